Source: an optimization exercise on an open RTL-to-GDS flow (aim: small area). Production flows keep margins and buffers that such runs may drop.
At most, simulation tests tie the RTL to the original design; equivalence was not proved.
Runs are listed by start time; runs that overlapped did not see each other's results, and the first one shown may already differ from the original design.
Some runs may be left out. An edit can pass the tests and still lose a function that they never use.
No functional check of the RTL was part of runs 1 to 3.

<file path="flow/design.v">
`default_nettype none
package cordic_num_pkg;
    localparam int UNUSED = 0;
endpackage
`default_nettype wire
`default_nettype none
package cordic_ctl_pkg;
    localparam int UNUSED = 0;
endpackage
`default_nettype wire
`timescale 1ns/1ps
`default_nettype none
module cordic_top (
    input  logic               i_clk,
    input  logic               i_reset,
    input  logic               i_valid,
    input  logic signed [31:0] i_x,
    input  logic signed [31:0] i_y,
    input  logic signed [31:0] i_angle,
    output logic               o_valid,
    output logic signed [31:0] o_x,
    output logic signed [31:0] o_y
);
    logic [1:0] q0;
    assign q0 = i_angle[31:30];
    logic flip0, odd0, exact0;
    assign flip0  = q0[1] ^ q0[0];
    assign odd0   = q0[0];
    assign exact0 = (i_angle[29:0] == 30'd0);
    logic ny0;
    assign ny0 = exact0 ? q0[1] : flip0;   
    logic signed [30:0] z0;
    assign z0 = {i_angle[30], i_angle[29:0]};   
    logic signed [31:0] xex, yex;
    assign xex = odd0 ? {i_y[30:0], 1'b0} : {i_x[30:0], 1'b0};
    assign yex = odd0 ? {i_x[30:0], 1'b0} : {i_y[30:0], 1'b0};
    logic d0;
    assign d0 = z0[30];
    logic signed [29:0] z1;
    logic signed [29:0] zp1, zm1;
    assign zp1 = 30'(add_c(32'(z0), 32'd536870912, 1'b0));
    assign zm1 = 30'(add_c(32'(z0), ~32'd536870912, 1'b1));
    assign z1 = d0 ? zp1 : zm1;
    logic d1;
    assign d1 = z1[29];
    logic p0;
    assign p0 = ~d0;
    logic signed [31:0] xf0, yf0;
    assign xf0 = i_x;
    assign yf0 = i_y ^ {32{p0}};
    logic signed [29:0] z2;
    logic signed [29:0] zp2, zm2;
    assign zp2 = 30'(add_c(32'(z1), 32'd316933406, 1'b0));
    assign zm2 = 30'(add_c(32'(z1), ~32'd316933406, 1'b1));
    assign z2 = d1 ? zp2 : zm2;
    logic d2;
    assign d2 = z2[29];
    logic signed [31:0] x1, y1, tx0, ty0;
    assign ty0 = yf0 >>> 0;
    assign tx0 = xf0 >>> 0;
    logic fy0;
    assign fy0 = d0 ^ ~d1;
    assign x1 = add_c(xf0, ty0, p0);
    assign y1 = add_x(~yf0, tx0, 1'b0, fy0);
    logic cy1;
    assign cy1 = ~p0 ^ fy0;
    logic signed [28:0] z3;
    logic signed [28:0] zp3, zm3;
    assign zp3 = 29'(add_c(32'(z2), 32'd167458907, 1'b0));
    assign zm3 = 29'(add_c(32'(z2), ~32'd167458907, 1'b1));
    assign z3 = d2 ? zp3 : zm3;
    logic d3;
    assign d3 = z3[28];
    logic signed [31:0] x2, y2, tx1, ty1;
    assign ty1 = y1 >>> 1;
    assign tx1 = x1 >>> 1;
    logic fy1;
    assign fy1 = d1 ^ ~d2;
    assign x2 = add_c(x1, ty1, cy1);
    assign y2 = add_x(~y1, tx1, 1'b0, fy1);
    logic cy2;
    assign cy2 = ~cy1 ^ fy1;
    logic signed [31:0] xs2, ys2;
    logic cxs2, cys2;
    assign xs2 = exact0 ? xex : x2;
    assign ys2 = exact0 ? yex : y2;
    assign cxs2 = ~exact0 & 1'b0;
    assign cys2 = ~exact0 & cy2;
    logic signed [31:0] x_r2;
    logic signed [31:0] y_r2;
    logic signed [28:0] z_r2;
    logic [0:0] d2_r2;
    logic [0:0] cx_r2;
    logic [0:0] cy_r2;
    logic [0:0] flip_r2;
    logic [0:0] ex_r2;
    logic [0:0] q1_r2;
    logic d3_r2;
    assign d3_r2 = z_r2[28];
    logic v_r2;
    logic signed [27:0] z4;
    logic signed [27:0] zp4, zm4;
    assign zp4 = 28'(add_c(32'(z_r2), 32'd85004756, 1'b0));
    assign zm4 = 28'(add_c(32'(z_r2), ~32'd85004756, 1'b1));
    assign z4 = d3_r2 ? zp4 : zm4;
    logic d4;
    assign d4 = z4[27];
    logic signed [31:0] x3, y3, tx2, ty2;
    logic signed [31:0] sy2, sx2;
    assign sy2 = y_r2 >>> 2;
    assign sx2 = x_r2 >>> 2;
    assign ty2 = sy2 & {32{~ex_r2}};
    assign tx2 = sx2 & {32{~ex_r2}};
    logic fy2;
    assign fy2 = d2_r2 ^ ~d3_r2;
    assign x3 = add_c(x_r2, ty2, cy_r2 & ~ex_r2);
    assign y3 = add_x(~y_r2, tx2, cx_r2 & ~ex_r2, fy2);
    logic cy3;
    assign cy3 = ~cy_r2 ^ fy2;
    logic signed [26:0] z5;
    logic signed [26:0] zp5, zm5;
    assign zp5 = 27'(add_c(32'(z4), 32'd42667331, 1'b0));
    assign zm5 = 27'(add_c(32'(z4), ~32'd42667331, 1'b1));
    assign z5 = d4 ? zp5 : zm5;
    logic d5;
    assign d5 = z5[26];
    logic signed [31:0] x4, y4, tx3, ty3;
    logic signed [31:0] sy3, sx3;
    assign sy3 = y3 >>> 3;
    assign sx3 = x3 >>> 3;
    assign ty3 = sy3 & {32{~ex_r2}};
    assign tx3 = sx3 & {32{~ex_r2}};
    logic fy3;
    assign fy3 = d3_r2 ^ ~d4;
    assign x4 = add_c(x3, ty3, cy3 & ~ex_r2);
    assign y4 = add_x(~y3, tx3, cx_r2 & ~ex_r2, fy3);
    logic cy4;
    assign cy4 = ~cy3 ^ fy3;
    logic signed [31:0] x_r4;
    logic signed [31:0] y_r4;
    logic signed [26:0] z_r4;
    logic [0:0] d4_r4;
    logic [0:0] cx_r4;
    logic [0:0] cy_r4;
    logic [0:0] flip_r4;
    logic [0:0] ex_r4;
    logic [0:0] q1_r4;
    logic d5_r4;
    assign d5_r4 = z_r4[26];
    logic v_r4;
    logic signed [25:0] z6;
    logic signed [25:0] zp6, zm6;
    assign zp6 = 26'(add_c(32'(z_r4), 32'd21354465, 1'b0));
    assign zm6 = 26'(add_c(32'(z_r4), ~32'd21354465, 1'b1));
    assign z6 = d5_r4 ? zp6 : zm6;
    logic d6;
    assign d6 = z6[25];
    logic signed [31:0] x5, y5, tx4, ty4;
    logic signed [31:0] sy4, sx4;
    assign sy4 = y_r4 >>> 4;
    assign sx4 = x_r4 >>> 4;
    assign ty4 = sy4 & {32{~ex_r4}};
    assign tx4 = sx4 & {32{~ex_r4}};
    logic fy4;
    assign fy4 = d4_r4 ^ ~d5_r4;
    assign x5 = add_c(x_r4, ty4, cy_r4 & ~ex_r4);
    assign y5 = add_x(~y_r4, tx4, cx_r4 & ~ex_r4, fy4);
    logic cy5;
    assign cy5 = ~cy_r4 ^ fy4;
    logic signed [24:0] z7;
    logic signed [24:0] zp7, zm7;
    assign zp7 = 25'(add_c(32'(z6), 32'd10679838, 1'b0));
    assign zm7 = 25'(add_c(32'(z6), ~32'd10679838, 1'b1));
    assign z7 = d6 ? zp7 : zm7;
    logic d7;
    assign d7 = z7[24];
    logic signed [31:0] x6, y6, tx5, ty5;
    logic signed [31:0] sy5, sx5;
    assign sy5 = y5 >>> 5;
    assign sx5 = x5 >>> 5;
    assign ty5 = sy5 & {32{~ex_r4}};
    assign tx5 = sx5 & {32{~ex_r4}};
    logic fy5;
    assign fy5 = d5_r4 ^ ~d6;
    assign x6 = add_c(x5, ty5, cy5 & ~ex_r4);
    assign y6 = add_x(~y5, tx5, cx_r4 & ~ex_r4, fy5);
    logic cy6;
    assign cy6 = ~cy5 ^ fy5;
    logic signed [31:0] x_r6;
    logic signed [31:0] y_r6;
    logic signed [24:0] z_r6;
    logic [0:0] d6_r6;
    logic [0:0] cx_r6;
    logic [0:0] cy_r6;
    logic [0:0] flip_r6;
    logic [0:0] ex_r6;
    logic [0:0] q1_r6;
    logic d7_r6;
    assign d7_r6 = z_r6[24];
    logic v_r6;
    logic signed [23:0] z8;
    logic signed [23:0] zp8, zm8;
    assign zp8 = 24'(add_c(32'(z_r6), 32'd5340245, 1'b0));
    assign zm8 = 24'(add_c(32'(z_r6), ~32'd5340245, 1'b1));
    assign z8 = d7_r6 ? zp8 : zm8;
    logic d8;
    assign d8 = z8[23];
    logic signed [31:0] x7, y7, tx6, ty6;
    logic signed [31:0] sy6, sx6;
    assign sy6 = y_r6 >>> 6;
    assign sx6 = x_r6 >>> 6;
    assign ty6 = sy6 & {32{~ex_r6}};
    assign tx6 = sx6 & {32{~ex_r6}};
    logic fy6;
    assign fy6 = d6_r6 ^ ~d7_r6;
    assign x7 = add_c(x_r6, ty6, cy_r6 & ~ex_r6);
    assign y7 = add_x(~y_r6, tx6, cx_r6 & ~ex_r6, fy6);
    logic cy7;
    assign cy7 = ~cy_r6 ^ fy6;
    logic signed [22:0] z9;
    logic signed [22:0] zp9, zm9;
    assign zp9 = 23'(add_c(32'(z8), 32'd2670163, 1'b0));
    assign zm9 = 23'(add_c(32'(z8), ~32'd2670163, 1'b1));
    assign z9 = d8 ? zp9 : zm9;
    logic d9;
    assign d9 = z9[22];
    logic signed [31:0] x8, y8, tx7, ty7;
    logic signed [31:0] sy7, sx7;
    assign sy7 = y7 >>> 7;
    assign sx7 = x7 >>> 7;
    assign ty7 = sy7 & {32{~ex_r6}};
    assign tx7 = sx7 & {32{~ex_r6}};
    logic fy7;
    assign fy7 = d7_r6 ^ ~d8;
    assign x8 = add_c(x7, ty7, cy7 & ~ex_r6);
    assign y8 = add_x(~y7, tx7, cx_r6 & ~ex_r6, fy7);
    logic cy8;
    assign cy8 = ~cy7 ^ fy7;
    logic signed [31:0] x_r8;
    logic signed [31:0] y_r8;
    logic signed [22:0] z_r8;
    logic [0:0] d8_r8;
    logic [0:0] cx_r8;
    logic [0:0] cy_r8;
    logic [0:0] flip_r8;
    logic [0:0] ex_r8;
    logic [0:0] q1_r8;
    logic d9_r8;
    assign d9_r8 = z_r8[22];
    logic v_r8;
    logic signed [21:0] z10;
    logic signed [21:0] zp10, zm10;
    assign zp10 = 22'(add_c(32'(z_r8), 32'd1335087, 1'b0));
    assign zm10 = 22'(add_c(32'(z_r8), ~32'd1335087, 1'b1));
    assign z10 = d9_r8 ? zp10 : zm10;
    logic d10;
    assign d10 = z10[21];
    logic signed [31:0] x9, y9, tx8, ty8;
    logic signed [31:0] sy8, sx8;
    assign sy8 = y_r8 >>> 8;
    assign sx8 = x_r8 >>> 8;
    assign ty8 = sy8 & {32{~ex_r8}};
    assign tx8 = sx8 & {32{~ex_r8}};
    logic fy8;
    assign fy8 = d8_r8 ^ ~d9_r8;
    assign x9 = add_c(x_r8, ty8, cy_r8 & ~ex_r8);
    assign y9 = add_x(~y_r8, tx8, cx_r8 & ~ex_r8, fy8);
    logic cy9;
    assign cy9 = ~cy_r8 ^ fy8;
    logic signed [20:0] z11;
    logic signed [20:0] zp11, zm11;
    assign zp11 = 21'(add_c(32'(z10), 32'd667544, 1'b0));
    assign zm11 = 21'(add_c(32'(z10), ~32'd667544, 1'b1));
    assign z11 = d10 ? zp11 : zm11;
    logic d11;
    assign d11 = z11[20];
    logic signed [31:0] x10, y10, tx9, ty9;
    logic signed [31:0] sy9, sx9;
    assign sy9 = y9 >>> 9;
    assign sx9 = x9 >>> 9;
    assign ty9 = sy9 & {32{~ex_r8}};
    assign tx9 = sx9 & {32{~ex_r8}};
    logic fy9;
    assign fy9 = d9_r8 ^ ~d10;
    assign x10 = add_c(x9, ty9, cy9 & ~ex_r8);
    assign y10 = add_x(~y9, tx9, cx_r8 & ~ex_r8, fy9);
    logic cy10;
    assign cy10 = ~cy9 ^ fy9;
    logic signed [31:0] x_r10;
    logic signed [31:0] y_r10;
    logic signed [20:0] z_r10;
    logic [0:0] d10_r10;
    logic [0:0] cx_r10;
    logic [0:0] cy_r10;
    logic [0:0] flip_r10;
    logic [0:0] ex_r10;
    logic [0:0] q1_r10;
    logic d11_r10;
    assign d11_r10 = z_r10[20];
    logic v_r10;
    logic signed [19:0] z12;
    logic signed [19:0] zp12, zm12;
    assign zp12 = 20'(add_c(32'(z_r10), 32'd333772, 1'b0));
    assign zm12 = 20'(add_c(32'(z_r10), ~32'd333772, 1'b1));
    assign z12 = d11_r10 ? zp12 : zm12;
    logic d12;
    assign d12 = z12[19];
    logic signed [31:0] x11, y11, tx10, ty10;
    logic signed [31:0] sy10, sx10;
    assign sy10 = y_r10 >>> 10;
    assign sx10 = x_r10 >>> 10;
    assign ty10 = sy10 & {32{~ex_r10}};
    assign tx10 = sx10 & {32{~ex_r10}};
    logic fy10;
    assign fy10 = d10_r10 ^ ~d11_r10;
    assign x11 = add_c(x_r10, ty10, cy_r10 & ~ex_r10);
    assign y11 = add_x(~y_r10, tx10, cx_r10 & ~ex_r10, fy10);
    logic cy11;
    assign cy11 = ~cy_r10 ^ fy10;
    logic signed [18:0] z13;
    logic signed [18:0] zp13, zm13;
    assign zp13 = 19'(add_c(32'(z12), 32'd166886, 1'b0));
    assign zm13 = 19'(add_c(32'(z12), ~32'd166886, 1'b1));
    assign z13 = d12 ? zp13 : zm13;
    logic d13;
    assign d13 = z13[18];
    logic signed [31:0] x12, y12, tx11, ty11;
    logic signed [31:0] sy11, sx11;
    assign sy11 = y11 >>> 11;
    assign sx11 = x11 >>> 11;
    assign ty11 = sy11 & {32{~ex_r10}};
    assign tx11 = sx11 & {32{~ex_r10}};
    logic fy11;
    assign fy11 = d11_r10 ^ ~d12;
    assign x12 = add_c(x11, ty11, cy11 & ~ex_r10);
    assign y12 = add_x(~y11, tx11, cx_r10 & ~ex_r10, fy11);
    logic cy12;
    assign cy12 = ~cy11 ^ fy11;
    logic signed [31:0] x_r12;
    logic signed [31:0] y_r12;
    logic signed [18:0] z_r12;
    logic [0:0] d12_r12;
    logic [0:0] cx_r12;
    logic [0:0] cy_r12;
    logic [0:0] flip_r12;
    logic [0:0] ex_r12;
    logic [0:0] q1_r12;
    logic d13_r12;
    assign d13_r12 = z_r12[18];
    logic v_r12;
    logic signed [17:0] z14;
    logic signed [17:0] zp14, zm14;
    assign zp14 = 18'(add_c(32'(z_r12), 32'd83443, 1'b0));
    assign zm14 = 18'(add_c(32'(z_r12), ~32'd83443, 1'b1));
    assign z14 = d13_r12 ? zp14 : zm14;
    logic d14;
    assign d14 = z14[17];
    logic signed [31:0] x13, y13, tx12, ty12;
    logic signed [31:0] sy12, sx12;
    assign sy12 = y_r12 >>> 12;
    assign sx12 = x_r12 >>> 12;
    assign ty12 = sy12 & {32{~ex_r12}};
    assign tx12 = sx12 & {32{~ex_r12}};
    logic fy12;
    assign fy12 = d12_r12 ^ ~d13_r12;
    assign x13 = add_c(x_r12, ty12, cy_r12 & ~ex_r12);
    assign y13 = add_x(~y_r12, tx12, cx_r12 & ~ex_r12, fy12);
    logic cy13;
    assign cy13 = ~cy_r12 ^ fy12;
    logic signed [16:0] z15;
    logic signed [16:0] zp15, zm15;
    assign zp15 = 17'(add_c(32'(z14), 32'd41722, 1'b0));
    assign zm15 = 17'(add_c(32'(z14), ~32'd41722, 1'b1));
    assign z15 = d14 ? zp15 : zm15;
    logic d15;
    assign d15 = z15[16];
    logic signed [31:0] x14, y14, tx13, ty13;
    logic signed [31:0] sy13, sx13;
    assign sy13 = y13 >>> 13;
    assign sx13 = x13 >>> 13;
    assign ty13 = sy13 & {32{~ex_r12}};
    assign tx13 = sx13 & {32{~ex_r12}};
    logic fy13;
    assign fy13 = d13_r12 ^ ~d14;
    assign x14 = add_c(x13, ty13, cy13 & ~ex_r12);
    assign y14 = add_x(~y13, tx13, cx_r12 & ~ex_r12, fy13);
    logic cy14;
    assign cy14 = ~cy13 ^ fy13;
    logic signed [31:0] x_r14;
    logic signed [31:0] y_r14;
    logic [0:0] d14_r14;
    logic [0:0] d15_r14;
    logic [0:0] cx_r14;
    logic [0:0] cy_r14;
    logic [0:0] flip_r14;
    logic [0:0] ex_r14;
    logic [0:0] q1_r14;
    logic v_r14;
    logic signed [31:0] x15, y15, tx14, ty14;
    logic signed [31:0] sy14, sx14;
    assign sy14 = y_r14 >>> 14;
    assign sx14 = x_r14 >>> 14;
    assign ty14 = sy14 & {32{~ex_r14}};
    assign tx14 = sx14 & {32{~ex_r14}};
    logic fy14;
    assign fy14 = d14_r14 ^ ~d15_r14;
    assign x15 = add_c(x_r14, ty14, cy_r14 & ~ex_r14);
    assign y15 = add_x(~y_r14, tx14, cx_r14 & ~ex_r14, fy14);
    logic cy15;
    assign cy15 = ~cy_r14 ^ fy14;
    logic signed [31:0] x16, y16, tx15, ty15;
    logic signed [31:0] sy15, sx15;
    assign sy15 = y15 >>> 15;
    assign sx15 = x15 >>> 15;
    assign ty15 = sy15 & {32{~ex_r14}};
    assign tx15 = sx15 & {32{~ex_r14}};
    assign x16 = add_c(x15, ty15, cy15 & ~ex_r14);
    assign y16 = add_x(~y15, tx15, cx_r14 & ~ex_r14, 1'b0);
    logic cy16;
    assign cy16 = ~cy15 ^ 1'b0;
    logic signed [31:0] x_r16;
    logic signed [31:0] y_r16;
    logic [0:0] cx_r16;
    logic [0:0] cy_r16;
    logic [0:0] flip_r16;
    logic [0:0] ex_r16;
    logic [0:0] q1_r16;
    logic v_r16;
    logic signed [30:0] g0x, g0y;
    assign g0x = 31'(x_r16 >>> 1);
    assign g0y = 31'(y_r16 >>> 1);
    logic signed [30:0] g1x, gt1x, gs1x;
    assign gs1x = g0x >>> 3;
    assign gt1x = gs1x & {31{~ex_r16}};
    assign g1x = 31'(add_c(32'(g0x), 32'(gt1x), cx_r16 & ~ex_r16));
    logic signed [30:0] g1y, gt1y, gs1y;
    assign gs1y = g0y >>> 3;
    assign gt1y = gs1y & {31{~ex_r16}};
    assign g1y = 31'(add_c(32'(g0y), 32'(gt1y), cy_r16 & ~ex_r16));
    logic signed [30:0] g2x, gt2x, gs2x;
    assign gs2x = g1x >>> 4;
    assign gt2x = gs2x & {31{~ex_r16}};
    assign g2x = 31'(add_c(32'(g1x), 32'(gt2x), cx_r16 & ~ex_r16));
    logic signed [30:0] g2y, gt2y, gs2y;
    assign gs2y = g1y >>> 4;
    assign gt2y = gs2y & {31{~ex_r16}};
    assign g2y = 31'(add_c(32'(g1y), 32'(gt2y), cy_r16 & ~ex_r16));
    logic signed [30:0] x_r18;
    logic signed [30:0] y_r18;
    logic [0:0] cx_r18;
    logic [0:0] cy_r18;
    logic [0:0] flip_r18;
    logic [0:0] ex_r18;
    logic [0:0] q1_r18;
    logic v_r18;
    logic signed [30:0] g3x, gt3x, gs3x;
    assign gs3x = x_r18 >>> 6;
    assign gt3x = gs3x & {31{~ex_r18}};
    assign g3x = 31'(add_c(32'(x_r18), 32'(gt3x), cx_r18 & ~ex_r18));
    logic signed [30:0] g3y, gt3y, gs3y;
    assign gs3y = y_r18 >>> 6;
    assign gt3y = gs3y & {31{~ex_r18}};
    assign g3y = 31'(add_c(32'(y_r18), 32'(gt3y), cy_r18 & ~ex_r18));
    logic signed [30:0] g4x, gt4x, gs4x;
    assign gs4x = g3x >>> 9;
    assign gt4x = gs4x & {31{~ex_r18}};
    assign g4x = 31'(add_c(32'(g3x), 32'(gt4x), cx_r18 & ~ex_r18));
    logic signed [30:0] g4y, gt4y, gs4y;
    assign gs4y = g3y >>> 9;
    assign gt4y = gs4y & {31{~ex_r18}};
    assign g4y = 31'(add_c(32'(g3y), 32'(gt4y), cy_r18 & ~ex_r18));
    logic signed [30:0] x_r20;
    logic signed [30:0] y_r20;
    logic [0:0] cx_r20;
    logic [0:0] cy_r20;
    logic [0:0] flip_r20;
    logic [0:0] ex_r20;
    logic [0:0] q1_r20;
    logic v_r20;
    logic signed [30:0] g5x, gt5x, gs5x;
    assign gs5x = x_r20 >>> 10;
    assign gt5x = ~gs5x & {31{~ex_r20}};
    assign g5x = 31'(add_c(32'(x_r20), 32'(gt5x), ~cx_r20 & ~ex_r20));
    logic signed [30:0] g5y, gt5y, gs5y;
    assign gs5y = y_r20 >>> 10;
    assign gt5y = ~gs5y & {31{~ex_r20}};
    assign g5y = 31'(add_c(32'(y_r20), 32'(gt5y), ~cy_r20 & ~ex_r20));
    logic signed [30:0] g6x, gt6x, gs6x;
    assign gs6x = g5x >>> 11;
    assign gt6x = ~gs6x & {31{~ex_r20}};
    assign g6x = 31'(add_c(32'(g5x), 32'(gt6x), ~cx_r20 & ~ex_r20));
    logic signed [30:0] g6y, gt6y, gs6y;
    assign gs6y = g5y >>> 11;
    assign gt6y = ~gs6y & {31{~ex_r20}};
    assign g6y = 31'(add_c(32'(g5y), 32'(gt6y), ~cy_r20 & ~ex_r20));
    logic signed [30:0] x_r22;
    logic signed [30:0] y_r22;
    logic [0:0] cx_r22;
    logic [0:0] cy_r22;
    logic [0:0] flip_r22;
    logic [0:0] ex_r22;
    logic [0:0] q1_r22;
    logic v_r22;
    logic signed [30:0] fax, fbx, fx, fsx;
    logic fnx;
    assign fnx = cx_r22 ^ flip_r22;
    assign fsx = x_r22 >>> 14;
    assign fax = x_r22 ^ {31{fnx}};
    assign fbx = ex_r22 ? {31{~flip_r22}} : (fsx ^ {31{~fnx}});
    assign fx = 31'(add_f(32'(fax), 32'(fbx), 1'b1));
    logic signed [30:0] fay, fby, fy, fsy;
    logic fny;
    assign fny = cy_r22 ^ q1_r22;
    assign fsy = y_r22 >>> 14;
    assign fay = y_r22 ^ {31{fny}};
    assign fby = ex_r22 ? {31{~q1_r22}} : (fsy ^ {31{~fny}});
    assign fy = 31'(add_f(32'(fay), 32'(fby), 1'b1));
    assign o_x = {fx[30], fx};
    assign o_y = {fy[30], fy};
    assign o_valid = v_r22;
    always_ff @(posedge i_clk) begin
        x_r2 <= xs2;
        y_r2 <= ys2;
        z_r2 <= z3;
        d2_r2 <= d2;
        cx_r2 <= cxs2;
        cy_r2 <= cys2;
        flip_r2 <= flip0;
        ex_r2 <= exact0;
        q1_r2 <= ny0;
        x_r4 <= x4;
        y_r4 <= y4;
        z_r4 <= z5;
        d4_r4 <= d4;
        cx_r4 <= cx_r2;
        cy_r4 <= cy4;
        flip_r4 <= flip_r2;
        ex_r4 <= ex_r2;
        q1_r4 <= q1_r2;
        x_r6 <= x6;
        y_r6 <= y6;
        z_r6 <= z7;
        d6_r6 <= d6;
        cx_r6 <= cx_r4;
        cy_r6 <= cy6;
        flip_r6 <= flip_r4;
        ex_r6 <= ex_r4;
        q1_r6 <= q1_r4;
        x_r8 <= x8;
        y_r8 <= y8;
        z_r8 <= z9;
        d8_r8 <= d8;
        cx_r8 <= cx_r6;
        cy_r8 <= cy8;
        flip_r8 <= flip_r6;
        ex_r8 <= ex_r6;
        q1_r8 <= q1_r6;
        x_r10 <= x10;
        y_r10 <= y10;
        z_r10 <= z11;
        d10_r10 <= d10;
        cx_r10 <= cx_r8;
        cy_r10 <= cy10;
        flip_r10 <= flip_r8;
        ex_r10 <= ex_r8;
        q1_r10 <= q1_r8;
        x_r12 <= x12;
        y_r12 <= y12;
        z_r12 <= z13;
        d12_r12 <= d12;
        cx_r12 <= cx_r10;
        cy_r12 <= cy12;
        flip_r12 <= flip_r10;
        ex_r12 <= ex_r10;
        q1_r12 <= q1_r10;
        x_r14 <= x14;
        y_r14 <= y14;
        d14_r14 <= d14;
        d15_r14 <= d15;
        cx_r14 <= cx_r12;
        cy_r14 <= cy14;
        flip_r14 <= flip_r12;
        ex_r14 <= ex_r12;
        q1_r14 <= q1_r12;
        x_r16 <= x16;
        y_r16 <= y16;
        cx_r16 <= cx_r14;
        cy_r16 <= cy16;
        flip_r16 <= flip_r14;
        ex_r16 <= ex_r14;
        q1_r16 <= q1_r14;
        x_r18 <= g2x;
        y_r18 <= g2y;
        cx_r18 <= cx_r16;
        cy_r18 <= cy_r16;
        flip_r18 <= flip_r16;
        ex_r18 <= ex_r16;
        q1_r18 <= q1_r16;
        x_r20 <= g4x;
        y_r20 <= g4y;
        cx_r20 <= cx_r18;
        cy_r20 <= cy_r18;
        flip_r20 <= flip_r18;
        ex_r20 <= ex_r18;
        q1_r20 <= q1_r18;
        x_r22 <= g6x;
        y_r22 <= g6y;
        cx_r22 <= cx_r20;
        cy_r22 <= cy_r20;
        flip_r22 <= flip_r20;
        ex_r22 <= ex_r20;
        q1_r22 <= q1_r20;
    end
    always_ff @(posedge i_clk or negedge i_reset) begin
        if (!i_reset) begin
            v_r2 <= 1'b0;
            v_r4 <= 1'b0;
            v_r6 <= 1'b0;
            v_r8 <= 1'b0;
            v_r10 <= 1'b0;
            v_r12 <= 1'b0;
            v_r14 <= 1'b0;
            v_r16 <= 1'b0;
            v_r18 <= 1'b0;
            v_r20 <= 1'b0;
            v_r22 <= 1'b0;
        end else begin
            v_r2 <= i_valid;
            v_r4 <= v_r2;
            v_r6 <= v_r4;
            v_r8 <= v_r6;
            v_r10 <= v_r8;
            v_r12 <= v_r10;
            v_r14 <= v_r12;
            v_r16 <= v_r14;
            v_r18 <= v_r16;
            v_r20 <= v_r18;
            v_r22 <= v_r20;
        end
    end
    function automatic logic [31:0] add_c(input logic [31:0] a, input logic [31:0] b, input logic c);
        logic [31:0] p, g, gg, pp;
        p = a ^ b;
        g = a & b;
        g[0] = g[0] | (p[0] & c);
        gg = g; pp = p;
        begin : lvl_7
            logic [31:0] g2, p2;
            g2 = gg; p2 = pp;
            g2[1] = gg[1] | (pp[1] & gg[0]); p2[1] = pp[1] & pp[0];
            g2[3] = gg[3] | (pp[3] & gg[2]); p2[3] = pp[3] & pp[2];
            g2[5] = gg[5] | (pp[5] & gg[4]); p2[5] = pp[5] & pp[4];
            g2[7] = gg[7] | (pp[7] & gg[6]); p2[7] = pp[7] & pp[6];
            g2[9] = gg[9] | (pp[9] & gg[8]); p2[9] = pp[9] & pp[8];
            g2[11] = gg[11] | (pp[11] & gg[10]); p2[11] = pp[11] & pp[10];
            g2[13] = gg[13] | (pp[13] & gg[12]); p2[13] = pp[13] & pp[12];
            g2[15] = gg[15] | (pp[15] & gg[14]); p2[15] = pp[15] & pp[14];
            g2[17] = gg[17] | (pp[17] & gg[16]); p2[17] = pp[17] & pp[16];
            g2[19] = gg[19] | (pp[19] & gg[18]); p2[19] = pp[19] & pp[18];
            g2[21] = gg[21] | (pp[21] & gg[20]); p2[21] = pp[21] & pp[20];
            g2[23] = gg[23] | (pp[23] & gg[22]); p2[23] = pp[23] & pp[22];
            g2[25] = gg[25] | (pp[25] & gg[24]); p2[25] = pp[25] & pp[24];
            g2[27] = gg[27] | (pp[27] & gg[26]); p2[27] = pp[27] & pp[26];
            g2[29] = gg[29] | (pp[29] & gg[28]); p2[29] = pp[29] & pp[28];
            g2[31] = gg[31] | (pp[31] & gg[30]); p2[31] = pp[31] & pp[30];
            gg = g2; pp = p2;
        end
        begin : lvl_28
            logic [31:0] g2, p2;
            g2 = gg; p2 = pp;
            g2[2] = gg[2] | (pp[2] & gg[1]); p2[2] = pp[2] & pp[1];
            g2[3] = gg[3] | (pp[3] & gg[1]); p2[3] = pp[3] & pp[1];
            g2[6] = gg[6] | (pp[6] & gg[5]); p2[6] = pp[6] & pp[5];
            g2[7] = gg[7] | (pp[7] & gg[5]); p2[7] = pp[7] & pp[5];
            g2[10] = gg[10] | (pp[10] & gg[9]); p2[10] = pp[10] & pp[9];
            g2[11] = gg[11] | (pp[11] & gg[9]); p2[11] = pp[11] & pp[9];
            g2[14] = gg[14] | (pp[14] & gg[13]); p2[14] = pp[14] & pp[13];
            g2[15] = gg[15] | (pp[15] & gg[13]); p2[15] = pp[15] & pp[13];
            g2[18] = gg[18] | (pp[18] & gg[17]); p2[18] = pp[18] & pp[17];
            g2[19] = gg[19] | (pp[19] & gg[17]); p2[19] = pp[19] & pp[17];
            g2[22] = gg[22] | (pp[22] & gg[21]); p2[22] = pp[22] & pp[21];
            g2[23] = gg[23] | (pp[23] & gg[21]); p2[23] = pp[23] & pp[21];
            g2[26] = gg[26] | (pp[26] & gg[25]); p2[26] = pp[26] & pp[25];
            g2[27] = gg[27] | (pp[27] & gg[25]); p2[27] = pp[27] & pp[25];
            g2[30] = gg[30] | (pp[30] & gg[29]); p2[30] = pp[30] & pp[29];
            g2[31] = gg[31] | (pp[31] & gg[29]); p2[31] = pp[31] & pp[29];
            gg = g2; pp = p2;
        end
        begin : lvl_49
            logic [31:0] g2, p2;
            g2 = gg; p2 = pp;
            g2[4] = gg[4] | (pp[4] & gg[3]); p2[4] = pp[4] & pp[3];
            g2[5] = gg[5] | (pp[5] & gg[3]); p2[5] = pp[5] & pp[3];
            g2[6] = gg[6] | (pp[6] & gg[3]); p2[6] = pp[6] & pp[3];
            g2[7] = gg[7] | (pp[7] & gg[3]); p2[7] = pp[7] & pp[3];
            g2[12] = gg[12] | (pp[12] & gg[11]); p2[12] = pp[12] & pp[11];
            g2[13] = gg[13] | (pp[13] & gg[11]); p2[13] = pp[13] & pp[11];
            g2[14] = gg[14] | (pp[14] & gg[11]); p2[14] = pp[14] & pp[11];
            g2[15] = gg[15] | (pp[15] & gg[11]); p2[15] = pp[15] & pp[11];
            g2[20] = gg[20] | (pp[20] & gg[19]); p2[20] = pp[20] & pp[19];
            g2[21] = gg[21] | (pp[21] & gg[19]); p2[21] = pp[21] & pp[19];
            g2[22] = gg[22] | (pp[22] & gg[19]); p2[22] = pp[22] & pp[19];
            g2[23] = gg[23] | (pp[23] & gg[19]); p2[23] = pp[23] & pp[19];
            g2[28] = gg[28] | (pp[28] & gg[27]); p2[28] = pp[28] & pp[27];
            g2[29] = gg[29] | (pp[29] & gg[27]); p2[29] = pp[29] & pp[27];
            g2[30] = gg[30] | (pp[30] & gg[27]); p2[30] = pp[30] & pp[27];
            g2[31] = gg[31] | (pp[31] & gg[27]); p2[31] = pp[31] & pp[27];
            gg = g2; pp = p2;
        end
        begin : lvl_70
            logic [31:0] g2, p2;
            g2 = gg; p2 = pp;
            g2[8] = gg[8] | (pp[8] & gg[7]); p2[8] = pp[8] & pp[7];
            g2[9] = gg[9] | (pp[9] & gg[7]); p2[9] = pp[9] & pp[7];
            g2[10] = gg[10] | (pp[10] & gg[7]); p2[10] = pp[10] & pp[7];
            g2[11] = gg[11] | (pp[11] & gg[7]); p2[11] = pp[11] & pp[7];
            g2[12] = gg[12] | (pp[12] & gg[7]); p2[12] = pp[12] & pp[7];
            g2[13] = gg[13] | (pp[13] & gg[7]); p2[13] = pp[13] & pp[7];
            g2[14] = gg[14] | (pp[14] & gg[7]); p2[14] = pp[14] & pp[7];
            g2[15] = gg[15] | (pp[15] & gg[7]); p2[15] = pp[15] & pp[7];
            g2[24] = gg[24] | (pp[24] & gg[23]); p2[24] = pp[24] & pp[23];
            g2[25] = gg[25] | (pp[25] & gg[23]); p2[25] = pp[25] & pp[23];
            g2[26] = gg[26] | (pp[26] & gg[23]); p2[26] = pp[26] & pp[23];
            g2[27] = gg[27] | (pp[27] & gg[23]); p2[27] = pp[27] & pp[23];
            g2[28] = gg[28] | (pp[28] & gg[23]); p2[28] = pp[28] & pp[23];
            g2[29] = gg[29] | (pp[29] & gg[23]); p2[29] = pp[29] & pp[23];
            g2[30] = gg[30] | (pp[30] & gg[23]); p2[30] = pp[30] & pp[23];
            g2[31] = gg[31] | (pp[31] & gg[23]); p2[31] = pp[31] & pp[23];
            gg = g2; pp = p2;
        end
        begin : lvl_91
            logic [31:0] g2, p2;
            g2 = gg; p2 = pp;
            g2[16] = gg[16] | (pp[16] & gg[15]); p2[16] = pp[16] & pp[15];
            g2[17] = gg[17] | (pp[17] & gg[15]); p2[17] = pp[17] & pp[15];
            g2[18] = gg[18] | (pp[18] & gg[15]); p2[18] = pp[18] & pp[15];
            g2[19] = gg[19] | (pp[19] & gg[15]); p2[19] = pp[19] & pp[15];
            g2[20] = gg[20] | (pp[20] & gg[15]); p2[20] = pp[20] & pp[15];
            g2[21] = gg[21] | (pp[21] & gg[15]); p2[21] = pp[21] & pp[15];
            g2[22] = gg[22] | (pp[22] & gg[15]); p2[22] = pp[22] & pp[15];
            g2[23] = gg[23] | (pp[23] & gg[15]); p2[23] = pp[23] & pp[15];
            g2[24] = gg[24] | (pp[24] & gg[15]); p2[24] = pp[24] & pp[15];
            g2[25] = gg[25] | (pp[25] & gg[15]); p2[25] = pp[25] & pp[15];
            g2[26] = gg[26] | (pp[26] & gg[15]); p2[26] = pp[26] & pp[15];
            g2[27] = gg[27] | (pp[27] & gg[15]); p2[27] = pp[27] & pp[15];
            g2[28] = gg[28] | (pp[28] & gg[15]); p2[28] = pp[28] & pp[15];
            g2[29] = gg[29] | (pp[29] & gg[15]); p2[29] = pp[29] & pp[15];
            g2[30] = gg[30] | (pp[30] & gg[15]); p2[30] = pp[30] & pp[15];
            g2[31] = gg[31] | (pp[31] & gg[15]); p2[31] = pp[31] & pp[15];
            gg = g2; pp = p2;
        end
        add_c = p ^ {gg[30:0], c};
    endfunction
    function automatic logic [31:0] add_x(input logic [31:0] a, input logic [31:0] b, input logic c, input logic f);
        logic [31:0] p, g, gg, pp;
        p = a ^ b;
        g = a & b;
        g[0] = g[0] | (p[0] & c);
        gg = g; pp = p;
        begin : lvl_7
            logic [31:0] g2, p2;
            g2 = gg; p2 = pp;
            g2[1] = gg[1] | (pp[1] & gg[0]); p2[1] = pp[1] & pp[0];
            g2[3] = gg[3] | (pp[3] & gg[2]); p2[3] = pp[3] & pp[2];
            g2[5] = gg[5] | (pp[5] & gg[4]); p2[5] = pp[5] & pp[4];
            g2[7] = gg[7] | (pp[7] & gg[6]); p2[7] = pp[7] & pp[6];
            g2[9] = gg[9] | (pp[9] & gg[8]); p2[9] = pp[9] & pp[8];
            g2[11] = gg[11] | (pp[11] & gg[10]); p2[11] = pp[11] & pp[10];
            g2[13] = gg[13] | (pp[13] & gg[12]); p2[13] = pp[13] & pp[12];
            g2[15] = gg[15] | (pp[15] & gg[14]); p2[15] = pp[15] & pp[14];
            g2[17] = gg[17] | (pp[17] & gg[16]); p2[17] = pp[17] & pp[16];
            g2[19] = gg[19] | (pp[19] & gg[18]); p2[19] = pp[19] & pp[18];
            g2[21] = gg[21] | (pp[21] & gg[20]); p2[21] = pp[21] & pp[20];
            g2[23] = gg[23] | (pp[23] & gg[22]); p2[23] = pp[23] & pp[22];
            g2[25] = gg[25] | (pp[25] & gg[24]); p2[25] = pp[25] & pp[24];
            g2[27] = gg[27] | (pp[27] & gg[26]); p2[27] = pp[27] & pp[26];
            g2[29] = gg[29] | (pp[29] & gg[28]); p2[29] = pp[29] & pp[28];
            g2[31] = gg[31] | (pp[31] & gg[30]); p2[31] = pp[31] & pp[30];
            gg = g2; pp = p2;
        end
        begin : lvl_28
            logic [31:0] g2, p2;
            g2 = gg; p2 = pp;
            g2[2] = gg[2] | (pp[2] & gg[1]); p2[2] = pp[2] & pp[1];
            g2[3] = gg[3] | (pp[3] & gg[1]); p2[3] = pp[3] & pp[1];
            g2[6] = gg[6] | (pp[6] & gg[5]); p2[6] = pp[6] & pp[5];
            g2[7] = gg[7] | (pp[7] & gg[5]); p2[7] = pp[7] & pp[5];
            g2[10] = gg[10] | (pp[10] & gg[9]); p2[10] = pp[10] & pp[9];
            g2[11] = gg[11] | (pp[11] & gg[9]); p2[11] = pp[11] & pp[9];
            g2[14] = gg[14] | (pp[14] & gg[13]); p2[14] = pp[14] & pp[13];
            g2[15] = gg[15] | (pp[15] & gg[13]); p2[15] = pp[15] & pp[13];
            g2[18] = gg[18] | (pp[18] & gg[17]); p2[18] = pp[18] & pp[17];
            g2[19] = gg[19] | (pp[19] & gg[17]); p2[19] = pp[19] & pp[17];
            g2[22] = gg[22] | (pp[22] & gg[21]); p2[22] = pp[22] & pp[21];
            g2[23] = gg[23] | (pp[23] & gg[21]); p2[23] = pp[23] & pp[21];
            g2[26] = gg[26] | (pp[26] & gg[25]); p2[26] = pp[26] & pp[25];
            g2[27] = gg[27] | (pp[27] & gg[25]); p2[27] = pp[27] & pp[25];
            g2[30] = gg[30] | (pp[30] & gg[29]); p2[30] = pp[30] & pp[29];
            g2[31] = gg[31] | (pp[31] & gg[29]); p2[31] = pp[31] & pp[29];
            gg = g2; pp = p2;
        end
        begin : lvl_49
            logic [31:0] g2, p2;
            g2 = gg; p2 = pp;
            g2[4] = gg[4] | (pp[4] & gg[3]); p2[4] = pp[4] & pp[3];
            g2[5] = gg[5] | (pp[5] & gg[3]); p2[5] = pp[5] & pp[3];
            g2[6] = gg[6] | (pp[6] & gg[3]); p2[6] = pp[6] & pp[3];
            g2[7] = gg[7] | (pp[7] & gg[3]); p2[7] = pp[7] & pp[3];
            g2[12] = gg[12] | (pp[12] & gg[11]); p2[12] = pp[12] & pp[11];
            g2[13] = gg[13] | (pp[13] & gg[11]); p2[13] = pp[13] & pp[11];
            g2[14] = gg[14] | (pp[14] & gg[11]); p2[14] = pp[14] & pp[11];
            g2[15] = gg[15] | (pp[15] & gg[11]); p2[15] = pp[15] & pp[11];
            g2[20] = gg[20] | (pp[20] & gg[19]); p2[20] = pp[20] & pp[19];
            g2[21] = gg[21] | (pp[21] & gg[19]); p2[21] = pp[21] & pp[19];
            g2[22] = gg[22] | (pp[22] & gg[19]); p2[22] = pp[22] & pp[19];
            g2[23] = gg[23] | (pp[23] & gg[19]); p2[23] = pp[23] & pp[19];
            g2[28] = gg[28] | (pp[28] & gg[27]); p2[28] = pp[28] & pp[27];
            g2[29] = gg[29] | (pp[29] & gg[27]); p2[29] = pp[29] & pp[27];
            g2[30] = gg[30] | (pp[30] & gg[27]); p2[30] = pp[30] & pp[27];
            g2[31] = gg[31] | (pp[31] & gg[27]); p2[31] = pp[31] & pp[27];
            gg = g2; pp = p2;
        end
        begin : lvl_70
            logic [31:0] g2, p2;
            g2 = gg; p2 = pp;
            g2[8] = gg[8] | (pp[8] & gg[7]); p2[8] = pp[8] & pp[7];
            g2[9] = gg[9] | (pp[9] & gg[7]); p2[9] = pp[9] & pp[7];
            g2[10] = gg[10] | (pp[10] & gg[7]); p2[10] = pp[10] & pp[7];
            g2[11] = gg[11] | (pp[11] & gg[7]); p2[11] = pp[11] & pp[7];
            g2[12] = gg[12] | (pp[12] & gg[7]); p2[12] = pp[12] & pp[7];
            g2[13] = gg[13] | (pp[13] & gg[7]); p2[13] = pp[13] & pp[7];
            g2[14] = gg[14] | (pp[14] & gg[7]); p2[14] = pp[14] & pp[7];
            g2[15] = gg[15] | (pp[15] & gg[7]); p2[15] = pp[15] & pp[7];
            g2[24] = gg[24] | (pp[24] & gg[23]); p2[24] = pp[24] & pp[23];
            g2[25] = gg[25] | (pp[25] & gg[23]); p2[25] = pp[25] & pp[23];
            g2[26] = gg[26] | (pp[26] & gg[23]); p2[26] = pp[26] & pp[23];
            g2[27] = gg[27] | (pp[27] & gg[23]); p2[27] = pp[27] & pp[23];
            g2[28] = gg[28] | (pp[28] & gg[23]); p2[28] = pp[28] & pp[23];
            g2[29] = gg[29] | (pp[29] & gg[23]); p2[29] = pp[29] & pp[23];
            g2[30] = gg[30] | (pp[30] & gg[23]); p2[30] = pp[30] & pp[23];
            g2[31] = gg[31] | (pp[31] & gg[23]); p2[31] = pp[31] & pp[23];
            gg = g2; pp = p2;
        end
        begin : lvl_91
            logic [31:0] g2, p2;
            g2 = gg; p2 = pp;
            g2[16] = gg[16] | (pp[16] & gg[15]); p2[16] = pp[16] & pp[15];
            g2[17] = gg[17] | (pp[17] & gg[15]); p2[17] = pp[17] & pp[15];
            g2[18] = gg[18] | (pp[18] & gg[15]); p2[18] = pp[18] & pp[15];
            g2[19] = gg[19] | (pp[19] & gg[15]); p2[19] = pp[19] & pp[15];
            g2[20] = gg[20] | (pp[20] & gg[15]); p2[20] = pp[20] & pp[15];
            g2[21] = gg[21] | (pp[21] & gg[15]); p2[21] = pp[21] & pp[15];
            g2[22] = gg[22] | (pp[22] & gg[15]); p2[22] = pp[22] & pp[15];
            g2[23] = gg[23] | (pp[23] & gg[15]); p2[23] = pp[23] & pp[15];
            g2[24] = gg[24] | (pp[24] & gg[15]); p2[24] = pp[24] & pp[15];
            g2[25] = gg[25] | (pp[25] & gg[15]); p2[25] = pp[25] & pp[15];
            g2[26] = gg[26] | (pp[26] & gg[15]); p2[26] = pp[26] & pp[15];
            g2[27] = gg[27] | (pp[27] & gg[15]); p2[27] = pp[27] & pp[15];
            g2[28] = gg[28] | (pp[28] & gg[15]); p2[28] = pp[28] & pp[15];
            g2[29] = gg[29] | (pp[29] & gg[15]); p2[29] = pp[29] & pp[15];
            g2[30] = gg[30] | (pp[30] & gg[15]); p2[30] = pp[30] & pp[15];
            g2[31] = gg[31] | (pp[31] & gg[15]); p2[31] = pp[31] & pp[15];
            gg = g2; pp = p2;
        end
        add_x = (p ^ {32{f}}) ^ {gg[30:0], c};
    endfunction
    function automatic logic [31:0] add_f(input logic [31:0] a, input logic [31:0] b, input logic c);
        logic [31:0] p, g, gg, pp;
        p = a ^ b;
        g = a & b;
        g[0] = g[0] | (p[0] & c);
        gg = g; pp = p;
        begin : lvl_7
            logic [31:0] g2, p2;
            g2 = gg; p2 = pp;
            g2[1] = gg[1] | (pp[1] & gg[0]); p2[1] = pp[1] & pp[0];
            g2[2] = gg[2] | (pp[2] & gg[1]); p2[2] = pp[2] & pp[1];
            g2[3] = gg[3] | (pp[3] & gg[2]); p2[3] = pp[3] & pp[2];
            g2[4] = gg[4] | (pp[4] & gg[3]); p2[4] = pp[4] & pp[3];
            g2[5] = gg[5] | (pp[5] & gg[4]); p2[5] = pp[5] & pp[4];
            g2[6] = gg[6] | (pp[6] & gg[5]); p2[6] = pp[6] & pp[5];
            g2[7] = gg[7] | (pp[7] & gg[6]); p2[7] = pp[7] & pp[6];
            g2[8] = gg[8] | (pp[8] & gg[7]); p2[8] = pp[8] & pp[7];
            g2[9] = gg[9] | (pp[9] & gg[8]); p2[9] = pp[9] & pp[8];
            g2[10] = gg[10] | (pp[10] & gg[9]); p2[10] = pp[10] & pp[9];
            g2[11] = gg[11] | (pp[11] & gg[10]); p2[11] = pp[11] & pp[10];
            g2[12] = gg[12] | (pp[12] & gg[11]); p2[12] = pp[12] & pp[11];
            g2[13] = gg[13] | (pp[13] & gg[12]); p2[13] = pp[13] & pp[12];
            g2[14] = gg[14] | (pp[14] & gg[13]); p2[14] = pp[14] & pp[13];
            g2[15] = gg[15] | (pp[15] & gg[14]); p2[15] = pp[15] & pp[14];
            g2[16] = gg[16] | (pp[16] & gg[15]); p2[16] = pp[16] & pp[15];
            g2[17] = gg[17] | (pp[17] & gg[16]); p2[17] = pp[17] & pp[16];
            g2[18] = gg[18] | (pp[18] & gg[17]); p2[18] = pp[18] & pp[17];
            g2[19] = gg[19] | (pp[19] & gg[18]); p2[19] = pp[19] & pp[18];
            g2[20] = gg[20] | (pp[20] & gg[19]); p2[20] = pp[20] & pp[19];
            g2[21] = gg[21] | (pp[21] & gg[20]); p2[21] = pp[21] & pp[20];
            g2[22] = gg[22] | (pp[22] & gg[21]); p2[22] = pp[22] & pp[21];
            g2[23] = gg[23] | (pp[23] & gg[22]); p2[23] = pp[23] & pp[22];
            g2[24] = gg[24] | (pp[24] & gg[23]); p2[24] = pp[24] & pp[23];
            g2[25] = gg[25] | (pp[25] & gg[24]); p2[25] = pp[25] & pp[24];
            g2[26] = gg[26] | (pp[26] & gg[25]); p2[26] = pp[26] & pp[25];
            g2[27] = gg[27] | (pp[27] & gg[26]); p2[27] = pp[27] & pp[26];
            g2[28] = gg[28] | (pp[28] & gg[27]); p2[28] = pp[28] & pp[27];
            g2[29] = gg[29] | (pp[29] & gg[28]); p2[29] = pp[29] & pp[28];
            g2[30] = gg[30] | (pp[30] & gg[29]); p2[30] = pp[30] & pp[29];
            g2[31] = gg[31] | (pp[31] & gg[30]); p2[31] = pp[31] & pp[30];
            gg = g2; pp = p2;
        end
        begin : lvl_43
            logic [31:0] g2, p2;
            g2 = gg; p2 = pp;
            g2[2] = gg[2] | (pp[2] & gg[0]); p2[2] = pp[2] & pp[0];
            g2[3] = gg[3] | (pp[3] & gg[1]); p2[3] = pp[3] & pp[1];
            g2[4] = gg[4] | (pp[4] & gg[2]); p2[4] = pp[4] & pp[2];
            g2[5] = gg[5] | (pp[5] & gg[3]); p2[5] = pp[5] & pp[3];
            g2[6] = gg[6] | (pp[6] & gg[4]); p2[6] = pp[6] & pp[4];
            g2[7] = gg[7] | (pp[7] & gg[5]); p2[7] = pp[7] & pp[5];
            g2[8] = gg[8] | (pp[8] & gg[6]); p2[8] = pp[8] & pp[6];
            g2[9] = gg[9] | (pp[9] & gg[7]); p2[9] = pp[9] & pp[7];
            g2[10] = gg[10] | (pp[10] & gg[8]); p2[10] = pp[10] & pp[8];
            g2[11] = gg[11] | (pp[11] & gg[9]); p2[11] = pp[11] & pp[9];
            g2[12] = gg[12] | (pp[12] & gg[10]); p2[12] = pp[12] & pp[10];
            g2[13] = gg[13] | (pp[13] & gg[11]); p2[13] = pp[13] & pp[11];
            g2[14] = gg[14] | (pp[14] & gg[12]); p2[14] = pp[14] & pp[12];
            g2[15] = gg[15] | (pp[15] & gg[13]); p2[15] = pp[15] & pp[13];
            g2[16] = gg[16] | (pp[16] & gg[14]); p2[16] = pp[16] & pp[14];
            g2[17] = gg[17] | (pp[17] & gg[15]); p2[17] = pp[17] & pp[15];
            g2[18] = gg[18] | (pp[18] & gg[16]); p2[18] = pp[18] & pp[16];
            g2[19] = gg[19] | (pp[19] & gg[17]); p2[19] = pp[19] & pp[17];
            g2[20] = gg[20] | (pp[20] & gg[18]); p2[20] = pp[20] & pp[18];
            g2[21] = gg[21] | (pp[21] & gg[19]); p2[21] = pp[21] & pp[19];
            g2[22] = gg[22] | (pp[22] & gg[20]); p2[22] = pp[22] & pp[20];
            g2[23] = gg[23] | (pp[23] & gg[21]); p2[23] = pp[23] & pp[21];
            g2[24] = gg[24] | (pp[24] & gg[22]); p2[24] = pp[24] & pp[22];
            g2[25] = gg[25] | (pp[25] & gg[23]); p2[25] = pp[25] & pp[23];
            g2[26] = gg[26] | (pp[26] & gg[24]); p2[26] = pp[26] & pp[24];
            g2[27] = gg[27] | (pp[27] & gg[25]); p2[27] = pp[27] & pp[25];
            g2[28] = gg[28] | (pp[28] & gg[26]); p2[28] = pp[28] & pp[26];
            g2[29] = gg[29] | (pp[29] & gg[27]); p2[29] = pp[29] & pp[27];
            g2[30] = gg[30] | (pp[30] & gg[28]); p2[30] = pp[30] & pp[28];
            g2[31] = gg[31] | (pp[31] & gg[29]); p2[31] = pp[31] & pp[29];
            gg = g2; pp = p2;
        end
        begin : lvl_78
            logic [31:0] g2, p2;
            g2 = gg; p2 = pp;
            g2[4] = gg[4] | (pp[4] & gg[0]); p2[4] = pp[4] & pp[0];
            g2[5] = gg[5] | (pp[5] & gg[1]); p2[5] = pp[5] & pp[1];
            g2[6] = gg[6] | (pp[6] & gg[2]); p2[6] = pp[6] & pp[2];
            g2[7] = gg[7] | (pp[7] & gg[3]); p2[7] = pp[7] & pp[3];
            g2[8] = gg[8] | (pp[8] & gg[4]); p2[8] = pp[8] & pp[4];
            g2[9] = gg[9] | (pp[9] & gg[5]); p2[9] = pp[9] & pp[5];
            g2[10] = gg[10] | (pp[10] & gg[6]); p2[10] = pp[10] & pp[6];
            g2[11] = gg[11] | (pp[11] & gg[7]); p2[11] = pp[11] & pp[7];
            g2[12] = gg[12] | (pp[12] & gg[8]); p2[12] = pp[12] & pp[8];
            g2[13] = gg[13] | (pp[13] & gg[9]); p2[13] = pp[13] & pp[9];
            g2[14] = gg[14] | (pp[14] & gg[10]); p2[14] = pp[14] & pp[10];
            g2[15] = gg[15] | (pp[15] & gg[11]); p2[15] = pp[15] & pp[11];
            g2[16] = gg[16] | (pp[16] & gg[12]); p2[16] = pp[16] & pp[12];
            g2[17] = gg[17] | (pp[17] & gg[13]); p2[17] = pp[17] & pp[13];
            g2[18] = gg[18] | (pp[18] & gg[14]); p2[18] = pp[18] & pp[14];
            g2[19] = gg[19] | (pp[19] & gg[15]); p2[19] = pp[19] & pp[15];
            g2[20] = gg[20] | (pp[20] & gg[16]); p2[20] = pp[20] & pp[16];
            g2[21] = gg[21] | (pp[21] & gg[17]); p2[21] = pp[21] & pp[17];
            g2[22] = gg[22] | (pp[22] & gg[18]); p2[22] = pp[22] & pp[18];
            g2[23] = gg[23] | (pp[23] & gg[19]); p2[23] = pp[23] & pp[19];
            g2[24] = gg[24] | (pp[24] & gg[20]); p2[24] = pp[24] & pp[20];
            g2[25] = gg[25] | (pp[25] & gg[21]); p2[25] = pp[25] & pp[21];
            g2[26] = gg[26] | (pp[26] & gg[22]); p2[26] = pp[26] & pp[22];
            g2[27] = gg[27] | (pp[27] & gg[23]); p2[27] = pp[27] & pp[23];
            g2[28] = gg[28] | (pp[28] & gg[24]); p2[28] = pp[28] & pp[24];
            g2[29] = gg[29] | (pp[29] & gg[25]); p2[29] = pp[29] & pp[25];
            g2[30] = gg[30] | (pp[30] & gg[26]); p2[30] = pp[30] & pp[26];
            g2[31] = gg[31] | (pp[31] & gg[27]); p2[31] = pp[31] & pp[27];
            gg = g2; pp = p2;
        end
        begin : lvl_111
            logic [31:0] g2, p2;
            g2 = gg; p2 = pp;
            g2[8] = gg[8] | (pp[8] & gg[0]); p2[8] = pp[8] & pp[0];
            g2[9] = gg[9] | (pp[9] & gg[1]); p2[9] = pp[9] & pp[1];
            g2[10] = gg[10] | (pp[10] & gg[2]); p2[10] = pp[10] & pp[2];
            g2[11] = gg[11] | (pp[11] & gg[3]); p2[11] = pp[11] & pp[3];
            g2[12] = gg[12] | (pp[12] & gg[4]); p2[12] = pp[12] & pp[4];
            g2[13] = gg[13] | (pp[13] & gg[5]); p2[13] = pp[13] & pp[5];
            g2[14] = gg[14] | (pp[14] & gg[6]); p2[14] = pp[14] & pp[6];
            g2[15] = gg[15] | (pp[15] & gg[7]); p2[15] = pp[15] & pp[7];
            g2[16] = gg[16] | (pp[16] & gg[8]); p2[16] = pp[16] & pp[8];
            g2[17] = gg[17] | (pp[17] & gg[9]); p2[17] = pp[17] & pp[9];
            g2[18] = gg[18] | (pp[18] & gg[10]); p2[18] = pp[18] & pp[10];
            g2[19] = gg[19] | (pp[19] & gg[11]); p2[19] = pp[19] & pp[11];
            g2[20] = gg[20] | (pp[20] & gg[12]); p2[20] = pp[20] & pp[12];
            g2[21] = gg[21] | (pp[21] & gg[13]); p2[21] = pp[21] & pp[13];
            g2[22] = gg[22] | (pp[22] & gg[14]); p2[22] = pp[22] & pp[14];
            g2[23] = gg[23] | (pp[23] & gg[15]); p2[23] = pp[23] & pp[15];
            g2[24] = gg[24] | (pp[24] & gg[16]); p2[24] = pp[24] & pp[16];
            g2[25] = gg[25] | (pp[25] & gg[17]); p2[25] = pp[25] & pp[17];
            g2[26] = gg[26] | (pp[26] & gg[18]); p2[26] = pp[26] & pp[18];
            g2[27] = gg[27] | (pp[27] & gg[19]); p2[27] = pp[27] & pp[19];
            g2[28] = gg[28] | (pp[28] & gg[20]); p2[28] = pp[28] & pp[20];
            g2[29] = gg[29] | (pp[29] & gg[21]); p2[29] = pp[29] & pp[21];
            g2[30] = gg[30] | (pp[30] & gg[22]); p2[30] = pp[30] & pp[22];
            g2[31] = gg[31] | (pp[31] & gg[23]); p2[31] = pp[31] & pp[23];
            gg = g2; pp = p2;
        end
        begin : lvl_140
            logic [31:0] g2, p2;
            g2 = gg; p2 = pp;
            g2[16] = gg[16] | (pp[16] & gg[0]); p2[16] = pp[16] & pp[0];
            g2[17] = gg[17] | (pp[17] & gg[1]); p2[17] = pp[17] & pp[1];
            g2[18] = gg[18] | (pp[18] & gg[2]); p2[18] = pp[18] & pp[2];
            g2[19] = gg[19] | (pp[19] & gg[3]); p2[19] = pp[19] & pp[3];
            g2[20] = gg[20] | (pp[20] & gg[4]); p2[20] = pp[20] & pp[4];
            g2[21] = gg[21] | (pp[21] & gg[5]); p2[21] = pp[21] & pp[5];
            g2[22] = gg[22] | (pp[22] & gg[6]); p2[22] = pp[22] & pp[6];
            g2[23] = gg[23] | (pp[23] & gg[7]); p2[23] = pp[23] & pp[7];
            g2[24] = gg[24] | (pp[24] & gg[8]); p2[24] = pp[24] & pp[8];
            g2[25] = gg[25] | (pp[25] & gg[9]); p2[25] = pp[25] & pp[9];
            g2[26] = gg[26] | (pp[26] & gg[10]); p2[26] = pp[26] & pp[10];
            g2[27] = gg[27] | (pp[27] & gg[11]); p2[27] = pp[27] & pp[11];
            g2[28] = gg[28] | (pp[28] & gg[12]); p2[28] = pp[28] & pp[12];
            g2[29] = gg[29] | (pp[29] & gg[13]); p2[29] = pp[29] & pp[13];
            g2[30] = gg[30] | (pp[30] & gg[14]); p2[30] = pp[30] & pp[14];
            g2[31] = gg[31] | (pp[31] & gg[15]); p2[31] = pp[31] & pp[15];
            gg = g2; pp = p2;
        end
        add_f = p ^ {gg[30:0], c};
    endfunction
endmodule
`default_nettype wire
</file>
<file path="flow/run.sh">
#!/bin/bash
# synth_recipe.tcl (not shown) runs the flow's synth.tcl, then flattens the netlist and writes it again
# the make line also repeats each setting of config.mk as NAME=value (left out here)
make -C /OpenROAD-flow-scripts/flow DESIGN_CONFIG=/design/flow/config.mk WORK_HOME=/design/flow/orfs CLKGATE_MAP_FILE= SYNTH_SCRIPT=/design/flow/synth_recipe.tcl finish
</file>
<file path="flow/config.mk">
export PLATFORM = sky130hd
export DESIGN_NAME = cordic_top
export DESIGN_NICKNAME = cordic_top
export VERILOG_FILES = /design/flow/design.v
export SDC_FILE = /design/flow/constraint.sdc
export NUM_CORES = 4
export LEC_CHECK = 0
export CAP_MARGIN = 20
export CORE_MARGIN = 2
export CORE_UTILIZATION = 40
export GPL_TIMING_DRIVEN = 0
export SLEW_MARGIN = 20
</file>
<file path="flow/constraint.sdc">
create_clock -name core_clock -period 6.0 [get_ports {i_clk}]
set_input_delay 1.2000 -clock core_clock [delete_from_list [all_inputs] [get_ports {i_clk}]]
set_output_delay 1.2000 -clock core_clock [all_outputs]
set_load 0.01 [all_outputs]
</file>
==> results of run 1 <==
==> final cells by class <==
type,count,area [um2]
Sequential cell,903,18180
Tap cell,3150,3941
Timing Repair Buffer,658,5555
Clock buffer,138,3068
Buffer,248,1886
Antenna cell,12,30.03
Clock inverter,64,827.0
Inverter,863,3254
Multi-Input combinational cell,9348,77450
Fill cell,22410,121400
==> worst max-delay path: cells and delay by family (launching register included) <==
kind                     cells  cell delay [ns]
AO/OA/AOI/OAI               15             2.99
adder cells (fa/ha/maj)      3             0.92
flip-flops                   1             0.38
XOR/XNOR                     3             0.53
AND/OR/NAND/NOR              6             1.00
buffers and inverters        3             0.50
==> timing repair <==
item	CTS	global route
endpoints found under the hold margin	0	0
gates cloned	0	3
resized for setup	751	568
setup buffers	282	225
pin swaps	342	432
endpoints found under the setup margin	467	224
==> sequential cells by signal, indices dropped and copies added (netlist names), 32 cells and up <==
signal  flops
x_r10      32
x_r12      32
x_r14      32
x_r2       32
x_r4       32
x_r6       32
x_r8       32
y_r10      32
y_r12      32
y_r14      32
y_r2       32
y_r4       32
y_r6       32
y_r8       32
==> cell families after synthesis <==
kind of cell / after synthesis / synth area share [%]
simple gates: 3202 / 17.01
compound gates: 2290 / 15.73
xor+xnor: 2032 / 18.84
fa+ha+maj: 1643 / 22.94
buf+inv: 1124 / 4.467
flops: 903 / 19.09
mux: 180 / 1.912
other cells: 1 / 0.003949
==> synth_stat cells (158+ instances only) <==
| cell type | count | area share (%) |
|---|---|---|
| a21o_1 | 366 | 2.9 |
| a21oi_1 | 677 | 3.6 |
| clkbuf_1 | 214 | 0.85 |
| dfxtp_1 | 892 | 19 |
| fa_1 | 164 | 3.5 |
| ha_1 | 1479 | 19 |
| inv_1 | 859 | 3.4 |
| mux2i_1 | 169 | 1.8 |
| nand2_1 | 371 | 1.5 |
| nand2b_1 | 180 | 1.2 |
| nand3_1 | 158 | 0.83 |
| nor2_1 | 1062 | 4.2 |
| nor2b_1 | 658 | 4.3 |
| nor3_1 | 237 | 1.2 |
| o21a_1 | 191 | 1.5 |
| o21ai_0 | 400 | 2.1 |
| xnor2_1 | 1488 | 14 |
| xor2_1 | 537 | 5.0 |
==> worst paths after layout <==
check	from	to	slack (ns)	depth (start not counted)
setup / recovery	ex_r10	y_r12[31]	-0.44	30
hold / removal	flip_r16	flip_r18	0.33	0
hold reg to reg	flip_r16	flip_r18	0.33	0
max in group asynchronous	i_reset	v_r8	4.91	1
setup reg to reg	ex_r10	y_r12[31]	-0.44	30
min in group asynchronous	i_reset	v_r2	0.76	1
==> routing by layer <==
layer / routed length, um / GRT usage [%]
met1: 108200 / 23.16
met4: 15690 / 11.51
met5: 0 / 0
met3: 8501 / 2.366
met2: 136200 / 39.45
==> stage by stage <==
| stage | hold slack, ns | TNS (ns) |
|---|---|---|
| 2_1_floorplan | 0.3096 | -1.988 |
| 3_3_place_gp | 0.3112 | -359.04 |
| 3_5_place_dp | 0.3121 | -390.41 |
| 4_1_cts | 0.3264 | -9.098 |
| 5_1_grt | 0.3335 | -21.41 |
| 6_report | 0.3253 | -7.270 |
==> results.py, run 1 <==
metrics = {
    "timing": {
        "clock_skew_ns": 0.04587,
        "rsz0062_at_grt": "true",
        "period_share_pct": 107.4,
        "setup_viol": 30,
        "fmax_mhz": 155.2,
        "period_needed_ns": 6.443,
        "setup_ws_ns": -0.4425,
        "tightest_slew_ns": 1.215,
        "hold_viol": 0,
        "slew_violations": 0,
        "max_slew_margin_pct": 18.39,
    },
    "setup_path": {
        "critPathMaxFanout": 7,
        "critPathRequiredTime_ns": 6.66,
        "cp_common_cell": "a21o_1",
        "slowest_delay_ns": 0.40,
        "path_class": "reg -> reg",
        "crit_path_start_kind": "register",
        "end_kind": "register",
        "crit_arrival_ns": 7.10,
        "crit_path_top_delay_cell": "fa_2",
    },
    "cells_and_area": {
        "final_core_util_pct": 48.46,
        "fin_cells": 15380,
        "final_area_um2": 114200,
        "layout-drive-gt1-share_pct": 14.02,
        "area_growth_pct": 20.25,
        "final_common_cell": "ha_1",
        "mostFrequentLayoutCells": "1434 x ha_1, 1390 x xnor2_1, 1012 x nor2_1, 877 x dfxtp_1, 850 x inv_1",
        "num-nets-final": 13870,
    },
    "synth": {
        "synth-edff-count": 0,
        "ys_seq_area_share_pct": 19.09,
        "synth-async-reset-ratio_pct": 1.218,
        "syn_avg_cell_area_um2": 8.348,
        "yosysWarnings": 1,
        "yosysUniqueCellTypes": 89,
        "ys_seq_elements": 903,
        "syn_area_um2": 94960,
        "ys.flop_type": "dfxtp_1",
        "synthCells": 11380,
    },
    "route": {
        "dr.pass1.iters": 6,
        "ant_nets": 0,
        "viasPerCell": 5.242,
        "routed_wl_um": 268500,
        "vias": 80640,
        "drt_first_iter_violations": 3315,
        "drc": 0,
        "post_drt_wl_per_cell_um": 17.46,
    },
    "clock_tree": {
        "cts_buffer_depth": 3,
        "path_clk_slew_ns": 0.06,
        "hold_buffers": 0,
        "htree_num_levels": 3,
        "numCtsBuffers": 109,
        "clk_latency_ns": 0.79,
        "root_buffer": "clkbuf_16",
        "cts_sinks": 903,
        "cts_tree": "built",
    },
    "placement": {
        "placed_area_um2": 101000,
        "gp_congestion": 0.9302,
        "dpl.hpwl_um": 219800,
        "dpl.cell_count": 14680,
        "port-buffer-count": 157,
        "pre_cts_ws_ns": -2.435,
    },
    "status": {
        "status": "complete, but fails checks",
        "so_faults": "negative setup slack",
    },
    "die": {
        "num_rows": 178,
        "dieArea_um2": 241300,
        "initial_core_util_pct": 40.30,
        "core_area_um2": 235600,
        "die_y_um": 491.2,
        "die_x_um": 491.2,
        "ios": 164,
    },
    "min_path": {
        "min_path_type": "reg -> reg",
    },
    "global_routing": {
        "antenna_found_initial": 12,
        "grt-ovfl-total": 0,
        "grt_max_degree": 20,
        "grt_pass1_wl_um": 418000,
        "gr-usage-all-layers_pct": 21.14,
        "grt_pass1_vias": 81760,
    },
    "job": {
        "maxCapViolCount": 0,
    },
}
Power of run 1 is left out: the tool's default activity adds up to more than one toggle a clock period on the data nets, which glitch-free logic cannot reach.
==> run 2, diff against run 1 <==
--- a/flow/design.v
+++ b/flow/design.v
@@ -409,89 +409,98 @@
     logic cy15;
     assign cy15 = ~cy_r14 ^ fy14;
+    logic signed [31:0] x_r15;
+    logic signed [31:0] y_r15;
+    logic [0:0] d15_r15;
+    logic [0:0] cx_r15;
+    logic [0:0] cy_r15;
+    logic [0:0] flip_r15;
+    logic [0:0] ex_r15;
+    logic [0:0] q1_r15;
+    logic v_r15;
     logic signed [31:0] x16, y16, tx15, ty15;
     logic signed [31:0] sy15, sx15;
-    assign sy15 = y15 >>> 15;
-    assign sx15 = x15 >>> 15;
-    assign ty15 = sy15 & {32{~ex_r14}};
-    assign tx15 = sx15 & {32{~ex_r14}};
-    assign x16 = add_c(x15, ty15, cy15 & ~ex_r14);
-    assign y16 = add_x(~y15, tx15, cx_r14 & ~ex_r14, 1'b0);
+    assign sy15 = y_r15 >>> 15;
+    assign sx15 = x_r15 >>> 15;
+    assign ty15 = sy15 & {32{~ex_r15}};
+    assign tx15 = sx15 & {32{~ex_r15}};
+    assign x16 = add_c(x_r15, ty15, cy_r15 & ~ex_r15);
+    assign y16 = add_x(~y_r15, tx15, cx_r15 & ~ex_r15, 1'b0);
     logic cy16;
-    assign cy16 = ~cy15 ^ 1'b0;
-    logic signed [31:0] x_r16;
-    logic signed [31:0] y_r16;
-    logic [0:0] cx_r16;
-    logic [0:0] cy_r16;
-    logic [0:0] flip_r16;
-    logic [0:0] ex_r16;
-    logic [0:0] q1_r16;
-    logic v_r16;
+    assign cy16 = ~cy_r15 ^ 1'b0;
     logic signed [30:0] g0x, g0y;
-    assign g0x = 31'(x_r16 >>> 1);
-    assign g0y = 31'(y_r16 >>> 1);
+    assign g0x = 31'(x16 >>> 1);
+    assign g0y = 31'(y16 >>> 1);
     logic signed [30:0] g1x, gt1x, gs1x;
     assign gs1x = g0x >>> 3;
-    assign gt1x = gs1x & {31{~ex_r16}};
-    assign g1x = 31'(add_c(32'(g0x), 32'(gt1x), cx_r16 & ~ex_r16));
+    assign gt1x = gs1x & {31{~ex_r15}};
+    assign g1x = 31'(add_c(32'(g0x), 32'(gt1x), cx_r15 & ~ex_r15));
     logic signed [30:0] g1y, gt1y, gs1y;
     assign gs1y = g0y >>> 3;
-    assign gt1y = gs1y & {31{~ex_r16}};
-    assign g1y = 31'(add_c(32'(g0y), 32'(gt1y), cy_r16 & ~ex_r16));
+    assign gt1y = gs1y & {31{~ex_r15}};
+    assign g1y = 31'(add_c(32'(g0y), 32'(gt1y), cy16 & ~ex_r15));
+    logic signed [30:0] x_r17;
+    logic signed [30:0] y_r17;
+    logic [0:0] cx_r17;
+    logic [0:0] cy_r17;
+    logic [0:0] flip_r17;
+    logic [0:0] ex_r17;
+    logic [0:0] q1_r17;
+    logic v_r17;
     logic signed [30:0] g2x, gt2x, gs2x;
-    assign gs2x = g1x >>> 4;
-    assign gt2x = gs2x & {31{~ex_r16}};
-    assign g2x = 31'(add_c(32'(g1x), 32'(gt2x), cx_r16 & ~ex_r16));
+    assign gs2x = x_r17 >>> 4;
+    assign gt2x = gs2x & {31{~ex_r17}};
+    assign g2x = 31'(add_c(32'(x_r17), 32'(gt2x), cx_r17 & ~ex_r17));
     logic signed [30:0] g2y, gt2y, gs2y;
-    assign gs2y = g1y >>> 4;
-    assign gt2y = gs2y & {31{~ex_r16}};
-    assign g2y = 31'(add_c(32'(g1y), 32'(gt2y), cy_r16 & ~ex_r16));
-    logic signed [30:0] x_r18;
-    logic signed [30:0] y_r18;
-    logic [0:0] cx_r18;
-    logic [0:0] cy_r18;
-    logic [0:0] flip_r18;
-    logic [0:0] ex_r18;
-    logic [0:0] q1_r18;
-    logic v_r18;
+    assign gs2y = y_r17 >>> 4;
+    assign gt2y = gs2y & {31{~ex_r17}};
+    assign g2y = 31'(add_c(32'(y_r17), 32'(gt2y), cy_r17 & ~ex_r17));
     logic signed [30:0] g3x, gt3x, gs3x;
-    assign gs3x = x_r18 >>> 6;
-    assign gt3x = gs3x & {31{~ex_r18}};
-    assign g3x = 31'(add_c(32'(x_r18), 32'(gt3x), cx_r18 & ~ex_r18));
+    assign gs3x = g2x >>> 6;
+    assign gt3x = gs3x & {31{~ex_r17}};
+    assign g3x = 31'(add_c(32'(g2x), 32'(gt3x), cx_r17 & ~ex_r17));
     logic signed [30:0] g3y, gt3y, gs3y;
-    assign gs3y = y_r18 >>> 6;
-    assign gt3y = gs3y & {31{~ex_r18}};
-    assign g3y = 31'(add_c(32'(y_r18), 32'(gt3y), cy_r18 & ~ex_r18));
+    assign gs3y = g2y >>> 6;
+    assign gt3y = gs3y & {31{~ex_r17}};
+    assign g3y = 31'(add_c(32'(g2y), 32'(gt3y), cy_r17 & ~ex_r17));
+    logic signed [30:0] x_r19;
+    logic signed [30:0] y_r19;
+    logic [0:0] cx_r19;
+    logic [0:0] cy_r19;
+    logic [0:0] flip_r19;
+    logic [0:0] ex_r19;
+    logic [0:0] q1_r19;
+    logic v_r19;
     logic signed [30:0] g4x, gt4x, gs4x;
-    assign gs4x = g3x >>> 9;
-    assign gt4x = gs4x & {31{~ex_r18}};
-    assign g4x = 31'(add_c(32'(g3x), 32'(gt4x), cx_r18 & ~ex_r18));
+    assign gs4x = x_r19 >>> 9;
+    assign gt4x = gs4x & {31{~ex_r19}};
+    assign g4x = 31'(add_c(32'(x_r19), 32'(gt4x), cx_r19 & ~ex_r19));
     logic signed [30:0] g4y, gt4y, gs4y;
-    assign gs4y = g3y >>> 9;
-    assign gt4y = gs4y & {31{~ex_r18}};
-    assign g4y = 31'(add_c(32'(g3y), 32'(gt4y), cy_r18 & ~ex_r18));
-    logic signed [30:0] x_r20;
-    logic signed [30:0] y_r20;
-    logic [0:0] cx_r20;
-    logic [0:0] cy_r20;
-    logic [0:0] flip_r20;
-    logic [0:0] ex_r20;
-    logic [0:0] q1_r20;
-    logic v_r20;
+    assign gs4y = y_r19 >>> 9;
+    assign gt4y = gs4y & {31{~ex_r19}};
+    assign g4y = 31'(add_c(32'(y_r19), 32'(gt4y), cy_r19 & ~ex_r19));
     logic signed [30:0] g5x, gt5x, gs5x;
-    assign gs5x = x_r20 >>> 10;
-    assign gt5x = ~gs5x & {31{~ex_r20}};
-    assign g5x = 31'(add_c(32'(x_r20), 32'(gt5x), ~cx_r20 & ~ex_r20));
+    assign gs5x = g4x >>> 10;
+    assign gt5x = ~gs5x & {31{~ex_r19}};
+    assign g5x = 31'(add_c(32'(g4x), 32'(gt5x), ~cx_r19 & ~ex_r19));
     logic signed [30:0] g5y, gt5y, gs5y;
-    assign gs5y = y_r20 >>> 10;
-    assign gt5y = ~gs5y & {31{~ex_r20}};
-    assign g5y = 31'(add_c(32'(y_r20), 32'(gt5y), ~cy_r20 & ~ex_r20));
+    assign gs5y = g4y >>> 10;
+    assign gt5y = ~gs5y & {31{~ex_r19}};
+    assign g5y = 31'(add_c(32'(g4y), 32'(gt5y), ~cy_r19 & ~ex_r19));
+    logic signed [30:0] x_r21;
+    logic signed [30:0] y_r21;
+    logic [0:0] cx_r21;
+    logic [0:0] cy_r21;
+    logic [0:0] flip_r21;
+    logic [0:0] ex_r21;
+    logic [0:0] q1_r21;
+    logic v_r21;
     logic signed [30:0] g6x, gt6x, gs6x;
-    assign gs6x = g5x >>> 11;
-    assign gt6x = ~gs6x & {31{~ex_r20}};
-    assign g6x = 31'(add_c(32'(g5x), 32'(gt6x), ~cx_r20 & ~ex_r20));
+    assign gs6x = x_r21 >>> 11;
+    assign gt6x = ~gs6x & {31{~ex_r21}};
+    assign g6x = 31'(add_c(32'(x_r21), 32'(gt6x), ~cx_r21 & ~ex_r21));
     logic signed [30:0] g6y, gt6y, gs6y;
-    assign gs6y = g5y >>> 11;
-    assign gt6y = ~gs6y & {31{~ex_r20}};
-    assign g6y = 31'(add_c(32'(g5y), 32'(gt6y), ~cy_r20 & ~ex_r20));
+    assign gs6y = y_r21 >>> 11;
+    assign gt6y = ~gs6y & {31{~ex_r21}};
+    assign g6y = 31'(add_c(32'(y_r21), 32'(gt6y), ~cy_r21 & ~ex_r21));
     logic signed [30:0] x_r22;
     logic signed [30:0] y_r22;
@@ -583,32 +592,40 @@
         ex_r14 <= ex_r12;
         q1_r14 <= q1_r12;
-        x_r16 <= x16;
-        y_r16 <= y16;
-        cx_r16 <= cx_r14;
-        cy_r16 <= cy16;
-        flip_r16 <= flip_r14;
-        ex_r16 <= ex_r14;
-        q1_r16 <= q1_r14;
-        x_r18 <= g2x;
-        y_r18 <= g2y;
-        cx_r18 <= cx_r16;
-        cy_r18 <= cy_r16;
-        flip_r18 <= flip_r16;
-        ex_r18 <= ex_r16;
-        q1_r18 <= q1_r16;
-        x_r20 <= g4x;
-        y_r20 <= g4y;
-        cx_r20 <= cx_r18;
-        cy_r20 <= cy_r18;
-        flip_r20 <= flip_r18;
-        ex_r20 <= ex_r18;
-        q1_r20 <= q1_r18;
+        x_r15 <= x15;
+        y_r15 <= y15;
+        d15_r15 <= d15_r14;
+        cx_r15 <= cx_r14;
+        cy_r15 <= cy15;
+        flip_r15 <= flip_r14;
+        ex_r15 <= ex_r14;
+        q1_r15 <= q1_r14;
+        x_r17 <= g1x;
+        y_r17 <= g1y;
+        cx_r17 <= cx_r15;
+        cy_r17 <= cy16;
+        flip_r17 <= flip_r15;
+        ex_r17 <= ex_r15;
+        q1_r17 <= q1_r15;
+        x_r19 <= g3x;
+        y_r19 <= g3y;
+        cx_r19 <= cx_r17;
+        cy_r19 <= cy_r17;
+        flip_r19 <= flip_r17;
+        ex_r19 <= ex_r17;
+        q1_r19 <= q1_r17;
+        x_r21 <= g5x;
+        y_r21 <= g5y;
+        cx_r21 <= cx_r19;
+        cy_r21 <= cy_r19;
+        flip_r21 <= flip_r19;
+        ex_r21 <= ex_r19;
+        q1_r21 <= q1_r19;
         x_r22 <= g6x;
         y_r22 <= g6y;
-        cx_r22 <= cx_r20;
-        cy_r22 <= cy_r20;
-        flip_r22 <= flip_r20;
-        ex_r22 <= ex_r20;
-        q1_r22 <= q1_r20;
+        cx_r22 <= cx_r21;
+        cy_r22 <= cy_r21;
+        flip_r22 <= flip_r21;
+        ex_r22 <= ex_r21;
+        q1_r22 <= q1_r21;
     end
     always_ff @(posedge i_clk or negedge i_reset) begin
@@ -621,7 +638,8 @@
             v_r12 <= 1'b0;
             v_r14 <= 1'b0;
-            v_r16 <= 1'b0;
-            v_r18 <= 1'b0;
-            v_r20 <= 1'b0;
+            v_r15 <= 1'b0;
+            v_r17 <= 1'b0;
+            v_r19 <= 1'b0;
+            v_r21 <= 1'b0;
             v_r22 <= 1'b0;
         end else begin
@@ -633,8 +651,9 @@
             v_r12 <= v_r10;
             v_r14 <= v_r12;
-            v_r16 <= v_r14;
-            v_r18 <= v_r16;
-            v_r20 <= v_r18;
-            v_r22 <= v_r20;
+            v_r15 <= v_r14;
+            v_r17 <= v_r15;
+            v_r19 <= v_r17;
+            v_r21 <= v_r19;
+            v_r22 <= v_r21;
         end
     end
--- a/flow/config.mk
+++ b/flow/config.mk
@@ -8,5 +8,5 @@
 export CAP_MARGIN = 20
 export CORE_MARGIN = 2
-export CORE_UTILIZATION = 40
+export CORE_UTILIZATION = 60
 export GPL_TIMING_DRIVEN = 0
 export SLEW_MARGIN = 20
==> results.py, run 2 <==
metrics = {
    "status": {
        "status": "complete, but fails checks",
        "so_faults": "negative setup slack",
    },
    "setup_path": {
        "cp_top_family": "compound AO/OA/AOI/OAI gates",
        "crit_path_start_kind": "register",
        "cp_common_cell": "nor2b_1",
        "ff2ff_path_depth": 32,
        "reg2reg_to": "y_r12[31]",
        "path_class": "reg -> reg",
        "worstReg2RegStart": "ex_r10",
        "path_buf_inv": 5,
        "slowest_delay_ns": 0.46,
        "end_kind": "register",
        "crit_arrival_ns": 7.06,
        "crit_path_top_delay_cell": "xnor2_1",
        "critPathMaxFanout": 6,
        "critPathRequiredTime_ns": 6.64,
        "regToRegSetupSlack_ns": -0.43,
    },
    "route": {
        "drc": 0,
        "post_drt_wl_per_cell_um": 18.48,
        "vias": 83710,
        "viasPerCell": 5.742,
        "dr.pass1.iters": 8,
        "drt_first_iter_violations": 5100,
        "ant_nets": 0,
        "routed_wl_um": 269500,
    },
    "timing": {
        "setup_ws_ns": -0.4267,
        "fin_tns_setup_ns": -2.791,
        "fmax_mhz": 155.6,
        "hold_slack_ns": 0.3241,
        "period_share_pct": 107.1,
        "max_slew_margin_pct": 23.76,
        "slew_violations": 0,
        "period_needed_ns": 6.427,
        "hold_viol": 0,
        "clock_skew_ns": 0.03028,
        "tightest_slew_ns": 1.135,
        "setup_viol": 15,
        "rsz0062_at_grt": "true",
    },
    "die": {
        "ios": 164,
        "core_area_um2": 162400,
        "dieArea_um2": 166300,
        "die_y_um": 407.8,
        "die_x_um": 407.8,
        "initial_core_util_pct": 60.25,
        "num_rows": 148,
    },
    "clock_tree": {
        "clk_latency_ns": 0.77,
        "numCtsBuffers": 110,
        "hold_buffers": 0,
        "root_buffer": "clkbuf_16",
        "path_clk_slew_ns": 0.07,
        "htree_num_levels": 3,
        "cts_buffer_depth": 3,
        "cts_tree": "built",
        "cts_sinks": 972,
    },
    "synth": {
        "syn_avg_cell_area_um2": 8.378,
        "synth-async-reset-ratio_pct": 1.235,
        "yosys-top-cells-area": "dfxtp_1 20%, ha_1 19%, xnor2_1 13%, xor2_1 5.1%, nor2_1 4.2%",
        "synth_top_cell_by_area": "dfxtp_1",
        "synthCells": 11680,
        "synth-edff-count": 0,
        "yosysTopAreaCellShare_pct": 19.64,
        "yosysWarnings": 1,
        "yosysUniqueCellTypes": 110,
        "ys.flop_type": "dfxtp_1",
        "ys_seq_elements": 972,
        "yosysMostFrequentCell": "ha_1",
        "yosys-top-cells-count": "1489 x ha_1, 1434 x xnor2_1, 1103 x nor2_1",
        "syn_area_um2": 97840,
        "ys_seq_area_share_pct": 19.95,
    },
    "cells_and_area": {
        "fillers": 13090,
        "final_common_cell": "ha_1",
        "ff_latch_area_um2": 19560,
        "final_core_util_pct": 70.32,
        "multiInputGateArea_um2": 78110,
        "area_growth_pct": 16.72,
        "final_area_um2": 114200,
        "layout-drive-gt1-share_pct": 12.30,
        "num-nets-final": 14060,
        "mostFrequentLayoutCells": "1447 x ha_1, 1359 x xnor2_1, 1058 x nor2_1, 948 x dfxtp_1, 893 x inv_1",
    },
    "min_path": {
        "min_path_type": "reg -> reg",
        "hold_depth": 0,
        "hp-start": "q1_r21",
        "whs_endpoint": "q1_r22",
    },
    "global_routing": {
        "grt_pass1_vias": 82250,
        "grt_pass1_wl_um": 422600,
        "antenna_found_initial": 15,
        "grt_max_degree": 17,
        "grt-ovfl-total": 0,
        "gr-usage-all-layers_pct": 30.95,
    },
    "placement": {
        "port-buffer-count": 155,
        "gp_congestion": 0.9523,
        "dpl.hpwl_um": 218500,
        "placed_area_um2": 102500,
    },
    "job": {
        "maxCapViolCount": 0,
    },
}
==> run 2: cells by family after synthesis <==
logic type                 share of synthesized area [%]
buffers and inverters                              4.758
AOI/OAI and AO/OA                                  16.22
xor gates and xnor gates                           18.15
muxes                                              1.833
DFF                                                19.95
adders and majority gates                          22.48
and+or+nand+nor                                    16.60
other                                           0.003833
==> run 2: per-stage QoR <==
step / setup WS [ns] / instances
floorplan: -0.4926 / 11680
global placement: -1.894 / 14010
detailed placement: -1.912 / 14010
CTS: -0.3403 / 14400
global route: -0.6549 / 14580
finish: -0.4267 / 14580
==> run 2: cell type report <==
cell class              count  area share [%]
multi-input cells        9510           68.40
diodes                      6         0.01315
clock buffers             128           2.548
plain buffers             276           1.614
well taps                2175           2.383
clock inverters            80           1.051
flip-flops and latches    972           17.13
repair buffers            526           3.883
inverters                 905           2.981
==> run 2: metal layers <==
metal	track usage (%)	wire, um
met1	40.21	119500
met2	52.80	126700
met3	2.990	12750
met4	12.05	10560
met5	0	13
==> run 2: repair_timing <==
item,CTS,global route
resized for setup,611,618
setup buffers,185,187
setup endpoints to repair,428,212
pin swaps,225,401
==> run 2: worst max path at each step <==
stage,start,end,slack (ns),cells after the start
6_report,ex_r10,y_r12[31],-0.43,32
5_1_grt,ex_r12,y_r14[31],-0.65,29
4_1_cts,ex_r10,y_r12[31],-0.34,35
3_5_place_dp,i_angle[30],x_r2[31],-1.91,26
3_3_place_gp,i_angle[30],x_r2[31],-1.89,26
2_1_floorplan,i_angle[30],y_r2[31],-0.49,25
Power of run 2 is left out for the same reason.
==> run 3, diff against run 2 <==
--- a/flow/design.v
+++ b/flow/design.v
@@ -61,7 +61,8 @@
     logic fy0;
     assign fy0 = d0 ^ ~d1;
+    logic cx1, cy1;
     assign x1 = add_c(xf0, ty0, p0);
     assign y1 = add_x(~yf0, tx0, 1'b0, fy0);
-    logic cy1;
+    assign cx1 = 1'b0;
     assign cy1 = ~p0 ^ fy0;
     logic signed [28:0] z3;
@@ -77,13 +78,14 @@
     logic fy1;
     assign fy1 = d1 ^ ~d2;
-    assign x2 = add_c(x1, ty1, cy1);
-    assign y2 = add_x(~y1, tx1, 1'b0, fy1);
-    logic cy2;
-    assign cy2 = ~cy1 ^ fy1;
+    logic cx2, cy2;
+    assign x2 = add_x(x1, ty1, cy1, fy1);
+    assign y2 = add_c(~y1, tx1, cx1);
+    assign cx2 = cx1 ^ fy1;
+    assign cy2 = ~cy1;
     logic signed [31:0] xs2, ys2;
     logic cxs2, cys2;
     assign xs2 = exact0 ? xex : x2;
     assign ys2 = exact0 ? yex : y2;
-    assign cxs2 = ~exact0 & 1'b0;
+    assign cxs2 = ~exact0 & cx2;
     assign cys2 = ~exact0 & cy2;
     logic signed [31:0] x_r2;
@@ -114,7 +116,8 @@
     logic fy2;
     assign fy2 = d2_r2 ^ ~d3_r2;
+    logic cx3, cy3;
     assign x3 = add_c(x_r2, ty2, cy_r2 & ~ex_r2);
     assign y3 = add_x(~y_r2, tx2, cx_r2 & ~ex_r2, fy2);
-    logic cy3;
+    assign cx3 = cx_r2;
     assign cy3 = ~cy_r2 ^ fy2;
     logic signed [26:0] z5;
@@ -133,8 +136,9 @@
     logic fy3;
     assign fy3 = d3_r2 ^ ~d4;
-    assign x4 = add_c(x3, ty3, cy3 & ~ex_r2);
-    assign y4 = add_x(~y3, tx3, cx_r2 & ~ex_r2, fy3);
-    logic cy4;
-    assign cy4 = ~cy3 ^ fy3;
+    logic cx4, cy4;
+    assign x4 = add_x(x3, ty3, cy3 & ~ex_r2, fy3);
+    assign y4 = add_c(~y3, tx3, cx3 & ~ex_r2);
+    assign cx4 = cx3 ^ fy3;
+    assign cy4 = ~cy3;
     logic signed [31:0] x_r4;
     logic signed [31:0] y_r4;
@@ -164,7 +168,8 @@
     logic fy4;
     assign fy4 = d4_r4 ^ ~d5_r4;
+    logic cx5, cy5;
     assign x5 = add_c(x_r4, ty4, cy_r4 & ~ex_r4);
     assign y5 = add_x(~y_r4, tx4, cx_r4 & ~ex_r4, fy4);
-    logic cy5;
+    assign cx5 = cx_r4;
     assign cy5 = ~cy_r4 ^ fy4;
     logic signed [24:0] z7;
@@ -183,8 +188,9 @@
     logic fy5;
     assign fy5 = d5_r4 ^ ~d6;
-    assign x6 = add_c(x5, ty5, cy5 & ~ex_r4);
-    assign y6 = add_x(~y5, tx5, cx_r4 & ~ex_r4, fy5);
-    logic cy6;
-    assign cy6 = ~cy5 ^ fy5;
+    logic cx6, cy6;
+    assign x6 = add_x(x5, ty5, cy5 & ~ex_r4, fy5);
+    assign y6 = add_c(~y5, tx5, cx5 & ~ex_r4);
+    assign cx6 = cx5 ^ fy5;
+    assign cy6 = ~cy5;
     logic signed [31:0] x_r6;
     logic signed [31:0] y_r6;
@@ -214,7 +220,8 @@
     logic fy6;
     assign fy6 = d6_r6 ^ ~d7_r6;
+    logic cx7, cy7;
     assign x7 = add_c(x_r6, ty6, cy_r6 & ~ex_r6);
     assign y7 = add_x(~y_r6, tx6, cx_r6 & ~ex_r6, fy6);
-    logic cy7;
+    assign cx7 = cx_r6;
     assign cy7 = ~cy_r6 ^ fy6;
     logic signed [22:0] z9;
@@ -233,8 +240,9 @@
     logic fy7;
     assign fy7 = d7_r6 ^ ~d8;
-    assign x8 = add_c(x7, ty7, cy7 & ~ex_r6);
-    assign y8 = add_x(~y7, tx7, cx_r6 & ~ex_r6, fy7);
-    logic cy8;
-    assign cy8 = ~cy7 ^ fy7;
+    logic cx8, cy8;
+    assign x8 = add_x(x7, ty7, cy7 & ~ex_r6, fy7);
+    assign y8 = add_c(~y7, tx7, cx7 & ~ex_r6);
+    assign cx8 = cx7 ^ fy7;
+    assign cy8 = ~cy7;
     logic signed [31:0] x_r8;
     logic signed [31:0] y_r8;
@@ -264,7 +272,8 @@
     logic fy8;
     assign fy8 = d8_r8 ^ ~d9_r8;
+    logic cx9, cy9;
     assign x9 = add_c(x_r8, ty8, cy_r8 & ~ex_r8);
     assign y9 = add_x(~y_r8, tx8, cx_r8 & ~ex_r8, fy8);
-    logic cy9;
+    assign cx9 = cx_r8;
     assign cy9 = ~cy_r8 ^ fy8;
     logic signed [20:0] z11;
@@ -283,8 +292,9 @@
     logic fy9;
     assign fy9 = d9_r8 ^ ~d10;
-    assign x10 = add_c(x9, ty9, cy9 & ~ex_r8);
-    assign y10 = add_x(~y9, tx9, cx_r8 & ~ex_r8, fy9);
-    logic cy10;
-    assign cy10 = ~cy9 ^ fy9;
+    logic cx10, cy10;
+    assign x10 = add_x(x9, ty9, cy9 & ~ex_r8, fy9);
+    assign y10 = add_c(~y9, tx9, cx9 & ~ex_r8);
+    assign cx10 = cx9 ^ fy9;
+    assign cy10 = ~cy9;
     logic signed [31:0] x_r10;
     logic signed [31:0] y_r10;
@@ -314,7 +324,8 @@
     logic fy10;
     assign fy10 = d10_r10 ^ ~d11_r10;
+    logic cx11, cy11;
     assign x11 = add_c(x_r10, ty10, cy_r10 & ~ex_r10);
     assign y11 = add_x(~y_r10, tx10, cx_r10 & ~ex_r10, fy10);
-    logic cy11;
+    assign cx11 = cx_r10;
     assign cy11 = ~cy_r10 ^ fy10;
     logic signed [18:0] z13;
@@ -333,8 +344,9 @@
     logic fy11;
     assign fy11 = d11_r10 ^ ~d12;
-    assign x12 = add_c(x11, ty11, cy11 & ~ex_r10);
-    assign y12 = add_x(~y11, tx11, cx_r10 & ~ex_r10, fy11);
-    logic cy12;
-    assign cy12 = ~cy11 ^ fy11;
+    logic cx12, cy12;
+    assign x12 = add_x(x11, ty11, cy11 & ~ex_r10, fy11);
+    assign y12 = add_c(~y11, tx11, cx11 & ~ex_r10);
+    assign cx12 = cx11 ^ fy11;
+    assign cy12 = ~cy11;
     logic signed [31:0] x_r12;
     logic signed [31:0] y_r12;
@@ -364,7 +376,8 @@
     logic fy12;
     assign fy12 = d12_r12 ^ ~d13_r12;
+    logic cx13, cy13;
     assign x13 = add_c(x_r12, ty12, cy_r12 & ~ex_r12);
     assign y13 = add_x(~y_r12, tx12, cx_r12 & ~ex_r12, fy12);
-    logic cy13;
+    assign cx13 = cx_r12;
     assign cy13 = ~cy_r12 ^ fy12;
     logic signed [16:0] z15;
@@ -383,8 +396,9 @@
     logic fy13;
     assign fy13 = d13_r12 ^ ~d14;
-    assign x14 = add_c(x13, ty13, cy13 & ~ex_r12);
-    assign y14 = add_x(~y13, tx13, cx_r12 & ~ex_r12, fy13);
-    logic cy14;
-    assign cy14 = ~cy13 ^ fy13;
+    logic cx14, cy14;
+    assign x14 = add_x(x13, ty13, cy13 & ~ex_r12, fy13);
+    assign y14 = add_c(~y13, tx13, cx13 & ~ex_r12);
+    assign cx14 = cx13 ^ fy13;
+    assign cy14 = ~cy13;
     logic signed [31:0] x_r14;
     logic signed [31:0] y_r14;
@@ -405,102 +419,95 @@
     logic fy14;
     assign fy14 = d14_r14 ^ ~d15_r14;
+    logic cx15, cy15;
     assign x15 = add_c(x_r14, ty14, cy_r14 & ~ex_r14);
     assign y15 = add_x(~y_r14, tx14, cx_r14 & ~ex_r14, fy14);
-    logic cy15;
+    assign cx15 = cx_r14;
     assign cy15 = ~cy_r14 ^ fy14;
-    logic signed [31:0] x_r15;
-    logic signed [31:0] y_r15;
-    logic [0:0] d15_r15;
-    logic [0:0] cx_r15;
-    logic [0:0] cy_r15;
-    logic [0:0] flip_r15;
-    logic [0:0] ex_r15;
-    logic [0:0] q1_r15;
-    logic v_r15;
     logic signed [31:0] x16, y16, tx15, ty15;
     logic signed [31:0] sy15, sx15;
-    assign sy15 = y_r15 >>> 15;
-    assign sx15 = x_r15 >>> 15;
-    assign ty15 = sy15 & {32{~ex_r15}};
-    assign tx15 = sx15 & {32{~ex_r15}};
-    assign x16 = add_c(x_r15, ty15, cy_r15 & ~ex_r15);
-    assign y16 = add_x(~y_r15, tx15, cx_r15 & ~ex_r15, 1'b0);
-    logic cy16;
-    assign cy16 = ~cy_r15 ^ 1'b0;
+    assign sy15 = y15 >>> 15;
+    assign sx15 = x15 >>> 15;
+    assign ty15 = sy15 & {32{~ex_r14}};
+    assign tx15 = sx15 & {32{~ex_r14}};
+    logic cx16, cy16;
+    assign x16 = add_x(x15, ty15, cy15 & ~ex_r14, 1'b0);
+    assign y16 = add_c(~y15, tx15, cx15 & ~ex_r14);
+    assign cx16 = cx15 ^ 1'b0;
+    assign cy16 = ~cy15;
+    logic signed [31:0] x_r16;
+    logic signed [31:0] y_r16;
+    logic [0:0] cx_r16;
+    logic [0:0] cy_r16;
+    logic [0:0] flip_r16;
+    logic [0:0] ex_r16;
+    logic [0:0] q1_r16;
+    logic v_r16;
     logic signed [30:0] g0x, g0y;
-    assign g0x = 31'(x16 >>> 1);
-    assign g0y = 31'(y16 >>> 1);
+    assign g0x = 31'(x_r16 >>> 1);
+    assign g0y = 31'(y_r16 >>> 1);
     logic signed [30:0] g1x, gt1x, gs1x;
     assign gs1x = g0x >>> 3;
-    assign gt1x = gs1x & {31{~ex_r15}};
-    assign g1x = 31'(add_c(32'(g0x), 32'(gt1x), cx_r15 & ~ex_r15));
+    assign gt1x = gs1x & {31{~ex_r16}};
+    assign g1x = 31'(add_c(32'(g0x), 32'(gt1x), cx_r16 & ~ex_r16));
     logic signed [30:0] g1y, gt1y, gs1y;
     assign gs1y = g0y >>> 3;
-    assign gt1y = gs1y & {31{~ex_r15}};
-    assign g1y = 31'(add_c(32'(g0y), 32'(gt1y), cy16 & ~ex_r15));
-    logic signed [30:0] x_r17;
-    logic signed [30:0] y_r17;
-    logic [0:0] cx_r17;
-    logic [0:0] cy_r17;
-    logic [0:0] flip_r17;
-    logic [0:0] ex_r17;
-    logic [0:0] q1_r17;
-    logic v_r17;
+    assign gt1y = gs1y & {31{~ex_r16}};
+    assign g1y = 31'(add_c(32'(g0y), 32'(gt1y), cy_r16 & ~ex_r16));
     logic signed [30:0] g2x, gt2x, gs2x;
-    assign gs2x = x_r17 >>> 4;
-    assign gt2x = gs2x & {31{~ex_r17}};
-    assign g2x = 31'(add_c(32'(x_r17), 32'(gt2x), cx_r17 & ~ex_r17));
+    assign gs2x = g1x >>> 4;
+    assign gt2x = gs2x & {31{~ex_r16}};
+    assign g2x = 31'(add_c(32'(g1x), 32'(gt2x), cx_r16 & ~ex_r16));
     logic signed [30:0] g2y, gt2y, gs2y;
-    assign gs2y = y_r17 >>> 4;
-    assign gt2y = gs2y & {31{~ex_r17}};
-    assign g2y = 31'(add_c(32'(y_r17), 32'(gt2y), cy_r17 & ~ex_r17));
+    assign gs2y = g1y >>> 4;
+    assign gt2y = gs2y & {31{~ex_r16}};
+    assign g2y = 31'(add_c(32'(g1y), 32'(gt2y), cy_r16 & ~ex_r16));
+    logic signed [30:0] x_r18;
+    logic signed [30:0] y_r18;
+    logic [0:0] cx_r18;
+    logic [0:0] cy_r18;
+    logic [0:0] flip_r18;
+    logic [0:0] ex_r18;
+    logic [0:0] q1_r18;
+    logic v_r18;
     logic signed [30:0] g3x, gt3x, gs3x;
-    assign gs3x = g2x >>> 6;
-    assign gt3x = gs3x & {31{~ex_r17}};
-    assign g3x = 31'(add_c(32'(g2x), 32'(gt3x), cx_r17 & ~ex_r17));
+    assign gs3x = x_r18 >>> 6;
+    assign gt3x = gs3x & {31{~ex_r18}};
+    assign g3x = 31'(add_c(32'(x_r18), 32'(gt3x), cx_r18 & ~ex_r18));
     logic signed [30:0] g3y, gt3y, gs3y;
-    assign gs3y = g2y >>> 6;
-    assign gt3y = gs3y & {31{~ex_r17}};
-    assign g3y = 31'(add_c(32'(g2y), 32'(gt3y), cy_r17 & ~ex_r17));
-    logic signed [30:0] x_r19;
-    logic signed [30:0] y_r19;
-    logic [0:0] cx_r19;
-    logic [0:0] cy_r19;
-    logic [0:0] flip_r19;
-    logic [0:0] ex_r19;
-    logic [0:0] q1_r19;
-    logic v_r19;
+    assign gs3y = y_r18 >>> 6;
+    assign gt3y = gs3y & {31{~ex_r18}};
+    assign g3y = 31'(add_c(32'(y_r18), 32'(gt3y), cy_r18 & ~ex_r18));
     logic signed [30:0] g4x, gt4x, gs4x;
-    assign gs4x = x_r19 >>> 9;
-    assign gt4x = gs4x & {31{~ex_r19}};
-    assign g4x = 31'(add_c(32'(x_r19), 32'(gt4x), cx_r19 & ~ex_r19));
+    assign gs4x = g3x >>> 9;
+    assign gt4x = gs4x & {31{~ex_r18}};
+    assign g4x = 31'(add_c(32'(g3x), 32'(gt4x), cx_r18 & ~ex_r18));
     logic signed [30:0] g4y, gt4y, gs4y;
-    assign gs4y = y_r19 >>> 9;
-    assign gt4y = gs4y & {31{~ex_r19}};
-    assign g4y = 31'(add_c(32'(y_r19), 32'(gt4y), cy_r19 & ~ex_r19));
+    assign gs4y = g3y >>> 9;
+    assign gt4y = gs4y & {31{~ex_r18}};
+    assign g4y = 31'(add_c(32'(g3y), 32'(gt4y), cy_r18 & ~ex_r18));
+    logic signed [30:0] x_r20;
+    logic signed [30:0] y_r20;
+    logic [0:0] cx_r20;
+    logic [0:0] cy_r20;
+    logic [0:0] flip_r20;
+    logic [0:0] ex_r20;
+    logic [0:0] q1_r20;
+    logic v_r20;
     logic signed [30:0] g5x, gt5x, gs5x;
-    assign gs5x = g4x >>> 10;
-    assign gt5x = ~gs5x & {31{~ex_r19}};
-    assign g5x = 31'(add_c(32'(g4x), 32'(gt5x), ~cx_r19 & ~ex_r19));
+    assign gs5x = x_r20 >>> 10;
+    assign gt5x = ~gs5x & {31{~ex_r20}};
+    assign g5x = 31'(add_c(32'(x_r20), 32'(gt5x), ~cx_r20 & ~ex_r20));
     logic signed [30:0] g5y, gt5y, gs5y;
-    assign gs5y = g4y >>> 10;
-    assign gt5y = ~gs5y & {31{~ex_r19}};
-    assign g5y = 31'(add_c(32'(g4y), 32'(gt5y), ~cy_r19 & ~ex_r19));
-    logic signed [30:0] x_r21;
-    logic signed [30:0] y_r21;
-    logic [0:0] cx_r21;
-    logic [0:0] cy_r21;
-    logic [0:0] flip_r21;
-    logic [0:0] ex_r21;
-    logic [0:0] q1_r21;
-    logic v_r21;
+    assign gs5y = y_r20 >>> 10;
+    assign gt5y = ~gs5y & {31{~ex_r20}};
+    assign g5y = 31'(add_c(32'(y_r20), 32'(gt5y), ~cy_r20 & ~ex_r20));
     logic signed [30:0] g6x, gt6x, gs6x;
-    assign gs6x = x_r21 >>> 11;
-    assign gt6x = ~gs6x & {31{~ex_r21}};
-    assign g6x = 31'(add_c(32'(x_r21), 32'(gt6x), ~cx_r21 & ~ex_r21));
+    assign gs6x = g5x >>> 11;
+    assign gt6x = ~gs6x & {31{~ex_r20}};
+    assign g6x = 31'(add_c(32'(g5x), 32'(gt6x), ~cx_r20 & ~ex_r20));
     logic signed [30:0] g6y, gt6y, gs6y;
-    assign gs6y = y_r21 >>> 11;
-    assign gt6y = ~gs6y & {31{~ex_r21}};
-    assign g6y = 31'(add_c(32'(y_r21), 32'(gt6y), ~cy_r21 & ~ex_r21));
+    assign gs6y = g5y >>> 11;
+    assign gt6y = ~gs6y & {31{~ex_r20}};
+    assign g6y = 31'(add_c(32'(g5y), 32'(gt6y), ~cy_r20 & ~ex_r20));
     logic signed [30:0] x_r22;
     logic signed [30:0] y_r22;
@@ -542,5 +549,5 @@
         z_r4 <= z5;
         d4_r4 <= d4;
-        cx_r4 <= cx_r2;
+        cx_r4 <= cx4;
         cy_r4 <= cy4;
         flip_r4 <= flip_r2;
@@ -551,5 +558,5 @@
         z_r6 <= z7;
         d6_r6 <= d6;
-        cx_r6 <= cx_r4;
+        cx_r6 <= cx6;
         cy_r6 <= cy6;
         flip_r6 <= flip_r4;
@@ -560,5 +567,5 @@
         z_r8 <= z9;
         d8_r8 <= d8;
-        cx_r8 <= cx_r6;
+        cx_r8 <= cx8;
         cy_r8 <= cy8;
         flip_r8 <= flip_r6;
@@ -569,5 +576,5 @@
         z_r10 <= z11;
         d10_r10 <= d10;
-        cx_r10 <= cx_r8;
+        cx_r10 <= cx10;
         cy_r10 <= cy10;
         flip_r10 <= flip_r8;
@@ -578,5 +585,5 @@
         z_r12 <= z13;
         d12_r12 <= d12;
-        cx_r12 <= cx_r10;
+        cx_r12 <= cx12;
         cy_r12 <= cy12;
         flip_r12 <= flip_r10;
@@ -587,45 +594,37 @@
         d14_r14 <= d14;
         d15_r14 <= d15;
-        cx_r14 <= cx_r12;
+        cx_r14 <= cx14;
         cy_r14 <= cy14;
         flip_r14 <= flip_r12;
         ex_r14 <= ex_r12;
         q1_r14 <= q1_r12;
-        x_r15 <= x15;
-        y_r15 <= y15;
-        d15_r15 <= d15_r14;
-        cx_r15 <= cx_r14;
-        cy_r15 <= cy15;
-        flip_r15 <= flip_r14;
-        ex_r15 <= ex_r14;
-        q1_r15 <= q1_r14;
-        x_r17 <= g1x;
-        y_r17 <= g1y;
-        cx_r17 <= cx_r15;
-        cy_r17 <= cy16;
-        flip_r17 <= flip_r15;
-        ex_r17 <= ex_r15;
-        q1_r17 <= q1_r15;
-        x_r19 <= g3x;
-        y_r19 <= g3y;
-        cx_r19 <= cx_r17;
-        cy_r19 <= cy_r17;
-        flip_r19 <= flip_r17;
-        ex_r19 <= ex_r17;
-        q1_r19 <= q1_r17;
-        x_r21 <= g5x;
-        y_r21 <= g5y;
-        cx_r21 <= cx_r19;
-        cy_r21 <= cy_r19;
-        flip_r21 <= flip_r19;
-        ex_r21 <= ex_r19;
-        q1_r21 <= q1_r19;
+        x_r16 <= x16;
+        y_r16 <= y16;
+        cx_r16 <= cx16;
+        cy_r16 <= cy16;
+        flip_r16 <= flip_r14;
+        ex_r16 <= ex_r14;
+        q1_r16 <= q1_r14;
+        x_r18 <= g2x;
+        y_r18 <= g2y;
+        cx_r18 <= cx_r16;
+        cy_r18 <= cy_r16;
+        flip_r18 <= flip_r16;
+        ex_r18 <= ex_r16;
+        q1_r18 <= q1_r16;
+        x_r20 <= g4x;
+        y_r20 <= g4y;
+        cx_r20 <= cx_r18;
+        cy_r20 <= cy_r18;
+        flip_r20 <= flip_r18;
+        ex_r20 <= ex_r18;
+        q1_r20 <= q1_r18;
         x_r22 <= g6x;
         y_r22 <= g6y;
-        cx_r22 <= cx_r21;
-        cy_r22 <= cy_r21;
-        flip_r22 <= flip_r21;
-        ex_r22 <= ex_r21;
-        q1_r22 <= q1_r21;
+        cx_r22 <= cx_r20;
+        cy_r22 <= cy_r20;
+        flip_r22 <= flip_r20;
+        ex_r22 <= ex_r20;
+        q1_r22 <= q1_r20;
     end
     always_ff @(posedge i_clk or negedge i_reset) begin
@@ -638,8 +637,7 @@
             v_r12 <= 1'b0;
             v_r14 <= 1'b0;
-            v_r15 <= 1'b0;
-            v_r17 <= 1'b0;
-            v_r19 <= 1'b0;
-            v_r21 <= 1'b0;
+            v_r16 <= 1'b0;
+            v_r18 <= 1'b0;
+            v_r20 <= 1'b0;
             v_r22 <= 1'b0;
         end else begin
@@ -651,9 +649,8 @@
             v_r12 <= v_r10;
             v_r14 <= v_r12;
-            v_r15 <= v_r14;
-            v_r17 <= v_r15;
-            v_r19 <= v_r17;
-            v_r21 <= v_r19;
-            v_r22 <= v_r21;
+            v_r16 <= v_r14;
+            v_r18 <= v_r16;
+            v_r20 <= v_r18;
+            v_r22 <= v_r20;
         end
     end
--- a/flow/config.mk
+++ b/flow/config.mk
@@ -8,5 +8,6 @@
 export CAP_MARGIN = 20
 export CORE_MARGIN = 2
-export CORE_UTILIZATION = 60
+export CORE_UTILIZATION = 40
 export GPL_TIMING_DRIVEN = 0
+export SETUP_SLACK_MARGIN = 0.2
 export SLEW_MARGIN = 20
==> results.py, run 3 <==
metrics = {
    "die": {
        "num_rows": 179,
        "die_x_um": 493.9,
        "core_area_um2": 238300,
        "initial_core_util_pct": 40.29,
        "ios": 164,
        "dieArea_um2": 243900,
        "die_y_um": 493.9,
    },
    "setup_path": {
        "slowest_delay_ns": 0.39,
        "critPathMaxFanout": 5,
        "crit_arrival_ns": 7.11,
        "crit_path_start_kind": "register",
        "path_class": "reg -> reg",
        "cp_common_cell": "a21o_1",
        "cp_top_family": "compound AO/OA/AOI/OAI gates",
        "critPathRequiredTime_ns": 6.63,
        "path_buf_inv": 4,
        "end_kind": "register",
        "crit_path_top_delay_cell": "o311a_1",
    },
    "cells_and_area": {
        "area_growth_pct": 23.75,
        "final_common_cell": "ha_1",
        "mostFrequentLayoutCells": "1434 x ha_1, 1354 x xnor2_1, 987 x nor2_1, 889 x dfxtp_1, 851 x inv_1",
        "num-nets-final": 14190,
        "layout-drive-gt1-share_pct": 18.01,
        "fillers": 22300,
    },
    "global_routing": {
        "grt_max_degree": 18,
        "antenna_found_initial": 12,
        "gr-usage-all-layers_pct": 21.58,
        "grt_pass1_wl_um": 431800,
        "grt-ovfl-total": 0,
        "grt_pass1_vias": 82910,
    },
    "synth": {
        "yosysWarnings": 1,
        "synth_top_cell_by_area": "ha_1",
        "ys_seq_area_share_pct": 19.12,
        "yosysTopAreaCellShare_pct": 19.39,
        "synth-async-reset-ratio_pct": 1.204,
        "ys_seq_elements": 914,
        "yosysUniqueCellTypes": 114,
        "synth-edff-count": 0,
        "yosys-top-cells-count": "1488 x ha_1, 1476 x xnor2_1, 1057 x nor2_1",
        "yosys-top-cells-area": "ha_1 19%, dfxtp_1 19%, xnor2_1 13%, xor2_1 5.0%, nor2_1 4.1%",
        "ys.flop_type": "dfxtp_1",
        "yosysMostFrequentCell": "ha_1",
        "synthCells": 11450,
        "syn_avg_cell_area_um2": 8.388,
        "syn_area_um2": 96000,
    },
    "route": {
        "dr.pass1.iters": 7,
        "ant_nets": 0,
        "drc": 0,
        "post_drt_wl_per_cell_um": 17.55,
        "routed_wl_um": 275400,
        "drt_first_iter_violations": 3999,
        "viasPerCell": 5.272,
        "vias": 82730,
    },
    "timing": {
        "hold_slack_ns": 0.2818,
        "period_share_pct": 108.1,
        "tightest_slew_ns": 1.119,
        "slew_violations": 0,
        "hold_viol": 0,
        "setup_viol": 33,
        "setup_ws_ns": -0.4849,
        "period_needed_ns": 6.485,
        "fmax_mhz": 154.2,
        "max_slew_margin_pct": 24.85,
        "clock_skew_ns": 0.07151,
        "rsz0062_at_grt": "true",
    },
    "min_path": {
        "min_path_type": "reg -> reg",
    },
    "clock_tree": {
        "htree_num_levels": 3,
        "clk_latency_ns": 0.79,
        "hold_buffers": 0,
        "root_buffer": "clkbuf_16",
        "numCtsBuffers": 105,
        "cts_buffer_depth": 3,
        "path_clk_slew_ns": 0.06,
        "cts_tree": "built",
        "cts_sinks": 914,
    },
    "placement": {
        "gp_congestion": 0.9110,
        "port-buffer-count": 156,
        "dpl.hpwl_um": 219900,
    },
    "status": {
        "status": "complete, but fails checks",
        "so_faults": "negative setup slack",
    },
    "job": {
        "maxCapViolCount": 0,
    },
}
-- run 3: cell types whose count changed after synthesis, moves of 25 or more --
cell | previous run | this run
a211oi_1 | 78 | 53
clkbuf_1 | 238 | 194
dfxtp_1 | 960 | 903
inv_1 | 902 | 858
nor2_1 | 1103 | 1057
nor2b_1 | 587 | 559
o21ai_0 | 375 | 347
o21ai_1 | 3 | 36
xnor2_1 | 1434 | 1476
-- run 3: cell type report --
type / count / area (um2) / share of cell area, %
inverter: 867 / 3283 / 2.763
timing repair buffer: 888 / 7256 / 6.107
clock inverter: 61 / 865.8 / 0.7288
sequential: 914 / 18390 / 15.48
clock buffer: 130 / 2863 / 2.410
antenna: 2 / 5.005 / 0.004213
multi-input combinational: 9396 / 79920 / 67.27
buffer: 267 / 2257 / 1.900
tap: 3167 / 3963 / 3.335
-- run 3: worst register-to-register path: cells and delay by family, from the launching register on --
family	cells	cell delay (ns)
AO/OA/AOI/OAI	18	3.98
adder cells (fa/ha/maj)	3	0.63
AND/OR/NAND/NOR	5	0.56
buffers and inverters	4	0.50
flip-flops	1	0.38
XOR/XNOR	2	0.33
-- run 3: worst paths after layout --
path,start,endpoint,slack [ns],depth (start not counted)
max reg2reg,ex_r12,y_r14[31],-0.48,32
min,q1_r14,q1_r16,0.28,0
max in group asynchronous,i_reset,v_r10,4.90,1
max,ex_r12,y_r14[31],-0.48,32
min reg2reg,q1_r14,q1_r16,0.28,0
min in group asynchronous,i_reset,v_r8,0.74,1
-- run 3: metal layers --
| layer | up-vias | part of all wire, % | track usage [%] |
|---|---|---|---|
| li1 | 41260 | - | - |
| met4 | 6 | 2.6 | 5.911 |
| met2 | 1341 | 49 | 38.34 |
| met1 | 39750 | 45 | 27.54 |
| met5 | - | 0.013 | 0 |
| met3 | 373 | 3.6 | 2.182 |
-- run 3: timing repair --
| action | in CTS | in global routing |
|---|---|---|
| resized for setup | 1096 | 635 |
| pin swaps | 564 | 634 |
| setup buffers | 467 | 260 |
| gates cloned | 0 | 4 |
| setup endpoints to repair | 488 | 298 |
-- run 3: cells by family (layout without fill, tap and decap cells) --
group	after synthesis	after routing	share of synthesized area, %
AND/OR/NAND/NOR	3161	3161	16.47
AO/OA/AOI/OAI	2338	2338	16.12
XOR/XNOR	2045	2045	18.91
adder cells (fa/ha/maj)	1648	1648	22.72
buffers and inverters	1135	2213	4.521
flip-flops	914	914	19.12
multiplexers	203	203	2.132
other	1	3	0.003906
-- run 3: through the flow --
| stage | setup slack [ns] | std cells | setup TNS (ns) | util, % | area (um2) |
|---|---|---|---|---|---|
| detailed placement | -2.374 | 14770 | -315.41 | 42.86 | 102100 |
| finish | -0.4849 | 15690 | -5.625 | 49.86 | 118800 |
| CTS | -0.4231 | 15430 | -5.479 | 47.77 | 113800 |
| global placement | -2.298 | 14770 | -293.85 | 42.84 | 102100 |
| global route | -0.7645 | 15690 | -19.15 | 49.86 | 118800 |
| floorplan | -0.2262 | 11450 | -0.2296 | - | 96570 |
Power of run 3 is left out for the same reason.
==> run 4, diff against run 3 <==
--- a/flow/design.v
+++ b/flow/design.v
@@ -273,6 +273,6 @@
     assign fy8 = d8_r8 ^ ~d9_r8;
     logic cx9, cy9;
-    assign x9 = add_c(x_r8, ty8, cy_r8 & ~ex_r8);
-    assign y9 = add_x(~y_r8, tx8, cx_r8 & ~ex_r8, fy8);
+    assign x9 = add_k(x_r8, ty8, cy_r8 & ~ex_r8);
+    assign y9 = add_kx(~y_r8, tx8, cx_r8 & ~ex_r8, fy8);
     assign cx9 = cx_r8;
     assign cy9 = ~cy_r8 ^ fy8;
@@ -293,6 +293,6 @@
     assign fy9 = d9_r8 ^ ~d10;
     logic cx10, cy10;
-    assign x10 = add_x(x9, ty9, cy9 & ~ex_r8, fy9);
-    assign y10 = add_c(~y9, tx9, cx9 & ~ex_r8);
+    assign x10 = add_kx(x9, ty9, cy9 & ~ex_r8, fy9);
+    assign y10 = add_k(~y9, tx9, cx9 & ~ex_r8);
     assign cx10 = cx9 ^ fy9;
     assign cy10 = ~cy9;
@@ -325,6 +325,6 @@
     assign fy10 = d10_r10 ^ ~d11_r10;
     logic cx11, cy11;
-    assign x11 = add_c(x_r10, ty10, cy_r10 & ~ex_r10);
-    assign y11 = add_x(~y_r10, tx10, cx_r10 & ~ex_r10, fy10);
+    assign x11 = add_k(x_r10, ty10, cy_r10 & ~ex_r10);
+    assign y11 = add_kx(~y_r10, tx10, cx_r10 & ~ex_r10, fy10);
     assign cx11 = cx_r10;
     assign cy11 = ~cy_r10 ^ fy10;
@@ -345,6 +345,6 @@
     assign fy11 = d11_r10 ^ ~d12;
     logic cx12, cy12;
-    assign x12 = add_x(x11, ty11, cy11 & ~ex_r10, fy11);
-    assign y12 = add_c(~y11, tx11, cx11 & ~ex_r10);
+    assign x12 = add_kx(x11, ty11, cy11 & ~ex_r10, fy11);
+    assign y12 = add_k(~y11, tx11, cx11 & ~ex_r10);
     assign cx12 = cx11 ^ fy11;
     assign cy12 = ~cy11;
@@ -377,6 +377,6 @@
     assign fy12 = d12_r12 ^ ~d13_r12;
     logic cx13, cy13;
-    assign x13 = add_c(x_r12, ty12, cy_r12 & ~ex_r12);
-    assign y13 = add_x(~y_r12, tx12, cx_r12 & ~ex_r12, fy12);
+    assign x13 = add_k(x_r12, ty12, cy_r12 & ~ex_r12);
+    assign y13 = add_kx(~y_r12, tx12, cx_r12 & ~ex_r12, fy12);
     assign cx13 = cx_r12;
     assign cy13 = ~cy_r12 ^ fy12;
@@ -397,6 +397,6 @@
     assign fy13 = d13_r12 ^ ~d14;
     logic cx14, cy14;
-    assign x14 = add_x(x13, ty13, cy13 & ~ex_r12, fy13);
-    assign y14 = add_c(~y13, tx13, cx13 & ~ex_r12);
+    assign x14 = add_kx(x13, ty13, cy13 & ~ex_r12, fy13);
+    assign y14 = add_k(~y13, tx13, cx13 & ~ex_r12);
     assign cx14 = cx13 ^ fy13;
     assign cy14 = ~cy13;
@@ -420,6 +420,6 @@
     assign fy14 = d14_r14 ^ ~d15_r14;
     logic cx15, cy15;
-    assign x15 = add_c(x_r14, ty14, cy_r14 & ~ex_r14);
-    assign y15 = add_x(~y_r14, tx14, cx_r14 & ~ex_r14, fy14);
+    assign x15 = add_k(x_r14, ty14, cy_r14 & ~ex_r14);
+    assign y15 = add_kx(~y_r14, tx14, cx_r14 & ~ex_r14, fy14);
     assign cx15 = cx_r14;
     assign cy15 = ~cy_r14 ^ fy14;
@@ -431,6 +431,6 @@
     assign tx15 = sx15 & {32{~ex_r14}};
     logic cx16, cy16;
-    assign x16 = add_x(x15, ty15, cy15 & ~ex_r14, 1'b0);
-    assign y16 = add_c(~y15, tx15, cx15 & ~ex_r14);
+    assign x16 = add_kx(x15, ty15, cy15 & ~ex_r14, 1'b0);
+    assign y16 = add_k(~y15, tx15, cx15 & ~ex_r14);
     assign cx16 = cx15 ^ 1'b0;
     assign cy16 = ~cy15;
@@ -768,4 +768,328 @@
         add_c = p ^ {gg[30:0], c};
     endfunction
+    function automatic logic [31:0] add_k(input logic [31:0] a, input logic [31:0] b, input logic c);
+        logic [31:0] p, g, gg, pp;
+        p = a ^ b;
+        g = a & b;
+        g[0] = g[0] | (p[0] & c);
+        gg = g; pp = p;
+        begin : lvl_7
+            logic [31:0] g2, p2;
+            g2 = gg; p2 = pp;
+            g2[1] = gg[1] | (pp[1] & gg[0]); p2[1] = pp[1] & pp[0];
+            g2[2] = gg[2] | (pp[2] & gg[1]); p2[2] = pp[2] & pp[1];
+            g2[3] = gg[3] | (pp[3] & gg[2]); p2[3] = pp[3] & pp[2];
+            g2[4] = gg[4] | (pp[4] & gg[3]); p2[4] = pp[4] & pp[3];
+            g2[5] = gg[5] | (pp[5] & gg[4]); p2[5] = pp[5] & pp[4];
+            g2[6] = gg[6] | (pp[6] & gg[5]); p2[6] = pp[6] & pp[5];
+            g2[7] = gg[7] | (pp[7] & gg[6]); p2[7] = pp[7] & pp[6];
+            g2[8] = gg[8] | (pp[8] & gg[7]); p2[8] = pp[8] & pp[7];
+            g2[9] = gg[9] | (pp[9] & gg[8]); p2[9] = pp[9] & pp[8];
+            g2[10] = gg[10] | (pp[10] & gg[9]); p2[10] = pp[10] & pp[9];
+            g2[11] = gg[11] | (pp[11] & gg[10]); p2[11] = pp[11] & pp[10];
+            g2[12] = gg[12] | (pp[12] & gg[11]); p2[12] = pp[12] & pp[11];
+            g2[13] = gg[13] | (pp[13] & gg[12]); p2[13] = pp[13] & pp[12];
+            g2[14] = gg[14] | (pp[14] & gg[13]); p2[14] = pp[14] & pp[13];
+            g2[15] = gg[15] | (pp[15] & gg[14]); p2[15] = pp[15] & pp[14];
+            g2[16] = gg[16] | (pp[16] & gg[15]); p2[16] = pp[16] & pp[15];
+            g2[17] = gg[17] | (pp[17] & gg[16]); p2[17] = pp[17] & pp[16];
+            g2[18] = gg[18] | (pp[18] & gg[17]); p2[18] = pp[18] & pp[17];
+            g2[19] = gg[19] | (pp[19] & gg[18]); p2[19] = pp[19] & pp[18];
+            g2[20] = gg[20] | (pp[20] & gg[19]); p2[20] = pp[20] & pp[19];
+            g2[21] = gg[21] | (pp[21] & gg[20]); p2[21] = pp[21] & pp[20];
+            g2[22] = gg[22] | (pp[22] & gg[21]); p2[22] = pp[22] & pp[21];
+            g2[23] = gg[23] | (pp[23] & gg[22]); p2[23] = pp[23] & pp[22];
+            g2[24] = gg[24] | (pp[24] & gg[23]); p2[24] = pp[24] & pp[23];
+            g2[25] = gg[25] | (pp[25] & gg[24]); p2[25] = pp[25] & pp[24];
+            g2[26] = gg[26] | (pp[26] & gg[25]); p2[26] = pp[26] & pp[25];
+            g2[27] = gg[27] | (pp[27] & gg[26]); p2[27] = pp[27] & pp[26];
+            g2[28] = gg[28] | (pp[28] & gg[27]); p2[28] = pp[28] & pp[27];
+            g2[29] = gg[29] | (pp[29] & gg[28]); p2[29] = pp[29] & pp[28];
+            g2[30] = gg[30] | (pp[30] & gg[29]); p2[30] = pp[30] & pp[29];
+            g2[31] = gg[31] | (pp[31] & gg[30]); p2[31] = pp[31] & pp[30];
+            gg = g2; pp = p2;
+        end
+        begin : lvl_43
+            logic [31:0] g2, p2;
+            g2 = gg; p2 = pp;
+            g2[2] = gg[2] | (pp[2] & gg[0]); p2[2] = pp[2] & pp[0];
+            g2[3] = gg[3] | (pp[3] & gg[1]); p2[3] = pp[3] & pp[1];
+            g2[4] = gg[4] | (pp[4] & gg[2]); p2[4] = pp[4] & pp[2];
+            g2[5] = gg[5] | (pp[5] & gg[3]); p2[5] = pp[5] & pp[3];
+            g2[6] = gg[6] | (pp[6] & gg[4]); p2[6] = pp[6] & pp[4];
+            g2[7] = gg[7] | (pp[7] & gg[5]); p2[7] = pp[7] & pp[5];
+            g2[8] = gg[8] | (pp[8] & gg[6]); p2[8] = pp[8] & pp[6];
+            g2[9] = gg[9] | (pp[9] & gg[7]); p2[9] = pp[9] & pp[7];
+            g2[10] = gg[10] | (pp[10] & gg[8]); p2[10] = pp[10] & pp[8];
+            g2[11] = gg[11] | (pp[11] & gg[9]); p2[11] = pp[11] & pp[9];
+            g2[12] = gg[12] | (pp[12] & gg[10]); p2[12] = pp[12] & pp[10];
+            g2[13] = gg[13] | (pp[13] & gg[11]); p2[13] = pp[13] & pp[11];
+            g2[14] = gg[14] | (pp[14] & gg[12]); p2[14] = pp[14] & pp[12];
+            g2[15] = gg[15] | (pp[15] & gg[13]); p2[15] = pp[15] & pp[13];
+            g2[16] = gg[16] | (pp[16] & gg[14]); p2[16] = pp[16] & pp[14];
+            g2[17] = gg[17] | (pp[17] & gg[15]); p2[17] = pp[17] & pp[15];
+            g2[18] = gg[18] | (pp[18] & gg[16]); p2[18] = pp[18] & pp[16];
+            g2[19] = gg[19] | (pp[19] & gg[17]); p2[19] = pp[19] & pp[17];
+            g2[20] = gg[20] | (pp[20] & gg[18]); p2[20] = pp[20] & pp[18];
+            g2[21] = gg[21] | (pp[21] & gg[19]); p2[21] = pp[21] & pp[19];
+            g2[22] = gg[22] | (pp[22] & gg[20]); p2[22] = pp[22] & pp[20];
+            g2[23] = gg[23] | (pp[23] & gg[21]); p2[23] = pp[23] & pp[21];
+            g2[24] = gg[24] | (pp[24] & gg[22]); p2[24] = pp[24] & pp[22];
+            g2[25] = gg[25] | (pp[25] & gg[23]); p2[25] = pp[25] & pp[23];
+            g2[26] = gg[26] | (pp[26] & gg[24]); p2[26] = pp[26] & pp[24];
+            g2[27] = gg[27] | (pp[27] & gg[25]); p2[27] = pp[27] & pp[25];
+            g2[28] = gg[28] | (pp[28] & gg[26]); p2[28] = pp[28] & pp[26];
+            g2[29] = gg[29] | (pp[29] & gg[27]); p2[29] = pp[29] & pp[27];
+            g2[30] = gg[30] | (pp[30] & gg[28]); p2[30] = pp[30] & pp[28];
+            g2[31] = gg[31] | (pp[31] & gg[29]); p2[31] = pp[31] & pp[29];
+            gg = g2; pp = p2;
+        end
+        begin : lvl_78
+            logic [31:0] g2, p2;
+            g2 = gg; p2 = pp;
+            g2[4] = gg[4] | (pp[4] & gg[0]); p2[4] = pp[4] & pp[0];
+            g2[5] = gg[5] | (pp[5] & gg[1]); p2[5] = pp[5] & pp[1];
+            g2[6] = gg[6] | (pp[6] & gg[2]); p2[6] = pp[6] & pp[2];
+            g2[7] = gg[7] | (pp[7] & gg[3]); p2[7] = pp[7] & pp[3];
+            g2[8] = gg[8] | (pp[8] & gg[4]); p2[8] = pp[8] & pp[4];
+            g2[9] = gg[9] | (pp[9] & gg[5]); p2[9] = pp[9] & pp[5];
+            g2[10] = gg[10] | (pp[10] & gg[6]); p2[10] = pp[10] & pp[6];
+            g2[11] = gg[11] | (pp[11] & gg[7]); p2[11] = pp[11] & pp[7];
+            g2[12] = gg[12] | (pp[12] & gg[8]); p2[12] = pp[12] & pp[8];
+            g2[13] = gg[13] | (pp[13] & gg[9]); p2[13] = pp[13] & pp[9];
+            g2[14] = gg[14] | (pp[14] & gg[10]); p2[14] = pp[14] & pp[10];
+            g2[15] = gg[15] | (pp[15] & gg[11]); p2[15] = pp[15] & pp[11];
+            g2[16] = gg[16] | (pp[16] & gg[12]); p2[16] = pp[16] & pp[12];
+            g2[17] = gg[17] | (pp[17] & gg[13]); p2[17] = pp[17] & pp[13];
+            g2[18] = gg[18] | (pp[18] & gg[14]); p2[18] = pp[18] & pp[14];
+            g2[19] = gg[19] | (pp[19] & gg[15]); p2[19] = pp[19] & pp[15];
+            g2[20] = gg[20] | (pp[20] & gg[16]); p2[20] = pp[20] & pp[16];
+            g2[21] = gg[21] | (pp[21] & gg[17]); p2[21] = pp[21] & pp[17];
+            g2[22] = gg[22] | (pp[22] & gg[18]); p2[22] = pp[22] & pp[18];
+            g2[23] = gg[23] | (pp[23] & gg[19]); p2[23] = pp[23] & pp[19];
+            g2[24] = gg[24] | (pp[24] & gg[20]); p2[24] = pp[24] & pp[20];
+            g2[25] = gg[25] | (pp[25] & gg[21]); p2[25] = pp[25] & pp[21];
+            g2[26] = gg[26] | (pp[26] & gg[22]); p2[26] = pp[26] & pp[22];
+            g2[27] = gg[27] | (pp[27] & gg[23]); p2[27] = pp[27] & pp[23];
+            g2[28] = gg[28] | (pp[28] & gg[24]); p2[28] = pp[28] & pp[24];
+            g2[29] = gg[29] | (pp[29] & gg[25]); p2[29] = pp[29] & pp[25];
+            g2[30] = gg[30] | (pp[30] & gg[26]); p2[30] = pp[30] & pp[26];
+            g2[31] = gg[31] | (pp[31] & gg[27]); p2[31] = pp[31] & pp[27];
+            gg = g2; pp = p2;
+        end
+        begin : lvl_111
+            logic [31:0] g2, p2;
+            g2 = gg; p2 = pp;
+            g2[8] = gg[8] | (pp[8] & gg[0]); p2[8] = pp[8] & pp[0];
+            g2[9] = gg[9] | (pp[9] & gg[1]); p2[9] = pp[9] & pp[1];
+            g2[10] = gg[10] | (pp[10] & gg[2]); p2[10] = pp[10] & pp[2];
+            g2[11] = gg[11] | (pp[11] & gg[3]); p2[11] = pp[11] & pp[3];
+            g2[12] = gg[12] | (pp[12] & gg[4]); p2[12] = pp[12] & pp[4];
+            g2[13] = gg[13] | (pp[13] & gg[5]); p2[13] = pp[13] & pp[5];
+            g2[14] = gg[14] | (pp[14] & gg[6]); p2[14] = pp[14] & pp[6];
+            g2[15] = gg[15] | (pp[15] & gg[7]); p2[15] = pp[15] & pp[7];
+            g2[16] = gg[16] | (pp[16] & gg[8]); p2[16] = pp[16] & pp[8];
+            g2[17] = gg[17] | (pp[17] & gg[9]); p2[17] = pp[17] & pp[9];
+            g2[18] = gg[18] | (pp[18] & gg[10]); p2[18] = pp[18] & pp[10];
+            g2[19] = gg[19] | (pp[19] & gg[11]); p2[19] = pp[19] & pp[11];
+            g2[20] = gg[20] | (pp[20] & gg[12]); p2[20] = pp[20] & pp[12];
+            g2[21] = gg[21] | (pp[21] & gg[13]); p2[21] = pp[21] & pp[13];
+            g2[22] = gg[22] | (pp[22] & gg[14]); p2[22] = pp[22] & pp[14];
+            g2[23] = gg[23] | (pp[23] & gg[15]); p2[23] = pp[23] & pp[15];
+            g2[24] = gg[24] | (pp[24] & gg[16]); p2[24] = pp[24] & pp[16];
+            g2[25] = gg[25] | (pp[25] & gg[17]); p2[25] = pp[25] & pp[17];
+            g2[26] = gg[26] | (pp[26] & gg[18]); p2[26] = pp[26] & pp[18];
+            g2[27] = gg[27] | (pp[27] & gg[19]); p2[27] = pp[27] & pp[19];
+            g2[28] = gg[28] | (pp[28] & gg[20]); p2[28] = pp[28] & pp[20];
+            g2[29] = gg[29] | (pp[29] & gg[21]); p2[29] = pp[29] & pp[21];
+            g2[30] = gg[30] | (pp[30] & gg[22]); p2[30] = pp[30] & pp[22];
+            g2[31] = gg[31] | (pp[31] & gg[23]); p2[31] = pp[31] & pp[23];
+            gg = g2; pp = p2;
+        end
+        begin : lvl_140
+            logic [31:0] g2, p2;
+            g2 = gg; p2 = pp;
+            g2[16] = gg[16] | (pp[16] & gg[0]); p2[16] = pp[16] & pp[0];
+            g2[17] = gg[17] | (pp[17] & gg[1]); p2[17] = pp[17] & pp[1];
+            g2[18] = gg[18] | (pp[18] & gg[2]); p2[18] = pp[18] & pp[2];
+            g2[19] = gg[19] | (pp[19] & gg[3]); p2[19] = pp[19] & pp[3];
+            g2[20] = gg[20] | (pp[20] & gg[4]); p2[20] = pp[20] & pp[4];
+            g2[21] = gg[21] | (pp[21] & gg[5]); p2[21] = pp[21] & pp[5];
+            g2[22] = gg[22] | (pp[22] & gg[6]); p2[22] = pp[22] & pp[6];
+            g2[23] = gg[23] | (pp[23] & gg[7]); p2[23] = pp[23] & pp[7];
+            g2[24] = gg[24] | (pp[24] & gg[8]); p2[24] = pp[24] & pp[8];
+            g2[25] = gg[25] | (pp[25] & gg[9]); p2[25] = pp[25] & pp[9];
+            g2[26] = gg[26] | (pp[26] & gg[10]); p2[26] = pp[26] & pp[10];
+            g2[27] = gg[27] | (pp[27] & gg[11]); p2[27] = pp[27] & pp[11];
+            g2[28] = gg[28] | (pp[28] & gg[12]); p2[28] = pp[28] & pp[12];
+            g2[29] = gg[29] | (pp[29] & gg[13]); p2[29] = pp[29] & pp[13];
+            g2[30] = gg[30] | (pp[30] & gg[14]); p2[30] = pp[30] & pp[14];
+            g2[31] = gg[31] | (pp[31] & gg[15]); p2[31] = pp[31] & pp[15];
+            gg = g2; pp = p2;
+        end
+        add_k = p ^ {gg[30:0], c};
+    endfunction
+    function automatic logic [31:0] add_kx(input logic [31:0] a, input logic [31:0] b, input logic c, input logic f);
+        logic [31:0] p, g, gg, pp;
+        p = a ^ b;
+        g = a & b;
+        g[0] = g[0] | (p[0] & c);
+        gg = g; pp = p;
+        begin : lvl_7
+            logic [31:0] g2, p2;
+            g2 = gg; p2 = pp;
+            g2[1] = gg[1] | (pp[1] & gg[0]); p2[1] = pp[1] & pp[0];
+            g2[2] = gg[2] | (pp[2] & gg[1]); p2[2] = pp[2] & pp[1];
+            g2[3] = gg[3] | (pp[3] & gg[2]); p2[3] = pp[3] & pp[2];
+            g2[4] = gg[4] | (pp[4] & gg[3]); p2[4] = pp[4] & pp[3];
+            g2[5] = gg[5] | (pp[5] & gg[4]); p2[5] = pp[5] & pp[4];
+            g2[6] = gg[6] | (pp[6] & gg[5]); p2[6] = pp[6] & pp[5];
+            g2[7] = gg[7] | (pp[7] & gg[6]); p2[7] = pp[7] & pp[6];
+            g2[8] = gg[8] | (pp[8] & gg[7]); p2[8] = pp[8] & pp[7];
+            g2[9] = gg[9] | (pp[9] & gg[8]); p2[9] = pp[9] & pp[8];
+            g2[10] = gg[10] | (pp[10] & gg[9]); p2[10] = pp[10] & pp[9];
+            g2[11] = gg[11] | (pp[11] & gg[10]); p2[11] = pp[11] & pp[10];
+            g2[12] = gg[12] | (pp[12] & gg[11]); p2[12] = pp[12] & pp[11];
+            g2[13] = gg[13] | (pp[13] & gg[12]); p2[13] = pp[13] & pp[12];
+            g2[14] = gg[14] | (pp[14] & gg[13]); p2[14] = pp[14] & pp[13];
+            g2[15] = gg[15] | (pp[15] & gg[14]); p2[15] = pp[15] & pp[14];
+            g2[16] = gg[16] | (pp[16] & gg[15]); p2[16] = pp[16] & pp[15];
+            g2[17] = gg[17] | (pp[17] & gg[16]); p2[17] = pp[17] & pp[16];
+            g2[18] = gg[18] | (pp[18] & gg[17]); p2[18] = pp[18] & pp[17];
+            g2[19] = gg[19] | (pp[19] & gg[18]); p2[19] = pp[19] & pp[18];
+            g2[20] = gg[20] | (pp[20] & gg[19]); p2[20] = pp[20] & pp[19];
+            g2[21] = gg[21] | (pp[21] & gg[20]); p2[21] = pp[21] & pp[20];
+            g2[22] = gg[22] | (pp[22] & gg[21]); p2[22] = pp[22] & pp[21];
+            g2[23] = gg[23] | (pp[23] & gg[22]); p2[23] = pp[23] & pp[22];
+            g2[24] = gg[24] | (pp[24] & gg[23]); p2[24] = pp[24] & pp[23];
+            g2[25] = gg[25] | (pp[25] & gg[24]); p2[25] = pp[25] & pp[24];
+            g2[26] = gg[26] | (pp[26] & gg[25]); p2[26] = pp[26] & pp[25];
+            g2[27] = gg[27] | (pp[27] & gg[26]); p2[27] = pp[27] & pp[26];
+            g2[28] = gg[28] | (pp[28] & gg[27]); p2[28] = pp[28] & pp[27];
+            g2[29] = gg[29] | (pp[29] & gg[28]); p2[29] = pp[29] & pp[28];
+            g2[30] = gg[30] | (pp[30] & gg[29]); p2[30] = pp[30] & pp[29];
+            g2[31] = gg[31] | (pp[31] & gg[30]); p2[31] = pp[31] & pp[30];
+            gg = g2; pp = p2;
+        end
+        begin : lvl_43
+            logic [31:0] g2, p2;
+            g2 = gg; p2 = pp;
+            g2[2] = gg[2] | (pp[2] & gg[0]); p2[2] = pp[2] & pp[0];
+            g2[3] = gg[3] | (pp[3] & gg[1]); p2[3] = pp[3] & pp[1];
+            g2[4] = gg[4] | (pp[4] & gg[2]); p2[4] = pp[4] & pp[2];
+            g2[5] = gg[5] | (pp[5] & gg[3]); p2[5] = pp[5] & pp[3];
+            g2[6] = gg[6] | (pp[6] & gg[4]); p2[6] = pp[6] & pp[4];
+            g2[7] = gg[7] | (pp[7] & gg[5]); p2[7] = pp[7] & pp[5];
+            g2[8] = gg[8] | (pp[8] & gg[6]); p2[8] = pp[8] & pp[6];
+            g2[9] = gg[9] | (pp[9] & gg[7]); p2[9] = pp[9] & pp[7];
+            g2[10] = gg[10] | (pp[10] & gg[8]); p2[10] = pp[10] & pp[8];
+            g2[11] = gg[11] | (pp[11] & gg[9]); p2[11] = pp[11] & pp[9];
+            g2[12] = gg[12] | (pp[12] & gg[10]); p2[12] = pp[12] & pp[10];
+            g2[13] = gg[13] | (pp[13] & gg[11]); p2[13] = pp[13] & pp[11];
+            g2[14] = gg[14] | (pp[14] & gg[12]); p2[14] = pp[14] & pp[12];
+            g2[15] = gg[15] | (pp[15] & gg[13]); p2[15] = pp[15] & pp[13];
+            g2[16] = gg[16] | (pp[16] & gg[14]); p2[16] = pp[16] & pp[14];
+            g2[17] = gg[17] | (pp[17] & gg[15]); p2[17] = pp[17] & pp[15];
+            g2[18] = gg[18] | (pp[18] & gg[16]); p2[18] = pp[18] & pp[16];
+            g2[19] = gg[19] | (pp[19] & gg[17]); p2[19] = pp[19] & pp[17];
+            g2[20] = gg[20] | (pp[20] & gg[18]); p2[20] = pp[20] & pp[18];
+            g2[21] = gg[21] | (pp[21] & gg[19]); p2[21] = pp[21] & pp[19];
+            g2[22] = gg[22] | (pp[22] & gg[20]); p2[22] = pp[22] & pp[20];
+            g2[23] = gg[23] | (pp[23] & gg[21]); p2[23] = pp[23] & pp[21];
+            g2[24] = gg[24] | (pp[24] & gg[22]); p2[24] = pp[24] & pp[22];
+            g2[25] = gg[25] | (pp[25] & gg[23]); p2[25] = pp[25] & pp[23];
+            g2[26] = gg[26] | (pp[26] & gg[24]); p2[26] = pp[26] & pp[24];
+            g2[27] = gg[27] | (pp[27] & gg[25]); p2[27] = pp[27] & pp[25];
+            g2[28] = gg[28] | (pp[28] & gg[26]); p2[28] = pp[28] & pp[26];
+            g2[29] = gg[29] | (pp[29] & gg[27]); p2[29] = pp[29] & pp[27];
+            g2[30] = gg[30] | (pp[30] & gg[28]); p2[30] = pp[30] & pp[28];
+            g2[31] = gg[31] | (pp[31] & gg[29]); p2[31] = pp[31] & pp[29];
+            gg = g2; pp = p2;
+        end
+        begin : lvl_78
+            logic [31:0] g2, p2;
+            g2 = gg; p2 = pp;
+            g2[4] = gg[4] | (pp[4] & gg[0]); p2[4] = pp[4] & pp[0];
+            g2[5] = gg[5] | (pp[5] & gg[1]); p2[5] = pp[5] & pp[1];
+            g2[6] = gg[6] | (pp[6] & gg[2]); p2[6] = pp[6] & pp[2];
+            g2[7] = gg[7] | (pp[7] & gg[3]); p2[7] = pp[7] & pp[3];
+            g2[8] = gg[8] | (pp[8] & gg[4]); p2[8] = pp[8] & pp[4];
+            g2[9] = gg[9] | (pp[9] & gg[5]); p2[9] = pp[9] & pp[5];
+            g2[10] = gg[10] | (pp[10] & gg[6]); p2[10] = pp[10] & pp[6];
+            g2[11] = gg[11] | (pp[11] & gg[7]); p2[11] = pp[11] & pp[7];
+            g2[12] = gg[12] | (pp[12] & gg[8]); p2[12] = pp[12] & pp[8];
+            g2[13] = gg[13] | (pp[13] & gg[9]); p2[13] = pp[13] & pp[9];
+            g2[14] = gg[14] | (pp[14] & gg[10]); p2[14] = pp[14] & pp[10];
+            g2[15] = gg[15] | (pp[15] & gg[11]); p2[15] = pp[15] & pp[11];
+            g2[16] = gg[16] | (pp[16] & gg[12]); p2[16] = pp[16] & pp[12];
+            g2[17] = gg[17] | (pp[17] & gg[13]); p2[17] = pp[17] & pp[13];
+            g2[18] = gg[18] | (pp[18] & gg[14]); p2[18] = pp[18] & pp[14];
+            g2[19] = gg[19] | (pp[19] & gg[15]); p2[19] = pp[19] & pp[15];
+            g2[20] = gg[20] | (pp[20] & gg[16]); p2[20] = pp[20] & pp[16];
+            g2[21] = gg[21] | (pp[21] & gg[17]); p2[21] = pp[21] & pp[17];
+            g2[22] = gg[22] | (pp[22] & gg[18]); p2[22] = pp[22] & pp[18];
+            g2[23] = gg[23] | (pp[23] & gg[19]); p2[23] = pp[23] & pp[19];
+            g2[24] = gg[24] | (pp[24] & gg[20]); p2[24] = pp[24] & pp[20];
+            g2[25] = gg[25] | (pp[25] & gg[21]); p2[25] = pp[25] & pp[21];
+            g2[26] = gg[26] | (pp[26] & gg[22]); p2[26] = pp[26] & pp[22];
+            g2[27] = gg[27] | (pp[27] & gg[23]); p2[27] = pp[27] & pp[23];
+            g2[28] = gg[28] | (pp[28] & gg[24]); p2[28] = pp[28] & pp[24];
+            g2[29] = gg[29] | (pp[29] & gg[25]); p2[29] = pp[29] & pp[25];
+            g2[30] = gg[30] | (pp[30] & gg[26]); p2[30] = pp[30] & pp[26];
+            g2[31] = gg[31] | (pp[31] & gg[27]); p2[31] = pp[31] & pp[27];
+            gg = g2; pp = p2;
+        end
+        begin : lvl_111
+            logic [31:0] g2, p2;
+            g2 = gg; p2 = pp;
+            g2[8] = gg[8] | (pp[8] & gg[0]); p2[8] = pp[8] & pp[0];
+            g2[9] = gg[9] | (pp[9] & gg[1]); p2[9] = pp[9] & pp[1];
+            g2[10] = gg[10] | (pp[10] & gg[2]); p2[10] = pp[10] & pp[2];
+            g2[11] = gg[11] | (pp[11] & gg[3]); p2[11] = pp[11] & pp[3];
+            g2[12] = gg[12] | (pp[12] & gg[4]); p2[12] = pp[12] & pp[4];
+            g2[13] = gg[13] | (pp[13] & gg[5]); p2[13] = pp[13] & pp[5];
+            g2[14] = gg[14] | (pp[14] & gg[6]); p2[14] = pp[14] & pp[6];
+            g2[15] = gg[15] | (pp[15] & gg[7]); p2[15] = pp[15] & pp[7];
+            g2[16] = gg[16] | (pp[16] & gg[8]); p2[16] = pp[16] & pp[8];
+            g2[17] = gg[17] | (pp[17] & gg[9]); p2[17] = pp[17] & pp[9];
+            g2[18] = gg[18] | (pp[18] & gg[10]); p2[18] = pp[18] & pp[10];
+            g2[19] = gg[19] | (pp[19] & gg[11]); p2[19] = pp[19] & pp[11];
+            g2[20] = gg[20] | (pp[20] & gg[12]); p2[20] = pp[20] & pp[12];
+            g2[21] = gg[21] | (pp[21] & gg[13]); p2[21] = pp[21] & pp[13];
+            g2[22] = gg[22] | (pp[22] & gg[14]); p2[22] = pp[22] & pp[14];
+            g2[23] = gg[23] | (pp[23] & gg[15]); p2[23] = pp[23] & pp[15];
+            g2[24] = gg[24] | (pp[24] & gg[16]); p2[24] = pp[24] & pp[16];
+            g2[25] = gg[25] | (pp[25] & gg[17]); p2[25] = pp[25] & pp[17];
+            g2[26] = gg[26] | (pp[26] & gg[18]); p2[26] = pp[26] & pp[18];
+            g2[27] = gg[27] | (pp[27] & gg[19]); p2[27] = pp[27] & pp[19];
+            g2[28] = gg[28] | (pp[28] & gg[20]); p2[28] = pp[28] & pp[20];
+            g2[29] = gg[29] | (pp[29] & gg[21]); p2[29] = pp[29] & pp[21];
+            g2[30] = gg[30] | (pp[30] & gg[22]); p2[30] = pp[30] & pp[22];
+            g2[31] = gg[31] | (pp[31] & gg[23]); p2[31] = pp[31] & pp[23];
+            gg = g2; pp = p2;
+        end
+        begin : lvl_140
+            logic [31:0] g2, p2;
+            g2 = gg; p2 = pp;
+            g2[16] = gg[16] | (pp[16] & gg[0]); p2[16] = pp[16] & pp[0];
+            g2[17] = gg[17] | (pp[17] & gg[1]); p2[17] = pp[17] & pp[1];
+            g2[18] = gg[18] | (pp[18] & gg[2]); p2[18] = pp[18] & pp[2];
+            g2[19] = gg[19] | (pp[19] & gg[3]); p2[19] = pp[19] & pp[3];
+            g2[20] = gg[20] | (pp[20] & gg[4]); p2[20] = pp[20] & pp[4];
+            g2[21] = gg[21] | (pp[21] & gg[5]); p2[21] = pp[21] & pp[5];
+            g2[22] = gg[22] | (pp[22] & gg[6]); p2[22] = pp[22] & pp[6];
+            g2[23] = gg[23] | (pp[23] & gg[7]); p2[23] = pp[23] & pp[7];
+            g2[24] = gg[24] | (pp[24] & gg[8]); p2[24] = pp[24] & pp[8];
+            g2[25] = gg[25] | (pp[25] & gg[9]); p2[25] = pp[25] & pp[9];
+            g2[26] = gg[26] | (pp[26] & gg[10]); p2[26] = pp[26] & pp[10];
+            g2[27] = gg[27] | (pp[27] & gg[11]); p2[27] = pp[27] & pp[11];
+            g2[28] = gg[28] | (pp[28] & gg[12]); p2[28] = pp[28] & pp[12];
+            g2[29] = gg[29] | (pp[29] & gg[13]); p2[29] = pp[29] & pp[13];
+            g2[30] = gg[30] | (pp[30] & gg[14]); p2[30] = pp[30] & pp[14];
+            g2[31] = gg[31] | (pp[31] & gg[15]); p2[31] = pp[31] & pp[15];
+            gg = g2; pp = p2;
+        end
+        add_kx = (p ^ {32{f}}) ^ {gg[30:0], c};
+    endfunction
     function automatic logic [31:0] add_x(input logic [31:0] a, input logic [31:0] b, input logic c, input logic f);
         logic [31:0] p, g, gg, pp;
--- a/flow/config.mk
+++ b/flow/config.mk
@@ -10,4 +10,3 @@
 export CORE_UTILIZATION = 40
 export GPL_TIMING_DRIVEN = 0
-export SETUP_SLACK_MARGIN = 0.2
 export SLEW_MARGIN = 20
==> results.py, run 4 <==
metrics = {
    "setup_path": {
        "path_class": "reg -> reg",
        "critPathMaxFanout": 5,
        "reg2reg_to": "x_r14[31]",
        "worstReg2RegStart": "ex_r12",
        "crit_path_start_kind": "register",
        "crit_arrival_ns": 7.33,
        "regToRegSetupSlack_ns": -0.68,
        "cp_common_cell": "a21o_1",
        "ff2ff_path_depth": 30,
        "slowest_delay_ns": 0.44,
        "critPathRequiredTime_ns": 6.65,
        "end_kind": "register",
        "crit_path_top_delay_cell": "or4_4",
    },
    "clock_tree": {
        "clk_latency_ns": 0.79,
        "numCtsBuffers": 111,
        "hold_buffers": 0,
        "path_clk_slew_ns": 0.07,
        "cts_sinks": 914,
        "root_buffer": "clkbuf_16",
        "cts_tree": "built",
        "cts_buffer_depth": 3,
        "htree_num_levels": 3,
    },
    "cells_and_area": {
        "area_growth_pct": 22.41,
        "fin_cells": 16180,
        "layout-drive-gt1-share_pct": 16.33,
        "num-nets-final": 14580,
        "mostFrequentLayoutCells": "1441 x ha_1, 1377 x xnor2_1, 1085 x nor2_1, 888 x dfxtp_1, 770 x inv_1",
        "final_common_cell": "ha_1",
    },
    "synth": {
        "yosys-top-cells-area": "ha_1 19%, dfxtp_1 18%, xnor2_1 13%, xor2_1 4.8%, nor2_1 4.3%",
        "synth_top_cell_by_area": "ha_1",
        "ys_seq_area_share_pct": 18.61,
        "ys.flop_type": "dfxtp_1",
        "ys_seq_elements": 914,
        "synthCells": 11940,
        "syn_area_um2": 98620,
        "synth-edff-count": 0,
        "yosysMostFrequentCell": "xnor2_1",
        "synth-async-reset-ratio_pct": 1.204,
        "yosys-top-cells-count": "1501 x xnor2_1, 1500 x ha_1, 1139 x nor2_1",
        "yosysUniqueCellTypes": 130,
        "yosysTopAreaCellShare_pct": 19.03,
        "yosysWarnings": 1,
        "syn_avg_cell_area_um2": 8.259,
    },
    "global_routing": {
        "gr-usage-all-layers_pct": 20.76,
        "grt_pass1_wl_um": 425700,
        "antenna_found_initial": 3,
        "grt_pass1_vias": 80380,
        "grt_max_degree": 20,
        "grt-ovfl-total": 0,
    },
    "timing": {
        "hold_slack_ns": 0.3254,
        "setup_ws_ns": -0.6796,
        "fin_tns_setup_ns": -5.928,
        "period_needed_ns": 6.680,
        "slew_violations": 0,
        "tightest_slew_ns": 1.130,
        "fmax_mhz": 149.7,
        "max_slew_margin_pct": 24.15,
        "setup_viol": 34,
        "hold_viol": 0,
        "rsz0062_at_grt": "true",
        "period_share_pct": 111.3,
        "clock_skew_ns": 0.05978,
    },
    "placement": {
        "dpl.hpwl_um": 218300,
        "pre_cts_ws_ns": -2.286,
        "gp_congestion": 0.8989,
        "port-buffer-count": 155,
        "dpl.cell_count": 15320,
    },
    "die": {
        "initial_core_util_pct": 40.18,
        "ios": 164,
        "core_area_um2": 245500,
        "dieArea_um2": 250600,
        "die_y_um": 500.6,
        "num_rows": 182,
        "die_x_um": 500.6,
    },
    "route": {
        "routed_wl_um": 273600,
        "dr.pass1.iters": 6,
        "vias": 84250,
        "post_drt_wl_per_cell_um": 16.91,
        "drc": 0,
        "ant_nets": 0,
        "viasPerCell": 5.208,
        "drt_first_iter_violations": 4242,
    },
    "status": {
        "so_faults": "negative setup slack",
        "status": "complete, but fails checks",
    },
    "min_path": {
        "hp-start": "flip_r20",
        "whs_endpoint": "flip_r22",
        "hold_depth": 0,
        "min_path_type": "reg -> reg",
    },
    "job": {
        "maxCapViolCount": 0,
    },
}
## run 4: area by class of cell
class | count | area (um2)
well taps | 3220 | 4029
repair buffers | 824 | 6803
plain buffers | 273 | 2009
clock inverters | 73 | 1059
fillers | 23350 | 124800
flip-flops and latches | 914 | 18390
diodes | 1 | 2.502
multi-input cells | 9944 | 82440
clock buffers | 136 | 2992
inverters | 790 | 2998
## run 4: how the worst max path moves through the flow
| stage | start | endpoint | depth (start not counted) |
|---|---|---|---|
| after floorplan | i_angle[30] | x_r2[31] | 28 |
| after global placement | i_angle[29] | y_r2[31] | 22 |
| after detailed placement | i_angle[29] | y_r2[31] | 22 |
| after CTS | ex_r12 | x_r14[31] | 30 |
| after global routing | ex_r12 | x_r14[31] | 30 |
| final | ex_r12 | x_r14[31] | 30 |
## run 4: critical path, delay by kind of cell, from the launching register on
family / cells / cell delay (ns)
flip-flops: 1 / 0.36
buffers and inverters: 4 / 0.52
AND/OR/NAND/NOR: 5 / 1.17
XOR/XNOR: 2 / 0.48
AO/OA/AOI/OAI: 17 / 3.50
adder cells (fa/ha/maj): 2 / 0.54
## run 4: routing by layer
metal	global-route usage (%)	vias up	share of wire, %
li1	-	43240	-
met1	26.18	39240	45
met2	36.95	1366	49
met3	1.767	399	3.2
met4	6.915	0	3.2
met5	0	-	0
## run 4: logic make-up (layout without fill, tap and decap cells)
kind of cell | count (synthesis) | count (layout) | share of synthesized area (%)
compound gates | 2576 | 2576 | 17.08
simple gates | 3474 | 3474 | 17.76
fa+ha+maj | 1624 | 1624 | 21.55
xor+xnor | 2062 | 2062 | 18.64
flops | 914 | 914 | 18.61
buf+inv | 1083 | 2096 | 4.242
mux | 207 | 207 | 2.120
other cells | 1 | 2 | 0.003802
## run 4: stage by stage
step	util, %	area [um2]
3_3_place_gp	42.63	104700
5_1_grt	49.18	120700
3_5_place_dp	42.65	104700
6_report	49.18	120700
2_1_floorplan	-	99080
4_1_cts	47.28	116100
## run 4: repair_timing
action,CTS,global route
hold endpoints to repair,0,0
pin swaps,414,601
setup buffers,423,284
setup endpoints to repair,484,234
gates resized for setup,974,631
Power of run 4 is left out for the same reason.
==> run 5, diff against run 4 <==
--- a/flow/design.v
+++ b/flow/design.v
@@ -66,448 +66,462 @@
     assign cx1 = 1'b0;
     assign cy1 = ~p0 ^ fy0;
+    logic signed [31:0] xs1, ys1;
+    logic cxs1, cys1;
+    assign xs1 = exact0 ? xex : x1;
+    assign ys1 = exact0 ? yex : y1;
+    assign cxs1 = ~exact0 & cx1;
+    assign cys1 = ~exact0 & cy1;
+    logic signed [31:0] x_r1;
+    logic signed [31:0] y_r1;
+    logic signed [29:0] z_r1;
+    logic [0:0] d1_r1;
+    logic [0:0] cx_r1;
+    logic [0:0] cy_r1;
+    logic [0:0] flip_r1;
+    logic [0:0] ex_r1;
+    logic [0:0] q1_r1;
+    logic d2_r1;
+    assign d2_r1 = z_r1[29];
+    logic v_r1;
     logic signed [28:0] z3;
     logic signed [28:0] zp3, zm3;
-    assign zp3 = 29'(add_c(32'(z2), 32'd167458907, 1'b0));
-    assign zm3 = 29'(add_c(32'(z2), ~32'd167458907, 1'b1));
-    assign z3 = d2 ? zp3 : zm3;
+    assign zp3 = 29'(add_c(32'(z_r1), 32'd167458907, 1'b0));
+    assign zm3 = 29'(add_c(32'(z_r1), ~32'd167458907, 1'b1));
+    assign z3 = d2_r1 ? zp3 : zm3;
     logic d3;
     assign d3 = z3[28];
     logic signed [31:0] x2, y2, tx1, ty1;
-    assign ty1 = y1 >>> 1;
-    assign tx1 = x1 >>> 1;
+    logic signed [31:0] sy1, sx1;
+    assign sy1 = y_r1 >>> 1;
+    assign sx1 = x_r1 >>> 1;
+    assign ty1 = sy1 & {32{~ex_r1}};
+    assign tx1 = sx1 & {32{~ex_r1}};
     logic fy1;
-    assign fy1 = d1 ^ ~d2;
+    assign fy1 = d1_r1 ^ ~d2_r1;
     logic cx2, cy2;
-    assign x2 = add_x(x1, ty1, cy1, fy1);
-    assign y2 = add_c(~y1, tx1, cx1);
-    assign cx2 = cx1 ^ fy1;
-    assign cy2 = ~cy1;
-    logic signed [31:0] xs2, ys2;
-    logic cxs2, cys2;
-    assign xs2 = exact0 ? xex : x2;
-    assign ys2 = exact0 ? yex : y2;
-    assign cxs2 = ~exact0 & cx2;
-    assign cys2 = ~exact0 & cy2;
-    logic signed [31:0] x_r2;
-    logic signed [31:0] y_r2;
-    logic signed [28:0] z_r2;
-    logic [0:0] d2_r2;
-    logic [0:0] cx_r2;
-    logic [0:0] cy_r2;
-    logic [0:0] flip_r2;
-    logic [0:0] ex_r2;
-    logic [0:0] q1_r2;
-    logic d3_r2;
-    assign d3_r2 = z_r2[28];
-    logic v_r2;
+    assign x2 = add_x(x_r1, ty1, cy_r1 & ~ex_r1, fy1);
+    assign y2 = add_c(~y_r1, tx1, cx_r1 & ~ex_r1);
+    assign cx2 = cx_r1 ^ fy1;
+    assign cy2 = ~cy_r1;
     logic signed [27:0] z4;
     logic signed [27:0] zp4, zm4;
-    assign zp4 = 28'(add_c(32'(z_r2), 32'd85004756, 1'b0));
-    assign zm4 = 28'(add_c(32'(z_r2), ~32'd85004756, 1'b1));
-    assign z4 = d3_r2 ? zp4 : zm4;
+    assign zp4 = 28'(add_c(32'(z3), 32'd85004756, 1'b0));
+    assign zm4 = 28'(add_c(32'(z3), ~32'd85004756, 1'b1));
+    assign z4 = d3 ? zp4 : zm4;
     logic d4;
     assign d4 = z4[27];
     logic signed [31:0] x3, y3, tx2, ty2;
     logic signed [31:0] sy2, sx2;
-    assign sy2 = y_r2 >>> 2;
-    assign sx2 = x_r2 >>> 2;
-    assign ty2 = sy2 & {32{~ex_r2}};
-    assign tx2 = sx2 & {32{~ex_r2}};
+    assign sy2 = y2 >>> 2;
+    assign sx2 = x2 >>> 2;
+    assign ty2 = sy2 & {32{~ex_r1}};
+    assign tx2 = sx2 & {32{~ex_r1}};
     logic fy2;
-    assign fy2 = d2_r2 ^ ~d3_r2;
+    assign fy2 = d2_r1 ^ ~d3;
     logic cx3, cy3;
-    assign x3 = add_c(x_r2, ty2, cy_r2 & ~ex_r2);
-    assign y3 = add_x(~y_r2, tx2, cx_r2 & ~ex_r2, fy2);
-    assign cx3 = cx_r2;
-    assign cy3 = ~cy_r2 ^ fy2;
+    assign x3 = add_c(x2, ty2, cy2 & ~ex_r1);
+    assign y3 = add_x(~y2, tx2, cx2 & ~ex_r1, fy2);
+    assign cx3 = cx2;
+    assign cy3 = ~cy2 ^ fy2;
+    logic signed [31:0] x_r3;
+    logic signed [31:0] y_r3;
+    logic signed [27:0] z_r3;
+    logic [0:0] d3_r3;
+    logic [0:0] cx_r3;
+    logic [0:0] cy_r3;
+    logic [0:0] flip_r3;
+    logic [0:0] ex_r3;
+    logic [0:0] q1_r3;
+    logic d4_r3;
+    assign d4_r3 = z_r3[27];
+    logic v_r3;
     logic signed [26:0] z5;
     logic signed [26:0] zp5, zm5;
-    assign zp5 = 27'(add_c(32'(z4), 32'd42667331, 1'b0));
-    assign zm5 = 27'(add_c(32'(z4), ~32'd42667331, 1'b1));
-    assign z5 = d4 ? zp5 : zm5;
+    assign zp5 = 27'(add_c(32'(z_r3), 32'd42667331, 1'b0));
+    assign zm5 = 27'(add_c(32'(z_r3), ~32'd42667331, 1'b1));
+    assign z5 = d4_r3 ? zp5 : zm5;
     logic d5;
     assign d5 = z5[26];
     logic signed [31:0] x4, y4, tx3, ty3;
     logic signed [31:0] sy3, sx3;
-    assign sy3 = y3 >>> 3;
-    assign sx3 = x3 >>> 3;
-    assign ty3 = sy3 & {32{~ex_r2}};
-    assign tx3 = sx3 & {32{~ex_r2}};
+    assign sy3 = y_r3 >>> 3;
+    assign sx3 = x_r3 >>> 3;
+    assign ty3 = sy3 & {32{~ex_r3}};
+    assign tx3 = sx3 & {32{~ex_r3}};
     logic fy3;
-    assign fy3 = d3_r2 ^ ~d4;
+    assign fy3 = d3_r3 ^ ~d4_r3;
     logic cx4, cy4;
-    assign x4 = add_x(x3, ty3, cy3 & ~ex_r2, fy3);
-    assign y4 = add_c(~y3, tx3, cx3 & ~ex_r2);
-    assign cx4 = cx3 ^ fy3;
-    assign cy4 = ~cy3;
-    logic signed [31:0] x_r4;
-    logic signed [31:0] y_r4;
-    logic signed [26:0] z_r4;
-    logic [0:0] d4_r4;
-    logic [0:0] cx_r4;
-    logic [0:0] cy_r4;
-    logic [0:0] flip_r4;
-    logic [0:0] ex_r4;
-    logic [0:0] q1_r4;
-    logic d5_r4;
-    assign d5_r4 = z_r4[26];
-    logic v_r4;
+    assign x4 = add_x(x_r3, ty3, cy_r3 & ~ex_r3, fy3);
+    assign y4 = add_c(~y_r3, tx3, cx_r3 & ~ex_r3);
+    assign cx4 = cx_r3 ^ fy3;
+    assign cy4 = ~cy_r3;
     logic signed [25:0] z6;
     logic signed [25:0] zp6, zm6;
-    assign zp6 = 26'(add_c(32'(z_r4), 32'd21354465, 1'b0));
-    assign zm6 = 26'(add_c(32'(z_r4), ~32'd21354465, 1'b1));
-    assign z6 = d5_r4 ? zp6 : zm6;
+    assign zp6 = 26'(add_c(32'(z5), 32'd21354465, 1'b0));
+    assign zm6 = 26'(add_c(32'(z5), ~32'd21354465, 1'b1));
+    assign z6 = d5 ? zp6 : zm6;
     logic d6;
     assign d6 = z6[25];
     logic signed [31:0] x5, y5, tx4, ty4;
     logic signed [31:0] sy4, sx4;
-    assign sy4 = y_r4 >>> 4;
-    assign sx4 = x_r4 >>> 4;
-    assign ty4 = sy4 & {32{~ex_r4}};
-    assign tx4 = sx4 & {32{~ex_r4}};
+    assign sy4 = y4 >>> 4;
+    assign sx4 = x4 >>> 4;
+    assign ty4 = sy4 & {32{~ex_r3}};
+    assign tx4 = sx4 & {32{~ex_r3}};
     logic fy4;
-    assign fy4 = d4_r4 ^ ~d5_r4;
+    assign fy4 = d4_r3 ^ ~d5;
     logic cx5, cy5;
-    assign x5 = add_c(x_r4, ty4, cy_r4 & ~ex_r4);
-    assign y5 = add_x(~y_r4, tx4, cx_r4 & ~ex_r4, fy4);
-    assign cx5 = cx_r4;
-    assign cy5 = ~cy_r4 ^ fy4;
+    assign x5 = add_c(x4, ty4, cy4 & ~ex_r3);
+    assign y5 = add_x(~y4, tx4, cx4 & ~ex_r3, fy4);
+    assign cx5 = cx4;
+    assign cy5 = ~cy4 ^ fy4;
+    logic signed [31:0] x_r5;
+    logic signed [31:0] y_r5;
+    logic signed [25:0] z_r5;
+    logic [0:0] d5_r5;
+    logic [0:0] cx_r5;
+    logic [0:0] cy_r5;
+    logic [0:0] flip_r5;
+    logic [0:0] ex_r5;
+    logic [0:0] q1_r5;
+    logic d6_r5;
+    assign d6_r5 = z_r5[25];
+    logic v_r5;
     logic signed [24:0] z7;
     logic signed [24:0] zp7, zm7;
-    assign zp7 = 25'(add_c(32'(z6), 32'd10679838, 1'b0));
-    assign zm7 = 25'(add_c(32'(z6), ~32'd10679838, 1'b1));
-    assign z7 = d6 ? zp7 : zm7;
+    assign zp7 = 25'(add_c(32'(z_r5), 32'd10679838, 1'b0));
+    assign zm7 = 25'(add_c(32'(z_r5), ~32'd10679838, 1'b1));
+    assign z7 = d6_r5 ? zp7 : zm7;
     logic d7;
     assign d7 = z7[24];
     logic signed [31:0] x6, y6, tx5, ty5;
     logic signed [31:0] sy5, sx5;
-    assign sy5 = y5 >>> 5;
-    assign sx5 = x5 >>> 5;
-    assign ty5 = sy5 & {32{~ex_r4}};
-    assign tx5 = sx5 & {32{~ex_r4}};
+    assign sy5 = y_r5 >>> 5;
+    assign sx5 = x_r5 >>> 5;
+    assign ty5 = sy5 & {32{~ex_r5}};
+    assign tx5 = sx5 & {32{~ex_r5}};
     logic fy5;
-    assign fy5 = d5_r4 ^ ~d6;
+    assign fy5 = d5_r5 ^ ~d6_r5;
     logic cx6, cy6;
-    assign x6 = add_x(x5, ty5, cy5 & ~ex_r4, fy5);
-    assign y6 = add_c(~y5, tx5, cx5 & ~ex_r4);
-    assign cx6 = cx5 ^ fy5;
-    assign cy6 = ~cy5;
-    logic signed [31:0] x_r6;
-    logic signed [31:0] y_r6;
-    logic signed [24:0] z_r6;
-    logic [0:0] d6_r6;
-    logic [0:0] cx_r6;
-    logic [0:0] cy_r6;
-    logic [0:0] flip_r6;
-    logic [0:0] ex_r6;
-    logic [0:0] q1_r6;
-    logic d7_r6;
-    assign d7_r6 = z_r6[24];
-    logic v_r6;
+    assign x6 = add_x(x_r5, ty5, cy_r5 & ~ex_r5, fy5);
+    assign y6 = add_c(~y_r5, tx5, cx_r5 & ~ex_r5);
+    assign cx6 = cx_r5 ^ fy5;
+    assign cy6 = ~cy_r5;
     logic signed [23:0] z8;
     logic signed [23:0] zp8, zm8;
-    assign zp8 = 24'(add_c(32'(z_r6), 32'd5340245, 1'b0));
-    assign zm8 = 24'(add_c(32'(z_r6), ~32'd5340245, 1'b1));
-    assign z8 = d7_r6 ? zp8 : zm8;
+    assign zp8 = 24'(add_c(32'(z7), 32'd5340245, 1'b0));
+    assign zm8 = 24'(add_c(32'(z7), ~32'd5340245, 1'b1));
+    assign z8 = d7 ? zp8 : zm8;
     logic d8;
     assign d8 = z8[23];
     logic signed [31:0] x7, y7, tx6, ty6;
     logic signed [31:0] sy6, sx6;
-    assign sy6 = y_r6 >>> 6;
-    assign sx6 = x_r6 >>> 6;
-    assign ty6 = sy6 & {32{~ex_r6}};
-    assign tx6 = sx6 & {32{~ex_r6}};
+    assign sy6 = y6 >>> 6;
+    assign sx6 = x6 >>> 6;
+    assign ty6 = sy6 & {32{~ex_r5}};
+    assign tx6 = sx6 & {32{~ex_r5}};
     logic fy6;
-    assign fy6 = d6_r6 ^ ~d7_r6;
+    assign fy6 = d6_r5 ^ ~d7;
     logic cx7, cy7;
-    assign x7 = add_c(x_r6, ty6, cy_r6 & ~ex_r6);
-    assign y7 = add_x(~y_r6, tx6, cx_r6 & ~ex_r6, fy6);
-    assign cx7 = cx_r6;
-    assign cy7 = ~cy_r6 ^ fy6;
+    assign x7 = add_c(x6, ty6, cy6 & ~ex_r5);
+    assign y7 = add_x(~y6, tx6, cx6 & ~ex_r5, fy6);
+    assign cx7 = cx6;
+    assign cy7 = ~cy6 ^ fy6;
+    logic signed [31:0] x_r7;
+    logic signed [31:0] y_r7;
+    logic signed [23:0] z_r7;
+    logic [0:0] d7_r7;
+    logic [0:0] cx_r7;
+    logic [0:0] cy_r7;
+    logic [0:0] flip_r7;
+    logic [0:0] ex_r7;
+    logic [0:0] q1_r7;
+    logic d8_r7;
+    assign d8_r7 = z_r7[23];
+    logic v_r7;
     logic signed [22:0] z9;
     logic signed [22:0] zp9, zm9;
-    assign zp9 = 23'(add_c(32'(z8), 32'd2670163, 1'b0));
-    assign zm9 = 23'(add_c(32'(z8), ~32'd2670163, 1'b1));
-    assign z9 = d8 ? zp9 : zm9;
+    assign zp9 = 23'(add_c(32'(z_r7), 32'd2670163, 1'b0));
+    assign zm9 = 23'(add_c(32'(z_r7), ~32'd2670163, 1'b1));
+    assign z9 = d8_r7 ? zp9 : zm9;
     logic d9;
     assign d9 = z9[22];
     logic signed [31:0] x8, y8, tx7, ty7;
     logic signed [31:0] sy7, sx7;
-    assign sy7 = y7 >>> 7;
-    assign sx7 = x7 >>> 7;
-    assign ty7 = sy7 & {32{~ex_r6}};
-    assign tx7 = sx7 & {32{~ex_r6}};
+    assign sy7 = y_r7 >>> 7;
+    assign sx7 = x_r7 >>> 7;
+    assign ty7 = sy7 & {32{~ex_r7}};
+    assign tx7 = sx7 & {32{~ex_r7}};
     logic fy7;
-    assign fy7 = d7_r6 ^ ~d8;
+    assign fy7 = d7_r7 ^ ~d8_r7;
     logic cx8, cy8;
-    assign x8 = add_x(x7, ty7, cy7 & ~ex_r6, fy7);
-    assign y8 = add_c(~y7, tx7, cx7 & ~ex_r6);
-    assign cx8 = cx7 ^ fy7;
-    assign cy8 = ~cy7;
-    logic signed [31:0] x_r8;
-    logic signed [31:0] y_r8;
-    logic signed [22:0] z_r8;
-    logic [0:0] d8_r8;
-    logic [0:0] cx_r8;
-    logic [0:0] cy_r8;
-    logic [0:0] flip_r8;
-    logic [0:0] ex_r8;
-    logic [0:0] q1_r8;
-    logic d9_r8;
-    assign d9_r8 = z_r8[22];
-    logic v_r8;
+    assign x8 = add_x(x_r7, ty7, cy_r7 & ~ex_r7, fy7);
+    assign y8 = add_c(~y_r7, tx7, cx_r7 & ~ex_r7);
+    assign cx8 = cx_r7 ^ fy7;
+    assign cy8 = ~cy_r7;
     logic signed [21:0] z10;
     logic signed [21:0] zp10, zm10;
-    assign zp10 = 22'(add_c(32'(z_r8), 32'd1335087, 1'b0));
-    assign zm10 = 22'(add_c(32'(z_r8), ~32'd1335087, 1'b1));
-    assign z10 = d9_r8 ? zp10 : zm10;
+    assign zp10 = 22'(add_c(32'(z9), 32'd1335087, 1'b0));
+    assign zm10 = 22'(add_c(32'(z9), ~32'd1335087, 1'b1));
+    assign z10 = d9 ? zp10 : zm10;
     logic d10;
     assign d10 = z10[21];
     logic signed [31:0] x9, y9, tx8, ty8;
     logic signed [31:0] sy8, sx8;
-    assign sy8 = y_r8 >>> 8;
-    assign sx8 = x_r8 >>> 8;
-    assign ty8 = sy8 & {32{~ex_r8}};
-    assign tx8 = sx8 & {32{~ex_r8}};
+    assign sy8 = y8 >>> 8;
+    assign sx8 = x8 >>> 8;
+    assign ty8 = sy8 & {32{~ex_r7}};
+    assign tx8 = sx8 & {32{~ex_r7}};
     logic fy8;
-    assign fy8 = d8_r8 ^ ~d9_r8;
+    assign fy8 = d8_r7 ^ ~d9;
     logic cx9, cy9;
-    assign x9 = add_k(x_r8, ty8, cy_r8 & ~ex_r8);
-    assign y9 = add_kx(~y_r8, tx8, cx_r8 & ~ex_r8, fy8);
-    assign cx9 = cx_r8;
-    assign cy9 = ~cy_r8 ^ fy8;
+    assign x9 = add_c(x8, ty8, cy8 & ~ex_r7);
+    assign y9 = add_x(~y8, tx8, cx8 & ~ex_r7, fy8);
+    assign cx9 = cx8;
+    assign cy9 = ~cy8 ^ fy8;
+    logic signed [31:0] x_r9;
+    logic signed [31:0] y_r9;
+    logic signed [21:0] z_r9;
+    logic [0:0] d9_r9;
+    logic [0:0] cx_r9;
+    logic [0:0] cy_r9;
+    logic [0:0] flip_r9;
+    logic [0:0] ex_r9;
+    logic [0:0] q1_r9;
+    logic d10_r9;
+    assign d10_r9 = z_r9[21];
+    logic v_r9;
     logic signed [20:0] z11;
     logic signed [20:0] zp11, zm11;
-    assign zp11 = 21'(add_c(32'(z10), 32'd667544, 1'b0));
-    assign zm11 = 21'(add_c(32'(z10), ~32'd667544, 1'b1));
-    assign z11 = d10 ? zp11 : zm11;
+    assign zp11 = 21'(add_c(32'(z_r9), 32'd667544, 1'b0));
+    assign zm11 = 21'(add_c(32'(z_r9), ~32'd667544, 1'b1));
+    assign z11 = d10_r9 ? zp11 : zm11;
     logic d11;
     assign d11 = z11[20];
     logic signed [31:0] x10, y10, tx9, ty9;
     logic signed [31:0] sy9, sx9;
-    assign sy9 = y9 >>> 9;
-    assign sx9 = x9 >>> 9;
-    assign ty9 = sy9 & {32{~ex_r8}};
-    assign tx9 = sx9 & {32{~ex_r8}};
+    assign sy9 = y_r9 >>> 9;
+    assign sx9 = x_r9 >>> 9;
+    assign ty9 = sy9 & {32{~ex_r9}};
+    assign tx9 = sx9 & {32{~ex_r9}};
     logic fy9;
-    assign fy9 = d9_r8 ^ ~d10;
+    assign fy9 = d9_r9 ^ ~d10_r9;
     logic cx10, cy10;
-    assign x10 = add_kx(x9, ty9, cy9 & ~ex_r8, fy9);
-    assign y10 = add_k(~y9, tx9, cx9 & ~ex_r8);
-    assign cx10 = cx9 ^ fy9;
-    assign cy10 = ~cy9;
-    logic signed [31:0] x_r10;
-    logic signed [31:0] y_r10;
-    logic signed [20:0] z_r10;
-    logic [0:0] d10_r10;
-    logic [0:0] cx_r10;
-    logic [0:0] cy_r10;
-    logic [0:0] flip_r10;
-    logic [0:0] ex_r10;
-    logic [0:0] q1_r10;
-    logic d11_r10;
-    assign d11_r10 = z_r10[20];
-    logic v_r10;
+    assign x10 = add_kx(x_r9, ty9, cy_r9 & ~ex_r9, fy9);
+    assign y10 = add_k(~y_r9, tx9, cx_r9 & ~ex_r9);
+    assign cx10 = cx_r9 ^ fy9;
+    assign cy10 = ~cy_r9;
     logic signed [19:0] z12;
     logic signed [19:0] zp12, zm12;
-    assign zp12 = 20'(add_c(32'(z_r10), 32'd333772, 1'b0));
-    assign zm12 = 20'(add_c(32'(z_r10), ~32'd333772, 1'b1));
-    assign z12 = d11_r10 ? zp12 : zm12;
+    assign zp12 = 20'(add_c(32'(z11), 32'd333772, 1'b0));
+    assign zm12 = 20'(add_c(32'(z11), ~32'd333772, 1'b1));
+    assign z12 = d11 ? zp12 : zm12;
     logic d12;
     assign d12 = z12[19];
     logic signed [31:0] x11, y11, tx10, ty10;
     logic signed [31:0] sy10, sx10;
-    assign sy10 = y_r10 >>> 10;
-    assign sx10 = x_r10 >>> 10;
-    assign ty10 = sy10 & {32{~ex_r10}};
-    assign tx10 = sx10 & {32{~ex_r10}};
+    assign sy10 = y10 >>> 10;
+    assign sx10 = x10 >>> 10;
+    assign ty10 = sy10 & {32{~ex_r9}};
+    assign tx10 = sx10 & {32{~ex_r9}};
     logic fy10;
-    assign fy10 = d10_r10 ^ ~d11_r10;
+    assign fy10 = d10_r9 ^ ~d11;
     logic cx11, cy11;
-    assign x11 = add_k(x_r10, ty10, cy_r10 & ~ex_r10);
-    assign y11 = add_kx(~y_r10, tx10, cx_r10 & ~ex_r10, fy10);
-    assign cx11 = cx_r10;
-    assign cy11 = ~cy_r10 ^ fy10;
+    assign x11 = add_k(x10, ty10, cy10 & ~ex_r9);
+    assign y11 = add_kx(~y10, tx10, cx10 & ~ex_r9, fy10);
+    assign cx11 = cx10;
+    assign cy11 = ~cy10 ^ fy10;
+    logic signed [31:0] x_r11;
+    logic signed [31:0] y_r11;
+    logic signed [19:0] z_r11;
+    logic [0:0] d11_r11;
+    logic [0:0] cx_r11;
+    logic [0:0] cy_r11;
+    logic [0:0] flip_r11;
+    logic [0:0] ex_r11;
+    logic [0:0] q1_r11;
+    logic d12_r11;
+    assign d12_r11 = z_r11[19];
+    logic v_r11;
     logic signed [18:0] z13;
     logic signed [18:0] zp13, zm13;
-    assign zp13 = 19'(add_c(32'(z12), 32'd166886, 1'b0));
-    assign zm13 = 19'(add_c(32'(z12), ~32'd166886, 1'b1));
-    assign z13 = d12 ? zp13 : zm13;
+    assign zp13 = 19'(add_c(32'(z_r11), 32'd166886, 1'b0));
+    assign zm13 = 19'(add_c(32'(z_r11), ~32'd166886, 1'b1));
+    assign z13 = d12_r11 ? zp13 : zm13;
     logic d13;
     assign d13 = z13[18];
     logic signed [31:0] x12, y12, tx11, ty11;
     logic signed [31:0] sy11, sx11;
-    assign sy11 = y11 >>> 11;
-    assign sx11 = x11 >>> 11;
-    assign ty11 = sy11 & {32{~ex_r10}};
-    assign tx11 = sx11 & {32{~ex_r10}};
+    assign sy11 = y_r11 >>> 11;
+    assign sx11 = x_r11 >>> 11;
+    assign ty11 = sy11 & {32{~ex_r11}};
+    assign tx11 = sx11 & {32{~ex_r11}};
     logic fy11;
-    assign fy11 = d11_r10 ^ ~d12;
+    assign fy11 = d11_r11 ^ ~d12_r11;
     logic cx12, cy12;
-    assign x12 = add_kx(x11, ty11, cy11 & ~ex_r10, fy11);
-    assign y12 = add_k(~y11, tx11, cx11 & ~ex_r10);
-    assign cx12 = cx11 ^ fy11;
-    assign cy12 = ~cy11;
-    logic signed [31:0] x_r12;
-    logic signed [31:0] y_r12;
-    logic signed [18:0] z_r12;
-    logic [0:0] d12_r12;
-    logic [0:0] cx_r12;
-    logic [0:0] cy_r12;
-    logic [0:0] flip_r12;
-    logic [0:0] ex_r12;
-    logic [0:0] q1_r12;
-    logic d13_r12;
-    assign d13_r12 = z_r12[18];
-    logic v_r12;
+    assign x12 = add_kx(x_r11, ty11, cy_r11 & ~ex_r11, fy11);
+    assign y12 = add_k(~y_r11, tx11, cx_r11 & ~ex_r11);
+    assign cx12 = cx_r11 ^ fy11;
+    assign cy12 = ~cy_r11;
     logic signed [17:0] z14;
     logic signed [17:0] zp14, zm14;
-    assign zp14 = 18'(add_c(32'(z_r12), 32'd83443, 1'b0));
-    assign zm14 = 18'(add_c(32'(z_r12), ~32'd83443, 1'b1));
-    assign z14 = d13_r12 ? zp14 : zm14;
+    assign zp14 = 18'(add_c(32'(z13), 32'd83443, 1'b0));
+    assign zm14 = 18'(add_c(32'(z13), ~32'd83443, 1'b1));
+    assign z14 = d13 ? zp14 : zm14;
     logic d14;
     assign d14 = z14[17];
     logic signed [31:0] x13, y13, tx12, ty12;
     logic signed [31:0] sy12, sx12;
-    assign sy12 = y_r12 >>> 12;
-    assign sx12 = x_r12 >>> 12;
-    assign ty12 = sy12 & {32{~ex_r12}};
-    assign tx12 = sx12 & {32{~ex_r12}};
+    assign sy12 = y12 >>> 12;
+    assign sx12 = x12 >>> 12;
+    assign ty12 = sy12 & {32{~ex_r11}};
+    assign tx12 = sx12 & {32{~ex_r11}};
     logic fy12;
-    assign fy12 = d12_r12 ^ ~d13_r12;
+    assign fy12 = d12_r11 ^ ~d13;
     logic cx13, cy13;
-    assign x13 = add_k(x_r12, ty12, cy_r12 & ~ex_r12);
-    assign y13 = add_kx(~y_r12, tx12, cx_r12 & ~ex_r12, fy12);
-    assign cx13 = cx_r12;
-    assign cy13 = ~cy_r12 ^ fy12;
+    assign x13 = add_k(x12, ty12, cy12 & ~ex_r11);
+    assign y13 = add_kx(~y12, tx12, cx12 & ~ex_r11, fy12);
+    assign cx13 = cx12;
+    assign cy13 = ~cy12 ^ fy12;
+    logic signed [31:0] x_r13;
+    logic signed [31:0] y_r13;
+    logic signed [17:0] z_r13;
+    logic [0:0] d13_r13;
+    logic [0:0] cx_r13;
+    logic [0:0] cy_r13;
+    logic [0:0] flip_r13;
+    logic [0:0] ex_r13;
+    logic [0:0] q1_r13;
+    logic d14_r13;
+    assign d14_r13 = z_r13[17];
+    logic v_r13;
     logic signed [16:0] z15;
     logic signed [16:0] zp15, zm15;
-    assign zp15 = 17'(add_c(32'(z14), 32'd41722, 1'b0));
-    assign zm15 = 17'(add_c(32'(z14), ~32'd41722, 1'b1));
-    assign z15 = d14 ? zp15 : zm15;
+    assign zp15 = 17'(add_c(32'(z_r13), 32'd41722, 1'b0));
+    assign zm15 = 17'(add_c(32'(z_r13), ~32'd41722, 1'b1));
+    assign z15 = d14_r13 ? zp15 : zm15;
     logic d15;
     assign d15 = z15[16];
     logic signed [31:0] x14, y14, tx13, ty13;
     logic signed [31:0] sy13, sx13;
-    assign sy13 = y13 >>> 13;
-    assign sx13 = x13 >>> 13;
-    assign ty13 = sy13 & {32{~ex_r12}};
-    assign tx13 = sx13 & {32{~ex_r12}};
+    assign sy13 = y_r13 >>> 13;
+    assign sx13 = x_r13 >>> 13;
+    assign ty13 = sy13 & {32{~ex_r13}};
+    assign tx13 = sx13 & {32{~ex_r13}};
     logic fy13;
-    assign fy13 = d13_r12 ^ ~d14;
+    assign fy13 = d13_r13 ^ ~d14_r13;
     logic cx14, cy14;
-    assign x14 = add_kx(x13, ty13, cy13 & ~ex_r12, fy13);
-    assign y14 = add_k(~y13, tx13, cx13 & ~ex_r12);
-    assign cx14 = cx13 ^ fy13;
-    assign cy14 = ~cy13;
-    logic signed [31:0] x_r14;
-    logic signed [31:0] y_r14;
-    logic [0:0] d14_r14;
-    logic [0:0] d15_r14;
-    logic [0:0] cx_r14;
-    logic [0:0] cy_r14;
-    logic [0:0] flip_r14;
-    logic [0:0] ex_r14;
-    logic [0:0] q1_r14;
-    logic v_r14;
+    assign x14 = add_kx(x_r13, ty13, cy_r13 & ~ex_r13, fy13);
+    assign y14 = add_k(~y_r13, tx13, cx_r13 & ~ex_r13);
+    assign cx14 = cx_r13 ^ fy13;
+    assign cy14 = ~cy_r13;
     logic signed [31:0] x15, y15, tx14, ty14;
     logic signed [31:0] sy14, sx14;
-    assign sy14 = y_r14 >>> 14;
-    assign sx14 = x_r14 >>> 14;
-    assign ty14 = sy14 & {32{~ex_r14}};
-    assign tx14 = sx14 & {32{~ex_r14}};
+    assign sy14 = y14 >>> 14;
+    assign sx14 = x14 >>> 14;
+    assign ty14 = sy14 & {32{~ex_r13}};
+    assign tx14 = sx14 & {32{~ex_r13}};
     logic fy14;
-    assign fy14 = d14_r14 ^ ~d15_r14;
+    assign fy14 = d14_r13 ^ ~d15;
     logic cx15, cy15;
-    assign x15 = add_k(x_r14, ty14, cy_r14 & ~ex_r14);
-    assign y15 = add_kx(~y_r14, tx14, cx_r14 & ~ex_r14, fy14);
-    assign cx15 = cx_r14;
-    assign cy15 = ~cy_r14 ^ fy14;
+    assign x15 = add_k(x14, ty14, cy14 & ~ex_r13);
+    assign y15 = add_kx(~y14, tx14, cx14 & ~ex_r13, fy14);
+    assign cx15 = cx14;
+    assign cy15 = ~cy14 ^ fy14;
+    logic signed [31:0] x_r15;
+    logic signed [31:0] y_r15;
+    logic [0:0] d15_r15;
+    logic [0:0] cx_r15;
+    logic [0:0] cy_r15;
+    logic [0:0] flip_r15;
+    logic [0:0] ex_r15;
+    logic [0:0] q1_r15;
+    logic v_r15;
     logic signed [31:0] x16, y16, tx15, ty15;
     logic signed [31:0] sy15, sx15;
-    assign sy15 = y15 >>> 15;
-    assign sx15 = x15 >>> 15;
-    assign ty15 = sy15 & {32{~ex_r14}};
-    assign tx15 = sx15 & {32{~ex_r14}};
+    assign sy15 = y_r15 >>> 15;
+    assign sx15 = x_r15 >>> 15;
+    assign ty15 = sy15 & {32{~ex_r15}};
+    assign tx15 = sx15 & {32{~ex_r15}};
     logic cx16, cy16;
-    assign x16 = add_kx(x15, ty15, cy15 & ~ex_r14, 1'b0);
-    assign y16 = add_k(~y15, tx15, cx15 & ~ex_r14);
-    assign cx16 = cx15 ^ 1'b0;
-    assign cy16 = ~cy15;
-    logic signed [31:0] x_r16;
-    logic signed [31:0] y_r16;
-    logic [0:0] cx_r16;
-    logic [0:0] cy_r16;
-    logic [0:0] flip_r16;
-    logic [0:0] ex_r16;
-    logic [0:0] q1_r16;
-    logic v_r16;
+    assign x16 = add_kx(x_r15, ty15, cy_r15 & ~ex_r15, 1'b0);
+    assign y16 = add_k(~y_r15, tx15, cx_r15 & ~ex_r15);
+    assign cx16 = cx_r15 ^ 1'b0;
+    assign cy16 = ~cy_r15;
     logic signed [30:0] g0x, g0y;
-    assign g0x = 31'(x_r16 >>> 1);
-    assign g0y = 31'(y_r16 >>> 1);
+    assign g0x = 31'(x16 >>> 1);
+    assign g0y = 31'(y16 >>> 1);
     logic signed [30:0] g1x, gt1x, gs1x;
     assign gs1x = g0x >>> 3;
-    assign gt1x = gs1x & {31{~ex_r16}};
-    assign g1x = 31'(add_c(32'(g0x), 32'(gt1x), cx_r16 & ~ex_r16));
+    assign gt1x = gs1x & {31{~ex_r15}};
+    assign g1x = 31'(add_c(32'(g0x), 32'(gt1x), cx16 & ~ex_r15));
     logic signed [30:0] g1y, gt1y, gs1y;
     assign gs1y = g0y >>> 3;
-    assign gt1y = gs1y & {31{~ex_r16}};
-    assign g1y = 31'(add_c(32'(g0y), 32'(gt1y), cy_r16 & ~ex_r16));
+    assign gt1y = gs1y & {31{~ex_r15}};
+    assign g1y = 31'(add_c(32'(g0y), 32'(gt1y), cy16 & ~ex_r15));
+    logic signed [30:0] x_r17;
+    logic signed [30:0] y_r17;
+    logic [0:0] cx_r17;
+    logic [0:0] cy_r17;
+    logic [0:0] flip_r17;
+    logic [0:0] ex_r17;
+    logic [0:0] q1_r17;
+    logic v_r17;
     logic signed [30:0] g2x, gt2x, gs2x;
-    assign gs2x = g1x >>> 4;
-    assign gt2x = gs2x & {31{~ex_r16}};
-    assign g2x = 31'(add_c(32'(g1x), 32'(gt2x), cx_r16 & ~ex_r16));
+    assign gs2x = x_r17 >>> 4;
+    assign gt2x = gs2x & {31{~ex_r17}};
+    assign g2x = 31'(add_c(32'(x_r17), 32'(gt2x), cx_r17 & ~ex_r17));
     logic signed [30:0] g2y, gt2y, gs2y;
-    assign gs2y = g1y >>> 4;
-    assign gt2y = gs2y & {31{~ex_r16}};
-    assign g2y = 31'(add_c(32'(g1y), 32'(gt2y), cy_r16 & ~ex_r16));
-    logic signed [30:0] x_r18;
-    logic signed [30:0] y_r18;
-    logic [0:0] cx_r18;
-    logic [0:0] cy_r18;
-    logic [0:0] flip_r18;
-    logic [0:0] ex_r18;
-    logic [0:0] q1_r18;
-    logic v_r18;
+    assign gs2y = y_r17 >>> 4;
+    assign gt2y = gs2y & {31{~ex_r17}};
+    assign g2y = 31'(add_c(32'(y_r17), 32'(gt2y), cy_r17 & ~ex_r17));
     logic signed [30:0] g3x, gt3x, gs3x;
-    assign gs3x = x_r18 >>> 6;
-    assign gt3x = gs3x & {31{~ex_r18}};
-    assign g3x = 31'(add_c(32'(x_r18), 32'(gt3x), cx_r18 & ~ex_r18));
+    assign gs3x = g2x >>> 6;
+    assign gt3x = gs3x & {31{~ex_r17}};
+    assign g3x = 31'(add_c(32'(g2x), 32'(gt3x), cx_r17 & ~ex_r17));
     logic signed [30:0] g3y, gt3y, gs3y;
-    assign gs3y = y_r18 >>> 6;
-    assign gt3y = gs3y & {31{~ex_r18}};
-    assign g3y = 31'(add_c(32'(y_r18), 32'(gt3y), cy_r18 & ~ex_r18));
+    assign gs3y = g2y >>> 6;
+    assign gt3y = gs3y & {31{~ex_r17}};
+    assign g3y = 31'(add_c(32'(g2y), 32'(gt3y), cy_r17 & ~ex_r17));
+    logic signed [30:0] x_r19;
+    logic signed [30:0] y_r19;
+    logic [0:0] cx_r19;
+    logic [0:0] cy_r19;
+    logic [0:0] flip_r19;
+    logic [0:0] ex_r19;
+    logic [0:0] q1_r19;
+    logic v_r19;
     logic signed [30:0] g4x, gt4x, gs4x;
-    assign gs4x = g3x >>> 9;
-    assign gt4x = gs4x & {31{~ex_r18}};
-    assign g4x = 31'(add_c(32'(g3x), 32'(gt4x), cx_r18 & ~ex_r18));
+    assign gs4x = x_r19 >>> 9;
+    assign gt4x = gs4x & {31{~ex_r19}};
+    assign g4x = 31'(add_c(32'(x_r19), 32'(gt4x), cx_r19 & ~ex_r19));
     logic signed [30:0] g4y, gt4y, gs4y;
-    assign gs4y = g3y >>> 9;
-    assign gt4y = gs4y & {31{~ex_r18}};
-    assign g4y = 31'(add_c(32'(g3y), 32'(gt4y), cy_r18 & ~ex_r18));
-    logic signed [30:0] x_r20;
-    logic signed [30:0] y_r20;
-    logic [0:0] cx_r20;
-    logic [0:0] cy_r20;
-    logic [0:0] flip_r20;
-    logic [0:0] ex_r20;
-    logic [0:0] q1_r20;
-    logic v_r20;
+    assign gs4y = y_r19 >>> 9;
+    assign gt4y = gs4y & {31{~ex_r19}};
+    assign g4y = 31'(add_c(32'(y_r19), 32'(gt4y), cy_r19 & ~ex_r19));
     logic signed [30:0] g5x, gt5x, gs5x;
-    assign gs5x = x_r20 >>> 10;
-    assign gt5x = ~gs5x & {31{~ex_r20}};
-    assign g5x = 31'(add_c(32'(x_r20), 32'(gt5x), ~cx_r20 & ~ex_r20));
+    assign gs5x = g4x >>> 10;
+    assign gt5x = ~gs5x & {31{~ex_r19}};
+    assign g5x = 31'(add_c(32'(g4x), 32'(gt5x), ~cx_r19 & ~ex_r19));
     logic signed [30:0] g5y, gt5y, gs5y;
-    assign gs5y = y_r20 >>> 10;
-    assign gt5y = ~gs5y & {31{~ex_r20}};
-    assign g5y = 31'(add_c(32'(y_r20), 32'(gt5y), ~cy_r20 & ~ex_r20));
+    assign gs5y = g4y >>> 10;
+    assign gt5y = ~gs5y & {31{~ex_r19}};
+    assign g5y = 31'(add_c(32'(g4y), 32'(gt5y), ~cy_r19 & ~ex_r19));
+    logic signed [30:0] x_r21;
+    logic signed [30:0] y_r21;
+    logic [0:0] cx_r21;
+    logic [0:0] cy_r21;
+    logic [0:0] flip_r21;
+    logic [0:0] ex_r21;
+    logic [0:0] q1_r21;
+    logic v_r21;
     logic signed [30:0] g6x, gt6x, gs6x;
-    assign gs6x = g5x >>> 11;
-    assign gt6x = ~gs6x & {31{~ex_r20}};
-    assign g6x = 31'(add_c(32'(g5x), 32'(gt6x), ~cx_r20 & ~ex_r20));
+    assign gs6x = x_r21 >>> 11;
+    assign gt6x = ~gs6x & {31{~ex_r21}};
+    assign g6x = 31'(add_c(32'(x_r21), 32'(gt6x), ~cx_r21 & ~ex_r21));
     logic signed [30:0] g6y, gt6y, gs6y;
-    assign gs6y = g5y >>> 11;
-    assign gt6y = ~gs6y & {31{~ex_r20}};
-    assign g6y = 31'(add_c(32'(g5y), 32'(gt6y), ~cy_r20 & ~ex_r20));
+    assign gs6y = y_r21 >>> 11;
+    assign gt6y = ~gs6y & {31{~ex_r21}};
+    assign g6y = 31'(add_c(32'(y_r21), 32'(gt6y), ~cy_r21 & ~ex_r21));
     logic signed [30:0] x_r22;
     logic signed [30:0] y_r22;
@@ -536,121 +550,131 @@
     assign o_valid = v_r22;
     always_ff @(posedge i_clk) begin
-        x_r2 <= xs2;
-        y_r2 <= ys2;
-        z_r2 <= z3;
-        d2_r2 <= d2;
-        cx_r2 <= cxs2;
-        cy_r2 <= cys2;
-        flip_r2 <= flip0;
-        ex_r2 <= exact0;
-        q1_r2 <= ny0;
-        x_r4 <= x4;
-        y_r4 <= y4;
-        z_r4 <= z5;
-        d4_r4 <= d4;
-        cx_r4 <= cx4;
-        cy_r4 <= cy4;
-        flip_r4 <= flip_r2;
-        ex_r4 <= ex_r2;
-        q1_r4 <= q1_r2;
-        x_r6 <= x6;
-        y_r6 <= y6;
-        z_r6 <= z7;
-        d6_r6 <= d6;
-        cx_r6 <= cx6;
-        cy_r6 <= cy6;
-        flip_r6 <= flip_r4;
-        ex_r6 <= ex_r4;
-        q1_r6 <= q1_r4;
-        x_r8 <= x8;
-        y_r8 <= y8;
-        z_r8 <= z9;
-        d8_r8 <= d8;
-        cx_r8 <= cx8;
-        cy_r8 <= cy8;
-        flip_r8 <= flip_r6;
-        ex_r8 <= ex_r6;
-        q1_r8 <= q1_r6;
-        x_r10 <= x10;
-        y_r10 <= y10;
-        z_r10 <= z11;
-        d10_r10 <= d10;
-        cx_r10 <= cx10;
-        cy_r10 <= cy10;
-        flip_r10 <= flip_r8;
-        ex_r10 <= ex_r8;
-        q1_r10 <= q1_r8;
-        x_r12 <= x12;
-        y_r12 <= y12;
-        z_r12 <= z13;
-        d12_r12 <= d12;
-        cx_r12 <= cx12;
-        cy_r12 <= cy12;
-        flip_r12 <= flip_r10;
-        ex_r12 <= ex_r10;
-        q1_r12 <= q1_r10;
-        x_r14 <= x14;
-        y_r14 <= y14;
-        d14_r14 <= d14;
-        d15_r14 <= d15;
-        cx_r14 <= cx14;
-        cy_r14 <= cy14;
-        flip_r14 <= flip_r12;
-        ex_r14 <= ex_r12;
-        q1_r14 <= q1_r12;
-        x_r16 <= x16;
-        y_r16 <= y16;
-        cx_r16 <= cx16;
-        cy_r16 <= cy16;
-        flip_r16 <= flip_r14;
-        ex_r16 <= ex_r14;
-        q1_r16 <= q1_r14;
-        x_r18 <= g2x;
-        y_r18 <= g2y;
-        cx_r18 <= cx_r16;
-        cy_r18 <= cy_r16;
-        flip_r18 <= flip_r16;
-        ex_r18 <= ex_r16;
-        q1_r18 <= q1_r16;
-        x_r20 <= g4x;
-        y_r20 <= g4y;
-        cx_r20 <= cx_r18;
-        cy_r20 <= cy_r18;
-        flip_r20 <= flip_r18;
-        ex_r20 <= ex_r18;
-        q1_r20 <= q1_r18;
+        x_r1 <= xs1;
+        y_r1 <= ys1;
+        z_r1 <= z2;
+        d1_r1 <= d1;
+        cx_r1 <= cxs1;
+        cy_r1 <= cys1;
+        flip_r1 <= flip0;
+        ex_r1 <= exact0;
+        q1_r1 <= ny0;
+        x_r3 <= x3;
+        y_r3 <= y3;
+        z_r3 <= z4;
+        d3_r3 <= d3;
+        cx_r3 <= cx3;
+        cy_r3 <= cy3;
+        flip_r3 <= flip_r1;
+        ex_r3 <= ex_r1;
+        q1_r3 <= q1_r1;
+        x_r5 <= x5;
+        y_r5 <= y5;
+        z_r5 <= z6;
+        d5_r5 <= d5;
+        cx_r5 <= cx5;
+        cy_r5 <= cy5;
+        flip_r5 <= flip_r3;
+        ex_r5 <= ex_r3;
+        q1_r5 <= q1_r3;
+        x_r7 <= x7;
+        y_r7 <= y7;
+        z_r7 <= z8;
+        d7_r7 <= d7;
+        cx_r7 <= cx7;
+        cy_r7 <= cy7;
+        flip_r7 <= flip_r5;
+        ex_r7 <= ex_r5;
+        q1_r7 <= q1_r5;
+        x_r9 <= x9;
+        y_r9 <= y9;
+        z_r9 <= z10;
+        d9_r9 <= d9;
+        cx_r9 <= cx9;
+        cy_r9 <= cy9;
+        flip_r9 <= flip_r7;
+        ex_r9 <= ex_r7;
+        q1_r9 <= q1_r7;
+        x_r11 <= x11;
+        y_r11 <= y11;
+        z_r11 <= z12;
+        d11_r11 <= d11;
+        cx_r11 <= cx11;
+        cy_r11 <= cy11;
+        flip_r11 <= flip_r9;
+        ex_r11 <= ex_r9;
+        q1_r11 <= q1_r9;
+        x_r13 <= x13;
+        y_r13 <= y13;
+        z_r13 <= z14;
+        d13_r13 <= d13;
+        cx_r13 <= cx13;
+        cy_r13 <= cy13;
+        flip_r13 <= flip_r11;
+        ex_r13 <= ex_r11;
+        q1_r13 <= q1_r11;
+        x_r15 <= x15;
+        y_r15 <= y15;
+        d15_r15 <= d15;
+        cx_r15 <= cx15;
+        cy_r15 <= cy15;
+        flip_r15 <= flip_r13;
+        ex_r15 <= ex_r13;
+        q1_r15 <= q1_r13;
+        x_r17 <= g1x;
+        y_r17 <= g1y;
+        cx_r17 <= cx16;
+        cy_r17 <= cy16;
+        flip_r17 <= flip_r15;
+        ex_r17 <= ex_r15;
+        q1_r17 <= q1_r15;
+        x_r19 <= g3x;
+        y_r19 <= g3y;
+        cx_r19 <= cx_r17;
+        cy_r19 <= cy_r17;
+        flip_r19 <= flip_r17;
+        ex_r19 <= ex_r17;
+        q1_r19 <= q1_r17;
+        x_r21 <= g5x;
+        y_r21 <= g5y;
+        cx_r21 <= cx_r19;
+        cy_r21 <= cy_r19;
+        flip_r21 <= flip_r19;
+        ex_r21 <= ex_r19;
+        q1_r21 <= q1_r19;
         x_r22 <= g6x;
         y_r22 <= g6y;
-        cx_r22 <= cx_r20;
-        cy_r22 <= cy_r20;
-        flip_r22 <= flip_r20;
-        ex_r22 <= ex_r20;
-        q1_r22 <= q1_r20;
+        cx_r22 <= cx_r21;
+        cy_r22 <= cy_r21;
+        flip_r22 <= flip_r21;
+        ex_r22 <= ex_r21;
+        q1_r22 <= q1_r21;
     end
     always_ff @(posedge i_clk or negedge i_reset) begin
         if (!i_reset) begin
-            v_r2 <= 1'b0;
-            v_r4 <= 1'b0;
-            v_r6 <= 1'b0;
-            v_r8 <= 1'b0;
-            v_r10 <= 1'b0;
-            v_r12 <= 1'b0;
-            v_r14 <= 1'b0;
-            v_r16 <= 1'b0;
-            v_r18 <= 1'b0;
-            v_r20 <= 1'b0;
+            v_r1 <= 1'b0;
+            v_r3 <= 1'b0;
+            v_r5 <= 1'b0;
+            v_r7 <= 1'b0;
+            v_r9 <= 1'b0;
+            v_r11 <= 1'b0;
+            v_r13 <= 1'b0;
+            v_r15 <= 1'b0;
+            v_r17 <= 1'b0;
+            v_r19 <= 1'b0;
+            v_r21 <= 1'b0;
             v_r22 <= 1'b0;
         end else begin
-            v_r2 <= i_valid;
-            v_r4 <= v_r2;
-            v_r6 <= v_r4;
-            v_r8 <= v_r6;
-            v_r10 <= v_r8;
-            v_r12 <= v_r10;
-            v_r14 <= v_r12;
-            v_r16 <= v_r14;
-            v_r18 <= v_r16;
-            v_r20 <= v_r18;
-            v_r22 <= v_r20;
+            v_r1 <= i_valid;
+            v_r3 <= v_r1;
+            v_r5 <= v_r3;
+            v_r7 <= v_r5;
+            v_r9 <= v_r7;
+            v_r11 <= v_r9;
+            v_r13 <= v_r11;
+            v_r15 <= v_r13;
+            v_r17 <= v_r15;
+            v_r19 <= v_r17;
+            v_r21 <= v_r19;
+            v_r22 <= v_r21;
         end
     end
==> results.py, run 5 <==
metrics = {
    "status": {
        "status": "complete, but fails checks",
        "so_faults": "negative setup slack",
    },
    "timing": {
        "period_needed_ns": 6.120,
        "fin_tns_setup_ns": -0.5562,
        "max_slew_margin_pct": 24.77,
        "period_share_pct": 102.0,
        "slew_violations": 0,
        "fmax_mhz": 163.4,
        "rsz0062_at_grt": "true",
        "setup_ws_ns": -0.1199,
        "tightest_slew_ns": 1.120,
        "hold_viol": 0,
        "setup_viol": 10,
        "clock_skew_ns": 0.03023,
    },
    "setup_path": {
        "path_class": "reg -> reg",
        "critPathMaxFanout": 7,
        "critPathRequiredTime_ns": 6.67,
        "cp_top_family": "compound AO/OA/AOI/OAI gates",
        "slowest_delay_ns": 0.46,
        "end_kind": "register",
        "crit_path_start_kind": "register",
        "cp_common_cell": "a21oi_2",
        "crit_arrival_ns": 6.79,
        "path_buf_inv": 5,
        "crit_path_top_delay_cell": "dfxtp_4",
    },
    "route": {
        "post_drt_wl_per_cell_um": 16.99,
        "vias": 84160,
        "viasPerCell": 5.161,
        "ant_nets": 0,
        "dr.pass1.iters": 5,
        "drc": 0,
        "routed_wl_um": 277100,
        "drt_first_iter_violations": 3893,
    },
    "synth": {
        "yosys-top-cells-count": "1495 x ha_1, 1438 x xnor2_1, 1135 x nor2_1",
        "ys_seq_elements": 1005,
        "yosysMostFrequentCell": "ha_1",
        "syn_avg_cell_area_um2": 8.313,
        "yosysWarnings": 1,
        "synth-edff-count": 0,
        "synth-async-reset-ratio_pct": 1.194,
        "yosysUniqueCellTypes": 103,
        "synthCells": 12110,
        "yosys-top-cells-area": "dfxtp_1 20%, ha_1 19%, xnor2_1 13%, xor2_1 5.3%, a21oi_1 4.3%",
        "yosysTopAreaCellShare_pct": 19.75,
        "syn_area_um2": 100600,
        "ys.flop_type": "dfxtp_1",
        "synth_top_cell_by_area": "dfxtp_1",
        "ys_seq_area_share_pct": 20.05,
    },
    "clock_tree": {
        "htree_num_levels": 4,
        "cts_buffer_depth": 3,
        "clk_latency_ns": 0.79,
        "numCtsBuffers": 130,
        "path_clk_slew_ns": 0.06,
        "hold_buffers": 0,
        "cts_tree": "built",
        "cts_sinks": 1005,
        "root_buffer": "clkbuf_16",
    },
    "cells_and_area": {
        "area_growth_pct": 19.10,
        "fillers": 24470,
        "final_common_cell": "ha_1",
        "num-nets-final": 14590,
        "layout-drive-gt1-share_pct": 13.10,
        "mostFrequentLayoutCells": "1449 x ha_1, 1349 x xnor2_1, 1081 x nor2_1, 979 x dfxtp_1, 850 x inv_1",
        "final_core_util_pct": 47.81,
        "fin_cells": 16310,
    },
    "global_routing": {
        "antenna_found_initial": 8,
        "gr-usage-all-layers_pct": 20.63,
        "grt_max_degree": 20,
        "grt-ovfl-total": 0,
        "grt_pass1_vias": 80170,
        "grt_pass1_wl_um": 428800,
    },
    "placement": {
        "gp_congestion": 0.9427,
        "dpl.hpwl_um": 224900,
        "pre_cts_ws_ns": -2.607,
        "port-buffer-count": 161,
        "dpl.cell_count": 15620,
    },
    "die": {
        "num_rows": 184,
        "dieArea_um2": 255600,
        "initial_core_util_pct": 40.14,
        "core_area_um2": 250700,
        "ios": 164,
        "die_y_um": 505.6,
        "die_x_um": 505.6,
    },
    "job": {
        "maxCapViolCount": 0,
    },
    "min_path": {
        "min_path_type": "reg -> reg",
    },
}
-- run 5: cell count changes after synthesis, moves of 35 or more --
cell | before | now
dfxtp_1 | 903 | 993
a21oi_1 | 781 | 869
inv_1 | 785 | 858
xor2_1 | 536 | 606
xnor2_1 | 1501 | 1438
a21o_1 | 409 | 462
nand2_1 | 460 | 410
nor3_1 | 247 | 197
nor2b_1 | 600 | 641
mux2i_1 | 192 | 157
-- run 5: stage by stage --
stage	hold slack, ns	area (um2)
finish	0.3174	119900
global route	0.3219	119900
CTS	0.3212	116000
detailed placement	0.3121	106600
global placement	0.3100	106500
floorplan	0.3096	100700
-- run 5: cell type report --
class	instances	area, um2	share of cell area (%)
Antenna cell	5	12.51	0.01044
Tap cell	3348	4189	3.495
Inverter	864	3263	2.723
Timing Repair Buffer	630	5281	4.406
Multi-Input combinational cell	9954	80800	67.42
Buffer	270	1819	1.518
Clock buffer	169	3601	3.004
Sequential cell	1005	20220	16.87
Clock inverter	62	664.4	0.5543
-- run 5: what timing repair did --
| action | CTS | global route |
|---|---|---|
| cloned | 2 | 3 |
| pin swaps | 308 | 454 |
| setup buffers | 253 | 209 |
| endpoints found under the setup margin | 482 | 171 |
| gates resized for setup | 779 | 535 |
-- run 5: final timing paths --
kind                         start       end  slack [ns]  depth (start not counted)
setup / recovery             ex_r7  x_r9[28]       -0.12                         30
hold / removal              q1_r21    q1_r22        0.32                          0
setup reg to reg             ex_r7  x_r9[28]       -0.12                         30
hold reg to reg             q1_r21    q1_r22        0.32                          0
max in group asynchronous  i_reset     v_r21        4.90                          1
min in group asynchronous  i_reset      v_r1        0.75                          1
-- run 5: logic make-up after synthesis --
family	count (synthesis)	share of synthesized area [%]
buffers and inverters	1148	4.329
muxes	170	1.707
adders and majority gates	1635	21.35
and+or+nand+nor	3368	16.89
AOI/OAI and AO/OA	2716	17.47
DFF	1005	20.05
xor gates and xnor gates	2063	18.19
other	1	0.003726
-- run 5: layer usage --
| layer | routed length [um] | part of all wire (%) | track usage, % | up-vias |
|---|---|---|---|---|
| met4 | 10800 | 3.9 | 7.626 | 2 |
| met1 | 122300 | 44 | 25.71 | 38860 |
| met5 | 13 | 0.0047 | 0 | - |
| met2 | 133000 | 48 | 36.34 | 1565 |
| met3 | 11030 | 4.0 | 2.269 | 472 |
| li1 | - | - | - | 43270 |
Power of run 5 is left out for the same reason.
==> run 6, diff against run 5 <==
--- a/flow/design.v
+++ b/flow/design.v
@@ -104,24 +104,36 @@
     assign cx2 = cx_r1 ^ fy1;
     assign cy2 = ~cy_r1;
+    logic signed [31:0] x_r2;
+    logic signed [31:0] y_r2;
+    logic signed [28:0] z_r2;
+    logic [0:0] d2_r2;
+    logic [0:0] cx_r2;
+    logic [0:0] cy_r2;
+    logic [0:0] flip_r2;
+    logic [0:0] ex_r2;
+    logic [0:0] q1_r2;
+    logic d3_r2;
+    assign d3_r2 = z_r2[28];
+    logic v_r2;
     logic signed [27:0] z4;
     logic signed [27:0] zp4, zm4;
-    assign zp4 = 28'(add_c(32'(z3), 32'd85004756, 1'b0));
-    assign zm4 = 28'(add_c(32'(z3), ~32'd85004756, 1'b1));
-    assign z4 = d3 ? zp4 : zm4;
+    assign zp4 = 28'(add_c(32'(z_r2), 32'd85004756, 1'b0));
+    assign zm4 = 28'(add_c(32'(z_r2), ~32'd85004756, 1'b1));
+    assign z4 = d3_r2 ? zp4 : zm4;
     logic d4;
     assign d4 = z4[27];
     logic signed [31:0] x3, y3, tx2, ty2;
     logic signed [31:0] sy2, sx2;
-    assign sy2 = y2 >>> 2;
-    assign sx2 = x2 >>> 2;
-    assign ty2 = sy2 & {32{~ex_r1}};
-    assign tx2 = sx2 & {32{~ex_r1}};
+    assign sy2 = y_r2 >>> 2;
+    assign sx2 = x_r2 >>> 2;
+    assign ty2 = sy2 & {32{~ex_r2}};
+    assign tx2 = sx2 & {32{~ex_r2}};
     logic fy2;
-    assign fy2 = d2_r1 ^ ~d3;
+    assign fy2 = d2_r2 ^ ~d3_r2;
     logic cx3, cy3;
-    assign x3 = add_c(x2, ty2, cy2 & ~ex_r1);
-    assign y3 = add_x(~y2, tx2, cx2 & ~ex_r1, fy2);
-    assign cx3 = cx2;
-    assign cy3 = ~cy2 ^ fy2;
+    assign x3 = add_c(x_r2, ty2, cy_r2 & ~ex_r2);
+    assign y3 = add_x(~y_r2, tx2, cx_r2 & ~ex_r2, fy2);
+    assign cx3 = cx_r2;
+    assign cy3 = ~cy_r2 ^ fy2;
     logic signed [31:0] x_r3;
     logic signed [31:0] y_r3;
@@ -156,24 +168,36 @@
     assign cx4 = cx_r3 ^ fy3;
     assign cy4 = ~cy_r3;
+    logic signed [31:0] x_r4;
+    logic signed [31:0] y_r4;
+    logic signed [26:0] z_r4;
+    logic [0:0] d4_r4;
+    logic [0:0] cx_r4;
+    logic [0:0] cy_r4;
+    logic [0:0] flip_r4;
+    logic [0:0] ex_r4;
+    logic [0:0] q1_r4;
+    logic d5_r4;
+    assign d5_r4 = z_r4[26];
+    logic v_r4;
     logic signed [25:0] z6;
     logic signed [25:0] zp6, zm6;
-    assign zp6 = 26'(add_c(32'(z5), 32'd21354465, 1'b0));
-    assign zm6 = 26'(add_c(32'(z5), ~32'd21354465, 1'b1));
-    assign z6 = d5 ? zp6 : zm6;
+    assign zp6 = 26'(add_c(32'(z_r4), 32'd21354465, 1'b0));
+    assign zm6 = 26'(add_c(32'(z_r4), ~32'd21354465, 1'b1));
+    assign z6 = d5_r4 ? zp6 : zm6;
     logic d6;
     assign d6 = z6[25];
     logic signed [31:0] x5, y5, tx4, ty4;
     logic signed [31:0] sy4, sx4;
-    assign sy4 = y4 >>> 4;
-    assign sx4 = x4 >>> 4;
-    assign ty4 = sy4 & {32{~ex_r3}};
-    assign tx4 = sx4 & {32{~ex_r3}};
+    assign sy4 = y_r4 >>> 4;
+    assign sx4 = x_r4 >>> 4;
+    assign ty4 = sy4 & {32{~ex_r4}};
+    assign tx4 = sx4 & {32{~ex_r4}};
     logic fy4;
-    assign fy4 = d4_r3 ^ ~d5;
+    assign fy4 = d4_r4 ^ ~d5_r4;
     logic cx5, cy5;
-    assign x5 = add_c(x4, ty4, cy4 & ~ex_r3);
-    assign y5 = add_x(~y4, tx4, cx4 & ~ex_r3, fy4);
-    assign cx5 = cx4;
-    assign cy5 = ~cy4 ^ fy4;
+    assign x5 = add_c(x_r4, ty4, cy_r4 & ~ex_r4);
+    assign y5 = add_x(~y_r4, tx4, cx_r4 & ~ex_r4, fy4);
+    assign cx5 = cx_r4;
+    assign cy5 = ~cy_r4 ^ fy4;
     logic signed [31:0] x_r5;
     logic signed [31:0] y_r5;
@@ -208,24 +232,36 @@
     assign cx6 = cx_r5 ^ fy5;
     assign cy6 = ~cy_r5;
+    logic signed [31:0] x_r6;
+    logic signed [31:0] y_r6;
+    logic signed [24:0] z_r6;
+    logic [0:0] d6_r6;
+    logic [0:0] cx_r6;
+    logic [0:0] cy_r6;
+    logic [0:0] flip_r6;
+    logic [0:0] ex_r6;
+    logic [0:0] q1_r6;
+    logic d7_r6;
+    assign d7_r6 = z_r6[24];
+    logic v_r6;
     logic signed [23:0] z8;
     logic signed [23:0] zp8, zm8;
-    assign zp8 = 24'(add_c(32'(z7), 32'd5340245, 1'b0));
-    assign zm8 = 24'(add_c(32'(z7), ~32'd5340245, 1'b1));
-    assign z8 = d7 ? zp8 : zm8;
+    assign zp8 = 24'(add_c(32'(z_r6), 32'd5340245, 1'b0));
+    assign zm8 = 24'(add_c(32'(z_r6), ~32'd5340245, 1'b1));
+    assign z8 = d7_r6 ? zp8 : zm8;
     logic d8;
     assign d8 = z8[23];
     logic signed [31:0] x7, y7, tx6, ty6;
     logic signed [31:0] sy6, sx6;
-    assign sy6 = y6 >>> 6;
-    assign sx6 = x6 >>> 6;
-    assign ty6 = sy6 & {32{~ex_r5}};
-    assign tx6 = sx6 & {32{~ex_r5}};
+    assign sy6 = y_r6 >>> 6;
+    assign sx6 = x_r6 >>> 6;
+    assign ty6 = sy6 & {32{~ex_r6}};
+    assign tx6 = sx6 & {32{~ex_r6}};
     logic fy6;
-    assign fy6 = d6_r5 ^ ~d7;
+    assign fy6 = d6_r6 ^ ~d7_r6;
     logic cx7, cy7;
-    assign x7 = add_c(x6, ty6, cy6 & ~ex_r5);
-    assign y7 = add_x(~y6, tx6, cx6 & ~ex_r5, fy6);
-    assign cx7 = cx6;
-    assign cy7 = ~cy6 ^ fy6;
+    assign x7 = add_c(x_r6, ty6, cy_r6 & ~ex_r6);
+    assign y7 = add_x(~y_r6, tx6, cx_r6 & ~ex_r6, fy6);
+    assign cx7 = cx_r6;
+    assign cy7 = ~cy_r6 ^ fy6;
     logic signed [31:0] x_r7;
     logic signed [31:0] y_r7;
@@ -260,24 +296,36 @@
     assign cx8 = cx_r7 ^ fy7;
     assign cy8 = ~cy_r7;
+    logic signed [31:0] x_r8;
+    logic signed [31:0] y_r8;
+    logic signed [22:0] z_r8;
+    logic [0:0] d8_r8;
+    logic [0:0] cx_r8;
+    logic [0:0] cy_r8;
+    logic [0:0] flip_r8;
+    logic [0:0] ex_r8;
+    logic [0:0] q1_r8;
+    logic d9_r8;
+    assign d9_r8 = z_r8[22];
+    logic v_r8;
     logic signed [21:0] z10;
     logic signed [21:0] zp10, zm10;
-    assign zp10 = 22'(add_c(32'(z9), 32'd1335087, 1'b0));
-    assign zm10 = 22'(add_c(32'(z9), ~32'd1335087, 1'b1));
-    assign z10 = d9 ? zp10 : zm10;
+    assign zp10 = 22'(add_c(32'(z_r8), 32'd1335087, 1'b0));
+    assign zm10 = 22'(add_c(32'(z_r8), ~32'd1335087, 1'b1));
+    assign z10 = d9_r8 ? zp10 : zm10;
     logic d10;
     assign d10 = z10[21];
     logic signed [31:0] x9, y9, tx8, ty8;
     logic signed [31:0] sy8, sx8;
-    assign sy8 = y8 >>> 8;
-    assign sx8 = x8 >>> 8;
-    assign ty8 = sy8 & {32{~ex_r7}};
-    assign tx8 = sx8 & {32{~ex_r7}};
+    assign sy8 = y_r8 >>> 8;
+    assign sx8 = x_r8 >>> 8;
+    assign ty8 = sy8 & {32{~ex_r8}};
+    assign tx8 = sx8 & {32{~ex_r8}};
     logic fy8;
-    assign fy8 = d8_r7 ^ ~d9;
+    assign fy8 = d8_r8 ^ ~d9_r8;
     logic cx9, cy9;
-    assign x9 = add_c(x8, ty8, cy8 & ~ex_r7);
-    assign y9 = add_x(~y8, tx8, cx8 & ~ex_r7, fy8);
-    assign cx9 = cx8;
-    assign cy9 = ~cy8 ^ fy8;
+    assign x9 = add_c(x_r8, ty8, cy_r8 & ~ex_r8);
+    assign y9 = add_x(~y_r8, tx8, cx_r8 & ~ex_r8, fy8);
+    assign cx9 = cx_r8;
+    assign cy9 = ~cy_r8 ^ fy8;
     logic signed [31:0] x_r9;
     logic signed [31:0] y_r9;
@@ -308,28 +356,40 @@
     assign fy9 = d9_r9 ^ ~d10_r9;
     logic cx10, cy10;
-    assign x10 = add_kx(x_r9, ty9, cy_r9 & ~ex_r9, fy9);
-    assign y10 = add_k(~y_r9, tx9, cx_r9 & ~ex_r9);
+    assign x10 = add_x(x_r9, ty9, cy_r9 & ~ex_r9, fy9);
+    assign y10 = add_c(~y_r9, tx9, cx_r9 & ~ex_r9);
     assign cx10 = cx_r9 ^ fy9;
     assign cy10 = ~cy_r9;
+    logic signed [31:0] x_r10;
+    logic signed [31:0] y_r10;
+    logic signed [20:0] z_r10;
+    logic [0:0] d10_r10;
+    logic [0:0] cx_r10;
+    logic [0:0] cy_r10;
+    logic [0:0] flip_r10;
+    logic [0:0] ex_r10;
+    logic [0:0] q1_r10;
+    logic d11_r10;
+    assign d11_r10 = z_r10[20];
+    logic v_r10;
     logic signed [19:0] z12;
     logic signed [19:0] zp12, zm12;
-    assign zp12 = 20'(add_c(32'(z11), 32'd333772, 1'b0));
-    assign zm12 = 20'(add_c(32'(z11), ~32'd333772, 1'b1));
-    assign z12 = d11 ? zp12 : zm12;
+    assign zp12 = 20'(add_c(32'(z_r10), 32'd333772, 1'b0));
+    assign zm12 = 20'(add_c(32'(z_r10), ~32'd333772, 1'b1));
+    assign z12 = d11_r10 ? zp12 : zm12;
     logic d12;
     assign d12 = z12[19];
     logic signed [31:0] x11, y11, tx10, ty10;
     logic signed [31:0] sy10, sx10;
-    assign sy10 = y10 >>> 10;
-    assign sx10 = x10 >>> 10;
-    assign ty10 = sy10 & {32{~ex_r9}};
-    assign tx10 = sx10 & {32{~ex_r9}};
+    assign sy10 = y_r10 >>> 10;
+    assign sx10 = x_r10 >>> 10;
+    assign ty10 = sy10 & {32{~ex_r10}};
+    assign tx10 = sx10 & {32{~ex_r10}};
     logic fy10;
-    assign fy10 = d10_r9 ^ ~d11;
+    assign fy10 = d10_r10 ^ ~d11_r10;
     logic cx11, cy11;
-    assign x11 = add_k(x10, ty10, cy10 & ~ex_r9);
-    assign y11 = add_kx(~y10, tx10, cx10 & ~ex_r9, fy10);
-    assign cx11 = cx10;
-    assign cy11 = ~cy10 ^ fy10;
+    assign x11 = add_c(x_r10, ty10, cy_r10 & ~ex_r10);
+    assign y11 = add_x(~y_r10, tx10, cx_r10 & ~ex_r10, fy10);
+    assign cx11 = cx_r10;
+    assign cy11 = ~cy_r10 ^ fy10;
     logic signed [31:0] x_r11;
     logic signed [31:0] y_r11;
@@ -360,28 +420,40 @@
     assign fy11 = d11_r11 ^ ~d12_r11;
     logic cx12, cy12;
-    assign x12 = add_kx(x_r11, ty11, cy_r11 & ~ex_r11, fy11);
-    assign y12 = add_k(~y_r11, tx11, cx_r11 & ~ex_r11);
+    assign x12 = add_x(x_r11, ty11, cy_r11 & ~ex_r11, fy11);
+    assign y12 = add_c(~y_r11, tx11, cx_r11 & ~ex_r11);
     assign cx12 = cx_r11 ^ fy11;
     assign cy12 = ~cy_r11;
+    logic signed [31:0] x_r12;
+    logic signed [31:0] y_r12;
+    logic signed [18:0] z_r12;
+    logic [0:0] d12_r12;
+    logic [0:0] cx_r12;
+    logic [0:0] cy_r12;
+    logic [0:0] flip_r12;
+    logic [0:0] ex_r12;
+    logic [0:0] q1_r12;
+    logic d13_r12;
+    assign d13_r12 = z_r12[18];
+    logic v_r12;
     logic signed [17:0] z14;
     logic signed [17:0] zp14, zm14;
-    assign zp14 = 18'(add_c(32'(z13), 32'd83443, 1'b0));
-    assign zm14 = 18'(add_c(32'(z13), ~32'd83443, 1'b1));
-    assign z14 = d13 ? zp14 : zm14;
+    assign zp14 = 18'(add_c(32'(z_r12), 32'd83443, 1'b0));
+    assign zm14 = 18'(add_c(32'(z_r12), ~32'd83443, 1'b1));
+    assign z14 = d13_r12 ? zp14 : zm14;
     logic d14;
     assign d14 = z14[17];
     logic signed [31:0] x13, y13, tx12, ty12;
     logic signed [31:0] sy12, sx12;
-    assign sy12 = y12 >>> 12;
-    assign sx12 = x12 >>> 12;
-    assign ty12 = sy12 & {32{~ex_r11}};
-    assign tx12 = sx12 & {32{~ex_r11}};
+    assign sy12 = y_r12 >>> 12;
+    assign sx12 = x_r12 >>> 12;
+    assign ty12 = sy12 & {32{~ex_r12}};
+    assign tx12 = sx12 & {32{~ex_r12}};
     logic fy12;
-    assign fy12 = d12_r11 ^ ~d13;
+    assign fy12 = d12_r12 ^ ~d13_r12;
     logic cx13, cy13;
-    assign x13 = add_k(x12, ty12, cy12 & ~ex_r11);
-    assign y13 = add_kx(~y12, tx12, cx12 & ~ex_r11, fy12);
-    assign cx13 = cx12;
-    assign cy13 = ~cy12 ^ fy12;
+    assign x13 = add_c(x_r12, ty12, cy_r12 & ~ex_r12);
+    assign y13 = add_x(~y_r12, tx12, cx_r12 & ~ex_r12, fy12);
+    assign cx13 = cx_r12;
+    assign cy13 = ~cy_r12 ^ fy12;
     logic signed [31:0] x_r13;
     logic signed [31:0] y_r13;
@@ -412,21 +484,31 @@
     assign fy13 = d13_r13 ^ ~d14_r13;
     logic cx14, cy14;
-    assign x14 = add_kx(x_r13, ty13, cy_r13 & ~ex_r13, fy13);
-    assign y14 = add_k(~y_r13, tx13, cx_r13 & ~ex_r13);
+    assign x14 = add_x(x_r13, ty13, cy_r13 & ~ex_r13, fy13);
+    assign y14 = add_c(~y_r13, tx13, cx_r13 & ~ex_r13);
     assign cx14 = cx_r13 ^ fy13;
     assign cy14 = ~cy_r13;
+    logic signed [31:0] x_r14;
+    logic signed [31:0] y_r14;
+    logic [0:0] d14_r14;
+    logic [0:0] d15_r14;
+    logic [0:0] cx_r14;
+    logic [0:0] cy_r14;
+    logic [0:0] flip_r14;
+    logic [0:0] ex_r14;
+    logic [0:0] q1_r14;
+    logic v_r14;
     logic signed [31:0] x15, y15, tx14, ty14;
     logic signed [31:0] sy14, sx14;
-    assign sy14 = y14 >>> 14;
-    assign sx14 = x14 >>> 14;
-    assign ty14 = sy14 & {32{~ex_r13}};
-    assign tx14 = sx14 & {32{~ex_r13}};
+    assign sy14 = y_r14 >>> 14;
+    assign sx14 = x_r14 >>> 14;
+    assign ty14 = sy14 & {32{~ex_r14}};
+    assign tx14 = sx14 & {32{~ex_r14}};
     logic fy14;
-    assign fy14 = d14_r13 ^ ~d15;
+    assign fy14 = d14_r14 ^ ~d15_r14;
     logic cx15, cy15;
-    assign x15 = add_k(x14, ty14, cy14 & ~ex_r13);
-    assign y15 = add_kx(~y14, tx14, cx14 & ~ex_r13, fy14);
-    assign cx15 = cx14;
-    assign cy15 = ~cy14 ^ fy14;
+    assign x15 = add_c(x_r14, ty14, cy_r14 & ~ex_r14);
+    assign y15 = add_x(~y_r14, tx14, cx_r14 & ~ex_r14, fy14);
+    assign cx15 = cx_r14;
+    assign cy15 = ~cy_r14 ^ fy14;
     logic signed [31:0] x_r15;
     logic signed [31:0] y_r15;
@@ -445,83 +527,83 @@
     assign tx15 = sx15 & {32{~ex_r15}};
     logic cx16, cy16;
-    assign x16 = add_kx(x_r15, ty15, cy_r15 & ~ex_r15, 1'b0);
-    assign y16 = add_k(~y_r15, tx15, cx_r15 & ~ex_r15);
+    assign x16 = add_x(x_r15, ty15, cy_r15 & ~ex_r15, 1'b0);
+    assign y16 = add_c(~y_r15, tx15, cx_r15 & ~ex_r15);
     assign cx16 = cx_r15 ^ 1'b0;
     assign cy16 = ~cy_r15;
+    logic signed [31:0] x_r16;
+    logic signed [31:0] y_r16;
+    logic [0:0] cx_r16;
+    logic [0:0] cy_r16;
+    logic [0:0] flip_r16;
+    logic [0:0] ex_r16;
+    logic [0:0] q1_r16;
+    logic v_r16;
     logic signed [30:0] g0x, g0y;
-    assign g0x = 31'(x16 >>> 1);
-    assign g0y = 31'(y16 >>> 1);
+    assign g0x = 31'(x_r16 >>> 1);
+    assign g0y = 31'(y_r16 >>> 1);
     logic signed [30:0] g1x, gt1x, gs1x;
     assign gs1x = g0x >>> 3;
-    assign gt1x = gs1x & {31{~ex_r15}};
-    assign g1x = 31'(add_c(32'(g0x), 32'(gt1x), cx16 & ~ex_r15));
+    assign gt1x = gs1x & {31{~ex_r16}};
+    assign g1x = 31'(add_c(32'(g0x), 32'(gt1x), cx_r16 & ~ex_r16));
     logic signed [30:0] g1y, gt1y, gs1y;
     assign gs1y = g0y >>> 3;
-    assign gt1y = gs1y & {31{~ex_r15}};
-    assign g1y = 31'(add_c(32'(g0y), 32'(gt1y), cy16 & ~ex_r15));
-    logic signed [30:0] x_r17;
-    logic signed [30:0] y_r17;
-    logic [0:0] cx_r17;
-    logic [0:0] cy_r17;
-    logic [0:0] flip_r17;
-    logic [0:0] ex_r17;
-    logic [0:0] q1_r17;
-    logic v_r17;
+    assign gt1y = gs1y & {31{~ex_r16}};
+    assign g1y = 31'(add_c(32'(g0y), 32'(gt1y), cy_r16 & ~ex_r16));
     logic signed [30:0] g2x, gt2x, gs2x;
-    assign gs2x = x_r17 >>> 4;
-    assign gt2x = gs2x & {31{~ex_r17}};
-    assign g2x = 31'(add_c(32'(x_r17), 32'(gt2x), cx_r17 & ~ex_r17));
+    assign gs2x = g1x >>> 4;
+    assign gt2x = gs2x & {31{~ex_r16}};
+    assign g2x = 31'(add_c(32'(g1x), 32'(gt2x), cx_r16 & ~ex_r16));
     logic signed [30:0] g2y, gt2y, gs2y;
-    assign gs2y = y_r17 >>> 4;
-    assign gt2y = gs2y & {31{~ex_r17}};
-    assign g2y = 31'(add_c(32'(y_r17), 32'(gt2y), cy_r17 & ~ex_r17));
+    assign gs2y = g1y >>> 4;
+    assign gt2y = gs2y & {31{~ex_r16}};
+    assign g2y = 31'(add_c(32'(g1y), 32'(gt2y), cy_r16 & ~ex_r16));
+    logic signed [30:0] x_r18;
+    logic signed [30:0] y_r18;
+    logic [0:0] cx_r18;
+    logic [0:0] cy_r18;
+    logic [0:0] flip_r18;
+    logic [0:0] ex_r18;
+    logic [0:0] q1_r18;
+    logic v_r18;
     logic signed [30:0] g3x, gt3x, gs3x;
-    assign gs3x = g2x >>> 6;
-    assign gt3x = gs3x & {31{~ex_r17}};
-    assign g3x = 31'(add_c(32'(g2x), 32'(gt3x), cx_r17 & ~ex_r17));
+    assign gs3x = x_r18 >>> 6;
+    assign gt3x = gs3x & {31{~ex_r18}};
+    assign g3x = 31'(add_c(32'(x_r18), 32'(gt3x), cx_r18 & ~ex_r18));
     logic signed [30:0] g3y, gt3y, gs3y;
-    assign gs3y = g2y >>> 6;
-    assign gt3y = gs3y & {31{~ex_r17}};
-    assign g3y = 31'(add_c(32'(g2y), 32'(gt3y), cy_r17 & ~ex_r17));
-    logic signed [30:0] x_r19;
-    logic signed [30:0] y_r19;
-    logic [0:0] cx_r19;
-    logic [0:0] cy_r19;
-    logic [0:0] flip_r19;
-    logic [0:0] ex_r19;
-    logic [0:0] q1_r19;
-    logic v_r19;
+    assign gs3y = y_r18 >>> 6;
+    assign gt3y = gs3y & {31{~ex_r18}};
+    assign g3y = 31'(add_c(32'(y_r18), 32'(gt3y), cy_r18 & ~ex_r18));
     logic signed [30:0] g4x, gt4x, gs4x;
-    assign gs4x = x_r19 >>> 9;
-    assign gt4x = gs4x & {31{~ex_r19}};
-    assign g4x = 31'(add_c(32'(x_r19), 32'(gt4x), cx_r19 & ~ex_r19));
+    assign gs4x = g3x >>> 9;
+    assign gt4x = gs4x & {31{~ex_r18}};
+    assign g4x = 31'(add_c(32'(g3x), 32'(gt4x), cx_r18 & ~ex_r18));
     logic signed [30:0] g4y, gt4y, gs4y;
-    assign gs4y = y_r19 >>> 9;
-    assign gt4y = gs4y & {31{~ex_r19}};
-    assign g4y = 31'(add_c(32'(y_r19), 32'(gt4y), cy_r19 & ~ex_r19));
+    assign gs4y = g3y >>> 9;
+    assign gt4y = gs4y & {31{~ex_r18}};
+    assign g4y = 31'(add_c(32'(g3y), 32'(gt4y), cy_r18 & ~ex_r18));
+    logic signed [30:0] x_r20;
+    logic signed [30:0] y_r20;
+    logic [0:0] cx_r20;
+    logic [0:0] cy_r20;
+    logic [0:0] flip_r20;
+    logic [0:0] ex_r20;
+    logic [0:0] q1_r20;
+    logic v_r20;
     logic signed [30:0] g5x, gt5x, gs5x;
-    assign gs5x = g4x >>> 10;
-    assign gt5x = ~gs5x & {31{~ex_r19}};
-    assign g5x = 31'(add_c(32'(g4x), 32'(gt5x), ~cx_r19 & ~ex_r19));
+    assign gs5x = x_r20 >>> 10;
+    assign gt5x = ~gs5x & {31{~ex_r20}};
+    assign g5x = 31'(add_c(32'(x_r20), 32'(gt5x), ~cx_r20 & ~ex_r20));
     logic signed [30:0] g5y, gt5y, gs5y;
-    assign gs5y = g4y >>> 10;
-    assign gt5y = ~gs5y & {31{~ex_r19}};
-    assign g5y = 31'(add_c(32'(g4y), 32'(gt5y), ~cy_r19 & ~ex_r19));
-    logic signed [30:0] x_r21;
-    logic signed [30:0] y_r21;
-    logic [0:0] cx_r21;
-    logic [0:0] cy_r21;
-    logic [0:0] flip_r21;
-    logic [0:0] ex_r21;
-    logic [0:0] q1_r21;
-    logic v_r21;
+    assign gs5y = y_r20 >>> 10;
+    assign gt5y = ~gs5y & {31{~ex_r20}};
+    assign g5y = 31'(add_c(32'(y_r20), 32'(gt5y), ~cy_r20 & ~ex_r20));
     logic signed [30:0] g6x, gt6x, gs6x;
-    assign gs6x = x_r21 >>> 11;
-    assign gt6x = ~gs6x & {31{~ex_r21}};
-    assign g6x = 31'(add_c(32'(x_r21), 32'(gt6x), ~cx_r21 & ~ex_r21));
+    assign gs6x = g5x >>> 11;
+    assign gt6x = ~gs6x & {31{~ex_r20}};
+    assign g6x = 31'(add_c(32'(g5x), 32'(gt6x), ~cx_r20 & ~ex_r20));
     logic signed [30:0] g6y, gt6y, gs6y;
-    assign gs6y = y_r21 >>> 11;
-    assign gt6y = ~gs6y & {31{~ex_r21}};
-    assign g6y = 31'(add_c(32'(y_r21), 32'(gt6y), ~cy_r21 & ~ex_r21));
+    assign gs6y = g5y >>> 11;
+    assign gt6y = ~gs6y & {31{~ex_r20}};
+    assign g6y = 31'(add_c(32'(g5y), 32'(gt6y), ~cy_r20 & ~ex_r20));
     logic signed [30:0] x_r22;
     logic signed [30:0] y_r22;
@@ -559,122 +641,199 @@
         ex_r1 <= exact0;
         q1_r1 <= ny0;
+        x_r2 <= x2;
+        y_r2 <= y2;
+        z_r2 <= z3;
+        d2_r2 <= d2_r1;
+        cx_r2 <= cx2;
+        cy_r2 <= cy2;
+        flip_r2 <= flip_r1;
+        ex_r2 <= ex_r1;
+        q1_r2 <= q1_r1;
         x_r3 <= x3;
         y_r3 <= y3;
         z_r3 <= z4;
-        d3_r3 <= d3;
+        d3_r3 <= d3_r2;
         cx_r3 <= cx3;
         cy_r3 <= cy3;
-        flip_r3 <= flip_r1;
-        ex_r3 <= ex_r1;
-        q1_r3 <= q1_r1;
+        flip_r3 <= flip_r2;
+        ex_r3 <= ex_r2;
+        q1_r3 <= q1_r2;
+        x_r4 <= x4;
+        y_r4 <= y4;
+        z_r4 <= z5;
+        d4_r4 <= d4_r3;
+        cx_r4 <= cx4;
+        cy_r4 <= cy4;
+        flip_r4 <= flip_r3;
+        ex_r4 <= ex_r3;
+        q1_r4 <= q1_r3;
         x_r5 <= x5;
         y_r5 <= y5;
         z_r5 <= z6;
-        d5_r5 <= d5;
+        d5_r5 <= d5_r4;
         cx_r5 <= cx5;
         cy_r5 <= cy5;
-        flip_r5 <= flip_r3;
-        ex_r5 <= ex_r3;
-        q1_r5 <= q1_r3;
+        flip_r5 <= flip_r4;
+        ex_r5 <= ex_r4;
+        q1_r5 <= q1_r4;
+        x_r6 <= x6;
+        y_r6 <= y6;
+        z_r6 <= z7;
+        d6_r6 <= d6_r5;
+        cx_r6 <= cx6;
+        cy_r6 <= cy6;
+        flip_r6 <= flip_r5;
+        ex_r6 <= ex_r5;
+        q1_r6 <= q1_r5;
         x_r7 <= x7;
         y_r7 <= y7;
         z_r7 <= z8;
-        d7_r7 <= d7;
+        d7_r7 <= d7_r6;
         cx_r7 <= cx7;
         cy_r7 <= cy7;
-        flip_r7 <= flip_r5;
-        ex_r7 <= ex_r5;
-        q1_r7 <= q1_r5;
+        flip_r7 <= flip_r6;
+        ex_r7 <= ex_r6;
+        q1_r7 <= q1_r6;
+        x_r8 <= x8;
+        y_r8 <= y8;
+        z_r8 <= z9;
+        d8_r8 <= d8_r7;
+        cx_r8 <= cx8;
+        cy_r8 <= cy8;
+        flip_r8 <= flip_r7;
+        ex_r8 <= ex_r7;
+        q1_r8 <= q1_r7;
         x_r9 <= x9;
         y_r9 <= y9;
         z_r9 <= z10;
-        d9_r9 <= d9;
+        d9_r9 <= d9_r8;
         cx_r9 <= cx9;
         cy_r9 <= cy9;
-        flip_r9 <= flip_r7;
-        ex_r9 <= ex_r7;
-        q1_r9 <= q1_r7;
+        flip_r9 <= flip_r8;
+        ex_r9 <= ex_r8;
+        q1_r9 <= q1_r8;
+        x_r10 <= x10;
+        y_r10 <= y10;
+        z_r10 <= z11;
+        d10_r10 <= d10_r9;
+        cx_r10 <= cx10;
+        cy_r10 <= cy10;
+        flip_r10 <= flip_r9;
+        ex_r10 <= ex_r9;
+        q1_r10 <= q1_r9;
         x_r11 <= x11;
         y_r11 <= y11;
         z_r11 <= z12;
-        d11_r11 <= d11;
+        d11_r11 <= d11_r10;
         cx_r11 <= cx11;
         cy_r11 <= cy11;
-        flip_r11 <= flip_r9;
-        ex_r11 <= ex_r9;
-        q1_r11 <= q1_r9;
+        flip_r11 <= flip_r10;
+        ex_r11 <= ex_r10;
+        q1_r11 <= q1_r10;
+        x_r12 <= x12;
+        y_r12 <= y12;
+        z_r12 <= z13;
+        d12_r12 <= d12_r11;
+        cx_r12 <= cx12;
+        cy_r12 <= cy12;
+        flip_r12 <= flip_r11;
+        ex_r12 <= ex_r11;
+        q1_r12 <= q1_r11;
         x_r13 <= x13;
         y_r13 <= y13;
         z_r13 <= z14;
-        d13_r13 <= d13;
+        d13_r13 <= d13_r12;
         cx_r13 <= cx13;
         cy_r13 <= cy13;
-        flip_r13 <= flip_r11;
-        ex_r13 <= ex_r11;
-        q1_r13 <= q1_r11;
+        flip_r13 <= flip_r12;
+        ex_r13 <= ex_r12;
+        q1_r13 <= q1_r12;
+        x_r14 <= x14;
+        y_r14 <= y14;
+        d14_r14 <= d14_r13;
+        d15_r14 <= d15;
+        cx_r14 <= cx14;
+        cy_r14 <= cy14;
+        flip_r14 <= flip_r13;
+        ex_r14 <= ex_r13;
+        q1_r14 <= q1_r13;
         x_r15 <= x15;
         y_r15 <= y15;
-        d15_r15 <= d15;
+        d15_r15 <= d15_r14;
         cx_r15 <= cx15;
         cy_r15 <= cy15;
-        flip_r15 <= flip_r13;
-        ex_r15 <= ex_r13;
-        q1_r15 <= q1_r13;
-        x_r17 <= g1x;
-        y_r17 <= g1y;
-        cx_r17 <= cx16;
-        cy_r17 <= cy16;
-        flip_r17 <= flip_r15;
-        ex_r17 <= ex_r15;
-        q1_r17 <= q1_r15;
-        x_r19 <= g3x;
-        y_r19 <= g3y;
-        cx_r19 <= cx_r17;
-        cy_r19 <= cy_r17;
-        flip_r19 <= flip_r17;
-        ex_r19 <= ex_r17;
-        q1_r19 <= q1_r17;
-        x_r21 <= g5x;
-        y_r21 <= g5y;
-        cx_r21 <= cx_r19;
-        cy_r21 <= cy_r19;
-        flip_r21 <= flip_r19;
-        ex_r21 <= ex_r19;
-        q1_r21 <= q1_r19;
+        flip_r15 <= flip_r14;
+        ex_r15 <= ex_r14;
+        q1_r15 <= q1_r14;
+        x_r16 <= x16;
+        y_r16 <= y16;
+        cx_r16 <= cx16;
+        cy_r16 <= cy16;
+        flip_r16 <= flip_r15;
+        ex_r16 <= ex_r15;
+        q1_r16 <= q1_r15;
+        x_r18 <= g2x;
+        y_r18 <= g2y;
+        cx_r18 <= cx_r16;
+        cy_r18 <= cy_r16;
+        flip_r18 <= flip_r16;
+        ex_r18 <= ex_r16;
+        q1_r18 <= q1_r16;
+        x_r20 <= g4x;
+        y_r20 <= g4y;
+        cx_r20 <= cx_r18;
+        cy_r20 <= cy_r18;
+        flip_r20 <= flip_r18;
+        ex_r20 <= ex_r18;
+        q1_r20 <= q1_r18;
         x_r22 <= g6x;
         y_r22 <= g6y;
-        cx_r22 <= cx_r21;
-        cy_r22 <= cy_r21;
-        flip_r22 <= flip_r21;
-        ex_r22 <= ex_r21;
-        q1_r22 <= q1_r21;
+        cx_r22 <= cx_r20;
+        cy_r22 <= cy_r20;
+        flip_r22 <= flip_r20;
+        ex_r22 <= ex_r20;
+        q1_r22 <= q1_r20;
     end
     always_ff @(posedge i_clk or negedge i_reset) begin
         if (!i_reset) begin
             v_r1 <= 1'b0;
+            v_r2 <= 1'b0;
             v_r3 <= 1'b0;
+            v_r4 <= 1'b0;
             v_r5 <= 1'b0;
+            v_r6 <= 1'b0;
             v_r7 <= 1'b0;
+            v_r8 <= 1'b0;
             v_r9 <= 1'b0;
+            v_r10 <= 1'b0;
             v_r11 <= 1'b0;
+            v_r12 <= 1'b0;
             v_r13 <= 1'b0;
+            v_r14 <= 1'b0;
             v_r15 <= 1'b0;
-            v_r17 <= 1'b0;
-            v_r19 <= 1'b0;
-            v_r21 <= 1'b0;
+            v_r16 <= 1'b0;
+            v_r18 <= 1'b0;
+            v_r20 <= 1'b0;
             v_r22 <= 1'b0;
         end else begin
             v_r1 <= i_valid;
-            v_r3 <= v_r1;
-            v_r5 <= v_r3;
-            v_r7 <= v_r5;
-            v_r9 <= v_r7;
-            v_r11 <= v_r9;
-            v_r13 <= v_r11;
-            v_r15 <= v_r13;
-            v_r17 <= v_r15;
-            v_r19 <= v_r17;
-            v_r21 <= v_r19;
-            v_r22 <= v_r21;
+            v_r2 <= v_r1;
+            v_r3 <= v_r2;
+            v_r4 <= v_r3;
+            v_r5 <= v_r4;
+            v_r6 <= v_r5;
+            v_r7 <= v_r6;
+            v_r8 <= v_r7;
+            v_r9 <= v_r8;
+            v_r10 <= v_r9;
+            v_r11 <= v_r10;
+            v_r12 <= v_r11;
+            v_r13 <= v_r12;
+            v_r14 <= v_r13;
+            v_r15 <= v_r14;
+            v_r16 <= v_r15;
+            v_r18 <= v_r16;
+            v_r20 <= v_r18;
+            v_r22 <= v_r20;
         end
     end
@@ -792,328 +951,4 @@
         add_c = p ^ {gg[30:0], c};
     endfunction
-    function automatic logic [31:0] add_k(input logic [31:0] a, input logic [31:0] b, input logic c);
-        logic [31:0] p, g, gg, pp;
-        p = a ^ b;
-        g = a & b;
-        g[0] = g[0] | (p[0] & c);
-        gg = g; pp = p;
-        begin : lvl_7
-            logic [31:0] g2, p2;
-            g2 = gg; p2 = pp;
-            g2[1] = gg[1] | (pp[1] & gg[0]); p2[1] = pp[1] & pp[0];
-            g2[2] = gg[2] | (pp[2] & gg[1]); p2[2] = pp[2] & pp[1];
-            g2[3] = gg[3] | (pp[3] & gg[2]); p2[3] = pp[3] & pp[2];
-            g2[4] = gg[4] | (pp[4] & gg[3]); p2[4] = pp[4] & pp[3];
-            g2[5] = gg[5] | (pp[5] & gg[4]); p2[5] = pp[5] & pp[4];
-            g2[6] = gg[6] | (pp[6] & gg[5]); p2[6] = pp[6] & pp[5];
-            g2[7] = gg[7] | (pp[7] & gg[6]); p2[7] = pp[7] & pp[6];
-            g2[8] = gg[8] | (pp[8] & gg[7]); p2[8] = pp[8] & pp[7];
-            g2[9] = gg[9] | (pp[9] & gg[8]); p2[9] = pp[9] & pp[8];
-            g2[10] = gg[10] | (pp[10] & gg[9]); p2[10] = pp[10] & pp[9];
-            g2[11] = gg[11] | (pp[11] & gg[10]); p2[11] = pp[11] & pp[10];
-            g2[12] = gg[12] | (pp[12] & gg[11]); p2[12] = pp[12] & pp[11];
-            g2[13] = gg[13] | (pp[13] & gg[12]); p2[13] = pp[13] & pp[12];
-            g2[14] = gg[14] | (pp[14] & gg[13]); p2[14] = pp[14] & pp[13];
-            g2[15] = gg[15] | (pp[15] & gg[14]); p2[15] = pp[15] & pp[14];
-            g2[16] = gg[16] | (pp[16] & gg[15]); p2[16] = pp[16] & pp[15];
-            g2[17] = gg[17] | (pp[17] & gg[16]); p2[17] = pp[17] & pp[16];
-            g2[18] = gg[18] | (pp[18] & gg[17]); p2[18] = pp[18] & pp[17];
-            g2[19] = gg[19] | (pp[19] & gg[18]); p2[19] = pp[19] & pp[18];
-            g2[20] = gg[20] | (pp[20] & gg[19]); p2[20] = pp[20] & pp[19];
-            g2[21] = gg[21] | (pp[21] & gg[20]); p2[21] = pp[21] & pp[20];
-            g2[22] = gg[22] | (pp[22] & gg[21]); p2[22] = pp[22] & pp[21];
-            g2[23] = gg[23] | (pp[23] & gg[22]); p2[23] = pp[23] & pp[22];
-            g2[24] = gg[24] | (pp[24] & gg[23]); p2[24] = pp[24] & pp[23];
-            g2[25] = gg[25] | (pp[25] & gg[24]); p2[25] = pp[25] & pp[24];
-            g2[26] = gg[26] | (pp[26] & gg[25]); p2[26] = pp[26] & pp[25];
-            g2[27] = gg[27] | (pp[27] & gg[26]); p2[27] = pp[27] & pp[26];
-            g2[28] = gg[28] | (pp[28] & gg[27]); p2[28] = pp[28] & pp[27];
-            g2[29] = gg[29] | (pp[29] & gg[28]); p2[29] = pp[29] & pp[28];
-            g2[30] = gg[30] | (pp[30] & gg[29]); p2[30] = pp[30] & pp[29];
-            g2[31] = gg[31] | (pp[31] & gg[30]); p2[31] = pp[31] & pp[30];
-            gg = g2; pp = p2;
-        end
-        begin : lvl_43
-            logic [31:0] g2, p2;
-            g2 = gg; p2 = pp;
-            g2[2] = gg[2] | (pp[2] & gg[0]); p2[2] = pp[2] & pp[0];
-            g2[3] = gg[3] | (pp[3] & gg[1]); p2[3] = pp[3] & pp[1];
-            g2[4] = gg[4] | (pp[4] & gg[2]); p2[4] = pp[4] & pp[2];
-            g2[5] = gg[5] | (pp[5] & gg[3]); p2[5] = pp[5] & pp[3];
-            g2[6] = gg[6] | (pp[6] & gg[4]); p2[6] = pp[6] & pp[4];
-            g2[7] = gg[7] | (pp[7] & gg[5]); p2[7] = pp[7] & pp[5];
-            g2[8] = gg[8] | (pp[8] & gg[6]); p2[8] = pp[8] & pp[6];
-            g2[9] = gg[9] | (pp[9] & gg[7]); p2[9] = pp[9] & pp[7];
-            g2[10] = gg[10] | (pp[10] & gg[8]); p2[10] = pp[10] & pp[8];
-            g2[11] = gg[11] | (pp[11] & gg[9]); p2[11] = pp[11] & pp[9];
-            g2[12] = gg[12] | (pp[12] & gg[10]); p2[12] = pp[12] & pp[10];
-            g2[13] = gg[13] | (pp[13] & gg[11]); p2[13] = pp[13] & pp[11];
-            g2[14] = gg[14] | (pp[14] & gg[12]); p2[14] = pp[14] & pp[12];
-            g2[15] = gg[15] | (pp[15] & gg[13]); p2[15] = pp[15] & pp[13];
-            g2[16] = gg[16] | (pp[16] & gg[14]); p2[16] = pp[16] & pp[14];
-            g2[17] = gg[17] | (pp[17] & gg[15]); p2[17] = pp[17] & pp[15];
-            g2[18] = gg[18] | (pp[18] & gg[16]); p2[18] = pp[18] & pp[16];
-            g2[19] = gg[19] | (pp[19] & gg[17]); p2[19] = pp[19] & pp[17];
-            g2[20] = gg[20] | (pp[20] & gg[18]); p2[20] = pp[20] & pp[18];
-            g2[21] = gg[21] | (pp[21] & gg[19]); p2[21] = pp[21] & pp[19];
-            g2[22] = gg[22] | (pp[22] & gg[20]); p2[22] = pp[22] & pp[20];
-            g2[23] = gg[23] | (pp[23] & gg[21]); p2[23] = pp[23] & pp[21];
-            g2[24] = gg[24] | (pp[24] & gg[22]); p2[24] = pp[24] & pp[22];
-            g2[25] = gg[25] | (pp[25] & gg[23]); p2[25] = pp[25] & pp[23];
-            g2[26] = gg[26] | (pp[26] & gg[24]); p2[26] = pp[26] & pp[24];
-            g2[27] = gg[27] | (pp[27] & gg[25]); p2[27] = pp[27] & pp[25];
-            g2[28] = gg[28] | (pp[28] & gg[26]); p2[28] = pp[28] & pp[26];
-            g2[29] = gg[29] | (pp[29] & gg[27]); p2[29] = pp[29] & pp[27];
-            g2[30] = gg[30] | (pp[30] & gg[28]); p2[30] = pp[30] & pp[28];
-            g2[31] = gg[31] | (pp[31] & gg[29]); p2[31] = pp[31] & pp[29];
-            gg = g2; pp = p2;
-        end
-        begin : lvl_78
-            logic [31:0] g2, p2;
-            g2 = gg; p2 = pp;
-            g2[4] = gg[4] | (pp[4] & gg[0]); p2[4] = pp[4] & pp[0];
-            g2[5] = gg[5] | (pp[5] & gg[1]); p2[5] = pp[5] & pp[1];
-            g2[6] = gg[6] | (pp[6] & gg[2]); p2[6] = pp[6] & pp[2];
-            g2[7] = gg[7] | (pp[7] & gg[3]); p2[7] = pp[7] & pp[3];
-            g2[8] = gg[8] | (pp[8] & gg[4]); p2[8] = pp[8] & pp[4];
-            g2[9] = gg[9] | (pp[9] & gg[5]); p2[9] = pp[9] & pp[5];
-            g2[10] = gg[10] | (pp[10] & gg[6]); p2[10] = pp[10] & pp[6];
-            g2[11] = gg[11] | (pp[11] & gg[7]); p2[11] = pp[11] & pp[7];
-            g2[12] = gg[12] | (pp[12] & gg[8]); p2[12] = pp[12] & pp[8];
-            g2[13] = gg[13] | (pp[13] & gg[9]); p2[13] = pp[13] & pp[9];
-            g2[14] = gg[14] | (pp[14] & gg[10]); p2[14] = pp[14] & pp[10];
-            g2[15] = gg[15] | (pp[15] & gg[11]); p2[15] = pp[15] & pp[11];
-            g2[16] = gg[16] | (pp[16] & gg[12]); p2[16] = pp[16] & pp[12];
-            g2[17] = gg[17] | (pp[17] & gg[13]); p2[17] = pp[17] & pp[13];
-            g2[18] = gg[18] | (pp[18] & gg[14]); p2[18] = pp[18] & pp[14];
-            g2[19] = gg[19] | (pp[19] & gg[15]); p2[19] = pp[19] & pp[15];
-            g2[20] = gg[20] | (pp[20] & gg[16]); p2[20] = pp[20] & pp[16];
-            g2[21] = gg[21] | (pp[21] & gg[17]); p2[21] = pp[21] & pp[17];
-            g2[22] = gg[22] | (pp[22] & gg[18]); p2[22] = pp[22] & pp[18];
-            g2[23] = gg[23] | (pp[23] & gg[19]); p2[23] = pp[23] & pp[19];
-            g2[24] = gg[24] | (pp[24] & gg[20]); p2[24] = pp[24] & pp[20];
-            g2[25] = gg[25] | (pp[25] & gg[21]); p2[25] = pp[25] & pp[21];
-            g2[26] = gg[26] | (pp[26] & gg[22]); p2[26] = pp[26] & pp[22];
-            g2[27] = gg[27] | (pp[27] & gg[23]); p2[27] = pp[27] & pp[23];
-            g2[28] = gg[28] | (pp[28] & gg[24]); p2[28] = pp[28] & pp[24];
-            g2[29] = gg[29] | (pp[29] & gg[25]); p2[29] = pp[29] & pp[25];
-            g2[30] = gg[30] | (pp[30] & gg[26]); p2[30] = pp[30] & pp[26];
-            g2[31] = gg[31] | (pp[31] & gg[27]); p2[31] = pp[31] & pp[27];
-            gg = g2; pp = p2;
-        end
-        begin : lvl_111
-            logic [31:0] g2, p2;
-            g2 = gg; p2 = pp;
-            g2[8] = gg[8] | (pp[8] & gg[0]); p2[8] = pp[8] & pp[0];
-            g2[9] = gg[9] | (pp[9] & gg[1]); p2[9] = pp[9] & pp[1];
-            g2[10] = gg[10] | (pp[10] & gg[2]); p2[10] = pp[10] & pp[2];
-            g2[11] = gg[11] | (pp[11] & gg[3]); p2[11] = pp[11] & pp[3];
-            g2[12] = gg[12] | (pp[12] & gg[4]); p2[12] = pp[12] & pp[4];
-            g2[13] = gg[13] | (pp[13] & gg[5]); p2[13] = pp[13] & pp[5];
-            g2[14] = gg[14] | (pp[14] & gg[6]); p2[14] = pp[14] & pp[6];
-            g2[15] = gg[15] | (pp[15] & gg[7]); p2[15] = pp[15] & pp[7];
-            g2[16] = gg[16] | (pp[16] & gg[8]); p2[16] = pp[16] & pp[8];
-            g2[17] = gg[17] | (pp[17] & gg[9]); p2[17] = pp[17] & pp[9];
-            g2[18] = gg[18] | (pp[18] & gg[10]); p2[18] = pp[18] & pp[10];
-            g2[19] = gg[19] | (pp[19] & gg[11]); p2[19] = pp[19] & pp[11];
-            g2[20] = gg[20] | (pp[20] & gg[12]); p2[20] = pp[20] & pp[12];
-            g2[21] = gg[21] | (pp[21] & gg[13]); p2[21] = pp[21] & pp[13];
-            g2[22] = gg[22] | (pp[22] & gg[14]); p2[22] = pp[22] & pp[14];
-            g2[23] = gg[23] | (pp[23] & gg[15]); p2[23] = pp[23] & pp[15];
-            g2[24] = gg[24] | (pp[24] & gg[16]); p2[24] = pp[24] & pp[16];
-            g2[25] = gg[25] | (pp[25] & gg[17]); p2[25] = pp[25] & pp[17];
-            g2[26] = gg[26] | (pp[26] & gg[18]); p2[26] = pp[26] & pp[18];
-            g2[27] = gg[27] | (pp[27] & gg[19]); p2[27] = pp[27] & pp[19];
-            g2[28] = gg[28] | (pp[28] & gg[20]); p2[28] = pp[28] & pp[20];
-            g2[29] = gg[29] | (pp[29] & gg[21]); p2[29] = pp[29] & pp[21];
-            g2[30] = gg[30] | (pp[30] & gg[22]); p2[30] = pp[30] & pp[22];
-            g2[31] = gg[31] | (pp[31] & gg[23]); p2[31] = pp[31] & pp[23];
-            gg = g2; pp = p2;
-        end
-        begin : lvl_140
-            logic [31:0] g2, p2;
-            g2 = gg; p2 = pp;
-            g2[16] = gg[16] | (pp[16] & gg[0]); p2[16] = pp[16] & pp[0];
-            g2[17] = gg[17] | (pp[17] & gg[1]); p2[17] = pp[17] & pp[1];
-            g2[18] = gg[18] | (pp[18] & gg[2]); p2[18] = pp[18] & pp[2];
-            g2[19] = gg[19] | (pp[19] & gg[3]); p2[19] = pp[19] & pp[3];
-            g2[20] = gg[20] | (pp[20] & gg[4]); p2[20] = pp[20] & pp[4];
-            g2[21] = gg[21] | (pp[21] & gg[5]); p2[21] = pp[21] & pp[5];
-            g2[22] = gg[22] | (pp[22] & gg[6]); p2[22] = pp[22] & pp[6];
-            g2[23] = gg[23] | (pp[23] & gg[7]); p2[23] = pp[23] & pp[7];
-            g2[24] = gg[24] | (pp[24] & gg[8]); p2[24] = pp[24] & pp[8];
-            g2[25] = gg[25] | (pp[25] & gg[9]); p2[25] = pp[25] & pp[9];
-            g2[26] = gg[26] | (pp[26] & gg[10]); p2[26] = pp[26] & pp[10];
-            g2[27] = gg[27] | (pp[27] & gg[11]); p2[27] = pp[27] & pp[11];
-            g2[28] = gg[28] | (pp[28] & gg[12]); p2[28] = pp[28] & pp[12];
-            g2[29] = gg[29] | (pp[29] & gg[13]); p2[29] = pp[29] & pp[13];
-            g2[30] = gg[30] | (pp[30] & gg[14]); p2[30] = pp[30] & pp[14];
-            g2[31] = gg[31] | (pp[31] & gg[15]); p2[31] = pp[31] & pp[15];
-            gg = g2; pp = p2;
-        end
-        add_k = p ^ {gg[30:0], c};
-    endfunction
-    function automatic logic [31:0] add_kx(input logic [31:0] a, input logic [31:0] b, input logic c, input logic f);
-        logic [31:0] p, g, gg, pp;
-        p = a ^ b;
-        g = a & b;
-        g[0] = g[0] | (p[0] & c);
-        gg = g; pp = p;
-        begin : lvl_7
-            logic [31:0] g2, p2;
-            g2 = gg; p2 = pp;
-            g2[1] = gg[1] | (pp[1] & gg[0]); p2[1] = pp[1] & pp[0];
-            g2[2] = gg[2] | (pp[2] & gg[1]); p2[2] = pp[2] & pp[1];
-            g2[3] = gg[3] | (pp[3] & gg[2]); p2[3] = pp[3] & pp[2];
-            g2[4] = gg[4] | (pp[4] & gg[3]); p2[4] = pp[4] & pp[3];
-            g2[5] = gg[5] | (pp[5] & gg[4]); p2[5] = pp[5] & pp[4];
-            g2[6] = gg[6] | (pp[6] & gg[5]); p2[6] = pp[6] & pp[5];
-            g2[7] = gg[7] | (pp[7] & gg[6]); p2[7] = pp[7] & pp[6];
-            g2[8] = gg[8] | (pp[8] & gg[7]); p2[8] = pp[8] & pp[7];
-            g2[9] = gg[9] | (pp[9] & gg[8]); p2[9] = pp[9] & pp[8];
-            g2[10] = gg[10] | (pp[10] & gg[9]); p2[10] = pp[10] & pp[9];
-            g2[11] = gg[11] | (pp[11] & gg[10]); p2[11] = pp[11] & pp[10];
-            g2[12] = gg[12] | (pp[12] & gg[11]); p2[12] = pp[12] & pp[11];
-            g2[13] = gg[13] | (pp[13] & gg[12]); p2[13] = pp[13] & pp[12];
-            g2[14] = gg[14] | (pp[14] & gg[13]); p2[14] = pp[14] & pp[13];
-            g2[15] = gg[15] | (pp[15] & gg[14]); p2[15] = pp[15] & pp[14];
-            g2[16] = gg[16] | (pp[16] & gg[15]); p2[16] = pp[16] & pp[15];
-            g2[17] = gg[17] | (pp[17] & gg[16]); p2[17] = pp[17] & pp[16];
-            g2[18] = gg[18] | (pp[18] & gg[17]); p2[18] = pp[18] & pp[17];
-            g2[19] = gg[19] | (pp[19] & gg[18]); p2[19] = pp[19] & pp[18];
-            g2[20] = gg[20] | (pp[20] & gg[19]); p2[20] = pp[20] & pp[19];
-            g2[21] = gg[21] | (pp[21] & gg[20]); p2[21] = pp[21] & pp[20];
-            g2[22] = gg[22] | (pp[22] & gg[21]); p2[22] = pp[22] & pp[21];
-            g2[23] = gg[23] | (pp[23] & gg[22]); p2[23] = pp[23] & pp[22];
-            g2[24] = gg[24] | (pp[24] & gg[23]); p2[24] = pp[24] & pp[23];
-            g2[25] = gg[25] | (pp[25] & gg[24]); p2[25] = pp[25] & pp[24];
-            g2[26] = gg[26] | (pp[26] & gg[25]); p2[26] = pp[26] & pp[25];
-            g2[27] = gg[27] | (pp[27] & gg[26]); p2[27] = pp[27] & pp[26];
-            g2[28] = gg[28] | (pp[28] & gg[27]); p2[28] = pp[28] & pp[27];
-            g2[29] = gg[29] | (pp[29] & gg[28]); p2[29] = pp[29] & pp[28];
-            g2[30] = gg[30] | (pp[30] & gg[29]); p2[30] = pp[30] & pp[29];
-            g2[31] = gg[31] | (pp[31] & gg[30]); p2[31] = pp[31] & pp[30];
-            gg = g2; pp = p2;
-        end
-        begin : lvl_43
-            logic [31:0] g2, p2;
-            g2 = gg; p2 = pp;
-            g2[2] = gg[2] | (pp[2] & gg[0]); p2[2] = pp[2] & pp[0];
-            g2[3] = gg[3] | (pp[3] & gg[1]); p2[3] = pp[3] & pp[1];
-            g2[4] = gg[4] | (pp[4] & gg[2]); p2[4] = pp[4] & pp[2];
-            g2[5] = gg[5] | (pp[5] & gg[3]); p2[5] = pp[5] & pp[3];
-            g2[6] = gg[6] | (pp[6] & gg[4]); p2[6] = pp[6] & pp[4];
-            g2[7] = gg[7] | (pp[7] & gg[5]); p2[7] = pp[7] & pp[5];
-            g2[8] = gg[8] | (pp[8] & gg[6]); p2[8] = pp[8] & pp[6];
-            g2[9] = gg[9] | (pp[9] & gg[7]); p2[9] = pp[9] & pp[7];
-            g2[10] = gg[10] | (pp[10] & gg[8]); p2[10] = pp[10] & pp[8];
-            g2[11] = gg[11] | (pp[11] & gg[9]); p2[11] = pp[11] & pp[9];
-            g2[12] = gg[12] | (pp[12] & gg[10]); p2[12] = pp[12] & pp[10];
-            g2[13] = gg[13] | (pp[13] & gg[11]); p2[13] = pp[13] & pp[11];
-            g2[14] = gg[14] | (pp[14] & gg[12]); p2[14] = pp[14] & pp[12];
-            g2[15] = gg[15] | (pp[15] & gg[13]); p2[15] = pp[15] & pp[13];
-            g2[16] = gg[16] | (pp[16] & gg[14]); p2[16] = pp[16] & pp[14];
-            g2[17] = gg[17] | (pp[17] & gg[15]); p2[17] = pp[17] & pp[15];
-            g2[18] = gg[18] | (pp[18] & gg[16]); p2[18] = pp[18] & pp[16];
-            g2[19] = gg[19] | (pp[19] & gg[17]); p2[19] = pp[19] & pp[17];
-            g2[20] = gg[20] | (pp[20] & gg[18]); p2[20] = pp[20] & pp[18];
-            g2[21] = gg[21] | (pp[21] & gg[19]); p2[21] = pp[21] & pp[19];
-            g2[22] = gg[22] | (pp[22] & gg[20]); p2[22] = pp[22] & pp[20];
-            g2[23] = gg[23] | (pp[23] & gg[21]); p2[23] = pp[23] & pp[21];
-            g2[24] = gg[24] | (pp[24] & gg[22]); p2[24] = pp[24] & pp[22];
-            g2[25] = gg[25] | (pp[25] & gg[23]); p2[25] = pp[25] & pp[23];
-            g2[26] = gg[26] | (pp[26] & gg[24]); p2[26] = pp[26] & pp[24];
-            g2[27] = gg[27] | (pp[27] & gg[25]); p2[27] = pp[27] & pp[25];
-            g2[28] = gg[28] | (pp[28] & gg[26]); p2[28] = pp[28] & pp[26];
-            g2[29] = gg[29] | (pp[29] & gg[27]); p2[29] = pp[29] & pp[27];
-            g2[30] = gg[30] | (pp[30] & gg[28]); p2[30] = pp[30] & pp[28];
-            g2[31] = gg[31] | (pp[31] & gg[29]); p2[31] = pp[31] & pp[29];
-            gg = g2; pp = p2;
-        end
-        begin : lvl_78
-            logic [31:0] g2, p2;
-            g2 = gg; p2 = pp;
-            g2[4] = gg[4] | (pp[4] & gg[0]); p2[4] = pp[4] & pp[0];
-            g2[5] = gg[5] | (pp[5] & gg[1]); p2[5] = pp[5] & pp[1];
-            g2[6] = gg[6] | (pp[6] & gg[2]); p2[6] = pp[6] & pp[2];
-            g2[7] = gg[7] | (pp[7] & gg[3]); p2[7] = pp[7] & pp[3];
-            g2[8] = gg[8] | (pp[8] & gg[4]); p2[8] = pp[8] & pp[4];
-            g2[9] = gg[9] | (pp[9] & gg[5]); p2[9] = pp[9] & pp[5];
-            g2[10] = gg[10] | (pp[10] & gg[6]); p2[10] = pp[10] & pp[6];
-            g2[11] = gg[11] | (pp[11] & gg[7]); p2[11] = pp[11] & pp[7];
-            g2[12] = gg[12] | (pp[12] & gg[8]); p2[12] = pp[12] & pp[8];
-            g2[13] = gg[13] | (pp[13] & gg[9]); p2[13] = pp[13] & pp[9];
-            g2[14] = gg[14] | (pp[14] & gg[10]); p2[14] = pp[14] & pp[10];
-            g2[15] = gg[15] | (pp[15] & gg[11]); p2[15] = pp[15] & pp[11];
-            g2[16] = gg[16] | (pp[16] & gg[12]); p2[16] = pp[16] & pp[12];
-            g2[17] = gg[17] | (pp[17] & gg[13]); p2[17] = pp[17] & pp[13];
-            g2[18] = gg[18] | (pp[18] & gg[14]); p2[18] = pp[18] & pp[14];
-            g2[19] = gg[19] | (pp[19] & gg[15]); p2[19] = pp[19] & pp[15];
-            g2[20] = gg[20] | (pp[20] & gg[16]); p2[20] = pp[20] & pp[16];
-            g2[21] = gg[21] | (pp[21] & gg[17]); p2[21] = pp[21] & pp[17];
-            g2[22] = gg[22] | (pp[22] & gg[18]); p2[22] = pp[22] & pp[18];
-            g2[23] = gg[23] | (pp[23] & gg[19]); p2[23] = pp[23] & pp[19];
-            g2[24] = gg[24] | (pp[24] & gg[20]); p2[24] = pp[24] & pp[20];
-            g2[25] = gg[25] | (pp[25] & gg[21]); p2[25] = pp[25] & pp[21];
-            g2[26] = gg[26] | (pp[26] & gg[22]); p2[26] = pp[26] & pp[22];
-            g2[27] = gg[27] | (pp[27] & gg[23]); p2[27] = pp[27] & pp[23];
-            g2[28] = gg[28] | (pp[28] & gg[24]); p2[28] = pp[28] & pp[24];
-            g2[29] = gg[29] | (pp[29] & gg[25]); p2[29] = pp[29] & pp[25];
-            g2[30] = gg[30] | (pp[30] & gg[26]); p2[30] = pp[30] & pp[26];
-            g2[31] = gg[31] | (pp[31] & gg[27]); p2[31] = pp[31] & pp[27];
-            gg = g2; pp = p2;
-        end
-        begin : lvl_111
-            logic [31:0] g2, p2;
-            g2 = gg; p2 = pp;
-            g2[8] = gg[8] | (pp[8] & gg[0]); p2[8] = pp[8] & pp[0];
-            g2[9] = gg[9] | (pp[9] & gg[1]); p2[9] = pp[9] & pp[1];
-            g2[10] = gg[10] | (pp[10] & gg[2]); p2[10] = pp[10] & pp[2];
-            g2[11] = gg[11] | (pp[11] & gg[3]); p2[11] = pp[11] & pp[3];
-            g2[12] = gg[12] | (pp[12] & gg[4]); p2[12] = pp[12] & pp[4];
-            g2[13] = gg[13] | (pp[13] & gg[5]); p2[13] = pp[13] & pp[5];
-            g2[14] = gg[14] | (pp[14] & gg[6]); p2[14] = pp[14] & pp[6];
-            g2[15] = gg[15] | (pp[15] & gg[7]); p2[15] = pp[15] & pp[7];
-            g2[16] = gg[16] | (pp[16] & gg[8]); p2[16] = pp[16] & pp[8];
-            g2[17] = gg[17] | (pp[17] & gg[9]); p2[17] = pp[17] & pp[9];
-            g2[18] = gg[18] | (pp[18] & gg[10]); p2[18] = pp[18] & pp[10];
-            g2[19] = gg[19] | (pp[19] & gg[11]); p2[19] = pp[19] & pp[11];
-            g2[20] = gg[20] | (pp[20] & gg[12]); p2[20] = pp[20] & pp[12];
-            g2[21] = gg[21] | (pp[21] & gg[13]); p2[21] = pp[21] & pp[13];
-            g2[22] = gg[22] | (pp[22] & gg[14]); p2[22] = pp[22] & pp[14];
-            g2[23] = gg[23] | (pp[23] & gg[15]); p2[23] = pp[23] & pp[15];
-            g2[24] = gg[24] | (pp[24] & gg[16]); p2[24] = pp[24] & pp[16];
-            g2[25] = gg[25] | (pp[25] & gg[17]); p2[25] = pp[25] & pp[17];
-            g2[26] = gg[26] | (pp[26] & gg[18]); p2[26] = pp[26] & pp[18];
-            g2[27] = gg[27] | (pp[27] & gg[19]); p2[27] = pp[27] & pp[19];
-            g2[28] = gg[28] | (pp[28] & gg[20]); p2[28] = pp[28] & pp[20];
-            g2[29] = gg[29] | (pp[29] & gg[21]); p2[29] = pp[29] & pp[21];
-            g2[30] = gg[30] | (pp[30] & gg[22]); p2[30] = pp[30] & pp[22];
-            g2[31] = gg[31] | (pp[31] & gg[23]); p2[31] = pp[31] & pp[23];
-            gg = g2; pp = p2;
-        end
-        begin : lvl_140
-            logic [31:0] g2, p2;
-            g2 = gg; p2 = pp;
-            g2[16] = gg[16] | (pp[16] & gg[0]); p2[16] = pp[16] & pp[0];
-            g2[17] = gg[17] | (pp[17] & gg[1]); p2[17] = pp[17] & pp[1];
-            g2[18] = gg[18] | (pp[18] & gg[2]); p2[18] = pp[18] & pp[2];
-            g2[19] = gg[19] | (pp[19] & gg[3]); p2[19] = pp[19] & pp[3];
-            g2[20] = gg[20] | (pp[20] & gg[4]); p2[20] = pp[20] & pp[4];
-            g2[21] = gg[21] | (pp[21] & gg[5]); p2[21] = pp[21] & pp[5];
-            g2[22] = gg[22] | (pp[22] & gg[6]); p2[22] = pp[22] & pp[6];
-            g2[23] = gg[23] | (pp[23] & gg[7]); p2[23] = pp[23] & pp[7];
-            g2[24] = gg[24] | (pp[24] & gg[8]); p2[24] = pp[24] & pp[8];
-            g2[25] = gg[25] | (pp[25] & gg[9]); p2[25] = pp[25] & pp[9];
-            g2[26] = gg[26] | (pp[26] & gg[10]); p2[26] = pp[26] & pp[10];
-            g2[27] = gg[27] | (pp[27] & gg[11]); p2[27] = pp[27] & pp[11];
-            g2[28] = gg[28] | (pp[28] & gg[12]); p2[28] = pp[28] & pp[12];
-            g2[29] = gg[29] | (pp[29] & gg[13]); p2[29] = pp[29] & pp[13];
-            g2[30] = gg[30] | (pp[30] & gg[14]); p2[30] = pp[30] & pp[14];
-            g2[31] = gg[31] | (pp[31] & gg[15]); p2[31] = pp[31] & pp[15];
-            gg = g2; pp = p2;
-        end
-        add_kx = (p ^ {32{f}}) ^ {gg[30:0], c};
-    endfunction
     function automatic logic [31:0] add_x(input logic [31:0] a, input logic [31:0] b, input logic c, input logic f);
         logic [31:0] p, g, gg, pp;
--- a/flow/config.mk
+++ b/flow/config.mk
@@ -8,5 +8,5 @@
 export CAP_MARGIN = 20
 export CORE_MARGIN = 2
-export CORE_UTILIZATION = 40
+export CORE_UTILIZATION = 60
 export GPL_TIMING_DRIVEN = 0
 export SLEW_MARGIN = 20
==> results.py, run 6 <==
metrics = {
    "synth": {
        "synth_compound_area_share_pct": 13.31,
        "synth_top_cell_by_area": "dfxtp_1",
        "yosysWarnings": 1,
        "ys.flop_type": "dfxtp_1",
        "syn_avg_cell_area_um2": 8.912,
        "yosysTopAreaCellShare_pct": 29.38,
        "ys_seq_area_share_pct": 29.81,
        "synthAdderAreaFrac_pct": 19.64,
        "ys_seq_elements": 1647,
        "yosys-top-cells-area": "dfxtp_1 29%, ha_1 17%, xnor2_1 11%, xor2_1 4.9%, nor2_1 3.8%",
        "synth-edff-count": 0,
        "synthCells": 12450,
        "synth-async-reset-ratio_pct": 1.154,
        "synth.area.mux_share_pct": 1.697,
        "yosys-top-cells-count": "1628 x dfxtp_1, 1476 x ha_1, 1392 x xnor2_1",
        "yosysUniqueCellTypes": 93,
        "yosys.area_share.simple_pct": 15.05,
        "syn_area_um2": 110900,
        "yosysMostFrequentCell": "dfxtp_1",
        "yosys.area_share.xor_xnor_pct": 15.89,
        "synth_comb_area_leader": "adder cells",
    },
    "global_routing": {
        "grt-ovfl-total": 0,
        "grt_pass1_wl_um": 442700,
        "grt_max_degree": 20,
        "gr-usage-all-layers_pct": 29.25,
        "grt_pass1_vias": 85080,
        "antenna_found_initial": 5,
    },
    "timing": {
        "clock_skew_ns": 0.02414,
        "max_slew_margin_pct": 24.06,
        "fin_tns_setup_ns": -1.387,
        "hold_viol": 0,
        "tightest_slew_ns": 1.135,
        "fmax_mhz": 159.2,
        "rsz0062_at_grt": "true",
        "period_share_pct": 104.7,
        "setup_viol": 12,
        "period_needed_ns": 6.282,
        "slew_violations": 0,
        "setup_ws_ns": -0.2823,
    },
    "route": {
        "dr.pass1.iters": 5,
        "dr_wl_met3_um": 11180,
        "post_drt_wl_per_cell_um": 18.11,
        "vias": 85740,
        "met1Wirelength_um": 124700,
        "viasPerCell": 5.488,
        "ant_nets": 0,
        "drt_first_iter_violations": 4170,
        "routed_wl_um": 283000,
        "routed.top_layer": "met5",
        "met2_length_um": 137900,
        "drc": 0,
    },
    "setup_path": {
        "critPathRequiredTime_ns": 4.80,
        "path_class": "reg -> out",
        "slowest_delay_ns": 0.36,
        "end_kind": "output pin",
        "crit_arrival_ns": 5.08,
        "crit_path_top_delay_cell": "dfxtp_4",
        "crit_path_start_kind": "register",
        "cp_top_family": "compound AO/OA/AOI/OAI gates",
        "critPathMaxFanout": 4,
        "crit_chain": "xnor2_4, buf_8, xor2_2, ha_2, inv_2, fa_2, a21o_1, a21oi_2, o21bai_1, a21oi_2, o31ai_2, a21o_1, o311a_1, o41ai_4, o21ai_2, o41ai_4, o21ai_1, a21oi_1, xor2_1, buf_4, buf_6",
        "path_buf_inv": 4,
    },
    "cells_and_area": {
        "final_core_util_pct": 68.39,
        "area_growth_pct": 13.11,
        "layout-drive-gt1-share_pct": 7.851,
        "multiInputGateArea_um2": 74530,
        "ff_latch_area_um2": 33090,
        "fillers": 14790,
        "final_common_cell": "dfxtp_1",
        "mostFrequentLayoutCells": "1620 x dfxtp_1, 1464 x ha_1, 1355 x xnor2_1, 1103 x nor2_1, 1056 x inv_1",
        "num-nets-final": 14760,
    },
    "die": {
        "core_area_um2": 183500,
        "num_rows": 157,
        "die_x_um": 434.0,
        "initial_core_util_pct": 60.47,
        "ios": 164,
        "die_y_um": 434.0,
        "dieArea_um2": 188400,
    },
    "placement": {
        "dpl.hpwl_um": 229300,
        "port-buffer-count": 158,
        "gp_congestion": 0.9540,
        "pre_cts_ws_ns": -1.963,
    },
    "clock_tree": {
        "root_buffer": "clkbuf_16",
        "numCtsBuffers": 175,
        "cts_sinks": 1647,
        "hold_buffers": 0,
        "clk_latency_ns": 0.83,
        "cts_tree": "built",
        "htree_num_levels": 4,
        "path_clk_slew_ns": 0.06,
        "cts_buffer_depth": 3,
    },
    "status": {
        "status": "complete, but fails checks",
        "so_faults": "negative setup slack",
    },
    "job": {
        "maxCapViolCount": 0,
    },
    "min_path": {
        "min_path_type": "reg -> reg",
    },
}
==> run 6: layer usage <==
layer	track usage, %	vias up
met3	3.152	502
met5	0	-
met2	52.01	1685
met1	36.85	40460
li1	-	43090
met4	9.426	2
==> run 6: worst paths after layout <==
check | to | slack (ns) | depth (start not counted) | start
worst max-delay path | o_x[31] | -0.28 | 21 | cx_r22
min in group asynchronous | v_r18 | 0.84 | 1 | i_reset
max in group asynchronous | v_r6 | 4.69 | 1 | i_reset
worst min register to register | q1_r12 | 0.32 | 0 | q1_r11
worst max register to register | y_r22[29] | -0.22 | 32 | ex_r20
worst min-delay path | q1_r12 | 0.32 | 0 | q1_r11
==> run 6: through the flow <==
step | std cells | hold slack [ns] | area (um2)
finish | 15620 | 0.3223 | 125500
global route | 15620 | 0.3207 | 125500
CTS | 15520 | 0.3246 | 124100
detailed placement | 15070 | 0.3121 | 115800
global placement | 15070 | 0.3102 | 115700
floorplan | 12450 | 0.3096 | 111100
==> run 6: timing repair <==
item                       in CTS  in global routing
setup endpoints to repair     181                111
setup buffers                 133                104
pin swaps                     152                214
gates resized for setup       363                226
==> run 6: cells by family after synthesis <==
logic type | after synthesis
mux | 187
buf+inv | 1353
compound gates | 2284
xor+xnor | 2013
fa+ha+maj | 1642
flops | 1647
simple gates | 3321
other cells | 1
==> run 6: cell type report <==
type,count,area share [%]
buffer,278,1.041
tap,2464,2.457
clock buffer,233,3.954
inverter,1068,3.203
sequential,1647,26.37
antenna,2,0.003988
timing repair buffer,395,2.667
multi-input combinational,9449,59.39
clock inverter,87,0.9094
==> run 6: worst register-to-register path: cells and delay by family (launching register included) <==
| family | cells | cell delay (ns) |
|---|---|---|
| AND/OR/NAND/NOR | 10 | 1.76 |
| buffers and inverters | 3 | 0.36 |
| XOR/XNOR | 2 | 0.32 |
| adder cells (fa/ha/maj) | 3 | 0.90 |
| multiplexers | 1 | 0.18 |
| flip-flops | 1 | 0.37 |
| AO/OA/AOI/OAI | 13 | 2.28 |
Power of run 6 is left out for the same reason.
==> run 7, diff against run 6 <==
--- a/flow/design.v
+++ b/flow/design.v
@@ -72,68 +72,81 @@
     assign cxs1 = ~exact0 & cx1;
     assign cys1 = ~exact0 & cy1;
+    logic signed [28:0] z3;
+    logic signed [28:0] zp3, zm3;
+    assign zp3 = 29'(add_c(32'(z2), 32'd167458907, 1'b0));
+    assign zm3 = 29'(add_c(32'(z2), ~32'd167458907, 1'b1));
+    assign z3 = d2 ? zp3 : zm3;
+    logic d3;
+    assign d3 = z3[28];
+    logic signed [31:0] x2, y2, tx1, ty1;
+    logic signed [31:0] sy1, sx1;
+    assign sy1 = ys1 >>> 1;
+    assign sx1 = xs1 >>> 1;
+    assign ty1 = sy1 & {32{~exact0}};
+    assign tx1 = sx1 & {32{~exact0}};
+    logic fy1;
+    assign fy1 = d1 ^ ~d2;
+    logic cx2, cy2;
+    logic [16:0] xl2, yl2;
+    assign xl2 = add_h(xs1[15:0], ty1[15:0], cys1 & ~exact0, fy1);
+    assign yl2 = add_h(~ys1[15:0], tx1[15:0], cxs1 & ~exact0, 1'b0);
+    logic signed [31:0] xm2, ym2;
+    assign xm2 = {xs1[31:16], xl2[15:0]};
+    assign ym2 = {ys1[31:16], yl2[15:0]};
+    logic kx2, ky2, fxk2, fyk2;
+    assign kx2 = xl2[16];
+    assign ky2 = yl2[16];
+    assign fxk2 = fy1;
+    assign fyk2 = 1'b0;
+    assign cx2 = cxs1 ^ fy1;
+    assign cy2 = ~cys1 ^ 1'b0;
     logic signed [31:0] x_r1;
     logic signed [31:0] y_r1;
-    logic signed [29:0] z_r1;
+    logic signed [28:0] z_r1;
     logic [0:0] d1_r1;
+    logic [0:0] d2_r1;
     logic [0:0] cx_r1;
     logic [0:0] cy_r1;
+    logic [0:0] kx_r1;
+    logic [0:0] ky_r1;
+    logic [0:0] fxk_r1;
+    logic [0:0] fyk_r1;
     logic [0:0] flip_r1;
     logic [0:0] ex_r1;
     logic [0:0] q1_r1;
-    logic d2_r1;
-    assign d2_r1 = z_r1[29];
+    logic d3_r1;
+    assign d3_r1 = z_r1[28];
     logic v_r1;
-    logic signed [28:0] z3;
-    logic signed [28:0] zp3, zm3;
-    assign zp3 = 29'(add_c(32'(z_r1), 32'd167458907, 1'b0));
-    assign zm3 = 29'(add_c(32'(z_r1), ~32'd167458907, 1'b1));
-    assign z3 = d2_r1 ? zp3 : zm3;
-    logic d3;
-    assign d3 = z3[28];
-    logic signed [31:0] x2, y2, tx1, ty1;
-    logic signed [31:0] sy1, sx1;
-    assign sy1 = y_r1 >>> 1;
-    assign sx1 = x_r1 >>> 1;
-    assign ty1 = sy1 & {32{~ex_r1}};
-    assign tx1 = sx1 & {32{~ex_r1}};
-    logic fy1;
-    assign fy1 = d1_r1 ^ ~d2_r1;
-    logic cx2, cy2;
-    assign x2 = add_x(x_r1, ty1, cy_r1 & ~ex_r1, fy1);
-    assign y2 = add_c(~y_r1, tx1, cx_r1 & ~ex_r1);
-    assign cx2 = cx_r1 ^ fy1;
-    assign cy2 = ~cy_r1;
-    logic signed [31:0] x_r2;
-    logic signed [31:0] y_r2;
-    logic signed [28:0] z_r2;
-    logic [0:0] d2_r2;
-    logic [0:0] cx_r2;
-    logic [0:0] cy_r2;
-    logic [0:0] flip_r2;
-    logic [0:0] ex_r2;
-    logic [0:0] q1_r2;
-    logic d3_r2;
-    assign d3_r2 = z_r2[28];
-    logic v_r2;
+    logic signed [31:0] sxh1, syh1;
+    assign syh1 = y_r1 >>> 1;
+    assign sxh1 = x_r1 >>> 1;
+    logic [15:0] tyh1, txh1;
+    assign tyh1 = syh1[31:16] & {16{~ex_r1}};
+    assign txh1 = sxh1[31:16] & {16{~ex_r1}};
+    logic [16:0] xh2, yh2;
+    assign xh2 = add_h(x_r1[31:16], tyh1, kx_r1, fxk_r1);
+    assign yh2 = add_h(~y_r1[31:16], txh1, ky_r1, fyk_r1);
+    assign x2 = {xh2[15:0], x_r1[15:0]};
+    assign y2 = {yh2[15:0], y_r1[15:0]};
     logic signed [27:0] z4;
     logic signed [27:0] zp4, zm4;
-    assign zp4 = 28'(add_c(32'(z_r2), 32'd85004756, 1'b0));
-    assign zm4 = 28'(add_c(32'(z_r2), ~32'd85004756, 1'b1));
-    assign z4 = d3_r2 ? zp4 : zm4;
+    assign zp4 = 28'(add_c(32'(z_r1), 32'd85004756, 1'b0));
+    assign zm4 = 28'(add_c(32'(z_r1), ~32'd85004756, 1'b1));
+    assign z4 = d3_r1 ? zp4 : zm4;
     logic d4;
     assign d4 = z4[27];
     logic signed [31:0] x3, y3, tx2, ty2;
     logic signed [31:0] sy2, sx2;
-    assign sy2 = y_r2 >>> 2;
-    assign sx2 = x_r2 >>> 2;
-    assign ty2 = sy2 & {32{~ex_r2}};
-    assign tx2 = sx2 & {32{~ex_r2}};
+    assign sy2 = y2 >>> 2;
+    assign sx2 = x2 >>> 2;
+    assign ty2 = sy2 & {32{~ex_r1}};
+    assign tx2 = sx2 & {32{~ex_r1}};
     logic fy2;
-    assign fy2 = d2_r2 ^ ~d3_r2;
+    assign fy2 = d2_r1 ^ ~d3_r1;
     logic cx3, cy3;
-    assign x3 = add_c(x_r2, ty2, cy_r2 & ~ex_r2);
-    assign y3 = add_x(~y_r2, tx2, cx_r2 & ~ex_r2, fy2);
-    assign cx3 = cx_r2;
-    assign cy3 = ~cy_r2 ^ fy2;
+    assign x3 = add_c(x2, ty2, cy_r1 & ~ex_r1);
+    assign y3 = add_x(~y2, tx2, cx_r1 & ~ex_r1, fy2);
+    assign cx3 = cx_r1;
+    assign cy3 = ~cy_r1 ^ fy2;
     logic signed [31:0] x_r3;
     logic signed [31:0] y_r3;
@@ -168,68 +181,81 @@
     assign cx4 = cx_r3 ^ fy3;
     assign cy4 = ~cy_r3;
+    logic signed [25:0] z6;
+    logic signed [25:0] zp6, zm6;
+    assign zp6 = 26'(add_c(32'(z5), 32'd21354465, 1'b0));
+    assign zm6 = 26'(add_c(32'(z5), ~32'd21354465, 1'b1));
+    assign z6 = d5 ? zp6 : zm6;
+    logic d6;
+    assign d6 = z6[25];
+    logic signed [31:0] x5, y5, tx4, ty4;
+    logic signed [31:0] sy4, sx4;
+    assign sy4 = y4 >>> 4;
+    assign sx4 = x4 >>> 4;
+    assign ty4 = sy4 & {32{~ex_r3}};
+    assign tx4 = sx4 & {32{~ex_r3}};
+    logic fy4;
+    assign fy4 = d4_r3 ^ ~d5;
+    logic cx5, cy5;
+    logic [16:0] xl5, yl5;
+    assign xl5 = add_h(x4[15:0], ty4[15:0], cy4 & ~ex_r3, 1'b0);
+    assign yl5 = add_h(~y4[15:0], tx4[15:0], cx4 & ~ex_r3, fy4);
+    logic signed [31:0] xm5, ym5;
+    assign xm5 = {x4[31:16], xl5[15:0]};
+    assign ym5 = {y4[31:16], yl5[15:0]};
+    logic kx5, ky5, fxk5, fyk5;
+    assign kx5 = xl5[16];
+    assign ky5 = yl5[16];
+    assign fxk5 = 1'b0;
+    assign fyk5 = fy4;
+    assign cx5 = cx4 ^ 1'b0;
+    assign cy5 = ~cy4 ^ fy4;
     logic signed [31:0] x_r4;
     logic signed [31:0] y_r4;
-    logic signed [26:0] z_r4;
+    logic signed [25:0] z_r4;
     logic [0:0] d4_r4;
+    logic [0:0] d5_r4;
     logic [0:0] cx_r4;
     logic [0:0] cy_r4;
+    logic [0:0] kx_r4;
+    logic [0:0] ky_r4;
+    logic [0:0] fxk_r4;
+    logic [0:0] fyk_r4;
     logic [0:0] flip_r4;
     logic [0:0] ex_r4;
     logic [0:0] q1_r4;
-    logic d5_r4;
-    assign d5_r4 = z_r4[26];
+    logic d6_r4;
+    assign d6_r4 = z_r4[25];
     logic v_r4;
-    logic signed [25:0] z6;
-    logic signed [25:0] zp6, zm6;
-    assign zp6 = 26'(add_c(32'(z_r4), 32'd21354465, 1'b0));
-    assign zm6 = 26'(add_c(32'(z_r4), ~32'd21354465, 1'b1));
-    assign z6 = d5_r4 ? zp6 : zm6;
-    logic d6;
-    assign d6 = z6[25];
-    logic signed [31:0] x5, y5, tx4, ty4;
-    logic signed [31:0] sy4, sx4;
-    assign sy4 = y_r4 >>> 4;
-    assign sx4 = x_r4 >>> 4;
-    assign ty4 = sy4 & {32{~ex_r4}};
-    assign tx4 = sx4 & {32{~ex_r4}};
-    logic fy4;
-    assign fy4 = d4_r4 ^ ~d5_r4;
-    logic cx5, cy5;
-    assign x5 = add_c(x_r4, ty4, cy_r4 & ~ex_r4);
-    assign y5 = add_x(~y_r4, tx4, cx_r4 & ~ex_r4, fy4);
-    assign cx5 = cx_r4;
-    assign cy5 = ~cy_r4 ^ fy4;
-    logic signed [31:0] x_r5;
-    logic signed [31:0] y_r5;
-    logic signed [25:0] z_r5;
-    logic [0:0] d5_r5;
-    logic [0:0] cx_r5;
-    logic [0:0] cy_r5;
-    logic [0:0] flip_r5;
-    logic [0:0] ex_r5;
-    logic [0:0] q1_r5;
-    logic d6_r5;
-    assign d6_r5 = z_r5[25];
-    logic v_r5;
+    logic signed [31:0] sxh4, syh4;
+    assign syh4 = y_r4 >>> 4;
+    assign sxh4 = x_r4 >>> 4;
+    logic [15:0] tyh4, txh4;
+    assign tyh4 = syh4[31:16] & {16{~ex_r4}};
+    assign txh4 = sxh4[31:16] & {16{~ex_r4}};
+    logic [16:0] xh5, yh5;
+    assign xh5 = add_h(x_r4[31:16], tyh4, kx_r4, fxk_r4);
+    assign yh5 = add_h(~y_r4[31:16], txh4, ky_r4, fyk_r4);
+    assign x5 = {xh5[15:0], x_r4[15:0]};
+    assign y5 = {yh5[15:0], y_r4[15:0]};
     logic signed [24:0] z7;
     logic signed [24:0] zp7, zm7;
-    assign zp7 = 25'(add_c(32'(z_r5), 32'd10679838, 1'b0));
-    assign zm7 = 25'(add_c(32'(z_r5), ~32'd10679838, 1'b1));
-    assign z7 = d6_r5 ? zp7 : zm7;
+    assign zp7 = 25'(add_c(32'(z_r4), 32'd10679838, 1'b0));
+    assign zm7 = 25'(add_c(32'(z_r4), ~32'd10679838, 1'b1));
+    assign z7 = d6_r4 ? zp7 : zm7;
     logic d7;
     assign d7 = z7[24];
     logic signed [31:0] x6, y6, tx5, ty5;
     logic signed [31:0] sy5, sx5;
-    assign sy5 = y_r5 >>> 5;
-    assign sx5 = x_r5 >>> 5;
-    assign ty5 = sy5 & {32{~ex_r5}};
-    assign tx5 = sx5 & {32{~ex_r5}};
+    assign sy5 = y5 >>> 5;
+    assign sx5 = x5 >>> 5;
+    assign ty5 = sy5 & {32{~ex_r4}};
+    assign tx5 = sx5 & {32{~ex_r4}};
     logic fy5;
-    assign fy5 = d5_r5 ^ ~d6_r5;
+    assign fy5 = d5_r4 ^ ~d6_r4;
     logic cx6, cy6;
-    assign x6 = add_x(x_r5, ty5, cy_r5 & ~ex_r5, fy5);
-    assign y6 = add_c(~y_r5, tx5, cx_r5 & ~ex_r5);
-    assign cx6 = cx_r5 ^ fy5;
-    assign cy6 = ~cy_r5;
+    assign x6 = add_x(x5, ty5, cy_r4 & ~ex_r4, fy5);
+    assign y6 = add_c(~y5, tx5, cx_r4 & ~ex_r4);
+    assign cx6 = cx_r4 ^ fy5;
+    assign cy6 = ~cy_r4;
     logic signed [31:0] x_r6;
     logic signed [31:0] y_r6;
@@ -264,68 +290,81 @@
     assign cx7 = cx_r6;
     assign cy7 = ~cy_r6 ^ fy6;
+    logic signed [22:0] z9;
+    logic signed [22:0] zp9, zm9;
+    assign zp9 = 23'(add_c(32'(z8), 32'd2670163, 1'b0));
+    assign zm9 = 23'(add_c(32'(z8), ~32'd2670163, 1'b1));
+    assign z9 = d8 ? zp9 : zm9;
+    logic d9;
+    assign d9 = z9[22];
+    logic signed [31:0] x8, y8, tx7, ty7;
+    logic signed [31:0] sy7, sx7;
+    assign sy7 = y7 >>> 7;
+    assign sx7 = x7 >>> 7;
+    assign ty7 = sy7 & {32{~ex_r6}};
+    assign tx7 = sx7 & {32{~ex_r6}};
+    logic fy7;
+    assign fy7 = d7_r6 ^ ~d8;
+    logic cx8, cy8;
+    logic [16:0] xl8, yl8;
+    assign xl8 = add_h(x7[15:0], ty7[15:0], cy7 & ~ex_r6, fy7);
+    assign yl8 = add_h(~y7[15:0], tx7[15:0], cx7 & ~ex_r6, 1'b0);
+    logic signed [31:0] xm8, ym8;
+    assign xm8 = {x7[31:16], xl8[15:0]};
+    assign ym8 = {y7[31:16], yl8[15:0]};
+    logic kx8, ky8, fxk8, fyk8;
+    assign kx8 = xl8[16];
+    assign ky8 = yl8[16];
+    assign fxk8 = fy7;
+    assign fyk8 = 1'b0;
+    assign cx8 = cx7 ^ fy7;
+    assign cy8 = ~cy7 ^ 1'b0;
     logic signed [31:0] x_r7;
     logic signed [31:0] y_r7;
-    logic signed [23:0] z_r7;
+    logic signed [22:0] z_r7;
     logic [0:0] d7_r7;
+    logic [0:0] d8_r7;
     logic [0:0] cx_r7;
     logic [0:0] cy_r7;
+    logic [0:0] kx_r7;
+    logic [0:0] ky_r7;
+    logic [0:0] fxk_r7;
+    logic [0:0] fyk_r7;
     logic [0:0] flip_r7;
     logic [0:0] ex_r7;
     logic [0:0] q1_r7;
-    logic d8_r7;
-    assign d8_r7 = z_r7[23];
+    logic d9_r7;
+    assign d9_r7 = z_r7[22];
     logic v_r7;
-    logic signed [22:0] z9;
-    logic signed [22:0] zp9, zm9;
-    assign zp9 = 23'(add_c(32'(z_r7), 32'd2670163, 1'b0));
-    assign zm9 = 23'(add_c(32'(z_r7), ~32'd2670163, 1'b1));
-    assign z9 = d8_r7 ? zp9 : zm9;
-    logic d9;
-    assign d9 = z9[22];
-    logic signed [31:0] x8, y8, tx7, ty7;
-    logic signed [31:0] sy7, sx7;
-    assign sy7 = y_r7 >>> 7;
-    assign sx7 = x_r7 >>> 7;
-    assign ty7 = sy7 & {32{~ex_r7}};
-    assign tx7 = sx7 & {32{~ex_r7}};
-    logic fy7;
-    assign fy7 = d7_r7 ^ ~d8_r7;
-    logic cx8, cy8;
-    assign x8 = add_x(x_r7, ty7, cy_r7 & ~ex_r7, fy7);
-    assign y8 = add_c(~y_r7, tx7, cx_r7 & ~ex_r7);
-    assign cx8 = cx_r7 ^ fy7;
-    assign cy8 = ~cy_r7;
-    logic signed [31:0] x_r8;
-    logic signed [31:0] y_r8;
-    logic signed [22:0] z_r8;
-    logic [0:0] d8_r8;
-    logic [0:0] cx_r8;
-    logic [0:0] cy_r8;
-    logic [0:0] flip_r8;
-    logic [0:0] ex_r8;
-    logic [0:0] q1_r8;
-    logic d9_r8;
-    assign d9_r8 = z_r8[22];
-    logic v_r8;
+    logic signed [31:0] sxh7, syh7;
+    assign syh7 = y_r7 >>> 7;
+    assign sxh7 = x_r7 >>> 7;
+    logic [15:0] tyh7, txh7;
+    assign tyh7 = syh7[31:16] & {16{~ex_r7}};
+    assign txh7 = sxh7[31:16] & {16{~ex_r7}};
+    logic [16:0] xh8, yh8;
+    assign xh8 = add_h(x_r7[31:16], tyh7, kx_r7, fxk_r7);
+    assign yh8 = add_h(~y_r7[31:16], txh7, ky_r7, fyk_r7);
+    assign x8 = {xh8[15:0], x_r7[15:0]};
+    assign y8 = {yh8[15:0], y_r7[15:0]};
     logic signed [21:0] z10;
     logic signed [21:0] zp10, zm10;
-    assign zp10 = 22'(add_c(32'(z_r8), 32'd1335087, 1'b0));
-    assign zm10 = 22'(add_c(32'(z_r8), ~32'd1335087, 1'b1));
-    assign z10 = d9_r8 ? zp10 : zm10;
+    assign zp10 = 22'(add_c(32'(z_r7), 32'd1335087, 1'b0));
+    assign zm10 = 22'(add_c(32'(z_r7), ~32'd1335087, 1'b1));
+    assign z10 = d9_r7 ? zp10 : zm10;
     logic d10;
     assign d10 = z10[21];
     logic signed [31:0] x9, y9, tx8, ty8;
     logic signed [31:0] sy8, sx8;
-    assign sy8 = y_r8 >>> 8;
-    assign sx8 = x_r8 >>> 8;
-    assign ty8 = sy8 & {32{~ex_r8}};
-    assign tx8 = sx8 & {32{~ex_r8}};
+    assign sy8 = y8 >>> 8;
+    assign sx8 = x8 >>> 8;
+    assign ty8 = sy8 & {32{~ex_r7}};
+    assign tx8 = sx8 & {32{~ex_r7}};
     logic fy8;
-    assign fy8 = d8_r8 ^ ~d9_r8;
+    assign fy8 = d8_r7 ^ ~d9_r7;
     logic cx9, cy9;
-    assign x9 = add_c(x_r8, ty8, cy_r8 & ~ex_r8);
-    assign y9 = add_x(~y_r8, tx8, cx_r8 & ~ex_r8, fy8);
-    assign cx9 = cx_r8;
-    assign cy9 = ~cy_r8 ^ fy8;
+    assign x9 = add_c(x8, ty8, cy_r7 & ~ex_r7);
+    assign y9 = add_x(~y8, tx8, cx_r7 & ~ex_r7, fy8);
+    assign cx9 = cx_r7;
+    assign cy9 = ~cy_r7 ^ fy8;
     logic signed [31:0] x_r9;
     logic signed [31:0] y_r9;
@@ -360,68 +399,81 @@
     assign cx10 = cx_r9 ^ fy9;
     assign cy10 = ~cy_r9;
+    logic signed [19:0] z12;
+    logic signed [19:0] zp12, zm12;
+    assign zp12 = 20'(add_c(32'(z11), 32'd333772, 1'b0));
+    assign zm12 = 20'(add_c(32'(z11), ~32'd333772, 1'b1));
+    assign z12 = d11 ? zp12 : zm12;
+    logic d12;
+    assign d12 = z12[19];
+    logic signed [31:0] x11, y11, tx10, ty10;
+    logic signed [31:0] sy10, sx10;
+    assign sy10 = y10 >>> 10;
+    assign sx10 = x10 >>> 10;
+    assign ty10 = sy10 & {32{~ex_r9}};
+    assign tx10 = sx10 & {32{~ex_r9}};
+    logic fy10;
+    assign fy10 = d10_r9 ^ ~d11;
+    logic cx11, cy11;
+    logic [16:0] xl11, yl11;
+    assign xl11 = add_h(x10[15:0], ty10[15:0], cy10 & ~ex_r9, 1'b0);
+    assign yl11 = add_h(~y10[15:0], tx10[15:0], cx10 & ~ex_r9, fy10);
+    logic signed [31:0] xm11, ym11;
+    assign xm11 = {x10[31:16], xl11[15:0]};
+    assign ym11 = {y10[31:16], yl11[15:0]};
+    logic kx11, ky11, fxk11, fyk11;
+    assign kx11 = xl11[16];
+    assign ky11 = yl11[16];
+    assign fxk11 = 1'b0;
+    assign fyk11 = fy10;
+    assign cx11 = cx10 ^ 1'b0;
+    assign cy11 = ~cy10 ^ fy10;
     logic signed [31:0] x_r10;
     logic signed [31:0] y_r10;
-    logic signed [20:0] z_r10;
+    logic signed [19:0] z_r10;
     logic [0:0] d10_r10;
+    logic [0:0] d11_r10;
     logic [0:0] cx_r10;
     logic [0:0] cy_r10;
+    logic [0:0] kx_r10;
+    logic [0:0] ky_r10;
+    logic [0:0] fxk_r10;
+    logic [0:0] fyk_r10;
     logic [0:0] flip_r10;
     logic [0:0] ex_r10;
     logic [0:0] q1_r10;
-    logic d11_r10;
-    assign d11_r10 = z_r10[20];
+    logic d12_r10;
+    assign d12_r10 = z_r10[19];
     logic v_r10;
-    logic signed [19:0] z12;
-    logic signed [19:0] zp12, zm12;
-    assign zp12 = 20'(add_c(32'(z_r10), 32'd333772, 1'b0));
-    assign zm12 = 20'(add_c(32'(z_r10), ~32'd333772, 1'b1));
-    assign z12 = d11_r10 ? zp12 : zm12;
-    logic d12;
-    assign d12 = z12[19];
-    logic signed [31:0] x11, y11, tx10, ty10;
-    logic signed [31:0] sy10, sx10;
-    assign sy10 = y_r10 >>> 10;
-    assign sx10 = x_r10 >>> 10;
-    assign ty10 = sy10 & {32{~ex_r10}};
-    assign tx10 = sx10 & {32{~ex_r10}};
-    logic fy10;
-    assign fy10 = d10_r10 ^ ~d11_r10;
-    logic cx11, cy11;
-    assign x11 = add_c(x_r10, ty10, cy_r10 & ~ex_r10);
-    assign y11 = add_x(~y_r10, tx10, cx_r10 & ~ex_r10, fy10);
-    assign cx11 = cx_r10;
-    assign cy11 = ~cy_r10 ^ fy10;
-    logic signed [31:0] x_r11;
-    logic signed [31:0] y_r11;
-    logic signed [19:0] z_r11;
-    logic [0:0] d11_r11;
-    logic [0:0] cx_r11;
-    logic [0:0] cy_r11;
-    logic [0:0] flip_r11;
-    logic [0:0] ex_r11;
-    logic [0:0] q1_r11;
-    logic d12_r11;
-    assign d12_r11 = z_r11[19];
-    logic v_r11;
+    logic signed [31:0] sxh10, syh10;
+    assign syh10 = y_r10 >>> 10;
+    assign sxh10 = x_r10 >>> 10;
+    logic [15:0] tyh10, txh10;
+    assign tyh10 = syh10[31:16] & {16{~ex_r10}};
+    assign txh10 = sxh10[31:16] & {16{~ex_r10}};
+    logic [16:0] xh11, yh11;
+    assign xh11 = add_h(x_r10[31:16], tyh10, kx_r10, fxk_r10);
+    assign yh11 = add_h(~y_r10[31:16], txh10, ky_r10, fyk_r10);
+    assign x11 = {xh11[15:0], x_r10[15:0]};
+    assign y11 = {yh11[15:0], y_r10[15:0]};
     logic signed [18:0] z13;
     logic signed [18:0] zp13, zm13;
-    assign zp13 = 19'(add_c(32'(z_r11), 32'd166886, 1'b0));
-    assign zm13 = 19'(add_c(32'(z_r11), ~32'd166886, 1'b1));
-    assign z13 = d12_r11 ? zp13 : zm13;
+    assign zp13 = 19'(add_c(32'(z_r10), 32'd166886, 1'b0));
+    assign zm13 = 19'(add_c(32'(z_r10), ~32'd166886, 1'b1));
+    assign z13 = d12_r10 ? zp13 : zm13;
     logic d13;
     assign d13 = z13[18];
     logic signed [31:0] x12, y12, tx11, ty11;
     logic signed [31:0] sy11, sx11;
-    assign sy11 = y_r11 >>> 11;
-    assign sx11 = x_r11 >>> 11;
-    assign ty11 = sy11 & {32{~ex_r11}};
-    assign tx11 = sx11 & {32{~ex_r11}};
+    assign sy11 = y11 >>> 11;
+    assign sx11 = x11 >>> 11;
+    assign ty11 = sy11 & {32{~ex_r10}};
+    assign tx11 = sx11 & {32{~ex_r10}};
     logic fy11;
-    assign fy11 = d11_r11 ^ ~d12_r11;
+    assign fy11 = d11_r10 ^ ~d12_r10;
     logic cx12, cy12;
-    assign x12 = add_x(x_r11, ty11, cy_r11 & ~ex_r11, fy11);
-    assign y12 = add_c(~y_r11, tx11, cx_r11 & ~ex_r11);
-    assign cx12 = cx_r11 ^ fy11;
-    assign cy12 = ~cy_r11;
+    assign x12 = add_x(x11, ty11, cy_r10 & ~ex_r10, fy11);
+    assign y12 = add_c(~y11, tx11, cx_r10 & ~ex_r10);
+    assign cx12 = cx_r10 ^ fy11;
+    assign cy12 = ~cy_r10;
     logic signed [31:0] x_r12;
     logic signed [31:0] y_r12;
@@ -456,59 +508,72 @@
     assign cx13 = cx_r12;
     assign cy13 = ~cy_r12 ^ fy12;
+    logic signed [16:0] z15;
+    logic signed [16:0] zp15, zm15;
+    assign zp15 = 17'(add_c(32'(z14), 32'd41722, 1'b0));
+    assign zm15 = 17'(add_c(32'(z14), ~32'd41722, 1'b1));
+    assign z15 = d14 ? zp15 : zm15;
+    logic d15;
+    assign d15 = z15[16];
+    logic signed [31:0] x14, y14, tx13, ty13;
+    logic signed [31:0] sy13, sx13;
+    assign sy13 = y13 >>> 13;
+    assign sx13 = x13 >>> 13;
+    assign ty13 = sy13 & {32{~ex_r12}};
+    assign tx13 = sx13 & {32{~ex_r12}};
+    logic fy13;
+    assign fy13 = d13_r12 ^ ~d14;
+    logic cx14, cy14;
+    logic [16:0] xl14, yl14;
+    assign xl14 = add_h(x13[15:0], ty13[15:0], cy13 & ~ex_r12, fy13);
+    assign yl14 = add_h(~y13[15:0], tx13[15:0], cx13 & ~ex_r12, 1'b0);
+    logic signed [31:0] xm14, ym14;
+    assign xm14 = {x13[31:16], xl14[15:0]};
+    assign ym14 = {y13[31:16], yl14[15:0]};
+    logic kx14, ky14, fxk14, fyk14;
+    assign kx14 = xl14[16];
+    assign ky14 = yl14[16];
+    assign fxk14 = fy13;
+    assign fyk14 = 1'b0;
+    assign cx14 = cx13 ^ fy13;
+    assign cy14 = ~cy13 ^ 1'b0;
     logic signed [31:0] x_r13;
     logic signed [31:0] y_r13;
-    logic signed [17:0] z_r13;
     logic [0:0] d13_r13;
+    logic [0:0] d14_r13;
+    logic [0:0] d15_r13;
     logic [0:0] cx_r13;
     logic [0:0] cy_r13;
+    logic [0:0] kx_r13;
+    logic [0:0] ky_r13;
+    logic [0:0] fxk_r13;
+    logic [0:0] fyk_r13;
     logic [0:0] flip_r13;
     logic [0:0] ex_r13;
     logic [0:0] q1_r13;
-    logic d14_r13;
-    assign d14_r13 = z_r13[17];
     logic v_r13;
-    logic signed [16:0] z15;
-    logic signed [16:0] zp15, zm15;
-    assign zp15 = 17'(add_c(32'(z_r13), 32'd41722, 1'b0));
-    assign zm15 = 17'(add_c(32'(z_r13), ~32'd41722, 1'b1));
-    assign z15 = d14_r13 ? zp15 : zm15;
-    logic d15;
-    assign d15 = z15[16];
-    logic signed [31:0] x14, y14, tx13, ty13;
-    logic signed [31:0] sy13, sx13;
-    assign sy13 = y_r13 >>> 13;
-    assign sx13 = x_r13 >>> 13;
-    assign ty13 = sy13 & {32{~ex_r13}};
-    assign tx13 = sx13 & {32{~ex_r13}};
-    logic fy13;
-    assign fy13 = d13_r13 ^ ~d14_r13;
-    logic cx14, cy14;
-    assign x14 = add_x(x_r13, ty13, cy_r13 & ~ex_r13, fy13);
-    assign y14 = add_c(~y_r13, tx13, cx_r13 & ~ex_r13);
-    assign cx14 = cx_r13 ^ fy13;
-    assign cy14 = ~cy_r13;
-    logic signed [31:0] x_r14;
-    logic signed [31:0] y_r14;
-    logic [0:0] d14_r14;
-    logic [0:0] d15_r14;
-    logic [0:0] cx_r14;
-    logic [0:0] cy_r14;
-    logic [0:0] flip_r14;
-    logic [0:0] ex_r14;
-    logic [0:0] q1_r14;
-    logic v_r14;
+    logic signed [31:0] sxh13, syh13;
+    assign syh13 = y_r13 >>> 13;
+    assign sxh13 = x_r13 >>> 13;
+    logic [15:0] tyh13, txh13;
+    assign tyh13 = syh13[31:16] & {16{~ex_r13}};
+    assign txh13 = sxh13[31:16] & {16{~ex_r13}};
+    logic [16:0] xh14, yh14;
+    assign xh14 = add_h(x_r13[31:16], tyh13, kx_r13, fxk_r13);
+    assign yh14 = add_h(~y_r13[31:16], txh13, ky_r13, fyk_r13);
+    assign x14 = {xh14[15:0], x_r13[15:0]};
+    assign y14 = {yh14[15:0], y_r13[15:0]};
     logic signed [31:0] x15, y15, tx14, ty14;
     logic signed [31:0] sy14, sx14;
-    assign sy14 = y_r14 >>> 14;
-    assign sx14 = x_r14 >>> 14;
-    assign ty14 = sy14 & {32{~ex_r14}};
-    assign tx14 = sx14 & {32{~ex_r14}};
+    assign sy14 = y14 >>> 14;
+    assign sx14 = x14 >>> 14;
+    assign ty14 = sy14 & {32{~ex_r13}};
+    assign tx14 = sx14 & {32{~ex_r13}};
     logic fy14;
-    assign fy14 = d14_r14 ^ ~d15_r14;
+    assign fy14 = d14_r13 ^ ~d15_r13;
     logic cx15, cy15;
-    assign x15 = add_c(x_r14, ty14, cy_r14 & ~ex_r14);
-    assign y15 = add_x(~y_r14, tx14, cx_r14 & ~ex_r14, fy14);
-    assign cx15 = cx_r14;
-    assign cy15 = ~cy_r14 ^ fy14;
+    assign x15 = add_c(x14, ty14, cy_r13 & ~ex_r13);
+    assign y15 = add_x(~y14, tx14, cx_r13 & ~ex_r13, fy14);
+    assign cx15 = cx_r13;
+    assign cy15 = ~cy_r13 ^ fy14;
     logic signed [31:0] x_r15;
     logic signed [31:0] y_r15;
@@ -632,138 +697,118 @@
     assign o_valid = v_r22;
     always_ff @(posedge i_clk) begin
-        x_r1 <= xs1;
-        y_r1 <= ys1;
-        z_r1 <= z2;
+        x_r1 <= xm2;
+        y_r1 <= ym2;
+        z_r1 <= z3;
         d1_r1 <= d1;
-        cx_r1 <= cxs1;
-        cy_r1 <= cys1;
+        d2_r1 <= d2;
+        cx_r1 <= cx2;
+        cy_r1 <= cy2;
+        kx_r1 <= kx2;
+        ky_r1 <= ky2;
+        fxk_r1 <= fxk2;
+        fyk_r1 <= fyk2;
         flip_r1 <= flip0;
         ex_r1 <= exact0;
         q1_r1 <= ny0;
-        x_r2 <= x2;
-        y_r2 <= y2;
-        z_r2 <= z3;
-        d2_r2 <= d2_r1;
-        cx_r2 <= cx2;
-        cy_r2 <= cy2;
-        flip_r2 <= flip_r1;
-        ex_r2 <= ex_r1;
-        q1_r2 <= q1_r1;
         x_r3 <= x3;
         y_r3 <= y3;
         z_r3 <= z4;
-        d3_r3 <= d3_r2;
+        d3_r3 <= d3_r1;
         cx_r3 <= cx3;
         cy_r3 <= cy3;
-        flip_r3 <= flip_r2;
-        ex_r3 <= ex_r2;
-        q1_r3 <= q1_r2;
-        x_r4 <= x4;
-        y_r4 <= y4;
-        z_r4 <= z5;
+        flip_r3 <= flip_r1;
+        ex_r3 <= ex_r1;
+        q1_r3 <= q1_r1;
+        x_r4 <= xm5;
+        y_r4 <= ym5;
+        z_r4 <= z6;
         d4_r4 <= d4_r3;
-        cx_r4 <= cx4;
-        cy_r4 <= cy4;
+        d5_r4 <= d5;
+        cx_r4 <= cx5;
+        cy_r4 <= cy5;
+        kx_r4 <= kx5;
+        ky_r4 <= ky5;
+        fxk_r4 <= fxk5;
+        fyk_r4 <= fyk5;
         flip_r4 <= flip_r3;
         ex_r4 <= ex_r3;
         q1_r4 <= q1_r3;
-        x_r5 <= x5;
-        y_r5 <= y5;
-        z_r5 <= z6;
-        d5_r5 <= d5_r4;
-        cx_r5 <= cx5;
-        cy_r5 <= cy5;
-        flip_r5 <= flip_r4;
-        ex_r5 <= ex_r4;
-        q1_r5 <= q1_r4;
         x_r6 <= x6;
         y_r6 <= y6;
         z_r6 <= z7;
-        d6_r6 <= d6_r5;
+        d6_r6 <= d6_r4;
         cx_r6 <= cx6;
         cy_r6 <= cy6;
-        flip_r6 <= flip_r5;
-        ex_r6 <= ex_r5;
-        q1_r6 <= q1_r5;
-        x_r7 <= x7;
-        y_r7 <= y7;
-        z_r7 <= z8;
+        flip_r6 <= flip_r4;
+        ex_r6 <= ex_r4;
+        q1_r6 <= q1_r4;
+        x_r7 <= xm8;
+        y_r7 <= ym8;
+        z_r7 <= z9;
         d7_r7 <= d7_r6;
-        cx_r7 <= cx7;
-        cy_r7 <= cy7;
+        d8_r7 <= d8;
+        cx_r7 <= cx8;
+        cy_r7 <= cy8;
+        kx_r7 <= kx8;
+        ky_r7 <= ky8;
+        fxk_r7 <= fxk8;
+        fyk_r7 <= fyk8;
         flip_r7 <= flip_r6;
         ex_r7 <= ex_r6;
         q1_r7 <= q1_r6;
-        x_r8 <= x8;
-        y_r8 <= y8;
-        z_r8 <= z9;
-        d8_r8 <= d8_r7;
-        cx_r8 <= cx8;
-        cy_r8 <= cy8;
-        flip_r8 <= flip_r7;
-        ex_r8 <= ex_r7;
-        q1_r8 <= q1_r7;
         x_r9 <= x9;
         y_r9 <= y9;
         z_r9 <= z10;
-        d9_r9 <= d9_r8;
+        d9_r9 <= d9_r7;
         cx_r9 <= cx9;
         cy_r9 <= cy9;
-        flip_r9 <= flip_r8;
-        ex_r9 <= ex_r8;
-        q1_r9 <= q1_r8;
-        x_r10 <= x10;
-        y_r10 <= y10;
-        z_r10 <= z11;
+        flip_r9 <= flip_r7;
+        ex_r9 <= ex_r7;
+        q1_r9 <= q1_r7;
+        x_r10 <= xm11;
+        y_r10 <= ym11;
+        z_r10 <= z12;
         d10_r10 <= d10_r9;
-        cx_r10 <= cx10;
-        cy_r10 <= cy10;
+        d11_r10 <= d11;
+        cx_r10 <= cx11;
+        cy_r10 <= cy11;
+        kx_r10 <= kx11;
+        ky_r10 <= ky11;
+        fxk_r10 <= fxk11;
+        fyk_r10 <= fyk11;
         flip_r10 <= flip_r9;
         ex_r10 <= ex_r9;
         q1_r10 <= q1_r9;
-        x_r11 <= x11;
-        y_r11 <= y11;
-        z_r11 <= z12;
-        d11_r11 <= d11_r10;
-        cx_r11 <= cx11;
-        cy_r11 <= cy11;
-        flip_r11 <= flip_r10;
-        ex_r11 <= ex_r10;
-        q1_r11 <= q1_r10;
         x_r12 <= x12;
         y_r12 <= y12;
         z_r12 <= z13;
-        d12_r12 <= d12_r11;
+        d12_r12 <= d12_r10;
         cx_r12 <= cx12;
         cy_r12 <= cy12;
-        flip_r12 <= flip_r11;
-        ex_r12 <= ex_r11;
-        q1_r12 <= q1_r11;
-        x_r13 <= x13;
-        y_r13 <= y13;
-        z_r13 <= z14;
+        flip_r12 <= flip_r10;
+        ex_r12 <= ex_r10;
+        q1_r12 <= q1_r10;
+        x_r13 <= xm14;
+        y_r13 <= ym14;
         d13_r13 <= d13_r12;
-        cx_r13 <= cx13;
-        cy_r13 <= cy13;
+        d14_r13 <= d14;
+        d15_r13 <= d15;
+        cx_r13 <= cx14;
+        cy_r13 <= cy14;
+        kx_r13 <= kx14;
+        ky_r13 <= ky14;
+        fxk_r13 <= fxk14;
+        fyk_r13 <= fyk14;
         flip_r13 <= flip_r12;
         ex_r13 <= ex_r12;
         q1_r13 <= q1_r12;
-        x_r14 <= x14;
-        y_r14 <= y14;
-        d14_r14 <= d14_r13;
-        d15_r14 <= d15;
-        cx_r14 <= cx14;
-        cy_r14 <= cy14;
-        flip_r14 <= flip_r13;
-        ex_r14 <= ex_r13;
-        q1_r14 <= q1_r13;
         x_r15 <= x15;
         y_r15 <= y15;
-        d15_r15 <= d15_r14;
+        d15_r15 <= d15_r13;
         cx_r15 <= cx15;
         cy_r15 <= cy15;
-        flip_r15 <= flip_r14;
-        ex_r15 <= ex_r14;
-        q1_r15 <= q1_r14;
+        flip_r15 <= flip_r13;
+        ex_r15 <= ex_r13;
+        q1_r15 <= q1_r13;
         x_r16 <= x16;
         y_r16 <= y16;
@@ -798,17 +843,12 @@
         if (!i_reset) begin
             v_r1 <= 1'b0;
-            v_r2 <= 1'b0;
             v_r3 <= 1'b0;
             v_r4 <= 1'b0;
-            v_r5 <= 1'b0;
             v_r6 <= 1'b0;
             v_r7 <= 1'b0;
-            v_r8 <= 1'b0;
             v_r9 <= 1'b0;
             v_r10 <= 1'b0;
-            v_r11 <= 1'b0;
             v_r12 <= 1'b0;
             v_r13 <= 1'b0;
-            v_r14 <= 1'b0;
             v_r15 <= 1'b0;
             v_r16 <= 1'b0;
@@ -818,18 +858,13 @@
         end else begin
             v_r1 <= i_valid;
-            v_r2 <= v_r1;
-            v_r3 <= v_r2;
+            v_r3 <= v_r1;
             v_r4 <= v_r3;
-            v_r5 <= v_r4;
-            v_r6 <= v_r5;
+            v_r6 <= v_r4;
             v_r7 <= v_r6;
-            v_r8 <= v_r7;
-            v_r9 <= v_r8;
+            v_r9 <= v_r7;
             v_r10 <= v_r9;
-            v_r11 <= v_r10;
-            v_r12 <= v_r11;
+            v_r12 <= v_r10;
             v_r13 <= v_r12;
-            v_r14 <= v_r13;
-            v_r15 <= v_r14;
+            v_r15 <= v_r13;
             v_r16 <= v_r15;
             v_r18 <= v_r16;
@@ -951,4 +986,64 @@
         add_c = p ^ {gg[30:0], c};
     endfunction
+    function automatic logic [16:0] add_h(input logic [15:0] a, input logic [15:0] b, input logic c, input logic f);
+        logic [15:0] p, g, gg, pp;
+        p = a ^ b;
+        g = a & b;
+        g[0] = g[0] | (p[0] & c);
+        gg = g; pp = p;
+        begin : hlvl_0
+            logic [15:0] g2, p2;
+            g2 = gg; p2 = pp;
+            g2[1] = gg[1] | (pp[1] & gg[0]); p2[1] = pp[1] & pp[0];
+            g2[3] = gg[3] | (pp[3] & gg[2]); p2[3] = pp[3] & pp[2];
+            g2[5] = gg[5] | (pp[5] & gg[4]); p2[5] = pp[5] & pp[4];
+            g2[7] = gg[7] | (pp[7] & gg[6]); p2[7] = pp[7] & pp[6];
+            g2[9] = gg[9] | (pp[9] & gg[8]); p2[9] = pp[9] & pp[8];
+            g2[11] = gg[11] | (pp[11] & gg[10]); p2[11] = pp[11] & pp[10];
+            g2[13] = gg[13] | (pp[13] & gg[12]); p2[13] = pp[13] & pp[12];
+            g2[15] = gg[15] | (pp[15] & gg[14]); p2[15] = pp[15] & pp[14];
+            gg = g2; pp = p2;
+        end
+        begin : hlvl_1
+            logic [15:0] g2, p2;
+            g2 = gg; p2 = pp;
+            g2[2] = gg[2] | (pp[2] & gg[1]); p2[2] = pp[2] & pp[1];
+            g2[3] = gg[3] | (pp[3] & gg[1]); p2[3] = pp[3] & pp[1];
+            g2[6] = gg[6] | (pp[6] & gg[5]); p2[6] = pp[6] & pp[5];
+            g2[7] = gg[7] | (pp[7] & gg[5]); p2[7] = pp[7] & pp[5];
+            g2[10] = gg[10] | (pp[10] & gg[9]); p2[10] = pp[10] & pp[9];
+            g2[11] = gg[11] | (pp[11] & gg[9]); p2[11] = pp[11] & pp[9];
+            g2[14] = gg[14] | (pp[14] & gg[13]); p2[14] = pp[14] & pp[13];
+            g2[15] = gg[15] | (pp[15] & gg[13]); p2[15] = pp[15] & pp[13];
+            gg = g2; pp = p2;
+        end
+        begin : hlvl_2
+            logic [15:0] g2, p2;
+            g2 = gg; p2 = pp;
+            g2[4] = gg[4] | (pp[4] & gg[3]); p2[4] = pp[4] & pp[3];
+            g2[5] = gg[5] | (pp[5] & gg[3]); p2[5] = pp[5] & pp[3];
+            g2[6] = gg[6] | (pp[6] & gg[3]); p2[6] = pp[6] & pp[3];
+            g2[7] = gg[7] | (pp[7] & gg[3]); p2[7] = pp[7] & pp[3];
+            g2[12] = gg[12] | (pp[12] & gg[11]); p2[12] = pp[12] & pp[11];
+            g2[13] = gg[13] | (pp[13] & gg[11]); p2[13] = pp[13] & pp[11];
+            g2[14] = gg[14] | (pp[14] & gg[11]); p2[14] = pp[14] & pp[11];
+            g2[15] = gg[15] | (pp[15] & gg[11]); p2[15] = pp[15] & pp[11];
+            gg = g2; pp = p2;
+        end
+        begin : hlvl_3
+            logic [15:0] g2, p2;
+            g2 = gg; p2 = pp;
+            g2[8] = gg[8] | (pp[8] & gg[7]); p2[8] = pp[8] & pp[7];
+            g2[9] = gg[9] | (pp[9] & gg[7]); p2[9] = pp[9] & pp[7];
+            g2[10] = gg[10] | (pp[10] & gg[7]); p2[10] = pp[10] & pp[7];
+            g2[11] = gg[11] | (pp[11] & gg[7]); p2[11] = pp[11] & pp[7];
+            g2[12] = gg[12] | (pp[12] & gg[7]); p2[12] = pp[12] & pp[7];
+            g2[13] = gg[13] | (pp[13] & gg[7]); p2[13] = pp[13] & pp[7];
+            g2[14] = gg[14] | (pp[14] & gg[7]); p2[14] = pp[14] & pp[7];
+            g2[15] = gg[15] | (pp[15] & gg[7]); p2[15] = pp[15] & pp[7];
+            gg = g2; pp = p2;
+        end
+        add_h = {gg[15], (p ^ {16{f}}) ^ {gg[14:0], c}};
+    endfunction
     function automatic logic [31:0] add_x(input logic [31:0] a, input logic [31:0] b, input logic c, input logic f);
         logic [31:0] p, g, gg, pp;
==> results.py, run 7 <==
metrics = {
    "die": {
        "dieArea_um2": 172000,
        "num_rows": 150,
        "ios": 164,
        "initial_core_util_pct": 60.46,
        "core_area_um2": 167400,
        "die_y_um": 414.7,
        "die_x_um": 414.7,
    },
    "synth": {
        "ys_seq_elements": 1188,
        "yosysTopAreaCellShare_pct": 23.22,
        "synth-async-reset-ratio_pct": 1.178,
        "synthCells": 11690,
        "synth-edff-count": 0,
        "ys_seq_area_share_pct": 23.57,
        "synth_top_cell_by_area": "dfxtp_1",
        "yosys-top-cells-area": "dfxtp_1 23%, ha_1 18%, xnor2_1 12%, xor2_1 5.4%, nor2b_1 3.9%",
        "yosysMostFrequentCell": "ha_1",
        "syn_area_um2": 101200,
        "syn_avg_cell_area_um2": 8.656,
        "ys.flop_type": "dfxtp_1",
        "yosysWarnings": 1,
        "yosysUniqueCellTypes": 111,
        "yosys-top-cells-count": "1478 x ha_1, 1393 x xnor2_1, 1174 x dfxtp_1",
    },
    "timing": {
        "slew_violations": 0,
        "setup_viol": 9,
        "fmax_mhz": 157.3,
        "max_slew_margin_pct": 15.74,
        "period_share_pct": 106.0,
        "hold_viol": 0,
        "period_needed_ns": 6.358,
        "clock_skew_ns": 0.02305,
        "rsz0062_at_grt": "true",
        "setup_ws_ns": -0.3580,
        "tightest_slew_ns": 1.232,
    },
    "route": {
        "vias": 82330,
        "ant_nets": 0,
        "post_drt_wl_per_cell_um": 18.33,
        "dr.pass1.iters": 6,
        "drt_first_iter_violations": 4478,
        "drc": 0,
        "viasPerCell": 5.665,
        "routed_wl_um": 266400,
    },
    "setup_path": {
        "crit_path_top_delay_cell": "o41ai_4",
        "reg2reg_to": "y_r22[30]",
        "critPathRequiredTime_ns": 6.66,
        "ff2ff_path_depth": 28,
        "worstReg2RegStart": "ex_r20",
        "end_kind": "register",
        "path_class": "reg -> reg",
        "path_buf_inv": 5,
        "cp_top_family": "compound AO/OA/AOI/OAI gates",
        "crit_path_start_kind": "register",
        "critPathMaxFanout": 4,
        "cp_common_cell": "a21o_1",
        "regToRegSetupSlack_ns": -0.36,
        "slowest_delay_ns": 0.44,
        "crit_arrival_ns": 7.01,
    },
    "cells_and_area": {
        "num-nets-final": 13990,
        "fillers": 13580,
        "mostFrequentLayoutCells": "1465 x ha_1, 1346 x xnor2_1, 1160 x dfxtp_1, 1014 x nor2_1, 911 x inv_1",
        "area_growth_pct": 14.00,
        "layout-drive-gt1-share_pct": 9.442,
        "final_common_cell": "ha_1",
        "final_core_util_pct": 68.93,
        "final_area_um2": 115400,
    },
    "min_path": {
        "hp-start": "z_r9[0]",
        "hold_depth": 0,
        "min_path_type": "reg -> reg",
        "whs_endpoint": "z_r10[0]",
    },
    "clock_tree": {
        "cts_sinks": 1188,
        "clk_latency_ns": 0.79,
        "hold_buffers": 0,
        "root_buffer": "clkbuf_16",
        "htree_num_levels": 4,
        "numCtsBuffers": 134,
        "cts_tree": "built",
        "cts_buffer_depth": 3,
        "path_clk_slew_ns": 0.06,
    },
    "global_routing": {
        "grt-ovfl-total": 0,
        "grt_pass1_wl_um": 420400,
        "gr-usage-all-layers_pct": 29.82,
        "grt_pass1_vias": 81570,
        "grt_max_degree": 20,
        "antenna_found_initial": 6,
    },
    "placement": {
        "placed_area_um2": 105700,
        "port-buffer-count": 155,
        "dpl.hpwl_um": 215700,
        "gp_congestion": 0.9306,
    },
    "status": {
        "so_faults": "negative setup slack",
        "status": "complete, but fails checks",
    },
    "job": {
        "maxCapViolCount": 0,
    },
}
-- run 7: cell families (layout without fill, tap and decap cells) --
family / count (synthesis) / in the layout / share of synthesized area (%)
xor gates and xnor gates: 2021 / 2021 / 17.60
muxes: 191 / 191 / 1.936
other: 1 / 3 / 0.003705
DFF: 1188 / 1188 / 23.57
buffers and inverters: 1195 / 1829 / 4.476
adders and majority gates: 1662 / 1662 / 21.91
and+or+nand+nor: 3169 / 3169 / 15.82
AOI/OAI and AO/OA: 2267 / 2267 / 14.69
-- run 7: layout make-up --
class,count,area [um2],share of cell area [%]
Multi-Input combinational cell,9311,75420,65.36
Timing Repair Buffer,409,3552,3.078
Antenna cell,2,5.005,0.004337
Clock buffer,176,3890,3.371
Inverter,919,3461,2.999
Buffer,264,1594,1.381
Clock inverter,61,815.8,0.7070
Tap cell,2204,2758,2.390
Sequential cell,1188,23900,20.71
-- run 7: worst max-delay path by stage --
| stage | slack (ns) | end | from | cells after the start |
|---|---|---|---|---|
| after detailed placement | -2.00 | x_r1[15] | i_angle[29] | 25 |
| after global routing | -0.61 | y_r22[30] | ex_r20 | 30 |
| after global placement | -2.26 | x_r1[15] | i_angle[29] | 23 |
| after CTS | -0.27 | y_r22[30] | ex_r20 | 30 |
| after floorplan | -0.08 | y_r15[31] | ex_r13 | 25 |
| final | -0.36 | y_r22[30] | ex_r20 | 28 |
-- run 7: metrics by stage --
stage	hold WS (ns)	setup TNS (ns)	setup WS [ns]	std cells
2_1_floorplan	0.3096	-0.1573	-0.08136	11690
3_3_place_gp	0.3098	-209.34	-2.256	14050
3_5_place_dp	0.3121	-233.23	-1.999	14060
4_1_cts	0.3170	-0.9203	-0.2713	14400
5_1_grt	0.3296	-6.543	-0.6143	14530
6_report	0.3130	-1.746	-0.3580	14530
-- run 7: metal layers --
metal,track usage (%),share of wire (%),vias up
met5,0,0,-
met4,8.345,2.6,0
met3,3.338,4.5,425
met2,52.05,48,1718
met1,38.79,45,39250
li1,-,-,40930
-- run 7: what timing repair did --
item | in CTS | in global routing
setup buffers | 114 | 133
resized for setup | 441 | 370
cloned | 3 | 1
endpoints found under the setup margin | 354 | 160
pin swaps | 139 | 224
Power of run 7 is left out for the same reason.
==> run 8, diff against run 7 <==
--- a/flow/design.v
+++ b/flow/design.v
@@ -639,12 +639,20 @@
     assign gt3y = gs3y & {31{~ex_r18}};
     assign g3y = 31'(add_c(32'(y_r18), 32'(gt3y), cy_r18 & ~ex_r18));
+    logic signed [30:0] x_r19;
+    logic signed [30:0] y_r19;
+    logic [0:0] cx_r19;
+    logic [0:0] cy_r19;
+    logic [0:0] flip_r19;
+    logic [0:0] ex_r19;
+    logic [0:0] q1_r19;
+    logic v_r19;
     logic signed [30:0] g4x, gt4x, gs4x;
-    assign gs4x = g3x >>> 9;
-    assign gt4x = gs4x & {31{~ex_r18}};
-    assign g4x = 31'(add_c(32'(g3x), 32'(gt4x), cx_r18 & ~ex_r18));
+    assign gs4x = x_r19 >>> 9;
+    assign gt4x = gs4x & {31{~ex_r19}};
+    assign g4x = 31'(add_c(32'(x_r19), 32'(gt4x), cx_r19 & ~ex_r19));
     logic signed [30:0] g4y, gt4y, gs4y;
-    assign gs4y = g3y >>> 9;
-    assign gt4y = gs4y & {31{~ex_r18}};
-    assign g4y = 31'(add_c(32'(g3y), 32'(gt4y), cy_r18 & ~ex_r18));
+    assign gs4y = y_r19 >>> 9;
+    assign gt4y = gs4y & {31{~ex_r19}};
+    assign g4y = 31'(add_c(32'(y_r19), 32'(gt4y), cy_r19 & ~ex_r19));
     logic signed [30:0] x_r20;
     logic signed [30:0] y_r20;
@@ -663,12 +671,20 @@
     assign gt5y = ~gs5y & {31{~ex_r20}};
     assign g5y = 31'(add_c(32'(y_r20), 32'(gt5y), ~cy_r20 & ~ex_r20));
+    logic signed [30:0] x_r21;
+    logic signed [30:0] y_r21;
+    logic [0:0] cx_r21;
+    logic [0:0] cy_r21;
+    logic [0:0] flip_r21;
+    logic [0:0] ex_r21;
+    logic [0:0] q1_r21;
+    logic v_r21;
     logic signed [30:0] g6x, gt6x, gs6x;
-    assign gs6x = g5x >>> 11;
-    assign gt6x = ~gs6x & {31{~ex_r20}};
-    assign g6x = 31'(add_c(32'(g5x), 32'(gt6x), ~cx_r20 & ~ex_r20));
+    assign gs6x = x_r21 >>> 11;
+    assign gt6x = ~gs6x & {31{~ex_r21}};
+    assign g6x = 31'(add_c(32'(x_r21), 32'(gt6x), ~cx_r21 & ~ex_r21));
     logic signed [30:0] g6y, gt6y, gs6y;
-    assign gs6y = g5y >>> 11;
-    assign gt6y = ~gs6y & {31{~ex_r20}};
-    assign g6y = 31'(add_c(32'(g5y), 32'(gt6y), ~cy_r20 & ~ex_r20));
+    assign gs6y = y_r21 >>> 11;
+    assign gt6y = ~gs6y & {31{~ex_r21}};
+    assign g6y = 31'(add_c(32'(y_r21), 32'(gt6y), ~cy_r21 & ~ex_r21));
     logic signed [30:0] x_r22;
     logic signed [30:0] y_r22;
@@ -825,18 +841,32 @@
         ex_r18 <= ex_r16;
         q1_r18 <= q1_r16;
+        x_r19 <= g3x;
+        y_r19 <= g3y;
+        cx_r19 <= cx_r18;
+        cy_r19 <= cy_r18;
+        flip_r19 <= flip_r18;
+        ex_r19 <= ex_r18;
+        q1_r19 <= q1_r18;
         x_r20 <= g4x;
         y_r20 <= g4y;
-        cx_r20 <= cx_r18;
-        cy_r20 <= cy_r18;
-        flip_r20 <= flip_r18;
-        ex_r20 <= ex_r18;
-        q1_r20 <= q1_r18;
+        cx_r20 <= cx_r19;
+        cy_r20 <= cy_r19;
+        flip_r20 <= flip_r19;
+        ex_r20 <= ex_r19;
+        q1_r20 <= q1_r19;
+        x_r21 <= g5x;
+        y_r21 <= g5y;
+        cx_r21 <= cx_r20;
+        cy_r21 <= cy_r20;
+        flip_r21 <= flip_r20;
+        ex_r21 <= ex_r20;
+        q1_r21 <= q1_r20;
         x_r22 <= g6x;
         y_r22 <= g6y;
-        cx_r22 <= cx_r20;
-        cy_r22 <= cy_r20;
-        flip_r22 <= flip_r20;
-        ex_r22 <= ex_r20;
-        q1_r22 <= q1_r20;
+        cx_r22 <= cx_r21;
+        cy_r22 <= cy_r21;
+        flip_r22 <= flip_r21;
+        ex_r22 <= ex_r21;
+        q1_r22 <= q1_r21;
     end
     always_ff @(posedge i_clk or negedge i_reset) begin
@@ -854,5 +884,7 @@
             v_r16 <= 1'b0;
             v_r18 <= 1'b0;
+            v_r19 <= 1'b0;
             v_r20 <= 1'b0;
+            v_r21 <= 1'b0;
             v_r22 <= 1'b0;
         end else begin
@@ -869,6 +901,8 @@
             v_r16 <= v_r15;
             v_r18 <= v_r16;
-            v_r20 <= v_r18;
-            v_r22 <= v_r20;
+            v_r19 <= v_r18;
+            v_r20 <= v_r19;
+            v_r21 <= v_r20;
+            v_r22 <= v_r21;
         end
     end
--- a/flow/config.mk
+++ b/flow/config.mk
@@ -8,5 +8,5 @@
 export CAP_MARGIN = 20
 export CORE_MARGIN = 2
-export CORE_UTILIZATION = 60
+export CORE_UTILIZATION = 45
 export GPL_TIMING_DRIVEN = 0
 export SLEW_MARGIN = 20
==> results.py, run 8 <==
metrics = {
    "status": {
        "status": "complete, but fails checks",
        "so_faults": "negative setup slack",
    },
    "synth": {
        "yosys-top-cells-count": "1474 x ha_1, 1384 x xnor2_1, 1308 x dfxtp_1",
        "synthCells": 11910,
        "ys_seq_area_share_pct": 25.42,
        "yosysWarnings": 1,
        "yosysMostFrequentCell": "ha_1",
        "synth-async-reset-ratio_pct": 1.208,
        "synth_top_cell_by_area": "dfxtp_1",
        "ys.flop_type": "dfxtp_1",
        "syn_area_um2": 104600,
        "ys_seq_elements": 1324,
        "yosys-top-cells-area": "dfxtp_1 25%, ha_1 18%, xnor2_1 12%, xor2_1 5.2%, nor2_1 3.6%",
        "yosysTopAreaCellShare_pct": 25.04,
        "synth-edff-count": 0,
        "syn_avg_cell_area_um2": 8.783,
        "yosysUniqueCellTypes": 102,
    },
    "timing": {
        "slew_violations": 0,
        "clock_skew_ns": 0.03842,
        "rsz0062_at_grt": "true",
        "fin_tns_setup_ns": -0.02511,
        "max_slew_margin_pct": 29.77,
        "period_share_pct": 100.2,
        "hold_viol": 0,
        "fmax_mhz": 166.3,
        "tightest_slew_ns": 1.051,
        "period_needed_ns": 6.014,
        "setup_ws_ns": -0.01404,
        "setup_viol": 2,
    },
    "setup_path": {
        "crit_arrival_ns": 4.81,
        "path_class": "reg -> out",
        "end_kind": "output pin",
        "cp_top_family": "compound AO/OA/AOI/OAI gates",
        "crit_path_start_kind": "register",
        "critPathMaxFanout": 4,
        "crit_path_top_delay_cell": "dfxtp_4",
        "critPathRequiredTime_ns": 4.80,
        "crit_chain": "xnor2_4, buf_6, xnor2_4, mux2_4, ha_4, inv_2, fa_2, a21o_1, a21o_1, a221oi_4, o211ai_1, a41o_1, o41ai_4, buf_4, o221ai_4, nand2b_4, buf_4, buf_6, a31oi_4, xnor2_1, buf_2",
        "path_buf_inv": 6,
        "slowest_delay_ns": 0.37,
    },
    "placement": {
        "port-buffer-count": 157,
        "gp_congestion": 0.8912,
        "pre_cts_ws_ns": -1.738,
        "dpl.hpwl_um": 225700,
    },
    "cells_and_area": {
        "final_common_cell": "ha_1",
        "final_core_util_pct": 51.17,
        "ff_latch_area_um2": 26620,
        "num-nets-final": 14080,
        "fillers": 21490,
        "multiInputGateArea_um2": 74840,
        "layout-drive-gt1-share_pct": 6.894,
        "area_growth_pct": 12.79,
        "mostFrequentLayoutCells": "1463 x ha_1, 1357 x xnor2_1, 1295 x dfxtp_1, 999 x nor2_1, 934 x inv_1",
    },
    "clock_tree": {
        "cts_buffer_depth": 3,
        "clk_latency_ns": 0.84,
        "cts_sinks": 1324,
        "root_buffer": "clkbuf_16",
        "path_clk_slew_ns": 0.06,
        "numCtsBuffers": 154,
        "htree_num_levels": 4,
        "cts_tree": "built",
    },
    "die": {
        "die_y_um": 486.1,
        "initial_core_util_pct": 45.36,
        "ios": 164,
        "num_rows": 176,
        "core_area_um2": 230600,
        "dieArea_um2": 236300,
        "die_x_um": 486.1,
    },
    "route": {
        "dr.pass1.iters": 6,
        "routed_wl_um": 271300,
        "ant_nets": 0,
        "drt_first_iter_violations": 4030,
        "drc": 0,
        "vias": 82110,
        "viasPerCell": 5.306,
        "post_drt_wl_per_cell_um": 17.53,
    },
    "global_routing": {
        "grt_pass1_vias": 82520,
        "gr-usage-all-layers_pct": 22.46,
        "grt-ovfl-total": 0,
        "grt_max_degree": 20,
        "grt_pass1_wl_um": 433300,
        "antenna_found_initial": 5,
    },
    "job": {
        "maxCapViolCount": 0,
    },
    "min_path": {
        "min_path_type": "reg -> reg",
    },
}
run 8: area by class of cell:
type / instances / area share, %
timing repair buffer: 270 / 2.072
clock buffer: 214 / 3.740
tap: 3026 / 3.209
buffer: 265 / 1.138
antenna: 2 / 0.004242
multi-input combinational: 9366 / 63.44
sequential: 1324 / 22.56
clock inverter: 66 / 0.8262
inverter: 941 / 3.007
run 8: kinds of logic after synthesis:
family / Yosys count / synth area share [%]
and+or+nand+nor: 3180 / 15.36
AOI/OAI and AO/OA: 2320 / 14.71
xor gates and xnor gates: 2012 / 16.99
adders and majority gates: 1662 / 21.23
DFF: 1324 / 25.42
buffers and inverters: 1218 / 4.426
muxes: 191 / 1.853
other: 1 / 0.003586
run 8: metrics by stage:
stage	instance area, um2	hold WS, ns	cells
5_1_grt	118000	0.3271	15470
6_report	118000	0.3215	15470
4_1_cts	116900	0.3222	15420
2_1_floorplan	104600	0.3096	11910
3_5_place_dp	110000	0.3121	15090
3_3_place_gp	110000	0.3119	15090
run 8: path summary, 6_finish.rpt:
kind                              start  endpoint  slack (ns)  cells after the start
worst max-delay path             cy_r22   o_y[26]       -0.01                     21
worst min-delay path              q1_r9    q1_r10        0.32                      0
worst max register to register    ex_r7  y_r9[31]        0.21                     22
worst min register to register    q1_r9    q1_r10        0.32                      0
max in group asynchronous       i_reset     v_r13        4.76                      1
min in group asynchronous       i_reset     v_r21        0.81                      1
run 8: metal layers:
layer | share of wire (%) | global-route usage, % | up-vias
li1 | - | - | 41590
met1 | 47 | 29.15 | 38890
met2 | 48 | 39.39 | 1249
met3 | 3.1 | 2.302 | 384
met4 | 2.5 | 6.100 | 6
met5 | 0.014 | 0 | -
run 8: timing repair:
item / 4_1_cts / 5_1_grt
pin swaps: 56 / 83
setup buffers: 52 / 58
gates resized for setup: 313 / 231
hold buffers: 0 / 0
setup endpoints to repair: 284 / 137
Power of run 8 is left out for the same reason.
==> run 9, diff against run 8 <==
--- a/flow/design.v
+++ b/flow/design.v
@@ -687,8 +687,18 @@
     assign gt6y = ~gs6y & {31{~ex_r21}};
     assign g6y = 31'(add_c(32'(y_r21), 32'(gt6y), ~cy_r21 & ~ex_r21));
+    logic pax, pbx;
+    assign pax = cx_r21 ^ flip_r21;
+    assign pbx = ex_r21 ? ~flip_r21 : ~(cx_r21 ^ flip_r21);
+    logic pay, pby;
+    assign pay = cy_r21 ^ q1_r21;
+    assign pby = ex_r21 ? ~q1_r21 : ~(cy_r21 ^ q1_r21);
     logic signed [30:0] x_r22;
     logic signed [30:0] y_r22;
     logic [0:0] cx_r22;
     logic [0:0] cy_r22;
+    logic [0:0] pax_r22;
+    logic [0:0] pbx_r22;
+    logic [0:0] pay_r22;
+    logic [0:0] pby_r22;
     logic [0:0] flip_r22;
     logic [0:0] ex_r22;
@@ -696,16 +706,12 @@
     logic v_r22;
     logic signed [30:0] fax, fbx, fx, fsx;
-    logic fnx;
-    assign fnx = cx_r22 ^ flip_r22;
     assign fsx = x_r22 >>> 14;
-    assign fax = x_r22 ^ {31{fnx}};
-    assign fbx = ex_r22 ? {31{~flip_r22}} : (fsx ^ {31{~fnx}});
+    assign fax = x_r22 ^ {31{pax_r22}};
+    assign fbx = (fsx & {31{~ex_r22}}) ^ {31{pbx_r22}};
     assign fx = 31'(add_f(32'(fax), 32'(fbx), 1'b1));
     logic signed [30:0] fay, fby, fy, fsy;
-    logic fny;
-    assign fny = cy_r22 ^ q1_r22;
     assign fsy = y_r22 >>> 14;
-    assign fay = y_r22 ^ {31{fny}};
-    assign fby = ex_r22 ? {31{~q1_r22}} : (fsy ^ {31{~fny}});
+    assign fay = y_r22 ^ {31{pay_r22}};
+    assign fby = (fsy & {31{~ex_r22}}) ^ {31{pby_r22}};
     assign fy = 31'(add_f(32'(fay), 32'(fby), 1'b1));
     assign o_x = {fx[30], fx};
@@ -866,4 +872,8 @@
         cx_r22 <= cx_r21;
         cy_r22 <= cy_r21;
+        pax_r22 <= pax;
+        pbx_r22 <= pbx;
+        pay_r22 <= pay;
+        pby_r22 <= pby;
         flip_r22 <= flip_r21;
         ex_r22 <= ex_r21;
==> results.py, run 9 <==
metrics = {
    "cells_and_area": {
        "mostFrequentLayoutCells": "1468 x ha_1, 1351 x xnor2_1, 1293 x dfxtp_1, 1100 x nor2_1, 913 x inv_1",
        "final_core_util_pct": 51.16,
        "area_growth_pct": 13.37,
        "final_common_cell": "ha_1",
        "num-nets-final": 14030,
        "layout-drive-gt1-share_pct": 6.954,
    },
    "synth": {
        "ys.flop_type": "dfxtp_1",
        "synthCells": 11850,
        "ys_seq_elements": 1324,
        "yosys-top-cells-count": "1474 x ha_1, 1371 x xnor2_1, 1308 x dfxtp_1",
        "syn_avg_cell_area_um2": 8.738,
        "yosysWarnings": 1,
        "synth-edff-count": 0,
        "yosys-top-cells-area": "dfxtp_1 25%, ha_1 18%, xnor2_1 12%, xor2_1 5.5%, nor2_1 4.0%",
        "yosysUniqueCellTypes": 98,
        "synth-async-reset-ratio_pct": 1.208,
        "syn_area_um2": 103500,
        "synth_top_cell_by_area": "dfxtp_1",
        "ys_seq_area_share_pct": 25.67,
        "yosysMostFrequentCell": "ha_1",
        "yosysTopAreaCellShare_pct": 25.29,
    },
    "clock_tree": {
        "cts_sinks": 1324,
        "hold_buffers": 0,
        "clk_latency_ns": 0.84,
        "path_clk_slew_ns": 0.06,
        "htree_num_levels": 4,
        "numCtsBuffers": 155,
        "cts_tree": "built",
        "cts_buffer_depth": 3,
        "root_buffer": "clkbuf_16",
    },
    "route": {
        "drt_first_iter_violations": 3677,
        "vias": 81310,
        "drc": 0,
        "post_drt_wl_per_cell_um": 17.05,
        "viasPerCell": 5.271,
        "dr.pass1.iters": 6,
        "routed_wl_um": 263100,
        "ant_nets": 0,
    },
    "global_routing": {
        "gr-usage-all-layers_pct": 21.93,
        "grt-ovfl-total": 0,
        "grt_max_degree": 20,
        "grt_pass1_wl_um": 421500,
        "grt_pass1_vias": 81800,
        "antenna_found_initial": 8,
    },
    "setup_path": {
        "slowest_delay_ns": 0.41,
        "path_class": "reg -> reg",
        "crit_path_top_delay_cell": "a2111oi_4",
        "critPathRequiredTime_ns": 6.72,
        "critPathMaxFanout": 8,
        "cp_top_family": "compound AO/OA/AOI/OAI gates",
        "crit_path_start_kind": "register",
        "crit_arrival_ns": 6.58,
        "crit_cells": 30,
        "end_kind": "register",
        "path_buf_inv": 4,
        "ff2ff_path_depth": 30,
    },
    "timing": {
        "period_needed_ns": 5.861,
        "clock_skew_ns": 0.04873,
        "rsz0062_at_grt": "true",
        "hold_viol": 0,
        "fmax_mhz": 170.6,
        "tightest_slew_ns": 1.111,
        "hold_slack_ns": 0.3212,
        "setup_viol": 0,
        "period_share_pct": 97.69,
        "slew_violations": 0,
        "setup_ws_ns": 0.1385,
        "max_slew_margin_pct": 25.91,
    },
    "min_path": {
        "hold_depth": 0,
        "min_path_type": "reg -> reg",
    },
    "die": {
        "num_rows": 176,
        "initial_core_util_pct": 45.13,
        "ios": 164,
        "die_x_um": 483.7,
        "core_area_um2": 229500,
        "die_y_um": 483.7,
        "dieArea_um2": 234000,
    },
    "status": {
        "status": "complete, no violations",
    },
    "placement": {
        "dpl.hpwl_um": 218800,
        "port-buffer-count": 156,
        "gp_congestion": 0.9123,
        "pre_cts_ws_ns": -2.093,
    },
    "job": {
        "maxCapViolCount": 0,
    },
}
==> run 9: changes by cell type in the layout (fill, tap and decap cells not counted), moves of 38 or more <==
cell	before	now
nor2_1	999	1100
and2_1	189	133
a21o_1	416	364
nor3_1	215	263
a21oi_1	579	650
o21a_1	121	184
a211oi_1	76	33
nand2_1	421	383
==> run 9: path summary, 6_finish.rpt <==
kind,slack (ns),end,from
hold reg to reg,0.32,flip_r10,flip_r9
max in group asynchronous,4.79,v_r6,i_reset
hold / removal,0.32,flip_r10,flip_r9
setup reg to reg,0.14,x_r10[15],ex_r9
setup / recovery,0.14,x_r10[15],ex_r9
min in group asynchronous,0.78,v_r10,i_reset
==> run 9: repair_timing <==
| action | in CTS | in global routing |
|---|---|---|
| gates resized for setup | 312 | 247 |
| cloned | 0 | 0 |
| setup buffers | 48 | 68 |
| setup endpoints to repair | 275 | 127 |
| pin swaps | 67 | 121 |
==> run 9: logic make-up after synthesis <==
logic type	synth area share, %
AND/OR/NAND/NOR	15.57
other	0.003621
XOR/XNOR	17.35
buffers and inverters	4.369
multiplexers	1.585
flip-flops	25.67
AO/OA/AOI/OAI	14.00
adder cells (fa/ha/maj)	21.45
==> run 9: metrics by stage <==
step	instances	area, um2	TNS [ns]
after floorplan	11850	103600	0
after global placement	15030	108900	-179.91
after detailed placement	15040	109100	-193.94
after CTS	15360	116100	-0.2300
after global routing	15420	117400	-1.004
final	15430	117400	0
==> run 9: layer usage <==
layer  global-route usage (%)  vias to the layer above  wire length, um
met3                    2.247                      365             8676
met5                        0                        -               15
met1                    28.03                    38660           120900
met2                    39.05                     1194           127000
met4                    5.938                        2             6460
li1                         -                    41090                -
==> run 9: final cells by class <==
class                      count  area [um2]
fill                       21550      112100
multi-input combinational   9330       73950
sequential                  1324       26630
clock buffer                 205        4338
tap                         3026        3786
inverter                     918        3457
timing repair buffer         276        2515
buffer                       263        1416
clock inverter                80        1285
antenna                        4       10.01
Power of run 9 is left out for the same reason.
==> run 10, diff against run 9 <==
--- a/flow/config.mk
+++ b/flow/config.mk
@@ -8,5 +8,5 @@
 export CAP_MARGIN = 20
 export CORE_MARGIN = 2
-export CORE_UTILIZATION = 45
+export CORE_UTILIZATION = 60
 export GPL_TIMING_DRIVEN = 0
 export SLEW_MARGIN = 20
==> results.py, run 10 <==
metrics = {
    "placement": {
        "gp_congestion": 0.9447,
        "port-buffer-count": 156,
        "dpl.cell_count": 14320,
        "dpl.hpwl_um": 223500,
    },
    "timing": {
        "max_slew_margin_pct": 25.62,
        "slew_violations": 0,
        "period_share_pct": 101.7,
        "clock_skew_ns": 0.03522,
        "fmax_mhz": 163.9,
        "period_needed_ns": 6.100,
        "tightest_slew_ns": 1.113,
        "setup_ws_ns": -0.1000,
        "rsz0062_at_grt": "true",
        "hold_viol": 0,
        "setup_viol": 3,
        "hold_slack_ns": 0.3064,
    },
    "setup_path": {
        "cp-startpoint": "ex_r9",
        "cp_common_cell": "o21a_1",
        "crit_path_start_kind": "register",
        "worstReg2RegStart": "ex_r9",
        "regToRegSetupSlack_ns": -0.10,
        "ff2ff_path_depth": 30,
        "critPathRequiredTime_ns": 6.74,
        "crit_path_top_delay_cell": "a2111oi_4",
        "slowest_delay_ns": 0.44,
        "path_class": "reg -> reg",
        "crit_arrival_ns": 6.84,
        "reg2reg_to": "x_r10[15]",
        "critPathMaxFanout": 7,
        "end_kind": "register",
    },
    "cells_and_area": {
        "ff_latch_area_um2": 26630,
        "layout-drive-gt1-share_pct": 7.384,
        "area_growth_pct": 12.43,
        "num-nets-final": 14040,
        "mostFrequentLayoutCells": "1463 x ha_1, 1348 x xnor2_1, 1291 x dfxtp_1, 1099 x nor2_1, 912 x inv_1",
        "fin_cells": 14720,
        "multiInputGateArea_um2": 74070,
        "fillers": 14220,
        "final_common_cell": "ha_1",
    },
    "synth": {
        "ys_seq_elements": 1324,
        "yosys-top-cells-count": "1474 x ha_1, 1371 x xnor2_1, 1308 x dfxtp_1",
        "synth_top_cell_by_area": "dfxtp_1",
        "yosysWarnings": 1,
        "yosysUniqueCellTypes": 98,
        "ys_seq_area_share_pct": 25.67,
        "ys.flop_type": "dfxtp_1",
        "syn_area_um2": 103500,
        "yosys-top-cells-area": "dfxtp_1 25%, ha_1 18%, xnor2_1 12%, xor2_1 5.5%, nor2_1 4.0%",
        "yosysTopAreaCellShare_pct": 25.29,
        "yosysMostFrequentCell": "ha_1",
        "synth-edff-count": 0,
        "synth-async-reset-ratio_pct": 1.208,
        "syn_avg_cell_area_um2": 8.738,
        "synthCells": 11850,
    },
    "clock_tree": {
        "root_buffer": "clkbuf_16",
        "cts_sinks": 1324,
        "clk_latency_ns": 0.83,
        "numCtsBuffers": 149,
        "cts_tree": "built",
        "path_clk_slew_ns": 0.06,
        "cts_buffer_depth": 3,
        "htree_num_levels": 4,
    },
    "route": {
        "vias": 82130,
        "post_drt_wl_per_cell_um": 18.52,
        "viasPerCell": 5.580,
        "routed_wl_um": 272700,
        "drc": 0,
        "drt_first_iter_violations": 4476,
        "ant_nets": 0,
        "dr.pass1.iters": 9,
    },
    "global_routing": {
        "use_met2_pct": 50.33,
        "gr-usage-met3_pct": 3.284,
        "grt-ovfl-total": 0,
        "grt_use_met1_pct": 40.75,
        "grt_pass1_wl_um": 425900,
        "gr-usage-all-layers_pct": 30.22,
        "grt_pass1_vias": 80360,
        "grt_max_degree": 20,
        "grt.busiest_layer": "met2",
        "antenna_found_initial": 4,
    },
    "die": {
        "die_x_um": 419.4,
        "initial_core_util_pct": 60.36,
        "num_rows": 152,
        "die_y_um": 419.4,
        "dieArea_um2": 175900,
        "core_area_um2": 171500,
        "ios": 164,
    },
    "min_path": {
        "whs_endpoint": "flip_r10",
        "hp-start": "flip_r9",
        "hold_depth": 0,
        "min_path_type": "reg -> reg",
    },
    "job": {
        "maxCapViolCount": 0,
    },
    "status": {
        "so_faults": "negative setup slack",
        "status": "complete, but fails checks",
    },
}
[run 10: cell counts after synthesis]
Identical to the previous run, type by type.
[run 10: how the worst max path moves through the flow]
stage,to,slack (ns),depth (start not counted)
after floorplan,y_r12[31],0.01,28
after global placement,x_r10[15],-2.26,23
after detailed placement,ky_r1,-2.24,22
after CTS,x_r10[15],-0.01,30
after global routing,x_r10[15],-0.31,30
final,x_r10[15],-0.10,30
[run 10: routing by layer]
layer	wire length, um	part of all wire (%)
met1	127100	47
met2	126000	46
met3	10880	4.0
met4	8643	3.2
met5	0	0
[run 10: what timing repair did]
action,CTS,global route
setup buffers,56,75
pin swaps,65,123
hold buffers,0,0
gates cloned,0,1
endpoints found under the setup margin,273,118
gates resized for setup,318,268
[run 10: layout make-up]
cell class | count | share of cell area (%)
timing repair buffer | 295 | 2.327
multi-input combinational | 9331 | 63.62
tap | 2310 | 2.483
clock inverter | 83 | 0.9124
clock buffer | 191 | 3.581
sequential | 1324 | 22.87
inverter | 918 | 2.966
buffer | 264 | 1.232
antenna | 3 | 0.006448
[run 10: critical path, delay by kind of cell, from the launching register on]
kind	cells	cell delay (ns)
compound gates	16	3.34
xor+xnor	1	0.18
fa+ha+maj	4	1.32
buf+inv	4	0.49
flops	1	0.34
simple gates	5	0.36
[run 10: logic make-up (layout without fill, tap and decap cells)]
kind of cell | Yosys count | after routing | share of synthesized area [%]
DFF | 1324 | 1324 | 25.67
buffers and inverters | 1196 | 1751 | 4.369
other | 1 | 4 | 0.003621
adders and majority gates | 1662 | 1662 | 21.45
xor gates and xnor gates | 2034 | 2034 | 17.35
and+or+nand+nor | 3235 | 3236 | 15.57
AOI/OAI and AO/OA | 2236 | 2236 | 14.00
muxes | 162 | 162 | 1.585
[run 10: through the flow]
stage	util, %	setup TNS, ns	setup WS [ns]	area, um2
3_3_place_gp	62.98	-202.20	-2.256	108000
2_1_floorplan	-	0	0.01130	103600
4_1_cts	67.03	-0.01096	-0.01096	115000
3_5_place_dp	63.15	-192.90	-2.241	108300
5_1_grt	67.87	-1.576	-0.3050	116400
6_report	67.87	-0.1819	-0.1000	116400
Power of run 10 is left out for the same reason.
==> run 11, diff against run 10 <==
--- a/flow/config.mk
+++ b/flow/config.mk
@@ -8,5 +8,6 @@
 export CAP_MARGIN = 20
 export CORE_MARGIN = 2
-export CORE_UTILIZATION = 60
+export CORE_UTILIZATION = 45
+export CTS_BUF_LIST = sky130_fd_sc_hd__clkbuf_4 sky130_fd_sc_hd__clkbuf_8
 export GPL_TIMING_DRIVEN = 0
 export SLEW_MARGIN = 20
==> results.py, run 11 <==
metrics = {
    "die": {
        "die_x_um": 483.7,
        "num_rows": 176,
        "core_area_um2": 229500,
        "die_y_um": 483.7,
        "initial_core_util_pct": 45.13,
        "ios": 164,
        "dieArea_um2": 234000,
    },
    "setup_path": {
        "crit_path_start_kind": "input pin",
        "cp_top_family": "compound AO/OA/AOI/OAI gates",
        "path_buf_inv": 4,
        "cp_common_cell": "o21bai_1",
        "crit_path_top_delay_cell": "clkdlybuf4s50_1",
        "critPathMaxFanout": 10,
        "path_class": "in -> reg",
        "end_kind": "register",
        "crit_chain": "clkdlybuf4s50_1, clkbuf_4, clkbuf_4, buf_6, xnor2_1, fa_1, a211oi_1, o21ai_0, o21a_1, a21o_1, fa_1, and2_1, o21bai_1, ha_1, nor3_1, nor2_1, a31o_2, a21oi_1, o21bai_1, a21oi_1, o21bai_1, xnor2_1",
        "crit_arrival_ns": 6.68,
        "critPathRequiredTime_ns": 6.86,
        "slowest_delay_ns": 0.49,
    },
    "timing": {
        "slew_violations": 0,
        "fin_tns_setup_ns": 0,
        "hold_viol": 0,
        "rsz0062_at_grt": "true",
        "max_slew_margin_pct": 26.72,
        "period_needed_ns": 5.823,
        "period_share_pct": 97.05,
        "setup_ws_ns": 0.1768,
        "setup_viol": 0,
        "tightest_slew_ns": 1.097,
        "fmax_mhz": 171.7,
        "clock_skew_ns": 0.07022,
    },
    "route": {
        "drc": 0,
        "viasPerCell": 5.258,
        "post_drt_wl_per_cell_um": 16.99,
        "ant_nets": 0,
        "drt_first_iter_violations": 3669,
        "routed_wl_um": 264300,
        "dr.pass1.iters": 6,
        "vias": 81790,
    },
    "synth": {
        "synth_top_cell_by_area": "dfxtp_1",
        "synth-edff-count": 0,
        "ys.flop_type": "dfxtp_1",
        "syn_area_um2": 103500,
        "synthCells": 11850,
        "yosysMostFrequentCell": "ha_1",
        "yosys-top-cells-area": "dfxtp_1 25%, ha_1 18%, xnor2_1 12%, xor2_1 5.5%, nor2_1 4.0%",
        "ys_seq_elements": 1324,
        "yosysWarnings": 1,
        "yosysUniqueCellTypes": 98,
        "yosysTopAreaCellShare_pct": 25.29,
        "synth-async-reset-ratio_pct": 1.208,
        "yosys-top-cells-count": "1474 x ha_1, 1371 x xnor2_1, 1308 x dfxtp_1",
        "ys_seq_area_share_pct": 25.67,
        "syn_avg_cell_area_um2": 8.738,
    },
    "cells_and_area": {
        "fin_cells": 15550,
        "mostFrequentLayoutCells": "1467 x ha_1, 1350 x xnor2_1, 1293 x dfxtp_1, 1101 x nor2_1, 913 x inv_1",
        "num-nets-final": 14100,
        "area_growth_pct": 13.00,
        "layout-drive-gt1-share_pct": 8.177,
        "final_common_cell": "ha_1",
    },
    "clock_tree": {
        "numCtsBuffers": 229,
        "path_clk_slew_ns": 0.06,
        "htree_num_levels": 4,
        "cts_tree": "built",
        "cts_sinks": 1324,
        "cts_buffer_depth": 3,
        "root_buffer": "clkbuf_8",
        "clk_latency_ns": 0.99,
    },
    "placement": {
        "gp_congestion": 0.9123,
        "dpl.hpwl_um": 218800,
        "pre_cts_ws_ns": -2.093,
        "port-buffer-count": 156,
        "dpl.cell_count": 15040,
    },
    "global_routing": {
        "grt-ovfl-total": 0,
        "grt_pass1_vias": 82380,
        "antenna_found_initial": 8,
        "grt_pass1_wl_um": 422300,
        "grt_max_degree": 20,
        "gr-usage-all-layers_pct": 21.96,
    },
    "min_path": {
        "min_path_type": "reg -> reg",
    },
    "job": {
        "maxCapViolCount": 0,
    },
    "status": {
        "status": "complete, no violations",
    },
}
run 11: changes by cell type in the layout (fill, tap and decap cells not counted), moves of 6 or more:
cell,before,now
ha_2,9,3
clkdlybuf4s50_1,146,139
a21oi_2,52,42
clkbuf_8,33,286
clkbuf_4,23,55
xor2_1,629,639
xnor2_2,23,17
xor2_2,19,11
buf_4,135,120
clkbuf_16,153,3
clkinv_2,25,52
inv_6,12,4
clkbuf_1,159,147
run 11: layout make-up:
| class | count | area, um2 |
|---|---|---|
| sequential | 1324 | 26630 |
| buffer | 263 | 1420 |
| inverter | 918 | 3457 |
| timing repair buffer | 272 | 2444 |
| clock inverter | 97 | 1072 |
| tap | 3026 | 3786 |
| multi-input combinational | 9330 | 74040 |
| clock buffer | 319 | 4146 |
| fill | 21690 | 112500 |
| antenna | 5 | 12.51 |
run 11: worst register-to-register path, delay by kind of cell (launching register included):
family,cells,cell delay (ns)
buffers and inverters,4,0.45
AND/OR/NAND/NOR,5,0.36
flip-flops,1,0.34
AO/OA/AOI/OAI,16,3.10
XOR/XNOR,1,0.15
adder cells (fa/ha/maj),4,1.31
run 11: path summary, 6_finish.rpt:
| path | from | end | slack, ns | cells after the start |
|---|---|---|---|---|
| worst max-delay path | i_angle[30] | x_r1[15] | 0.18 | 22 |
| worst min-delay path | q1_r3 | q1_r4 | 0.32 | 0 |
| worst max register to register | ex_r9 | x_r10[15] | 0.23 | 30 |
| worst min register to register | q1_r3 | q1_r4 | 0.32 | 0 |
| max in group asynchronous | i_reset | v_r20 | 4.95 | 1 |
| min in group asynchronous | i_reset | v_r9 | 0.63 | 1 |
run 11: layer usage:
metal  global-route usage [%]  vias to the layer above  routed length, um
met5                        0                        -                 16
met4                    6.106                        2               6284
met3                    2.443                      391               8561
met2                    39.00                     1238             127800
met1                    27.96                    38880             121700
li1                         -                    41280                  -
run 11: cell families (layout without fill, tap and decap cells):
group	count (synthesis)	count (layout)	share of synthesized area [%]
other	1	6	0.003621
DFF	1324	1324	25.67
buffers and inverters	1196	1869	4.369
and+or+nand+nor	3235	3235	15.57
adders and majority gates	1662	1662	21.45
xor gates and xnor gates	2034	2034	17.35
AOI/OAI and AO/OA	2236	2236	14.00
muxes	162	162	1.585
run 11: through the flow:
| stage | hold WS, ns | utilization [%] | instance area [um2] |
|---|---|---|---|
| floorplan | 0.3096 | - | 103600 |
| global placement | 0.3099 | 47.47 | 108900 |
| detailed placement | 0.3121 | 47.53 | 109100 |
| CTS | 0.3212 | 50.42 | 115700 |
| global route | 0.3240 | 50.99 | 117000 |
| finish | 0.3201 | 50.99 | 117000 |
run 11: what timing repair did:
action | CTS | global route
hold buffers | 0 | 0
setup buffers | 47 | 66
setup endpoints to repair | 279 | 132
pin swaps | 73 | 118
resized for setup | 323 | 276
Power of run 11 is left out for the same reason.
==> run 12, diff against run 11 <==
--- a/flow/config.mk
+++ b/flow/config.mk
@@ -9,5 +9,5 @@
 export CORE_MARGIN = 2
 export CORE_UTILIZATION = 45
-export CTS_BUF_LIST = sky130_fd_sc_hd__clkbuf_4 sky130_fd_sc_hd__clkbuf_8
+export CTS_BUF_LIST = sky130_fd_sc_hd__clkbuf_8
 export GPL_TIMING_DRIVEN = 0
 export SLEW_MARGIN = 20
==> results.py, run 12 <==
metrics = {
    "status": {
        "status": "complete, no violations",
    },
    "synth": {
        "ys.flop_type": "dfxtp_1",
        "yosys-top-cells-count": "1474 x ha_1, 1371 x xnor2_1, 1308 x dfxtp_1",
        "synth_top_cell_by_area": "dfxtp_1",
        "synthCells": 11850,
        "synth-async-reset-ratio_pct": 1.208,
        "yosysTopAreaCellShare_pct": 25.29,
        "yosys-top-cells-area": "dfxtp_1 25%, ha_1 18%, xnor2_1 12%, xor2_1 5.5%, nor2_1 4.0%",
        "yosysWarnings": 1,
        "yosysUniqueCellTypes": 98,
        "synth-edff-count": 0,
        "ys_seq_area_share_pct": 25.67,
        "syn_area_um2": 103500,
        "yosysMostFrequentCell": "ha_1",
        "syn_avg_cell_area_um2": 8.738,
        "ys_seq_elements": 1324,
    },
    "clock_tree": {
        "cts_buffer_depth": 3,
        "htree_num_levels": 4,
        "hold_buffers": 0,
        "root_buffer": "clkbuf_8",
        "path_clk_slew_ns": 0.06,
        "clk_latency_ns": 0.99,
        "cts_tree": "built",
        "cts_sinks": 1324,
        "numCtsBuffers": 229,
    },
    "timing": {
        "fmax_mhz": 171.4,
        "rsz0062_at_grt": "true",
        "tightest_slew_ns": 1.100,
        "fin_tns_setup_ns": 0,
        "clock_skew_ns": 0.06854,
        "max_slew_margin_pct": 26.53,
        "period_share_pct": 97.25,
        "setup_viol": 0,
        "hold_viol": 0,
        "slew_violations": 0,
        "setup_ws_ns": 0.1650,
        "hold_slack_ns": 0.3199,
        "period_needed_ns": 5.835,
    },
    "cells_and_area": {
        "ff_latch_area_um2": 26630,
        "fillers": 21730,
        "area_growth_pct": 12.89,
        "num-nets-final": 14100,
        "mostFrequentLayoutCells": "1463 x ha_1, 1348 x xnor2_1, 1293 x dfxtp_1, 1101 x nor2_1, 951 x inv_1",
        "final_common_cell": "ha_1",
        "multiInputGateArea_um2": 74070,
        "layout-drive-gt1-share_pct": 7.929,
        "fin_cells": 15550,
    },
    "global_routing": {
        "gr-usage-all-layers_pct": 21.95,
        "use_met2_pct": 38.98,
        "grt_max_degree": 20,
        "gr-usage-met3_pct": 2.454,
        "grt_pass1_vias": 82330,
        "grt.busiest_layer": "met2",
        "grt-ovfl-total": 0,
        "antenna_found_initial": 8,
        "grt_use_met1_pct": 27.94,
        "grt_pass1_wl_um": 422100,
    },
    "min_path": {
        "min_path_type": "reg -> reg",
        "hold_depth": 0,
    },
    "setup_path": {
        "cp-endpoint": "x_r1[15]",
        "critPathMaxFanout": 10,
        "path_buf_inv": 4,
        "crit_path_start_kind": "input pin",
        "end_kind": "register",
        "critPathRequiredTime_ns": 6.86,
        "crit_path_top_delay_cell": "clkdlybuf4s50_1",
        "cp-startpoint": "i_angle[30]",
        "crit_cells": 22,
        "slowest_delay_ns": 0.49,
        "crit_chain": "clkdlybuf4s50_1, clkbuf_4, clkbuf_4, buf_6, xnor2_1, fa_1, a211oi_1, o21ai_0, o21a_1, a21o_1, fa_1, and2_1, o21bai_1, ha_1, nor3_1, nor2_1, a31o_2, a21oi_1, o21bai_1, a21oi_1, o21bai_1, xnor2_1",
        "path_class": "in -> reg",
        "reg2reg_to": "x_r10[15]",
        "cp_top_family": "compound AO/OA/AOI/OAI gates",
        "cp_common_cell": "o21bai_1",
        "regToRegSetupSlack_ns": 0.24,
        "worstReg2RegStart": "ex_r9",
        "crit_arrival_ns": 6.69,
        "ff2ff_path_depth": 30,
    },
    "placement": {
        "dpl.cell_count": 15040,
        "dpl.hpwl_um": 218800,
        "pre_cts_ws_ns": -2.093,
        "gp_congestion": 0.9123,
        "port-buffer-count": 156,
    },
    "route": {
        "dr.pass1.iters": 6,
        "viasPerCell": 5.251,
        "vias": 81680,
        "ant_nets": 0,
        "routed_wl_um": 264100,
        "drt_first_iter_violations": 3665,
        "drc": 0,
        "post_drt_wl_per_cell_um": 16.98,
    },
    "die": {
        "num_rows": 176,
        "die_y_um": 483.7,
        "core_area_um2": 229500,
        "dieArea_um2": 234000,
        "die_x_um": 483.7,
        "ios": 164,
        "initial_core_util_pct": 45.13,
    },
    "job": {
        "maxCapViolCount": 0,
    },
}
-- run 12: metrics by stage --
stage          utilization [%]  cell area (um2)
2_1_floorplan                -           103600
3_3_place_gp             47.47           108900
3_5_place_dp             47.53           109100
4_1_cts                  50.35           115500
5_1_grt                  50.94           116900
6_report                 50.95           116900
-- run 12: kinds of logic after synthesis --
logic type               Yosys count  share of synthesized area (%)
AO/OA/AOI/OAI                   2236                          14.00
XOR/XNOR                        2034                          17.35
adder cells (fa/ha/maj)         1662                          21.45
buffers and inverters           1196                          4.369
flip-flops                      1324                          25.67
multiplexers                     162                          1.585
other                              1                       0.003621
AND/OR/NAND/NOR                 3235                          15.57
-- run 12: worst min path at each step --
| stage | start | end | slack (ns) |
|---|---|---|---|
| detailed placement | flip_r9 | flip_r10 | 0.31 |
| global placement | q1_r3 | q1_r4 | 0.31 |
| CTS | q1_r3 | q1_r4 | 0.32 |
| global route | q1_r3 | q1_r4 | 0.32 |
| finish | q1_r3 | q1_r4 | 0.32 |
| floorplan | flip_r9 | flip_r10 | 0.31 |
-- run 12: cell type report --
cell class              count  area share (%)
multi-input cells        9330           63.37
flip-flops and latches   1324           22.78
clock buffers             280           3.297
well taps                3026           3.239
inverters                 918           2.954
repair buffers            273           2.107
plain buffers             262           1.202
clock inverters           136           1.042
diodes                      5         0.01070
-- run 12: worst reg2reg max path, delay by kind of cell (launching register included) --
| family | cells | cell delay, ns |
|---|---|---|
| AO/OA/AOI/OAI | 16 | 3.08 |
| XOR/XNOR | 1 | 0.15 |
| adder cells (fa/ha/maj) | 4 | 1.31 |
| buffers and inverters | 4 | 0.45 |
| flip-flops | 1 | 0.34 |
| AND/OR/NAND/NOR | 5 | 0.36 |
-- run 12: metal layers --
metal | wire length (um) | up-vias
met2 | 127800 | 1192
met5 | 16 | -
li1 | - | 41260
met4 | 6243 | 2
met1 | 121700 | 38840
met3 | 8395 | 384
-- run 12: timing repair --
item                                    4_1_cts  5_1_grt
pin swaps                                    72      125
gates resized for setup                     323      285
endpoints found under the setup margin      279      131
setup buffers                                47       67
Power of run 12 is left out for the same reason.
==> run 13, diff against run 12 <==
--- a/flow/config.mk
+++ b/flow/config.mk
@@ -6,4 +6,5 @@
 export NUM_CORES = 4
 export LEC_CHECK = 0
+export ABC_AREA = 1
 export CAP_MARGIN = 20
 export CORE_MARGIN = 2
==> results.py, run 13 <==
metrics = {
    "clock_tree": {
        "cts_buffer_depth": 3,
        "cts_tree": "built",
        "root_buffer": "clkbuf_8",
        "path_clk_slew_ns": 0.06,
        "htree_num_levels": 4,
        "clk_latency_ns": 1.05,
        "cts_sinks": 1324,
        "numCtsBuffers": 227,
    },
    "synth": {
        "ys_seq_elements": 1324,
        "synth_compound_area_share_pct": 9.985,
        "syn_avg_cell_area_um2": 7.117,
        "yosys.area_share.xor_xnor_pct": 13.92,
        "synth_top_cell_by_area": "dfxtp_1",
        "yosysTopAreaCellShare_pct": 23.48,
        "ys_seq_area_share_pct": 23.84,
        "yosys.area_share.simple_pct": 22.19,
        "yosysWarnings": 1,
        "synthCells": 15670,
        "synth_comb_area_leader": "simple AND/OR/NAND/NOR gates",
        "synth.area.mux_share_pct": 0.05386,
        "yosys-top-cells-count": "2974 x nand2_1, 2642 x inv_1, 1818 x nor2_1",
        "yosysMostFrequentCell": "nand2_1",
        "synthAdderAreaFrac_pct": 19.91,
        "syn_area_um2": 111500,
        "yosys-top-cells-area": "dfxtp_1 23%, ha_1 17%, xor2_1 10%, nand2_1 10%, inv_1 8.9%",
        "synth-edff-count": 0,
        "yosysUniqueCellTypes": 73,
        "synth-async-reset-ratio_pct": 1.208,
        "ys.flop_type": "dfxtp_1",
    },
    "cells_and_area": {
        "area_growth_pct": 10.70,
        "ff_latch_area_um2": 26600,
        "num-nets-final": 17840,
        "multiInputGateArea_um2": 73960,
        "mostFrequentLayoutCells": "2974 x nand2_1, 2675 x inv_1, 1814 x nor2_1, 1474 x ha_1, 1302 x dfxtp_1",
        "final_area_um2": 123400,
        "final_common_cell": "nand2_1",
        "fillers": 24940,
        "layout-drive-gt1-share_pct": 4.961,
    },
    "min_path": {
        "hold_depth": 0,
        "whs_endpoint": "q1_r20",
        "hp-start": "q1_r19",
        "min_path_type": "reg -> reg",
    },
    "global_routing": {
        "grt_max_degree": 20,
        "antenna_found_initial": 9,
        "grt_pass1_vias": 87260,
        "grt_pass1_wl_um": 448100,
        "grt-ovfl-total": 0,
        "gr-usage-all-layers_pct": 21.86,
    },
    "route": {
        "routed_wl_um": 279800,
        "ant_nets": 0,
        "post_drt_wl_per_cell_um": 14.29,
        "viasPerCell": 4.742,
        "drc": 0,
        "vias": 92870,
        "drt_first_iter_violations": 4290,
        "dr.pass1.iters": 6,
    },
    "setup_path": {
        "cp-startpoint": "pay_r22",
        "worstReg2RegStart": "ex_r7",
        "critPathRequiredTime_ns": 4.80,
        "crit_arrival_ns": 4.52,
        "reg2reg_to": "y_r9[31]",
        "crit_chain": "clkbuf_1, xor2_1, ha_1, nand2_1, o21ai_0, a21oi_1, o221ai_2, nand4_1, nand3_1, xor2_2, buf_4, clkdlybuf4s50_1",
        "path_class": "reg -> out",
        "critPathMaxFanout": 10,
        "crit_path_start_kind": "register",
        "end_kind": "output pin",
        "ff2ff_path_depth": 26,
        "crit_path_top_delay_cell": "clkbuf_1",
        "slowest_delay_ns": 0.52,
        "path_buf_inv": 3,
        "regToRegSetupSlack_ns": 0.42,
        "cp_top_family": "buffers and inverters",
    },
    "die": {
        "core_area_um2": 246200,
        "num_rows": 182,
        "ios": 164,
        "die_y_um": 501.8,
        "initial_core_util_pct": 45.30,
        "die_x_um": 501.8,
        "dieArea_um2": 251800,
    },
    "timing": {
        "tightest_slew_ns": 1.135,
        "setup_viol": 0,
        "clock_skew_ns": 0.07262,
        "setup_ws_ns": 0.2822,
        "slew_violations": 0,
        "hold_slack_ns": 0.2718,
        "max_slew_margin_pct": 23.71,
        "rsz0062_at_grt": "true",
        "period_needed_ns": 5.718,
        "fmax_mhz": 174.9,
        "hold_viol": 0,
        "period_share_pct": 95.30,
        "fin_tns_setup_ns": 0,
    },
    "placement": {
        "gp_congestion": 0.9171,
        "placed_area_um2": 117300,
        "port-buffer-count": 159,
        "dpl.hpwl_um": 236300,
        "pre_cts_ws_ns": -0.9714,
    },
    "job": {
        "maxCapViolCount": 0,
    },
    "status": {
        "status": "complete, no violations",
    },
}
==> run 13: cell types whose count changed in the layout (fill, tap and decap cells not counted), sizes merged, moves of 151 or more <==
cell / before / now
nand2b: 214 / 1
xor2: 653 / 1279
nand3: 168 / 700
xnor2: 1373 / 487
a21oi: 704 / 1034
nor2b: 596 / 0
inv: 962 / 2723
nand2: 385 / 3042
nor3: 269 / 118
o21a: 186 / 19
a21o: 364 / 98
nor2: 1114 / 1833
==> run 13: kinds of logic (layout without fill, tap and decap cells) <==
family | count (synthesis) | after routing
multiplexers | 6 | 6
adder cells (fa/ha/maj) | 1662 | 1662
buffers and inverters | 2951 | 3550
flip-flops | 1324 | 1324
XOR/XNOR | 1766 | 1766
AO/OA/AOI/OAI | 1962 | 1962
AND/OR/NAND/NOR | 5997 | 5997
other | 1 | 5
==> run 13: routing by layer <==
layer | GRT usage [%] | wire length, um | vias up
li1 | - | - | 50250
met2 | 39.90 | 137100 | 1290
met1 | 26.68 | 125600 | 40910
met3 | 2.296 | 8608 | 424
met5 | 0 | 0 | -
met4 | 6.868 | 8440 | 0
==> run 13: per-stage QoR <==
step	cells	util, %
final	19580	50.15
after global routing	19580	50.15
after CTS	19560	50.00
after detailed placement	19140	47.64
after global placement	19140	47.63
after floorplan	15670	-
==> run 13: worst max path at each step <==
stage / to / slack, ns / cells after the start
after floorplan: x_r1[14] / 0.69 / 27
after global placement: x_r18[29] / -0.99 / 26
after detailed placement: x_r18[29] / -0.97 / 26
after CTS: o_x[31] / -0.03 / 20
after global routing: o_y[31] / -0.05 / 12
final: o_y[31] / 0.28 / 12
==> run 13: repair_timing <==
action / in CTS / in global routing
gates resized for setup: 80 / 77
hold endpoints to repair: 0 / 0
setup endpoints to repair: 120 / 104
pin swaps: 5 / 10
setup buffers: 4 / 20
hold buffers: 0 / 0
==> run 13: layout make-up <==
type	instances	share of cell area (%)
timing repair buffer	184	1.463
multi-input combinational	11390	59.91
sequential	1324	21.55
clock inverter	129	1.264
tap	3312	3.357
inverter	2681	8.166
antenna	4	0.008109
clock buffer	293	3.267
buffer	263	1.016
Power of run 13 is left out for the same reason.
==> run 14, diff against run 13 <==
--- a/flow/design.v
+++ b/flow/design.v
@@ -63,5 +63,5 @@
     logic cx1, cy1;
     assign x1 = add_c(xf0, ty0, p0);
-    assign y1 = add_x(~yf0, tx0, 1'b0, fy0);
+    assign y1 = add_x(yf0, ~tx0, ~(1'b0), ~fy0);
     assign cx1 = 1'b0;
     assign cy1 = ~p0 ^ fy0;
@@ -90,5 +90,5 @@
     logic [16:0] xl2, yl2;
     assign xl2 = add_h(xs1[15:0], ty1[15:0], cys1 & ~exact0, fy1);
-    assign yl2 = add_h(~ys1[15:0], tx1[15:0], cxs1 & ~exact0, 1'b0);
+    assign yl2 = add_h(ys1[15:0], ~tx1[15:0], ~(cxs1 & ~exact0), ~(1'b0));
     logic signed [31:0] xm2, ym2;
     assign xm2 = {xs1[31:16], xl2[15:0]};
@@ -126,5 +126,5 @@
     logic [16:0] xh2, yh2;
     assign xh2 = add_h(x_r1[31:16], tyh1, kx_r1, fxk_r1);
-    assign yh2 = add_h(~y_r1[31:16], txh1, ky_r1, fyk_r1);
+    assign yh2 = add_h(y_r1[31:16], ~txh1, ky_r1, ~fyk_r1);
     assign x2 = {xh2[15:0], x_r1[15:0]};
     assign y2 = {yh2[15:0], y_r1[15:0]};
@@ -146,5 +146,5 @@
     logic cx3, cy3;
     assign x3 = add_c(x2, ty2, cy_r1 & ~ex_r1);
-    assign y3 = add_x(~y2, tx2, cx_r1 & ~ex_r1, fy2);
+    assign y3 = add_x(y2, ~tx2, ~(cx_r1 & ~ex_r1), ~fy2);
     assign cx3 = cx_r1;
     assign cy3 = ~cy_r1 ^ fy2;
@@ -178,5 +178,5 @@
     logic cx4, cy4;
     assign x4 = add_x(x_r3, ty3, cy_r3 & ~ex_r3, fy3);
-    assign y4 = add_c(~y_r3, tx3, cx_r3 & ~ex_r3);
+    assign y4 = add_x(y_r3, ~tx3, ~(cx_r3 & ~ex_r3), 1'b1);
     assign cx4 = cx_r3 ^ fy3;
     assign cy4 = ~cy_r3;
@@ -199,5 +199,5 @@
     logic [16:0] xl5, yl5;
     assign xl5 = add_h(x4[15:0], ty4[15:0], cy4 & ~ex_r3, 1'b0);
-    assign yl5 = add_h(~y4[15:0], tx4[15:0], cx4 & ~ex_r3, fy4);
+    assign yl5 = add_h(y4[15:0], ~tx4[15:0], ~(cx4 & ~ex_r3), ~(fy4));
     logic signed [31:0] xm5, ym5;
     assign xm5 = {x4[31:16], xl5[15:0]};
@@ -235,5 +235,5 @@
     logic [16:0] xh5, yh5;
     assign xh5 = add_h(x_r4[31:16], tyh4, kx_r4, fxk_r4);
-    assign yh5 = add_h(~y_r4[31:16], txh4, ky_r4, fyk_r4);
+    assign yh5 = add_h(y_r4[31:16], ~txh4, ky_r4, ~fyk_r4);
     assign x5 = {xh5[15:0], x_r4[15:0]};
     assign y5 = {yh5[15:0], y_r4[15:0]};
@@ -255,5 +255,5 @@
     logic cx6, cy6;
     assign x6 = add_x(x5, ty5, cy_r4 & ~ex_r4, fy5);
-    assign y6 = add_c(~y5, tx5, cx_r4 & ~ex_r4);
+    assign y6 = add_x(y5, ~tx5, ~(cx_r4 & ~ex_r4), 1'b1);
     assign cx6 = cx_r4 ^ fy5;
     assign cy6 = ~cy_r4;
@@ -287,5 +287,5 @@
     logic cx7, cy7;
     assign x7 = add_c(x_r6, ty6, cy_r6 & ~ex_r6);
-    assign y7 = add_x(~y_r6, tx6, cx_r6 & ~ex_r6, fy6);
+    assign y7 = add_x(y_r6, ~tx6, ~(cx_r6 & ~ex_r6), ~fy6);
     assign cx7 = cx_r6;
     assign cy7 = ~cy_r6 ^ fy6;
@@ -308,5 +308,5 @@
     logic [16:0] xl8, yl8;
     assign xl8 = add_h(x7[15:0], ty7[15:0], cy7 & ~ex_r6, fy7);
-    assign yl8 = add_h(~y7[15:0], tx7[15:0], cx7 & ~ex_r6, 1'b0);
+    assign yl8 = add_h(y7[15:0], ~tx7[15:0], ~(cx7 & ~ex_r6), ~(1'b0));
     logic signed [31:0] xm8, ym8;
     assign xm8 = {x7[31:16], xl8[15:0]};
@@ -344,5 +344,5 @@
     logic [16:0] xh8, yh8;
     assign xh8 = add_h(x_r7[31:16], tyh7, kx_r7, fxk_r7);
-    assign yh8 = add_h(~y_r7[31:16], txh7, ky_r7, fyk_r7);
+    assign yh8 = add_h(y_r7[31:16], ~txh7, ky_r7, ~fyk_r7);
     assign x8 = {xh8[15:0], x_r7[15:0]};
     assign y8 = {yh8[15:0], y_r7[15:0]};
@@ -364,5 +364,5 @@
     logic cx9, cy9;
     assign x9 = add_c(x8, ty8, cy_r7 & ~ex_r7);
-    assign y9 = add_x(~y8, tx8, cx_r7 & ~ex_r7, fy8);
+    assign y9 = add_x(y8, ~tx8, ~(cx_r7 & ~ex_r7), ~fy8);
     assign cx9 = cx_r7;
     assign cy9 = ~cy_r7 ^ fy8;
@@ -396,5 +396,5 @@
     logic cx10, cy10;
     assign x10 = add_x(x_r9, ty9, cy_r9 & ~ex_r9, fy9);
-    assign y10 = add_c(~y_r9, tx9, cx_r9 & ~ex_r9);
+    assign y10 = add_x(y_r9, ~tx9, ~(cx_r9 & ~ex_r9), 1'b1);
     assign cx10 = cx_r9 ^ fy9;
     assign cy10 = ~cy_r9;
@@ -417,5 +417,5 @@
     logic [16:0] xl11, yl11;
     assign xl11 = add_h(x10[15:0], ty10[15:0], cy10 & ~ex_r9, 1'b0);
-    assign yl11 = add_h(~y10[15:0], tx10[15:0], cx10 & ~ex_r9, fy10);
+    assign yl11 = add_h(y10[15:0], ~tx10[15:0], ~(cx10 & ~ex_r9), ~(fy10));
     logic signed [31:0] xm11, ym11;
     assign xm11 = {x10[31:16], xl11[15:0]};
@@ -453,5 +453,5 @@
     logic [16:0] xh11, yh11;
     assign xh11 = add_h(x_r10[31:16], tyh10, kx_r10, fxk_r10);
-    assign yh11 = add_h(~y_r10[31:16], txh10, ky_r10, fyk_r10);
+    assign yh11 = add_h(y_r10[31:16], ~txh10, ky_r10, ~fyk_r10);
     assign x11 = {xh11[15:0], x_r10[15:0]};
     assign y11 = {yh11[15:0], y_r10[15:0]};
@@ -473,5 +473,5 @@
     logic cx12, cy12;
     assign x12 = add_x(x11, ty11, cy_r10 & ~ex_r10, fy11);
-    assign y12 = add_c(~y11, tx11, cx_r10 & ~ex_r10);
+    assign y12 = add_x(y11, ~tx11, ~(cx_r10 & ~ex_r10), 1'b1);
     assign cx12 = cx_r10 ^ fy11;
     assign cy12 = ~cy_r10;
@@ -505,5 +505,5 @@
     logic cx13, cy13;
     assign x13 = add_c(x_r12, ty12, cy_r12 & ~ex_r12);
-    assign y13 = add_x(~y_r12, tx12, cx_r12 & ~ex_r12, fy12);
+    assign y13 = add_x(y_r12, ~tx12, ~(cx_r12 & ~ex_r12), ~fy12);
     assign cx13 = cx_r12;
     assign cy13 = ~cy_r12 ^ fy12;
@@ -526,5 +526,5 @@
     logic [16:0] xl14, yl14;
     assign xl14 = add_h(x13[15:0], ty13[15:0], cy13 & ~ex_r12, fy13);
-    assign yl14 = add_h(~y13[15:0], tx13[15:0], cx13 & ~ex_r12, 1'b0);
+    assign yl14 = add_h(y13[15:0], ~tx13[15:0], ~(cx13 & ~ex_r12), ~(1'b0));
     logic signed [31:0] xm14, ym14;
     assign xm14 = {x13[31:16], xl14[15:0]};
@@ -560,5 +560,5 @@
     logic [16:0] xh14, yh14;
     assign xh14 = add_h(x_r13[31:16], tyh13, kx_r13, fxk_r13);
-    assign yh14 = add_h(~y_r13[31:16], txh13, ky_r13, fyk_r13);
+    assign yh14 = add_h(y_r13[31:16], ~txh13, ky_r13, ~fyk_r13);
     assign x14 = {xh14[15:0], x_r13[15:0]};
     assign y14 = {yh14[15:0], y_r13[15:0]};
@@ -573,5 +573,5 @@
     logic cx15, cy15;
     assign x15 = add_c(x14, ty14, cy_r13 & ~ex_r13);
-    assign y15 = add_x(~y14, tx14, cx_r13 & ~ex_r13, fy14);
+    assign y15 = add_x(y14, ~tx14, ~(cx_r13 & ~ex_r13), ~fy14);
     assign cx15 = cx_r13;
     assign cy15 = ~cy_r13 ^ fy14;
@@ -593,50 +593,42 @@
     logic cx16, cy16;
     assign x16 = add_x(x_r15, ty15, cy_r15 & ~ex_r15, 1'b0);
-    assign y16 = add_c(~y_r15, tx15, cx_r15 & ~ex_r15);
+    assign y16 = add_x(y_r15, ~tx15, ~(cx_r15 & ~ex_r15), 1'b1);
     assign cx16 = cx_r15 ^ 1'b0;
     assign cy16 = ~cy_r15;
-    logic signed [31:0] x_r16;
-    logic signed [31:0] y_r16;
-    logic [0:0] cx_r16;
-    logic [0:0] cy_r16;
-    logic [0:0] flip_r16;
-    logic [0:0] ex_r16;
-    logic [0:0] q1_r16;
-    logic v_r16;
     logic signed [30:0] g0x, g0y;
-    assign g0x = 31'(x_r16 >>> 1);
-    assign g0y = 31'(y_r16 >>> 1);
+    assign g0x = 31'(x16 >>> 1);
+    assign g0y = 31'(y16 >>> 1);
     logic signed [30:0] g1x, gt1x, gs1x;
     assign gs1x = g0x >>> 3;
-    assign gt1x = gs1x & {31{~ex_r16}};
-    assign g1x = 31'(add_c(32'(g0x), 32'(gt1x), cx_r16 & ~ex_r16));
+    assign gt1x = gs1x & {31{~ex_r15}};
+    assign g1x = 31'(add_c(32'(g0x), 32'(gt1x), cx16 & ~ex_r15));
     logic signed [30:0] g1y, gt1y, gs1y;
     assign gs1y = g0y >>> 3;
-    assign gt1y = gs1y & {31{~ex_r16}};
-    assign g1y = 31'(add_c(32'(g0y), 32'(gt1y), cy_r16 & ~ex_r16));
+    assign gt1y = gs1y & {31{~ex_r15}};
+    assign g1y = 31'(add_c(32'(g0y), 32'(gt1y), cy16 & ~ex_r15));
+    logic signed [30:0] x_r17;
+    logic signed [30:0] y_r17;
+    logic [0:0] cx_r17;
+    logic [0:0] cy_r17;
+    logic [0:0] flip_r17;
+    logic [0:0] ex_r17;
+    logic [0:0] q1_r17;
+    logic v_r17;
     logic signed [30:0] g2x, gt2x, gs2x;
-    assign gs2x = g1x >>> 4;
-    assign gt2x = gs2x & {31{~ex_r16}};
-    assign g2x = 31'(add_c(32'(g1x), 32'(gt2x), cx_r16 & ~ex_r16));
+    assign gs2x = x_r17 >>> 4;
+    assign gt2x = gs2x & {31{~ex_r17}};
+    assign g2x = 31'(add_c(32'(x_r17), 32'(gt2x), cx_r17 & ~ex_r17));
     logic signed [30:0] g2y, gt2y, gs2y;
-    assign gs2y = g1y >>> 4;
-    assign gt2y = gs2y & {31{~ex_r16}};
-    assign g2y = 31'(add_c(32'(g1y), 32'(gt2y), cy_r16 & ~ex_r16));
-    logic signed [30:0] x_r18;
-    logic signed [30:0] y_r18;
-    logic [0:0] cx_r18;
-    logic [0:0] cy_r18;
-    logic [0:0] flip_r18;
-    logic [0:0] ex_r18;
-    logic [0:0] q1_r18;
-    logic v_r18;
+    assign gs2y = y_r17 >>> 4;
+    assign gt2y = gs2y & {31{~ex_r17}};
+    assign g2y = 31'(add_c(32'(y_r17), 32'(gt2y), cy_r17 & ~ex_r17));
     logic signed [30:0] g3x, gt3x, gs3x;
-    assign gs3x = x_r18 >>> 6;
-    assign gt3x = gs3x & {31{~ex_r18}};
-    assign g3x = 31'(add_c(32'(x_r18), 32'(gt3x), cx_r18 & ~ex_r18));
+    assign gs3x = g2x >>> 6;
+    assign gt3x = gs3x & {31{~ex_r17}};
+    assign g3x = 31'(add_c(32'(g2x), 32'(gt3x), cx_r17 & ~ex_r17));
     logic signed [30:0] g3y, gt3y, gs3y;
-    assign gs3y = y_r18 >>> 6;
-    assign gt3y = gs3y & {31{~ex_r18}};
-    assign g3y = 31'(add_c(32'(y_r18), 32'(gt3y), cy_r18 & ~ex_r18));
+    assign gs3y = g2y >>> 6;
+    assign gt3y = gs3y & {31{~ex_r17}};
+    assign g3y = 31'(add_c(32'(g2y), 32'(gt3y), cy_r17 & ~ex_r17));
     logic signed [30:0] x_r19;
     logic signed [30:0] y_r19;
@@ -833,25 +825,18 @@
         ex_r15 <= ex_r13;
         q1_r15 <= q1_r13;
-        x_r16 <= x16;
-        y_r16 <= y16;
-        cx_r16 <= cx16;
-        cy_r16 <= cy16;
-        flip_r16 <= flip_r15;
-        ex_r16 <= ex_r15;
-        q1_r16 <= q1_r15;
-        x_r18 <= g2x;
-        y_r18 <= g2y;
-        cx_r18 <= cx_r16;
-        cy_r18 <= cy_r16;
-        flip_r18 <= flip_r16;
-        ex_r18 <= ex_r16;
-        q1_r18 <= q1_r16;
+        x_r17 <= g1x;
+        y_r17 <= g1y;
+        cx_r17 <= cx16;
+        cy_r17 <= cy16;
+        flip_r17 <= flip_r15;
+        ex_r17 <= ex_r15;
+        q1_r17 <= q1_r15;
         x_r19 <= g3x;
         y_r19 <= g3y;
-        cx_r19 <= cx_r18;
-        cy_r19 <= cy_r18;
-        flip_r19 <= flip_r18;
-        ex_r19 <= ex_r18;
-        q1_r19 <= q1_r18;
+        cx_r19 <= cx_r17;
+        cy_r19 <= cy_r17;
+        flip_r19 <= flip_r17;
+        ex_r19 <= ex_r17;
+        q1_r19 <= q1_r17;
         x_r20 <= g4x;
         y_r20 <= g4y;
@@ -892,6 +877,5 @@
             v_r13 <= 1'b0;
             v_r15 <= 1'b0;
-            v_r16 <= 1'b0;
-            v_r18 <= 1'b0;
+            v_r17 <= 1'b0;
             v_r19 <= 1'b0;
             v_r20 <= 1'b0;
@@ -909,7 +893,6 @@
             v_r13 <= v_r12;
             v_r15 <= v_r13;
-            v_r16 <= v_r15;
-            v_r18 <= v_r16;
-            v_r19 <= v_r18;
+            v_r17 <= v_r15;
+            v_r19 <= v_r17;
             v_r20 <= v_r19;
             v_r21 <= v_r20;
--- a/flow/config.mk
+++ b/flow/config.mk
@@ -6,5 +6,4 @@
 export NUM_CORES = 4
 export LEC_CHECK = 0
-export ABC_AREA = 1
 export CAP_MARGIN = 20
 export CORE_MARGIN = 2
==> results.py, run 14 <==
metrics = {
    "clock_tree": {
        "cts_buffer_depth": 3,
        "hold_buffers": 0,
        "cts_sinks": 1256,
        "cts_tree": "built",
        "root_buffer": "clkbuf_8",
        "htree_num_levels": 4,
        "path_clk_slew_ns": 0.06,
        "numCtsBuffers": 224,
        "clk_latency_ns": 1.00,
    },
    "die": {
        "num_rows": 174,
        "die_y_um": 480.6,
        "initial_core_util_pct": 45.36,
        "ios": 164,
        "die_x_um": 480.6,
        "core_area_um2": 225300,
        "dieArea_um2": 231000,
    },
    "global_routing": {
        "grt_pass1_wl_um": 425900,
        "grt-ovfl-total": 0,
        "gr-usage-all-layers_pct": 22.76,
        "grt_max_degree": 20,
        "grt_pass1_vias": 81750,
        "antenna_found_initial": 7,
    },
    "min_path": {
        "min_path_type": "reg -> reg",
    },
    "timing": {
        "clock_skew_ns": 0.05215,
        "max_slew_margin_pct": 23.53,
        "tightest_slew_ns": 1.147,
        "hold_slack_ns": 0.3178,
        "slew_violations": 0,
        "period_needed_ns": 6.074,
        "hold_viol": 0,
        "setup_viol": 3,
        "fmax_mhz": 164.6,
        "rsz0062_at_grt": "true",
        "setup_ws_ns": -0.07422,
        "period_share_pct": 101.2,
    },
    "route": {
        "dr.pass1.iters": 5,
        "viasPerCell": 5.258,
        "post_drt_wl_per_cell_um": 17.57,
        "routed_wl_um": 267500,
        "ant_nets": 0,
        "drc": 0,
        "vias": 80040,
        "drt_first_iter_violations": 3523,
    },
    "setup_path": {
        "end_kind": "output pin",
        "critPathRequiredTime_ns": 4.80,
        "path_class": "reg -> out",
        "crit_arrival_ns": 4.87,
        "crit_path_start_kind": "register",
        "critPathMaxFanout": 5,
    },
    "synth": {
        "yosys-top-cells-count": "1466 x ha_1, 1415 x xnor2_1, 1241 x dfxtp_1",
        "ys_seq_elements": 1256,
        "yosys-top-cells-area": "dfxtp_1 24%, ha_1 18%, xnor2_1 12%, xor2_1 5.3%, fa_1 3.7%",
        "ys.flop_type": "dfxtp_1",
        "synth-async-reset-ratio_pct": 1.194,
        "syn_area_um2": 102200,
        "yosysUniqueCellTypes": 114,
        "ys_seq_area_share_pct": 24.67,
        "yosysTopAreaCellShare_pct": 24.31,
        "yosysWarnings": 1,
        "synthCells": 11500,
        "synth-edff-count": 0,
        "yosysMostFrequentCell": "ha_1",
        "syn_avg_cell_area_um2": 8.888,
        "synth_top_cell_by_area": "dfxtp_1",
    },
    "status": {
        "so_faults": "negative setup slack",
        "status": "complete, but fails checks",
    },
    "placement": {
        "gp_congestion": 0.9200,
        "dpl.hpwl_um": 222000,
        "port-buffer-count": 156,
    },
    "cells_and_area": {
        "mostFrequentLayoutCells": "1452 x ha_1, 1385 x xnor2_1, 1227 x dfxtp_1, 765 x nor2_1, 705 x inv_1",
        "num-nets-final": 13790,
        "final_common_cell": "ha_1",
        "fillers": 21080,
        "layout-drive-gt1-share_pct": 8.827,
        "area_growth_pct": 13.66,
    },
    "job": {
        "maxCapViolCount": 0,
    },
}
[run 14: path summary, 6_finish.rpt]
| kind | depth (start not counted) | startpoint | slack (ns) | end |
|---|---|---|---|---|
| max | 19 | ex_r22 | -0.07 | o_y[31] |
| min | 0 | q1_r19 | 0.32 | q1_r20 |
| max reg2reg | 31 | ex_r12 | 0.10 | y_r13[15] |
| min reg2reg | 0 | q1_r19 | 0.32 | q1_r20 |
| max in group asynchronous | 1 | i_reset | 4.96 | v_r9 |
| min in group asynchronous | 1 | i_reset | 0.63 | v_r13 |
[run 14: what timing repair did]
action / in CTS / in global routing
setup buffers: 74 / 86
cloned: 1 / 0
pin swaps: 88 / 152
endpoints found under the setup margin: 244 / 128
gates resized for setup: 362 / 287
[run 14: layout make-up]
type	instances	area, um2	area share (%)
multi-input combinational	9312	75350	64.87
tap	2992	3744	3.223
timing repair buffer	323	2865	2.467
clock inverter	146	1415	1.218
clock buffer	266	3661	3.152
inverter	655	2460	2.118
buffer	266	1396	1.202
sequential	1256	25260	21.74
antenna	5	12.51	0.01077
[run 14: logic make-up after synthesis]
group	share of synthesized area, %
buffers and inverters	3.458
muxes	1.540
xor gates and xnor gates	17.81
and+or+nand+nor	16.43
DFF	24.67
AOI/OAI and AO/OA	14.45
other	0.003669
adders and majority gates	21.63
[run 14: worst max-delay path: stages (launching register included)]
cell and delay, ns:
dfxtp_4 0.38, buf_4 0.15, clkbuf_16 0.15, nand2b_4 0.16, xnor2_4 0.19, ha_4 0.23, a21o_1 0.15, a21o_1 0.17
or3_4 0.39, a21oi_4 0.16, o31ai_4 0.10, a31oi_1 0.23, a21bo_2 0.17, o21ai_2 0.06, or4_4 0.44, a31o_4 0.26
a21oi_4 0.13, xnor2_2 0.14, buf_4 0.13, buf_6 0.09
[run 14: per-layer routing]
| layer | GRT usage (%) | part of all wire, % |
|---|---|---|
| met1 | 26.30 | 42 |
| met2 | 42.16 | 50 |
| met3 | 2.785 | 3.3 |
| met4 | 9.050 | 4.1 |
| met5 | 0 | 0.0049 |
[run 14: through the flow]
stage          instance area [um2]  setup WS, ns  setup TNS (ns)  cells  utilization [%]
6_report                    116200      -0.07422        -0.09482  15220            51.55
5_1_grt                     116200       -0.3196          -1.783  15220            51.55
4_1_cts                     114600       -0.2650         -0.6621  15130            50.86
3_5_place_dp                107700        -1.799         -136.36  14650            47.79
3_3_place_gp                107500        -1.784         -131.60  14650            47.72
2_1_floorplan               102200       0.01514               0  11500                -
Power of run 14 is left out for the same reason.
==> run 15, diff against run 14 <==
--- a/flow/design.v
+++ b/flow/design.v
@@ -596,39 +596,47 @@
     assign cx16 = cx_r15 ^ 1'b0;
     assign cy16 = ~cy_r15;
+    logic signed [31:0] x_r16;
+    logic signed [31:0] y_r16;
+    logic [0:0] cx_r16;
+    logic [0:0] cy_r16;
+    logic [0:0] flip_r16;
+    logic [0:0] ex_r16;
+    logic [0:0] q1_r16;
+    logic v_r16;
     logic signed [30:0] g0x, g0y;
-    assign g0x = 31'(x16 >>> 1);
-    assign g0y = 31'(y16 >>> 1);
+    assign g0x = 31'(x_r16 >>> 1);
+    assign g0y = 31'(y_r16 >>> 1);
     logic signed [30:0] g1x, gt1x, gs1x;
     assign gs1x = g0x >>> 3;
-    assign gt1x = gs1x & {31{~ex_r15}};
-    assign g1x = 31'(add_c(32'(g0x), 32'(gt1x), cx16 & ~ex_r15));
+    assign gt1x = gs1x & {31{~ex_r16}};
+    assign g1x = 31'(add_c(32'(g0x), 32'(gt1x), cx_r16 & ~ex_r16));
     logic signed [30:0] g1y, gt1y, gs1y;
     assign gs1y = g0y >>> 3;
-    assign gt1y = gs1y & {31{~ex_r15}};
-    assign g1y = 31'(add_c(32'(g0y), 32'(gt1y), cy16 & ~ex_r15));
-    logic signed [30:0] x_r17;
-    logic signed [30:0] y_r17;
-    logic [0:0] cx_r17;
-    logic [0:0] cy_r17;
-    logic [0:0] flip_r17;
-    logic [0:0] ex_r17;
-    logic [0:0] q1_r17;
-    logic v_r17;
+    assign gt1y = gs1y & {31{~ex_r16}};
+    assign g1y = 31'(add_c(32'(g0y), 32'(gt1y), cy_r16 & ~ex_r16));
     logic signed [30:0] g2x, gt2x, gs2x;
-    assign gs2x = x_r17 >>> 4;
-    assign gt2x = gs2x & {31{~ex_r17}};
-    assign g2x = 31'(add_c(32'(x_r17), 32'(gt2x), cx_r17 & ~ex_r17));
+    assign gs2x = g1x >>> 4;
+    assign gt2x = gs2x & {31{~ex_r16}};
+    assign g2x = 31'(add_c(32'(g1x), 32'(gt2x), cx_r16 & ~ex_r16));
     logic signed [30:0] g2y, gt2y, gs2y;
-    assign gs2y = y_r17 >>> 4;
-    assign gt2y = gs2y & {31{~ex_r17}};
-    assign g2y = 31'(add_c(32'(y_r17), 32'(gt2y), cy_r17 & ~ex_r17));
+    assign gs2y = g1y >>> 4;
+    assign gt2y = gs2y & {31{~ex_r16}};
+    assign g2y = 31'(add_c(32'(g1y), 32'(gt2y), cy_r16 & ~ex_r16));
+    logic signed [30:0] x_r18;
+    logic signed [30:0] y_r18;
+    logic [0:0] cx_r18;
+    logic [0:0] cy_r18;
+    logic [0:0] flip_r18;
+    logic [0:0] ex_r18;
+    logic [0:0] q1_r18;
+    logic v_r18;
     logic signed [30:0] g3x, gt3x, gs3x;
-    assign gs3x = g2x >>> 6;
-    assign gt3x = gs3x & {31{~ex_r17}};
-    assign g3x = 31'(add_c(32'(g2x), 32'(gt3x), cx_r17 & ~ex_r17));
+    assign gs3x = x_r18 >>> 6;
+    assign gt3x = gs3x & {31{~ex_r18}};
+    assign g3x = 31'(add_c(32'(x_r18), 32'(gt3x), cx_r18 & ~ex_r18));
     logic signed [30:0] g3y, gt3y, gs3y;
-    assign gs3y = g2y >>> 6;
-    assign gt3y = gs3y & {31{~ex_r17}};
-    assign g3y = 31'(add_c(32'(g2y), 32'(gt3y), cy_r17 & ~ex_r17));
+    assign gs3y = y_r18 >>> 6;
+    assign gt3y = gs3y & {31{~ex_r18}};
+    assign g3y = 31'(add_c(32'(y_r18), 32'(gt3y), cy_r18 & ~ex_r18));
     logic signed [30:0] x_r19;
     logic signed [30:0] y_r19;
@@ -825,18 +833,25 @@
         ex_r15 <= ex_r13;
         q1_r15 <= q1_r13;
-        x_r17 <= g1x;
-        y_r17 <= g1y;
-        cx_r17 <= cx16;
-        cy_r17 <= cy16;
-        flip_r17 <= flip_r15;
-        ex_r17 <= ex_r15;
-        q1_r17 <= q1_r15;
+        x_r16 <= x16;
+        y_r16 <= y16;
+        cx_r16 <= cx16;
+        cy_r16 <= cy16;
+        flip_r16 <= flip_r15;
+        ex_r16 <= ex_r15;
+        q1_r16 <= q1_r15;
+        x_r18 <= g2x;
+        y_r18 <= g2y;
+        cx_r18 <= cx_r16;
+        cy_r18 <= cy_r16;
+        flip_r18 <= flip_r16;
+        ex_r18 <= ex_r16;
+        q1_r18 <= q1_r16;
         x_r19 <= g3x;
         y_r19 <= g3y;
-        cx_r19 <= cx_r17;
-        cy_r19 <= cy_r17;
-        flip_r19 <= flip_r17;
-        ex_r19 <= ex_r17;
-        q1_r19 <= q1_r17;
+        cx_r19 <= cx_r18;
+        cy_r19 <= cy_r18;
+        flip_r19 <= flip_r18;
+        ex_r19 <= ex_r18;
+        q1_r19 <= q1_r18;
         x_r20 <= g4x;
         y_r20 <= g4y;
@@ -877,5 +892,6 @@
             v_r13 <= 1'b0;
             v_r15 <= 1'b0;
-            v_r17 <= 1'b0;
+            v_r16 <= 1'b0;
+            v_r18 <= 1'b0;
             v_r19 <= 1'b0;
             v_r20 <= 1'b0;
@@ -893,6 +909,7 @@
             v_r13 <= v_r12;
             v_r15 <= v_r13;
-            v_r17 <= v_r15;
-            v_r19 <= v_r17;
+            v_r16 <= v_r15;
+            v_r18 <= v_r16;
+            v_r19 <= v_r18;
             v_r20 <= v_r19;
             v_r21 <= v_r20;
==> results.py, run 15 <==
metrics = {
    "status": {
        "status": "complete, no violations",
    },
    "synth": {
        "synth_top_cell_by_area": "dfxtp_1",
        "synthCells": 11690,
        "yosys-top-cells-count": "1466 x ha_1, 1365 x xnor2_1, 1308 x dfxtp_1",
        "ys_seq_elements": 1324,
        "yosysMostFrequentCell": "ha_1",
        "syn_area_um2": 104400,
        "syn_avg_cell_area_um2": 8.930,
        "yosys-top-cells-area": "dfxtp_1 25%, ha_1 18%, xnor2_1 11%, xor2_1 5.4%, fa_1 3.6%",
        "ys_seq_area_share_pct": 25.46,
        "ys.flop_type": "dfxtp_1",
        "synth-edff-count": 0,
        "yosysTopAreaCellShare_pct": 25.07,
        "yosysUniqueCellTypes": 113,
        "synth-async-reset-ratio_pct": 1.208,
        "yosysWarnings": 1,
    },
    "timing": {
        "max_slew_margin_pct": 25.63,
        "slew_violations": 0,
        "rsz0062_at_grt": "true",
        "period_share_pct": 97.45,
        "setup_viol": 0,
        "fin_tns_setup_ns": 0,
        "clock_skew_ns": 0.08417,
        "period_needed_ns": 5.847,
        "fmax_mhz": 171.0,
        "tightest_slew_ns": 1.116,
        "hold_viol": 0,
    },
    "global_routing": {
        "grt_pass1_wl_um": 432500,
        "gr-usage-all-layers_pct": 22.40,
        "grt_pass1_vias": 83440,
        "antenna_found_initial": 8,
        "grt_max_degree": 21,
        "grt-ovfl-total": 0,
    },
    "die": {
        "core_area_um2": 230300,
        "die_x_um": 485.7,
        "dieArea_um2": 235900,
        "ios": 164,
        "initial_core_util_pct": 45.34,
        "die_y_um": 485.7,
        "num_rows": 176,
    },
    "setup_path": {
        "critPathMaxFanout": 10,
        "critPathRequiredTime_ns": 4.80,
        "cp-startpoint": "ex_r22",
        "path_class": "reg -> out",
        "crit_arrival_ns": 4.65,
        "end_kind": "output pin",
        "crit_path_start_kind": "register",
        "worstReg2RegStart": "ex_r16",
    },
    "placement": {
        "gp_congestion": 0.9166,
        "dpl.hpwl_um": 224000,
        "port-buffer-count": 149,
    },
    "clock_tree": {
        "hold_buffers": 0,
        "root_buffer": "clkbuf_8",
        "clk_latency_ns": 1.04,
        "cts_buffer_depth": 3,
        "htree_num_levels": 4,
        "numCtsBuffers": 230,
        "path_clk_slew_ns": 0.06,
        "cts_sinks": 1324,
        "cts_tree": "built",
    },
    "min_path": {
        "min_path_type": "reg -> reg",
        "hp-start": "flip_r6",
    },
    "route": {
        "drc": 0,
        "post_drt_wl_per_cell_um": 17.56,
        "drt_first_iter_violations": 3906,
        "viasPerCell": 5.355,
        "vias": 82120,
        "ant_nets": 0,
        "routed_wl_um": 269200,
        "dr.pass1.iters": 7,
    },
    "cells_and_area": {
        "final_common_cell": "ha_1",
        "mostFrequentLayoutCells": "1464 x ha_1, 1347 x xnor2_1, 1293 x dfxtp_1, 763 x nor2_1, 659 x a21oi_1",
        "fillers": 21770,
        "layout-drive-gt1-share_pct": 7.053,
        "area_growth_pct": 11.84,
        "final_core_util_pct": 50.71,
        "num-nets-final": 13870,
    },
    "job": {
        "maxCapViolCount": 0,
    },
}
[run 15: cell count changes in the layout (fill, tap and decap cells not counted), moves of 26 or more]
cell      previous run  this run
buf_4              165        64
dfxtp_1           1227      1293
a21oi_1            620       659
and2_1             137        95
xnor2_1           1385      1347
nor3_1             214       245
nand2b_1           459       514
inv_1              705       647
a211oi_1            43        69
[run 15: cells by family (layout without fill, tap and decap cells)]
family / Yosys count / after routing / share of synthesized area [%]
muxes: 159 / 159 / 1.544
adders and majority gates: 1654 / 1654 / 21.17
and+or+nand+nor: 3281 / 3281 / 16.46
DFF: 1324 / 1324 / 25.46
xor gates and xnor gates: 2025 / 2025 / 17.15
buffers and inverters: 899 / 1511 / 3.300
other: 1 / 3 / 0.003591
AOI/OAI and AO/OA: 2351 / 2351 / 14.92
[run 15: final cells by class]
cell class	count	area [um2]	area share [%]
multi-input combinational	9471	75440	64.59
sequential	1324	26620	22.80
clock buffer	290	3991	3.417
tap	3026	3786	3.242
inverter	607	2281	1.953
timing repair buffer	197	1823	1.561
clock inverter	135	1450	1.242
buffer	282	1394	1.193
antenna	2	5.005	0.004285
[run 15: routing by layer]
metal	vias up	track usage (%)	routed length, um
li1	41310	-	-
met1	39130	27.97	121400
met2	1279	40.33	132200
met3	400	2.679	9022
met4	4	6.131	6622
met5	-	0	28
[run 15: path summary, 6_finish.rpt]
kind,slack (ns),depth (start not counted),to
worst min-delay path,0.30,0,flip_r7
worst max register to register,0.19,27,x_r18[30]
worst min register to register,0.30,0,flip_r7
min in group asynchronous,0.68,1,v_r9
max in group asynchronous,4.86,1,v_r21
worst max-delay path,0.15,18,o_x[28]
[run 15: worst max-delay path, stage by stage (launching register included)]
cell and delay, ns:
dfxtp_4 0.40, buf_8 0.16, nand2b_1 0.17, xnor2_2 0.17, fa_2 0.38, a21o_1 0.18, a21oi_2 0.18, o21ai_2 0.12
a2111oi_4 0.49, o31ai_4 0.15, o41ai_2 0.23, o21ai_1 0.11, nor2_1 0.15, buf_4 0.13, buf_4 0.09, buf_4 0.10
o21ai_0 0.08, xor2_1 0.15, clkbuf_2 0.16
[run 15: metrics by stage]
step / hold WS (ns) / worst slack (ns) / std cells / cell area (um2)
global placement: 0.3096 / -2.578 / 14870 / 109700
global route: 0.3131 / -0.1397 / 15330 / 116800
detailed placement: 0.3121 / -2.702 / 14870 / 109800
CTS: 0.3151 / -0.1038 / 15310 / 116000
finish: 0.2970 / 0.1528 / 15330 / 116800
floorplan: 0.3096 / 0.1790 / 11690 / 104400
[run 15: repair_timing]
action | CTS | global route
setup endpoints to repair | 260 | 152
resized for setup | 228 | 231
setup buffers | 23 | 25
pin swaps | 31 | 63
Power of run 15 is left out for the same reason.
==> run 16, diff against run 15 <==
--- a/flow/design.v
+++ b/flow/design.v
@@ -596,47 +596,39 @@
     assign cx16 = cx_r15 ^ 1'b0;
     assign cy16 = ~cy_r15;
-    logic signed [31:0] x_r16;
-    logic signed [31:0] y_r16;
-    logic [0:0] cx_r16;
-    logic [0:0] cy_r16;
-    logic [0:0] flip_r16;
-    logic [0:0] ex_r16;
-    logic [0:0] q1_r16;
-    logic v_r16;
     logic signed [30:0] g0x, g0y;
-    assign g0x = 31'(x_r16 >>> 1);
-    assign g0y = 31'(y_r16 >>> 1);
+    assign g0x = 31'(x16 >>> 1);
+    assign g0y = 31'(y16 >>> 1);
     logic signed [30:0] g1x, gt1x, gs1x;
     assign gs1x = g0x >>> 3;
-    assign gt1x = gs1x & {31{~ex_r16}};
-    assign g1x = 31'(add_c(32'(g0x), 32'(gt1x), cx_r16 & ~ex_r16));
+    assign gt1x = gs1x & {31{~ex_r15}};
+    assign g1x = 31'(add_c(32'(g0x), 32'(gt1x), cx16 & ~ex_r15));
     logic signed [30:0] g1y, gt1y, gs1y;
     assign gs1y = g0y >>> 3;
-    assign gt1y = gs1y & {31{~ex_r16}};
-    assign g1y = 31'(add_c(32'(g0y), 32'(gt1y), cy_r16 & ~ex_r16));
+    assign gt1y = gs1y & {31{~ex_r15}};
+    assign g1y = 31'(add_c(32'(g0y), 32'(gt1y), cy16 & ~ex_r15));
+    logic signed [30:0] x_r17;
+    logic signed [30:0] y_r17;
+    logic [0:0] cx_r17;
+    logic [0:0] cy_r17;
+    logic [0:0] flip_r17;
+    logic [0:0] ex_r17;
+    logic [0:0] q1_r17;
+    logic v_r17;
     logic signed [30:0] g2x, gt2x, gs2x;
-    assign gs2x = g1x >>> 4;
-    assign gt2x = gs2x & {31{~ex_r16}};
-    assign g2x = 31'(add_c(32'(g1x), 32'(gt2x), cx_r16 & ~ex_r16));
+    assign gs2x = x_r17 >>> 4;
+    assign gt2x = gs2x & {31{~ex_r17}};
+    assign g2x = 31'(add_c(32'(x_r17), 32'(gt2x), cx_r17 & ~ex_r17));
     logic signed [30:0] g2y, gt2y, gs2y;
-    assign gs2y = g1y >>> 4;
-    assign gt2y = gs2y & {31{~ex_r16}};
-    assign g2y = 31'(add_c(32'(g1y), 32'(gt2y), cy_r16 & ~ex_r16));
-    logic signed [30:0] x_r18;
-    logic signed [30:0] y_r18;
-    logic [0:0] cx_r18;
-    logic [0:0] cy_r18;
-    logic [0:0] flip_r18;
-    logic [0:0] ex_r18;
-    logic [0:0] q1_r18;
-    logic v_r18;
+    assign gs2y = y_r17 >>> 4;
+    assign gt2y = gs2y & {31{~ex_r17}};
+    assign g2y = 31'(add_c(32'(y_r17), 32'(gt2y), cy_r17 & ~ex_r17));
     logic signed [30:0] g3x, gt3x, gs3x;
-    assign gs3x = x_r18 >>> 6;
-    assign gt3x = gs3x & {31{~ex_r18}};
-    assign g3x = 31'(add_c(32'(x_r18), 32'(gt3x), cx_r18 & ~ex_r18));
+    assign gs3x = g2x >>> 6;
+    assign gt3x = gs3x & {31{~ex_r17}};
+    assign g3x = 31'(add_c(32'(g2x), 32'(gt3x), cx_r17 & ~ex_r17));
     logic signed [30:0] g3y, gt3y, gs3y;
-    assign gs3y = y_r18 >>> 6;
-    assign gt3y = gs3y & {31{~ex_r18}};
-    assign g3y = 31'(add_c(32'(y_r18), 32'(gt3y), cy_r18 & ~ex_r18));
+    assign gs3y = g2y >>> 6;
+    assign gt3y = gs3y & {31{~ex_r17}};
+    assign g3y = 31'(add_c(32'(g2y), 32'(gt3y), cy_r17 & ~ex_r17));
     logic signed [30:0] x_r19;
     logic signed [30:0] y_r19;
@@ -679,25 +671,23 @@
     logic [0:0] q1_r21;
     logic v_r21;
+    logic pax, pbx;
+    assign pax = cx_r21 ^ flip_r21;
+    assign pbx = ~flip_r21;
+    logic pay, pby;
+    assign pay = cy_r21 ^ q1_r21;
+    assign pby = ~q1_r21;
     logic signed [30:0] g6x, gt6x, gs6x;
     assign gs6x = x_r21 >>> 11;
     assign gt6x = ~gs6x & {31{~ex_r21}};
-    assign g6x = 31'(add_c(32'(x_r21), 32'(gt6x), ~cx_r21 & ~ex_r21));
+    assign g6x = 31'(add_x(32'(x_r21), 32'(gt6x), ~cx_r21 & ~ex_r21, pax));
     logic signed [30:0] g6y, gt6y, gs6y;
     assign gs6y = y_r21 >>> 11;
     assign gt6y = ~gs6y & {31{~ex_r21}};
-    assign g6y = 31'(add_c(32'(y_r21), 32'(gt6y), ~cy_r21 & ~ex_r21));
-    logic pax, pbx;
-    assign pax = cx_r21 ^ flip_r21;
-    assign pbx = ex_r21 ? ~flip_r21 : ~(cx_r21 ^ flip_r21);
-    logic pay, pby;
-    assign pay = cy_r21 ^ q1_r21;
-    assign pby = ex_r21 ? ~q1_r21 : ~(cy_r21 ^ q1_r21);
+    assign g6y = 31'(add_x(32'(y_r21), 32'(gt6y), ~cy_r21 & ~ex_r21, pay));
     logic signed [30:0] x_r22;
     logic signed [30:0] y_r22;
     logic [0:0] cx_r22;
     logic [0:0] cy_r22;
-    logic [0:0] pax_r22;
     logic [0:0] pbx_r22;
-    logic [0:0] pay_r22;
     logic [0:0] pby_r22;
     logic [0:0] flip_r22;
@@ -705,14 +695,12 @@
     logic [0:0] q1_r22;
     logic v_r22;
-    logic signed [30:0] fax, fbx, fx, fsx;
+    logic signed [30:0] fbx, fx, fsx;
     assign fsx = x_r22 >>> 14;
-    assign fax = x_r22 ^ {31{pax_r22}};
-    assign fbx = (fsx & {31{~ex_r22}}) ^ {31{pbx_r22}};
-    assign fx = 31'(add_f(32'(fax), 32'(fbx), 1'b1));
-    logic signed [30:0] fay, fby, fy, fsy;
+    assign fbx = ex_r22 ? {31{pbx_r22}} : ~fsx;
+    assign fx = 31'(add_f(32'(x_r22), 32'(fbx), 1'b1));
+    logic signed [30:0] fby, fy, fsy;
     assign fsy = y_r22 >>> 14;
-    assign fay = y_r22 ^ {31{pay_r22}};
-    assign fby = (fsy & {31{~ex_r22}}) ^ {31{pby_r22}};
-    assign fy = 31'(add_f(32'(fay), 32'(fby), 1'b1));
+    assign fby = ex_r22 ? {31{pby_r22}} : ~fsy;
+    assign fy = 31'(add_f(32'(y_r22), 32'(fby), 1'b1));
     assign o_x = {fx[30], fx};
     assign o_y = {fy[30], fy};
@@ -833,25 +821,18 @@
         ex_r15 <= ex_r13;
         q1_r15 <= q1_r13;
-        x_r16 <= x16;
-        y_r16 <= y16;
-        cx_r16 <= cx16;
-        cy_r16 <= cy16;
-        flip_r16 <= flip_r15;
-        ex_r16 <= ex_r15;
-        q1_r16 <= q1_r15;
-        x_r18 <= g2x;
-        y_r18 <= g2y;
-        cx_r18 <= cx_r16;
-        cy_r18 <= cy_r16;
-        flip_r18 <= flip_r16;
-        ex_r18 <= ex_r16;
-        q1_r18 <= q1_r16;
+        x_r17 <= g1x;
+        y_r17 <= g1y;
+        cx_r17 <= cx16;
+        cy_r17 <= cy16;
+        flip_r17 <= flip_r15;
+        ex_r17 <= ex_r15;
+        q1_r17 <= q1_r15;
         x_r19 <= g3x;
         y_r19 <= g3y;
-        cx_r19 <= cx_r18;
-        cy_r19 <= cy_r18;
-        flip_r19 <= flip_r18;
-        ex_r19 <= ex_r18;
-        q1_r19 <= q1_r18;
+        cx_r19 <= cx_r17;
+        cy_r19 <= cy_r17;
+        flip_r19 <= flip_r17;
+        ex_r19 <= ex_r17;
+        q1_r19 <= q1_r17;
         x_r20 <= g4x;
         y_r20 <= g4y;
@@ -872,7 +853,5 @@
         cx_r22 <= cx_r21;
         cy_r22 <= cy_r21;
-        pax_r22 <= pax;
         pbx_r22 <= pbx;
-        pay_r22 <= pay;
         pby_r22 <= pby;
         flip_r22 <= flip_r21;
@@ -892,6 +871,5 @@
             v_r13 <= 1'b0;
             v_r15 <= 1'b0;
-            v_r16 <= 1'b0;
-            v_r18 <= 1'b0;
+            v_r17 <= 1'b0;
             v_r19 <= 1'b0;
             v_r20 <= 1'b0;
@@ -909,7 +887,6 @@
             v_r13 <= v_r12;
             v_r15 <= v_r13;
-            v_r16 <= v_r15;
-            v_r18 <= v_r16;
-            v_r19 <= v_r18;
+            v_r17 <= v_r15;
+            v_r19 <= v_r17;
             v_r20 <= v_r19;
             v_r21 <= v_r20;
==> results.py, run 16 <==
metrics = {
    "status": {
        "status": "complete, no violations",
    },
    "clock_tree": {
        "cts_buffer_depth": 3,
        "clk_latency_ns": 1.04,
        "numCtsBuffers": 217,
        "cts_sinks": 1254,
        "hold_buffers": 0,
        "cts_tree": "built",
        "root_buffer": "clkbuf_8",
        "htree_num_levels": 4,
        "path_clk_slew_ns": 0.07,
    },
    "die": {
        "die_x_um": 478.7,
        "num_rows": 174,
        "initial_core_util_pct": 45.18,
        "ios": 164,
        "core_area_um2": 224500,
        "dieArea_um2": 229200,
        "die_y_um": 478.7,
    },
    "setup_path": {
        "path_buf_inv": 3,
        "cp_top_family": "compound AO/OA/AOI/OAI gates",
        "crit_path_top_delay_cell": "fa_2",
        "crit_path_start_kind": "register",
        "critPathRequiredTime_ns": 6.91,
        "path_class": "reg -> reg",
        "cp_common_cell": "a21o_1",
        "slowest_delay_ns": 0.35,
        "crit_arrival_ns": 6.78,
        "critPathMaxFanout": 6,
        "end_kind": "register",
    },
    "timing": {
        "tightest_slew_ns": 1.125,
        "period_share_pct": 97.96,
        "fmax_mhz": 170.1,
        "setup_viol": 0,
        "setup_ws_ns": 0.1226,
        "hold_viol": 0,
        "period_needed_ns": 5.877,
        "clock_skew_ns": 0.08926,
        "hold_slack_ns": 0.3211,
        "max_slew_margin_pct": 24.78,
        "slew_violations": 0,
        "rsz0062_at_grt": "true",
    },
    "cells_and_area": {
        "final_common_cell": "ha_1",
        "num-nets-final": 13720,
        "final_core_util_pct": 51.32,
        "mostFrequentLayoutCells": "1461 x ha_1, 1424 x xnor2_1, 1228 x dfxtp_1, 706 x nor2_1, 693 x inv_1",
        "fillers": 21030,
        "area_growth_pct": 13.59,
        "layout-drive-gt1-share_pct": 8.557,
    },
    "synth": {
        "ys_seq_elements": 1254,
        "synth-async-reset-ratio_pct": 1.196,
        "ys.flop_type": "dfxtp_1",
        "yosysTopAreaCellShare_pct": 24.46,
        "yosysWarnings": 1,
        "synth-edff-count": 0,
        "synth_comb_area_leader": "adder cells",
        "yosysUniqueCellTypes": 102,
        "synthCells": 11480,
        "yosys.area_share.simple_pct": 15.76,
        "yosysMostFrequentCell": "ha_1",
        "synth_top_cell_by_area": "dfxtp_1",
        "yosys-top-cells-area": "dfxtp_1 24%, ha_1 18%, xnor2_1 12%, xor2_1 5.1%, a21oi_1 3.7%",
        "synth_compound_area_share_pct": 15.02,
        "synthAdderAreaFrac_pct": 21.61,
        "ys_seq_area_share_pct": 24.83,
        "yosys-top-cells-count": "1470 x ha_1, 1447 x xnor2_1, 1239 x dfxtp_1",
        "syn_avg_cell_area_um2": 8.835,
        "synth.area.mux_share_pct": 1.437,
        "syn_area_um2": 101400,
        "yosys.area_share.xor_xnor_pct": 17.80,
    },
    "placement": {
        "port-buffer-count": 158,
        "gp_congestion": 0.9113,
        "pre_cts_ws_ns": -2.184,
        "dpl.hpwl_um": 214300,
    },
    "route": {
        "drt_first_iter_violations": 3475,
        "routed_wl_um": 259800,
        "vias": 79800,
        "viasPerCell": 5.262,
        "post_drt_wl_per_cell_um": 17.13,
        "drc": 0,
        "dr.pass1.iters": 8,
        "ant_nets": 0,
    },
    "global_routing": {
        "grt_pass1_vias": 81070,
        "grt-ovfl-total": 0,
        "gr-usage-all-layers_pct": 22.16,
        "grt_max_degree": 21,
        "antenna_found_initial": 5,
        "grt_pass1_wl_um": 417600,
    },
    "job": {
        "maxCapViolCount": 0,
    },
    "min_path": {
        "min_path_type": "reg -> reg",
    },
}
[run 16: changes by cell type in the layout (fill, tap and decap cells not counted), moves of 24 or more]
| cell | change |
|---|---|
| nand2b_1 | -151 |
| nand2_1 | +86 |
| xnor2_1 | +77 |
| buf_4 | +72 |
| dfxtp_1 | -65 |
| xor2_1 | -61 |
| nor2_1 | -57 |
| and2_1 | +46 |
| inv_1 | +46 |
| nor2b_1 | -42 |
| a21oi_2 | +35 |
| a21oi_1 | +32 |
| a211oi_1 | -24 |
[run 16: final cells by class]
class                   instances  area (um2)  area share, %
multi-input cells            9285       74410          64.60
diodes                          8       20.02        0.01738
plain buffers                 267        1439          1.249
clock buffers                 266        3661          3.178
flip-flops and latches       1254       25210          21.88
repair buffers                287        2574          2.234
well taps                    2992        3744          3.250
inverters                     664        2507          2.177
clock inverters               142        1625          1.411
[run 16: logic make-up (layout without fill, tap and decap cells)]
logic type,Yosys count,in the layout
adders and majority gates,1646,1646
xor gates and xnor gates,2044,2044
muxes,145,145
DFF,1254,1254
buffers and inverters,938,1626
AOI/OAI and AO/OA,2344,2344
other,1,9
and+or+nand+nor,3105,3105
[run 16: what timing repair did]
action / in CTS / in global routing
setup endpoints to repair: 261 / 128
setup buffers: 72 / 54
gates resized for setup: 335 / 313
pin swaps: 77 / 134
[run 16: metrics by stage]
stage          cells  TNS (ns)  instance area (um2)
6_report       15170         0               115200
5_1_grt        15160    -1.129               115200
4_1_cts        15110         0               113800
3_5_place_dp   14630   -171.12               106900
3_3_place_gp   14630   -159.59               106800
2_1_floorplan  11480         0               101400
[run 16: metal layers]
layer | track usage, % | share of wire [%] | vias up
met5 | 0 | 0 | -
met3 | 2.488 | 3.1 | 470
met4 | 7.566 | 3.3 | 0
met1 | 27.28 | 45 | 37610
met2 | 39.80 | 49 | 1197
li1 | - | - | 40520
[run 16: path summary, 6_finish.rpt]
kind	slack, ns	cells after the start	startpoint	end
worst max register to register	0.12	28	ex_r13	x_r15[31]
worst max-delay path	0.12	28	ex_r13	x_r15[31]
min in group asynchronous	0.56	1	i_reset	v_r3
worst min-delay path	0.32	0	q1_r1	q1_r3
worst min register to register	0.32	0	q1_r1	q1_r3
max in group asynchronous	5.01	1	i_reset	v_r10
Power of run 16 is left out for the same reason.
==> run 17, diff against run 16 <==
--- a/flow/design.v
+++ b/flow/design.v
@@ -596,39 +596,47 @@
     assign cx16 = cx_r15 ^ 1'b0;
     assign cy16 = ~cy_r15;
+    logic signed [31:0] x_r16;
+    logic signed [31:0] y_r16;
+    logic [0:0] cx_r16;
+    logic [0:0] cy_r16;
+    logic [0:0] flip_r16;
+    logic [0:0] ex_r16;
+    logic [0:0] q1_r16;
+    logic v_r16;
     logic signed [30:0] g0x, g0y;
-    assign g0x = 31'(x16 >>> 1);
-    assign g0y = 31'(y16 >>> 1);
+    assign g0x = 31'(x_r16 >>> 1);
+    assign g0y = 31'(y_r16 >>> 1);
     logic signed [30:0] g1x, gt1x, gs1x;
     assign gs1x = g0x >>> 3;
-    assign gt1x = gs1x & {31{~ex_r15}};
-    assign g1x = 31'(add_c(32'(g0x), 32'(gt1x), cx16 & ~ex_r15));
+    assign gt1x = gs1x & {31{~ex_r16}};
+    assign g1x = 31'(add_c(32'(g0x), 32'(gt1x), cx_r16 & ~ex_r16));
     logic signed [30:0] g1y, gt1y, gs1y;
     assign gs1y = g0y >>> 3;
-    assign gt1y = gs1y & {31{~ex_r15}};
-    assign g1y = 31'(add_c(32'(g0y), 32'(gt1y), cy16 & ~ex_r15));
-    logic signed [30:0] x_r17;
-    logic signed [30:0] y_r17;
-    logic [0:0] cx_r17;
-    logic [0:0] cy_r17;
-    logic [0:0] flip_r17;
-    logic [0:0] ex_r17;
-    logic [0:0] q1_r17;
-    logic v_r17;
+    assign gt1y = gs1y & {31{~ex_r16}};
+    assign g1y = 31'(add_c(32'(g0y), 32'(gt1y), cy_r16 & ~ex_r16));
     logic signed [30:0] g2x, gt2x, gs2x;
-    assign gs2x = x_r17 >>> 4;
-    assign gt2x = gs2x & {31{~ex_r17}};
-    assign g2x = 31'(add_c(32'(x_r17), 32'(gt2x), cx_r17 & ~ex_r17));
+    assign gs2x = g1x >>> 4;
+    assign gt2x = gs2x & {31{~ex_r16}};
+    assign g2x = 31'(add_c(32'(g1x), 32'(gt2x), cx_r16 & ~ex_r16));
     logic signed [30:0] g2y, gt2y, gs2y;
-    assign gs2y = y_r17 >>> 4;
-    assign gt2y = gs2y & {31{~ex_r17}};
-    assign g2y = 31'(add_c(32'(y_r17), 32'(gt2y), cy_r17 & ~ex_r17));
+    assign gs2y = g1y >>> 4;
+    assign gt2y = gs2y & {31{~ex_r16}};
+    assign g2y = 31'(add_c(32'(g1y), 32'(gt2y), cy_r16 & ~ex_r16));
+    logic signed [30:0] x_r18;
+    logic signed [30:0] y_r18;
+    logic [0:0] cx_r18;
+    logic [0:0] cy_r18;
+    logic [0:0] flip_r18;
+    logic [0:0] ex_r18;
+    logic [0:0] q1_r18;
+    logic v_r18;
     logic signed [30:0] g3x, gt3x, gs3x;
-    assign gs3x = g2x >>> 6;
-    assign gt3x = gs3x & {31{~ex_r17}};
-    assign g3x = 31'(add_c(32'(g2x), 32'(gt3x), cx_r17 & ~ex_r17));
+    assign gs3x = x_r18 >>> 6;
+    assign gt3x = gs3x & {31{~ex_r18}};
+    assign g3x = 31'(add_c(32'(x_r18), 32'(gt3x), cx_r18 & ~ex_r18));
     logic signed [30:0] g3y, gt3y, gs3y;
-    assign gs3y = g2y >>> 6;
-    assign gt3y = gs3y & {31{~ex_r17}};
-    assign g3y = 31'(add_c(32'(g2y), 32'(gt3y), cy_r17 & ~ex_r17));
+    assign gs3y = y_r18 >>> 6;
+    assign gt3y = gs3y & {31{~ex_r18}};
+    assign g3y = 31'(add_c(32'(y_r18), 32'(gt3y), cy_r18 & ~ex_r18));
     logic signed [30:0] x_r19;
     logic signed [30:0] y_r19;
@@ -821,18 +829,25 @@
         ex_r15 <= ex_r13;
         q1_r15 <= q1_r13;
-        x_r17 <= g1x;
-        y_r17 <= g1y;
-        cx_r17 <= cx16;
-        cy_r17 <= cy16;
-        flip_r17 <= flip_r15;
-        ex_r17 <= ex_r15;
-        q1_r17 <= q1_r15;
+        x_r16 <= x16;
+        y_r16 <= y16;
+        cx_r16 <= cx16;
+        cy_r16 <= cy16;
+        flip_r16 <= flip_r15;
+        ex_r16 <= ex_r15;
+        q1_r16 <= q1_r15;
+        x_r18 <= g2x;
+        y_r18 <= g2y;
+        cx_r18 <= cx_r16;
+        cy_r18 <= cy_r16;
+        flip_r18 <= flip_r16;
+        ex_r18 <= ex_r16;
+        q1_r18 <= q1_r16;
         x_r19 <= g3x;
         y_r19 <= g3y;
-        cx_r19 <= cx_r17;
-        cy_r19 <= cy_r17;
-        flip_r19 <= flip_r17;
-        ex_r19 <= ex_r17;
-        q1_r19 <= q1_r17;
+        cx_r19 <= cx_r18;
+        cy_r19 <= cy_r18;
+        flip_r19 <= flip_r18;
+        ex_r19 <= ex_r18;
+        q1_r19 <= q1_r18;
         x_r20 <= g4x;
         y_r20 <= g4y;
@@ -871,5 +886,6 @@
             v_r13 <= 1'b0;
             v_r15 <= 1'b0;
-            v_r17 <= 1'b0;
+            v_r16 <= 1'b0;
+            v_r18 <= 1'b0;
             v_r19 <= 1'b0;
             v_r20 <= 1'b0;
@@ -887,6 +903,7 @@
             v_r13 <= v_r12;
             v_r15 <= v_r13;
-            v_r17 <= v_r15;
-            v_r19 <= v_r17;
+            v_r16 <= v_r15;
+            v_r18 <= v_r16;
+            v_r19 <= v_r18;
             v_r20 <= v_r19;
             v_r21 <= v_r20;
==> results.py, run 17 <==
metrics = {
    "synth": {
        "synth-async-reset-ratio_pct": 1.210,
        "yosysTopAreaCellShare_pct": 25.05,
        "ys_seq_area_share_pct": 25.43,
        "syn_avg_cell_area_um2": 8.907,
        "synth_top_cell_by_area": "dfxtp_1",
        "yosysMostFrequentCell": "ha_1",
        "yosysWarnings": 1,
        "syn_area_um2": 104400,
        "synth-edff-count": 0,
        "yosys-top-cells-count": "1470 x ha_1, 1434 x xnor2_1, 1306 x dfxtp_1",
        "yosysUniqueCellTypes": 108,
        "yosys-top-cells-area": "dfxtp_1 25%, ha_1 18%, xnor2_1 12%, xor2_1 4.9%, nor2b_1 3.7%",
        "ys_seq_elements": 1322,
        "ys.flop_type": "dfxtp_1",
        "synthCells": 11720,
    },
    "timing": {
        "max_slew_margin_pct": 23.57,
        "period_share_pct": 99.30,
        "tightest_slew_ns": 1.144,
        "rsz0062_at_grt": "true",
        "clock_skew_ns": 0.06297,
        "setup_viol": 0,
        "setup_ws_ns": 0.04184,
        "hold_slack_ns": 0.3137,
        "fmax_mhz": 167.8,
        "period_needed_ns": 5.958,
        "slew_violations": 0,
        "hold_viol": 0,
    },
    "cells_and_area": {
        "num-nets-final": 13920,
        "final_area_um2": 116900,
        "multiInputGateArea_um2": 75600,
        "ff_latch_area_um2": 26570,
        "layout-drive-gt1-share_pct": 7.532,
        "fillers": 21580,
        "fin_cells": 15390,
        "final_common_cell": "ha_1",
        "area_growth_pct": 12.00,
        "mostFrequentLayoutCells": "1460 x ha_1, 1418 x xnor2_1, 1298 x dfxtp_1, 711 x nor2_1, 702 x a21oi_1",
    },
    "clock_tree": {
        "path_clk_slew_ns": 0.06,
        "htree_num_levels": 4,
        "cts_buffer_depth": 3,
        "cts_sinks": 1322,
        "numCtsBuffers": 231,
        "cts_tree": "built",
        "root_buffer": "clkbuf_8",
        "clk_latency_ns": 1.01,
        "hold_buffers": 0,
    },
    "min_path": {
        "hold_depth": 0,
        "min_path_type": "reg -> reg",
        "whs_endpoint": "flip_r10",
        "hp-start": "flip_r9",
    },
    "die": {
        "initial_core_util_pct": 45.31,
        "ios": 164,
        "core_area_um2": 230300,
        "die_x_um": 485.6,
        "dieArea_um2": 235800,
        "die_y_um": 485.6,
        "num_rows": 176,
    },
    "setup_path": {
        "critPathMaxFanout": 8,
        "crit_arrival_ns": 4.76,
        "critPathRequiredTime_ns": 4.80,
        "path_class": "reg -> out",
        "regToRegSetupSlack_ns": 0.17,
        "crit_path_start_kind": "register",
        "ff2ff_path_depth": 25,
        "reg2reg_to": "x_r15[31]",
        "slowest_delay_ns": 0.39,
        "crit_path_top_delay_cell": "dfxtp_4",
        "crit_chain": "clkinv_8, buf_6, a21oi_4, ha_4, nor2b_1, o21a_1, o21ai_2, a21oi_2, a221o_1, a31o_4, a221o_1, a311oi_2, nor2_2, a311oi_2, xnor2_2, buf_2",
        "worstReg2RegStart": "ex_r13",
        "end_kind": "output pin",
    },
    "placement": {
        "placed_area_um2": 109800,
        "port-buffer-count": 155,
        "dpl.hpwl_um": 236200,
        "pre_cts_ws_ns": -2.101,
        "gp_congestion": 0.9172,
        "dpl.cell_count": 14900,
    },
    "route": {
        "dr.pass1.iters": 6,
        "viasPerCell": 5.344,
        "ant_nets": 0,
        "drc": 0,
        "routed_wl_um": 283400,
        "vias": 82230,
        "post_drt_wl_per_cell_um": 18.42,
        "drt_first_iter_violations": 3664,
    },
    "global_routing": {
        "grt_max_degree": 20,
        "antenna_found_initial": 2,
        "grt-ovfl-total": 0,
        "gr-usage-all-layers_pct": 23.52,
        "grt_pass1_wl_um": 447200,
        "grt_pass1_vias": 83200,
    },
    "job": {
        "maxCapViolCount": 0,
    },
    "status": {
        "status": "complete, no violations",
    },
}
-- run 17: changes by cell type after synthesis, moves of 16 or more --
cell / previous run / this run
dfxtp_1: 1239 / 1306
nand2b_1: 369 / 473
nor2b_1: 560 / 619
o21ai_0: 377 / 357
o211ai_1: 26 / 42
a21o_1: 379 / 399
inv_1: 659 / 630
a2111oi_0: 13 / 29
nand2_1: 528 / 453
and2_1: 143 / 94
a31oi_1: 72 / 90
-- run 17: kinds of logic (layout without fill, tap and decap cells) --
kind of cell | count (synthesis) | after routing | share of synthesized area [%]
multiplexers | 155 | 155 | 1.504
flip-flops | 1322 | 1322 | 25.43
buffers and inverters | 912 | 1555 | 3.326
other | 1 | 2 | 0.003593
AO/OA/AOI/OAI | 2414 | 2414 | 15.21
XOR/XNOR | 2033 | 2033 | 17.19
AND/OR/NAND/NOR | 3235 | 3235 | 16.34
adder cells (fa/ha/maj) | 1646 | 1646 | 21.00
-- run 17: layout make-up --
cell class	instances	share of cell area, %
inverters	634	2.046
plain buffers	274	1.136
flip-flops and latches	1322	22.73
repair buffers	230	1.820
well taps	3026	3.239
diodes	1	0.002141
clock inverters	125	0.9216
multi-input cells	9484	64.67
clock buffers	292	3.438
-- run 17: metrics by stage --
stage	utilization (%)	setup TNS (ns)
CTS	50.36	-0.3563
global placement	47.63	-123.66
detailed placement	47.68	-129.09
finish	50.75	0
floorplan	-	0
global route	50.75	-1.000
-- run 17: worst max path at each step --
| stage | startpoint | endpoint | slack, ns | cells past startpoint |
|---|---|---|---|---|
| finish | ex_r22 | o_y[29] | 0.04 | 16 |
| global route | ex_r13 | x_r15[31] | -0.20 | 25 |
| CTS | ex_r22 | o_y[29] | -0.14 | 16 |
| detailed placement | i_angle[29] | ky_r1 | -2.10 | 20 |
| global placement | i_angle[29] | ky_r1 | -2.18 | 21 |
| floorplan | i_angle[30] | kx_r1 | 0.04 | 26 |
-- run 17: metal layers --
layer	wire [um]	global-route usage, %
met1	126000	29.11
met2	139900	42.44
met3	9236	2.652
met4	8303	7.192
met5	0	0
-- run 17: critical path: cells and delay by family (launching register included) --
family	cells	cell delay (ns)
buffers and inverters	3	0.40
AND/OR/NAND/NOR	2	0.23
flip-flops	1	0.39
AO/OA/AOI/OAI	9	2.31
XOR/XNOR	1	0.19
adder cells (fa/ha/maj)	1	0.24
-- run 17: repair_timing --
item	4_1_cts	5_1_grt
setup buffers	40	33
pin swaps	52	62
gates resized for setup	268	226
endpoints found under the setup margin	222	124
Power of run 17 is left out for the same reason.
==> run 18, diff against run 17 <==
--- a/flow/design.v
+++ b/flow/design.v
@@ -596,47 +596,39 @@
     assign cx16 = cx_r15 ^ 1'b0;
     assign cy16 = ~cy_r15;
-    logic signed [31:0] x_r16;
-    logic signed [31:0] y_r16;
-    logic [0:0] cx_r16;
-    logic [0:0] cy_r16;
-    logic [0:0] flip_r16;
-    logic [0:0] ex_r16;
-    logic [0:0] q1_r16;
-    logic v_r16;
     logic signed [30:0] g0x, g0y;
-    assign g0x = 31'(x_r16 >>> 1);
-    assign g0y = 31'(y_r16 >>> 1);
+    assign g0x = 31'(x16 >>> 1);
+    assign g0y = 31'(y16 >>> 1);
     logic signed [30:0] g1x, gt1x, gs1x;
     assign gs1x = g0x >>> 3;
-    assign gt1x = gs1x & {31{~ex_r16}};
-    assign g1x = 31'(add_c(32'(g0x), 32'(gt1x), cx_r16 & ~ex_r16));
+    assign gt1x = gs1x & {31{~ex_r15}};
+    assign g1x = 31'(add_c(32'(g0x), 32'(gt1x), cx16 & ~ex_r15));
     logic signed [30:0] g1y, gt1y, gs1y;
     assign gs1y = g0y >>> 3;
-    assign gt1y = gs1y & {31{~ex_r16}};
-    assign g1y = 31'(add_c(32'(g0y), 32'(gt1y), cy_r16 & ~ex_r16));
+    assign gt1y = gs1y & {31{~ex_r15}};
+    assign g1y = 31'(add_c(32'(g0y), 32'(gt1y), cy16 & ~ex_r15));
+    logic signed [30:0] x_r17;
+    logic signed [30:0] y_r17;
+    logic [0:0] cx_r17;
+    logic [0:0] cy_r17;
+    logic [0:0] flip_r17;
+    logic [0:0] ex_r17;
+    logic [0:0] q1_r17;
+    logic v_r17;
     logic signed [30:0] g2x, gt2x, gs2x;
-    assign gs2x = g1x >>> 4;
-    assign gt2x = gs2x & {31{~ex_r16}};
-    assign g2x = 31'(add_c(32'(g1x), 32'(gt2x), cx_r16 & ~ex_r16));
+    assign gs2x = x_r17 >>> 4;
+    assign gt2x = gs2x & {31{~ex_r17}};
+    assign g2x = 31'(add_c(32'(x_r17), 32'(gt2x), cx_r17 & ~ex_r17));
     logic signed [30:0] g2y, gt2y, gs2y;
-    assign gs2y = g1y >>> 4;
-    assign gt2y = gs2y & {31{~ex_r16}};
-    assign g2y = 31'(add_c(32'(g1y), 32'(gt2y), cy_r16 & ~ex_r16));
-    logic signed [30:0] x_r18;
-    logic signed [30:0] y_r18;
-    logic [0:0] cx_r18;
-    logic [0:0] cy_r18;
-    logic [0:0] flip_r18;
-    logic [0:0] ex_r18;
-    logic [0:0] q1_r18;
-    logic v_r18;
+    assign gs2y = y_r17 >>> 4;
+    assign gt2y = gs2y & {31{~ex_r17}};
+    assign g2y = 31'(add_c(32'(y_r17), 32'(gt2y), cy_r17 & ~ex_r17));
     logic signed [30:0] g3x, gt3x, gs3x;
-    assign gs3x = x_r18 >>> 6;
-    assign gt3x = gs3x & {31{~ex_r18}};
-    assign g3x = 31'(add_c(32'(x_r18), 32'(gt3x), cx_r18 & ~ex_r18));
+    assign gs3x = g2x >>> 6;
+    assign gt3x = gs3x & {31{~ex_r17}};
+    assign g3x = 31'(add_c(32'(g2x), 32'(gt3x), cx_r17 & ~ex_r17));
     logic signed [30:0] g3y, gt3y, gs3y;
-    assign gs3y = y_r18 >>> 6;
-    assign gt3y = gs3y & {31{~ex_r18}};
-    assign g3y = 31'(add_c(32'(y_r18), 32'(gt3y), cy_r18 & ~ex_r18));
+    assign gs3y = g2y >>> 6;
+    assign gt3y = gs3y & {31{~ex_r17}};
+    assign g3y = 31'(add_c(32'(g2y), 32'(gt3y), cy_r17 & ~ex_r17));
     logic signed [30:0] x_r19;
     logic signed [30:0] y_r19;
@@ -655,42 +647,58 @@
     assign gt4y = gs4y & {31{~ex_r19}};
     assign g4y = 31'(add_c(32'(y_r19), 32'(gt4y), cy_r19 & ~ex_r19));
+    logic signed [30:0] gsl5x, gtl5x, gm5x;
+    logic [16:0] gll5x;
+    logic gk5x;
+    assign gsl5x = g4x >>> 10;
+    assign gtl5x = ~gsl5x & {31{~ex_r19}};
+    assign gll5x = add_h(g4x[15:0], gtl5x[15:0], ~cx_r19 & ~ex_r19, 1'b0);
+    assign gm5x = {g4x[30:16], gll5x[15:0]};
+    assign gk5x = gll5x[16];
+    logic signed [30:0] gsl5y, gtl5y, gm5y;
+    logic [16:0] gll5y;
+    logic gk5y;
+    assign gsl5y = g4y >>> 10;
+    assign gtl5y = ~gsl5y & {31{~ex_r19}};
+    assign gll5y = add_h(g4y[15:0], gtl5y[15:0], ~cy_r19 & ~ex_r19, 1'b0);
+    assign gm5y = {g4y[30:16], gll5y[15:0]};
+    assign gk5y = gll5y[16];
     logic signed [30:0] x_r20;
     logic signed [30:0] y_r20;
     logic [0:0] cx_r20;
     logic [0:0] cy_r20;
+    logic [0:0] gkx_r20;
+    logic [0:0] gky_r20;
     logic [0:0] flip_r20;
     logic [0:0] ex_r20;
     logic [0:0] q1_r20;
     logic v_r20;
-    logic signed [30:0] g5x, gt5x, gs5x;
-    assign gs5x = x_r20 >>> 10;
-    assign gt5x = ~gs5x & {31{~ex_r20}};
-    assign g5x = 31'(add_c(32'(x_r20), 32'(gt5x), ~cx_r20 & ~ex_r20));
-    logic signed [30:0] g5y, gt5y, gs5y;
-    assign gs5y = y_r20 >>> 10;
-    assign gt5y = ~gs5y & {31{~ex_r20}};
-    assign g5y = 31'(add_c(32'(y_r20), 32'(gt5y), ~cy_r20 & ~ex_r20));
-    logic signed [30:0] x_r21;
-    logic signed [30:0] y_r21;
-    logic [0:0] cx_r21;
-    logic [0:0] cy_r21;
-    logic [0:0] flip_r21;
-    logic [0:0] ex_r21;
-    logic [0:0] q1_r21;
-    logic v_r21;
+    logic signed [30:0] gsh5x, g5x;
+    logic [14:0] gth5x;
+    logic [16:0] glh5x;
+    assign gsh5x = x_r20 >>> 10;
+    assign gth5x = ~gsh5x[30:16] & {15{~ex_r20}};
+    assign glh5x = add_h({x_r20[30], x_r20[30:16]}, {gth5x[14], gth5x}, gkx_r20, 1'b0);
+    assign g5x = {glh5x[14:0], x_r20[15:0]};
+    logic signed [30:0] gsh5y, g5y;
+    logic [14:0] gth5y;
+    logic [16:0] glh5y;
+    assign gsh5y = y_r20 >>> 10;
+    assign gth5y = ~gsh5y[30:16] & {15{~ex_r20}};
+    assign glh5y = add_h({y_r20[30], y_r20[30:16]}, {gth5y[14], gth5y}, gky_r20, 1'b0);
+    assign g5y = {glh5y[14:0], y_r20[15:0]};
     logic pax, pbx;
-    assign pax = cx_r21 ^ flip_r21;
-    assign pbx = ~flip_r21;
+    assign pax = cx_r20 ^ flip_r20;
+    assign pbx = ~flip_r20;
     logic pay, pby;
-    assign pay = cy_r21 ^ q1_r21;
-    assign pby = ~q1_r21;
+    assign pay = cy_r20 ^ q1_r20;
+    assign pby = ~q1_r20;
     logic signed [30:0] g6x, gt6x, gs6x;
-    assign gs6x = x_r21 >>> 11;
-    assign gt6x = ~gs6x & {31{~ex_r21}};
-    assign g6x = 31'(add_x(32'(x_r21), 32'(gt6x), ~cx_r21 & ~ex_r21, pax));
+    assign gs6x = g5x >>> 11;
+    assign gt6x = ~gs6x & {31{~ex_r20}};
+    assign g6x = 31'(add_x(32'(g5x), 32'(gt6x), ~cx_r20 & ~ex_r20, pax));
     logic signed [30:0] g6y, gt6y, gs6y;
-    assign gs6y = y_r21 >>> 11;
-    assign gt6y = ~gs6y & {31{~ex_r21}};
-    assign g6y = 31'(add_x(32'(y_r21), 32'(gt6y), ~cy_r21 & ~ex_r21, pay));
+    assign gs6y = g5y >>> 11;
+    assign gt6y = ~gs6y & {31{~ex_r20}};
+    assign g6y = 31'(add_x(32'(g5y), 32'(gt6y), ~cy_r20 & ~ex_r20, pay));
     logic signed [30:0] x_r22;
     logic signed [30:0] y_r22;
@@ -829,48 +837,36 @@
         ex_r15 <= ex_r13;
         q1_r15 <= q1_r13;
-        x_r16 <= x16;
-        y_r16 <= y16;
-        cx_r16 <= cx16;
-        cy_r16 <= cy16;
-        flip_r16 <= flip_r15;
-        ex_r16 <= ex_r15;
-        q1_r16 <= q1_r15;
-        x_r18 <= g2x;
-        y_r18 <= g2y;
-        cx_r18 <= cx_r16;
-        cy_r18 <= cy_r16;
-        flip_r18 <= flip_r16;
-        ex_r18 <= ex_r16;
-        q1_r18 <= q1_r16;
+        x_r17 <= g1x;
+        y_r17 <= g1y;
+        cx_r17 <= cx16;
+        cy_r17 <= cy16;
+        flip_r17 <= flip_r15;
+        ex_r17 <= ex_r15;
+        q1_r17 <= q1_r15;
         x_r19 <= g3x;
         y_r19 <= g3y;
-        cx_r19 <= cx_r18;
-        cy_r19 <= cy_r18;
-        flip_r19 <= flip_r18;
-        ex_r19 <= ex_r18;
-        q1_r19 <= q1_r18;
-        x_r20 <= g4x;
-        y_r20 <= g4y;
+        cx_r19 <= cx_r17;
+        cy_r19 <= cy_r17;
+        flip_r19 <= flip_r17;
+        ex_r19 <= ex_r17;
+        q1_r19 <= q1_r17;
+        x_r20 <= gm5x;
+        y_r20 <= gm5y;
         cx_r20 <= cx_r19;
         cy_r20 <= cy_r19;
+        gkx_r20 <= gk5x;
+        gky_r20 <= gk5y;
         flip_r20 <= flip_r19;
         ex_r20 <= ex_r19;
         q1_r20 <= q1_r19;
-        x_r21 <= g5x;
-        y_r21 <= g5y;
-        cx_r21 <= cx_r20;
-        cy_r21 <= cy_r20;
-        flip_r21 <= flip_r20;
-        ex_r21 <= ex_r20;
-        q1_r21 <= q1_r20;
         x_r22 <= g6x;
         y_r22 <= g6y;
-        cx_r22 <= cx_r21;
-        cy_r22 <= cy_r21;
+        cx_r22 <= cx_r20;
+        cy_r22 <= cy_r20;
         pbx_r22 <= pbx;
         pby_r22 <= pby;
-        flip_r22 <= flip_r21;
-        ex_r22 <= ex_r21;
-        q1_r22 <= q1_r21;
+        flip_r22 <= flip_r20;
+        ex_r22 <= ex_r20;
+        q1_r22 <= q1_r20;
     end
     always_ff @(posedge i_clk or negedge i_reset) begin
@@ -886,9 +882,7 @@
             v_r13 <= 1'b0;
             v_r15 <= 1'b0;
-            v_r16 <= 1'b0;
-            v_r18 <= 1'b0;
+            v_r17 <= 1'b0;
             v_r19 <= 1'b0;
             v_r20 <= 1'b0;
-            v_r21 <= 1'b0;
             v_r22 <= 1'b0;
         end else begin
@@ -903,10 +897,8 @@
             v_r13 <= v_r12;
             v_r15 <= v_r13;
-            v_r16 <= v_r15;
-            v_r18 <= v_r16;
-            v_r19 <= v_r18;
+            v_r17 <= v_r15;
+            v_r19 <= v_r17;
             v_r20 <= v_r19;
-            v_r21 <= v_r20;
-            v_r22 <= v_r21;
+            v_r22 <= v_r20;
         end
     end
==> results.py, run 18 <==
metrics = {
    "global_routing": {
        "grt_pass1_vias": 80180,
        "gr-usage-all-layers_pct": 22.23,
        "grt_pass1_wl_um": 411100,
        "grt-ovfl-total": 0,
        "grt_max_degree": 20,
        "antenna_found_initial": 6,
    },
    "synth": {
        "yosys-top-cells-area": "dfxtp_1 23%, ha_1 18%, xnor2_1 12%, xor2_1 5.0%, fa_1 3.7%",
        "synth_top_cell_by_area": "dfxtp_1",
        "yosysWarnings": 1,
        "synthCells": 11410,
        "ys.flop_type": "dfxtp_1",
        "yosys-top-cells-count": "1466 x ha_1, 1400 x xnor2_1, 1174 x dfxtp_1",
        "yosysUniqueCellTypes": 114,
        "syn_area_um2": 100200,
        "syn_avg_cell_area_um2": 8.782,
        "synth-edff-count": 0,
        "synth-async-reset-ratio_pct": 1.178,
        "yosysTopAreaCellShare_pct": 23.46,
        "yosysMostFrequentCell": "ha_1",
        "ys_seq_area_share_pct": 23.81,
        "ys_seq_elements": 1188,
    },
    "setup_path": {
        "critPathRequiredTime_ns": 4.80,
        "crit_arrival_ns": 4.80,
        "critPathMaxFanout": 8,
        "path_class": "reg -> out",
        "crit_chain": "inv_8, nor2_4, buf_12, buf_8, a21oi_4, ha_4, o21ai_4, a21oi_4, a221o_1, or4b_4, a41oi_4, o31ai_4, o31a_1, o21a_1, a21o_1, a21oi_4, xnor2_2, buf_4, buf_6",
        "end_kind": "output pin",
        "slowest_delay_ns": 0.51,
        "crit_path_top_delay_cell": "or4b_4",
        "cp_common_cell": "a21oi_4",
        "crit_path_start_kind": "register",
    },
    "cells_and_area": {
        "mostFrequentLayoutCells": "1449 x ha_1, 1375 x xnor2_1, 1164 x dfxtp_1, 763 x nor2_1, 713 x inv_1",
        "fin_cells": 15090,
        "final_area_um2": 114100,
        "num-nets-final": 13690,
        "fillers": 20770,
        "final_common_cell": "ha_1",
        "final_core_util_pct": 51.44,
        "layout-drive-gt1-share_pct": 9.442,
        "area_growth_pct": 13.92,
    },
    "timing": {
        "tightest_slew_ns": 1.213,
        "setup_ws_ns": -0.003075,
        "hold_viol": 0,
        "period_share_pct": 100.1,
        "setup_viol": 2,
        "max_slew_margin_pct": 17.06,
        "rsz0062_at_grt": "true",
        "clock_skew_ns": 0.05317,
        "period_needed_ns": 6.003,
        "fmax_mhz": 166.6,
        "slew_violations": 0,
    },
    "route": {
        "vias": 80130,
        "ant_nets": 0,
        "dr.pass1.iters": 6,
        "met2_length_um": 125700,
        "routed_wl_um": 258500,
        "drt_first_iter_violations": 3846,
        "post_drt_wl_per_cell_um": 17.13,
        "viasPerCell": 5.310,
        "dr_wl_met3_um": 8215,
        "drc": 0,
        "met1Wirelength_um": 118700,
        "routed.top_layer": "met4",
    },
    "placement": {
        "port-buffer-count": 154,
        "dpl.hpwl_um": 211600,
        "gp_congestion": 0.9130,
        "placed_area_um2": 105500,
        "dpl.cell_count": 14540,
    },
    "clock_tree": {
        "cts_sinks": 1188,
        "cts_tree": "built",
        "root_buffer": "clkbuf_8",
        "clk_latency_ns": 0.99,
        "numCtsBuffers": 206,
        "hold_buffers": 0,
        "cts_buffer_depth": 3,
        "htree_num_levels": 4,
        "path_clk_slew_ns": 0.06,
    },
    "die": {
        "num_rows": 173,
        "die_x_um": 475.8,
        "ios": 164,
        "die_y_um": 475.8,
        "dieArea_um2": 226400,
        "core_area_um2": 221900,
        "initial_core_util_pct": 45.15,
    },
    "status": {
        "so_faults": "negative setup slack",
        "status": "complete, but fails checks",
    },
    "job": {
        "maxCapViolCount": 0,
    },
    "min_path": {
        "min_path_type": "reg -> reg",
    },
}
-- run 18: cell count changes after synthesis, sizes merged, moves of 36 or more --
cell and delta:
nand2b -85, dfxtp -132, nor2b -76, nor2 +68, o21a +39, nor3 +44
inv +38, and2 +47, or3 -37, a21oi -36
-- run 18: timing repair --
action                                  4_1_cts  5_1_grt
pin swaps                                    85      162
resized for setup                           360      401
endpoints found under the setup margin      290      173
cloned                                        2        0
setup buffers                                73       97
-- run 18: per-stage QoR --
step / hold slack [ns] / TNS (ns) / setup WS [ns]
after detailed placement: 0.3121 / -177.89 / -1.786
after CTS: 0.3182 / -0.2347 / -0.1181
after global placement: 0.3126 / -156.81 / -1.715
final: 0.3163 / -0.004458 / -0.003075
after floorplan: 0.3096 / 0 / 0.01685
after global routing: 0.3262 / -1.685 / -0.2190
-- run 18: worst paths after layout --
check | from | endpoint | slack [ns] | cells after the start
worst max-delay path | ex_r22 | o_x[30] | -0.003 | 19
worst min-delay path | q1_r12 | q1_r13 | 0.32 | 0
worst max register to register | ex_r15 | y_r17[30] | 0.07 | 28
worst min register to register | q1_r12 | q1_r13 | 0.32 | 0
max in group asynchronous | i_reset | v_r9 | 5.02 | 1
min in group asynchronous | i_reset | v_r1 | 0.58 | 1
-- run 18: routing by layer --
layer  track usage (%)  vias to the layer above
li1                  -                    40410
met5                 0                        -
met2             39.41                     1191
met3             2.447                      366
met4             5.800                        0
met1             28.48                    38160
-- run 18: final cells by class --
type	count	area [um2]	share of cell area [%]
plain buffers	268	1420	1.244
clock buffers	256	3523	3.087
well taps	2975	3722	3.262
diodes	10	25.02	0.02193
flip-flops and latches	1188	23890	20.93
clock inverters	121	1085	0.9506
repair buffers	327	2878	2.522
multi-input cells	9274	75040	65.76
inverters	671	2540	2.226
-- run 18: logic make-up (layout without fill, tap and decap cells) --
kind of cell	Yosys count	in the layout	synth area share, %
AND/OR/NAND/NOR	3163	3163	16.29
AO/OA/AOI/OAI	2313	2313	15.16
XOR/XNOR	1990	1990	17.56
adder cells (fa/ha/maj)	1650	1650	21.99
flip-flops	1188	1188	23.81
buffers and inverters	946	1643	3.591
multiplexers	157	157	1.594
other	1	11	0.003743
-- run 18: worst max-delay path, delay by kind of cell (launching register included) --
family	cells	cell delay (ns)
xor gates and xnor gates	1	0.15
DFF	1	0.36
AOI/OAI and AO/OA	10	1.97
buffers and inverters	5	0.57
adders and majority gates	1	0.23
and+or+nand+nor	2	0.56
Power of run 18 is left out for the same reason.
==> run 19, diff against run 18 <==
--- a/flow/config.mk
+++ b/flow/config.mk
@@ -11,3 +11,4 @@
 export CTS_BUF_LIST = sky130_fd_sc_hd__clkbuf_8
 export GPL_TIMING_DRIVEN = 0
+export SETUP_SLACK_MARGIN = 0.1
 export SLEW_MARGIN = 20
==> results.py, run 19 <==
metrics = {
    "setup_path": {
        "critPathRequiredTime_ns": 4.80,
        "crit_arrival_ns": 4.71,
        "critPathMaxFanout": 8,
        "worstReg2RegStart": "ex_r15",
        "crit_path_top_delay_cell": "or4b_4",
        "crit_path_start_kind": "register",
        "crit_chain": "inv_8, nor2_4, buf_8, a21oi_1, ha_1, o21ai_2, a21oi_2, a221o_1, or4b_4, a41oi_4, o31ai_2, o31a_1, o21a_1, a21o_1, a21oi_4, xnor2_2, buf_4, buf_6",
        "path_class": "reg -> out",
        "end_kind": "output pin",
        "ff2ff_path_depth": 28,
        "slowest_delay_ns": 0.51,
        "regToRegSetupSlack_ns": 0.18,
        "reg2reg_to": "y_r17[30]",
    },
    "clock_tree": {
        "cts_sinks": 1188,
        "path_clk_slew_ns": 0.06,
        "cts_buffer_depth": 3,
        "htree_num_levels": 4,
        "clk_latency_ns": 0.95,
        "cts_tree": "built",
        "numCtsBuffers": 200,
        "root_buffer": "clkbuf_8",
    },
    "timing": {
        "setup_viol": 0,
        "clock_skew_ns": 0.04875,
        "fin_tns_setup_ns": 0,
        "max_slew_margin_pct": 19.26,
        "rsz0062_at_grt": "true",
        "slew_violations": 0,
        "hold_viol": 0,
        "fmax_mhz": 169.2,
        "tightest_slew_ns": 1.181,
        "period_share_pct": 98.49,
        "period_needed_ns": 5.909,
    },
    "global_routing": {
        "grt_pass1_vias": 80920,
        "grt-ovfl-total": 0,
        "grt_max_degree": 20,
        "gr-usage-all-layers_pct": 22.46,
        "grt_pass1_wl_um": 414800,
        "antenna_found_initial": 6,
    },
    "route": {
        "routed_wl_um": 259700,
        "viasPerCell": 5.290,
        "post_drt_wl_per_cell_um": 17.16,
        "vias": 80070,
        "ant_nets": 0,
        "drc": 0,
        "dr.pass1.iters": 7,
        "drt_first_iter_violations": 3575,
    },
    "cells_and_area": {
        "fin_cells": 15140,
        "final_common_cell": "ha_1",
        "final_area_um2": 114600,
        "final_core_util_pct": 51.65,
        "layout-drive-gt1-share_pct": 10.14,
        "area_growth_pct": 14.39,
        "num-nets-final": 13740,
        "multiInputGateArea_um2": 75190,
        "mostFrequentLayoutCells": "1452 x ha_1, 1372 x xnor2_1, 1164 x dfxtp_1, 763 x nor2_1, 717 x inv_1",
        "ff_latch_area_um2": 23890,
        "fillers": 20710,
    },
    "synth": {
        "syn_avg_cell_area_um2": 8.782,
        "synth_top_cell_by_area": "dfxtp_1",
        "yosys-top-cells-count": "1466 x ha_1, 1400 x xnor2_1, 1174 x dfxtp_1",
        "synth-edff-count": 0,
        "ys_seq_elements": 1188,
        "yosys-top-cells-area": "dfxtp_1 23%, ha_1 18%, xnor2_1 12%, xor2_1 5.0%, fa_1 3.7%",
        "synthCells": 11410,
        "synth-async-reset-ratio_pct": 1.178,
        "yosysTopAreaCellShare_pct": 23.46,
        "yosysUniqueCellTypes": 114,
        "syn_area_um2": 100200,
        "yosysWarnings": 1,
        "yosysMostFrequentCell": "ha_1",
        "ys.flop_type": "dfxtp_1",
        "ys_seq_area_share_pct": 23.81,
    },
    "die": {
        "ios": 164,
        "die_y_um": 475.8,
        "die_x_um": 475.8,
        "initial_core_util_pct": 45.15,
        "dieArea_um2": 226400,
        "num_rows": 173,
        "core_area_um2": 221900,
    },
    "placement": {
        "gp_congestion": 0.9157,
        "port-buffer-count": 154,
        "dpl.hpwl_um": 212500,
        "placed_area_um2": 105500,
        "dpl.cell_count": 14540,
    },
    "job": {
        "maxCapViolCount": 0,
    },
    "min_path": {
        "hold_depth": 0,
        "hp-start": "q1_r10",
        "whs_endpoint": "q1_r12",
        "min_path_type": "reg -> reg",
    },
    "status": {
        "status": "complete, no violations",
    },
}
[run 19: worst max-delay path, delay by kind of cell, from the launching register on]
family	cells	cell delay, ns
AOI/OAI and AO/OA	10	1.75
adders and majority gates	1	0.35
xor gates and xnor gates	1	0.15
DFF	1	0.38
and+or+nand+nor	2	0.70
buffers and inverters	4	0.44
[run 19: routing by layer]
| layer | track usage (%) | vias up | routed length [um] |
|---|---|---|---|
| li1 | - | 40470 | - |
| met1 | 28.65 | 37970 | 118300 |
| met2 | 39.81 | 1226 | 126700 |
| met3 | 2.466 | 401 | 8553 |
| met4 | 6.221 | 0 | 6156 |
| met5 | 0 | - | 0 |
[run 19: repair_timing]
item	CTS	global route
cloned	1	2
endpoints found under the setup margin	304	180
gates resized for setup	443	390
setup buffers	119	109
hold buffers	0	0
hold endpoints to repair	0	0
pin swaps	122	195
[run 19: cell families after synthesis]
| family | synth area share (%) |
|---|---|
| AOI/OAI and AO/OA | 15.16 |
| xor gates and xnor gates | 17.56 |
| adders and majority gates | 21.99 |
| buffers and inverters | 3.591 |
| DFF | 23.81 |
| muxes | 1.594 |
| other | 0.003743 |
| and+or+nand+nor | 16.29 |
[run 19: per-stage QoR]
step | worst slack (ns) | hold slack [ns]
final | 0.09061 | 0.3192
after global routing | -0.1021 | 0.3288
after CTS | -0.07398 | 0.3190
after detailed placement | -1.625 | 0.3121
after global placement | -1.589 | 0.3095
after floorplan | 0.1040 | 0.3096
[run 19: how the worst max path moves through the flow]
stage                startpoint       end  slack [ns]
floorplan           i_angle[29]     kx_r1        0.10
global placement    i_angle[30]  y_r1[15]       -1.59
finish                   ex_r22   o_x[31]        0.09
CTS                      ex_r22   o_x[31]       -0.07
global route             ex_r22   o_x[31]       -0.10
detailed placement  i_angle[30]  y_r1[15]       -1.63
[run 19: layout make-up]
type | count | area share [%]
diodes | 7 | 0.01529
multi-input cells | 9274 | 65.61
well taps | 2975 | 3.248
clock inverters | 117 | 0.8593
plain buffers | 271 | 1.325
inverters | 671 | 2.212
repair buffers | 384 | 2.879
flip-flops and latches | 1188 | 20.84
clock buffers | 250 | 3.002
Power of run 19 is left out for the same reason.
==> run 20, diff against run 19 <==
--- a/flow/config.mk
+++ b/flow/config.mk
@@ -8,5 +8,5 @@
 export CAP_MARGIN = 20
 export CORE_MARGIN = 2
-export CORE_UTILIZATION = 45
+export CORE_UTILIZATION = 50
 export CTS_BUF_LIST = sky130_fd_sc_hd__clkbuf_8
 export GPL_TIMING_DRIVEN = 0
==> results.py, run 20 <==
metrics = {
    "placement": {
        "placed_area_um2": 105200,
        "gp_congestion": 0.8937,
        "port-buffer-count": 154,
        "dpl.hpwl_um": 216600,
    },
    "timing": {
        "tightest_slew_ns": 1.104,
        "slew_violations": 0,
        "rsz0062_at_grt": "true",
        "clock_skew_ns": 0.06589,
        "period_share_pct": 98.40,
        "fmax_mhz": 169.4,
        "max_slew_margin_pct": 26.01,
        "hold_viol": 0,
        "period_needed_ns": 5.904,
        "hold_slack_ns": 0.2963,
        "fin_tns_setup_ns": 0,
        "setup_viol": 0,
    },
    "cells_and_area": {
        "multiInputGateArea_um2": 75350,
        "ff_latch_area_um2": 23890,
        "layout-drive-gt1-share_pct": 10.28,
        "fillers": 18210,
        "mostFrequentLayoutCells": "1447 x ha_1, 1374 x xnor2_1, 1163 x dfxtp_1, 761 x nor2_1, 706 x inv_1",
        "num-nets-final": 13730,
        "final_common_cell": "ha_1",
        "area_growth_pct": 14.28,
        "final_area_um2": 114500,
    },
    "synth": {
        "yosys-top-cells-area": "dfxtp_1 23%, ha_1 18%, xnor2_1 12%, xor2_1 5.0%, fa_1 3.7%",
        "yosys-top-cells-count": "1466 x ha_1, 1400 x xnor2_1, 1174 x dfxtp_1",
        "ys_seq_area_share_pct": 23.81,
        "yosysTopAreaCellShare_pct": 23.46,
        "syn_avg_cell_area_um2": 8.782,
        "yosysWarnings": 1,
        "yosysUniqueCellTypes": 114,
        "ys_seq_elements": 1188,
        "synth_top_cell_by_area": "dfxtp_1",
        "synthCells": 11410,
        "yosysMostFrequentCell": "ha_1",
        "syn_area_um2": 100200,
        "synth-async-reset-ratio_pct": 1.178,
        "synth-edff-count": 0,
        "ys.flop_type": "dfxtp_1",
    },
    "route": {
        "dr.pass1.iters": 6,
        "post_drt_wl_per_cell_um": 17.85,
        "viasPerCell": 5.444,
        "vias": 80640,
        "routed_wl_um": 264400,
        "ant_nets": 0,
        "drt_first_iter_violations": 4035,
        "drc": 0,
    },
    "job": {
        "maxCapViolCount": 0,
    },
    "clock_tree": {
        "hold_buffers": 0,
        "clk_latency_ns": 0.99,
        "root_buffer": "clkbuf_8",
        "cts_sinks": 1188,
        "path_clk_slew_ns": 0.07,
        "numCtsBuffers": 206,
        "cts_buffer_depth": 3,
        "htree_num_levels": 4,
        "cts_tree": "built",
    },
    "setup_path": {
        "critPathRequiredTime_ns": 4.80,
        "worstReg2RegStart": "ex_r12",
        "cp-startpoint": "ex_r22",
        "reg2reg_to": "kx_r13",
        "path_class": "reg -> out",
        "crit_path_start_kind": "register",
        "critPathMaxFanout": 8,
        "ff2ff_path_depth": 36,
        "end_kind": "output pin",
        "crit_arrival_ns": 4.70,
        "regToRegSetupSlack_ns": 0.23,
    },
    "die": {
        "initial_core_util_pct": 50.23,
        "num_rows": 164,
        "die_y_um": 451.6,
        "die_x_um": 451.6,
        "dieArea_um2": 204000,
        "core_area_um2": 199500,
        "ios": 164,
    },
    "min_path": {
        "whs_endpoint": "z_r3[0]",
        "min_path_type": "reg -> reg",
        "hp-start": "z_r1[0]",
        "hold_depth": 0,
    },
    "global_routing": {
        "grt-ovfl-total": 0,
        "grt_pass1_wl_um": 417900,
        "grt_pass1_vias": 80300,
        "antenna_found_initial": 7,
        "gr-usage-all-layers_pct": 25.19,
        "grt_max_degree": 20,
    },
    "status": {
        "status": "complete, no violations",
    },
}
-- run 20: cell counts after synthesis --
Identical to the previous run, type by type.
-- run 20: final cells by class --
type                    instances  area share, %
flip-flops and latches       1188          20.87
clock buffers                 256          3.078
plain buffers                 273          1.360
diodes                          3       0.006558
repair buffers                371          2.811
well taps                    2656          2.903
multi-input cells            9274          65.82
inverters                     671          2.215
clock inverters               121         0.9410
-- run 20: metrics by stage --
step	worst slack, ns	instances	utilization [%]
final	0.09611	14810	57.40
after global routing	-0.09539	14810	57.40
after CTS	0.005326	14720	56.32
after detailed placement	-1.817	14220	52.74
after global placement	-1.680	14220	52.70
after floorplan	0.1040	11410	-
-- run 20: critical path, cell delays in order (launching register included) --
cell and delay (ns):
dfxtp_4 0.37, inv_8 0.05, buf_6 0.12, clkbuf_16 0.15, a21oi_2 0.13, ha_2 0.30
o21ai_2 0.14, a21oi_2 0.09, a221o_1 0.35, or4b_4 0.51, a41oi_4 0.25, o31ai_4 0.08
o31a_1 0.28, o21a_1 0.20, a21o_1 0.17, a21oi_2 0.18, xnor2_2 0.15, buf_4 0.14
buf_6 0.09
-- run 20: how the worst max path moves through the flow --
stage	to
after floorplan	kx_r1
after global placement	y_r12[31]
after detailed placement	y_r12[31]
after CTS	o_x[31]
after global routing	o_x[31]
final	o_x[31]
-- run 20: routing by layer --
metal	up-vias	GRT usage [%]	share of wire, %
met1	38350	33.46	47
met4	4	6.903	2.3
li1	40510	-	-
met5	-	0	0.012
met2	1418	42.80	47
met3	355	3.194	4.0
-- run 20: kinds of logic after synthesis --
family / count (synthesis) / share of synthesized area [%]
muxes: 157 / 1.594
AOI/OAI and AO/OA: 2313 / 15.16
adders and majority gates: 1650 / 21.99
other: 1 / 0.003743
and+or+nand+nor: 3163 / 16.29
xor gates and xnor gates: 1990 / 17.56
DFF: 1188 / 23.81
buffers and inverters: 946 / 3.591
-- run 20: repair_timing --
| item | in CTS | in global routing |
|---|---|---|
| setup buffers | 115 | 96 |
| resized for setup | 463 | 388 |
| pin swaps | 115 | 190 |
| gates cloned | 3 | 1 |
| setup endpoints to repair | 320 | 180 |
Power of run 20 is left out for the same reason.

[port drivers added, routing unchanged]
The results above use ideal ports. As a check the final layouts listed here were re-extracted and re-timed, cells and wires unchanged. Step 1 assumes that a clkbuf_16 drives the clock port and a buf_2 every other input. Step 2 moves the port delays by t, midway between the first and last clock arrival at a register: inputs arrive t later, outputs are due t later. That takes back most of the time a late clock gives input paths. Slacks: no drivers / after step 1 / after step 2; pairs: no drivers / after step 1.
run	t (ns)	setup slack, ns	hold slack, ns	worst setup path after step 2
run 1	0.853	-0.443 / -0.443 / -0.684	0.325 / 0.325 / 0.325	input to register
run 2	0.845	-0.427 / -0.427 / -0.829	0.324 / 0.324 / 0.324	input to register
run 3	0.851	-0.485 / -0.517 / -0.679	0.282 / 0.282 / 0.282	input to register
run 4	0.855	-0.680 / -0.680 / -0.745	0.325 / 0.325 / 0.325	input to register
run 5	0.880	-0.120 / -0.132 / -0.626	0.317 / 0.317 / 0.317	input to register
run 6	0.905	-0.282 / -0.372 / -0.558	0.322 / 0.322 / 0.322	input to register
run 7	0.861	-0.358 / -0.376 / -0.652	0.313 / 0.313 / 0.313	input to register
run 8	0.903	-0.014 / -0.101 / -0.583	0.322 / 0.322 / 0.322	input to register
run 9	0.893	0.139 / 0.117 / -0.554	0.321 / 0.321 / 0.321	input to register
run 10	0.909	-0.100 / -0.100 / -0.582	0.306 / 0.306 / 0.306	input to register
run 11	1.044	0.177 / 0.112 / -0.808	0.320 / 0.320 / 0.320	input to register
run 12	1.041	0.165 / 0.133 / -0.816	0.320 / 0.320 / 0.320	input to register
run 13	1.091	0.282 / 0.199 / -0.642	0.272 / 0.272 / 0.272	input to register
run 14	1.050	-0.074 / -0.160 / -0.702	0.318 / 0.318 / 0.318	input to register
run 15	1.072	0.153 / 0.069 / -0.772	0.297 / 0.297 / 0.297	input to register
run 16	1.087	0.123 / 0.123 / -0.762	0.321 / 0.321 / 0.321	input to register
run 17	1.074	0.042 / -0.048 / -0.814	0.314 / 0.314 / 0.314	input to register
run 18	1.048	-0.003 / -0.091 / -0.676	0.316 / 0.316 / 0.316	input to register
run 19	1.014	0.091 / 0.008 / -0.580	0.319 / 0.319 / 0.319	input to register
run 20	1.037	0.096 / 0.017 / -0.619	0.296 / 0.296 / 0.296	input to register
With both steps, setup timing fails in 9 of these runs, where it was met with ideal ports. For run 11, which loses most, drivers alone change the setup slack by -0.065 ns; drivers and shift together by -0.985 ns.
